This is an optimization exercise on Yosys and OpenROAD, whose aim is small area, a short achievable clock period and few clock cycles per item, not a production implementation.
RTL that was checked went through simulation tests only; none was proved equivalent to the original.
Runs are listed by start time; runs that overlapped did not see each other's results, and the first one shown may already differ from the original design.
The series may have gaps, and a smaller design here may also do less where the tests do not look.
The RTL of runs 1 to 6, 9, 11 to 17, 22 to 25 and 43 was laid out without a check of its function.
No activity file was given, so power comes from the tool's default toggle rates.

--- design/flow/run.sh ---
#!/bin/bash
# synth_recipe.tcl (not shown) runs the flow's synth.tcl, then flattens the netlist and writes it again
# the make line also repeats each setting of config.mk as NAME=value (left out here)
make -C /OpenROAD-flow-scripts/flow DESIGN_CONFIG=/design/flow/config.mk WORK_HOME=/design/flow/orfs CLKGATE_MAP_FILE= SYNTH_SCRIPT=/design/flow/synth_recipe.tcl finish
--- design/flow/config.mk ---
export PLATFORM = sky130hd
export DESIGN_NAME = sparse_top
export DESIGN_NICKNAME = sparse_top
export VERILOG_FILES = /design/flow/design.v
export SDC_FILE = /design/flow/constraint.sdc
export NUM_CORES = 4
export LEC_CHECK = 0
export CAP_MARGIN = 20
export CORE_MARGIN = 2
export CORE_UTILIZATION = 40
export SLEW_MARGIN = 20
--- design/flow/constraint.sdc ---
create_clock -name core_clock -period 7.0 [get_ports {clk}]
set_input_delay 1.4000 -clock core_clock [delete_from_list [all_inputs] [get_ports {clk}]]
set_output_delay 1.4000 -clock core_clock [all_outputs]
set_load 0.01 [all_outputs]
--- design/flow/design.v ---
`timescale 1ns/1ns
package sparse_cfg_pkg;
  localparam int LANES_DEF = 4;
  localparam int DATA_W_DEF = 8;
  localparam int ACC_W_DEF = 24;
  localparam int SHIFT_DEF = 4;
endpackage
`timescale 1ns/1ns
package ctrl_pkg;
  typedef enum logic [1:0] {
    IDLE  = 2'd0,
    ACCUM = 2'd1,
    DRAIN = 2'd2,
    HOLD  = 2'd3
  } ctrl_state_e;
  typedef enum logic [1:0] {
    MAC_HOLD  = 2'd0,
    MAC_START = 2'd1,
    MAC_ACC   = 2'd2,
    MAC_LAST  = 2'd3
  } mac_op_e;
endpackage
`timescale 1ns/1ns
module sparse_decoder #(
  parameter int LANES  = 4,
  parameter int DATA_W = 8
) (
  input  logic [LANES*DATA_W-1:0] act_packed,
  input  logic [LANES-1:0]        act_mask,
  output logic [LANES*DATA_W-1:0] lanes_d
);
  always_comb begin
    int idx;
    idx = 0;
    for (int i = 0; i < LANES; i++) begin
      lanes_d[i*DATA_W +: DATA_W] = '0;
      if (act_mask[i]) begin
        lanes_d[i*DATA_W +: DATA_W] = act_packed[idx*DATA_W +: DATA_W];
        idx = idx + 1;
      end
    end
  end
endmodule
`timescale 1ns/1ns
module mac_lanes #(
  parameter int LANES  = 4,
  parameter int DATA_W = 8,
  parameter int ACC_W  = 24
) (
  input  logic                    clk,
  input  logic [LANES*DATA_W-1:0] lanes_d,
  input  logic                    accept,
  input  logic                    s0_first,
  input  logic                    weight_load,
  input  logic [LANES*DATA_W-1:0] weight_word,
  input  logic                    s1_en,
  input  logic                    acc_en,
  output logic [LANES*ACC_W-1:0]  acc_lanes
);
  localparam int P_W = 2*DATA_W;
  logic [LANES*DATA_W-1:0] weight_q;
  logic [LANES*DATA_W-1:0] act_q;
  logic                    first0, first1;
  logic signed [P_W-1:0]   prod   [LANES];
  logic signed [P_W-1:0]   prod_q [LANES];
  logic signed [ACC_W-1:0] acc_q  [LANES];
  always_comb begin
    for (int i = 0; i < LANES; i++) begin
      prod[i] = $signed({1'b0, act_q[i*DATA_W +: DATA_W]})
                * $signed(weight_q[i*DATA_W +: DATA_W]);
      acc_lanes[i*ACC_W +: ACC_W] = acc_q[i];
    end
  end
  always_ff @(posedge clk) begin
    if (weight_load) begin
      weight_q <= weight_word;
    end
    if (accept) begin
      act_q  <= lanes_d;
      first0 <= s0_first;
    end
    if (s1_en) begin
      first1 <= first0;
      for (int i = 0; i < LANES; i++) begin
        prod_q[i] <= prod[i];
      end
    end
    if (acc_en) begin
      for (int i = 0; i < LANES; i++) begin
        acc_q[i] <= (first1 ? '0 : acc_q[i]) + ACC_W'(prod_q[i]);
      end
    end
  end
endmodule
`timescale 1ns/1ns
module result_encoder #(
  parameter int LANES     = 4,
  parameter int DATA_W    = 8,
  parameter int ACC_W     = 24,
  parameter int OUT_SHIFT = 4
) (
  input  logic                    clk,
  input  logic [LANES*ACC_W-1:0]  acc_lanes,
  input  logic                    out_load,
  output logic [LANES*DATA_W-1:0] out_packed,
  output logic [LANES-1:0]        out_mask
);
  localparam logic signed [ACC_W-1:0] Q_MAX = ACC_W'((1 << DATA_W) - 1);
  logic [LANES*DATA_W-1:0] packed_d;
  logic [LANES-1:0]        mask_d;
  always_comb begin
    logic signed [ACC_W-1:0] shifted;
    logic [DATA_W-1:0]       q;
    int                      idx;
    idx      = 0;
    packed_d = '0;
    for (int i = 0; i < LANES; i++) begin
      shifted = $signed(acc_lanes[i*ACC_W +: ACC_W]) >>> OUT_SHIFT;
      if (shifted < 0) begin
        q = '0;
      end else if (shifted > Q_MAX) begin
        q = '1;
      end else begin
        q = shifted[DATA_W-1:0];
      end
      mask_d[i] = |q;
      if (|q) begin
        packed_d[idx*DATA_W +: DATA_W] = q;
        idx = idx + 1;
      end
    end
  end
  always_ff @(posedge clk) begin
    if (out_load) begin
      out_packed <= packed_d;
      out_mask   <= mask_d;
    end
  end
endmodule
`timescale 1ns/1ns
module flow_controller (
  input  logic clk,
  input  logic rst_n,
  input  logic weights_valid,
  output logic weights_ready,
  input  logic act_valid,
  input  logic act_last,
  output logic act_ready,
  output logic out_valid,
  input  logic out_ready,
  output logic accept,       
  output logic weight_load,
  output logic s0_first,     
  output logic s1_en,        
  output logic acc_en,       
  output logic out_load      
);
  logic in_group;
  logic v0, last0;
  logic v1, last1;
  logic pend;
  logic stall;
  logic v0_n, v1_n, pend_n, out_valid_n, in_group_n, act_ready_n;
  assign accept      = act_valid && act_ready;
  assign weight_load = weights_valid && weights_ready;
  assign s0_first    = !in_group;
  assign stall    = pend && out_valid && !out_ready;
  assign s1_en    = !stall;
  assign acc_en   = v1 && !stall;
  assign out_load = pend && !stall;
  always_comb begin
    in_group_n  = accept ? !act_last : in_group;
    v0_n        = accept || (v0 && stall);
    v1_n        = stall ? v1 : v0;
    pend_n      = stall ? pend : (v1 && last1);
    out_valid_n = out_load || (out_valid && !out_ready);
    act_ready_n = !(v0_n && pend_n && out_valid_n);
  end
  always_ff @(posedge clk or negedge rst_n) begin
    if (!rst_n) begin
      in_group      <= 1'b0;
      v0            <= 1'b0;
      v1            <= 1'b0;
      pend          <= 1'b0;
      out_valid     <= 1'b0;
      act_ready     <= 1'b0;
      weights_ready <= 1'b0;
    end else begin
      in_group      <= in_group_n;
      v0            <= v0_n;
      v1            <= v1_n;
      pend          <= pend_n;
      out_valid     <= out_valid_n;
      act_ready     <= act_ready_n;
      weights_ready <= act_ready_n && !in_group_n;
    end
  end
  always_ff @(posedge clk) begin
    if (accept) begin
      last0 <= act_last;
    end
    if (s1_en) begin
      last1 <= last0;
    end
  end
endmodule
`timescale 1ns/1ns
module sparse_top #(
  parameter int LANES     = sparse_cfg_pkg::LANES_DEF,
  parameter int DATA_W    = sparse_cfg_pkg::DATA_W_DEF,
  parameter int ACC_W     = sparse_cfg_pkg::ACC_W_DEF,
  parameter int OUT_SHIFT = sparse_cfg_pkg::SHIFT_DEF
) (
  input  logic                    clk,
  input  logic                    rst_n,
  input  logic [LANES*DATA_W-1:0] weights_in,
  input  logic                    weights_valid,
  output logic                    weights_ready,
  input  logic [LANES*DATA_W-1:0] act_packed,
  input  logic [LANES-1:0]        act_mask,
  input  logic                    act_last,
  input  logic                    act_valid,
  output logic                    act_ready,
  output logic [LANES*DATA_W-1:0] out_packed,
  output logic [LANES-1:0]        out_mask,
  output logic                    out_valid,
  input  logic                    out_ready
);
  logic [LANES*DATA_W-1:0] lanes_d;
  logic [LANES*ACC_W-1:0]  acc_lanes;
  logic accept, weight_load, s0_first, s1_en, acc_en, out_load;
  flow_controller controller (
    .clk(clk), .rst_n(rst_n),
    .weights_valid(weights_valid), .weights_ready(weights_ready),
    .act_valid(act_valid), .act_last(act_last), .act_ready(act_ready),
    .out_valid(out_valid), .out_ready(out_ready),
    .accept(accept), .weight_load(weight_load), .s0_first(s0_first),
    .s1_en(s1_en), .acc_en(acc_en), .out_load(out_load)
  );
  sparse_decoder #(.LANES(LANES), .DATA_W(DATA_W)) decoder (
    .act_packed(act_packed), .act_mask(act_mask), .lanes_d(lanes_d)
  );
  mac_lanes #(.LANES(LANES), .DATA_W(DATA_W), .ACC_W(ACC_W)) mac (
    .clk(clk),
    .lanes_d(lanes_d), .accept(accept), .s0_first(s0_first),
    .weight_load(weight_load), .weight_word(weights_in),
    .s1_en(s1_en), .acc_en(acc_en), .acc_lanes(acc_lanes)
  );
  result_encoder #(
    .LANES(LANES), .DATA_W(DATA_W), .ACC_W(ACC_W), .OUT_SHIFT(OUT_SHIFT)
  ) encoder (
    .clk(clk),
    .acc_lanes(acc_lanes), .out_load(out_load),
    .out_packed(out_packed), .out_mask(out_mask)
  );
endmodule
==> summary.txt, run 1 <==
Fillers 5304; Max-Cap Viols 0; Post-synth EDFFs 264; Pwr Density approximately 400 nW/um^2; vias in the first global route 16100; CP most frequent cell inv_1; worst hold slack 0.419 ns; Setup CP Type flip-flop to flip-flop; htree depth 2; setup TNS 0 ns; Max Slew Vio Count 0; port bufs 112; WL/cell approximately 16 um; NumNets Final approximately 2800; Post-synth top cells 276 x inv_1, 264 x edfxtp_1, 260 x ha_1; initial DRC count between 1000 and 1500; Worst Skew 0.0212 ns; CP Data Required Time 7.28 ns; global-route wire length before repair between 80000 and 90000 um; RSZ-0062 raised after global routing no; Worst Path Arrival 5.08 ns; detailed placement HPWL approximately 40000 um; cell count after synthesis 2210; ys flop type edfxtp_1; fraction of synthesized area in multiplexers 2.03%; CTS buffer count 34; drt first pass iters 5; Area Overhead vs Synth 13.7%; largest net degree at the start of global routing 97; xor and xnor fraction of the mapped netlist area approximately 4.5%; startpoint types flip-flop; clock slew at reported path FFs approximately 0.06 ns; remaining global-route overflow 0; gpl congestion 0.900; status timing/DRC/antenna clean; Initial Utilization 40.4%; Worst Min Path Start controller.last0; # DRC 0; final WL 49900 um; Root Buffer clkbuf_16; largest family of logic cells by synthesized area adder cells; Worst Path Max Fanout 8; Via Count between 15000 and 20000; synth top area cells edfxtp_1 34%, ha_1 14%, fa_1 13%; Die H 245 um; fin crit period 4.80 ns; Syn Area/Cell 10.5 um^2; Total GRT Usage 17.2%; top-count cell post-synth inv_1; I/O pins 113; post-synth top area share 34.2%; share of post-route cells with drive strength above 1 under 10%; flip-flop and latch area roughly 8100 um^2; die area 59900 um^2; Vias per Instance 5.05; achievable frequency 0.208 GHz; syn nets about 2700; biggest area consumer among synthesized cells edfxtp_1; Max stage delay cell, worst path fa_1; period utilization 68.6%; peak supply drop 170 uV; Synth async-reset ratio 2.58%; Synth Cell Area 23200 um^2; clock buffer depth 3; post-route ant nets 0; footprint of the multi-input gates 14000 um^2; initial antenna violation count 0; # setup viols final 0; worst skew pair latency 0.54 ns; FF-to-FF Start mac.act_q[29]; Worst setup startpoint mac.act_q[29]; Compound-Gate Fraction of Synth Area 10.1%; Core Rows 88; Leak 11.6 nW; Seq cells post-synth 271; area share of fa/ha/maj cells after synthesis 27.2%; CORE AREA between 50000 and 60000 um^2; cells along the critical path and2_1, ha_1, inv_1, fa_1, inv_1, ha_1, inv_1, fa_1, inv_1, ha_1, a21o_1, a21oi_1, o21ai_1, a21oi_1, nand2b_1, a21boi_1, o31a_1, o41ai_1, xnor2_1; CTS tree done; Yosys Warn Count 7; Die X 245 um; register area share after synthesis 34.9%; Yosys cell types 73; CTS Sinks between 200 and 300; crit-path max cell delay 0.61 ns; setup bufs post-CTS 0; HP Class flip-flop to flip-flop; Worst setup EP type flip-flop; Simple-Gate Fraction of Synth Area about 16%; post-CTS sizing 0; Final Hold Vio Count 0; Slew HR 33.6%; worst slew pin tran just under 1 ns; cts hold-fix bufs 0
cell type report:
cell class	instances	area share, %
antenna	1	0.00948
clock buffer	40	3.39
clock inverter	19	0.801
tap	765	3.63
multi-input combinational	1639	53.0
timing repair buffer	118	4.47
inverter	278	3.95
sequential	271	30.7
cell usage in the layout, fill, tap and decap left out, types with 6 or more instances in the layout:
master,n
a211oi_1,9
a21boi_1,18
a21o_1,32
a21oi_1,122
a22o_1,17
a22oi_1,7
and2_1,167
clkbuf_16,35
clkdlybuf4s50_1,112
clkinv_1,6
dfrtp_1,7
edfxtp_1,264
fa_1,153
ha_1,260
inv_1,276
mux2i_1,10
mux4_2,16
nand2_1,129
nand2b_1,51
nand3_1,28
nor2_1,159
nor2b_1,102
nor3_1,23
nor4_1,13
o211ai_1,10
o21a_1,12
o21ai_0,27
o21ai_1,28
o21bai_1,10
o22ai_1,9
o31ai_1,7
o32ai_1,7
o41ai_1,6
or2_2,14
xnor2_1,93
xor2_1,26
state kept, by name, summed over array words and instances, names as in the netlist, 4 cells and up:
name	cells
encoder.out_packed	32
mac.acc_q	96
encoder.out_mask	4
mac.act_q	32
mac.weight_q	32
mac.prod_q	64
worst max-delay path: cells and delay by family (launching register included):
kind                     cells  cell delay, ns
AO/OA/AOI/OAI                7            1.35
flip-flops                   1            0.55
AND/OR/NAND/NOR              2            0.36
XOR/XNOR                     1            0.13
buffers and inverters        4            0.21
adder cells (fa/ha/maj)      5            1.93
cells by family (layout without fill, tap and decap cells):
kind of cell,Yosys count,in the layout
simple gates,722,722
fa+ha+maj,413,413
compound gates,357,357
buf+inv,300,455
flops,271,271
xor+xnor,120,120
mux,27,27
other cells,0,1
through the flow:
| stage | std cells | util, % | instance area [um^2] | worst slack [ns] | power (mW) |
|---|---|---|---|---|---|
| after global routing | 3130 | 45.9 | 26400 | 1.84 | 11.6 |
| after floorplan | 2210 | - | 23200 | 1.21 | 7.42 |
| after CTS | 3130 | 45.9 | 26400 | 1.85 | 10.7 |
| after detailed placement | 3071 | 44.0 | 25300 | 1.86 | 8.85 |
| final | 3131 | 45.9 | 26400 | 2.20 | 10.6 |
| after global placement | 3071 | 44.0 | 25300 | 2.04 | 8.73 |
per-layer routing:
layer / global-route usage (%) / routed length, um / share of wire [%]
met3: 3.11 / 2490 / 5.0
met5: 0 / 0 / 0
met1: 25.5 / 25500 / 51
met2: 25.4 / 20600 / 41
met4: 5.09 / 1350 / 2.7
path summary, 6_finish.rpt:
path | slack, ns | depth (start not counted) | endpoint
worst max-delay path | 2.20 | 19 | mac.prod_q[3][15]
worst max register to register | 2.20 | 19 | mac.prod_q[3][15]
min in group asynchronous | 1.13 | 1 | controller.v1
worst min register to register | 0.42 | 0 | controller.last1
worst min-delay path | 0.42 | 0 | controller.last1
max in group asynchronous | 5.62 | 1 | controller.weights_ready
report_power, final:
part / internal (mW) / switching (mW)
combinational: 2.56 / 3.07
sequential: 2.81 / 0.425
clock: 1.06 / 0.690
==> inputs of run 2 (changes only) <==
--- a/design/flow/design.v
+++ b/design/flow/design.v
@@ -53,45 +53,439 @@
   input  logic                    s0_first,
   input  logic                    weight_load,
   input  logic [LANES*DATA_W-1:0] weight_word,
-  input  logic                    s1_en,
   input  logic                    acc_en,
   output logic [LANES*ACC_W-1:0]  acc_lanes
 );
-  localparam int P_W = 2*DATA_W;
   logic [LANES*DATA_W-1:0] weight_q;
   logic [LANES*DATA_W-1:0] act_q;
-  logic                    first0, first1;
-  logic signed [P_W-1:0]   prod   [LANES];
-  logic signed [P_W-1:0]   prod_q [LANES];
-  logic signed [ACC_W-1:0] acc_q  [LANES];
-  always_comb begin
-    for (int i = 0; i < LANES; i++) begin
-      prod[i] = $signed({1'b0, act_q[i*DATA_W +: DATA_W]})
-                * $signed(weight_q[i*DATA_W +: DATA_W]);
-      acc_lanes[i*ACC_W +: ACC_W] = acc_q[i];
-    end
+  logic                    first_q;
+  logic [ACC_W-1:0]        acc_q   [LANES];
+  logic [ACC_W-1:0]        acc_sum [LANES];
+  for (genvar i = 0; i < LANES; i++) begin : g_lane
+    mac_tree tree (
+      .a(act_q[i*DATA_W +: DATA_W]), .w(weight_q[i*DATA_W +: DATA_W]),
+      .acc_in(first_q ? '0 : acc_q[i]), .sum(acc_sum[i])
+    );
+    assign acc_lanes[i*ACC_W +: ACC_W] = acc_q[i];
   end
   always_ff @(posedge clk) begin
     if (weight_load) begin
       weight_q <= weight_word;
     end
     if (accept) begin
-      act_q  <= lanes_d;
-      first0 <= s0_first;
-    end
-    if (s1_en) begin
-      first1 <= first0;
-      for (int i = 0; i < LANES; i++) begin
-        prod_q[i] <= prod[i];
-      end
+      act_q   <= lanes_d;
+      first_q <= s0_first;
     end
     if (acc_en) begin
       for (int i = 0; i < LANES; i++) begin
-        acc_q[i] <= (first1 ? '0 : acc_q[i]) + ACC_W'(prod_q[i]);
+        acc_q[i] <= acc_sum[i];
       end
     end
   end
 endmodule
+module mac_tree (
+  input  logic [7:0]  a,
+  input  logic [7:0]  w,
+  input  logic [23:0] acc_in,
+  output logic [23:0] sum
+);
+  logic pp0_0;
+  logic pp0_1;
+  logic pp0_2;
+  logic pp0_3;
+  logic pp0_4;
+  logic pp0_5;
+  logic pp0_6;
+  logic pp0_7;
+  logic pp1_0;
+  logic pp1_1;
+  logic pp1_2;
+  logic pp1_3;
+  logic pp1_4;
+  logic pp1_5;
+  logic pp1_6;
+  logic pp1_7;
+  logic pp2_0;
+  logic pp2_1;
+  logic pp2_2;
+  logic pp2_3;
+  logic pp2_4;
+  logic pp2_5;
+  logic pp2_6;
+  logic pp2_7;
+  logic pp3_0;
+  logic pp3_1;
+  logic pp3_2;
+  logic pp3_3;
+  logic pp3_4;
+  logic pp3_5;
+  logic pp3_6;
+  logic pp3_7;
+  logic pp4_0;
+  logic pp4_1;
+  logic pp4_2;
+  logic pp4_3;
+  logic pp4_4;
+  logic pp4_5;
+  logic pp4_6;
+  logic pp4_7;
+  logic pp5_0;
+  logic pp5_1;
+  logic pp5_2;
+  logic pp5_3;
+  logic pp5_4;
+  logic pp5_5;
+  logic pp5_6;
+  logic pp5_7;
+  logic pp6_0;
+  logic pp6_1;
+  logic pp6_2;
+  logic pp6_3;
+  logic pp6_4;
+  logic pp6_5;
+  logic pp6_6;
+  logic pp6_7;
+  logic pp7_0;
+  logic pp7_1;
+  logic pp7_2;
+  logic pp7_3;
+  logic pp7_4;
+  logic pp7_5;
+  logic pp7_6;
+  logic pp7_7;
+  logic s1;
+  logic c2;
+  logic s3;
+  logic c4;
+  logic s5;
+  logic c6;
+  logic s7;
+  logic c8;
+  logic s9;
+  logic c10;
+  logic s11;
+  logic c12;
+  logic s13;
+  logic c14;
+  logic s15;
+  logic c16;
+  logic s17;
+  logic c18;
+  logic s19;
+  logic c20;
+  logic s21;
+  logic c22;
+  logic s23;
+  logic c24;
+  logic s25;
+  logic c26;
+  logic s27;
+  logic c28;
+  logic s29;
+  logic c30;
+  logic s31;
+  logic c32;
+  logic s33;
+  logic c34;
+  logic s35;
+  logic c36;
+  logic s37;
+  logic c38;
+  logic s39;
+  logic c40;
+  logic s41;
+  logic c42;
+  logic s43;
+  logic c44;
+  logic s45;
+  logic c46;
+  logic s47;
+  logic c48;
+  logic s49;
+  logic c50;
+  logic s51;
+  logic c52;
+  logic s53;
+  logic c54;
+  logic s55;
+  logic c56;
+  logic s57;
+  logic c58;
+  logic s59;
+  logic c60;
+  logic s61;
+  logic c62;
+  logic s63;
+  logic c64;
+  logic s65;
+  logic c66;
+  logic s67;
+  logic c68;
+  logic s69;
+  logic c70;
+  logic s71;
+  logic c72;
+  logic s73;
+  logic c74;
+  logic s75;
+  logic c76;
+  logic s77;
+  logic c78;
+  logic s79;
+  logic c80;
+  logic s81;
+  logic c82;
+  logic s83;
+  logic c84;
+  logic s85;
+  logic c86;
+  logic s87;
+  logic c88;
+  logic s89;
+  logic c90;
+  logic s91;
+  logic c92;
+  logic s93;
+  logic c94;
+  logic s95;
+  logic c96;
+  logic s97;
+  logic c98;
+  logic s99;
+  logic c100;
+  logic s101;
+  logic c102;
+  logic s103;
+  logic c104;
+  logic s105;
+  logic c106;
+  logic s107;
+  logic c108;
+  logic s109;
+  logic c110;
+  logic s111;
+  logic c112;
+  logic s113;
+  logic c114;
+  logic s115;
+  logic c116;
+  logic s117;
+  logic c118;
+  logic s119;
+  logic c120;
+  logic s121;
+  logic c122;
+  logic s123;
+  logic c124;
+  logic s125;
+  logic c126;
+  logic s127;
+  logic c128;
+  logic s129;
+  logic c130;
+  logic s131;
+  logic c132;
+  logic [23:0] row_a, row_b;
+  assign pp0_0 = a[0] & w[0];
+  assign pp0_1 = a[1] & w[0];
+  assign pp0_2 = a[2] & w[0];
+  assign pp0_3 = a[3] & w[0];
+  assign pp0_4 = a[4] & w[0];
+  assign pp0_5 = a[5] & w[0];
+  assign pp0_6 = a[6] & w[0];
+  assign pp0_7 = a[7] & w[0];
+  assign pp1_0 = a[0] & w[1];
+  assign pp1_1 = a[1] & w[1];
+  assign pp1_2 = a[2] & w[1];
+  assign pp1_3 = a[3] & w[1];
+  assign pp1_4 = a[4] & w[1];
+  assign pp1_5 = a[5] & w[1];
+  assign pp1_6 = a[6] & w[1];
+  assign pp1_7 = a[7] & w[1];
+  assign pp2_0 = a[0] & w[2];
+  assign pp2_1 = a[1] & w[2];
+  assign pp2_2 = a[2] & w[2];
+  assign pp2_3 = a[3] & w[2];
+  assign pp2_4 = a[4] & w[2];
+  assign pp2_5 = a[5] & w[2];
+  assign pp2_6 = a[6] & w[2];
+  assign pp2_7 = a[7] & w[2];
+  assign pp3_0 = a[0] & w[3];
+  assign pp3_1 = a[1] & w[3];
+  assign pp3_2 = a[2] & w[3];
+  assign pp3_3 = a[3] & w[3];
+  assign pp3_4 = a[4] & w[3];
+  assign pp3_5 = a[5] & w[3];
+  assign pp3_6 = a[6] & w[3];
+  assign pp3_7 = a[7] & w[3];
+  assign pp4_0 = a[0] & w[4];
+  assign pp4_1 = a[1] & w[4];
+  assign pp4_2 = a[2] & w[4];
+  assign pp4_3 = a[3] & w[4];
+  assign pp4_4 = a[4] & w[4];
+  assign pp4_5 = a[5] & w[4];
+  assign pp4_6 = a[6] & w[4];
+  assign pp4_7 = a[7] & w[4];
+  assign pp5_0 = a[0] & w[5];
+  assign pp5_1 = a[1] & w[5];
+  assign pp5_2 = a[2] & w[5];
+  assign pp5_3 = a[3] & w[5];
+  assign pp5_4 = a[4] & w[5];
+  assign pp5_5 = a[5] & w[5];
+  assign pp5_6 = a[6] & w[5];
+  assign pp5_7 = a[7] & w[5];
+  assign pp6_0 = a[0] & w[6];
+  assign pp6_1 = a[1] & w[6];
+  assign pp6_2 = a[2] & w[6];
+  assign pp6_3 = a[3] & w[6];
+  assign pp6_4 = a[4] & w[6];
+  assign pp6_5 = a[5] & w[6];
+  assign pp6_6 = a[6] & w[6];
+  assign pp6_7 = a[7] & w[6];
+  assign pp7_0 = ~(a[0] & w[7]);
+  assign pp7_1 = ~(a[1] & w[7]);
+  assign pp7_2 = ~(a[2] & w[7]);
+  assign pp7_3 = ~(a[3] & w[7]);
+  assign pp7_4 = ~(a[4] & w[7]);
+  assign pp7_5 = ~(a[5] & w[7]);
+  assign pp7_6 = ~(a[6] & w[7]);
+  assign pp7_7 = ~(a[7] & w[7]);
+  assign s1 = 1'b1 ^ acc_in[7];
+  assign c2 = 1'b1 & acc_in[7];
+  assign s3 = acc_in[5] ^ pp0_5;
+  assign c4 = acc_in[5] & pp0_5;
+  assign s5 = acc_in[6] ^ pp0_6 ^ pp1_5;
+  assign c6 = (acc_in[6] & pp0_6) | (acc_in[6] & pp1_5) | (pp0_6 & pp1_5);
+  assign s7 = pp2_4 ^ pp3_3;
+  assign c8 = pp2_4 & pp3_3;
+  assign s9 = pp0_7 ^ pp1_6 ^ pp2_5;
+  assign c10 = (pp0_7 & pp1_6) | (pp0_7 & pp2_5) | (pp1_6 & pp2_5);
+  assign s11 = pp3_4 ^ pp4_3 ^ pp5_2;
+  assign c12 = (pp3_4 & pp4_3) | (pp3_4 & pp5_2) | (pp4_3 & pp5_2);
+  assign s13 = pp6_1 ^ pp7_0;
+  assign c14 = pp6_1 & pp7_0;
+  assign s15 = acc_in[8] ^ pp1_7 ^ pp2_6;
+  assign c16 = (acc_in[8] & pp1_7) | (acc_in[8] & pp2_6) | (pp1_7 & pp2_6);
+  assign s17 = pp3_5 ^ pp4_4 ^ pp5_3;
+  assign c18 = (pp3_5 & pp4_4) | (pp3_5 & pp5_3) | (pp4_4 & pp5_3);
+  assign s19 = pp6_2 ^ pp7_1 ^ c2;
+  assign c20 = (pp6_2 & pp7_1) | (pp6_2 & c2) | (pp7_1 & c2);
+  assign s21 = acc_in[9] ^ pp2_7 ^ pp3_6;
+  assign c22 = (acc_in[9] & pp2_7) | (acc_in[9] & pp3_6) | (pp2_7 & pp3_6);
+  assign s23 = pp4_5 ^ pp5_4 ^ pp6_3;
+  assign c24 = (pp4_5 & pp5_4) | (pp4_5 & pp6_3) | (pp5_4 & pp6_3);
+  assign s25 = acc_in[10] ^ pp3_7 ^ pp4_6;
+  assign c26 = (acc_in[10] & pp3_7) | (acc_in[10] & pp4_6) | (pp3_7 & pp4_6);
+  assign s27 = acc_in[3] ^ pp0_3;
+  assign c28 = acc_in[3] & pp0_3;
+  assign s29 = acc_in[4] ^ pp0_4 ^ pp1_3;
+  assign c30 = (acc_in[4] & pp0_4) | (acc_in[4] & pp1_3) | (pp0_4 & pp1_3);
+  assign s31 = pp2_2 ^ pp3_1;
+  assign c32 = pp2_2 & pp3_1;
+  assign s33 = pp1_4 ^ pp2_3 ^ pp3_2;
+  assign c34 = (pp1_4 & pp2_3) | (pp1_4 & pp3_2) | (pp2_3 & pp3_2);
+  assign s35 = pp4_1 ^ pp5_0 ^ s3;
+  assign c36 = (pp4_1 & pp5_0) | (pp4_1 & s3) | (pp5_0 & s3);
+  assign s37 = pp4_2 ^ pp5_1 ^ pp6_0;
+  assign c38 = (pp4_2 & pp5_1) | (pp4_2 & pp6_0) | (pp5_1 & pp6_0);
+  assign s39 = c4 ^ s5 ^ s7;
+  assign c40 = (c4 & s5) | (c4 & s7) | (s5 & s7);
+  assign s41 = s1 ^ c6 ^ c8;
+  assign c42 = (s1 & c6) | (s1 & c8) | (c6 & c8);
+  assign s43 = s9 ^ s11 ^ s13;
+  assign c44 = (s9 & s11) | (s9 & s13) | (s11 & s13);
+  assign s45 = c10 ^ c12 ^ c14;
+  assign c46 = (c10 & c12) | (c10 & c14) | (c12 & c14);
+  assign s47 = s15 ^ s17 ^ s19;
+  assign c48 = (s15 & s17) | (s15 & s19) | (s17 & s19);
+  assign s49 = pp7_2 ^ c16 ^ c18;
+  assign c50 = (pp7_2 & c16) | (pp7_2 & c18) | (c16 & c18);
+  assign s51 = c20 ^ s21 ^ s23;
+  assign c52 = (c20 & s21) | (c20 & s23) | (s21 & s23);
+  assign s53 = pp5_5 ^ pp6_4 ^ pp7_3;
+  assign c54 = (pp5_5 & pp6_4) | (pp5_5 & pp7_3) | (pp6_4 & pp7_3);
+  assign s55 = c22 ^ c24 ^ s25;
+  assign c56 = (c22 & c24) | (c22 & s25) | (c24 & s25);
+  assign s57 = acc_in[11] ^ pp4_7 ^ pp5_6;
+  assign c58 = (acc_in[11] & pp4_7) | (acc_in[11] & pp5_6) | (pp4_7 & pp5_6);
+  assign s59 = pp6_5 ^ pp7_4 ^ c26;
+  assign c60 = (pp6_5 & pp7_4) | (pp6_5 & c26) | (pp7_4 & c26);
+  assign s61 = acc_in[12] ^ pp5_7 ^ pp6_6;
+  assign c62 = (acc_in[12] & pp5_7) | (acc_in[12] & pp6_6) | (pp5_7 & pp6_6);
+  assign s63 = acc_in[2] ^ pp0_2;
+  assign c64 = acc_in[2] & pp0_2;
+  assign s65 = pp1_2 ^ pp2_1 ^ pp3_0;
+  assign c66 = (pp1_2 & pp2_1) | (pp1_2 & pp3_0) | (pp2_1 & pp3_0);
+  assign s67 = pp4_0 ^ c28 ^ s29;
+  assign c68 = (pp4_0 & c28) | (pp4_0 & s29) | (c28 & s29);
+  assign s69 = c30 ^ c32 ^ s33;
+  assign c70 = (c30 & c32) | (c30 & s33) | (c32 & s33);
+  assign s71 = c34 ^ c36 ^ s37;
+  assign c72 = (c34 & c36) | (c34 & s37) | (c36 & s37);
+  assign s73 = c38 ^ c40 ^ s41;
+  assign c74 = (c38 & c40) | (c38 & s41) | (c40 & s41);
+  assign s75 = c42 ^ c44 ^ s45;
+  assign c76 = (c42 & c44) | (c42 & s45) | (c44 & s45);
+  assign s77 = c46 ^ c48 ^ s49;
+  assign c78 = (c46 & c48) | (c46 & s49) | (c48 & s49);
+  assign s79 = c50 ^ c52 ^ s53;
+  assign c80 = (c50 & c52) | (c50 & s53) | (c52 & s53);
+  assign s81 = c54 ^ c56 ^ s57;
+  assign c82 = (c54 & c56) | (c54 & s57) | (c56 & s57);
+  assign s83 = pp7_5 ^ c58 ^ c60;
+  assign c84 = (pp7_5 & c58) | (pp7_5 & c60) | (c58 & c60);
+  assign s85 = acc_in[13] ^ pp6_7 ^ pp7_6;
+  assign c86 = (acc_in[13] & pp6_7) | (acc_in[13] & pp7_6) | (pp6_7 & pp7_6);
+  assign s87 = acc_in[1] ^ pp0_1;
+  assign c88 = acc_in[1] & pp0_1;
+  assign s89 = pp1_1 ^ pp2_0 ^ s63;
+  assign c90 = (pp1_1 & pp2_0) | (pp1_1 & s63) | (pp2_0 & s63);
+  assign s91 = s27 ^ c64 ^ s65;
+  assign c92 = (s27 & c64) | (s27 & s65) | (c64 & s65);
+  assign s93 = s31 ^ c66 ^ s67;
+  assign c94 = (s31 & c66) | (s31 & s67) | (c66 & s67);
+  assign s95 = s35 ^ c68 ^ s69;
+  assign c96 = (s35 & c68) | (s35 & s69) | (c68 & s69);
+  assign s97 = s39 ^ c70 ^ s71;
+  assign c98 = (s39 & c70) | (s39 & s71) | (c70 & s71);
+  assign s99 = s43 ^ c72 ^ s73;
+  assign c100 = (s43 & c72) | (s43 & s73) | (c72 & s73);
+  assign s101 = s47 ^ c74 ^ s75;
+  assign c102 = (s47 & c74) | (s47 & s75) | (c74 & s75);
+  assign s103 = s51 ^ c76 ^ s77;
+  assign c104 = (s51 & c76) | (s51 & s77) | (c76 & s77);
+  assign s105 = s55 ^ c78 ^ s79;
+  assign c106 = (s55 & c78) | (s55 & s79) | (c78 & s79);
+  assign s107 = s59 ^ c80 ^ s81;
+  assign c108 = (s59 & c80) | (s59 & s81) | (c80 & s81);
+  assign s109 = s61 ^ c82 ^ s83;
+  assign c110 = (s61 & c82) | (s61 & s83) | (c82 & s83);
+  assign s111 = c62 ^ c84 ^ s85;
+  assign c112 = (c62 & c84) | (c62 & s85) | (c84 & s85);
+  assign s113 = acc_in[14] ^ pp7_7 ^ c86;
+  assign c114 = (acc_in[14] & pp7_7) | (acc_in[14] & c86) | (pp7_7 & c86);
+  assign s115 = 1'b1 ^ acc_in[15];
+  assign c116 = 1'b1 & acc_in[15];
+  assign s117 = 1'b1 ^ acc_in[16];
+  assign c118 = 1'b1 & acc_in[16];
+  assign s119 = 1'b1 ^ acc_in[17];
+  assign c120 = 1'b1 & acc_in[17];
+  assign s121 = 1'b1 ^ acc_in[18];
+  assign c122 = 1'b1 & acc_in[18];
+  assign s123 = 1'b1 ^ acc_in[19];
+  assign c124 = 1'b1 & acc_in[19];
+  assign s125 = 1'b1 ^ acc_in[20];
+  assign c126 = 1'b1 & acc_in[20];
+  assign s127 = 1'b1 ^ acc_in[21];
+  assign c128 = 1'b1 & acc_in[21];
+  assign s129 = 1'b1 ^ acc_in[22];
+  assign c130 = 1'b1 & acc_in[22];
+  assign s131 = 1'b1 ^ acc_in[23];
+  assign c132 = 1'b1 & acc_in[23];
+  assign row_a = {c130, c128, c126, c124, c122, c120, c118, c116, c114, c112, c110, c108, c106, c104, c102, c100, c98, c96, c94, c92, c90, c88, pp1_0, acc_in[0]};
+  assign row_b = {s131, s129, s127, s125, s123, s121, s119, s117, s115, s113, s111, s109, s107, s105, s103, s101, s99, s97, s95, s93, s91, s89, s87, pp0_0};
+  assign sum = row_a + row_b;
+endmodule
 `timescale 1ns/1ns
 module result_encoder #(
   parameter int LANES     = 4,
@@ -151,28 +545,24 @@
   output logic accept,       
   output logic weight_load,
   output logic s0_first,     
-  output logic s1_en,        
   output logic acc_en,       
   output logic out_load      
 );
   logic in_group;
   logic v0, last0;
-  logic v1, last1;
   logic pend;
   logic stall;
-  logic v0_n, v1_n, pend_n, out_valid_n, in_group_n, act_ready_n;
+  logic v0_n, pend_n, out_valid_n, in_group_n, act_ready_n;
   assign accept      = act_valid && act_ready;
   assign weight_load = weights_valid && weights_ready;
   assign s0_first    = !in_group;
   assign stall    = pend && out_valid && !out_ready;
-  assign s1_en    = !stall;
-  assign acc_en   = v1 && !stall;
+  assign acc_en   = v0 && !stall;
   assign out_load = pend && !stall;
   always_comb begin
     in_group_n  = accept ? !act_last : in_group;
     v0_n        = accept || (v0 && stall);
-    v1_n        = stall ? v1 : v0;
-    pend_n      = stall ? pend : (v1 && last1);
+    pend_n      = stall ? pend : (v0 && last0);
     out_valid_n = out_load || (out_valid && !out_ready);
     act_ready_n = !(v0_n && pend_n && out_valid_n);
   end
@@ -180,7 +570,6 @@
     if (!rst_n) begin
       in_group      <= 1'b0;
       v0            <= 1'b0;
-      v1            <= 1'b0;
       pend          <= 1'b0;
       out_valid     <= 1'b0;
       act_ready     <= 1'b0;
@@ -188,7 +577,6 @@
     end else begin
       in_group      <= in_group_n;
       v0            <= v0_n;
-      v1            <= v1_n;
       pend          <= pend_n;
       out_valid     <= out_valid_n;
       act_ready     <= act_ready_n;
@@ -199,9 +587,6 @@
     if (accept) begin
       last0 <= act_last;
     end
-    if (s1_en) begin
-      last1 <= last0;
-    end
   end
 endmodule
 `timescale 1ns/1ns
@@ -228,14 +613,14 @@
 );
   logic [LANES*DATA_W-1:0] lanes_d;
   logic [LANES*ACC_W-1:0]  acc_lanes;
-  logic accept, weight_load, s0_first, s1_en, acc_en, out_load;
+  logic accept, weight_load, s0_first, acc_en, out_load;
   flow_controller controller (
     .clk(clk), .rst_n(rst_n),
     .weights_valid(weights_valid), .weights_ready(weights_ready),
     .act_valid(act_valid), .act_last(act_last), .act_ready(act_ready),
     .out_valid(out_valid), .out_ready(out_ready),
     .accept(accept), .weight_load(weight_load), .s0_first(s0_first),
-    .s1_en(s1_en), .acc_en(acc_en), .out_load(out_load)
+    .acc_en(acc_en), .out_load(out_load)
   );
   sparse_decoder #(.LANES(LANES), .DATA_W(DATA_W)) decoder (
     .act_packed(act_packed), .act_mask(act_mask), .lanes_d(lanes_d)
@@ -244,7 +629,7 @@
     .clk(clk),
     .lanes_d(lanes_d), .accept(accept), .s0_first(s0_first),
     .weight_load(weight_load), .weight_word(weights_in),
-    .s1_en(s1_en), .acc_en(acc_en), .acc_lanes(acc_lanes)
+    .acc_en(acc_en), .acc_lanes(acc_lanes)
   );
   result_encoder #(
     .LANES(LANES), .DATA_W(DATA_W), .ACC_W(ACC_W), .OUT_SHIFT(OUT_SHIFT)
==> run 2 against run 1 <==
Against the previous run:
- synthesized cell count fell by 15%
- register-to-register slack got worse by 0.95 ns
- via count fell by 10%
- critical path type unchanged
- critical endpoint is now mac.acc_q[0][23]
- highest routed layer is now met5
==> summary.txt, run 2 <==
Synth Cell Area 19300 um^2 (-17%); port bufs 112 (unchanged); Worst Path Max Fanout 36 (+28); Max Slew Vio Count 0 (unchanged); syn nets 2280 (-15%); clock slew at reported path FFs 0.07 ns (about the same); Slew HR 30.0% (-3.6 points); Post-synth EDFFs 198 (-25%); achievable frequency 0.174 GHz (-16%); Max-Cap Viols 0 (unchanged); Root Buffer clkbuf_16; share of post-route cells with drive strength above 1 4.34% (-0.27 points); I/O pins 113 (unchanged); post-synth top area share 30.7% (-3.4 points); ys flop type edfxtp_1; initial antenna violation count 1 (+1); CTS Sinks 204 (-25%); Die H 224 um (-8.5%); Worst setup EP type flip-flop; Fillers 4423 (-17%); Via Count 14200 (-10%); setup TNS 0 ns (unchanged); post-route ant nets 0 (unchanged); worst slew pin tran 1.05 ns (+0.0562 ns); # DRC 0 (unchanged); WL/cell 18.5 um (+16%); Design Power 10.7 mW (+0.39%); HP Class flip-flop to flip-flop; cell count after synthesis 1877 (-15%); register area share after synthesis 31.5% (-3.4 points); Leak 9.53 nW (-18%); CTS tree done; RSZ-0062 raised after global routing no; Seq cells post-synth 204 (-25%); fin crit period 5.75 ns (+0.948 ns); clock buffer depth 3 (unchanged); CORE AREA 47700 um^2 (-17%); Area Overhead vs Synth 14.7%; most frequent cells in the layout 258 x inv_1, 201 x fa_1, 198 x edfxtp_1; Final Hold Vio Count 0 (unchanged); Pwr Density 480 nW/um^2 (+19%); detailed placement HPWL 38800 um (-0.59%); period utilization 82.2% (+14 points); Synth async-reset ratio 2.94% (+0.36 points); most common cell after layout, fill and taps aside inv_1; post-CTS sizing 0 (unchanged); peak supply drop 229 uV (+35%); setup bufs post-CTS 0 (unchanged); Post-synth top cells 258 x inv_1, 201 x fa_1, 198 x edfxtp_1; Worst Path Arrival 6.06 ns (+0.98 ns); biggest area consumer among synthesized cells edfxtp_1; startpoint types flip-flop; Total GRT Usage 20.2% (+3.1 points); # setup viols final 0 (unchanged); final WL 48800 um (-2.2%); number of diodes 0 (-1); vias in the first global route 14800 (-8.4%); die area 50100 um^2 (-16%); gpl congestion 0.931 (+3.4%); Worst Skew 0.0168 ns (-0.00441 ns); drt first pass iters 7 (+2); worst skew pair latency 0.56 ns (+0.02 ns); Syn Area/Cell 10.3 um^2 (-1.8%); Setup CP Type flip-flop to flip-flop; Vias per Instance 5.37 (+6.3%); synth top area cells edfxtp_1 31%, fa_1 21%, ha_1 8.3%; htree depth 1 (-1); cts hold-fix bufs 0 (unchanged); Core Rows 80 (-9.1%); CP Data Required Time 7.31 ns (+0.03 ns); largest net degree at the start of global routing 60 (-38%); max reg flops 96 (unchanged); remaining global-route overflow 0 (unchanged); Yosys Warn Count 7 (unchanged); NumNets Final 2409 (-15%); top-count cell post-synth inv_1; Yosys cell types 60 (-18%); Die X 224 um (-8.5%); Top reg by flops mac.acc_q; Initial Utilization 40.5% (+0.16 points); status timing/DRC/antenna clean; global-route wire length before repair 79800 um (-4.9%); CTS buffer count 27 (-21%); initial DRC count 1107 (+2.6%)
-- run 2: final timing paths --
path / cells past startpoint / slack [ns] / end / start
min in group asynchronous: 1 / 1.09 / controller.weights_ready / rst_n
setup reg to reg: 17 / 1.25 / mac.acc_q[0][23] / mac.first_q
hold reg to reg: 1 / 0.53 / mac.first_q / controller.in_group
hold / removal: 1 / 0.53 / mac.first_q / controller.in_group
max in group asynchronous: 1 / 5.70 / controller.in_group / rst_n
setup / recovery: 17 / 1.25 / mac.acc_q[0][23] / mac.first_q
-- run 2: kinds of logic (layout without fill, tap and decap cells) --
group	after synthesis	count (layout)	share of synthesized area, %
DFF	204	204	31.5
xor gates and xnor gates	71	71	3.21
muxes	28	28	2.48
AOI/OAI and AO/OA	301	301	10.2
and+or+nand+nor	663	663	18.1
buffers and inverters	281	430	5.46
adders and majority gates	329	329	29.1
-- run 2: final cells by class --
class	instances	area [um^2]	share of cell area, %
multi-input combinational	1392	12200	55.1
sequential	204	6100	27.5
timing repair buffer	122	1220	5.48
inverter	259	972	4.38
tap	615	769	3.47
clock buffer	30	697	3.14
clock inverter	19	218	0.981
-- run 2: layer usage --
metal	vias up	wire (um)	global-route usage, %
li1	6630	-	-
met1	7077	21700	27.6
met2	401	22800	33.8
met3	75	3160	3.27
met4	2	1090	4.73
met5	-	11	0
-- run 2: worst max-delay path: stages (launching register included) --
cell and delay (ns):
edfxtp_1 0.74, buf_4 0.49, nor2b_1 0.13, fa_1 0.55, inv_1 0.05, fa_1 0.38
inv_1 0.09, fa_1 0.43, fa_1 0.45, ha_1 0.24, or3_1 0.39, a211oi_1 0.29
a2111oi_0 0.22, a211oi_1 0.42, o211ai_1 0.19, a31oi_1 0.20, o21bai_1 0.09, xnor2_1 0.13
-- run 2: power breakdown --
group	internal (mW)	leakage, nW	switching (mW)
Sequential	2.17	1.99	0.342
Combinational	2.90	7.10	3.80
Clock	0.866	0.439	0.578
-- run 2: stage by stage --
stage          hold WS, ns  std cells  utilization (%)  worst slack [ns]  cell area, um^2
6_report             0.532       2641             46.5              1.25            22200
5_1_grt              0.564       2641             46.5             0.806            22200
4_1_cts              0.528       2640             46.4              1.21            22200
3_5_place_dp         0.522       2591             44.5              1.23            21200
3_3_place_gp         0.519       2591             44.5              1.39            21200
2_1_floorplan        0.482       1877                -             0.405            19300
==> inputs of run 3 (changes only) <==
--- a/design/flow/design.v
+++ b/design/flow/design.v
@@ -63,8 +63,8 @@
   logic [ACC_W-1:0]        acc_sum [LANES];
   for (genvar i = 0; i < LANES; i++) begin : g_lane
     mac_tree tree (
-      .a(act_q[i*DATA_W +: DATA_W]), .w(weight_q[i*DATA_W +: DATA_W]),
-      .acc_in(first_q ? '0 : acc_q[i]), .sum(acc_sum[i])
+      .a(act_q[i*DATA_W +: DATA_W]), .w(weight_q[i*DATA_W +: DATA_W]), .en(acc_en),
+      .acc_in((first_q && acc_en) ? '0 : acc_q[i]), .sum(acc_sum[i])
     );
     assign acc_lanes[i*ACC_W +: ACC_W] = acc_q[i];
   end
@@ -76,16 +76,15 @@
       act_q   <= lanes_d;
       first_q <= s0_first;
     end
-    if (acc_en) begin
-      for (int i = 0; i < LANES; i++) begin
-        acc_q[i] <= acc_sum[i];
-      end
+    for (int i = 0; i < LANES; i++) begin
+      acc_q[i] <= acc_sum[i];
     end
   end
 endmodule
 module mac_tree (
   input  logic [7:0]  a,
   input  logic [7:0]  w,
+  input  logic        en,
   input  logic [23:0] acc_in,
   output logic [23:0] sum
 );
@@ -286,70 +285,70 @@
   logic s131;
   logic c132;
   logic [23:0] row_a, row_b;
-  assign pp0_0 = a[0] & w[0];
-  assign pp0_1 = a[1] & w[0];
-  assign pp0_2 = a[2] & w[0];
-  assign pp0_3 = a[3] & w[0];
-  assign pp0_4 = a[4] & w[0];
-  assign pp0_5 = a[5] & w[0];
-  assign pp0_6 = a[6] & w[0];
-  assign pp0_7 = a[7] & w[0];
-  assign pp1_0 = a[0] & w[1];
-  assign pp1_1 = a[1] & w[1];
-  assign pp1_2 = a[2] & w[1];
-  assign pp1_3 = a[3] & w[1];
-  assign pp1_4 = a[4] & w[1];
-  assign pp1_5 = a[5] & w[1];
-  assign pp1_6 = a[6] & w[1];
-  assign pp1_7 = a[7] & w[1];
-  assign pp2_0 = a[0] & w[2];
-  assign pp2_1 = a[1] & w[2];
-  assign pp2_2 = a[2] & w[2];
-  assign pp2_3 = a[3] & w[2];
-  assign pp2_4 = a[4] & w[2];
-  assign pp2_5 = a[5] & w[2];
-  assign pp2_6 = a[6] & w[2];
-  assign pp2_7 = a[7] & w[2];
-  assign pp3_0 = a[0] & w[3];
-  assign pp3_1 = a[1] & w[3];
-  assign pp3_2 = a[2] & w[3];
-  assign pp3_3 = a[3] & w[3];
-  assign pp3_4 = a[4] & w[3];
-  assign pp3_5 = a[5] & w[3];
-  assign pp3_6 = a[6] & w[3];
-  assign pp3_7 = a[7] & w[3];
-  assign pp4_0 = a[0] & w[4];
-  assign pp4_1 = a[1] & w[4];
-  assign pp4_2 = a[2] & w[4];
-  assign pp4_3 = a[3] & w[4];
-  assign pp4_4 = a[4] & w[4];
-  assign pp4_5 = a[5] & w[4];
-  assign pp4_6 = a[6] & w[4];
-  assign pp4_7 = a[7] & w[4];
-  assign pp5_0 = a[0] & w[5];
-  assign pp5_1 = a[1] & w[5];
-  assign pp5_2 = a[2] & w[5];
-  assign pp5_3 = a[3] & w[5];
-  assign pp5_4 = a[4] & w[5];
-  assign pp5_5 = a[5] & w[5];
-  assign pp5_6 = a[6] & w[5];
-  assign pp5_7 = a[7] & w[5];
-  assign pp6_0 = a[0] & w[6];
-  assign pp6_1 = a[1] & w[6];
-  assign pp6_2 = a[2] & w[6];
-  assign pp6_3 = a[3] & w[6];
-  assign pp6_4 = a[4] & w[6];
-  assign pp6_5 = a[5] & w[6];
-  assign pp6_6 = a[6] & w[6];
-  assign pp6_7 = a[7] & w[6];
-  assign pp7_0 = ~(a[0] & w[7]);
-  assign pp7_1 = ~(a[1] & w[7]);
-  assign pp7_2 = ~(a[2] & w[7]);
-  assign pp7_3 = ~(a[3] & w[7]);
-  assign pp7_4 = ~(a[4] & w[7]);
-  assign pp7_5 = ~(a[5] & w[7]);
-  assign pp7_6 = ~(a[6] & w[7]);
-  assign pp7_7 = ~(a[7] & w[7]);
+  assign pp0_0 = a[0] & w[0] & en;
+  assign pp0_1 = a[1] & w[0] & en;
+  assign pp0_2 = a[2] & w[0] & en;
+  assign pp0_3 = a[3] & w[0] & en;
+  assign pp0_4 = a[4] & w[0] & en;
+  assign pp0_5 = a[5] & w[0] & en;
+  assign pp0_6 = a[6] & w[0] & en;
+  assign pp0_7 = a[7] & w[0] & en;
+  assign pp1_0 = a[0] & w[1] & en;
+  assign pp1_1 = a[1] & w[1] & en;
+  assign pp1_2 = a[2] & w[1] & en;
+  assign pp1_3 = a[3] & w[1] & en;
+  assign pp1_4 = a[4] & w[1] & en;
+  assign pp1_5 = a[5] & w[1] & en;
+  assign pp1_6 = a[6] & w[1] & en;
+  assign pp1_7 = a[7] & w[1] & en;
+  assign pp2_0 = a[0] & w[2] & en;
+  assign pp2_1 = a[1] & w[2] & en;
+  assign pp2_2 = a[2] & w[2] & en;
+  assign pp2_3 = a[3] & w[2] & en;
+  assign pp2_4 = a[4] & w[2] & en;
+  assign pp2_5 = a[5] & w[2] & en;
+  assign pp2_6 = a[6] & w[2] & en;
+  assign pp2_7 = a[7] & w[2] & en;
+  assign pp3_0 = a[0] & w[3] & en;
+  assign pp3_1 = a[1] & w[3] & en;
+  assign pp3_2 = a[2] & w[3] & en;
+  assign pp3_3 = a[3] & w[3] & en;
+  assign pp3_4 = a[4] & w[3] & en;
+  assign pp3_5 = a[5] & w[3] & en;
+  assign pp3_6 = a[6] & w[3] & en;
+  assign pp3_7 = a[7] & w[3] & en;
+  assign pp4_0 = a[0] & w[4] & en;
+  assign pp4_1 = a[1] & w[4] & en;
+  assign pp4_2 = a[2] & w[4] & en;
+  assign pp4_3 = a[3] & w[4] & en;
+  assign pp4_4 = a[4] & w[4] & en;
+  assign pp4_5 = a[5] & w[4] & en;
+  assign pp4_6 = a[6] & w[4] & en;
+  assign pp4_7 = a[7] & w[4] & en;
+  assign pp5_0 = a[0] & w[5] & en;
+  assign pp5_1 = a[1] & w[5] & en;
+  assign pp5_2 = a[2] & w[5] & en;
+  assign pp5_3 = a[3] & w[5] & en;
+  assign pp5_4 = a[4] & w[5] & en;
+  assign pp5_5 = a[5] & w[5] & en;
+  assign pp5_6 = a[6] & w[5] & en;
+  assign pp5_7 = a[7] & w[5] & en;
+  assign pp6_0 = a[0] & w[6] & en;
+  assign pp6_1 = a[1] & w[6] & en;
+  assign pp6_2 = a[2] & w[6] & en;
+  assign pp6_3 = a[3] & w[6] & en;
+  assign pp6_4 = a[4] & w[6] & en;
+  assign pp6_5 = a[5] & w[6] & en;
+  assign pp6_6 = a[6] & w[6] & en;
+  assign pp6_7 = a[7] & w[6] & en;
+  assign pp7_0 = ~(a[0] & w[7] & en);
+  assign pp7_1 = ~(a[1] & w[7] & en);
+  assign pp7_2 = ~(a[2] & w[7] & en);
+  assign pp7_3 = ~(a[3] & w[7] & en);
+  assign pp7_4 = ~(a[4] & w[7] & en);
+  assign pp7_5 = ~(a[5] & w[7] & en);
+  assign pp7_6 = ~(a[6] & w[7] & en);
+  assign pp7_7 = ~(a[7] & w[7] & en);
   assign s1 = 1'b1 ^ acc_in[7];
   assign c2 = 1'b1 & acc_in[7];
   assign s3 = acc_in[5] ^ pp0_5;
@@ -556,7 +555,7 @@
   assign accept      = act_valid && act_ready;
   assign weight_load = weights_valid && weights_ready;
   assign s0_first    = !in_group;
-  assign stall    = pend && out_valid && !out_ready;
+  assign stall    = pend && out_valid;
   assign acc_en   = v0 && !stall;
   assign out_load = pend && !stall;
   always_comb begin
==> run 3 against run 2 <==
Against the previous run:
- still clean on timing, DRC and antenna
- first-iteration DRC count down 11%
- synthesized area down 4.4%
- sequential share of layout area down 3.3 points
- count of clock-buffer cells in the layout up 3
- critical endpoint is now mac.acc_q[3][22]
- largest cell class unchanged
==> summary.txt, run 3 <==
Final Hold Vio Count 0 (unchanged); Hold Crit Depth 1 (unchanged); global-route wire length before repair 76300 um (-4.4%); fin worst setup slack 0.953 ns (-0.296 ns); Synth Cell Area 18500 um^2 (-4.4%); post-synth top area share 21.8% (-9.0 points); flip-flop and latch area 5130 um^2 (-16%); initial antenna violation count 0 (-1); initial DRC count 986 (-11%); post-CTS sizing 0 (unchanged); Die X 219 um (-2.2%); Worst Hold End controller.pend; Yosys cell types 82 (+37%); Core Rows 78 (-2.5%); Worst Path Max Fanout 45 (+25%); max reg flops 96 (unchanged); biggest area consumer among synthesized cells fa_1; Total GRT Usage 20.0% (-0.18 points); R2R Path End mac.acc_q[3][22]; port bufs 112 (unchanged); Yosys Warn Count 7 (unchanged); Slew HR 34.8% (+4.8 points); Worst Path Arrival 6.52 ns (+0.46 ns); post-route ant nets 0 (unchanged); placed cells 2607 (+0.62%); ys flop type edfxtp_1; Die H 219 um (-2.2%); die area 48000 um^2 (-4.4%); fin cells 2656 (+0.57%); WL/cell 17.6 um (-4.8%); detailed placement HPWL 37800 um (-2.6%); Top reg by flops mac.acc_q; number of diodes 0 (unchanged); I/O pins 113 (unchanged); CORE AREA 45500 um^2 (-4.7%); Worst Skew 0.0125 ns (-0.00434 ns); worst slew pin tran 0.978 ns (-0.0726 ns); pre-CTS WS 1.05 ns (-0.183 ns); register area share after synthesis 27.8% (-3.7 points); Vias per Instance 5.21 (-3.1%); worst skew pair latency 0.55 ns (about the same); clock buffer depth 3 (unchanged); Reg2Reg Depth 18 (+1); Max Slew Vio Count 0 (unchanged); setup TNS 0 ns (unchanged); syn nets 2341 (+2.7%); CP Data Required Time 7.47 ns (+0.16 ns); Setup CP Type flip-flop to flip-flop; Worst Min Path Start controller.last0; largest net degree at the start of global routing 66 (+10%); top-count cell post-synth inv_1; Seq cells post-synth 204 (unchanged); CTS Sinks 204 (unchanged); # DRC 0 (unchanged); clock slew at reported path FFs 0.06 ns (about the same); RSZ-0062 raised after global routing no; startpoint types flip-flop; Post-synth top cells 285 x inv_1, 238 x nand2_1, 201 x fa_1; fin crit period 6.05 ns (+0.296 ns); Synth async-reset ratio 2.94% (unchanged); Initial Utilization 40.7% (+0.13 points); Post-synth EDFFs 102 (-48%); setup bufs post-CTS 0 (unchanged); Via Count 13800 (-2.5%); remaining global-route overflow 0 (unchanged); Max-Cap Viols 0 (unchanged); Root Buffer clkbuf_16; CTS buffer count 26 (-3.7%); share of post-route cells with drive strength above 1 5.20% (+0.86 points); Syn Area/Cell 9.54 um^2 (-7.4%); NumNets Final 2439 (+1.2%); cts hold-fix bufs 0 (unchanged); status timing/DRC/antenna clean; Worst setup EP type flip-flop; # setup viols final 0 (unchanged); drt first pass iters 5 (-2); footprint of the multi-input gates 12100 um^2 (-0.94%); gpl congestion 0.913 (-1.9%); final WL 46800 um (-4.2%); CTS tree done; achievable frequency 0.165 GHz (-4.9%); most frequent cells in the layout 285 x inv_1, 237 x nand2_1, 201 x fa_1; cell count after synthesis 1938 (+3.2%); htree depth 1 (unchanged); Fillers 4384 (-0.88%); FF-to-FF Start controller.out_valid; synth top area cells fa_1 22%, edfxtp_1 17%, dfxtp_1 10%; Area Overhead vs Synth 14.8% (about the same); HP Class flip-flop to flip-flop; period utilization 86.4% (+4.2 points); worst reg-to-reg setup slack 0.95 ns (-0.30 ns); most common cell after layout, fill and taps aside inv_1; vias in the first global route 14200 (-4.0%)
-- run 3: cell types whose count changed after synthesis, sizes merged, moves of 39 or more --
cell	change
and3	+101
nand2	+109
and2	-110
dfxtp	+96
nor2b	-39
edfxtp	-96
nand2b	-58
-- run 3: cell families (layout without fill, tap and decap cells) --
kind of cell	count (synthesis)	count (layout)	share of synthesized area [%]
and+or+nand+nor	654	654	17.7
adders and majority gates	329	329	30.4
DFF	204	204	27.8
xor gates and xnor gates	85	85	4.03
muxes	27	27	2.54
AOI/OAI and AO/OA	300	300	10.6
buffers and inverters	339	457	6.91
-- run 3: area by class of cell --
cell class / instances / area share (%)
clock inverter: 15 / 0.973
sequential: 204 / 24.2
tap: 600 / 3.54
clock buffer: 33 / 3.38
multi-input combinational: 1395 / 57.0
inverter: 286 / 5.06
timing repair buffer: 123 / 5.82
-- run 3: critical path, stage by stage (launching register included) --
cell,delay (ns)
dfrtp_1,0.49
a21boi_4,0.52
buf_4,0.47
and2_1,0.30
nand2_1,0.10
fa_1,0.50
inv_1,0.06
fa_1,0.42
fa_1,0.54
fa_1,0.42
ha_1,0.36
a21o_1,0.20
a21o_1,0.19
a21oi_1,0.27
a2bb2oi_1,0.26
a31oi_1,0.21
a221o_1,0.35
a21oi_1,0.17
xnor2_1,0.13
-- run 3: worst max path at each step --
stage                                     from  cells after the start               end  slack [ns]
after floorplan           controller.out_valid                     19  mac.acc_q[3][22]        1.46
after global placement    controller.out_valid                     18  mac.acc_q[3][22]        1.23
after detailed placement  controller.out_valid                     18  mac.acc_q[3][22]        1.05
after CTS                 controller.out_valid                     18  mac.acc_q[3][22]        1.01
after global routing      controller.out_valid                     16  mac.acc_q[1][21]        0.57
final                     controller.out_valid                     18  mac.acc_q[3][22]        0.95
-- run 3: metrics by stage --
step,utilization (%),cell area [um^2],hold WS [ns]
2_1_floorplan,-,18500,0.466
3_3_place_gp,44.6,20300,0.498
3_5_place_dp,44.6,20300,0.499
4_1_cts,46.6,21200,0.512
5_1_grt,46.7,21200,0.553
6_report,46.7,21200,0.509
-- run 3: layer usage --
layer	GRT usage, %	wire length (um)	part of all wire [%]
met1	28.7	22300	48
met2	31.8	20800	44
met3	2.58	2510	5.4
met4	5.61	1230	2.6
met5	0	0	0
Power of run 3 is left out: the tool's default activity adds up to more than one toggle a clock period on the data nets, which glitch-free logic cannot reach.
==> inputs of run 4 (changes only) <==
--- a/design/flow/config.mk
+++ b/design/flow/config.mk
@@ -8,4 +8,5 @@
 export CAP_MARGIN = 20
 export CORE_MARGIN = 2
 export CORE_UTILIZATION = 40
+export SETUP_SLACK_MARGIN = 1.5
 export SLEW_MARGIN = 20
==> run 4 against run 3 <==
Against the previous run:
- still clean
- first-iteration DRC count increased by 8.4%
- count of clock-buffer cells in the layout decreased by 2
- routed wire length is 4.1% higher
- setup slack improved by 0.76 ns
- clock skew is 0.024 ns higher
- hold slack better by 0.00090 ns
- highest routed layer unchanged
==> summary.txt, run 4 <==
status timing/DRC/antenna clean; biggest area consumer among synthesized cells fa_1; syn nets 2341 (unchanged); post-route ant nets 0 (unchanged); # setup viols final 0 (unchanged); Total GRT Usage 20.6% (+0.60 points); Worst setup EP type flip-flop; Post-synth top cells 285 x inv_1, 238 x nand2_1, 201 x fa_1; Setup CP Type flip-flop to flip-flop; cts hold-fix bufs 0 (unchanged); Max Slew Vio Count 0 (unchanged); RSZ-0062 raised after global routing yes; Final Hold Vio Count 0 (unchanged); Area Overhead vs Synth 17.1%; CP Data Required Time 7.49 ns (+0.02 ns); setup TNS 0 ns (unchanged); CORE AREA 45500 um^2 (unchanged); register area share after synthesis 27.8% (unchanged); startpoint types flip-flop; Worst Path Max Fanout 17 (-62%); Die X 219 um (unchanged); NumNets Final 2459 (+0.82%); number of diodes 0 (unchanged); HP Class flip-flop to flip-flop; max reg flops 96 (unchanged); Max-Cap Viols 0 (unchanged); Seq cells post-synth 204 (unchanged); period utilization 75.5% (-11 points); FF-to-FF Start controller.out_valid; CTS tree done; cell count after synthesis 1938 (unchanged); Post-synth EDFFs 102 (unchanged); vias in the first global route 14400 (+1.2%); Reg2Reg Depth 18 (unchanged); remaining global-route overflow 0 (unchanged); port bufs 112 (unchanged); CP most frequent cell fa_1; CTS Sinks 204 (unchanged); Root Buffer clkbuf_16; drt first pass iters 6 (+1); Worst Min Path Start controller.last0; largest net degree at the start of global routing 37 (-44%); fin worst setup slack 1.71 ns (+0.759 ns); top-count cell post-synth inv_1; WL met2 21600 um (+4.0%); met3 WL 2810 um (+12%); I/O pins 113 (unchanged); R2R Path End mac.acc_q[2][18]; worst skew pair latency 0.57 ns (+0.02 ns); Synth async-reset ratio 2.94% (unchanged); pre-CTS WS 1.09 ns (+0.0387 ns); htree depth 1 (unchanged); cells along the critical path buf_4, a21boi_2, and3_1, ha_1, inv_1, fa_1, inv_1, fa_1, fa_1, ha_4, a21o_2, a21o_1, a221oi_2, o21ai_2, o41ai_4, o21bai_1, a21oi_1, xnor2_1; achievable frequency 0.189 GHz (+14%); Worst Hold End controller.pend; synth top area cells fa_1 22%, edfxtp_1 17%, dfxtp_1 10%; Hold Crit Depth 1 (unchanged); gpl congestion 0.920 (+0.80%); post-synth top area share 21.8% (unchanged); detailed placement HPWL 38300 um (+1.5%); most common cell after layout, fill and taps aside inv_1; worst reg-to-reg setup slack 1.71 ns (+0.76 ns); Syn Area/Cell 9.54 um^2 (unchanged); top sig layer met4; share of post-route cells with drive strength above 1 7.51% (+2.3 points); final WL 48700 um (+4.1%); Via Count 14100 (+1.8%); CTS buffer count 26 (unchanged); worst slew pin tran 0.994 ns (+0.0160 ns); Max stage delay cell, worst path a21boi_2; fin crit period 5.29 ns (-0.759 ns); Worst Skew 0.0363 ns (+0.0238 ns); initial antenna violation count 1 (+1); WL/cell 18.2 um (+3.3%); die area 48000 um^2 (unchanged); Slew HR 33.7% (-1.1 points); initial DRC count 1069 (+8.4%); ys flop type edfxtp_1; Worst Path Arrival 5.78 ns (-0.74 ns); global-route wire length before repair 77900 um (+2.2%); Vias per Instance 5.26 (+1.0%); Yosys Warn Count 7 (unchanged); Synth Cell Area 18500 um^2 (unchanged); Yosys cell types 82 (unchanged); most frequent cells in the layout 285 x inv_1, 237 x nand2_1, 200 x fa_1; Top reg by flops mac.acc_q; Post-Route M1 WL 23000 um (+3.3%); clock buffer depth 3 (unchanged); Initial Utilization 40.7% (unchanged); clock slew at reported path FFs 0.06 ns (about the same); Core Rows 78 (unchanged); Die H 219 um (unchanged); crit-path max cell delay 0.60 ns (+0.06 ns); # DRC 0 (unchanged)
-- run 4: cell counts after synthesis --
Identical to the previous run, type by type.
-- run 4: how the worst max path moves through the flow --
stage / startpoint / endpoint / slack [ns] / depth (start not counted)
final: controller.out_valid / mac.acc_q[2][18] / 1.71 / 18
after global routing: controller.v0 / mac.acc_q[0][22] / 1.48 / 19
after CTS: controller.pend / mac.acc_q[0][22] / 1.50 / 19
after detailed placement: controller.out_valid / mac.acc_q[1][21] / 1.09 / 16
after global placement: controller.out_valid / mac.acc_q[1][21] / 1.20 / 16
after floorplan: controller.out_valid / mac.acc_q[3][22] / 1.55 / 19
-- run 4: cell families after synthesis --
logic type / Yosys count / synth area share (%)
adder cells (fa/ha/maj): 329 / 30.4
flip-flops: 204 / 27.8
AO/OA/AOI/OAI: 300 / 10.6
buffers and inverters: 339 / 6.91
AND/OR/NAND/NOR: 654 / 17.7
multiplexers: 27 / 2.54
XOR/XNOR: 85 / 4.03
-- run 4: per-layer routing --
metal	vias up	global-route usage, %
li1	6746	-
met1	6853	29.6
met2	416	32.4
met3	63	2.79
met4	0	6.35
met5	-	0
-- run 4: cell type report --
class	instances	area, um^2
multi-input cells	1397	12300
well taps	600	751
flip-flops and latches	204	5140
clock inverters	17	273
repair buffers	141	1490
fillers	4323	23800
inverters	286	1070
clock buffers	31	669
-- run 4: what timing repair did --
action	in CTS	in global routing
setup buffers	4	8
resized for setup	11	34
hold endpoints to repair	0	0
endpoints found under the setup margin	35	26
pin swaps	1	8
cloned	3	2
-- run 4: critical path: cells and delay by family, from the launching register on --
family          cells  cell delay (ns)
compound gates      8             2.17
fa+ha+maj           5             1.86
flops               1             0.47
buf+inv             3             0.29
simple gates        1             0.26
xor+xnor            1             0.14
-- run 4: through the flow --
step                instances  util, %  hold WS [ns]  area, um^2
floorplan                1938        -         0.466       18500
finish                   2676     47.6         0.510       21700
global placement         2610     44.6         0.494       20300
detailed placement       2610     44.6         0.500       20300
global route             2676     47.6         0.532       21700
CTS                      2665     47.0         0.513       21400
Power of run 4 is left out for the same reason.
==> inputs of run 5 (changes only) <==
--- a/design/flow/config.mk
+++ b/design/flow/config.mk
@@ -8,5 +8,5 @@
 export CAP_MARGIN = 20
 export CORE_MARGIN = 2
 export CORE_UTILIZATION = 40
-export SETUP_SLACK_MARGIN = 1.5
+export SETUP_SLACK_MARGIN = 2.5
 export SLEW_MARGIN = 20
==> run 5 against run 4 <==
Against the previous run:
- fmax increased by 2.5%
- setup slack better by 0.13 ns
- routed wire length increased by 18%
==> summary.txt, run 5 <==
status timing/DRC/antenna clean; Max-Cap Viols 0 (unchanged); NumNets Final 2543 (+3.4%); Buf/Inv on CP 5 (+2); vias in the first global route 15600 (+8.3%); Synth Cell Area 18500 um^2 (unchanged); Total GRT Usage 23.6% (+3.0 points); Worst Path Arrival 5.63 ns (-0.15 ns); port bufs 112 (unchanged); CP Data Required Time 7.48 ns (about the same); Vias per Instance 5.50 (+4.5%); Post-synth EDFFs 102 (unchanged); worst skew pair latency 0.56 ns (about the same); Seq cells post-synth 204 (unchanged); remaining global-route overflow 0 (unchanged); cell count after synthesis 1938 (unchanged); Syn Area/Cell 9.54 um^2 (unchanged); Yosys Warn Count 7 (unchanged); top-count cell post-synth inv_1; final WL 57300 um (+18%); initial DRC count 1320 (+23%); post-route cell area 23400 um^2 (+8.2%); WL/cell 20.7 um (+14%); Max Slew Vio Count 0 (unchanged); Core Rows 78 (unchanged); synth top area cells fa_1 22%, edfxtp_1 17%, dfxtp_1 10%; ys flop type edfxtp_1; worst hold slack 0.501 ns (-0.00869 ns); Setup CP Type flip-flop to flip-flop; RSZ-0062 raised after global routing yes; worst reg-to-reg setup slack 1.84 ns (+0.13 ns); cells along the critical path a21boi_4, buf_12, buf_6, nand2_8, buf_16, buf_12, nand2_2, fa_2, inv_1, fa_2, fa_1, fa_1, ha_4, a21oi_4, nor3b_2, nand3_2, a31o_4, nor2b_4, nor3_4, a311oi_2, xnor2_1; placed cells 2607 (-0.11%); global-route wire length before repair 87000 um (+12%); Post-synth top cells 285 x inv_1, 238 x nand2_1, 201 x fa_1; period utilization 73.7% (-1.8 points); Worst Path Max Fanout 8 (-9); Final Hold Vio Count 0 (unchanged); clock slew at reported path FFs 0.06 ns (about the same); max reg flops 96 (unchanged); Root Buffer clkbuf_16; Reg2Reg Depth 21 (+3); startpoint types flip-flop; Max stage delay cell, worst path fa_1; critical path's top delay family adder cells; post-route ant nets 0 (unchanged); drt first pass iters 7 (+1); most frequent cells in the layout 276 x inv_1, 216 x nand2_1, 171 x fa_1; Slew HR 33.4% (-0.37 points); syn nets 2341 (unchanged); most common cell after layout, fill and taps aside inv_1; Yosys cell types 82 (unchanged); Hold Crit Depth 1 (unchanged); clock buffer depth 3 (unchanged); worst slew pin tran 0.998 ns (+0.00344 ns); fin cells 2761 (+3.2%); Synth async-reset ratio 2.94% (unchanged); Worst Skew 0.0195 ns (-0.0169 ns); setup TNS 0 ns (unchanged); largest net degree at the start of global routing 37 (unchanged); HP Class flip-flop to flip-flop; Worst setup EP type flip-flop; biggest area consumer among synthesized cells fa_1; CORE AREA 45500 um^2 (unchanged); share of post-route cells with drive strength above 1 19.4% (+12 points); Initial Utilization 40.7% (unchanged); CTS buffer count 26 (unchanged); Worst Min Path Start controller.last0; initial antenna violation count 2 (+1); die area 48000 um^2 (unchanged); CTS tree done; detailed placement HPWL 40500 um (+5.8%); I/O pins 113 (unchanged); htree depth 1 (unchanged); Area Overhead vs Synth 26.7%; Top reg by flops mac.acc_q; post-synth top area share 21.8% (unchanged); R2R Path End mac.acc_q[1][20]; FF-to-FF Start controller.v0; register area share after synthesis 27.8% (unchanged); # setup viols final 0 (unchanged); gpl congestion 0.906 (-1.5%); Die X 219 um (unchanged); crit-path max cell delay 0.58 ns (-0.02 ns); Via Count 15200 (+7.8%); fin crit period 5.16 ns (-0.129 ns); Worst Hold End controller.pend; DP Area 20600 um^2 (+1.4%); Die H 219 um (unchanged); achievable frequency 0.194 GHz (+2.5%); CTS Sinks 204 (unchanged); cts hold-fix bufs 0 (unchanged); # DRC 0 (unchanged)
==> run 5: worst max path at each step <==
stage / to / start / depth (start not counted)
floorplan: mac.acc_q[2][22] / controller.out_valid / 20
global placement: mac.acc_q[3][22] / controller.out_valid / 20
detailed placement: mac.acc_q[1][20] / controller.out_valid / 18
CTS: mac.acc_q[2][20] / controller.pend / 17
global route: mac.acc_q[2][20] / controller.pend / 19
finish: mac.acc_q[1][20] / controller.v0 / 21
==> run 5: worst register-to-register path, cell delays in order (launching register included) <==
cell and delay [ns]:
dfrtp_1 0.37, a21boi_4 0.14, buf_12 0.15, buf_6 0.14, nand2_8 0.10, buf_16 0.14
buf_12 0.14, nand2_2 0.07, fa_2 0.56, inv_1 0.05, fa_2 0.36, fa_1 0.47
fa_1 0.58, ha_4 0.24, a21oi_4 0.15, nor3b_2 0.21, nand3_2 0.13, a31o_4 0.28
nor2b_4 0.14, nor3_4 0.07, a311oi_2 0.38, xnor2_1 0.19
==> run 5: metal layers <==
metal,GRT usage [%],vias to the layer above,part of all wire [%]
met2,39.9,552,48
met5,0,-,0.023
met3,3.96,91,7.8
li1,-,6928,-
met1,31.0,7603,41
met4,7.43,2,3.2
==> run 5: final cells by class <==
| class | count | area (um^2) |
|---|---|---|
| fillers | 4140 | 22000 |
| inverters | 286 | 1070 |
| clock inverters | 18 | 145 |
| repair buffers | 225 | 2380 |
| multi-input cells | 1397 | 13200 |
| well taps | 600 | 751 |
| diodes | 1 | 2.50 |
| flip-flops and latches | 204 | 5140 |
| clock buffers | 30 | 708 |
==> run 5: per-stage QoR <==
stage / worst slack (ns) / util, %
after floorplan: 2.12 / -
after global placement: 1.37 / 45.3
after detailed placement: 1.22 / 45.3
after CTS: 1.91 / 49.9
after global routing: 1.67 / 51.5
final: 1.84 / 51.5
==> run 5: kinds of logic (layout without fill, tap and decap cells) <==
| group | after synthesis | after routing | share of synthesized area [%] |
|---|---|---|---|
| buf+inv | 339 | 559 | 6.91 |
| simple gates | 654 | 655 | 17.7 |
| xor+xnor | 85 | 85 | 4.03 |
| other cells | 0 | 1 | 0 |
| mux | 27 | 27 | 2.54 |
| compound gates | 300 | 301 | 10.6 |
| flops | 204 | 204 | 27.8 |
| fa+ha+maj | 329 | 329 | 30.4 |
==> run 5: what timing repair did <==
item	CTS	global route
setup buffers	55	36
setup endpoints to repair	78	81
endpoints found under the hold margin	0	0
resized for setup	119	104
cloned	11	3
pin swaps	48	63
Power of run 5 is left out for the same reason.
==> inputs of run 6 (changes only) <==
--- a/design/flow/design.v
+++ b/design/flow/design.v
@@ -50,21 +50,20 @@
   input  logic                    clk,
   input  logic [LANES*DATA_W-1:0] lanes_d,
   input  logic                    accept,
-  input  logic                    s0_first,
   input  logic                    weight_load,
   input  logic [LANES*DATA_W-1:0] weight_word,
   input  logic                    acc_en,
+  input  logic                    acc_clr,
   output logic [LANES*ACC_W-1:0]  acc_lanes
 );
   logic [LANES*DATA_W-1:0] weight_q;
   logic [LANES*DATA_W-1:0] act_q;
-  logic                    first_q;
   logic [ACC_W-1:0]        acc_q   [LANES];
   logic [ACC_W-1:0]        acc_sum [LANES];
   for (genvar i = 0; i < LANES; i++) begin : g_lane
     mac_tree tree (
       .a(act_q[i*DATA_W +: DATA_W]), .w(weight_q[i*DATA_W +: DATA_W]), .en(acc_en),
-      .acc_in((first_q && acc_en) ? '0 : acc_q[i]), .sum(acc_sum[i])
+      .acc_in(acc_clr ? '0 : acc_q[i]), .sum(acc_sum[i])
     );
     assign acc_lanes[i*ACC_W +: ACC_W] = acc_q[i];
   end
@@ -73,8 +72,7 @@
       weight_q <= weight_word;
     end
     if (accept) begin
-      act_q   <= lanes_d;
-      first_q <= s0_first;
+      act_q <= lanes_d;
     end
     for (int i = 0; i < LANES; i++) begin
       acc_q[i] <= acc_sum[i];
@@ -152,6 +150,7 @@
   logic pp7_5;
   logic pp7_6;
   logic pp7_7;
+  logic nacc7;
   logic s1;
   logic c2;
   logic s3;
@@ -282,8 +281,6 @@
   logic c128;
   logic s129;
   logic c130;
-  logic s131;
-  logic c132;
   logic [23:0] row_a, row_b;
   assign pp0_0 = a[0] & w[0] & en;
   assign pp0_1 = a[1] & w[0] & en;
@@ -349,140 +346,139 @@
   assign pp7_5 = ~(a[5] & w[7] & en);
   assign pp7_6 = ~(a[6] & w[7] & en);
   assign pp7_7 = ~(a[7] & w[7] & en);
-  assign s1 = 1'b1 ^ acc_in[7];
-  assign c2 = 1'b1 & acc_in[7];
-  assign s3 = acc_in[5] ^ pp0_5;
-  assign c4 = acc_in[5] & pp0_5;
-  assign s5 = acc_in[6] ^ pp0_6 ^ pp1_5;
-  assign c6 = (acc_in[6] & pp0_6) | (acc_in[6] & pp1_5) | (pp0_6 & pp1_5);
-  assign s7 = pp2_4 ^ pp3_3;
-  assign c8 = pp2_4 & pp3_3;
-  assign s9 = pp0_7 ^ pp1_6 ^ pp2_5;
-  assign c10 = (pp0_7 & pp1_6) | (pp0_7 & pp2_5) | (pp1_6 & pp2_5);
-  assign s11 = pp3_4 ^ pp4_3 ^ pp5_2;
-  assign c12 = (pp3_4 & pp4_3) | (pp3_4 & pp5_2) | (pp4_3 & pp5_2);
-  assign s13 = pp6_1 ^ pp7_0;
-  assign c14 = pp6_1 & pp7_0;
-  assign s15 = acc_in[8] ^ pp1_7 ^ pp2_6;
-  assign c16 = (acc_in[8] & pp1_7) | (acc_in[8] & pp2_6) | (pp1_7 & pp2_6);
-  assign s17 = pp3_5 ^ pp4_4 ^ pp5_3;
-  assign c18 = (pp3_5 & pp4_4) | (pp3_5 & pp5_3) | (pp4_4 & pp5_3);
-  assign s19 = pp6_2 ^ pp7_1 ^ c2;
-  assign c20 = (pp6_2 & pp7_1) | (pp6_2 & c2) | (pp7_1 & c2);
-  assign s21 = acc_in[9] ^ pp2_7 ^ pp3_6;
-  assign c22 = (acc_in[9] & pp2_7) | (acc_in[9] & pp3_6) | (pp2_7 & pp3_6);
-  assign s23 = pp4_5 ^ pp5_4 ^ pp6_3;
-  assign c24 = (pp4_5 & pp5_4) | (pp4_5 & pp6_3) | (pp5_4 & pp6_3);
-  assign s25 = acc_in[10] ^ pp3_7 ^ pp4_6;
-  assign c26 = (acc_in[10] & pp3_7) | (acc_in[10] & pp4_6) | (pp3_7 & pp4_6);
-  assign s27 = acc_in[3] ^ pp0_3;
-  assign c28 = acc_in[3] & pp0_3;
-  assign s29 = acc_in[4] ^ pp0_4 ^ pp1_3;
-  assign c30 = (acc_in[4] & pp0_4) | (acc_in[4] & pp1_3) | (pp0_4 & pp1_3);
-  assign s31 = pp2_2 ^ pp3_1;
-  assign c32 = pp2_2 & pp3_1;
-  assign s33 = pp1_4 ^ pp2_3 ^ pp3_2;
-  assign c34 = (pp1_4 & pp2_3) | (pp1_4 & pp3_2) | (pp2_3 & pp3_2);
-  assign s35 = pp4_1 ^ pp5_0 ^ s3;
-  assign c36 = (pp4_1 & pp5_0) | (pp4_1 & s3) | (pp5_0 & s3);
-  assign s37 = pp4_2 ^ pp5_1 ^ pp6_0;
-  assign c38 = (pp4_2 & pp5_1) | (pp4_2 & pp6_0) | (pp5_1 & pp6_0);
-  assign s39 = c4 ^ s5 ^ s7;
-  assign c40 = (c4 & s5) | (c4 & s7) | (s5 & s7);
-  assign s41 = s1 ^ c6 ^ c8;
-  assign c42 = (s1 & c6) | (s1 & c8) | (c6 & c8);
-  assign s43 = s9 ^ s11 ^ s13;
-  assign c44 = (s9 & s11) | (s9 & s13) | (s11 & s13);
-  assign s45 = c10 ^ c12 ^ c14;
-  assign c46 = (c10 & c12) | (c10 & c14) | (c12 & c14);
-  assign s47 = s15 ^ s17 ^ s19;
-  assign c48 = (s15 & s17) | (s15 & s19) | (s17 & s19);
-  assign s49 = pp7_2 ^ c16 ^ c18;
-  assign c50 = (pp7_2 & c16) | (pp7_2 & c18) | (c16 & c18);
-  assign s51 = c20 ^ s21 ^ s23;
-  assign c52 = (c20 & s21) | (c20 & s23) | (s21 & s23);
-  assign s53 = pp5_5 ^ pp6_4 ^ pp7_3;
-  assign c54 = (pp5_5 & pp6_4) | (pp5_5 & pp7_3) | (pp6_4 & pp7_3);
-  assign s55 = c22 ^ c24 ^ s25;
-  assign c56 = (c22 & c24) | (c22 & s25) | (c24 & s25);
-  assign s57 = acc_in[11] ^ pp4_7 ^ pp5_6;
-  assign c58 = (acc_in[11] & pp4_7) | (acc_in[11] & pp5_6) | (pp4_7 & pp5_6);
-  assign s59 = pp6_5 ^ pp7_4 ^ c26;
-  assign c60 = (pp6_5 & pp7_4) | (pp6_5 & c26) | (pp7_4 & c26);
-  assign s61 = acc_in[12] ^ pp5_7 ^ pp6_6;
-  assign c62 = (acc_in[12] & pp5_7) | (acc_in[12] & pp6_6) | (pp5_7 & pp6_6);
-  assign s63 = acc_in[2] ^ pp0_2;
-  assign c64 = acc_in[2] & pp0_2;
-  assign s65 = pp1_2 ^ pp2_1 ^ pp3_0;
-  assign c66 = (pp1_2 & pp2_1) | (pp1_2 & pp3_0) | (pp2_1 & pp3_0);
-  assign s67 = pp4_0 ^ c28 ^ s29;
-  assign c68 = (pp4_0 & c28) | (pp4_0 & s29) | (c28 & s29);
-  assign s69 = c30 ^ c32 ^ s33;
-  assign c70 = (c30 & c32) | (c30 & s33) | (c32 & s33);
-  assign s71 = c34 ^ c36 ^ s37;
-  assign c72 = (c34 & c36) | (c34 & s37) | (c36 & s37);
-  assign s73 = c38 ^ c40 ^ s41;
-  assign c74 = (c38 & c40) | (c38 & s41) | (c40 & s41);
-  assign s75 = c42 ^ c44 ^ s45;
-  assign c76 = (c42 & c44) | (c42 & s45) | (c44 & s45);
-  assign s77 = c46 ^ c48 ^ s49;
-  assign c78 = (c46 & c48) | (c46 & s49) | (c48 & s49);
-  assign s79 = c50 ^ c52 ^ s53;
-  assign c80 = (c50 & c52) | (c50 & s53) | (c52 & s53);
-  assign s81 = c54 ^ c56 ^ s57;
-  assign c82 = (c54 & c56) | (c54 & s57) | (c56 & s57);
-  assign s83 = pp7_5 ^ c58 ^ c60;
-  assign c84 = (pp7_5 & c58) | (pp7_5 & c60) | (c58 & c60);
-  assign s85 = acc_in[13] ^ pp6_7 ^ pp7_6;
-  assign c86 = (acc_in[13] & pp6_7) | (acc_in[13] & pp7_6) | (pp6_7 & pp7_6);
-  assign s87 = acc_in[1] ^ pp0_1;
-  assign c88 = acc_in[1] & pp0_1;
-  assign s89 = pp1_1 ^ pp2_0 ^ s63;
-  assign c90 = (pp1_1 & pp2_0) | (pp1_1 & s63) | (pp2_0 & s63);
-  assign s91 = s27 ^ c64 ^ s65;
-  assign c92 = (s27 & c64) | (s27 & s65) | (c64 & s65);
-  assign s93 = s31 ^ c66 ^ s67;
-  assign c94 = (s31 & c66) | (s31 & s67) | (c66 & s67);
-  assign s95 = s35 ^ c68 ^ s69;
-  assign c96 = (s35 & c68) | (s35 & s69) | (c68 & s69);
-  assign s97 = s39 ^ c70 ^ s71;
-  assign c98 = (s39 & c70) | (s39 & s71) | (c70 & s71);
-  assign s99 = s43 ^ c72 ^ s73;
-  assign c100 = (s43 & c72) | (s43 & s73) | (c72 & s73);
-  assign s101 = s47 ^ c74 ^ s75;
-  assign c102 = (s47 & c74) | (s47 & s75) | (c74 & s75);
-  assign s103 = s51 ^ c76 ^ s77;
-  assign c104 = (s51 & c76) | (s51 & s77) | (c76 & s77);
-  assign s105 = s55 ^ c78 ^ s79;
-  assign c106 = (s55 & c78) | (s55 & s79) | (c78 & s79);
+  assign nacc7 = ~acc_in[7];
+  assign s1 = acc_in[5] ^ pp0_5;
+  assign c2 = acc_in[5] & pp0_5;
+  assign s3 = acc_in[6] ^ pp0_6 ^ pp1_5;
+  assign c4 = (acc_in[6] & pp0_6) | (acc_in[6] & pp1_5) | (pp0_6 & pp1_5);
+  assign s5 = pp2_4 ^ pp3_3;
+  assign c6 = pp2_4 & pp3_3;
+  assign s7 = pp0_7 ^ pp1_6 ^ pp2_5;
+  assign c8 = (pp0_7 & pp1_6) | (pp0_7 & pp2_5) | (pp1_6 & pp2_5);
+  assign s9 = pp3_4 ^ pp4_3 ^ pp5_2;
+  assign c10 = (pp3_4 & pp4_3) | (pp3_4 & pp5_2) | (pp4_3 & pp5_2);
+  assign s11 = pp6_1 ^ pp7_0;
+  assign c12 = pp6_1 & pp7_0;
+  assign s13 = acc_in[8] ^ pp1_7 ^ pp2_6;
+  assign c14 = (acc_in[8] & pp1_7) | (acc_in[8] & pp2_6) | (pp1_7 & pp2_6);
+  assign s15 = pp3_5 ^ pp4_4 ^ pp5_3;
+  assign c16 = (pp3_5 & pp4_4) | (pp3_5 & pp5_3) | (pp4_4 & pp5_3);
+  assign s17 = pp6_2 ^ pp7_1 ^ acc_in[7];
+  assign c18 = (pp6_2 & pp7_1) | (pp6_2 & acc_in[7]) | (pp7_1 & acc_in[7]);
+  assign s19 = acc_in[9] ^ pp2_7 ^ pp3_6;
+  assign c20 = (acc_in[9] & pp2_7) | (acc_in[9] & pp3_6) | (pp2_7 & pp3_6);
+  assign s21 = pp4_5 ^ pp5_4 ^ pp6_3;
+  assign c22 = (pp4_5 & pp5_4) | (pp4_5 & pp6_3) | (pp5_4 & pp6_3);
+  assign s23 = acc_in[10] ^ pp3_7 ^ pp4_6;
+  assign c24 = (acc_in[10] & pp3_7) | (acc_in[10] & pp4_6) | (pp3_7 & pp4_6);
+  assign s25 = acc_in[3] ^ pp0_3;
+  assign c26 = acc_in[3] & pp0_3;
+  assign s27 = acc_in[4] ^ pp0_4 ^ pp1_3;
+  assign c28 = (acc_in[4] & pp0_4) | (acc_in[4] & pp1_3) | (pp0_4 & pp1_3);
+  assign s29 = pp2_2 ^ pp3_1;
+  assign c30 = pp2_2 & pp3_1;
+  assign s31 = pp1_4 ^ pp2_3 ^ pp3_2;
+  assign c32 = (pp1_4 & pp2_3) | (pp1_4 & pp3_2) | (pp2_3 & pp3_2);
+  assign s33 = pp4_1 ^ pp5_0 ^ s1;
+  assign c34 = (pp4_1 & pp5_0) | (pp4_1 & s1) | (pp5_0 & s1);
+  assign s35 = pp4_2 ^ pp5_1 ^ pp6_0;
+  assign c36 = (pp4_2 & pp5_1) | (pp4_2 & pp6_0) | (pp5_1 & pp6_0);
+  assign s37 = c2 ^ s3 ^ s5;
+  assign c38 = (c2 & s3) | (c2 & s5) | (s3 & s5);
+  assign s39 = nacc7 ^ c4 ^ c6;
+  assign c40 = (nacc7 & c4) | (nacc7 & c6) | (c4 & c6);
+  assign s41 = s7 ^ s9 ^ s11;
+  assign c42 = (s7 & s9) | (s7 & s11) | (s9 & s11);
+  assign s43 = c8 ^ c10 ^ c12;
+  assign c44 = (c8 & c10) | (c8 & c12) | (c10 & c12);
+  assign s45 = s13 ^ s15 ^ s17;
+  assign c46 = (s13 & s15) | (s13 & s17) | (s15 & s17);
+  assign s47 = pp7_2 ^ c14 ^ c16;
+  assign c48 = (pp7_2 & c14) | (pp7_2 & c16) | (c14 & c16);
+  assign s49 = c18 ^ s19 ^ s21;
+  assign c50 = (c18 & s19) | (c18 & s21) | (s19 & s21);
+  assign s51 = pp5_5 ^ pp6_4 ^ pp7_3;
+  assign c52 = (pp5_5 & pp6_4) | (pp5_5 & pp7_3) | (pp6_4 & pp7_3);
+  assign s53 = c20 ^ c22 ^ s23;
+  assign c54 = (c20 & c22) | (c20 & s23) | (c22 & s23);
+  assign s55 = acc_in[11] ^ pp4_7 ^ pp5_6;
+  assign c56 = (acc_in[11] & pp4_7) | (acc_in[11] & pp5_6) | (pp4_7 & pp5_6);
+  assign s57 = pp6_5 ^ pp7_4 ^ c24;
+  assign c58 = (pp6_5 & pp7_4) | (pp6_5 & c24) | (pp7_4 & c24);
+  assign s59 = acc_in[12] ^ pp5_7 ^ pp6_6;
+  assign c60 = (acc_in[12] & pp5_7) | (acc_in[12] & pp6_6) | (pp5_7 & pp6_6);
+  assign s61 = acc_in[2] ^ pp0_2;
+  assign c62 = acc_in[2] & pp0_2;
+  assign s63 = pp1_2 ^ pp2_1 ^ pp3_0;
+  assign c64 = (pp1_2 & pp2_1) | (pp1_2 & pp3_0) | (pp2_1 & pp3_0);
+  assign s65 = pp4_0 ^ c26 ^ s27;
+  assign c66 = (pp4_0 & c26) | (pp4_0 & s27) | (c26 & s27);
+  assign s67 = c28 ^ c30 ^ s31;
+  assign c68 = (c28 & c30) | (c28 & s31) | (c30 & s31);
+  assign s69 = c32 ^ c34 ^ s35;
+  assign c70 = (c32 & c34) | (c32 & s35) | (c34 & s35);
+  assign s71 = c36 ^ c38 ^ s39;
+  assign c72 = (c36 & c38) | (c36 & s39) | (c38 & s39);
+  assign s73 = c40 ^ c42 ^ s43;
+  assign c74 = (c40 & c42) | (c40 & s43) | (c42 & s43);
+  assign s75 = c44 ^ c46 ^ s47;
+  assign c76 = (c44 & c46) | (c44 & s47) | (c46 & s47);
+  assign s77 = c48 ^ c50 ^ s51;
+  assign c78 = (c48 & c50) | (c48 & s51) | (c50 & s51);
+  assign s79 = c52 ^ c54 ^ s55;
+  assign c80 = (c52 & c54) | (c52 & s55) | (c54 & s55);
+  assign s81 = pp7_5 ^ c56 ^ c58;
+  assign c82 = (pp7_5 & c56) | (pp7_5 & c58) | (c56 & c58);
+  assign s83 = acc_in[13] ^ pp6_7 ^ pp7_6;
+  assign c84 = (acc_in[13] & pp6_7) | (acc_in[13] & pp7_6) | (pp6_7 & pp7_6);
+  assign s85 = acc_in[1] ^ pp0_1;
+  assign c86 = acc_in[1] & pp0_1;
+  assign s87 = pp1_1 ^ pp2_0 ^ s61;
+  assign c88 = (pp1_1 & pp2_0) | (pp1_1 & s61) | (pp2_0 & s61);
+  assign s89 = s25 ^ c62 ^ s63;
+  assign c90 = (s25 & c62) | (s25 & s63) | (c62 & s63);
+  assign s91 = s29 ^ c64 ^ s65;
+  assign c92 = (s29 & c64) | (s29 & s65) | (c64 & s65);
+  assign s93 = s33 ^ c66 ^ s67;
+  assign c94 = (s33 & c66) | (s33 & s67) | (c66 & s67);
+  assign s95 = s37 ^ c68 ^ s69;
+  assign c96 = (s37 & c68) | (s37 & s69) | (c68 & s69);
+  assign s97 = s41 ^ c70 ^ s71;
+  assign c98 = (s41 & c70) | (s41 & s71) | (c70 & s71);
+  assign s99 = s45 ^ c72 ^ s73;
+  assign c100 = (s45 & c72) | (s45 & s73) | (c72 & s73);
+  assign s101 = s49 ^ c74 ^ s75;
+  assign c102 = (s49 & c74) | (s49 & s75) | (c74 & s75);
+  assign s103 = s53 ^ c76 ^ s77;
+  assign c104 = (s53 & c76) | (s53 & s77) | (c76 & s77);
+  assign s105 = s57 ^ c78 ^ s79;
+  assign c106 = (s57 & c78) | (s57 & s79) | (c78 & s79);
   assign s107 = s59 ^ c80 ^ s81;
   assign c108 = (s59 & c80) | (s59 & s81) | (c80 & s81);
-  assign s109 = s61 ^ c82 ^ s83;
-  assign c110 = (s61 & c82) | (s61 & s83) | (c82 & s83);
-  assign s111 = c62 ^ c84 ^ s85;
-  assign c112 = (c62 & c84) | (c62 & s85) | (c84 & s85);
-  assign s113 = acc_in[14] ^ pp7_7 ^ c86;
-  assign c114 = (acc_in[14] & pp7_7) | (acc_in[14] & c86) | (pp7_7 & c86);
-  assign s115 = 1'b1 ^ acc_in[15];
-  assign c116 = 1'b1 & acc_in[15];
-  assign s117 = 1'b1 ^ acc_in[16];
-  assign c118 = 1'b1 & acc_in[16];
-  assign s119 = 1'b1 ^ acc_in[17];
-  assign c120 = 1'b1 & acc_in[17];
-  assign s121 = 1'b1 ^ acc_in[18];
-  assign c122 = 1'b1 & acc_in[18];
-  assign s123 = 1'b1 ^ acc_in[19];
-  assign c124 = 1'b1 & acc_in[19];
-  assign s125 = 1'b1 ^ acc_in[20];
-  assign c126 = 1'b1 & acc_in[20];
-  assign s127 = 1'b1 ^ acc_in[21];
-  assign c128 = 1'b1 & acc_in[21];
-  assign s129 = 1'b1 ^ acc_in[22];
-  assign c130 = 1'b1 & acc_in[22];
-  assign s131 = 1'b1 ^ acc_in[23];
-  assign c132 = 1'b1 & acc_in[23];
-  assign row_a = {c130, c128, c126, c124, c122, c120, c118, c116, c114, c112, c110, c108, c106, c104, c102, c100, c98, c96, c94, c92, c90, c88, pp1_0, acc_in[0]};
-  assign row_b = {s131, s129, s127, s125, s123, s121, s119, s117, s115, s113, s111, s109, s107, s105, s103, s101, s99, s97, s95, s93, s91, s89, s87, pp0_0};
+  assign s109 = c60 ^ c82 ^ s83;
+  assign c110 = (c60 & c82) | (c60 & s83) | (c82 & s83);
+  assign s111 = acc_in[14] ^ pp7_7 ^ c84;
+  assign c112 = (acc_in[14] & pp7_7) | (acc_in[14] & c84) | (pp7_7 & c84);
+  assign s113 = 1'b1 ^ acc_in[15];
+  assign c114 = 1'b1 & acc_in[15];
+  assign s115 = 1'b1 ^ acc_in[16];
+  assign c116 = 1'b1 & acc_in[16];
+  assign s117 = 1'b1 ^ acc_in[17];
+  assign c118 = 1'b1 & acc_in[17];
+  assign s119 = 1'b1 ^ acc_in[18];
+  assign c120 = 1'b1 & acc_in[18];
+  assign s121 = 1'b1 ^ acc_in[19];
+  assign c122 = 1'b1 & acc_in[19];
+  assign s123 = 1'b1 ^ acc_in[20];
+  assign c124 = 1'b1 & acc_in[20];
+  assign s125 = 1'b1 ^ acc_in[21];
+  assign c126 = 1'b1 & acc_in[21];
+  assign s127 = 1'b1 ^ acc_in[22];
+  assign c128 = 1'b1 & acc_in[22];
+  assign s129 = 1'b1 ^ acc_in[23];
+  assign c130 = 1'b1 & acc_in[23];
+  assign row_a = {c128, c126, c124, c122, c120, c118, c116, c114, c112, c110, c108, c106, c104, c102, c100, c98, c96, c94, c92, c90, c88, c86, pp1_0, acc_in[0]};
+  assign row_b = {s129, s127, s125, s123, s121, s119, s117, s115, s113, s111, s109, s107, s105, s103, s101, s99, s97, s95, s93, s91, s89, s87, s85, pp0_0};
   assign sum = row_a + row_b;
 endmodule
 `timescale 1ns/1ns
@@ -543,20 +539,18 @@
   input  logic out_ready,
   output logic accept,       
   output logic weight_load,
-  output logic s0_first,     
   output logic acc_en,       
+  output logic acc_clr,      
   output logic out_load      
 );
   logic in_group;
-  logic v0, last0;
+  logic v0, last0, first0;
   logic pend;
   logic stall;
-  logic v0_n, pend_n, out_valid_n, in_group_n, act_ready_n;
+  logic v0_n, pend_n, out_valid_n, in_group_n, act_ready_n, first0_n, acc_en_n;
   assign accept      = act_valid && act_ready;
   assign weight_load = weights_valid && weights_ready;
-  assign s0_first    = !in_group;
   assign stall    = pend && out_valid;
-  assign acc_en   = v0 && !stall;
   assign out_load = pend && !stall;
   always_comb begin
     in_group_n  = accept ? !act_last : in_group;
@@ -564,6 +558,8 @@
     pend_n      = stall ? pend : (v0 && last0);
     out_valid_n = out_load || (out_valid && !out_ready);
     act_ready_n = !(v0_n && pend_n && out_valid_n);
+    first0_n    = accept ? !in_group : first0;
+    acc_en_n    = v0_n && !(pend_n && out_valid_n);
   end
   always_ff @(posedge clk or negedge rst_n) begin
     if (!rst_n) begin
@@ -573,6 +569,8 @@
       out_valid     <= 1'b0;
       act_ready     <= 1'b0;
       weights_ready <= 1'b0;
+      acc_en        <= 1'b0;
+      acc_clr       <= 1'b0;
     end else begin
       in_group      <= in_group_n;
       v0            <= v0_n;
@@ -580,11 +578,14 @@
       out_valid     <= out_valid_n;
       act_ready     <= act_ready_n;
       weights_ready <= act_ready_n && !in_group_n;
+      acc_en        <= acc_en_n;
+      acc_clr       <= acc_en_n && first0_n;
     end
   end
   always_ff @(posedge clk) begin
     if (accept) begin
-      last0 <= act_last;
+      last0  <= act_last;
+      first0 <= !in_group;
     end
   end
 endmodule
@@ -612,23 +613,23 @@
 );
   logic [LANES*DATA_W-1:0] lanes_d;
   logic [LANES*ACC_W-1:0]  acc_lanes;
-  logic accept, weight_load, s0_first, acc_en, out_load;
+  logic accept, weight_load, acc_en, acc_clr, out_load;
   flow_controller controller (
     .clk(clk), .rst_n(rst_n),
     .weights_valid(weights_valid), .weights_ready(weights_ready),
     .act_valid(act_valid), .act_last(act_last), .act_ready(act_ready),
     .out_valid(out_valid), .out_ready(out_ready),
-    .accept(accept), .weight_load(weight_load), .s0_first(s0_first),
-    .acc_en(acc_en), .out_load(out_load)
+    .accept(accept), .weight_load(weight_load),
+    .acc_en(acc_en), .acc_clr(acc_clr), .out_load(out_load)
   );
   sparse_decoder #(.LANES(LANES), .DATA_W(DATA_W)) decoder (
     .act_packed(act_packed), .act_mask(act_mask), .lanes_d(lanes_d)
   );
   mac_lanes #(.LANES(LANES), .DATA_W(DATA_W), .ACC_W(ACC_W)) mac (
     .clk(clk),
-    .lanes_d(lanes_d), .accept(accept), .s0_first(s0_first),
+    .lanes_d(lanes_d), .accept(accept),
     .weight_load(weight_load), .weight_word(weights_in),
-    .acc_en(acc_en), .acc_lanes(acc_lanes)
+    .acc_en(acc_en), .acc_clr(acc_clr), .acc_lanes(acc_lanes)
   );
   result_encoder #(
     .LANES(LANES), .DATA_W(DATA_W), .ACC_W(ACC_W), .OUT_SHIFT(OUT_SHIFT)
==> run 6 against run 5 <==
Against the previous run:
- register-to-register slack better by 0.29 ns
- sequential share of layout area shrank 0.17 points
- fmax up 5.9%
- first-iteration DRC count decreased by 32%
- critical path depth down 4
- design area is 1.7% higher
- utilization grew 0.76 points
- clock skew rose by 0.0096 ns
- critical endpoint is now mac.acc_q[0][23]
==> summary.txt, run 6 <==
status timing/DRC/antenna clean; CORE AREA 45600 um^2 (+0.21%); worst skew pair latency 0.59 ns (+0.03 ns); Worst Skew 0.0291 ns (+0.00962 ns); htree depth 1 (unchanged); Post-synth top cells 249 x inv_1, 201 x fa_1, 145 x and3_1; max reg flops 96 (unchanged); gpl congestion 0.871 (-3.9%); CP most frequent cell fa_1; initial antenna violation count 1 (-1); Slew HR 32.1% (-1.2 points); most common cell after layout, fill and taps aside inv_1; achievable frequency 0.205 GHz (+5.9%); R2R Path End mac.acc_q[0][23]; Die H 220 um (+0.23%); Yosys Warn Count 7 (unchanged); Worst setup EP type flip-flop; Max-Cap Viols 0 (unchanged); biggest area consumer among synthesized cells fa_1; CTS Sinks 206 (+0.98%); FF-to-FF Start controller.acc_en; CP Data Required Time 7.50 ns (+0.02 ns); syn nets 2298 (-1.8%); clock buffer depth 3 (unchanged); Initial Utilization 40.8% (+0.10 points); cells along the critical path buf_12, bufbuf_16, and3_1, fa_1, inv_1, fa_1, fa_2, fa_1, ha_4, a21oi_2, a21oi_2, nand4_1, a21o_1, and3_4, or3b_4, and3_4, a311oi_2; CTS tree done; worst hold slack 0.459 ns (-0.0422 ns); Max Slew Vio Count 0 (unchanged); clock slew at reported path FFs 0.06 ns (about the same); Core Rows 78 (unchanged); register area share after synthesis 27.9% (+0.086 points); cts hold-fix bufs 0 (unchanged); post-route ant nets 0 (unchanged); synth top area cells fa_1 22%, edfxtp_1 16%, dfxtp_1 10%; fin cells 2727 (-1.2%); Via Count 15000 (-1.1%); Setup crit end mac.acc_q[0][23]; post-synth top area share 21.7% (-0.10 points); remaining global-route overflow 0 (unchanged); period utilization 69.6% (-4.1 points); Max stage delay cell, worst path fa_2; Synth async-reset ratio 3.88% (+0.94 points); RSZ-0062 raised after global routing yes; Top reg by flops mac.acc_q; Reg2Reg Depth 17 (-19%); Syn Area/Cell 9.80 um^2 (+2.7%); final WL 53600 um (-6.4%); ys flop type edfxtp_1; post-route cell area 23800 um^2 (+1.7%); placed cells 2566 (-1.6%); largest net degree at the start of global routing 37 (unchanged); vias in the first global route 15400 (-1.2%); Yosys cell types 64 (-22%); share of post-route cells with drive strength above 1 19.8% (+0.45 points); # setup viols final 0 (unchanged); cell count after synthesis 1895 (-2.2%); Worst setup startpoint controller.acc_en; worst slew pin tran 1.02 ns (+0.0207 ns); setup TNS 0 ns (unchanged); drt first pass iters 5 (-2); I/O pins 113 (unchanged); Total GRT Usage 22.2% (-1.4 points); top-count cell post-synth inv_1; initial DRC count 897 (-32%); startpoint types flip-flop; Synth Cell Area 18600 um^2 (+0.47%); global-route wire length before repair 83600 um (-3.9%); die area 48200 um^2 (+0.46%); fin crit period 4.87 ns (-0.288 ns); Post-synth EDFFs 101 (-0.98%); HP Class flip-flop to flip-flop; WL/cell 19.7 um (-5.2%); Setup CP Type flip-flop to flip-flop; Final Hold Vio Count 0 (unchanged); NumNets Final 2508 (-1.4%); Root Buffer clkbuf_16; port bufs 112 (unchanged); Area Overhead vs Synth 28.3%; DP Area 20500 um^2 (-0.42%); Vias per Instance 5.50 (+0.15%); detailed placement HPWL 38000 um (-6.3%); Seq cells post-synth 206 (+0.98%); Worst Path Max Fanout 15 (+7); crit-path max cell delay 0.56 ns (-0.02 ns); Worst Path Arrival 5.37 ns (-0.26 ns); CTS buffer count 27 (+3.8%); worst reg-to-reg setup slack 2.13 ns (+0.29 ns); # DRC 0 (unchanged); most frequent cells in the layout 226 x inv_1, 171 x fa_1, 121 x and3_1; Die X 220 um (+0.23%)
run 6: changes by cell type after synthesis, moves of 22 or more:
cell / previous run / this run
nand2b_1: 9 / 63
and2_1: 75 / 35
a21oi_1: 103 / 81
nor2b_1: 18 / 55
inv_1: 285 / 249
and3_1: 108 / 145
nand3_1: 48 / 126
nand2_1: 238 / 68
run 6: worst min path at each step:
stage / cells past startpoint / end / startpoint
final: 2 / controller.first0 / controller.first0
after global routing: 2 / controller.first0 / controller.first0
after CTS: 2 / controller.first0 / controller.first0
after detailed placement: 2 / controller.first0 / controller.first0
after global placement: 2 / controller.first0 / controller.first0
after floorplan: 2 / controller.first0 / controller.first0
run 6: worst max-delay path, delay by kind of cell, from the launching register on:
kind,cells,cell delay (ns)
adders and majority gates,5,2.21
AOI/OAI and AO/OA,4,0.58
and+or+nand+nor,5,1.00
buffers and inverters,3,0.49
DFF,1,0.51
run 6: layout make-up:
type / instances / area (um^2)
diodes: 1 / 2.50
clock buffers: 30 / 687
clock inverters: 20 / 201
fillers: 4021 / 21800
inverters: 250 / 938
multi-input cells: 1389 / 13500
flip-flops and latches: 206 / 5180
well taps: 600 / 751
repair buffers: 231 / 2610
run 6: cells by family after synthesis:
kind of cell    after synthesis  synth area share [%]
buf+inv                     300                  6.07
simple gates                658                  19.1
xor+xnor                     83                  3.91
mux                          25                  2.42
fa+ha+maj                   329                  30.3
compound gates              294                  10.3
flops                       206                  27.9
run 6: per-stage QoR:
stage	setup WS, ns	util [%]
floorplan	2.34	-
CTS	2.16	50.8
global placement	1.52	45.0
global route	2.04	52.3
finish	2.13	52.3
detailed placement	1.42	45.0
run 6: what timing repair did:
action                     4_1_cts  5_1_grt
resized for setup              185      109
setup endpoints to repair       61       79
pin swaps                      130       81
setup buffers                   76       19
gates cloned                    11        3
run 6: per-layer routing:
layer | vias up | global-route usage [%] | wire (um)
met3 | 119 | 3.04 | 3030
met1 | 7447 | 29.9 | 23500
li1 | 6957 | - | -
met2 | 489 | 36.4 | 25300
met4 | 0 | 8.15 | 1820
met5 | - | 0 | 0
Power of run 6 is left out for the same reason.
## Run 7: large edit since run 6, in outline
design/flow/design.v: 641 -> 729 lines; modules unchanged: 2
  mac_lanes: edited, 37 -> 58 lines, not shown
  mul_tree: new, 367 lines, shown in part
  acc_add: new, 92 lines, not shown
  flow_controller: edited, 62 -> 72 lines, not shown
  sparse_top: edited, 49 -> 49 lines
  removed: mac_tree
==> module mul_tree as of run 7, first 87 of 367 lines <==
module mul_tree (
  input  logic [7:0]  a,
  input  logic [7:0]  w,
  output logic [4:0]  lo,       
  output logic [15:5] hi_s,     
  output logic [15:5] hi_c
);
  logic pp0_0;
  logic pp0_1;
  logic pp0_2;
  logic pp0_3;
  logic pp0_4;
  logic pp0_5;
  logic pp0_6;
  logic pp0_7;
  logic pp1_0;
  logic pp1_1;
  logic pp1_2;
  logic pp1_3;
  logic pp1_4;
  logic pp1_5;
  logic pp1_6;
  logic pp1_7;
  logic pp2_0;
  logic pp2_1;
  logic pp2_2;
  logic pp2_3;
  logic pp2_4;
  logic pp2_5;
  logic pp2_6;
  logic pp2_7;
  logic pp3_0;
  logic pp3_1;
  logic pp3_2;
  logic pp3_3;
  logic pp3_4;
  logic pp3_5;
  logic pp3_6;
  logic pp3_7;
  logic pp4_0;
  logic pp4_1;
  logic pp4_2;
  logic pp4_3;
  logic pp4_4;
  logic pp4_5;
  logic pp4_6;
  logic pp4_7;
  logic pp5_0;
  logic pp5_1;
  logic pp5_2;
  logic pp5_3;
  logic pp5_4;
  logic pp5_5;
  logic pp5_6;
  logic pp5_7;
  logic pp6_0;
  logic pp6_1;
  logic pp6_2;
  logic pp6_3;
  logic pp6_4;
  logic pp6_5;
  logic pp6_6;
  logic pp6_7;
  logic pp7_0;
  logic pp7_1;
  logic pp7_2;
  logic pp7_3;
  logic pp7_4;
  logic pp7_5;
  logic pp7_6;
  logic pp7_7;
  logic s1;
  logic c2;
  logic s3;
  logic c4;
  logic s5;
  logic c6;
  logic s7;
  logic c8;
  logic s9;
  logic c10;
  logic s11;
  logic c12;
  logic s13;
  logic c14;
  logic s15;
  logic c16;
==> module sparse_top, changes in run 7 <==
@@ -21,14 +21,14 @@
 );
   logic [LANES*DATA_W-1:0] lanes_d;
   logic [LANES*ACC_W-1:0]  acc_lanes;
-  logic accept, weight_load, acc_en, acc_clr, out_load;
+  logic accept, weight_load, s1_en, acc_en, acc_clr, out_load;
   flow_controller controller (
     .clk(clk), .rst_n(rst_n),
     .weights_valid(weights_valid), .weights_ready(weights_ready),
     .act_valid(act_valid), .act_last(act_last), .act_ready(act_ready),
     .out_valid(out_valid), .out_ready(out_ready),
     .accept(accept), .weight_load(weight_load),
-    .acc_en(acc_en), .acc_clr(acc_clr), .out_load(out_load)
+    .s1_en(s1_en), .acc_en(acc_en), .acc_clr(acc_clr), .out_load(out_load)
   );
   sparse_decoder #(.LANES(LANES), .DATA_W(DATA_W)) decoder (
     .act_packed(act_packed), .act_mask(act_mask), .lanes_d(lanes_d)
@@ -37,7 +37,7 @@
     .clk(clk),
     .lanes_d(lanes_d), .accept(accept),
     .weight_load(weight_load), .weight_word(weights_in),
-    .acc_en(acc_en), .acc_clr(acc_clr), .acc_lanes(acc_lanes)
+    .s1_en(s1_en), .acc_en(acc_en), .acc_clr(acc_clr), .acc_lanes(acc_lanes)
   );
   result_encoder #(
     .LANES(LANES), .DATA_W(DATA_W), .ACC_W(ACC_W), .OUT_SHIFT(OUT_SHIFT)
--- a/design/flow/config.mk
+++ b/design/flow/config.mk
@@ -8,5 +8,5 @@
 export CAP_MARGIN = 20
 export CORE_MARGIN = 2
 export CORE_UTILIZATION = 40
-export SETUP_SLACK_MARGIN = 2.5
+export SETUP_SLACK_MARGIN = 4
 export SLEW_MARGIN = 20
==> run 7 against run 6 <==
Against the previous run:
- synthesized cell count up 9.0%
- global-route usage down 4.2 points
- via count up 6.7%
- synthesized area up 26%
- setup slack better by 1.3 ns
- non-clock buffer count up 95
- sequential cell count up 107
- critical endpoint is now mac.acc_q[1][23]
==> summary.txt, run 7 <==
Root Buffer clkbuf_16; syn nets 2517 (+9.5%); pre-CTS WS 2.56 ns (+1.14 ns); Synth Cell Area 23400 um^2 (+26%); most common cell after layout, fill and taps aside edfxtp_1; initial DRC count 819 (-8.7%); ys flop type edfxtp_1; status timing/DRC/antenna clean; NumNets Final 2861 (+14%); Top reg by flops mac.acc_q; Worst Min Path Start controller.last0; synth top area cells edfxtp_1 39%, fa_1 17%, ha_1 9.8%; largest net degree at the start of global routing 74 (+100%); max reg flops 96 (unchanged); drt first pass iters 5 (unchanged); initial antenna violation count 2 (+1); Die H 246 um (+12%); crit-path max cell delay 0.50 ns (-0.06 ns); clock slew at reported path FFs 0.06 ns (about the same); startpoint types flip-flop; Yosys Warn Count 16 (+9); post-route cell area 31000 um^2 (+30%); Post-synth EDFFs 303 (+200%); # DRC 0 (unchanged); clock buffer depth 3 (unchanged); final WL 54300 um (+1.4%); Vias per Instance 5.00 (-9.2%); post-route ant nets 0 (unchanged); HP Class flip-flop to flip-flop; Initial Utilization 40.5% (-0.24 points); Final Hold Vio Count 0 (unchanged); Via Count 16000 (+6.7%); Total GRT Usage 18.0% (-4.2 points); gpl congestion 0.884 (+1.5%); top-count cell post-synth edfxtp_1; Max-Cap Viols 0 (unchanged); setup TNS 0 ns (unchanged); fin crit period 3.60 ns (-1.27 ns); CTS Sinks 313 (+52%); Area Overhead vs Synth 32.4%; Yosys cell types 75 (+17%); Seq cells post-synth 313 (+52%); port bufs 112 (unchanged); Worst Path Arrival 3.99 ns (-1.38 ns); cells along the critical path buf_12, buf_12, nor2_4, fa_1, ha_2, a21oi_1, and3_4, a21oi_4, nor4_4, o31ai_2, or4_4, and3_1, a311oi_2; vias in the first global route 16700 (+8.8%); top flop regs mac.acc_q (96), mac.q_hs (44), mac.q_hc (40); number of diodes 0 (-1); I/O pins 113 (unchanged); critical path's top delay family simple AND/OR/NAND/NOR gates; share of post-route cells with drive strength above 1 29.7% (+9.8 points); die area 60400 um^2 (+25%); global-route wire length before repair 86300 um (+3.2%); CP most frequent cell buf_12; worst slew pin tran 1.02 ns (+0.00422 ns); Buf/Inv on CP 2 (-1); remaining global-route overflow 0 (unchanged); CTS buffer count 38 (+41%); Worst Skew 0.0177 ns (-0.0114 ns); Syn Area/Cell 11.3 um^2 (+15%); DP Area 25900 um^2 (+26%); post-synth top area share 38.9% (+17 points); RSZ-0062 raised after global routing yes; register area share after synthesis 40.0% (+12 points); fin worst setup slack 3.40 ns (+1.27 ns); Max stage delay cell, worst path dfrtp_4; Worst setup EP type flip-flop; detailed placement HPWL 37700 um (-0.70%); # setup viols final 0 (unchanged); worst skew pair latency 0.55 ns (-0.04 ns); CORE AREA 57700 um^2 (+27%); cts hold-fix bufs 0 (unchanged); WL/cell 17.0 um (-14%); Slew HR 31.8% (-0.28 points); period utilization 51.5% (-18 points); Worst setup startpoint controller.acc_clr; Core Rows 88 (+13%); CP Data Required Time 7.38 ns (-0.12 ns); achievable frequency 0.278 GHz (+35%); htree depth 2 (+1); Max Slew Vio Count 0 (unchanged); Die X 246 um (+12%); Worst Path Max Fanout 6 (-9); Synth async-reset ratio 2.88% (-1.0 points); most frequent cells in the layout 303 x edfxtp_1, 263 x inv_1, 176 x and2_1; Setup CP Type flip-flop to flip-flop; CTS tree done; cell count after synthesis 2066 (+9.0%); Post-synth top cells 303 x edfxtp_1, 294 x inv_1, 225 x and2_1; FF-to-FF Start controller.acc_clr; biggest area consumer among synthesized cells edfxtp_1
run 7: final timing paths:
path                                     end  slack (ns)  cells past startpoint
setup / recovery            mac.acc_q[1][23]        3.40                     13
setup reg to reg            mac.acc_q[1][23]        3.40                     13
hold / removal              controller.last1        0.43                      0
max in group asynchronous  controller.acc_en        5.55                      1
min in group asynchronous      controller.v0        1.14                      1
hold reg to reg             controller.last1        0.43                      0
run 7: stage by stage:
step                util [%]  cells  hold WS [ns]
floorplan                  -   2066         0.400
global placement        44.9   2925         0.403
detailed placement      44.9   2925         0.416
CTS                     51.4   3154         0.423
global route            53.7   3203         0.451
finish                  53.7   3203         0.425
run 7: per-layer routing:
layer	GRT usage, %	vias up	routed length, um
met4	7.74	0	2020
met3	3.26	126	2610
met5	0	-	0
met1	22.5	7825	23200
met2	30.4	370	26600
li1	-	7693	-
run 7: what timing repair did:
action                                  CTS  global route
pin swaps                               146           150
gates resized for setup                 265           224
endpoints found under the setup margin  144           138
setup buffers                           157            48
gates cloned                              4             0
run 7: worst register-to-register path, stage by stage, from the launching register on:
cell,delay (ns)
dfrtp_4,0.50
buf_12,0.17
buf_12,0.14
nor2_4,0.13
fa_1,0.40
ha_2,0.35
a21oi_1,0.35
and3_4,0.25
a21oi_4,0.07
nor4_4,0.18
o31ai_2,0.11
or4_4,0.45
and3_1,0.18
a311oi_2,0.17
run 7: cell type report:
| type | instances | area (um^2) |
|---|---|---|
| inverters | 295 | 1110 |
| repair buffers | 326 | 3170 |
| fillers | 4816 | 26700 |
| clock inverters | 26 | 340 |
| clock buffers | 42 | 987 |
| flip-flops and latches | 313 | 9350 |
| well taps | 765 | 957 |
| multi-input cells | 1436 | 15000 |
run 7: kinds of logic after synthesis:
group	count (synthesis)	synth area share, %
AOI/OAI and AO/OA	279	7.98
buffers and inverters	317	5.11
adders and majority gates	377	26.4
DFF	313	40.0
xor gates and xnor gates	83	3.11
muxes	27	2.02
and+or+nand+nor	670	15.4
Testbench counts for the RTL of run 7, summed over its fixed seeds: cycles 11,168, groups 2,400.
Power of run 7 is left out for the same reason.
==> inputs of run 8 (changes only) <==
--- a/design/flow/config.mk
+++ b/design/flow/config.mk
@@ -5,8 +5,9 @@
 export SDC_FILE = /design/flow/constraint.sdc
 export NUM_CORES = 4
 export LEC_CHECK = 0
+export ABC_CLOCK_PERIOD_IN_PS = 3000
 export CAP_MARGIN = 20
 export CORE_MARGIN = 2
 export CORE_UTILIZATION = 40
-export SETUP_SLACK_MARGIN = 4
+export SETUP_SLACK_MARGIN = 3
 export SLEW_MARGIN = 20
==> run 8 against run 7 <==
Against the previous run:
- sequential cell count is the same
- die area unchanged
- utilization down 6.7 points
- synthesized area is the same
- cell count is 6.1% lower
- global-route usage down 1.3 points
- synthesized cell count stayed put
- first-iteration DRC count grew 0.98%
- setup slack got worse by 0.23 ns
- critical path depth unchanged
- critical path type unchanged
- largest cell class unchanged
==> summary.txt, run 8 <==
most frequent cells in the layout 303 x edfxtp_1, 293 x inv_1, 224 x and2_1; Yosys cell types 75 (unchanged); detailed placement HPWL 38000 um (+0.86%); Final Hold Vio Count 0 (unchanged); drt first pass iters 7 (+2); worst slew pin tran 0.929 ns (-0.0934 ns); Core Rows 88 (unchanged); HP Class flip-flop to flip-flop; Max stage delay cell, worst path dfrtp_4; gpl congestion 0.858 (-3.0%); clock slew at reported path FFs 0.06 ns (about the same); cell count after synthesis 2066 (unchanged); Worst Skew 0.0196 ns (+0.00193 ns); biggest area consumer among synthesized cells edfxtp_1; RSZ-0062 raised after global routing yes; startpoint types flip-flop; cells along the critical path buf_8, nor2b_1, fa_1, ha_1, a21o_1, a21o_1, a21o_1, a21o_1, a21oi_1, a2bb2oi_1, o31ai_2, o41ai_1, xnor2_1; Top reg by flops mac.acc_q; remaining global-route overflow 0 (unchanged); Setup CP Type flip-flop to flip-flop; worst hold slack 0.418 ns (-0.00742 ns); Initial Utilization 40.5% (unchanged); Synth Cell Area 23400 um^2 (unchanged); Worst Path Arrival 4.13 ns (+0.14 ns); Vias per Instance 5.03 (+0.57%); setup TNS 0 ns (unchanged); top-count cell post-synth edfxtp_1; worst skew pair latency 0.56 ns (about the same); Slew HR 38.1% (+6.2 points); Yosys Warn Count 16 (unchanged); CP Data Required Time 7.30 ns (-0.08 ns); clock buffer depth 3 (unchanged); initial antenna violation count 0 (-2); die area 60400 um^2 (unchanged); Buf/Inv on CP 1 (-1); top flop regs mac.acc_q (96), mac.q_hs (44), mac.q_hc (40); syn nets 2517 (unchanged); Worst setup EP type flip-flop; # setup viols final 0 (unchanged); fin crit period 3.83 ns (+0.227 ns); share of post-route cells with drive strength above 1 6.82% (-23 points); register area share after synthesis 40.0% (unchanged); Via Count 15100 (-5.6%); Seq cells post-synth 313 (unchanged); Max-Cap Viols 0 (unchanged); most common cell after layout, fill and taps aside edfxtp_1; port bufs 112 (unchanged); CTS tree done; Post-synth EDFFs 303 (unchanged); max reg flops 96 (unchanged); initial DRC count 827 (+0.98%); cts hold-fix bufs 0 (unchanged); number of diodes 0 (unchanged); CTS Sinks 313 (unchanged); htree depth 2 (unchanged); Synth async-reset ratio 2.88% (unchanged); Die H 246 um (unchanged); CP most frequent cell a21o_1; vias in the first global route 15800 (-5.7%); I/O pins 113 (unchanged); Root Buffer clkbuf_16; critical path's top delay family compound AO/OA/AOI/OAI gates; crit-path max cell delay 0.55 ns (+0.05 ns); global-route wire length before repair 81000 um (-6.2%); Area Overhead vs Synth 15.9%; final WL 49100 um (-9.7%); Max Slew Vio Count 0 (unchanged); largest net degree at the start of global routing 61 (-18%); Die X 246 um (unchanged); NumNets Final 2664 (-6.9%); achievable frequency 0.261 GHz (-5.9%); post-synth top area share 38.9% (unchanged); CTS buffer count 39 (+2.6%); post-route ant nets 0 (unchanged); WL/cell 16.3 um (-3.8%); # DRC 0 (unchanged); Fillers 5295 (+9.9%); Post-synth top cells 303 x edfxtp_1, 294 x inv_1, 225 x and2_1; Syn Area/Cell 11.3 um^2 (unchanged); Total GRT Usage 16.7% (-1.3 points); synth top area cells edfxtp_1 39%, fa_1 17%, ha_1 9.8%; period utilization 54.7% (+3.2 points); status timing/DRC/antenna clean; CORE AREA 57700 um^2 (unchanged); Worst Path Max Fanout 43 (+37); ys flop type edfxtp_1
-- run 8: logic make-up (layout without fill, tap and decap cells) --
family,count (synthesis),after routing,share of synthesized area (%)
DFF,313,313,40.0
muxes,27,27,2.02
AOI/OAI and AO/OA,279,279,7.98
buffers and inverters,317,493,5.11
and+or+nand+nor,670,670,15.4
adders and majority gates,377,377,26.4
xor gates and xnor gates,83,83,3.11
-- run 8: layer usage --
layer  vias to the layer above  wire length (um)  track usage [%]
met2                       331             23500             28.6
met5                         -                 0                0
met4                         0              1220             4.47
met3                        85              2160             2.83
met1                      7406             22200             21.8
li1                       7298                 -                -
-- run 8: worst paths after layout --
path / start / endpoint / slack, ns / depth (start not counted)
worst max-delay path: controller.acc_clr / mac.acc_q[3][22] / 3.17 / 13
worst min-delay path: controller.last0 / controller.last1 / 0.42 / 0
worst max register to register: controller.acc_clr / mac.acc_q[3][22] / 3.17 / 13
worst min register to register: controller.last0 / controller.last1 / 0.42 / 0
max in group asynchronous: rst_n / controller.acc_clr / 5.54 / 1
min in group asynchronous: rst_n / controller.v1 / 1.15 / 1
-- run 8: timing repair --
| item | 4_1_cts | 5_1_grt |
|---|---|---|
| setup buffers | 6 | 4 |
| endpoints found under the setup margin | 55 | 56 |
| gates resized for setup | 14 | 23 |
| hold endpoints to repair | 0 | 0 |
| pin swaps | 6 | 5 |
-- run 8: cell type report --
class	instances	area [um^2]	area share (%)
tap	765	957	3.53
clock inverter	22	295	1.09
multi-input combinational	1436	13000	48.0
timing repair buffer	128	1290	4.78
sequential	313	9350	34.5
inverter	295	1110	4.09
clock buffer	48	1070	3.96
-- run 8: worst register-to-register path, stage by stage, from the launching register on --
cell and delay [ns]:
dfrtp_4 0.55, buf_8 0.33, nor2b_1 0.12, fa_1 0.48
ha_1 0.37, a21o_1 0.21, a21o_1 0.17, a21o_1 0.19
a21o_1 0.18, a21oi_1 0.18, a2bb2oi_1 0.22, o31ai_2 0.12
o41ai_1 0.34, xnor2_1 0.11
-- run 8: per-stage QoR --
step	setup slack (ns)	util (%)	instances	instance area (um^2)
CTS	3.00	46.7	3002	26900
global route	2.95	47.0	3007	27100
floorplan	3.08	-	2066	23400
global placement	2.47	44.1	2926	25400
finish	3.17	47.0	3007	27100
detailed placement	2.34	44.1	2926	25400
Power of run 8 is not shown: the default activity estimate is doubtful for this run.
==> inputs of run 9 (changes only) <==
--- a/design/flow/design.v
+++ b/design/flow/design.v
@@ -572,30 +572,40 @@
   output logic [LANES*DATA_W-1:0] out_packed,
   output logic [LANES-1:0]        out_mask
 );
-  localparam logic signed [ACC_W-1:0] Q_MAX = ACC_W'((1 << DATA_W) - 1);
   logic [LANES*DATA_W-1:0] packed_d;
   logic [LANES-1:0]        mask_d;
+  logic [DATA_W-1:0] q  [LANES];
+  logic [LANES-1:0]  nz;
   always_comb begin
-    logic signed [ACC_W-1:0] shifted;
-    logic [DATA_W-1:0]       q;
-    int                      idx;
-    idx      = 0;
-    packed_d = '0;
     for (int i = 0; i < LANES; i++) begin
-      shifted = $signed(acc_lanes[i*ACC_W +: ACC_W]) >>> OUT_SHIFT;
-      if (shifted < 0) begin
-        q = '0;
-      end else if (shifted > Q_MAX) begin
-        q = '1;
-      end else begin
-        q = shifted[DATA_W-1:0];
+      logic [ACC_W-1:0] a;
+      logic             neg, ovf;
+      a     = acc_lanes[i*ACC_W +: ACC_W];
+      neg   = a[ACC_W-1];
+      ovf   = |a[ACC_W-2:OUT_SHIFT+DATA_W];
+      q[i]  = (a[OUT_SHIFT +: DATA_W] | {DATA_W{ovf}}) & {DATA_W{!neg}};
+      nz[i] = !neg && (ovf || (|a[OUT_SHIFT +: DATA_W]));
+    end
+  end
+  always_comb begin
+    logic [LANES-1:0] sel [LANES];    
+    for (int k = 0; k < LANES; k++) begin
+      sel[k] = '0;
+    end
+    for (int j = 0; j < LANES; j++) begin
+      for (int m = 0; m < (1 << j); m++) begin
+        if ((nz & LANES'((1 << j) - 1)) == LANES'(m)) begin
+          sel[$countones(m)][j] = 1'b1;
+        end
       end
-      mask_d[i] = |q;
-      if (|q) begin
-        packed_d[idx*DATA_W +: DATA_W] = q;
-        idx = idx + 1;
+    end
+    for (int k = 0; k < LANES; k++) begin
+      packed_d[k*DATA_W +: DATA_W] = '0;
+      for (int j = k; j < LANES; j++) begin
+        packed_d[k*DATA_W +: DATA_W] = packed_d[k*DATA_W +: DATA_W] | (q[j] & {DATA_W{sel[k][j]}});
       end
     end
+    mask_d = nz;
   end
   always_ff @(posedge clk) begin
     if (out_load) begin
--- a/design/flow/config.mk
+++ b/design/flow/config.mk
@@ -5,7 +5,6 @@
 export SDC_FILE = /design/flow/constraint.sdc
 export NUM_CORES = 4
 export LEC_CHECK = 0
-export ABC_CLOCK_PERIOD_IN_PS = 3000
 export CAP_MARGIN = 20
 export CORE_MARGIN = 2
 export CORE_UTILIZATION = 40
==> run 9 against run 8 <==
Against the previous run:
- fmax decreased by 0.69%
- first-iteration DRC count increased by 5.2%
- setup slack got worse by 0.027 ns
- die area up 3.5%
- utilization is 1.1 points lower
- count of clock-buffer cells in the layout is 3 higher
- critical path depth shrank 1
- register-to-register slack got worse by 0.03 ns
==> summary.txt, run 9 <==
Die X 250 um (+1.7%); synth top area cells edfxtp_1 38%, fa_1 16%, ha_1 9.4%; top-count cell post-synth inv_1; Root Buffer clkbuf_16; Slew HR 32.6% (-5.5 points); global-route wire length before repair 86500 um (+6.8%); final WL 53100 um (+8.3%); NumNets Final 2825 (+6.0%); CTS Sinks 313 (unchanged); Max-Cap Viols 0 (unchanged); status timing/DRC/antenna clean; CP Data Required Time 7.30 ns (about the same); RSZ-0062 raised after global routing yes; Core Rows 90 (+2.3%); gpl congestion 0.876 (+2.1%); WL/cell 16.7 um (+2.1%); Initial Utilization 40.3% (-0.27 points); Final Hold Vio Count 0 (unchanged); detailed placement HPWL 41200 um (+8.4%); max reg flops 96 (unchanged); syn nets 2699 (+7.2%); CTS buffer count 39 (unchanged); Worst Skew 0.0166 ns (-0.00300 ns); worst slew pin tran 1.01 ns (+0.0824 ns); Area Overhead vs Synth 14.0%; Worst Path Arrival 4.16 ns (+0.03 ns); drt first pass iters 7 (unchanged); Worst setup EP type flip-flop; biggest area consumer among synthesized cells edfxtp_1; top flop regs mac.acc_q (96), mac.q_hs (44), mac.q_hc (40); Total GRT Usage 17.2% (+0.50 points); Synth Cell Area 24200 um^2 (+3.5%); ys flop type edfxtp_1; Syn Area/Cell 10.8 um^2 (-5.0%); worst skew pair latency 0.56 ns (about the same); most frequent cells in the layout 439 x inv_1, 303 x edfxtp_1, 192 x fa_1; port bufs 112 (unchanged); Seq cells post-synth 313 (unchanged); Synth async-reset ratio 2.88% (unchanged); Post-synth EDFFs 303 (unchanged); Setup CP Type flip-flop to flip-flop; setup TNS 0 ns (unchanged); HP Class flip-flop to flip-flop; initial DRC count 870 (+5.2%); clock slew at reported path FFs 0.06 ns (about the same); CTS tree done; startpoint types flip-flop; Vias per Instance 5.01 (-0.46%); Post-synth top cells 439 x inv_1, 303 x edfxtp_1, 192 x fa_1; # setup viols final 0 (unchanged); achievable frequency 0.259 GHz (-0.69%); largest net degree at the start of global routing 67 (+9.8%); Yosys Warn Count 18 (+2); Yosys cell types 84 (+12%); htree depth 2 (unchanged); fin crit period 3.86 ns (+0.0266 ns); post-synth top area share 37.6% (-1.3 points); remaining global-route overflow 0 (unchanged); Via Count 16000 (+5.6%); period utilization 55.1% (+0.38 points); CORE AREA 60100 um^2 (+4.2%); post-route ant nets 0 (unchanged); most common cell after layout, fill and taps aside inv_1; Worst Path Max Fanout 46 (+7.0%); share of post-route cells with drive strength above 1 5.15% (-1.7 points); Die H 250 um (+1.7%); clock buffer depth 3 (unchanged); Top reg by flops mac.acc_q; vias in the first global route 16500 (+4.4%); die area 62500 um^2 (+3.5%); I/O pins 113 (unchanged); initial antenna violation count 1 (+1); cell count after synthesis 2251 (+9.0%); register area share after synthesis 38.6% (-1.4 points); Max Slew Vio Count 0 (unchanged); # DRC 0 (unchanged)
[run 9: repair_timing]
| action | 4_1_cts | 5_1_grt |
|---|---|---|
| setup endpoints to repair | 4 | 15 |
| gates resized for setup | 1 | 5 |
| cloned | 0 | 0 |
| hold buffers | 0 | 0 |
| setup buffers | 0 | 1 |
[run 9: per-stage QoR]
| step | instance area [um^2] | std cells | hold WS (ns) | setup WS (ns) | utilization (%) |
|---|---|---|---|---|---|
| after floorplan | 24200 | 2251 | 0.400 | 3.04 | - |
| after global placement | 26200 | 3116 | 0.401 | 2.53 | 43.6 |
| after detailed placement | 26200 | 3116 | 0.413 | 2.45 | 43.6 |
| after CTS | 27500 | 3186 | 0.426 | 3.02 | 45.8 |
| after global routing | 27600 | 3188 | 0.451 | 2.99 | 45.9 |
| final | 27600 | 3189 | 0.426 | 3.14 | 45.9 |
[run 9: critical path, stage by stage, from the launching register on]
cell	delay, ns
dfrtp_4	0.61
buf_6	0.27
nand2b_1	0.20
fa_1	0.55
inv_1	0.04
ha_1	0.35
and3_1	0.24
and2_1	0.19
a2111oi_4	0.37
nor2_1	0.13
a221oi_2	0.35
o21ai_1	0.13
xor2_1	0.15
[run 9: path summary, 6_finish.rpt]
kind | startpoint | endpoint | slack, ns | depth (start not counted)
max reg2reg | controller.acc_clr | mac.acc_q[3][19] | 3.14 | 12
min | controller.last0 | controller.last1 | 0.43 | 0
max | controller.acc_clr | mac.acc_q[3][19] | 3.14 | 12
min reg2reg | controller.last0 | controller.last1 | 0.43 | 0
max in group asynchronous | rst_n | controller.acc_en | 5.53 | 1
min in group asynchronous | rst_n | controller.v0 | 1.15 | 1
[run 9: kinds of logic (layout without fill, tap and decap cells)]
| kind of cell | count (synthesis) | in the layout | synth area share, % |
|---|---|---|---|
| buffers and inverters | 474 | 629 | 7.39 |
| multiplexers | 31 | 31 | 2.15 |
| adder cells (fa/ha/maj) | 374 | 374 | 25.3 |
| AO/OA/AOI/OAI | 321 | 321 | 9.16 |
| other | 0 | 1 | 0 |
| AND/OR/NAND/NOR | 663 | 663 | 14.7 |
| XOR/XNOR | 75 | 75 | 2.74 |
| flip-flops | 313 | 313 | 38.6 |
[run 9: layout make-up]
type,instances,area (um^2)
fillers,5612,32500
multi-input cells,1464,13100
flip-flops and latches,313,9350
inverters,440,1650
repair buffers,119,1200
clock buffers,51,1090
well taps,782,978
clock inverters,19,224
diodes,1,2.50
[run 9: metal layers]
layer / vias up / wire length (um) / track usage (%)
met2: 391 / 24600 / 28.4
li1: 7756 / - / -
met3: 90 / 2330 / 2.53
met1: 7725 / 24500 / 23.1
met5: - / 0 / 0
met4: 0 / 1680 / 5.89
Power of run 9 is not shown: default switching activity piles up to over one toggle a cycle in this logic, so the estimate is an artifact.
==> inputs of run 10 (changes only) <==
--- a/design/flow/design.v
+++ b/design/flow/design.v
@@ -572,40 +572,30 @@
   output logic [LANES*DATA_W-1:0] out_packed,
   output logic [LANES-1:0]        out_mask
 );
+  localparam logic signed [ACC_W-1:0] Q_MAX = ACC_W'((1 << DATA_W) - 1);
   logic [LANES*DATA_W-1:0] packed_d;
   logic [LANES-1:0]        mask_d;
-  logic [DATA_W-1:0] q  [LANES];
-  logic [LANES-1:0]  nz;
   always_comb begin
+    logic signed [ACC_W-1:0] shifted;
+    logic [DATA_W-1:0]       q;
+    int                      idx;
+    idx      = 0;
+    packed_d = '0;
     for (int i = 0; i < LANES; i++) begin
-      logic [ACC_W-1:0] a;
-      logic             neg, ovf;
-      a     = acc_lanes[i*ACC_W +: ACC_W];
-      neg   = a[ACC_W-1];
-      ovf   = |a[ACC_W-2:OUT_SHIFT+DATA_W];
-      q[i]  = (a[OUT_SHIFT +: DATA_W] | {DATA_W{ovf}}) & {DATA_W{!neg}};
-      nz[i] = !neg && (ovf || (|a[OUT_SHIFT +: DATA_W]));
-    end
-  end
-  always_comb begin
-    logic [LANES-1:0] sel [LANES];    
-    for (int k = 0; k < LANES; k++) begin
-      sel[k] = '0;
-    end
-    for (int j = 0; j < LANES; j++) begin
-      for (int m = 0; m < (1 << j); m++) begin
-        if ((nz & LANES'((1 << j) - 1)) == LANES'(m)) begin
-          sel[$countones(m)][j] = 1'b1;
-        end
+      shifted = $signed(acc_lanes[i*ACC_W +: ACC_W]) >>> OUT_SHIFT;
+      if (shifted < 0) begin
+        q = '0;
+      end else if (shifted > Q_MAX) begin
+        q = '1;
+      end else begin
+        q = shifted[DATA_W-1:0];
       end
-    end
-    for (int k = 0; k < LANES; k++) begin
-      packed_d[k*DATA_W +: DATA_W] = '0;
-      for (int j = k; j < LANES; j++) begin
-        packed_d[k*DATA_W +: DATA_W] = packed_d[k*DATA_W +: DATA_W] | (q[j] & {DATA_W{sel[k][j]}});
+      mask_d[i] = |q;
+      if (|q) begin
+        packed_d[idx*DATA_W +: DATA_W] = q;
+        idx = idx + 1;
       end
     end
-    mask_d = nz;
   end
   always_ff @(posedge clk) begin
     if (out_load) begin
==> run 10 against run 9 <==
Against the previous run:
- fmax grew 0.69%
- cell count decreased by 5.7%
- synthesized area fell by 3.4%
- sequential share of layout area is 0.64 points higher
- highest routed layer unchanged
- design area shrank 1.8%
- setup slack improved by 0.027 ns
- first-iteration DRC count shrank 4.9%
- utilization rose by 1.1 points
- critical endpoint is now mac.acc_q[3][22]
- via count is 5.3% lower
- critical path type unchanged
- hold slack lost 0.0084 ns
- die area down 3.4%
==> summary.txt, run 10 <==
post-route ant nets 0 (unchanged); Final Hold Vio Count 0 (unchanged); cell count after synthesis 2066 (-8.2%); M1 GR Usage 21.8% (-1.3 points); Root Buffer clkbuf_16; global-route wire length before repair 81000 um (-6.4%); Via Count 15100 (-5.3%); fin worst setup slack 3.17 ns (+0.0266 ns); Syn Area/Cell 11.3 um^2 (+5.2%); final WL 49100 um (-7.7%); I/O pins 113 (unchanged); met3 usage 2.83% (+0.29 points); number of diodes 0 (-1); setup TNS 0 ns (unchanged); CP Data Required Time 7.30 ns (about the same); Core Util, Final 47.0% (+1.1 points); ys flop type edfxtp_1; Setup CP Type flip-flop to flip-flop; drt first pass iters 7 (unchanged); clock slew at reported path FFs 0.06 ns (about the same); cts hold-fix bufs 0 (unchanged); Worst setup startpoint controller.acc_clr; Synth Cell Area 23400 um^2 (-3.4%); HP Class flip-flop to flip-flop; Die X 246 um (-1.7%); status timing/DRC/antenna clean; max reg flops 96 (unchanged); worst slew pin tran 0.929 ns (-0.0824 ns); port bufs 112 (unchanged); # setup viols final 0 (unchanged); GRT met2 Usage 28.6% (+0.14 points); fin crit period 3.83 ns (-0.0266 ns); initial antenna violation count 0 (-1); startpoint types flip-flop; Vias per Instance 5.03 (+0.46%); largest net degree at the start of global routing 61 (-9.0%); CORE AREA 57700 um^2 (-4.1%); Fillers 5295 (-5.6%); Post-synth top cells 303 x edfxtp_1, 294 x inv_1, 225 x and2_1; Total GRT Usage 16.7% (-0.50 points); # DRC 0 (unchanged); pre-CTS WS 2.34 ns (-0.113 ns); Die H 246 um (-1.7%); biggest area consumer among synthesized cells edfxtp_1; top-count cell post-synth edfxtp_1; Top reg by flops mac.acc_q; post-synth top area share 38.9% (+1.3 points); die area 60400 um^2 (-3.4%); Yosys Warn Count 16 (-2); vias in the first global route 15800 (-4.2%); placed cells 2926 (-6.1%); remaining global-route overflow 0 (unchanged); Max-Cap Viols 0 (unchanged); RSZ-0062 raised after global routing yes; most frequent cells in the layout 303 x edfxtp_1, 293 x inv_1, 224 x and2_1; Worst Path Max Fanout 43 (-6.5%); Worst Skew 0.0196 ns (+0.00300 ns); CTS tree done; gpl congestion 0.858 (-2.1%); Worst Min Path Start controller.last0; Yosys cell types 75 (-11%); fin cells 3007 (-5.7%); Worst setup EP type flip-flop; achievable frequency 0.261 GHz (+0.69%); synth top area cells edfxtp_1 39%, fa_1 17%, ha_1 9.8%; register area share after synthesis 40.0% (+1.4 points); clock buffer depth 3 (unchanged); period utilization 54.7% (-0.38 points); Post-synth EDFFs 303 (unchanged); Worst Path Arrival 4.13 ns (-0.03 ns); Slew HR 38.1% (+5.5 points); Area Overhead vs Synth 15.9%; WL/cell 16.3 um (-2.1%); CTS Sinks 313 (unchanged); initial DRC count 827 (-4.9%); Max Slew Vio Count 0 (unchanged); worst skew pair latency 0.56 ns (about the same); most common cell after layout, fill and taps aside edfxtp_1; CTS buffer count 39 (unchanged); detailed placement HPWL 38000 um (-7.8%); Seq cells post-synth 313 (unchanged); Top Usage Layer GRT met2; syn nets 2517 (-6.7%); FF-to-FF Start controller.acc_clr; Initial Utilization 40.5% (+0.27 points); Core Rows 88 (-2.2%); share of post-route cells with drive strength above 1 6.82% (+1.7 points); top flop regs mac.acc_q (96), mac.q_hs (44), mac.q_hc (40); htree depth 2 (unchanged); NumNets Final 2664 (-5.7%); Synth async-reset ratio 2.88% (unchanged)
==> run 10: changes by cell type after synthesis, moves of 18 or more <==
cell / previous run / this run
nand2b_1: 74 / 40
nand2_1: 147 / 108
o21bai_1: 28 / 10
and2_1: 179 / 225
inv_1: 439 / 294
nor2_1: 86 / 126
==> run 10: layout make-up <==
| type | instances | area [um^2] | area share (%) |
|---|---|---|---|
| Multi-Input combinational cell | 1436 | 13000 | 48.0 |
| Sequential cell | 313 | 9350 | 34.5 |
| Clock inverter | 22 | 295 | 1.09 |
| Timing Repair Buffer | 128 | 1290 | 4.78 |
| Clock buffer | 48 | 1070 | 3.96 |
| Inverter | 295 | 1110 | 4.09 |
| Tap cell | 765 | 957 | 3.53 |
==> run 10: layer usage <==
metal / part of all wire [%] / up-vias / wire length [um]
li1: - / 7298 / -
met1: 45 / 7406 / 22200
met2: 48 / 331 / 23500
met3: 4.4 / 85 / 2160
met4: 2.5 / 0 / 1220
met5: 0 / - / 0
==> run 10: worst paths after layout <==
path / to / slack [ns] / cells past startpoint
max: mac.acc_q[3][22] / 3.17 / 13
min reg2reg: controller.last1 / 0.42 / 0
max in group asynchronous: controller.acc_clr / 5.54 / 1
min: controller.last1 / 0.42 / 0
max reg2reg: mac.acc_q[3][22] / 3.17 / 13
min in group asynchronous: controller.v1 / 1.15 / 1
==> run 10: metrics by stage <==
| step | cell area [um^2] | hold WS, ns |
|---|---|---|
| 6_report | 27100 | 0.418 |
| 5_1_grt | 27100 | 0.426 |
| 3_3_place_gp | 25400 | 0.403 |
| 4_1_cts | 26900 | 0.420 |
| 2_1_floorplan | 23400 | 0.400 |
| 3_5_place_dp | 25400 | 0.407 |
==> run 10: what timing repair did <==
item,4_1_cts,5_1_grt
resized for setup,14,23
setup buffers,6,4
hold endpoints to repair,0,0
setup endpoints to repair,55,56
pin swaps,6,5
==> run 10: critical path, cell delays in order (launching register included) <==
cell and delay, ns:
dfrtp_4 0.55, buf_8 0.31, nor2b_1 0.11, fa_1 0.48, ha_1 0.37, a21o_1 0.21
a21o_1 0.17, a21o_1 0.19, a21o_1 0.18, a21oi_1 0.18, a2bb2oi_1 0.22, o31ai_2 0.12
o41ai_1 0.34, xnor2_1 0.11
==> run 10: logic make-up after synthesis <==
family | synth area share (%)
simple gates | 15.4
fa+ha+maj | 26.4
compound gates | 7.98
xor+xnor | 3.11
buf+inv | 5.11
flops | 40.0
mux | 2.02
Testbench counts for the RTL of run 10, summed over its fixed seeds: cycles 11,168, groups 2,400.
Power of run 10 is not shown: the default activity estimate is doubtful for this run.
==> inputs of run 11 (changes only) <==
--- a/design/flow/design.v
+++ b/design/flow/design.v
@@ -572,30 +572,40 @@
   output logic [LANES*DATA_W-1:0] out_packed,
   output logic [LANES-1:0]        out_mask
 );
-  localparam logic signed [ACC_W-1:0] Q_MAX = ACC_W'((1 << DATA_W) - 1);
   logic [LANES*DATA_W-1:0] packed_d;
   logic [LANES-1:0]        mask_d;
+  logic [DATA_W-1:0] q  [LANES];
+  logic [LANES-1:0]  nz;
   always_comb begin
-    logic signed [ACC_W-1:0] shifted;
-    logic [DATA_W-1:0]       q;
-    int                      idx;
-    idx      = 0;
-    packed_d = '0;
     for (int i = 0; i < LANES; i++) begin
-      shifted = $signed(acc_lanes[i*ACC_W +: ACC_W]) >>> OUT_SHIFT;
-      if (shifted < 0) begin
-        q = '0;
-      end else if (shifted > Q_MAX) begin
-        q = '1;
-      end else begin
-        q = shifted[DATA_W-1:0];
+      logic [ACC_W-1:0] a;
+      logic             neg, ovf;
+      a     = acc_lanes[i*ACC_W +: ACC_W];
+      neg   = a[ACC_W-1];
+      ovf   = |a[ACC_W-2:OUT_SHIFT+DATA_W];
+      q[i]  = (a[OUT_SHIFT +: DATA_W] | {DATA_W{ovf}}) & {DATA_W{!neg}};
+      nz[i] = !neg && (ovf || (|a[OUT_SHIFT +: DATA_W]));
+    end
+  end
+  always_comb begin
+    logic [LANES-1:0] sel [LANES];    
+    for (int k = 0; k < LANES; k++) begin
+      sel[k] = '0;
+    end
+    for (int j = 0; j < LANES; j++) begin
+      for (int m = 0; m < (1 << j); m++) begin
+        if ((nz & LANES'((1 << j) - 1)) == LANES'(m)) begin
+          sel[$countones(m)][j] = 1'b1;
+        end
       end
-      mask_d[i] = |q;
-      if (|q) begin
-        packed_d[idx*DATA_W +: DATA_W] = q;
-        idx = idx + 1;
+    end
+    for (int k = 0; k < LANES; k++) begin
+      packed_d[k*DATA_W +: DATA_W] = '0;
+      for (int j = k; j < LANES; j++) begin
+        packed_d[k*DATA_W +: DATA_W] = packed_d[k*DATA_W +: DATA_W] | (q[j] & {DATA_W{sel[k][j]}});
       end
     end
+    mask_d = nz;
   end
   always_ff @(posedge clk) begin
     if (out_load) begin
--- a/design/flow/config.mk
+++ b/design/flow/config.mk
@@ -8,5 +8,5 @@
 export CAP_MARGIN = 20
 export CORE_MARGIN = 2
 export CORE_UTILIZATION = 40
-export SETUP_SLACK_MARGIN = 3
+export SETUP_SLACK_MARGIN = 4
 export SLEW_MARGIN = 20
==> run 11 against run 10 <==
Against the previous run:
- still clean on timing, DRC and antenna
- cell count is 12% higher
- hold slack improved by 0.0084 ns
- synthesized area up 3.5%
- design area rose by 15%
- synthesized cell count is 9.0% higher
- first-iteration DRC count up 26%
- utilization up 4.8 points
- critical path type unchanged
==> summary.txt, run 11 <==
top flop regs mac.acc_q (96), mac.q_hs (44), mac.q_hc (40); NumNets Final 3009 (+13%); status timing/DRC/antenna clean; share of post-route cells with drive strength above 1 23.9% (+17 points); cts hold-fix bufs 0 (unchanged); crit-path max cell delay 0.59 ns (+0.04 ns); Slew HR 33.9% (-4.2 points); most common cell after layout, fill and taps aside inv_1; max reg flops 96 (unchanged); ys flop type edfxtp_1; fin cells 3374 (+12%); Yosys Warn Count 18 (+2); Worst Skew 0.0188 ns (-0.000785 ns); CP most frequent cell buf_12; biggest area consumer among synthesized cells edfxtp_1; Core Rows 90 (+2.3%); CP Data Required Time 7.33 ns (+0.03 ns); clock slew at reported path FFs 0.06 ns (about the same); Max stage delay cell, worst path dfrtp_4; Worst setup EP type flip-flop; cell count after synthesis 2251 (+9.0%); register area share after synthesis 38.6% (-1.4 points); Post-synth top cells 439 x inv_1, 303 x edfxtp_1, 192 x fa_1; FF-to-FF Start controller.acc_clr; Worst Path Max Fanout 7 (-84%); Root Buffer clkbuf_16; I/O pins 113 (unchanged); CTS Sinks 313 (unchanged); WP depth 13 (unchanged); port bufs 112 (unchanged); Die H 250 um (+1.7%); worst hold slack 0.426 ns (+0.00842 ns); achievable frequency 0.288 GHz (+10%); most frequent cells in the layout 395 x inv_1, 303 x edfxtp_1, 171 x and2_1; fin crit period 3.47 ns (-0.358 ns); worst slew pin tran 0.992 ns (+0.0632 ns); critical path's top delay family simple AND/OR/NAND/NOR gates; drt first pass iters 5 (-2); pre-CTS WS 2.43 ns (+0.0887 ns); WL/cell 17.7 um (+8.6%); Die X 250 um (+1.7%); Syn Area/Cell 10.8 um^2 (-5.0%); Max-Cap Viols 0 (unchanged); startpoint types flip-flop; RSZ-0062 raised after global routing yes; gpl congestion 0.892 (+3.9%); Synth async-reset ratio 2.88% (unchanged); Post-synth EDFFs 303 (unchanged); R2R Path End mac.acc_q[0][23]; Setup crit end mac.acc_q[0][23]; Total GRT Usage 19.0% (+2.3 points); Area Overhead vs Synth 28.6%; Top reg by flops mac.acc_q; initial antenna violation count 3 (+3); initial DRC count 1042 (+26%); vias in the first global route 17600 (+11%); Worst setup startpoint controller.acc_clr; worst skew pair latency 0.57 ns (about the same); Vias per Instance 5.06 (+0.72%); CORE AREA 60100 um^2 (+4.2%); top-count cell post-synth inv_1; syn nets 2699 (+7.2%); clock buffer depth 3 (unchanged); Seq cells post-synth 313 (unchanged); final WL 59800 um (+22%); Worst Path Arrival 3.80 ns (-0.33 ns); htree depth 2 (unchanged); CTS tree done; largest net degree at the start of global routing 69 (+13%); Reg2Reg Depth 13 (unchanged); global-route wire length before repair 94300 um (+17%); # setup viols final 0 (unchanged); detailed placement HPWL 41900 um (+10%); Setup CP Type flip-flop to flip-flop; die area 62500 um^2 (+3.5%); setup TNS 0 ns (unchanged); post-route ant nets 0 (unchanged); remaining global-route overflow 0 (unchanged); placed cells 3116 (+6.5%); cells along the critical path buf_12, buf_12, nand2b_4, fa_1, inv_1, ha_4, buf_4, nand4_1, a21oi_1, and3_4, a2111oi_4, or3_1, and3_1; # DRC 0 (unchanged); Max Slew Vio Count 0 (unchanged); CTS buffer count 40 (+2.6%); Initial Utilization 40.3% (-0.27 points); synth top area cells edfxtp_1 38%, fa_1 16%, ha_1 9.4%; Via Count 17100 (+13%); worst reg-to-reg setup slack 3.53 ns (+0.36 ns); Final Hold Vio Count 0 (unchanged); post-synth top area share 37.6% (-1.3 points); Buf/Inv on CP 4 (+3); Yosys cell types 84 (+12%); Fillers 5189 (-2.0%); fin worst setup slack 3.53 ns (+0.358 ns); period utilization 49.6% (-5.1 points); Synth Cell Area 24200 um^2 (+3.5%); HP Class flip-flop to flip-flop
==> run 11: cell count changes after synthesis, moves of 13 or more <==
| cell | delta |
|---|---|
| nor2_1 | -40 |
| inv_1 | +145 |
| nand2b_1 | +34 |
| o21bai_1 | +18 |
| o21ai_0 | +17 |
| xnor2_1 | -17 |
| and2_1 | -46 |
| a22o_1 | -14 |
| a21o_1 | +13 |
| nand2_1 | +39 |
==> run 11: per-stage QoR <==
| stage | utilization (%) | cell area (um^2) |
|---|---|---|
| final | 51.8 | 31100 |
| after CTS | 49.9 | 30000 |
| after detailed placement | 44.2 | 26600 |
| after floorplan | - | 24700 |
| after global placement | 44.2 | 26600 |
| after global routing | 51.8 | 31100 |
==> run 11: worst min-delay path by stage <==
stage / from / end / cells after the start
after CTS: controller.last0 / controller.last1 / 0
after floorplan: controller.last0 / controller.last1 / 0
after global routing: controller.last0 / controller.last1 / 0
after global placement: controller.last0 / controller.last1 / 0
after detailed placement: controller.last0 / controller.last1 / 0
final: controller.last0 / controller.last1 / 0
==> run 11: cell families after synthesis <==
family | count (synthesis) | synth area share [%]
AOI/OAI and AO/OA | 321 | 9.16
xor gates and xnor gates | 75 | 2.74
adders and majority gates | 374 | 25.3
buffers and inverters | 474 | 7.39
DFF | 313 | 38.6
muxes | 31 | 2.15
and+or+nand+nor | 663 | 14.7
==> run 11: repair_timing <==
action                     in CTS  in global routing
gates cloned                    7                  0
setup buffers                 134                 43
pin swaps                     138                128
setup endpoints to repair     146                124
resized for setup             210                187
==> run 11: final cells by class <==
| class | count | area (um^2) | area share, % |
|---|---|---|---|
| Antenna cell | 1 | 2.50 | 0.00804 |
| Clock buffer | 47 | 1060 | 3.40 |
| Clock inverter | 25 | 240 | 0.772 |
| Inverter | 440 | 1660 | 5.35 |
| Multi-Input combinational cell | 1464 | 14900 | 47.9 |
| Sequential cell | 313 | 9350 | 30.1 |
| Tap cell | 782 | 978 | 3.14 |
| Timing Repair Buffer | 302 | 2910 | 9.36 |
==> run 11: layer usage <==
layer | GRT usage [%] | share of wire, %
met5 | 0 | 0
met4 | 6.64 | 3.2
met3 | 2.26 | 3.9
met2 | 32.2 | 49
met1 | 25.1 | 44
Power of run 11 is not shown: default switching activity piles up to over one toggle a cycle in this logic, so the estimate is an artifact.
==> inputs of run 12 (changes only) <==
--- a/design/flow/config.mk
+++ b/design/flow/config.mk
@@ -7,6 +7,6 @@
 export LEC_CHECK = 0
 export CAP_MARGIN = 20
 export CORE_MARGIN = 2
-export CORE_UTILIZATION = 40
+export CORE_UTILIZATION = 60
 export SETUP_SLACK_MARGIN = 4
 export SLEW_MARGIN = 20
==> run 12 against run 11 <==
Against the previous run:
- global-route usage up 7.8 points
- utilization up 25 points
- synthesized cell count unchanged
- sequential share of layout area up 0.48 points
- die area down 33%
==> summary.txt, run 12 <==
status timing/DRC/antenna clean; Yosys cell types 84 (unchanged); ys flop type edfxtp_1; Top reg by flops mac.acc_q; Post-synth top cells 439 x inv_1, 303 x edfxtp_1, 192 x fa_1; detailed placement HPWL 39900 um (-4.9%); htree depth 2 (unchanged); Via Count 17300 (+1.5%); vias in the first global route 17200 (-2.3%); HP Class flip-flop to flip-flop; setup TNS 0 ns (unchanged); Synth async-reset ratio 2.88% (unchanged); share of post-route cells with drive strength above 1 24.2% (+0.32 points); largest net degree at the start of global routing 66 (-4.3%); CTS Sinks 313 (unchanged); CTS tree done; CORE AREA 39700 um^2 (-34%); period utilization 50.3% (+0.72 points); Die X 205 um (-18%); initial DRC count 1008 (-3.3%); Worst Path Arrival 3.81 ns (about the same); CTS buffer count 36 (-10%); top-count cell post-synth inv_1; clock buffer depth 3 (unchanged); Fillers 2518 (-51%); Root Buffer clkbuf_16; top flop regs mac.acc_q (96), mac.q_hs (44), mac.q_hc (40); remaining global-route overflow 0 (unchanged); synth top area cells edfxtp_1 38%, fa_1 16%, ha_1 9.4%; biggest area consumer among synthesized cells edfxtp_1; final WL 57900 um (-3.2%); Die H 205 um (-18%); syn nets 2699 (unchanged); global-route wire length before repair 87900 um (-6.8%); achievable frequency 0.284 GHz (-1.4%); clock slew at reported path FFs 0.06 ns (about the same); fin cells 3107 (-7.9%); drt first pass iters 8 (+3); Post-synth EDFFs 303 (unchanged); # setup viols final 0 (unchanged); worst slew pin tran 0.926 ns (-0.0662 ns); Synth Cell Area 24200 um^2 (unchanged); Syn Area/Cell 10.8 um^2 (unchanged); Total GRT Usage 26.8% (+7.8 points); pre-CTS WS 2.45 ns (+0.0272 ns); RSZ-0062 raised after global routing yes; cell count after synthesis 2251 (unchanged); worst skew pair latency 0.55 ns (-0.02 ns); placed cells 2859 (-8.2%); Max-Cap Viols 0 (unchanged); die area 42000 um^2 (-33%); post-route ant nets 0 (unchanged); cts hold-fix bufs 0 (unchanged); Worst Path Max Fanout 6 (-1); CP Data Required Time 7.29 ns (-0.04 ns); number of diodes 0 (-1); startpoint types flip-flop; Worst Skew 0.0172 ns (-0.00166 ns); Yosys Warn Count 18 (unchanged); Worst setup EP type flip-flop; I/O pins 113 (unchanged); Initial Utilization 60.9% (+21 points); port bufs 112 (unchanged); fin crit period 3.52 ns (+0.0507 ns); most common cell after layout, fill and taps aside inv_1; gpl congestion 0.952 (+6.7%); max reg flops 96 (unchanged); Max Slew Vio Count 0 (unchanged); Final Hold Vio Count 0 (unchanged); initial antenna violation count 0 (-3); WL/cell 18.6 um (+5.2%); Hold Crit Depth 0 (unchanged); Slew HR 38.3% (+4.4 points); Setup CP Type flip-flop to flip-flop; Seq cells post-synth 313 (unchanged); # DRC 0 (unchanged); NumNets Final 3007 (-0.066%); post-synth top area share 37.6% (unchanged); Vias per Instance 5.58 (+10%); register area share after synthesis 38.6% (unchanged); Core Rows 73 (-19%); fin worst setup slack 3.48 ns (-0.0507 ns); Area Overhead vs Synth 26.6%; Reg2Reg Depth 12 (-1); most frequent cells in the layout 379 x inv_1, 303 x edfxtp_1, 167 x fa_1
[run 12: cell counts after synthesis]
Identical to the previous run, type by type.
[run 12: cell families after synthesis]
| logic type | count (synthesis) | share of synthesized area (%) |
|---|---|---|
| DFF | 313 | 38.6 |
| xor gates and xnor gates | 75 | 2.74 |
| buffers and inverters | 474 | 7.39 |
| adders and majority gates | 374 | 25.3 |
| AOI/OAI and AO/OA | 321 | 9.16 |
| and+or+nand+nor | 663 | 14.7 |
| muxes | 31 | 2.15 |
[run 12: critical path: stages (launching register included)]
cell and delay (ns):
dfrtp_4 0.57, buf_12 0.17, clkbuf_16 0.15, nand2b_1 0.18
fa_1 0.54, inv_1 0.06, ha_4 0.28, nand4_1 0.22
o32ai_4 0.34, nor3_4 0.07, o31ai_4 0.27, nand2_1 0.10
a311o_1 0.31
[run 12: final timing paths]
| path | from | end | slack [ns] |
|---|---|---|---|
| setup / recovery | controller.acc_clr | mac.acc_q[3][20] | 3.48 |
| hold / removal | controller.last0 | controller.last1 | 0.42 |
| setup reg to reg | controller.acc_clr | mac.acc_q[3][20] | 3.48 |
| hold reg to reg | controller.last0 | controller.last1 | 0.42 |
| max in group asynchronous | rst_n | controller.acc_clr | 5.49 |
| min in group asynchronous | rst_n | controller.v0 | 1.17 |
[run 12: final cells by class]
class / count / area, um^2 / area share (%)
Tap cell: 525 / 657 / 2.14
Inverter: 440 / 1660 / 5.42
Timing Repair Buffer: 304 / 2930 / 9.57
Sequential cell: 313 / 9350 / 30.5
Clock buffer: 45 / 956 / 3.12
Multi-Input combinational cell: 1464 / 14900 / 48.7
Clock inverter: 16 / 165 / 0.539
[run 12: layer usage]
metal / share of wire, % / global-route usage (%) / routed length (um)
met5: 0 / 0 / 0
met4: 3.7 / 11.3 / 2160
met3: 5.3 / 3.39 / 3050
met2: 48 / 43.3 / 27800
met1: 43 / 36.9 / 24900
[run 12: per-stage QoR]
step / instance area, um^2 / util [%] / hold slack (ns)
floorplan: 24700 / - / 0.400
global placement: 26300 / 66.1 / 0.404
detailed placement: 26300 / 66.1 / 0.424
CTS: 28700 / 72.2 / 0.433
global route: 30600 / 77.1 / 0.441
finish: 30600 / 77.1 / 0.424
[run 12: what timing repair did]
item / CTS / global route
setup endpoints to repair: 141 / 124
setup buffers: 89 / 91
cloned: 2 / 4
resized for setup: 129 / 282
pin swaps: 69 / 150
Power of run 12 is left out for the same reason.
==> inputs of run 13 (changes only) <==
--- a/design/flow/config.mk
+++ b/design/flow/config.mk
@@ -5,8 +5,9 @@
 export SDC_FILE = /design/flow/constraint.sdc
 export NUM_CORES = 4
 export LEC_CHECK = 0
+export ABC_AREA = 1
 export CAP_MARGIN = 20
 export CORE_MARGIN = 2
-export CORE_UTILIZATION = 60
+export CORE_UTILIZATION = 40
 export SETUP_SLACK_MARGIN = 4
 export SLEW_MARGIN = 20
==> run 13 against run 12 <==
Against the previous run:
- utilization down 29 points
- fmax up 12%
- largest cell class unchanged
- critical path depth down 2
- non-clock buffer count down 79
- still clean on timing, DRC and antenna
- setup slack better by 0.38 ns
==> summary.txt, run 13 <==
status timing/DRC/antenna clean; Root Buffer clkbuf_16; # setup viols final 0 (unchanged); Core Rows 95 (+30%); WP depth 10 (-2); number of diodes 0 (unchanged); Worst setup EP type flip-flop; ys flop type edfxtp_1; Initial Utilization 40.2% (-21 points); Max Slew Vio Count 0 (unchanged); initial antenna violation count 0 (unchanged); crit-path max cell delay 0.53 ns (-0.04 ns); Yosys cell types 41 (-51%); Synth async-reset ratio 2.88% (unchanged); top flop regs mac.acc_q (96), mac.q_hs (44), mac.q_hc (40); FF-to-FF Start mac.act_q[23]; CTS Sinks 313 (unchanged); post-synth top area share 33.8% (-3.8 points); most common cell after layout, fill and taps aside nand2_1; I/O pins 113 (unchanged); Vias per Instance 4.56 (-18%); worst hold slack 0.421 ns (-0.00331 ns); Area Overhead vs Synth 19.0%; Worst Path Max Fanout 3 (-3); CTS buffer count 39 (+8.3%); Syn Area/Cell 7.73 um^2 (-28%); CORE AREA 66900 um^2 (+68%); worst reg-to-reg setup slack 3.86 ns (+0.38 ns); Final Hold Vio Count 0 (unchanged); syn nets 3930 (+46%); setup TNS 0 ns (unchanged); remaining global-route overflow 0 (unchanged); Die H 263 um (+29%); synth top area cells edfxtp_1 34%, nand2_1 15%, fa_1 14%; Max stage delay cell, worst path fa_1; cell count after synthesis 3482 (+55%); Slew HR 36.6% (-1.6 points); DP Area 28800 um^2 (+9.7%); worst skew pair latency 0.58 ns (+0.03 ns); most frequent cells in the layout 992 x nand2_1, 946 x inv_1, 303 x edfxtp_1; Worst Skew 0.0186 ns (+0.00140 ns); gpl congestion 0.879 (-7.6%); Post-synth EDFFs 303 (unchanged); CP Data Required Time 7.32 ns (+0.03 ns); Reg2Reg Depth 10 (-2); vias in the first global route 20000 (+17%); die area 69400 um^2 (+65%); Max-Cap Viols 0 (unchanged); Die X 263 um (+29%); initial DRC count 1542 (+53%); post-route ant nets 0 (unchanged); biggest area consumer among synthesized cells edfxtp_1; top-count cell post-synth nand2_1; port bufs 112 (unchanged); Seq cells post-synth 313 (unchanged); HP Class flip-flop to flip-flop; period utilization 44.9% (-5.5 points); Setup CP Type flip-flop to flip-flop; NumNets Final 4111 (+37%); WL/cell 14.6 um (-22%); post-route cell area 32000 um^2 (+4.6%); cells along the critical path buf_6, nand2_4, fa_1, inv_1, fa_2, inv_2, fa_1, fa_1, inv_1, ha_2; R2R Path End mac.q_hc[2][10]; fin crit period 3.14 ns (-0.383 ns); global-route wire length before repair 107000 um (+22%); # DRC 0 (unchanged); Synth Cell Area 26900 um^2 (+11%); htree depth 2 (unchanged); cts hold-fix bufs 0 (unchanged); worst slew pin tran 0.950 ns (+0.0243 ns); Via Count 20800 (+20%); CTS tree done; Core Util, Final 47.9% (-29 points); achievable frequency 0.318 GHz (+12%); critical path's top delay family adder cells; startpoint types flip-flop; detailed placement HPWL 49900 um (+25%); share of post-route cells with drive strength above 1 11.7% (-13 points); Total GRT Usage 19.2% (-7.6 points); Worst setup startpoint mac.act_q[23]; Setup crit end mac.q_hc[2][10]; drt first pass iters 5 (-3); CP most frequent cell fa_1; final WL 66600 um (+15%); Top reg by flops mac.acc_q; clock slew at reported path FFs 0.06 ns (about the same); Yosys Warn Count 18 (unchanged); RSZ-0062 raised after global routing yes; register area share after synthesis 34.7% (-3.9 points); max reg flops 96 (unchanged); clock buffer depth 3 (unchanged); Post-synth top cells 1059 x nand2_1, 976 x inv_1, 303 x edfxtp_1; Worst Path Arrival 3.46 ns (-0.35 ns); largest net degree at the start of global routing 77 (+17%); Buf/Inv on CP 4 (+1)
==> run 13: per-stage QoR <==
stage                     worst slack, ns  std cells
after global routing                 3.81       4567
after global placement               2.67       4384
after CTS                            3.84       4539
final                                3.86       4567
after floorplan                      4.01       3482
after detailed placement             2.63       4384
==> run 13: logic make-up (layout without fill, tap and decap cells) <==
group,count (synthesis),after routing,synth area share (%)
xor gates and xnor gates,49,49,1.59
buffers and inverters,1073,1285,15.1
DFF,313,313,34.7
and+or+nand+nor,1526,1526,22.9
adders and majority gates,374,374,22.7
AOI/OAI and AO/OA,147,147,2.94
==> run 13: how the worst min path moves through the flow <==
stage,from,end,slack [ns],cells after the start
floorplan,controller.last0,controller.last1,0.40,0
global placement,controller.last0,controller.last1,0.40,0
detailed placement,controller.last0,controller.last1,0.41,0
CTS,controller.last0,controller.last1,0.42,0
global route,controller.last0,controller.last1,0.43,0
finish,controller.last0,controller.last1,0.42,0
==> run 13: routing by layer <==
layer	global-route usage, %	part of all wire [%]
met1	28.9	49
met2	28.5	43
met3	3.08	5.8
met4	4.94	2.1
met5	0	0
==> run 13: repair_timing <==
item                                    CTS  global route
gates resized for setup                  84           207
endpoints found under the setup margin  114            95
setup buffers                            78            28
pin swaps                                37            46
gates cloned                              5             0
==> run 13: final cells by class <==
type | count | area (um^2)
well taps | 873 | 1090
inverters | 983 | 3710
clock inverters | 27 | 328
repair inverters | 5 | 53.8
flip-flops and latches | 313 | 9350
multi-input cells | 2096 | 14400
repair buffers | 225 | 2070
clock buffers | 45 | 1020
fillers | 6511 | 34900
Power of run 13 is left out for the same reason.
==> run 14: too many edits to list; what changed since run 13 <==
design/flow/design.v: 739 -> 749 lines; modules unchanged: 2
  mac_lanes: edited, 58 -> 41 lines, not shown
  mac_tree: new, 496 lines, shown in part
  flow_controller: edited, 72 -> 62 lines, not shown
  sparse_top: edited, 49 -> 49 lines
  removed: mul_tree, acc_add
==> module mac_tree as of run 14, first 81 of 496 lines <==
module mac_tree (
  input  logic [7:0]  a,
  input  logic [7:0]  w,
  input  logic        en,
  input  logic [23:0] acc_s,
  input  logic [23:0] acc_c,
  output logic [23:0] sum_s,
  output logic [23:0] sum_c
);
  logic pp0_0;
  logic pp0_1;
  logic pp0_2;
  logic pp0_3;
  logic pp0_4;
  logic pp0_5;
  logic pp0_6;
  logic pp0_7;
  logic pp1_0;
  logic pp1_1;
  logic pp1_2;
  logic pp1_3;
  logic pp1_4;
  logic pp1_5;
  logic pp1_6;
  logic pp1_7;
  logic pp2_0;
  logic pp2_1;
  logic pp2_2;
  logic pp2_3;
  logic pp2_4;
  logic pp2_5;
  logic pp2_6;
  logic pp2_7;
  logic pp3_0;
  logic pp3_1;
  logic pp3_2;
  logic pp3_3;
  logic pp3_4;
  logic pp3_5;
  logic pp3_6;
  logic pp3_7;
  logic pp4_0;
  logic pp4_1;
  logic pp4_2;
  logic pp4_3;
  logic pp4_4;
  logic pp4_5;
  logic pp4_6;
  logic pp4_7;
  logic pp5_0;
  logic pp5_1;
  logic pp5_2;
  logic pp5_3;
  logic pp5_4;
  logic pp5_5;
  logic pp5_6;
  logic pp5_7;
  logic pp6_0;
  logic pp6_1;
  logic pp6_2;
  logic pp6_3;
  logic pp6_4;
  logic pp6_5;
  logic pp6_6;
  logic pp6_7;
  logic pp7_0;
  logic pp7_1;
  logic pp7_2;
  logic pp7_3;
  logic pp7_4;
  logic pp7_5;
  logic pp7_6;
  logic pp7_7;
  logic s1;
  logic c2;
  logic s3;
  logic c4;
  logic s5;
  logic c6;
  logic s7;
  logic c8;
==> module sparse_top, changes in run 14 <==
@@ -21,14 +21,14 @@
 );
   logic [LANES*DATA_W-1:0] lanes_d;
   logic [LANES*ACC_W-1:0]  acc_lanes;
-  logic accept, weight_load, s1_en, acc_en, acc_clr, out_load;
+  logic accept, weight_load, acc_en, acc_clr, out_load;
   flow_controller controller (
     .clk(clk), .rst_n(rst_n),
     .weights_valid(weights_valid), .weights_ready(weights_ready),
     .act_valid(act_valid), .act_last(act_last), .act_ready(act_ready),
     .out_valid(out_valid), .out_ready(out_ready),
     .accept(accept), .weight_load(weight_load),
-    .s1_en(s1_en), .acc_en(acc_en), .acc_clr(acc_clr), .out_load(out_load)
+    .acc_en(acc_en), .acc_clr(acc_clr), .out_load(out_load)
   );
   sparse_decoder #(.LANES(LANES), .DATA_W(DATA_W)) decoder (
     .act_packed(act_packed), .act_mask(act_mask), .lanes_d(lanes_d)
@@ -37,7 +37,7 @@
     .clk(clk),
     .lanes_d(lanes_d), .accept(accept),
     .weight_load(weight_load), .weight_word(weights_in),
-    .s1_en(s1_en), .acc_en(acc_en), .acc_clr(acc_clr), .acc_lanes(acc_lanes)
+    .acc_en(acc_en), .acc_clr(acc_clr), .acc_lanes(acc_lanes)
   );
   result_encoder #(
     .LANES(LANES), .DATA_W(DATA_W), .ACC_W(ACC_W), .OUT_SHIFT(OUT_SHIFT)
--- a/design/flow/config.mk
+++ b/design/flow/config.mk
@@ -5,9 +5,8 @@
 export SDC_FILE = /design/flow/constraint.sdc
 export NUM_CORES = 4
 export LEC_CHECK = 0
-export ABC_AREA = 1
 export CAP_MARGIN = 20
 export CORE_MARGIN = 2
 export CORE_UTILIZATION = 40
-export SETUP_SLACK_MARGIN = 4
+export SETUP_SLACK_MARGIN = 3
 export SLEW_MARGIN = 20
==> run 14 against run 13 <==
Against the previous run:
- cell count fell by 27%
- sequential cell count fell by 11
- clock skew rose by 0.0088 ns
- fmax fell by 26%
==> summary.txt, run 14 <==
Die H 249 um (-5.7%); Setup CP Type flip-flop to flip-flop; I/O pins 113 (unchanged); detailed placement HPWL 44000 um (-12%); Synth Cell Area 23900 um^2 (-11%); synth top area cells fa_1 21%, dfxtp_1 16%, edfxtp_1 13%; remaining global-route overflow 0 (unchanged); clock buffer depth 3 (unchanged); post-synth top area share 20.8% (-13 points); placed cells 3220 (-27%); Yosys Warn Count 12 (-6); register area share after synthesis 29.7% (-5.0 points); Worst setup EP type flip-flop; CTS Sinks 302 (-3.5%); die area 61800 um^2 (-11%); Worst Path Arrival 4.53 ns (+1.07 ns); CTS buffer count 41 (+5.1%); Vias per Instance 5.22 (+14%); top-count cell post-synth inv_1; Die X 249 um (-5.7%); CTS tree done; period utilization 60.6% (+16 points); initial antenna violation count 4 (+4); Yosys cell types 86 (+110%); Setup crit end encoder.out_packed[14]; Total GRT Usage 18.7% (-0.49 points); largest net degree at the start of global routing 121 (+57%); port bufs 112 (unchanged); startpoint types flip-flop; biggest area consumer among synthesized cells fa_1; clock slew at reported path FFs 0.06 ns (about the same); Final Hold Vio Count 0 (unchanged); worst skew pair latency 0.57 ns (about the same); Post-synth top cells 397 x inv_1, 248 x fa_1, 194 x ha_1; status timing/DRC/antenna clean; Max-Cap Viols 0 (unchanged); post-route ant nets 0 (unchanged); initial DRC count 1126 (-27%); most common cell after layout, fill and taps aside inv_1; drt first pass iters 5 (unchanged); Root Buffer clkbuf_16; Post-synth EDFFs 101 (-67%); # DRC 0 (unchanged); Seq cells post-synth 302 (-3.5%); RSZ-0062 raised after global routing yes; share of post-route cells with drive strength above 1 11.1% (-0.59 points); Slew HR 29.5% (-7.2 points); HP Class flip-flop to flip-flop; WL/cell 17.4 um (+19%); final WL 58100 um (-13%); Worst Skew 0.0273 ns (+0.00878 ns); vias in the first global route 17800 (-11%); Reg2Reg Depth 16 (+6); top flop regs mac.acc_c (96), mac.acc_s (96); FF-to-FF Start mac.acc_c[0][5]; global-route wire length before repair 94300 um (-12%); syn nets 2931 (-25%); most frequent cells in the layout 397 x inv_1, 248 x fa_1, 179 x dfxtp_1; worst reg-to-reg setup slack 2.76 ns (-1.10 ns); gpl congestion 0.865 (-1.6%); worst slew pin tran 1.06 ns (+0.108 ns); cts hold-fix bufs 0 (unchanged); setup TNS 0 ns (unchanged); Syn Area/Cell 9.90 um^2 (+28%); # setup viols final 0 (unchanged); Max Slew Vio Count 0 (unchanged); Worst Path Max Fanout 11 (+8); achievable frequency 0.236 GHz (-26%); Synth async-reset ratio 2.65% (-0.23 points); Initial Utilization 40.5% (+0.29 points); htree depth 2 (unchanged); Core Util, Final 48.2% (+0.29 points); Via Count 17400 (-16%); CORE AREA 59000 um^2 (-12%); NumNets Final 3048 (-26%); ys flop type dfxtp_1; Fillers 5430 (-17%); fin cells 3340 (-27%); fin crit period 4.24 ns (+1.10 ns); Area Overhead vs Synth 18.9%; Worst setup startpoint mac.acc_c[0][5]; CP Data Required Time 7.29 ns (-0.03 ns); cell count after synthesis 2415 (-31%); Core Rows 89 (-6.3%); R2R Path End encoder.out_packed[14]
run 14: cell families after synthesis:
group           synth area share, %
simple gates                   17.8
buf+inv                        7.66
fa+ha+maj                      30.9
compound gates                 9.60
flops                          29.7
xor+xnor                       2.05
mux                            2.31
run 14: stage by stage:
stage               hold slack (ns)  area, um^2  setup WS (ns)
floorplan                     0.422       24200           2.82
CTS                           0.467       28000           2.80
global route                  0.497       28400           2.62
detailed placement            0.452       26000           2.08
finish                        0.458       28400           2.76
global placement              0.447       26000           2.28
run 14: layer usage:
metal | part of all wire, % | up-vias | GRT usage, %
met1 | 48 | 8485 | 26.8
met4 | 1.6 | 2 | 4.21
met3 | 6.7 | 74 | 3.75
met2 | 44 | 514 | 29.1
met5 | 0.019 | - | 0
li1 | - | 8359 | -
run 14: worst min path at each step:
| stage | to | cells past startpoint | from | slack, ns |
|---|---|---|---|---|
| 2_1_floorplan | controller.first0 | 2 | controller.first0 | 0.42 |
| 3_3_place_gp | controller.first0 | 2 | controller.first0 | 0.45 |
| 3_5_place_dp | controller.first0 | 2 | controller.first0 | 0.45 |
| 4_1_cts | controller.first0 | 2 | controller.first0 | 0.47 |
| 5_1_grt | controller.first0 | 2 | controller.first0 | 0.50 |
| 6_report | controller.first0 | 2 | controller.first0 | 0.46 |
run 14: cell type report:
type	instances	area, um^2	area share, %
Sequential cell	302	7120	25.0
Clock buffer	53	1140	4.03
Antenna cell	3	7.51	0.0264
Tap cell	773	967	3.40
Multi-Input combinational cell	1630	15800	55.5
Inverter	399	1500	5.29
Timing Repair Buffer	158	1600	5.64
Clock inverter	22	300	1.06
run 14: repair_timing:
| action | in CTS | in global routing |
|---|---|---|
| endpoints found under the setup margin | 44 | 45 |
| endpoints found under the hold margin | 0 | 0 |
| setup buffers | 26 | 15 |
| pin swaps | 28 | 23 |
| resized for setup | 69 | 73 |
run 14: worst max-delay path: stages (launching register included):
cell,delay (ns)
dfxtp_1,0.37
ha_4,0.24
a21oi_1,0.20
o221ai_2,0.18
a221oi_2,0.37
a21oi_1,0.13
or3_1,0.32
a221o_1,0.38
or4_4,0.56
o21ai_4,0.18
buf_12,0.14
inv_6,0.07
ha_4,0.16
or2_4,0.27
mux2i_4,0.16
buf_12,0.15
o221ai_2,0.09
Power of run 14 is left out for the same reason.
==> inputs of run 15 (changes only) <==
==> design/flow/design.v: back to that of run 9 <==
--- a/design/flow/config.mk
+++ b/design/flow/config.mk
@@ -5,8 +5,9 @@
 export SDC_FILE = /design/flow/constraint.sdc
 export NUM_CORES = 4
 export LEC_CHECK = 0
+export ABC_AREA = 1
 export CAP_MARGIN = 20
 export CORE_MARGIN = 2
 export CORE_UTILIZATION = 40
-export SETUP_SLACK_MARGIN = 3
+export SETUP_SLACK_MARGIN = 3.5
 export SLEW_MARGIN = 20
==> run 15 against run 14 <==
Against the previous run:
- setup slack improved by 0.94 ns
- routed wire length up 7.5%
- utilization is 3.1 points lower
- critical path depth decreased by 6
- global-route usage decreased by 0.28 points
- largest cell class unchanged
- synthesized area rose by 13%
- design area up 6.1%
- still clean on timing, DRC and antenna
- clock skew increased by 0.0017 ns
- via count grew 16%
- critical endpoint is now mac.act_q[25]
- sequential share of layout area is 6.0 points higher
- first-iteration DRC count rose by 32%
- die area rose by 12%
==> summary.txt, run 15 <==
Top reg by flops mac.acc_q; Core Util, Final 45.1% (-3.1 points); achievable frequency 0.303 GHz (+29%); status timing/DRC/antenna clean; Syn Area/Cell 7.73 um^2 (-22%); Synth Cell Area 26900 um^2 (+13%); Worst Skew 0.0290 ns (+0.00166 ns); critical path's top delay family buffers and inverters; ys flop type edfxtp_1; global-route wire length before repair 103000 um (+9.5%); top flop regs mac.acc_q (96), mac.q_hs (44), mac.q_hc (40); register area share after synthesis 34.7% (+5.0 points); startpoint types input pin; Fillers 6618 (+22%); period utilization 47.2% (-13 points); Yosys cell types 41 (-52%); Max stage delay cell, worst path clkdlybuf4s50_1; largest net degree at the start of global routing 79 (-35%); detailed placement HPWL 49600 um (+13%); htree depth 2 (unchanged); Max Slew Vio Count 0 (unchanged); Setup CP Type input pin to flip-flop; cts hold-fix bufs 0 (unchanged); CTS Sinks 313 (+3.6%); CP most frequent cell nand2_1; Buf/Inv on CP 4 (+1); Seq cells post-synth 313 (+3.6%); die area 69400 um^2 (+12%); WL/cell 14.0 um (-19%); CORE AREA 66900 um^2 (+13%); DP Area 28800 um^2 (+11%); Via Count 20300 (+16%); cells along the critical path clkdlybuf4s50_1, inv_1, ha_2, inv_2, nand2_1, nand2_2, inv_4, nand2_1, o211ai_1, a21oi_1; crit-path max cell delay 0.65 ns (+0.09 ns); top-count cell post-synth nand2_1; initial antenna violation count 0 (-4); CTS buffer count 38 (-7.3%); cell count after synthesis 3482 (+44%); biggest area consumer among synthesized cells edfxtp_1; Yosys Warn Count 18 (+6); CP Data Required Time 7.29 ns (about the same); Post-synth EDFFs 303 (+200%); synth top area cells edfxtp_1 34%, nand2_1 15%, fa_1 14%; max reg flops 96; # DRC 0 (unchanged); Initial Utilization 40.2% (-0.29 points); Total GRT Usage 18.4% (-0.28 points); Worst Path Arrival 3.59 ns (-0.94 ns); Max-Cap Viols 0 (unchanged); Core Rows 95 (+6.7%); CTS tree done; Post-synth top cells 1059 x nand2_1, 976 x inv_1, 303 x edfxtp_1; post-synth top area share 33.8% (+13 points); Die H 263 um (+6.0%); port bufs 112 (unchanged); most common cell after layout, fill and taps aside nand2_1; HP Class flip-flop to flip-flop; RSZ-0062 raised after global routing yes; clock buffer depth 3 (unchanged); NumNets Final 4000 (+31%); vias in the first global route 19600 (+10%); remaining global-route overflow 0 (unchanged); final WL 62500 um (+7.5%); most frequent cells in the layout 1058 x nand2_1, 975 x inv_1, 303 x edfxtp_1; Worst setup EP type flip-flop; fin cells 4455 (+33%); worst slew pin tran 1.10 ns (+0.0465 ns); post-route ant nets 0 (unchanged); Area Overhead vs Synth 12.0%; Worst Path Max Fanout 18 (+7); fin crit period 3.30 ns (-0.942 ns); number of diodes 0 (-3); syn nets 3930 (+34%); worst skew pair latency 0.58 ns (about the same); Die X 263 um (+6.0%); Final Hold Vio Count 0 (unchanged); clock slew at reported path FFs 0.06 ns (about the same); initial DRC count 1481 (+32%); # setup viols final 0 (unchanged); setup TNS 0 ns (unchanged); post-route cell area 30200 um^2 (+6.1%); Root Buffer clkbuf_16; Synth async-reset ratio 2.88% (+0.23 points); drt first pass iters 6 (+1); placed cells 4384 (+36%); Vias per Instance 4.56 (-13%); Slew HR 26.4% (-3.1 points); gpl congestion 0.913 (+5.6%); share of post-route cells with drive strength above 1 2.76% (-8.3 points); I/O pins 113 (unchanged)
[run 15: cell count changes after synthesis, moves of 39 or more]
cell      delta
and3_1     -166
dfxtp_1    -192
edfxtp_1   +202
fa_1        -56
inv_1      +579
nand2_1    +972
nand2b_1    -43
nand3_1     +83
nor2_1     +136
nor2b_1    -168
o21ai_0     -42
xnor2_1     -39
[run 15: area by class of cell]
type / instances / area [um^2] / area share (%)
multi-input combinational: 2096 / 13500 / 44.8
sequential: 313 / 9350 / 31.0
inverter: 983 / 3700 / 12.3
timing repair buffer: 120 / 1180 / 3.90
tap: 873 / 1090 / 3.62
clock buffer: 50 / 1080 / 3.58
clock inverter: 20 / 238 / 0.788
[run 15: worst paths after layout]
check,cells past startpoint,slack [ns],to,start
worst min-delay path,0,0.41,controller.last1,controller.last0
min in group asynchronous,1,1.11,controller.weights_ready,rst_n
worst min register to register,0,0.41,controller.last1,controller.last0
worst max-delay path,10,3.70,mac.act_q[25],act_mask[1]
max in group asynchronous,1,5.58,controller.acc_en,rst_n
worst max register to register,9,3.73,mac.q_hc[2][8],mac.act_q[22]
[run 15: kinds of logic (layout without fill, tap and decap cells)]
family / Yosys count / in the layout / synth area share (%)
compound gates: 147 / 147 / 2.94
xor+xnor: 49 / 49 / 1.59
fa+ha+maj: 374 / 374 / 22.7
buf+inv: 1073 / 1173 / 15.1
flops: 313 / 313 / 34.7
simple gates: 1526 / 1526 / 22.9
[run 15: stage by stage]
stage / hold WS [ns] / worst slack (ns)
floorplan: 0.400 / 3.57
global placement: 0.404 / 2.61
detailed placement: 0.406 / 2.64
CTS: 0.421 / 3.52
global route: 0.424 / 3.47
finish: 0.412 / 3.70
[run 15: layer usage]
metal / track usage, % / wire length, um
met3: 2.28 / 3250
met5: 0 / 0
met4: 4.43 / 1310
met1: 28.4 / 32400
met2: 27.3 / 25500
[run 15: repair_timing]
item	in CTS	in global routing
pin swaps	0	0
endpoints found under the setup margin	35	14
cloned	0	0
resized for setup	2	6
setup buffers	0	1
Power of run 15 is left out for the same reason.
==> inputs of run 16 (changes only) <==
--- a/design/flow/config.mk
+++ b/design/flow/config.mk
@@ -9,5 +9,5 @@
 export CAP_MARGIN = 20
 export CORE_MARGIN = 2
 export CORE_UTILIZATION = 40
-export SETUP_SLACK_MARGIN = 3.5
+export SETUP_SLACK_MARGIN = 3
 export SLEW_MARGIN = 20
==> run 16 against run 15 <==
Against the previous run:
- still clean
- fmax decreased by 7.9%
- via count decreased by 0.24%
- routed wire length about the same
- critical path depth increased by 2
- register-to-register slack got worse by 0.31 ns
- clock skew decreased by 0.0019 ns
==> summary.txt, run 16 <==
status timing/DRC/antenna clean; top flop regs mac.acc_q (96), mac.q_hs (44), mac.q_hc (40); initial antenna violation count 0 (unchanged); Fillers 6622 (+0.060%); clock slew at reported path FFs 0.06 ns (about the same); ys flop type edfxtp_1; Area Overhead vs Synth 12.0% (about the same); global-route wire length before repair 103000 um (unchanged); die area 69400 um^2 (unchanged); CTS Sinks 313 (unchanged); WP depth 12 (+2); critical path's top delay family simple AND/OR/NAND/NOR gates; Max-Cap Viols 0 (unchanged); startpoint types flip-flop; Post-synth EDFFs 303 (unchanged); gpl congestion 0.913 (unchanged); post-synth top area share 33.8% (unchanged); final WL 62400 um (about the same); Yosys cell types 41 (unchanged); Initial Utilization 40.2% (unchanged); Top reg by flops mac.acc_q; Core Rows 95 (unchanged); I/O pins 113 (unchanged); setup TNS 0 ns (unchanged); R2R Path End mac.acc_q[0][18]; worst slew pin tran 1.10 ns (-0.00524 ns); most common cell after layout, fill and taps aside nand2_1; number of diodes 0 (unchanged); Worst Path Max Fanout 49 (+31); biggest area consumer among synthesized cells edfxtp_1; footprint of the multi-input gates 13500 um^2 (about the same); Worst setup EP type flip-flop; CP most frequent cell nand2_1; crit-path max cell delay 0.71 ns (+0.06 ns); Post-synth top cells 1059 x nand2_1, 976 x inv_1, 303 x edfxtp_1; max reg flops 96 (unchanged); Seq cells post-synth 313 (unchanged); setup bufs post-CTS 0 (unchanged); fin crit period 3.58 ns (+0.283 ns); fin cells 4454 (-0.022%); Final Hold Vio Count 0 (unchanged); syn nets 3930 (unchanged); initial DRC count 1376 (-7.1%); flip-flop and latch area 9350 um^2 (unchanged); Reg2Reg Depth 12 (+3); port bufs 112 (unchanged); Worst Hold End controller.last1; clock buffer depth 3 (unchanged); Via Count 20200 (-0.24%); CTS buffer count 38 (unchanged); Synth Cell Area 26900 um^2 (unchanged); period utilization 51.2% (+4.0 points); Hold Crit Depth 0 (unchanged); worst hold slack 0.412 ns (+0.000497 ns); Buf/Inv on CP 2 (-2); Vias per Instance 4.55 (-0.22%); achievable frequency 0.279 GHz (-7.9%); vias in the first global route 19600 (+0.015%); post-route ant nets 0 (unchanged); cells along the critical path inv_2, nand2_1, fa_1, inv_1, ha_1, nand2_1, nor2_1, nand3_1, nand3_1, nand2_1, nand3_1, nand2_1; # setup viols final 0 (unchanged); CORE AREA 66900 um^2 (unchanged); drt first pass iters 5 (-1); Die H 263 um (unchanged); Setup CP Type flip-flop to flip-flop; largest net degree at the start of global routing 79 (unchanged); Die X 263 um (unchanged); cell count after synthesis 3482 (unchanged); NumNets Final 3999 (-0.025%); detailed placement HPWL 49600 um (unchanged); Worst Skew 0.0271 ns (-0.00188 ns); most frequent cells in the layout 1058 x nand2_1, 975 x inv_1, 303 x edfxtp_1; Max stage delay cell, worst path inv_2; # DRC 0 (unchanged); worst skew pair latency 0.58 ns (about the same); HP Class flip-flop to flip-flop; CTS tree done; Root Buffer clkbuf_16; worst reg-to-reg setup slack 3.42 ns (-0.31 ns); Max Slew Vio Count 0 (unchanged); htree depth 2 (unchanged); synth top area cells edfxtp_1 34%, nand2_1 15%, fa_1 14%; Total GRT Usage 18.4% (about the same); Synth async-reset ratio 2.88% (unchanged); remaining global-route overflow 0 (unchanged); top-count cell post-synth nand2_1; Slew HR 26.7% (+0.35 points); Worst Path Arrival 3.90 ns (+0.31 ns); FF-to-FF Start controller.acc_clr; register area share after synthesis 34.7% (unchanged); WL/cell 14.0 um (about the same); share of post-route cells with drive strength above 1 2.68% (-0.083 points); Worst Min Path Start controller.last0; placed cells 4384 (unchanged); Yosys Warn Count 18 (unchanged); CP Data Required Time 7.31 ns (+0.02 ns); RSZ-0062 raised after global routing no; Syn Area/Cell 7.73 um^2 (unchanged)
[run 16: timing repair]
item                                    4_1_cts  5_1_grt
hold buffers                                  0        0
gates resized for setup                       0        1
endpoints found under the setup margin        0        8
[run 16: how the worst max path moves through the flow]
stage	end	from	slack [ns]
2_1_floorplan	controller.weights_ready	controller.out_valid	3.57
3_3_place_gp	mac.act_q[24]	act_mask[0]	2.61
3_5_place_dp	mac.act_q[29]	act_mask[0]	2.64
4_1_cts	mac.act_q[25]	act_mask[0]	3.25
5_1_grt	mac.acc_q[2][23]	controller.acc_clr	3.11
6_report	mac.acc_q[0][18]	controller.acc_clr	3.42
[run 16: layout make-up]
| cell class | count | area share [%] |
|---|---|---|
| inverters | 983 | 12.2 |
| repair buffers | 119 | 3.90 |
| flip-flops and latches | 313 | 31.0 |
| clock buffers | 50 | 3.58 |
| multi-input cells | 2096 | 44.8 |
| clock inverters | 20 | 0.789 |
| well taps | 873 | 3.62 |
[run 16: logic make-up (layout without fill, tap and decap cells)]
group                    after synthesis  count (layout)  share of synthesized area (%)
XOR/XNOR                              49              49                           1.59
adder cells (fa/ha/maj)              374             374                           22.7
flip-flops                           313             313                           34.7
AND/OR/NAND/NOR                     1526            1526                           22.9
AO/OA/AOI/OAI                        147             147                           2.94
buffers and inverters               1073            1172                           15.1
[run 16: per-stage QoR]
stage	cell area (um^2)	setup slack (ns)	util, %
6_report	30100	3.42	45.0
5_1_grt	30100	3.11	45.0
4_1_cts	30100	3.25	45.0
3_5_place_dp	28800	2.64	43.1
3_3_place_gp	28800	2.61	43.1
2_1_floorplan	26900	3.57	-
[run 16: metal layers]
| layer | part of all wire (%) | vias up | track usage [%] | wire (um) |
|---|---|---|---|---|
| met5 | 0 | - | 0 | 0 |
| met1 | 52 | 9185 | 28.3 | 32400 |
| met3 | 5.2 | 71 | 2.28 | 3220 |
| met2 | 41 | 486 | 27.3 | 25500 |
| li1 | - | 10500 | - | - |
| met4 | 2.1 | 0 | 4.43 | 1300 |
Power of run 16 is not shown: the default activity estimate is doubtful for this run.
==> inputs of run 17 (changes only) <==
--- a/design/flow/config.mk
+++ b/design/flow/config.mk
@@ -9,5 +9,5 @@
 export CAP_MARGIN = 20
 export CORE_MARGIN = 2
 export CORE_UTILIZATION = 40
-export SETUP_SLACK_MARGIN = 3
+export SETUP_SLACK_MARGIN = 4.5
 export SLEW_MARGIN = 20
==> run 17 against run 16 <==
Against the previous run:
- critical path depth is 3 lower
- die area stayed put
- non-clock buffer count is 240 higher
- highest routed layer unchanged
- routed wire length is 16% higher
- hold slack better by 0.039 ns
- still clean
- via count is 9.6% higher
- fmax is 12% higher
- cell count is 5.5% higher
==> summary.txt, run 17 <==
worst reg-to-reg setup slack 3.80 ns (+0.39 ns); Post-synth EDFFs 303 (unchanged); register area share after synthesis 34.7% (unchanged); Synth async-reset ratio 2.88% (unchanged); clock slew at reported path FFs 0.06 ns (about the same); Core Util, Final 54.3% (+9.3 points); Vias per Instance 4.72 (+3.8%); Max stage delay cell, worst path fa_1; Post-synth top cells 1059 x nand2_1, 976 x inv_1, 303 x edfxtp_1; post-route ant nets 0 (unchanged); CP Data Required Time 7.33 ns (+0.02 ns); Total GRT Usage 20.2% (+1.8 points); cell count after synthesis 3482 (unchanged); Fillers 5966 (-9.9%); share of post-route cells with drive strength above 1 32.6% (+30 points); Die X 263 um (unchanged); status timing/DRC/antenna clean; Initial Utilization 40.2% (unchanged); vias in the first global route 21700 (+11%); # DRC 0 (unchanged); Worst Min Path Start controller.last0; top-count cell post-synth nand2_1; period utilization 45.7% (-5.6 points); biggest area consumer among synthesized cells edfxtp_1; largest net degree at the start of global routing 79 (unchanged); number of diodes 0 (unchanged); Reg2Reg Depth 9 (-3); NumNets Final 4244 (+6.1%); critical path's top delay family adder cells; Buf/Inv on CP 3 (+1); Worst Skew 0.0251 ns (-0.00198 ns); CORE AREA 66900 um^2 (unchanged); Via Count 22200 (+9.6%); FF-to-FF Start mac.act_q[18]; Final Hold Vio Count 0 (unchanged); worst skew pair latency 0.58 ns (about the same); Seq cells post-synth 313 (unchanged); Worst Path Arrival 3.53 ns (-0.37 ns); HP Class flip-flop to flip-flop; achievable frequency 0.313 GHz (+12%); top flop regs mac.acc_q (96), mac.q_hs (44), mac.q_hc (40); detailed placement HPWL 51200 um (+3.3%); I/O pins 113 (unchanged); clock buffer depth 3 (unchanged); most common cell after layout, fill and taps aside inv_1; RSZ-0062 raised after global routing yes; initial DRC count 1225 (-11%); Root Buffer clkbuf_16; initial antenna violation count 1 (+1); CTS buffer count 40 (+5.3%); # setup viols final 0 (unchanged); CTS Sinks 313 (unchanged); CP most frequent cell inv_2; syn nets 3930 (unchanged); post-synth top area share 33.8% (unchanged); Syn Area/Cell 7.73 um^2 (unchanged); port bufs 112 (unchanged); CTS tree done; die area 69400 um^2 (unchanged); crit-path max cell delay 0.59 ns (-0.12 ns); Worst setup EP type flip-flop; htree depth 2 (unchanged); remaining global-route overflow 0 (unchanged); Slew HR 34.4% (+7.7 points); startpoint types flip-flop; cts hold-fix bufs 0 (unchanged); Area Overhead vs Synth 35.0%; worst slew pin tran 0.983 ns (-0.116 ns); Setup CP Type flip-flop to flip-flop; Yosys Warn Count 18 (unchanged); synth top area cells edfxtp_1 34%, nand2_1 15%, fa_1 14%; final WL 72300 um (+16%); ys flop type edfxtp_1; Worst Hold End controller.last1; Top reg by flops mac.acc_q; Worst Path Max Fanout 2 (-96%); Yosys cell types 41 (unchanged); Die H 263 um (unchanged); max reg flops 96 (unchanged); setup TNS 0 ns (unchanged); WL/cell 15.4 um (+9.7%); Hold Crit Depth 0 (unchanged); gpl congestion 0.898 (-1.7%); Max Slew Vio Count 0 (unchanged); Core Rows 95 (unchanged); fin crit period 3.20 ns (-0.389 ns); R2R Path End mac.q_hc[2][8]; drt first pass iters 5 (unchanged); Synth Cell Area 26900 um^2 (unchanged); global-route wire length before repair 112000 um (+8.2%); cells along the critical path nand2_4, fa_1, inv_2, fa_2, inv_2, fa_1, fa_2, inv_2, ha_4; Max-Cap Viols 0 (unchanged); most frequent cells in the layout 780 x inv_1, 724 x nand2_1, 303 x edfxtp_1
-- run 17: cell counts after synthesis --
Identical to the previous run, type by type.
-- run 17: kinds of logic (layout without fill, tap and decap cells) --
kind of cell,Yosys count,count (layout),synth area share [%]
AO/OA/AOI/OAI,147,147,2.94
XOR/XNOR,49,49,1.59
adder cells (fa/ha/maj),374,374,22.7
buffers and inverters,1073,1418,15.1
flip-flops,313,313,34.7
AND/OR/NAND/NOR,1526,1526,22.9
-- run 17: how the worst max path moves through the flow --
stage	startpoint	end	slack, ns	cells past startpoint
floorplan	mac.act_q[2]	mac.q_hc[0][8]	4.06	10
global placement	act_mask[0]	mac.act_q[30]	2.78	5
detailed placement	act_mask[0]	mac.act_q[30]	2.82	5
CTS	mac.act_q[18]	mac.q_hc[2][8]	3.86	9
global route	mac.act_q[18]	mac.q_hc[2][8]	3.77	9
finish	mac.act_q[18]	mac.q_hc[2][8]	3.80	9
-- run 17: per-layer routing --
metal	vias up	GRT usage [%]	share of wire, %
met5	-	0	0
met4	0	7.83	3.9
met3	173	3.37	5.1
met2	527	34.8	49
met1	10500	25.3	42
li1	11000	-	-
-- run 17: repair_timing --
action / in CTS / in global routing
pin swaps: 331 / 302
hold endpoints to repair: 0 / 0
setup buffers: 174 / 63
resized for setup: 766 / 391
endpoints found under the setup margin: 265 / 245
gates cloned: 7 / 0
-- run 17: final cells by class --
cell class / count / area, um^2 / share of cell area (%)
clock buffers: 50 / 1080 / 2.97
clock inverters: 23 / 297 / 0.816
inverters: 983 / 3750 / 10.3
multi-input cells: 2096 / 17400 / 47.9
flip-flops and latches: 313 / 9350 / 25.7
well taps: 873 / 1090 / 3.00
repair buffers: 359 / 3320 / 9.13
repair inverters: 3 / 40.0 / 0.110
-- run 17: per-stage QoR --
step	area, um^2	std cells	hold WS, ns	worst slack (ns)
2_1_floorplan	28400	3482	0.400	4.06
3_3_place_gp	29800	4383	0.451	2.78
3_5_place_dp	29800	4383	0.442	2.82
4_1_cts	34500	4637	0.458	3.86
5_1_grt	36400	4700	0.479	3.77
6_report	36400	4700	0.451	3.80
Power of run 17 is not shown: default switching activity piles up to over one toggle a cycle in this logic, so the estimate is an artifact.
==> inputs of run 18 (changes only) <==
--- a/design/flow/design.v
+++ b/design/flow/design.v
@@ -574,6 +574,12 @@
 );
   logic [LANES*DATA_W-1:0] packed_d;
   logic [LANES-1:0]        mask_d;
+  function automatic int ones(input int m);
+    ones = 0;
+    for (int b = 0; b < LANES; b++) begin
+      ones = ones + ((m >> b) & 1);
+    end
+  endfunction
   logic [DATA_W-1:0] q  [LANES];
   logic [LANES-1:0]  nz;
   always_comb begin
@@ -595,7 +601,7 @@
     for (int j = 0; j < LANES; j++) begin
       for (int m = 0; m < (1 << j); m++) begin
         if ((nz & LANES'((1 << j) - 1)) == LANES'(m)) begin
-          sel[$countones(m)][j] = 1'b1;
+          sel[ones(m)][j] = 1'b1;
         end
       end
     end
--- a/design/flow/config.mk
+++ b/design/flow/config.mk
@@ -9,5 +9,5 @@
 export CAP_MARGIN = 20
 export CORE_MARGIN = 2
 export CORE_UTILIZATION = 40
-export SETUP_SLACK_MARGIN = 4.5
+export SETUP_SLACK_MARGIN = 4
 export SLEW_MARGIN = 20
==> run 18 against run 17 <==
Against the previous run:
- critical path type unchanged
- setup slack gained 0.056 ns
- die area is the same
- routed wire length shrank 7.9%
==> summary.txt, run 18 <==
status timing/DRC/antenna clean; RSZ-0062 raised after global routing yes; period utilization 44.9% (-0.80 points); cts hold-fix bufs 0 (unchanged); I/O pins 113 (unchanged); Seq cells post-synth 313 (unchanged); Final Hold Vio Count 0 (unchanged); fin crit period 3.14 ns (-0.0563 ns); # DRC 0 (unchanged); Hold Crit Depth 0 (unchanged); max reg flops 96 (unchanged); Vias per Instance 4.56 (-3.3%); WP depth 10 (+1); CTS tree done; Worst Path Max Fanout 3 (+1); top flop regs mac.acc_q (96), mac.q_hs (44), mac.q_hc (40); largest net degree at the start of global routing 77 (-2.5%); Post-synth top cells 1059 x nand2_1, 976 x inv_1, 303 x edfxtp_1; Initial Utilization 40.2% (unchanged); CP most frequent cell fa_1; Synth Cell Area 26900 um^2 (unchanged); WL/cell 14.6 um (-5.2%); cell count after synthesis 3482 (unchanged); gpl congestion 0.879 (-2.1%); worst slew pin tran 0.950 ns (-0.0330 ns); clock slew at reported path FFs 0.06 ns (about the same); post-route ant nets 0 (unchanged); Root Buffer clkbuf_16; ys flop type edfxtp_1; Synth async-reset ratio 2.88% (unchanged); drt first pass iters 5 (unchanged); Fillers 6511 (+9.1%); worst skew pair latency 0.58 ns (about the same); Syn Area/Cell 7.73 um^2 (unchanged); most common cell after layout, fill and taps aside nand2_1; Worst Min Path Start controller.last0; detailed placement HPWL 49900 um (-2.6%); post-synth top area share 33.8% (unchanged); Post-synth EDFFs 303 (unchanged); Buf/Inv on CP 4 (+1); initial DRC count 1542 (+26%); syn nets 3930 (unchanged); register area share after synthesis 34.7% (unchanged); final WL 66600 um (-7.9%); Worst Path Arrival 3.46 ns (-0.07 ns); CTS buffer count 39 (-2.5%); Max stage delay cell, worst path fa_1; Yosys cell types 41 (unchanged); most frequent cells in the layout 992 x nand2_1, 946 x inv_1, 303 x edfxtp_1; share of post-route cells with drive strength above 1 11.7% (-21 points); initial antenna violation count 0 (-1); startpoint types flip-flop; die area 69400 um^2 (unchanged); clock buffer depth 3 (unchanged); Setup CP Type flip-flop to flip-flop; vias in the first global route 20000 (-7.8%); remaining global-route overflow 0 (unchanged); achievable frequency 0.318 GHz (+1.8%); HP Class flip-flop to flip-flop; worst reg-to-reg setup slack 3.86 ns (+0.06 ns); CORE AREA 66900 um^2 (unchanged); crit-path max cell delay 0.53 ns (-0.06 ns); Core Rows 95 (unchanged); Max-Cap Viols 0 (unchanged); Worst setup startpoint mac.act_q[23]; Via Count 20800 (-6.0%); biggest area consumer among synthesized cells edfxtp_1; Yosys Warn Count 18 (unchanged); port bufs 112 (unchanged); CP Data Required Time 7.32 ns (about the same); cells along the critical path buf_6, nand2_4, fa_1, inv_1, fa_2, inv_2, fa_1, fa_1, inv_1, ha_2; # setup viols final 0 (unchanged); Die H 263 um (unchanged); Area Overhead vs Synth 19.0%; Worst Skew 0.0186 ns (-0.00658 ns); NumNets Final 4111 (-3.1%); global-route wire length before repair 107000 um (-4.4%); Die X 263 um (unchanged); setup TNS 0 ns (unchanged); Top reg by flops mac.acc_q; critical path's top delay family adder cells; synth top area cells edfxtp_1 34%, nand2_1 15%, fa_1 14%; FF-to-FF Start mac.act_q[23]; Max Slew Vio Count 0 (unchanged); top-count cell post-synth nand2_1; number of diodes 0 (unchanged); htree depth 2 (unchanged); Worst setup EP type flip-flop; Reg2Reg Depth 10 (+1); Slew HR 36.6% (+2.2 points); Total GRT Usage 19.2% (-1.0 points); CTS Sinks 313 (unchanged)
-- run 18: what timing repair did --
action,CTS,global route
gates cloned,5,0
pin swaps,37,46
endpoints found under the setup margin,114,95
resized for setup,84,207
setup buffers,78,28
-- run 18: area by class of cell --
type	instances	area (um^2)	share of cell area, %
Inverter	983	3710	11.6
Timing Repair inverter	5	53.8	0.168
Clock buffer	45	1020	3.18
Sequential cell	313	9350	29.2
Timing Repair Buffer	225	2070	6.46
Tap cell	873	1090	3.41
Clock inverter	27	328	1.02
Multi-Input combinational cell	2096	14400	45.0
-- run 18: logic make-up after synthesis --
group	synth area share, %
and+or+nand+nor	22.9
buffers and inverters	15.1
adders and majority gates	22.7
DFF	34.7
AOI/OAI and AO/OA	2.94
xor gates and xnor gates	1.59
-- run 18: final timing paths --
check / to
max: mac.q_hc[2][10]
min: controller.last1
max reg2reg: mac.q_hc[2][10]
min reg2reg: controller.last1
max in group asynchronous: controller.acc_en
min in group asynchronous: controller.weights_ready
-- run 18: layer usage --
metal	wire (um)	track usage, %
met3	3860	3.08
met2	28700	28.5
met4	1420	4.94
met5	0	0
met1	32600	28.9
-- run 18: stage by stage --
step | setup slack, ns | hold slack [ns] | instance area [um^2] | cells | utilization [%]
floorplan | 4.01 | 0.400 | 27000 | 3482 | -
CTS | 3.84 | 0.420 | 31000 | 4539 | 46.4
finish | 3.86 | 0.421 | 32000 | 4567 | 47.9
global placement | 2.67 | 0.402 | 28800 | 4384 | 43.1
global route | 3.81 | 0.427 | 32000 | 4567 | 47.9
detailed placement | 2.63 | 0.406 | 28800 | 4384 | 43.1
-- run 18: worst reg2reg max path, delay by kind of cell, from the launching register on --
family | cells | cell delay, ns
adders and majority gates | 5 | 2.03
DFF | 1 | 0.48
buffers and inverters | 4 | 0.34
and+or+nand+nor | 1 | 0.05
Testbench counts for the RTL of run 18, summed over its fixed seeds: cycles 11,168, groups 2,400.
Power of run 18 is left out for the same reason.
==> inputs of run 19 (changes only) <==
--- a/design/flow/config.mk
+++ b/design/flow/config.mk
@@ -8,6 +8,7 @@
 export ABC_AREA = 1
 export CAP_MARGIN = 20
 export CORE_MARGIN = 2
-export CORE_UTILIZATION = 40
+export CORE_UTILIZATION = 55
+export CTS_CLUSTER_SIZE = 20
 export SETUP_SLACK_MARGIN = 4
 export SLEW_MARGIN = 20
==> run 19 against run 18 <==
Against the previous run:
- utilization is 17 points higher
- synthesized area unchanged
- register-to-register slack about the same
- largest cell class unchanged
- die area fell by 27%
- cell count shrank 5.9%
- still clean
- via count increased by 3.8%
==> summary.txt, run 19 <==
# setup viols final 0 (unchanged); share of post-route cells with drive strength above 1 11.4% (-0.27 points); CP most frequent cell fa_1; period utilization 44.8% (about the same); port bufs 112 (unchanged); max reg flops 96 (unchanged); clock buffer depth 3 (unchanged); FF-to-FF Start mac.act_q[22]; drt first pass iters 6 (+1); synth top area cells edfxtp_1 34%, nand2_1 15%, fa_1 14%; register area share after synthesis 34.7% (unchanged); Max-Cap Viols 0 (unchanged); Worst setup EP type flip-flop; Worst Min Path Start controller.last0; most common cell after layout, fill and taps aside nand2_1; top flop regs mac.acc_q (96), mac.q_hs (44), mac.q_hc (40); initial DRC count 2038 (+32%); largest net degree at the start of global routing 70 (-9.1%); worst skew pair latency 0.56 ns (-0.02 ns); Die X 225 um (-14%); CORE AREA 48600 um^2 (-27%); Post-synth top cells 1059 x nand2_1, 976 x inv_1, 303 x edfxtp_1; Via Count 21600 (+3.8%); CTS Sinks 313 (unchanged); CP Data Required Time 7.32 ns (about the same); achievable frequency 0.319 GHz (about the same); crit-path max cell delay 0.56 ns (+0.03 ns); post-synth top area share 33.8% (unchanged); Synth Cell Area 26900 um^2 (unchanged); Synth async-reset ratio 2.88% (unchanged); gpl congestion 0.960 (+9.2%); Post-synth EDFFs 303 (unchanged); I/O pins 113 (unchanged); global-route wire length before repair 109000 um (+1.6%); fin crit period 3.14 ns (-0.00177 ns); CTS buffer count 38 (-2.6%); Seq cells post-synth 313 (unchanged); startpoint types flip-flop; Core Rows 81 (-15%); Final Hold Vio Count 0 (unchanged); Yosys Warn Count 18 (unchanged); Die H 225 um (-14%); detailed placement HPWL 52000 um (+4.2%); Top reg by flops mac.acc_q; post-route ant nets 0 (unchanged); Max Slew Vio Count 0 (unchanged); top-count cell post-synth nand2_1; Worst Path Max Fanout 5 (+2); Worst Skew 0.0149 ns (-0.00371 ns); Worst Path Arrival 3.45 ns (about the same); Slew HR 41.9% (+5.2 points); HP Class flip-flop to flip-flop; cts hold-fix bufs 0 (unchanged); Vias per Instance 5.03 (+10%); Total GRT Usage 27.4% (+8.2 points); cell count after synthesis 3482 (unchanged); htree depth 2 (unchanged); Area Overhead vs Synth 17.3%; cells along the critical path nand2_2, fa_1, inv_2, fa_2, inv_2, fa_1, fa_1, inv_1, ha_2; remaining global-route overflow 0 (unchanged); number of diodes 0 (unchanged); ys flop type edfxtp_1; Worst setup startpoint mac.act_q[22]; Syn Area/Cell 7.73 um^2 (unchanged); die area 50700 um^2 (-27%); worst slew pin tran 0.872 ns (-0.0783 ns); final WL 69500 um (+4.3%); WL/cell 16.2 um (+11%); clock slew at reported path FFs 0.06 ns (about the same); RSZ-0062 raised after global routing yes; most frequent cells in the layout 990 x nand2_1, 938 x inv_1, 303 x edfxtp_1; DP Area 28500 um^2 (-1.1%); # DRC 0 (unchanged); Initial Utilization 55.3% (+15 points); vias in the first global route 21100 (+5.4%); Setup CP Type flip-flop to flip-flop; setup TNS 0 ns (unchanged); post-route cell area 31600 um^2 (-1.4%); NumNets Final 4095 (-0.39%); status timing/DRC/antenna clean; Yosys cell types 41 (unchanged); Root Buffer clkbuf_16; syn nets 3930 (unchanged); initial antenna violation count 1 (+1); Max stage delay cell, worst path edfxtp_1; CTS tree done; biggest area consumer among synthesized cells edfxtp_1
-- run 19: cell type report --
cell class | instances | area [um^2]
fill | 4130 | 17100
clock buffer | 43 | 991
tap | 622 | 778
timing repair buffer | 213 | 2030
sequential | 313 | 9350
clock inverter | 26 | 319
timing repair inverter | 2 | 36.3
inverter | 983 | 3720
multi-input combinational | 2096 | 14400
-- run 19: final timing paths --
| kind | endpoint | slack [ns] | cells past startpoint |
|---|---|---|---|
| min in group asynchronous | controller.out_valid | 1.14 | 1 |
| setup / recovery | mac.q_hc[2][8] | 3.86 | 9 |
| hold reg to reg | controller.last1 | 0.43 | 0 |
| setup reg to reg | mac.q_hc[2][8] | 3.86 | 9 |
| hold / removal | controller.last1 | 0.43 | 0 |
| max in group asynchronous | controller.acc_en | 5.53 | 1 |
-- run 19: timing repair --
item	4_1_cts	5_1_grt
setup buffers	65	26
setup endpoints to repair	115	115
pin swaps	30	57
cloned	2	3
resized for setup	71	238
-- run 19: metrics by stage --
step / instances / utilization [%] / setup WS (ns) / hold slack (ns)
floorplan: 3482 / - / 4.01 / 0.400
global placement: 4133 / 58.6 / 2.70 / 0.403
detailed placement: 4133 / 58.6 / 2.64 / 0.422
CTS: 4269 / 62.7 / 3.86 / 0.434
global route: 4298 / 64.9 / 3.80 / 0.434
finish: 4298 / 64.9 / 3.86 / 0.426
-- run 19: routing by layer --
metal	share of wire (%)	vias to the layer above	wire [um]	track usage (%)
li1	-	10700	-	-
met1	47	10100	32400	40.2
met2	44	712	30600	42.0
met3	6.4	130	4420	4.26
met4	2.9	2	2020	8.61
met5	0.019	-	13	0
-- run 19: critical path, delay by kind of cell, from the launching register on --
kind          cells  cell delay, ns
flops             1            0.56
buf+inv           3            0.15
fa+ha+maj         5            2.06
simple gates      1            0.11
-- run 19: logic make-up (layout without fill, tap and decap cells) --
group                      Yosys count  after routing  share of synthesized area [%]
and+or+nand+nor                   1526           1526                           22.9
AOI/OAI and AO/OA                  147            147                           2.94
xor gates and xnor gates            49             49                           1.59
buffers and inverters             1073           1267                           15.1
DFF                                313            313                           34.7
adders and majority gates          374            374                           22.7
Power of run 19 is left out for the same reason.
--- run 20: outline of the changes from run 19 ---
design/flow/design.v: 745 -> 677 lines; modules unchanged: 4
  mac_lanes: edited, 58 -> 58 lines
  mul_tree: edited, 367 -> 263 lines, shown in part
  acc_add: edited, 92 -> 128 lines, not shown
==> module mac_lanes, changes in run 20 <==
@@ -13,15 +13,15 @@
   input  logic                    acc_clr,
   output logic [LANES*ACC_W-1:0]  acc_lanes
 );
-  localparam int NL = 5;
+  localparam int NL = 3;
   logic [LANES*DATA_W-1:0] weight_q;
   logic [LANES*DATA_W-1:0] act_q;
   logic [NL-1:0]           lo_d  [LANES];
-  logic [15:NL]            hs_d  [LANES];
-  logic [15:NL]            hc_d  [LANES];
+  logic [16:NL]            hs_d  [LANES];
+  logic [16:NL]            hc_d  [LANES];
   logic [NL-1:0]           q_lo  [LANES];
-  logic [15:NL]            q_hs  [LANES];
-  logic [15:NL]            q_hc  [LANES];
+  logic [16:NL]            q_hs  [LANES];
+  logic [16:NL]            q_hc  [LANES];
   logic [ACC_W-1:0]        acc_q   [LANES];
   logic [ACC_W-1:0]        acc_sum [LANES];
   for (genvar i = 0; i < LANES; i++) begin : g_lane
==> module mul_tree, changes in run 20, first 96 of 437 lines <==
@@ -1,10 +1,11 @@
 module mul_tree (
   input  logic [7:0]  a,
   input  logic [7:0]  w,
-  output logic [4:0]  lo,       
-  output logic [15:5] hi_s,     
-  output logic [15:5] hi_c
+  output logic [2:0]  lo,       
+  output logic [16:3] hi_s,     
+  output logic [16:3] hi_c
 );
+  logic neg0, one0, two0, nneg0;
   logic pp0_0;
   logic pp0_1;
   logic pp0_2;
@@ -13,6 +14,8 @@
   logic pp0_5;
   logic pp0_6;
   logic pp0_7;
+  logic pp0_8;
+  logic neg1, one1, two1, nneg1;
   logic pp1_0;
   logic pp1_1;
   logic pp1_2;
@@ -21,6 +24,8 @@
   logic pp1_5;
   logic pp1_6;
   logic pp1_7;
+  logic pp1_8;
+  logic neg2, one2, two2, nneg2;
   logic pp2_0;
   logic pp2_1;
   logic pp2_2;
@@ -29,6 +34,8 @@
   logic pp2_5;
   logic pp2_6;
   logic pp2_7;
+  logic pp2_8;
+  logic neg3, one3, two3, nneg3;
   logic pp3_0;
   logic pp3_1;
   logic pp3_2;
@@ -37,38 +44,7 @@
   logic pp3_5;
   logic pp3_6;
   logic pp3_7;
-  logic pp4_0;
-  logic pp4_1;
-  logic pp4_2;
-  logic pp4_3;
-  logic pp4_4;
-  logic pp4_5;
-  logic pp4_6;
-  logic pp4_7;
-  logic pp5_0;
-  logic pp5_1;
-  logic pp5_2;
-  logic pp5_3;
-  logic pp5_4;
-  logic pp5_5;
-  logic pp5_6;
-  logic pp5_7;
-  logic pp6_0;
-  logic pp6_1;
-  logic pp6_2;
-  logic pp6_3;
-  logic pp6_4;
-  logic pp6_5;
-  logic pp6_6;
-  logic pp6_7;
-  logic pp7_0;
-  logic pp7_1;
-  logic pp7_2;
-  logic pp7_3;
-  logic pp7_4;
-  logic pp7_5;
-  logic pp7_6;
-  logic pp7_7;
+  logic pp3_8;
   logic s1;
   logic c2;
   logic s3;
@@ -149,219 +125,139 @@
   logic c78;
   logic s79;
   logic c80;
-  logic s81;
-  logic c82;
-  logic s83;
-  logic c84;
-  logic s85;
-  logic c86;
-  logic s87;
-  logic c88;
-  logic s89;
-  logic c90;
--- a/design/flow/config.mk
+++ b/design/flow/config.mk
@@ -8,7 +8,6 @@
 export ABC_AREA = 1
 export CAP_MARGIN = 20
 export CORE_MARGIN = 2
-export CORE_UTILIZATION = 55
-export CTS_CLUSTER_SIZE = 20
+export CORE_UTILIZATION = 40
 export SETUP_SLACK_MARGIN = 4
 export SLEW_MARGIN = 20
==> run 20 against run 19 <==
Against the previous run:
- clock skew is 0.0078 ns higher
- cell count is 3.6% higher
- first-iteration DRC count is 34% lower
- fmax is 4.4% higher
- sequential cell count is 12 higher
- critical path depth is 7 higher
- hold slack worse by 0.0023 ns
- setup slack better by 0.13 ns
- utilization is 17 points lower
- non-clock buffer count is 22 lower
- synthesized cell count is 3.6% lower
- critical path type unchanged
- critical endpoint is now mac.acc_q[0][15]
==> summary.txt, run 20 <==
Top reg by flops mac.acc_q; die area 69400 um^2 (+37%); global-route wire length before repair 106000 um (-2.0%); Yosys cell types 41 (unchanged); worst slew pin tran 0.941 ns (+0.0690 ns); # setup viols final 0 (unchanged); Final Hold Vio Count 0 (unchanged); RSZ-0062 raised after global routing yes; largest net degree at the start of global routing 65 (-7.1%); Post-synth EDFFs 315 (+4.0%); max reg flops 96 (unchanged); achievable frequency 0.333 GHz (+4.4%); top-count cell post-synth nand2_1; Max-Cap Viols 0 (unchanged); clock buffer depth 3 (unchanged); Syn Area/Cell 8.03 um^2 (+3.8%); Yosys Warn Count 18 (unchanged); NumNets Final 3964 (-3.2%); gpl congestion 0.925 (-3.6%); biggest area consumer among synthesized cells edfxtp_1; CP Data Required Time 7.30 ns (-0.02 ns); final WL 66700 um (-4.0%); clock slew at reported path FFs 0.06 ns (about the same); drt first pass iters 5 (-1); port bufs 112 (unchanged); I/O pins 113 (unchanged); critical path's top delay family adder cells; Die H 263 um (+17%); vias in the first global route 20200 (-4.0%); worst skew pair latency 0.57 ns (about the same); crit-path max cell delay 0.50 ns (-0.06 ns); Root Buffer clkbuf_16; Worst Path Max Fanout 5 (unchanged); register area share after synthesis 36.0% (+1.3 points); Synth async-reset ratio 2.77% (-0.11 points); initial antenna violation count 0 (-1); post-synth top area share 35.1% (+1.3 points); most common cell after layout, fill and taps aside inv_1; Post-synth top cells 857 x nand2_1, 774 x inv_1, 315 x edfxtp_1; Total GRT Usage 19.1% (-8.3 points); status timing/DRC/antenna clean; Seq cells post-synth 325 (+3.8%); Worst Path Arrival 3.31 ns (-0.14 ns); setup TNS 0 ns (unchanged); period utilization 42.9% (-1.9 points); remaining global-route overflow 0 (unchanged); flip-flop and latch area 9710 um^2 (+3.9%); # DRC 0 (unchanged); Setup CP Type flip-flop to flip-flop; Worst Skew 0.0227 ns (+0.00784 ns); fin worst setup slack 3.99 ns (+0.133 ns); cells along the critical path clkinv_8, buf_16, nand2_1, fa_2, fa_1, inv_1, ha_4, nand2_4, inv_1, nand2_1, nand2_1, inv_1, nand2_1, inv_1, nand2_2, xor2_1; startpoint types flip-flop; fin crit period 3.01 ns (-0.133 ns); Max stage delay cell, worst path fa_1; cts hold-fix bufs 0 (unchanged); Area Overhead vs Synth 20.2%; syn nets 3771 (-4.0%); Core Rows 95 (+17%); Worst setup EP type flip-flop; top flop regs mac.acc_q (96), mac.q_hc (52), mac.q_hs (52); Max Slew Vio Count 0 (unchanged); htree depth 2 (unchanged); Initial Utilization 40.2% (-15 points); Buf/Inv on CP 6 (+3); WL/cell 15.0 um (-7.3%); detailed placement HPWL 50600 um (-2.7%); Via Count 21300 (-1.6%); CTS tree done; CTS Sinks 325 (+3.8%); cell count after synthesis 3355 (-3.6%); Synth Cell Area 26900 um^2 (about the same); synth top area cells edfxtp_1 35%, nand2_1 12%, ha_1 11%; pre-CTS WS 2.64 ns (+0.00526 ns); CORE AREA 66900 um^2 (+38%); initial DRC count 1355 (-34%); share of post-route cells with drive strength above 1 13.8% (+2.4 points); Vias per Instance 4.78 (-5.0%); post-route ant nets 0 (unchanged); most frequent cells in the layout 764 x inv_1, 755 x nand2_1, 315 x edfxtp_1; Fillers 6517 (+58%); footprint of the multi-input gates 15400 um^2 (+7.2%); HP Class flip-flop to flip-flop; Die X 263 um (+17%); Slew HR 37.2% (-4.7 points); CTS buffer count 41 (+7.9%); ys flop type edfxtp_1
run 20: cell count changes in the layout (fill, tap and decap cells not counted), sizes merged, moves of 52 or more:
| cell | delta |
|---|---|
| nand2 | -201 |
| inv | -189 |
| xor2 | +116 |
| o22ai | +112 |
| fa | -84 |
| nor2 | +61 |
| ha | +52 |
run 20: cell families (layout without fill, tap and decap cells):
family / Yosys count / count (layout) / synth area share [%]
adders and majority gates: 342 / 342 / 18.9
AOI/OAI and AO/OA: 280 / 280 / 5.99
DFF: 325 / 325 / 36.0
and+or+nand+nor: 1396 / 1396 / 21.3
xor gates and xnor gates: 172 / 172 / 5.59
buffers and inverters: 840 / 1062 / 12.1
other: 0 / 1 / 0
run 20: what timing repair did:
item	CTS	global route
resized for setup	129	240
hold endpoints to repair	0	0
setup endpoints to repair	138	108
setup buffers	26	43
pin swaps	18	54
cloned	4	1
run 20: worst paths after layout:
path                               startpoint                        to  slack, ns  depth (start not counted)
max                        controller.acc_clr          mac.acc_q[0][15]       3.99                         16
min in group asynchronous               rst_n  controller.weights_ready       1.14                          1
min                          controller.last0          controller.last1       0.42                          0
max reg2reg                controller.acc_clr          mac.acc_q[0][15]       3.99                         16
min reg2reg                  controller.last0          controller.last1       0.42                          0
max in group asynchronous               rst_n         controller.acc_en       5.52                          1
run 20: worst reg2reg max path: cells and delay by family, from the launching register on:
| kind | cells | cell delay (ns) |
|---|---|---|
| adders and majority gates | 3 | 1.14 |
| buffers and inverters | 6 | 0.49 |
| DFF | 1 | 0.48 |
| and+or+nand+nor | 6 | 0.47 |
| xor gates and xnor gates | 1 | 0.17 |
run 20: metrics by stage:
stage / hold slack (ns) / cells / util [%] / cell area [um^2]
finish: 0.424 / 4451 / 48.4 / 32400
global route: 0.427 / 4450 / 48.4 / 32400
global placement: 0.408 / 4304 / 43.5 / 29100
CTS: 0.424 / 4406 / 46.5 / 31200
floorplan: 0.400 / 3355 / - / 27100
detailed placement: 0.411 / 4304 / 43.5 / 29100
run 20: layer usage:
layer	wire, um	vias up	share of wire (%)	global-route usage [%]
met3	3470	119	5.2	3.00
met5	0	-	0	0
met4	1790	0	2.7	5.99
met2	31100	457	47	31.5
li1	-	10900	-	-
met1	30400	9792	46	25.7
run 20: layout make-up:
type / instances / area share [%]
clock buffers: 46 / 3.23
clock inverters: 26 / 0.738
repair inverters: 1 / 0.0271
diodes: 1 / 0.00773
repair buffers: 191 / 5.71
well taps: 873 / 3.37
inverters: 798 / 9.36
flip-flops and latches: 325 / 30.0
multi-input cells: 2190 / 47.5
Testbench counts for the RTL of run 20, summed over its fixed seeds: cycles 11,168, groups 2,400.
Power of run 20 is left out for the same reason.
==> inputs of run 21 (changes only) <==
--- a/design/flow/config.mk
+++ b/design/flow/config.mk
@@ -9,5 +9,5 @@
 export CAP_MARGIN = 20
 export CORE_MARGIN = 2
 export CORE_UTILIZATION = 40
-export SETUP_SLACK_MARGIN = 4
+export SETUP_SLACK_MARGIN = 3.7
 export SLEW_MARGIN = 20
==> run 21 against run 20 <==
Against the previous run:
- clock skew shrank 0.0033 ns
- utilization shrank 2.2 points
- synthesized cell count is the same
- non-clock buffer count shrank 56
- fmax shrank 5.1%
- routed wire length shrank 0.99%
- cell count shrank 1.1%
- highest routed layer unchanged
==> summary.txt, run 21 <==
Max Slew Vio Count 0 (unchanged); area share of fa/ha/maj cells after synthesis 18.9% (unchanged); I/O pins 113 (unchanged); most frequent cells in the layout 844 x nand2_1, 772 x inv_1, 315 x edfxtp_1; Synth Cell Area 26900 um^2 (unchanged); initial antenna violation count 1 (+1); Post-synth EDFFs 315 (unchanged); remaining global-route overflow 0 (unchanged); CP Data Required Time 7.33 ns (+0.03 ns); clock buffer depth 3 (unchanged); xor and xnor fraction of the mapped netlist area 5.59% (unchanged); Slew HR 39.7% (+2.6 points); CTS buffer count 42 (+2.4%); cell count after synthesis 3355 (unchanged); Worst Min Path Start controller.last0; port bufs 112 (unchanged); Simple-Gate Fraction of Synth Area 21.3% (unchanged); share of post-route cells with drive strength above 1 6.09% (-7.7 points); CTS tree done; synth top area cells edfxtp_1 35%, nand2_1 12%, ha_1 11%; NumNets Final 3910 (-1.4%); # DRC 0 (unchanged); Reg2Reg Depth 15 (-1); max reg flops 96 (unchanged); most common cell after layout, fill and taps aside nand2_1; drt first pass iters 5 (unchanged); Worst Path Max Fanout 11 (+6); fin cells 4401 (-1.1%); register area share after synthesis 36.0% (unchanged); Worst Path Arrival 3.50 ns (+0.19 ns); CTS Sinks 325 (unchanged); gpl congestion 0.916 (-1.0%); Seq cells post-synth 325 (unchanged); largest net degree at the start of global routing 65 (unchanged); post-synth top area share 35.1% (unchanged); HP Class flip-flop to flip-flop; syn nets 3771 (unchanged); Final Hold Vio Count 0 (unchanged); top flop regs mac.acc_q (96), mac.q_hc (52), mac.q_hs (52); final WL 66000 um (-0.99%); largest family of logic cells by synthesized area simple AND/OR/NAND/NOR gates; Syn Area/Cell 8.03 um^2 (unchanged); Worst Skew 0.0194 ns (-0.00327 ns); startpoint types flip-flop; Top reg by flops mac.acc_q; achievable frequency 0.316 GHz (-5.1%); Worst setup EP type flip-flop; Via Count 21000 (-1.4%); global-route wire length before repair 107000 um (+0.46%); ys flop type edfxtp_1; fin crit period 3.17 ns (+0.162 ns); Total GRT Usage 19.2% (+0.088 points); die area 69400 um^2 (unchanged); detailed placement HPWL 51400 um (+1.6%); Compound-Gate Fraction of Synth Area 5.99% (unchanged); RSZ-0062 raised after global routing yes; Vias per Instance 4.77 (-0.29%); footprint of the multi-input gates 14200 um^2 (-7.4%); worst skew pair latency 0.58 ns (about the same); CORE AREA 66900 um^2 (unchanged); fraction of synthesized area in multiplexers 0% (unchanged); biggest area consumer among synthesized cells edfxtp_1; Setup CP Type flip-flop to flip-flop; htree depth 2 (unchanged); R2R Path End mac.acc_q[1][22]; number of diodes 0 (-1); post-route ant nets 0 (unchanged); met3 usage 2.52% (-0.49 points); status timing/DRC/antenna clean; Hold Crit Depth 0 (unchanged); top-count cell post-synth nand2_1; Max-Cap Viols 0 (unchanged); Synth async-reset ratio 2.77% (unchanged); Core Rows 95 (unchanged); Area Overhead vs Synth 14.8%; flip-flop and latch area 9710 um^2 (about the same); worst reg-to-reg setup slack 3.83 ns (-0.16 ns); # setup viols final 0 (unchanged); Worst Hold End controller.last1; setup TNS 0 ns (unchanged); period utilization 45.2% (+2.3 points); Yosys Warn Count 18 (unchanged); vias in the first global route 20300 (+0.38%); Fillers 6647 (+2.0%); clock slew at reported path FFs 0.06 ns (about the same); M1 GR Usage 26.0% (+0.31 points); initial DRC count 1447 (+6.8%); Post-synth top cells 857 x nand2_1, 774 x inv_1, 315 x edfxtp_1; Top Usage Layer GRT met2; Yosys cell types 41 (unchanged); Die X 263 um (unchanged); Root Buffer clkbuf_16; placed cells 4304 (unchanged); WL/cell 15.0 um (+0.13%); worst slew pin tran 0.902 ns (-0.0384 ns); Die H 263 um (unchanged); FF-to-FF Start controller.acc_clr; Initial Utilization 40.2% (unchanged); GRT met2 Usage 32.2% (+0.64 points)
run 21: changes by cell type in the layout (fill, tap and decap cells not counted), sizes merged, moves of 3 or more:
cell      previous run  this run
buf                 78        21
clkbuf              48        57
clkinv              20        16
clkinvlp             9         6
inv                793       796
run 21: cell families after synthesis:
| family | after synthesis |
|---|---|
| AND/OR/NAND/NOR | 1396 |
| flip-flops | 325 |
| buffers and inverters | 840 |
| adder cells (fa/ha/maj) | 342 |
| AO/OA/AOI/OAI | 280 |
| XOR/XNOR | 172 |
run 21: worst max-delay path by stage:
stage | slack, ns | cells after the start | end | startpoint
after floorplan | 3.74 | 17 | mac.acc_q[0][16] | controller.acc_clr
after global placement | 2.57 | 16 | mac.acc_q[0][16] | controller.acc_clr
after detailed placement | 2.52 | 16 | mac.acc_q[0][16] | controller.acc_clr
after CTS | 3.71 | 15 | mac.acc_q[1][22] | controller.acc_clr
after global routing | 3.69 | 15 | mac.acc_q[0][23] | controller.acc_clr
final | 3.83 | 15 | mac.acc_q[1][22] | controller.acc_clr
run 21: stage by stage:
stage	instance area, um^2	hold slack, ns	util, %	worst slack (ns)
6_report	30900	0.429	46.2	3.83
2_1_floorplan	26900	0.400	-	3.74
3_3_place_gp	28900	0.405	43.2	2.57
5_1_grt	30900	0.462	46.2	3.69
4_1_cts	30700	0.432	45.9	3.71
3_5_place_dp	28900	0.420	43.2	2.52
run 21: area by class of cell:
class | count | share of cell area (%)
clock buffer | 57 | 3.96
clock inverter | 21 | 0.712
inverter | 798 | 9.76
multi-input combinational | 2190 | 46.1
sequential | 325 | 31.4
tap | 873 | 3.53
timing repair buffer | 135 | 4.50
timing repair inverter | 2 | 0.0567
run 21: worst max-delay path, cell delays in order, from the launching register on:
cell     delay (ns)
dfrtp_2        0.42
buf_12         0.15
inv_16         0.09
nand2_1        0.11
fa_1           0.45
fa_1           0.52
inv_1          0.06
ha_4           0.24
nand2_1        0.12
inv_1          0.06
a21oi_1        0.23
nand2_1        0.13
nand2_1        0.12
nand3_1        0.08
nand2_1        0.07
nand2_1        0.05
run 21: timing repair:
action	4_1_cts	5_1_grt
setup endpoints to repair	99	65
pin swaps	1	4
gates cloned	4	0
setup buffers	15	0
hold buffers	0	0
gates resized for setup	27	64
run 21: layer usage:
metal,part of all wire (%),routed length [um]
met1,46,30500
met2,46,30500
met3,5.2,3430
met4,2.3,1500
met5,0,0
Power of run 21 is left out for the same reason.
==> inputs of run 22 (changes only) <==
--- a/design/flow/design.v
+++ b/design/flow/design.v
@@ -428,6 +428,158 @@
   logic c56;
   logic s57;
   logic c58;
+  logic g59;
+  logic p60;
+  logic g61;
+  logic p62;
+  logic g63;
+  logic p64;
+  logic g65;
+  logic p66;
+  logic g67;
+  logic p68;
+  logic g69;
+  logic p70;
+  logic g71;
+  logic p72;
+  logic g73;
+  logic p74;
+  logic g75;
+  logic p76;
+  logic g77;
+  logic p78;
+  logic g79;
+  logic p80;
+  logic g81;
+  logic p82;
+  logic g83;
+  logic p84;
+  logic g85;
+  logic p86;
+  logic g87;
+  logic p88;
+  logic g89;
+  logic p90;
+  logic g91;
+  logic p92;
+  logic g93;
+  logic p94;
+  logic g95;
+  logic p96;
+  logic g97;
+  logic p98;
+  logic g99;
+  logic p100;
+  logic g101;
+  logic p102;
+  logic g103;
+  logic p104;
+  logic g105;
+  logic p106;
+  logic g107;
+  logic g108;
+  logic p109;
+  logic g110;
+  logic p111;
+  logic g112;
+  logic p113;
+  logic g114;
+  logic p115;
+  logic g116;
+  logic p117;
+  logic g118;
+  logic p119;
+  logic g120;
+  logic p121;
+  logic g122;
+  logic p123;
+  logic g124;
+  logic p125;
+  logic g126;
+  logic p127;
+  logic g128;
+  logic p129;
+  logic g130;
+  logic g131;
+  logic g132;
+  logic p133;
+  logic g134;
+  logic p135;
+  logic g136;
+  logic p137;
+  logic g138;
+  logic p139;
+  logic g140;
+  logic p141;
+  logic g142;
+  logic p143;
+  logic g144;
+  logic p145;
+  logic g146;
+  logic p147;
+  logic g148;
+  logic p149;
+  logic g150;
+  logic p151;
+  logic g152;
+  logic g153;
+  logic g154;
+  logic g155;
+  logic g156;
+  logic p157;
+  logic g158;
+  logic p159;
+  logic g160;
+  logic p161;
+  logic g162;
+  logic p163;
+  logic g164;
+  logic p165;
+  logic g166;
+  logic p167;
+  logic g168;
+  logic p169;
+  logic g170;
+  logic p171;
+  logic g172;
+  logic g173;
+  logic g174;
+  logic g175;
+  logic g176;
+  logic g177;
+  logic g178;
+  logic g179;
+  logic g180;
+  logic g181;
+  logic g182;
+  logic g183;
+  logic g184;
+  logic g185;
+  logic g186;
+  logic g187;
+  logic o188;
+  logic o189;
+  logic o190;
+  logic o191;
+  logic o192;
+  logic o193;
+  logic o194;
+  logic o195;
+  logic o196;
+  logic o197;
+  logic o198;
+  logic o199;
+  logic o200;
+  logic o201;
+  logic o202;
+  logic o203;
+  logic o204;
+  logic o205;
+  logic o206;
+  logic o207;
+  logic o208;
+  logic o209;
+  logic o210;
   logic [23:0] row_a, row_b;
   assign s1 = acc_in[9] ^ hi_s[9];
   assign c2 = acc_in[9] & hi_s[9];
@@ -487,9 +639,161 @@
   assign c56 = acc_in[22] & 1'b1;
   assign s57 = acc_in[23] ^ 1'b1;
   assign c58 = acc_in[23] & 1'b1;
+  assign g59 = acc_in[0] & lo[0];
+  assign p60 = acc_in[0] ^ lo[0];
+  assign g61 = acc_in[1] & lo[1];
+  assign p62 = acc_in[1] ^ lo[1];
+  assign g63 = acc_in[2] & lo[2];
+  assign p64 = acc_in[2] ^ lo[2];
+  assign g65 = hi_c[3] & s17;
+  assign p66 = hi_c[3] ^ s17;
+  assign g67 = c18 & s19;
+  assign p68 = c18 ^ s19;
+  assign g69 = c20 & s21;
+  assign p70 = c20 ^ s21;
+  assign g71 = c22 & s23;
+  assign p72 = c22 ^ s23;
+  assign g73 = c24 & s25;
+  assign p74 = c24 ^ s25;
+  assign g75 = c26 & s27;
+  assign p76 = c26 ^ s27;
+  assign g77 = c28 & s29;
+  assign p78 = c28 ^ s29;
+  assign g79 = c30 & s31;
+  assign p80 = c30 ^ s31;
+  assign g81 = c32 & s33;
+  assign p82 = c32 ^ s33;
+  assign g83 = c34 & s35;
+  assign p84 = c34 ^ s35;
+  assign g85 = c36 & s37;
+  assign p86 = c36 ^ s37;
+  assign g87 = c38 & s39;
+  assign p88 = c38 ^ s39;
+  assign g89 = c40 & s41;
+  assign p90 = c40 ^ s41;
+  assign g91 = c42 & s43;
+  assign p92 = c42 ^ s43;
+  assign g93 = c44 & s45;
+  assign p94 = c44 ^ s45;
+  assign g95 = c46 & s47;
+  assign p96 = c46 ^ s47;
+  assign g97 = c48 & s49;
+  assign p98 = c48 ^ s49;
+  assign g99 = c50 & s51;
+  assign p100 = c50 ^ s51;
+  assign g101 = c52 & s53;
+  assign p102 = c52 ^ s53;
+  assign g103 = c54 & s55;
+  assign p104 = c54 ^ s55;
+  assign g105 = c56 & s57;
+  assign p106 = c56 ^ s57;
+  assign g107 = g61 | (p62 & g59);
+  assign g108 = g65 | (p66 & g63);
+  assign p109 = p66 & p64;
+  assign g110 = g69 | (p70 & g67);
+  assign p111 = p70 & p68;
+  assign g112 = g73 | (p74 & g71);
+  assign p113 = p74 & p72;
+  assign g114 = g77 | (p78 & g75);
+  assign p115 = p78 & p76;
+  assign g116 = g81 | (p82 & g79);
+  assign p117 = p82 & p80;
+  assign g118 = g85 | (p86 & g83);
+  assign p119 = p86 & p84;
+  assign g120 = g89 | (p90 & g87);
+  assign p121 = p90 & p88;
+  assign g122 = g93 | (p94 & g91);
+  assign p123 = p94 & p92;
+  assign g124 = g97 | (p98 & g95);
+  assign p125 = p98 & p96;
+  assign g126 = g101 | (p102 & g99);
+  assign p127 = p102 & p100;
+  assign g128 = g105 | (p106 & g103);
+  assign p129 = p106 & p104;
+  assign g130 = g63 | (p64 & g107);
+  assign g131 = g108 | (p109 & g107);
+  assign g132 = g71 | (p72 & g110);
+  assign p133 = p72 & p111;
+  assign g134 = g112 | (p113 & g110);
+  assign p135 = p113 & p111;
+  assign g136 = g79 | (p80 & g114);
+  assign p137 = p80 & p115;
+  assign g138 = g116 | (p117 & g114);
+  assign p139 = p117 & p115;
+  assign g140 = g87 | (p88 & g118);
+  assign p141 = p88 & p119;
+  assign g142 = g120 | (p121 & g118);
+  assign p143 = p121 & p119;
+  assign g144 = g95 | (p96 & g122);
+  assign p145 = p96 & p123;
+  assign g146 = g124 | (p125 & g122);
+  assign p147 = p125 & p123;
+  assign g148 = g103 | (p104 & g126);
+  assign p149 = p104 & p127;
+  assign g150 = g128 | (p129 & g126);
+  assign p151 = p129 & p127;
+  assign g152 = g67 | (p68 & g131);
+  assign g153 = g110 | (p111 & g131);
+  assign g154 = g132 | (p133 & g131);
+  assign g155 = g134 | (p135 & g131);
+  assign g156 = g83 | (p84 & g138);
+  assign p157 = p84 & p139;
+  assign g158 = g118 | (p119 & g138);
+  assign p159 = p119 & p139;
+  assign g160 = g140 | (p141 & g138);
+  assign p161 = p141 & p139;
+  assign g162 = g142 | (p143 & g138);
+  assign p163 = p143 & p139;
+  assign g164 = g99 | (p100 & g146);
+  assign p165 = p100 & p147;
+  assign g166 = g126 | (p127 & g146);
+  assign p167 = p127 & p147;
+  assign g168 = g148 | (p149 & g146);
+  assign p169 = p149 & p147;
+  assign g170 = g150 | (p151 & g146);
+  assign p171 = p151 & p147;
+  assign g172 = g75 | (p76 & g155);
+  assign g173 = g114 | (p115 & g155);
+  assign g174 = g136 | (p137 & g155);
+  assign g175 = g138 | (p139 & g155);
+  assign g176 = g156 | (p157 & g155);
+  assign g177 = g158 | (p159 & g155);
+  assign g178 = g160 | (p161 & g155);
+  assign g179 = g162 | (p163 & g155);
+  assign g180 = g91 | (p92 & g179);
+  assign g181 = g122 | (p123 & g179);
+  assign g182 = g144 | (p145 & g179);
+  assign g183 = g146 | (p147 & g179);
+  assign g184 = g164 | (p165 & g179);
+  assign g185 = g166 | (p167 & g179);
+  assign g186 = g168 | (p169 & g179);
+  assign g187 = g170 | (p171 & g179);
+  assign o188 = p62 ^ g59;
+  assign o189 = p64 ^ g107;
+  assign o190 = p66 ^ g130;
+  assign o191 = p68 ^ g131;
+  assign o192 = p70 ^ g152;
+  assign o193 = p72 ^ g153;
+  assign o194 = p74 ^ g154;
+  assign o195 = p76 ^ g155;
+  assign o196 = p78 ^ g172;
+  assign o197 = p80 ^ g173;
+  assign o198 = p82 ^ g174;
+  assign o199 = p84 ^ g175;
+  assign o200 = p86 ^ g176;
+  assign o201 = p88 ^ g177;
+  assign o202 = p90 ^ g178;
+  assign o203 = p92 ^ g179;
+  assign o204 = p94 ^ g180;
+  assign o205 = p96 ^ g181;
+  assign o206 = p98 ^ g182;
+  assign o207 = p100 ^ g183;
+  assign o208 = p102 ^ g184;
+  assign o209 = p104 ^ g185;
+  assign o210 = p106 ^ g186;
   assign row_a = {c56, c54, c52, c50, c48, c46, c44, c42, c40, c38, c36, c34, c32, c30, c28, c26, c24, c22, c20, c18, hi_c[3], acc_in[2], acc_in[1], acc_in[0]};
   assign row_b = {s57, s55, s53, s51, s49, s47, s45, s43, s41, s39, s37, s35, s33, s31, s29, s27, s25, s23, s21, s19, s17, lo[2], lo[1], lo[0]};
-  assign sum = row_a + row_b;
+  assign sum = {o210, o209, o208, o207, o206, o205, o204, o203, o202, o201, o200, o199, o198, o197, o196, o195, o194, o193, o192, o191, o190, o189, o188, p60};
 endmodule
 `timescale 1ns/1ns
 module result_encoder #(
--- a/design/flow/config.mk
+++ b/design/flow/config.mk
@@ -9,5 +9,5 @@
 export CAP_MARGIN = 20
 export CORE_MARGIN = 2
 export CORE_UTILIZATION = 40
-export SETUP_SLACK_MARGIN = 3.7
+export SETUP_SLACK_MARGIN = 4
 export SLEW_MARGIN = 20
==> run 22 against run 21 <==
Against the previous run:
- still clean on timing, DRC and antenna
- design area fell by 3.4%
- clock skew fell by 0.0038 ns
- critical path depth did not move
- non-clock buffer count rose by 83
- sequential share of layout area rose by 1.1 points
- utilization rose by 3.4 points
- global-route usage fell by 1.1 points
- routed wire length fell by 13%
- sequential cell count did not move
- synthesized cell count fell by 22%
- die area fell by 9.6%
- fmax fell by 6.3%
- critical endpoint is now mac.acc_q[2][16]
==> summary.txt, run 22 <==
share of post-route cells with drive strength above 1 16.4% (+10 points); startpoint types flip-flop; Max-Cap Viols 0 (unchanged); Max stage delay cell, worst path fa_1; Worst Path Max Fanout 8 (-3); synth top area cells edfxtp_1 39%, ha_1 12%, fa_1 10%; Vias per Instance 4.87 (+2.2%); detailed placement HPWL 41200 um (-20%); Worst Min Path Start controller.last0; max reg flops 96 (unchanged); gpl congestion 0.930 (+1.6%); # setup viols final 0 (unchanged); Worst Path Arrival 3.69 ns (+0.19 ns); remaining global-route overflow 0 (unchanged); Synth Cell Area 24300 um^2 (-9.8%); Post-synth top cells 581 x inv_1, 411 x nand2_1, 315 x edfxtp_1; Setup CP Type flip-flop to flip-flop; most frequent cells in the layout 559 x inv_1, 347 x nand2_1, 315 x edfxtp_1; drt first pass iters 5 (unchanged); worst skew pair latency 0.56 ns (-0.02 ns); ys flop type edfxtp_1; CTS tree done; global-route wire length before repair 91300 um (-15%); Final Hold Vio Count 0 (unchanged); initial antenna violation count 1 (unchanged); CTS Sinks 325 (unchanged); worst reg-to-reg setup slack 3.62 ns (-0.21 ns); Worst setup EP type flip-flop; crit-path max cell delay 0.53 ns (about the same); biggest area consumer among synthesized cells edfxtp_1; top-count cell post-synth inv_1; CTS buffer count 41 (-2.4%); Worst Skew 0.0156 ns (-0.00379 ns); Max Slew Vio Count 0 (unchanged); die area 62700 um^2 (-9.6%); Yosys cell types 42 (+2.4%); largest net degree at the start of global routing 80 (+23%); register area share after synthesis 39.9% (+3.9 points); fin crit period 3.38 ns (+0.213 ns); FF-to-FF Start controller.acc_clr; HP Class flip-flop to flip-flop; clock slew at reported path FFs 0.06 ns (about the same); most common cell after layout, fill and taps aside inv_1; # DRC 0 (unchanged); final WL 57300 um (-13%); Top reg by flops mac.acc_q; Via Count 17800 (-15%); R2R Path End mac.acc_q[2][16]; Seq cells post-synth 325 (unchanged); footprint of the multi-input gates 13400 um^2 (-5.8%); cells along the critical path buf_12, buf_16, nor2_4, ha_4, fa_1, ha_4, nand2_2, inv_2, nand2_2, nor3_2, nand2_2, nand2_4, inv_2, fa_2, inv_1; CP most frequent cell nand2_2; Worst Hold End controller.last1; Core Util, Final 49.6% (+3.4 points); Yosys Warn Count 18 (unchanged); Slew HR 30.2% (-9.6 points); setup TNS 0 ns (unchanged); CP Data Required Time 7.31 ns (-0.02 ns); I/O pins 113 (unchanged); Hold Crit Depth 0 (unchanged); Syn Area/Cell 9.31 um^2 (+16%); Synth async-reset ratio 2.77% (unchanged); NumNets Final 3260 (-17%); htree depth 2 (unchanged); cell count after synthesis 2610 (-22%); Core Rows 90 (-5.3%); vias in the first global route 17800 (-12%); syn nets 3038 (-19%); Fillers 5420 (-18%); RSZ-0062 raised after global routing yes; initial DRC count 1030 (-29%); achievable frequency 0.296 GHz (-6.3%); Post-synth EDFFs 315 (unchanged); post-route ant nets 0 (unchanged); status timing/DRC/antenna clean; Worst setup startpoint controller.acc_clr; worst slew pin tran 1.05 ns (+0.145 ns); post-synth top area share 38.9% (+3.8 points); Reg2Reg Depth 15 (unchanged); WL/cell 15.7 um (+4.7%); Root Buffer clkbuf_16; period utilization 48.3% (+3.0 points); port bufs 112 (unchanged); number of diodes 0 (unchanged); Die X 250 um (-4.9%); Die H 250 um (-4.9%); top flop regs mac.acc_q (96), mac.q_hc (52), mac.q_hs (52); Total GRT Usage 18.1% (-1.1 points); clock buffer depth 3 (unchanged); flip-flop and latch area 9710 um^2 (unchanged); Initial Utilization 40.3% (+0.099 points); Area Overhead vs Synth 22.9%; cts hold-fix bufs 0 (unchanged); CORE AREA 60200 um^2 (-10%)
==> run 22: cell count changes after synthesis, sizes merged, moves of 8 or more <==
cell | before | now
a21oi | 95 | 131
nand4 | 22 | 9
xor2 | 164 | 148
nand3b | 14 | 3
fa | 108 | 124
nand2 | 863 | 429
a21o | 8 | 0
inv | 790 | 591
nand3 | 164 | 107
xnor2 | 8 | 24
nor2 | 294 | 216
a21boi | 0 | 8
==> run 22: kinds of logic (layout without fill, tap and decap cells) <==
kind of cell,count (synthesis),after routing,synth area share [%]
AOI/OAI and AO/OA,331,331,7.99
DFF,325,325,39.9
adders and majority gates,354,354,22.1
xor gates and xnor gates,172,172,6.20
and+or+nand+nor,788,788,13.6
buffers and inverters,640,895,10.2
==> run 22: worst max path at each step <==
stage               cells past startpoint               end  slack, ns
floorplan                              15  mac.acc_q[0][16]       3.79
global placement                       11     mac.act_q[29]       2.34
detailed placement                     10     mac.act_q[28]       2.19
CTS                                    15  mac.acc_q[2][16]       3.72
global route                           15  mac.acc_q[0][16]       3.56
finish                                 15  mac.acc_q[2][16]       3.62
==> run 22: layout make-up <==
type	count	area share, %
inverter	598	7.63
clock buffer	50	3.69
timing repair inverter	3	0.126
tap	782	3.28
clock inverter	26	0.712
sequential	325	32.5
timing repair buffer	218	7.17
multi-input combinational	1645	44.9
==> run 22: per-layer routing <==
metal | wire length [um] | up-vias | GRT usage [%]
li1 | - | 8877 | -
met1 | 26600 | 8379 | 24.9
met2 | 26200 | 415 | 29.5
met3 | 2650 | 106 | 2.19
met4 | 1800 | 0 | 6.72
met5 | 0 | - | 0
==> run 22: through the flow <==
stage	setup WS, ns	cells	instance area, um^2	hold WS [ns]
after detailed placement	2.19	3469	26500	0.408
final	3.62	3647	29900	0.419
after floorplan	3.79	2610	24600	0.400
after global routing	3.56	3647	29900	0.429
after CTS	3.72	3601	28900	0.422
after global placement	2.34	3469	26500	0.411
==> run 22: critical path: cells and delay by family (launching register included) <==
kind,cells,cell delay (ns)
buf+inv,5,0.46
simple gates,6,0.66
flops,1,0.44
fa+ha+maj,4,1.56
==> run 22: repair_timing <==
action                     4_1_cts  5_1_grt
setup endpoints to repair      142       99
gates cloned                     8        0
setup buffers                   48       46
hold endpoints to repair         0        0
pin swaps                       49       74
resized for setup              140      153
Power of run 22 is left out for the same reason.
==> inputs of run 23 (changes only) <==
--- a/design/flow/config.mk
+++ b/design/flow/config.mk
@@ -5,7 +5,6 @@
 export SDC_FILE = /design/flow/constraint.sdc
 export NUM_CORES = 4
 export LEC_CHECK = 0
-export ABC_AREA = 1
 export CAP_MARGIN = 20
 export CORE_MARGIN = 2
 export CORE_UTILIZATION = 40
==> run 23 against run 22 <==
Against the previous run:
- global-route usage increased by 1.1 points
- sequential share of layout area decreased by 2.0 points
- critical path depth unchanged
- design area increased by 6.4%
- utilization increased by 1.8 points
- cell count decreased by 0.74%
- critical path type unchanged
==> summary.txt, run 23 <==
register area share after synthesis 38.6% (-1.3 points); period utilization 51.9% (+3.6 points); most frequent cells in the layout 315 x edfxtp_1, 311 x inv_1, 197 x ha_1, 197 x buf_4, 180 x nor2_1; drt first pass iters 6 (+1); max reg flops 96 (unchanged); ys flop type edfxtp_1; top flop regs mac.acc_q (96), mac.q_hc (52), mac.q_hs (52); Worst Skew 0.0290 ns (+0.0133 ns); Root Buffer clkbuf_16; port bufs 112 (unchanged); top-count cell post-synth inv_1; # DRC 0 (unchanged); WL/cell 17.8 um (+13%); achievable frequency 0.275 GHz (-7.0%); Vias per Instance 5.32 (+9.0%); HP Class flip-flop to flip-flop; CTS buffer count 39 (-4.9%); Setup CP Type flip-flop to flip-flop; CTS Sinks 325 (unchanged); Worst Path Arrival 3.96 ns (+0.27 ns); Synth Cell Area 25100 um^2 (+3.3%); Post-synth top cells 333 x inv_1, 315 x edfxtp_1, 230 x ha_1; fraction of synthesized area in multiplexers 1.92% (+1.9 points); clock buffer depth 3 (unchanged); Final Hold Vio Count 0 (unchanged); vias in the first global route 18600 (+4.5%); Total GRT Usage 19.3% (+1.1 points); fin crit period 3.63 ns (+0.253 ns); Fillers 5429 (+0.17%); Yosys cell types 63 (+50%); post-route ant nets 0 (unchanged); clock slew at reported path FFs 0.06 ns (about the same); die area 64800 um^2 (+3.3%); Max Slew Vio Count 0 (unchanged); Synth async-reset ratio 2.77% (unchanged); Seq cells post-synth 325 (unchanged); Core Util, Final 51.3% (+1.8 points); gpl congestion 0.896 (-3.7%); Buf/Inv on CP 5 (unchanged); I/O pins 113 (unchanged); Initial Utilization 40.5% (+0.21 points); synth top area cells edfxtp_1 38%, ha_1 11%, fa_1 9.9%; Slew HR 35.9% (+5.7 points); worst slew pin tran 0.957 ns (-0.0898 ns); initial antenna violation count 0 (-1); Die X 255 um (+1.6%); Max stage delay cell, worst path fa_1; area share of fa/ha/maj cells after synthesis 22.9% (+0.84 points); Die H 255 um (+1.6%); Core Rows 91 (+1.1%); global-route wire length before repair 99400 um (+8.9%); critical path's top delay family adder cells; remaining global-route overflow 0 (unchanged); xor and xnor fraction of the mapped netlist area 3.52% (-2.7 points); cells along the critical path buf_12, buf_16, buf_12, nand2b_4, fa_1, inv_2, ha_4, o2111a_1, o21ai_2, a31oi_4, nand3_2, nand2_2, a21oi_2, fa_2, inv_2; NumNets Final 3182 (-2.4%); htree depth 2 (unchanged); largest family of logic cells by synthesized area adder cells; syn nets 2923 (-3.8%); Worst Path Max Fanout 7 (-1); largest net degree at the start of global routing 63 (-21%); Max-Cap Viols 0 (unchanged); CTS tree done; post-synth top area share 37.7% (-1.3 points); Syn Area/Cell 10.1 um^2 (+8.1%); Simple-Gate Fraction of Synth Area 12.1% (-1.5 points); biggest area consumer among synthesized cells edfxtp_1; crit-path max cell delay 0.53 ns (about the same); number of diodes 0 (unchanged); final WL 64500 um (+13%); cell count after synthesis 2495 (-4.4%); share of post-route cells with drive strength above 1 20.9% (+4.5 points); startpoint types flip-flop; most common cell after layout, fill and taps aside edfxtp_1; status timing/DRC/antenna clean; Via Count 19200 (+8.2%); CP Data Required Time 7.33 ns (+0.02 ns); Area Overhead vs Synth 26.6%; detailed placement HPWL 42600 um (+3.3%); initial DRC count 1285 (+25%); Worst setup EP type flip-flop; Top reg by flops mac.acc_q; CORE AREA 61900 um^2 (+2.8%); worst skew pair latency 0.56 ns (about the same); RSZ-0062 raised after global routing yes; Compound-Gate Fraction of Synth Area 13.7% (+5.7 points); Post-synth EDFFs 315 (unchanged); Yosys Warn Count 18 (unchanged); # setup viols final 0 (unchanged); setup TNS 0 ns (unchanged)
-- run 23: layer usage --
metal / global-route usage, % / vias to the layer above / share of wire (%)
met5: 0 / - / 0
met4: 5.86 / 0 / 2.4
met3: 2.26 / 106 / 5.3
met2: 31.1 / 611 / 47
met1: 27.1 / 9298 / 46
li1: - / 9226 / -
-- run 23: final timing paths --
| kind | from | end | slack [ns] | cells past startpoint |
|---|---|---|---|---|
| worst max-delay path | controller.acc_clr | mac.acc_q[2][16] | 3.37 | 15 |
| worst max register to register | controller.acc_clr | mac.acc_q[2][16] | 3.37 | 15 |
| min in group asynchronous | rst_n | controller.out_valid | 1.16 | 1 |
| max in group asynchronous | rst_n | controller.acc_clr | 5.48 | 1 |
| worst min register to register | controller.last0 | controller.last1 | 0.42 | 0 |
| worst min-delay path | controller.last0 | controller.last1 | 0.42 | 0 |
-- run 23: cells by family after synthesis --
| kind of cell | count (synthesis) |
|---|---|
| simple gates | 637 |
| compound gates | 532 |
| buf+inv | 479 |
| fa+ha+maj | 393 |
| flops | 325 |
| xor+xnor | 101 |
| mux | 28 |
-- run 23: metrics by stage --
stage | cell area [um^2] | setup WS [ns] | hold slack (ns) | instances
floorplan | 25700 | 3.43 | 0.400 | 2495
global placement | 27300 | 2.51 | 0.407 | 3313
detailed placement | 27300 | 2.30 | 0.412 | 3313
CTS | 30300 | 3.38 | 0.427 | 3516
global route | 31800 | 3.26 | 0.427 | 3620
finish | 31800 | 3.37 | 0.424 | 3620
-- run 23: layout make-up --
class                           count  area (um^2)  area share (%)
Tap cell                          837         1050            3.29
Multi-Input combinational cell   1691        15000            47.1
Sequential cell                   325         9710            30.5
Inverter                          339         1310            4.10
Timing Repair Buffer              358         3410            10.7
Clock inverter                     23          313           0.984
Clock buffer                       47         1020            3.19
-- run 23: what timing repair did --
item | in CTS | in global routing
resized for setup | 148 | 138
hold buffers | 0 | 0
cloned | 2 | 5
setup buffers | 131 | 98
pin swaps | 52 | 85
setup endpoints to repair | 181 | 121
Power of run 23 is not shown: the default activity estimate is doubtful for this run.
--- run 24: outline of the changes from run 23 ---
design/flow/design.v: 981 -> 649 lines; modules unchanged: 4
  mac_lanes: edited, 58 -> 58 lines
  mul_tree: edited, 263 -> 231 lines, shown in part
  acc_add: edited, 432 -> 132 lines, not shown
==> module mac_lanes, changes in run 24 <==
@@ -13,7 +13,7 @@
   input  logic                    acc_clr,
   output logic [LANES*ACC_W-1:0]  acc_lanes
 );
-  localparam int NL = 3;
+  localparam int NL = 2;
   logic [LANES*DATA_W-1:0] weight_q;
   logic [LANES*DATA_W-1:0] act_q;
   logic [NL-1:0]           lo_d  [LANES];
==> module mul_tree as of run 24, first 115 of 231 lines <==
module mul_tree (
  input  logic [7:0]  a,
  input  logic [7:0]  w,
  output logic [1:0]  lo,       
  output logic [16:2] hi_s,     
  output logic [16:2] hi_c
);
  logic neg0, one0, two0, nneg0;
  logic pp0_0;
  logic pp0_1;
  logic pp0_2;
  logic pp0_3;
  logic pp0_4;
  logic pp0_5;
  logic pp0_6;
  logic pp0_7;
  logic pp0_8;
  logic neg1, one1, two1, nneg1;
  logic pp1_0;
  logic pp1_1;
  logic pp1_2;
  logic pp1_3;
  logic pp1_4;
  logic pp1_5;
  logic pp1_6;
  logic pp1_7;
  logic pp1_8;
  logic neg2, one2, two2, nneg2;
  logic pp2_0;
  logic pp2_1;
  logic pp2_2;
  logic pp2_3;
  logic pp2_4;
  logic pp2_5;
  logic pp2_6;
  logic pp2_7;
  logic pp2_8;
  logic neg3, one3, two3, nneg3;
  logic pp3_0;
  logic pp3_1;
  logic pp3_2;
  logic pp3_3;
  logic pp3_4;
  logic pp3_5;
  logic pp3_6;
  logic pp3_7;
  logic pp3_8;
  logic s1;
  logic c2;
  logic s3;
  logic c4;
  logic s5;
  logic c6;
  logic s7;
  logic c8;
  logic s9;
  logic c10;
  logic s11;
  logic c12;
  logic s13;
  logic c14;
  logic s15;
  logic c16;
  logic s17;
  logic c18;
  logic s19;
  logic c20;
  logic s21;
  logic c22;
  logic s23;
  logic c24;
  logic s25;
  logic c26;
  logic s27;
  logic c28;
  logic s29;
  logic c30;
  logic s31;
  logic c32;
  logic s33;
  logic c34;
  logic s35;
  logic c36;
  logic s37;
  logic c38;
  logic s39;
  logic c40;
  logic s41;
  logic c42;
  logic s43;
  logic c44;
  logic s45;
  logic c46;
  logic s47;
  logic c48;
  logic s49;
  logic c50;
  logic s51;
  logic c52;
  logic s53;
  logic c54;
  logic s55;
  logic c56;
  logic s57;
  logic c58;
  logic s59;
  logic c60;
  logic s61;
  logic c62;
  logic s63;
  logic c64;
  assign neg0 = w[1];
  assign nneg0 = ~w[1];
  assign one0 = w[0] ^ 1'b0;
  assign two0 = (w[1] & ~w[0] & ~1'b0) | (~w[1] & w[0] & 1'b0);
--- a/design/flow/config.mk
+++ b/design/flow/config.mk
@@ -5,6 +5,7 @@
 export SDC_FILE = /design/flow/constraint.sdc
 export NUM_CORES = 4
 export LEC_CHECK = 0
+export ABC_AREA = 1
 export CAP_MARGIN = 20
 export CORE_MARGIN = 2
 export CORE_UTILIZATION = 40
==> run 24 against run 23 <==
Against the previous run:
- still clean on timing, DRC and antenna
- critical path depth is 1 lower
- fmax grew 21%
- sequential share of layout area fell by 0.44 points
- synthesized area grew 5.3%
- synthesized cell count increased by 32%
- die area increased by 5.2%
- sequential cell count increased by 4
- critical path type unchanged
==> summary.txt, run 24 <==
clock buffer depth 3 (unchanged); FF-to-FF Start controller.acc_clr; Max-Cap Viols 0 (unchanged); Synth async-reset ratio 2.74% (-0.034 points); Core Rows 94 (+3.3%); Root Buffer clkbuf_16; setup TNS 0 ns (unchanged); Die H 261 um (+2.6%); critical path's top delay family adder cells; Seq cells post-synth 329 (+1.2%); CTS buffer count 41 (+5.1%); initial DRC count 1556 (+21%); Post-synth top cells 868 x nand2_1, 748 x inv_1, 319 x edfxtp_1; final WL 65100 um (+1.0%); Vias per Instance 4.80 (-9.6%); synth top area cells edfxtp_1 36%, nand2_1 12%, inv_1 11%; Slew HR 33.2% (-2.7 points); share of post-route cells with drive strength above 1 16.4% (-4.5 points); R2R Path End mac.acc_q[3][20]; Yosys cell types 42 (-33%); Buf/Inv on CP 4 (-1); CP Data Required Time 7.32 ns (about the same); status timing/DRC/antenna clean; syn nets 3680 (+26%); fin crit period 3.01 ns (-0.620 ns); Reg2Reg Depth 14 (-1); WL/cell 14.9 um (-16%); worst skew pair latency 0.58 ns (+0.02 ns); Worst Min Path Start controller.last0; initial antenna violation count 2 (+2); post-synth top area share 36.2% (-1.5 points); Die X 261 um (+2.6%); worst reg-to-reg setup slack 3.99 ns (+0.62 ns); cts hold-fix bufs 0 (unchanged); Max Slew Vio Count 0 (unchanged); HP Class flip-flop to flip-flop; Worst Skew 0.0200 ns (-0.00898 ns); Synth Cell Area 26500 um^2 (+5.3%); achievable frequency 0.332 GHz (+21%); Syn Area/Cell 8.03 um^2 (-20%); Initial Utilization 40.3% (-0.24 points); Max stage delay cell, worst path fa_1; crit-path max cell delay 0.52 ns (about the same); RSZ-0062 raised after global routing yes; worst slew pin tran 1.00 ns (+0.0445 ns); htree depth 2 (unchanged); biggest area consumer among synthesized cells edfxtp_1; # DRC 0 (unchanged); most frequent cells in the layout 714 x nand2_1, 701 x inv_1, 319 x edfxtp_1; CTS tree done; most common cell after layout, fill and taps aside nand2_1; top flop regs mac.acc_q (96), mac.q_hc (56), mac.q_hs (56); cells along the critical path buf_12, clkinv_16, buf_12, nand2_4, fa_2, fa_1, inv_2, ha_4, nand2_4, nor2_4, nand2_1, nand3b_1, nand4_1, nand2_1; Worst Path Arrival 3.34 ns (-0.62 ns); worst hold slack 0.426 ns (+0.00139 ns); die area 68200 um^2 (+5.2%); CORE AREA 65600 um^2 (+6.0%); cell count after synthesis 3292 (+32%); Via Count 21000 (+9.2%); Final Hold Vio Count 0 (unchanged); drt first pass iters 6 (unchanged); startpoint types flip-flop; Worst setup EP type flip-flop; # setup viols final 0 (unchanged); detailed placement HPWL 48500 um (+14%); max reg flops 96 (unchanged); Area Overhead vs Synth 23.4%; I/O pins 113 (unchanged); remaining global-route overflow 0 (unchanged); post-route ant nets 0 (unchanged); Worst Path Max Fanout 6 (-1); gpl congestion 0.916 (+2.2%); Top reg by flops mac.acc_q; global-route wire length before repair 104000 um (+4.5%); period utilization 43.1% (-8.9 points); port bufs 112 (unchanged); NumNets Final 3864 (+21%); Hold Crit Depth 0 (unchanged); ys flop type edfxtp_1; top-count cell post-synth nand2_1; Total GRT Usage 19.1% (-0.14 points); Post-synth EDFFs 319 (+1.3%); largest net degree at the start of global routing 71 (+13%); CTS Sinks 329 (+1.2%); Setup CP Type flip-flop to flip-flop; register area share after synthesis 37.1% (-1.5 points); vias in the first global route 20200 (+8.7%); Yosys Warn Count 18 (unchanged); Worst Hold End controller.last1; clock slew at reported path FFs 0.06 ns (about the same)
## run 24: cell types whose count changed in the layout (fill, tap and decap cells not counted), sizes merged, moves of 52 or more
cell / change
buf: -173
nor2b: -90
nand2: +724
nand3: +128
nor2: +88
a21oi: -69
nand2b: -65
xor2: +124
xnor2: -52
inv: +416
## run 24: worst max-delay path by stage
stage                  startpoint  cells after the start  slack [ns]               end
2_1_floorplan  controller.acc_clr                     16        4.00  mac.acc_q[1][17]
3_3_place_gp          act_mask[0]                      9        2.22     mac.act_q[31]
6_report       controller.acc_clr                     14        3.99  mac.acc_q[3][20]
4_1_cts        controller.acc_clr                     15        3.95  mac.acc_q[1][14]
3_5_place_dp          act_mask[0]                      9        2.19     mac.act_q[31]
5_1_grt        controller.acc_clr                     16        3.88  mac.acc_q[1][22]
## run 24: cell families (layout without fill, tap and decap cells)
kind of cell | Yosys count | count (layout) | share of synthesized area, %
XOR/XNOR | 173 | 173 | 5.73
AND/OR/NAND/NOR | 1395 | 1395 | 21.6
flip-flops | 329 | 329 | 37.1
other | 0 | 1 | 0
adder cells (fa/ha/maj) | 314 | 314 | 17.9
buffers and inverters | 807 | 1024 | 11.7
AO/OA/AOI/OAI | 274 | 274 | 5.93
## run 24: timing repair
| item | in CTS | in global routing |
|---|---|---|
| pin swaps | 58 | 164 |
| setup endpoints to repair | 104 | 99 |
| gates resized for setup | 195 | 350 |
| setup buffers | 33 | 24 |
| gates cloned | 6 | 0 |
## run 24: final cells by class
cell class / count / area [um^2]
fillers: 6274 / 33000
multi-input cells: 2156 / 15600
flip-flops and latches: 329 / 9830
inverters: 765 / 2930
repair buffers: 182 / 1820
clock buffers: 49 / 1130
well taps: 864 / 1080
clock inverters: 27 / 289
repair inverters: 1 / 5.00
diodes: 1 / 2.50
## run 24: through the flow
stage / cells / utilization (%) / cell area [um^2] / setup slack (ns)
2_1_floorplan: 3292 / - / 26700 / 4.00
3_3_place_gp: 4234 / 43.7 / 28700 / 2.22
3_5_place_dp: 4234 / 43.7 / 28700 / 2.19
4_1_cts: 4349 / 47.5 / 31200 / 3.95
5_1_grt: 4373 / 49.7 / 32600 / 3.88
6_report: 4374 / 49.8 / 32700 / 3.99
## run 24: layer usage
| metal | global-route usage (%) | share of wire (%) |
|---|---|---|
| met1 | 25.8 | 45 |
| met2 | 31.6 | 46 |
| met3 | 2.94 | 5.4 |
| met4 | 6.00 | 2.9 |
| met5 | 0 | 0 |
## run 24: worst register-to-register path: stages (launching register included)
cell	delay (ns)
dfrtp_2	0.42
buf_12	0.16
clkinv_16	0.08
buf_12	0.15
nand2_4	0.06
fa_2	0.34
fa_1	0.52
inv_2	0.05
ha_4	0.33
nand2_4	0.11
nor2_4	0.10
nand2_1	0.05
nand3b_1	0.22
nand4_1	0.13
nand2_1	0.07
Power of run 24 is not shown: default switching activity piles up to over one toggle a cycle in this logic, so the estimate is an artifact.
==> inputs of run 25 (changes only) <==
--- a/design/flow/config.mk
+++ b/design/flow/config.mk
@@ -9,5 +9,5 @@
 export CAP_MARGIN = 20
 export CORE_MARGIN = 2
 export CORE_UTILIZATION = 40
-export SETUP_SLACK_MARGIN = 4
+export SETUP_SLACK_MARGIN = 3.7
 export SLEW_MARGIN = 20
==> run 25 against run 24 <==
Against the previous run:
- register-to-register slack got worse by 0.17 ns
- non-clock buffer count decreased by 49
- first-iteration DRC count decreased by 12%
- die area unchanged
- critical endpoint is now mac.acc_q[0][20]
- highest routed layer unchanged
==> summary.txt, run 25 <==
Fillers 6474 (+3.2%); post-route ant nets 0 (unchanged); CTS Sinks 329 (unchanged); met3 usage 2.52% (-0.43 points); WL/cell 14.6 um (-2.0%); gpl congestion 0.929 (+1.5%); Worst Path Arrival 3.51 ns (+0.17 ns); Vias per Instance 4.77 (-0.70%); Synth async-reset ratio 2.74% (unchanged); cells along the critical path buf_16, nor2_1, ha_1, inv_1, fa_1, inv_1, ha_2, nand2_2, nor2_2, nand2_1, nand3b_1, nand4_1, nand2_1; top-count cell post-synth nand2_1; period utilization 45.5% (+2.4 points); cell count after synthesis 3292 (unchanged); Area Overhead vs Synth 15.3%; Post-synth top cells 868 x nand2_1, 748 x inv_1, 319 x edfxtp_1; Max Slew Vio Count 0 (unchanged); number of diodes 0 (-1); critical path's top delay family adder cells; placed cells 4235 (+0.024%); detailed placement HPWL 48600 um (+0.11%); Syn Area/Cell 8.03 um^2 (unchanged); Seq cells post-synth 329 (unchanged); largest net degree at the start of global routing 76 (+7.0%); top flop regs mac.acc_q (96), mac.q_hc (56), mac.q_hs (56); syn nets 3680 (unchanged); Core Rows 94 (unchanged); Worst Min Path Start controller.last0; setup TNS 0 ns (unchanged); HP Class flip-flop to flip-flop; Post-synth EDFFs 319 (unchanged); I/O pins 113 (unchanged); Via Count 20600 (-1.9%); Setup crit end mac.acc_q[0][20]; # DRC 0 (unchanged); Setup CP Type flip-flop to flip-flop; Synth Cell Area 26500 um^2 (unchanged); startpoint types flip-flop; achievable frequency 0.314 GHz (-5.3%); M1 GR Usage 25.0% (-0.76 points); Top Usage Layer GRT met2; footprint of the multi-input gates 13900 um^2 (-10%); ys flop type edfxtp_1; clock buffer depth 3 (unchanged); # setup viols final 0 (unchanged); fin cells 4322 (-1.2%); CTS buffer count 40 (-2.4%); CP Data Required Time 7.33 ns (about the same); Die H 261 um (unchanged); worst slew pin tran 1.11 ns (+0.108 ns); R2R Path End mac.acc_q[0][20]; worst reg-to-reg setup slack 3.82 ns (-0.17 ns); drt first pass iters 5 (-1); Reg2Reg Depth 13 (-1); Yosys cell types 42 (unchanged); CORE AREA 65600 um^2 (unchanged); Initial Utilization 40.3% (unchanged); Root Buffer clkbuf_16; share of post-route cells with drive strength above 1 6.30% (-10 points); initial DRC count 1363 (-12%); crit-path max cell delay 0.55 ns (+0.03 ns); WP depth 13 (-1); remaining global-route overflow 0 (unchanged); max reg flops 96 (unchanged); vias in the first global route 20000 (-1.0%); Worst setup EP type flip-flop; register area share after synthesis 37.1% (unchanged); die area 68200 um^2 (unchanged); clock slew at reported path FFs 0.06 ns (about the same); htree depth 2 (unchanged); flip-flop and latch area 9830 um^2 (about the same); Final Hold Vio Count 0 (unchanged); worst skew pair latency 0.58 ns (about the same); CTS tree done; Buf/Inv on CP 3 (-1); Slew HR 26.0% (-7.2 points); FF-to-FF Start controller.acc_clr; Worst Skew 0.0258 ns (+0.00585 ns); status timing/DRC/antenna clean; final WL 63100 um (-3.2%); most frequent cells in the layout 847 x nand2_1, 743 x inv_1, 319 x edfxtp_1; initial antenna violation count 0 (-2); GRT met2 Usage 31.0% (-0.61 points); post-synth top area share 36.2% (unchanged); port bufs 112 (unchanged); Total GRT Usage 18.7% (-0.43 points); synth top area cells edfxtp_1 36%, nand2_1 12%, inv_1 11%; Worst Path Max Fanout 18 (+12); biggest area consumer among synthesized cells edfxtp_1; NumNets Final 3815 (-1.3%); most common cell after layout, fill and taps aside nand2_1; Max-Cap Viols 0 (unchanged); RSZ-0062 raised after global routing yes; Max stage delay cell, worst path dfrtp_4; fin crit period 3.18 ns (+0.169 ns); Yosys Warn Count 18 (unchanged); Die X 261 um (unchanged); global-route wire length before repair 102000 um (-2.0%); Top reg by flops mac.acc_q; Worst setup startpoint controller.acc_clr
## run 25: what timing repair did
action,4_1_cts,5_1_grt
hold endpoints to repair,0,0
setup endpoints to repair,78,53
cloned,2,1
setup buffers,7,4
resized for setup,31,97
hold buffers,0,0
pin swaps,0,9
## run 25: cell families after synthesis
family | synth area share, %
AOI/OAI and AO/OA | 5.93
xor gates and xnor gates | 5.73
adders and majority gates | 17.9
buffers and inverters | 11.7
DFF | 37.1
and+or+nand+nor | 21.6
## run 25: how the worst min path moves through the flow
| stage | endpoint | slack [ns] | cells past startpoint |
|---|---|---|---|
| 3_5_place_dp | controller.last1 | 0.41 | 0 |
| 3_3_place_gp | controller.last1 | 0.40 | 0 |
| 6_report | controller.last1 | 0.41 | 0 |
| 2_1_floorplan | controller.last1 | 0.40 | 0 |
| 5_1_grt | controller.last1 | 0.43 | 0 |
| 4_1_cts | controller.last1 | 0.42 | 0 |
## run 25: area by class of cell
type                    instances  share of cell area (%)
multi-input cells            2156                    45.7
flip-flops and latches        329                    32.2
inverters                     765                    9.48
repair buffers                133                    4.52
well taps                     864                    3.55
clock buffers                  45                    3.48
clock inverters                28                   0.997
repair inverters                2                  0.0451
## run 25: metrics by stage
stage	cell area (um^2)	worst slack, ns	hold WS [ns]	utilization, %
after floorplan	26500	3.74	0.400	-
after global placement	28500	2.21	0.402	43.4
after detailed placement	28500	2.19	0.407	43.4
after CTS	30100	3.69	0.417	45.8
after global routing	30500	3.67	0.425	46.5
final	30500	3.82	0.414	46.5
## run 25: routing by layer
layer  up-vias  part of all wire, %
met5         -                    0
met4         0                  3.2
met3       119                  4.8
met2       485                   45
met1      9389                   47
li1      10600                    -
## run 25: worst register-to-register path, stage by stage, from the launching register on
cell	delay, ns
dfrtp_4	0.55
buf_16	0.20
nor2_1	0.28
ha_1	0.18
inv_1	0.05
fa_1	0.54
inv_1	0.05
ha_2	0.39
nand2_2	0.12
nor2_2	0.16
nand2_1	0.06
nand3b_1	0.19
nand4_1	0.12
nand2_1	0.07
Power of run 25 is left out for the same reason.
==> inputs of run 26 (changes only) <==
--- a/design/flow/design.v
+++ b/design/flow/design.v
@@ -211,6 +211,12 @@
   logic c62;
   logic s63;
   logic c64;
+  logic s65;
+  logic c66;
+  logic s67;
+  logic c68;
+  logic s69;
+  logic c70;
   assign neg0 = w[1];
   assign nneg0 = ~w[1];
   assign one0 = w[0] ^ 1'b0;
@@ -269,67 +275,73 @@
   assign c4 = pp0_7 & pp1_5;
   assign s5 = pp0_8 ^ pp1_6;
   assign c6 = pp0_8 & pp1_6;
-  assign s7 = nneg0 ^ pp1_7;
-  assign c8 = nneg0 & pp1_7;
-  assign s9 = neg1 ^ pp0_2;
-  assign c10 = neg1 & pp0_2;
-  assign s11 = pp0_3 ^ pp1_1;
-  assign c12 = pp0_3 & pp1_1;
-  assign s13 = neg2 ^ pp0_4 ^ pp1_2;
-  assign c14 = (neg2 & pp0_4) | (neg2 & pp1_2) | (pp0_4 & pp1_2);
-  assign s15 = pp0_5 ^ pp1_3 ^ pp2_1;
-  assign c16 = (pp0_5 & pp1_3) | (pp0_5 & pp2_1) | (pp1_3 & pp2_1);
-  assign s17 = pp1_4 ^ pp2_2 ^ pp3_0;
-  assign c18 = (pp1_4 & pp2_2) | (pp1_4 & pp3_0) | (pp2_2 & pp3_0);
-  assign s19 = pp2_3 ^ pp3_1 ^ c2;
-  assign c20 = (pp2_3 & pp3_1) | (pp2_3 & c2) | (pp3_1 & c2);
-  assign s21 = pp2_4 ^ pp3_2 ^ c4;
-  assign c22 = (pp2_4 & pp3_2) | (pp2_4 & c4) | (pp3_2 & c4);
-  assign s23 = pp2_5 ^ pp3_3 ^ c6;
-  assign c24 = (pp2_5 & pp3_3) | (pp2_5 & c6) | (pp3_3 & c6);
-  assign s25 = pp1_8 ^ pp2_6 ^ pp3_4;
-  assign c26 = (pp1_8 & pp2_6) | (pp1_8 & pp3_4) | (pp2_6 & pp3_4);
-  assign s27 = nneg1 ^ pp2_7 ^ pp3_5;
-  assign c28 = (nneg1 & pp2_7) | (nneg1 & pp3_5) | (pp2_7 & pp3_5);
-  assign s29 = pp2_8 ^ pp3_6;
-  assign c30 = pp2_8 & pp3_6;
-  assign s31 = nneg2 ^ pp3_7;
-  assign c32 = nneg2 & pp3_7;
-  assign s33 = neg0 ^ pp0_0;
-  assign c34 = neg0 & pp0_0;
-  assign s35 = pp0_1 ^ c34;
-  assign c36 = pp0_1 & c34;
-  assign s37 = pp1_0 ^ s9 ^ c36;
-  assign c38 = (pp1_0 & s9) | (pp1_0 & c36) | (s9 & c36);
-  assign s39 = pp1_0 ^ s9;
-  assign c40 = pp1_0 & s9;
-  assign s41 = c10 ^ s11;
-  assign c42 = c10 & s11;
-  assign s43 = pp2_0 ^ c12 ^ s13;
-  assign c44 = (pp2_0 & c12) | (pp2_0 & s13) | (c12 & s13);
-  assign s45 = c14 ^ s15;
-  assign c46 = c14 & s15;
-  assign s47 = s1 ^ c16 ^ s17;
-  assign c48 = (s1 & c16) | (s1 & s17) | (c16 & s17);
-  assign s49 = s3 ^ c18 ^ s19;
-  assign c50 = (s3 & c18) | (s3 & s19) | (c18 & s19);
-  assign s51 = s5 ^ c20 ^ s21;
-  assign c52 = (s5 & c20) | (s5 & s21) | (c20 & s21);
-  assign s53 = s7 ^ c22 ^ s23;
-  assign c54 = (s7 & c22) | (s7 & s23) | (c22 & s23);
-  assign s55 = c8 ^ s25 ^ c24;
-  assign c56 = (c8 & s25) | (c8 & c24) | (s25 & c24);
-  assign s57 = c26 ^ s27;
-  assign c58 = c26 & s27;
-  assign s59 = s29 ^ c28;
-  assign c60 = s29 & c28;
-  assign s61 = c30 ^ s31;
-  assign c62 = c30 & s31;
-  assign s63 = pp3_8 ^ c32;
-  assign c64 = pp3_8 & c32;
-  assign lo = {s35, s33};
-  assign hi_s = {1'b0, nneg3, c62, c60, c58, c56, c54, c52, c50, c48, c46, c44, c42, c40, c36};
-  assign hi_c = {1'b0, c64, s63, s61, s59, s57, s55, s53, s51, s49, s47, s45, s43, s41, s39};
+  assign s7 = nneg0 ^ 1'b1 ^ pp1_7;
+  assign c8 = (nneg0 & 1'b1) | (nneg0 & pp1_7) | (1'b1 & pp1_7);
+  assign s9 = 1'b1 ^ pp1_8;
+  assign c10 = 1'b1 & pp1_8;
+  assign s11 = neg1 ^ pp0_2;
+  assign c12 = neg1 & pp0_2;
+  assign s13 = pp0_3 ^ pp1_1;
+  assign c14 = pp0_3 & pp1_1;
+  assign s15 = neg2 ^ pp0_4 ^ pp1_2;
+  assign c16 = (neg2 & pp0_4) | (neg2 & pp1_2) | (pp0_4 & pp1_2);
+  assign s17 = pp0_5 ^ pp1_3 ^ pp2_1;
+  assign c18 = (pp0_5 & pp1_3) | (pp0_5 & pp2_1) | (pp1_3 & pp2_1);
+  assign s19 = pp1_4 ^ pp2_2 ^ pp3_0;
+  assign c20 = (pp1_4 & pp2_2) | (pp1_4 & pp3_0) | (pp2_2 & pp3_0);
+  assign s21 = pp2_3 ^ pp3_1 ^ c2;
+  assign c22 = (pp2_3 & pp3_1) | (pp2_3 & c2) | (pp3_1 & c2);
+  assign s23 = pp2_4 ^ pp3_2 ^ c4;
+  assign c24 = (pp2_4 & pp3_2) | (pp2_4 & c4) | (pp3_2 & c4);
+  assign s25 = pp2_5 ^ pp3_3 ^ c6;
+  assign c26 = (pp2_5 & pp3_3) | (pp2_5 & c6) | (pp3_3 & c6);
+  assign s27 = pp2_6 ^ pp3_4 ^ s9;
+  assign c28 = (pp2_6 & pp3_4) | (pp2_6 & s9) | (pp3_4 & s9);
+  assign s29 = nneg1 ^ pp2_7 ^ pp3_5;
+  assign c30 = (nneg1 & pp2_7) | (nneg1 & pp3_5) | (pp2_7 & pp3_5);
+  assign s31 = 1'b1 ^ pp2_8 ^ pp3_6;
+  assign c32 = (1'b1 & pp2_8) | (1'b1 & pp3_6) | (pp2_8 & pp3_6);
+  assign s33 = nneg2 ^ pp3_7;
+  assign c34 = nneg2 & pp3_7;
+  assign s35 = 1'b1 ^ pp3_8;
+  assign c36 = 1'b1 & pp3_8;
+  assign s37 = neg0 ^ pp0_0;
+  assign c38 = neg0 & pp0_0;
+  assign s39 = pp0_1 ^ c38;
+  assign c40 = pp0_1 & c38;
+  assign s41 = pp1_0 ^ s11 ^ c40;
+  assign c42 = (pp1_0 & s11) | (pp1_0 & c40) | (s11 & c40);
+  assign s43 = pp1_0 ^ s11;
+  assign c44 = pp1_0 & s11;
+  assign s45 = c12 ^ s13;
+  assign c46 = c12 & s13;
+  assign s47 = pp2_0 ^ c14 ^ s15;
+  assign c48 = (pp2_0 & c14) | (pp2_0 & s15) | (c14 & s15);
+  assign s49 = c16 ^ s17;
+  assign c50 = c16 & s17;
+  assign s51 = s1 ^ c18 ^ s19;
+  assign c52 = (s1 & c18) | (s1 & s19) | (c18 & s19);
+  assign s53 = s3 ^ c20 ^ s21;
+  assign c54 = (s3 & c20) | (s3 & s21) | (c20 & s21);
+  assign s55 = s5 ^ c22 ^ s23;
+  assign c56 = (s5 & c22) | (s5 & s23) | (c22 & s23);
+  assign s57 = s7 ^ c24 ^ s25;
+  assign c58 = (s7 & c24) | (s7 & s25) | (c24 & s25);
+  assign s59 = c8 ^ c26 ^ s27;
+  assign c60 = (c8 & c26) | (c8 & s27) | (c26 & s27);
+  assign s61 = c10 ^ s29 ^ c28;
+  assign c62 = (c10 & s29) | (c10 & c28) | (s29 & c28);
+  assign s63 = c30 ^ s31;
+  assign c64 = c30 & s31;
+  assign s65 = s33 ^ c32;
+  assign c66 = s33 & c32;
+  assign s67 = c34 ^ s35;
+  assign c68 = c34 & s35;
+  assign s69 = nneg3 ^ c36;
+  assign c70 = nneg3 & c36;
+  assign lo = {s39, s37};
+  assign hi_s = {c70, c68, c66, c64, c62, c60, c58, c56, c54, c52, c50, c48, c46, c44, c40};
+  assign hi_c = {1'b0, s69, s67, s65, s63, s61, s59, s57, s55, s53, s51, s49, s47, s45, s43};
 endmodule
 module acc_add (
   input  logic [23:0] acc_in,
@@ -368,99 +380,41 @@
   logic c28;
   logic s29;
   logic c30;
-  logic s31;
-  logic c32;
-  logic s33;
-  logic c34;
-  logic s35;
-  logic c36;
-  logic s37;
-  logic c38;
-  logic s39;
-  logic c40;
-  logic s41;
-  logic c42;
-  logic s43;
-  logic c44;
-  logic s45;
-  logic c46;
-  logic s47;
-  logic c48;
-  logic s49;
-  logic c50;
-  logic s51;
-  logic c52;
-  logic s53;
-  logic c54;
-  logic s55;
-  logic c56;
-  logic s57;
-  logic c58;
-  logic s59;
-  logic c60;
   logic [23:0] row_a, row_b;
-  assign s1 = acc_in[9] ^ hi_s[9];
-  assign c2 = acc_in[9] & hi_s[9];
-  assign s3 = acc_in[10] ^ hi_s[10] ^ hi_c[10];
-  assign c4 = (acc_in[10] & hi_s[10]) | (acc_in[10] & hi_c[10]) | (hi_s[10] & hi_c[10]);
-  assign s5 = acc_in[11] ^ hi_s[11];
-  assign c6 = acc_in[11] & hi_s[11];
-  assign s7 = acc_in[12] ^ hi_s[12] ^ hi_c[12];
-  assign c8 = (acc_in[12] & hi_s[12]) | (acc_in[12] & hi_c[12]) | (hi_s[12] & hi_c[12]);
-  assign s9 = acc_in[13] ^ hi_s[13];
-  assign c10 = acc_in[13] & hi_s[13];
-  assign s11 = acc_in[14] ^ hi_s[14] ^ hi_c[14];
-  assign c12 = (acc_in[14] & hi_s[14]) | (acc_in[14] & hi_c[14]) | (hi_s[14] & hi_c[14]);
-  assign s13 = acc_in[15] ^ hi_s[15];
-  assign c14 = acc_in[15] & hi_s[15];
-  assign s15 = acc_in[16] ^ hi_s[16] ^ hi_c[16];
-  assign c16 = (acc_in[16] & hi_s[16]) | (acc_in[16] & hi_c[16]) | (hi_s[16] & hi_c[16]);
-  assign s17 = acc_in[2] ^ hi_s[2];
-  assign c18 = acc_in[2] & hi_s[2];
-  assign s19 = acc_in[3] ^ hi_s[3] ^ hi_c[3];
-  assign c20 = (acc_in[3] & hi_s[3]) | (acc_in[3] & hi_c[3]) | (hi_s[3] & hi_c[3]);
-  assign s21 = acc_in[4] ^ hi_s[4] ^ hi_c[4];
-  assign c22 = (acc_in[4] & hi_s[4]) | (acc_in[4] & hi_c[4]) | (hi_s[4] & hi_c[4]);
-  assign s23 = acc_in[5] ^ hi_s[5] ^ hi_c[5];
-  assign c24 = (acc_in[5] & hi_s[5]) | (acc_in[5] & hi_c[5]) | (hi_s[5] & hi_c[5]);
-  assign s25 = acc_in[6] ^ hi_s[6] ^ hi_c[6];
-  assign c26 = (acc_in[6] & hi_s[6]) | (acc_in[6] & hi_c[6]) | (hi_s[6] & hi_c[6]);
-  assign s27 = acc_in[7] ^ hi_s[7] ^ hi_c[7];
-  assign c28 = (acc_in[7] & hi_s[7]) | (acc_in[7] & hi_c[7]) | (hi_s[7] & hi_c[7]);
-  assign s29 = acc_in[8] ^ hi_s[8] ^ hi_c[8];
-  assign c30 = (acc_in[8] & hi_s[8]) | (acc_in[8] & hi_c[8]) | (hi_s[8] & hi_c[8]);
-  assign s31 = hi_c[9] ^ 1'b1 ^ s1;
-  assign c32 = (hi_c[9] & 1'b1) | (hi_c[9] & s1) | (1'b1 & s1);
-  assign s33 = 1'b1 ^ c2 ^ s3;
-  assign c34 = (1'b1 & c2) | (1'b1 & s3) | (c2 & s3);
-  assign s35 = hi_c[11] ^ s5 ^ c4;
-  assign c36 = (hi_c[11] & s5) | (hi_c[11] & c4) | (s5 & c4);
-  assign s37 = 1'b1 ^ c6 ^ s7;
-  assign c38 = (1'b1 & c6) | (1'b1 & s7) | (c6 & s7);
-  assign s39 = hi_c[13] ^ s9 ^ c8;
-  assign c40 = (hi_c[13] & s9) | (hi_c[13] & c8) | (s9 & c8);
-  assign s41 = 1'b1 ^ c10 ^ s11;
-  assign c42 = (1'b1 & c10) | (1'b1 & s11) | (c10 & s11);
-  assign s43 = hi_c[15] ^ s13 ^ c12;
-  assign c44 = (hi_c[15] & s13) | (hi_c[15] & c12) | (s13 & c12);
-  assign s45 = 1'b1 ^ c14 ^ s15;
-  assign c46 = (1'b1 & c14) | (1'b1 & s15) | (c14 & s15);
-  assign s47 = acc_in[17] ^ 1'b1 ^ c16;
-  assign c48 = (acc_in[17] & 1'b1) | (acc_in[17] & c16) | (1'b1 & c16);
-  assign s49 = acc_in[18] ^ 1'b1;
-  assign c50 = acc_in[18] & 1'b1;
-  assign s51 = acc_in[19] ^ 1'b1;
-  assign c52 = acc_in[19] & 1'b1;
-  assign s53 = acc_in[20] ^ 1'b1;
-  assign c54 = acc_in[20] & 1'b1;
-  assign s55 = acc_in[21] ^ 1'b1;
-  assign c56 = acc_in[21] & 1'b1;
-  assign s57 = acc_in[22] ^ 1'b1;
-  assign c58 = acc_in[22] & 1'b1;
-  assign s59 = acc_in[23] ^ 1'b1;
-  assign c60 = acc_in[23] & 1'b1;
-  assign row_a = {c58, c56, c54, c52, c50, c48, c46, c44, c42, c40, c38, c36, c34, c32, c30, c28, c26, c24, c22, c20, c18, hi_c[2], acc_in[1], acc_in[0]};
-  assign row_b = {s59, s57, s55, s53, s51, s49, s47, s45, s43, s41, s39, s37, s35, s33, s31, s29, s27, s25, s23, s21, s19, s17, lo[1], lo[0]};
+  logic [7:0]  hi_dec;
+  assign hi_dec = acc_in[23:16] - 8'd1;
+  assign s1 = acc_in[2] ^ hi_s[2];
+  assign c2 = acc_in[2] & hi_s[2];
+  assign s3 = acc_in[3] ^ hi_s[3] ^ hi_c[3];
+  assign c4 = (acc_in[3] & hi_s[3]) | (acc_in[3] & hi_c[3]) | (hi_s[3] & hi_c[3]);
+  assign s5 = acc_in[4] ^ hi_s[4] ^ hi_c[4];
+  assign c6 = (acc_in[4] & hi_s[4]) | (acc_in[4] & hi_c[4]) | (hi_s[4] & hi_c[4]);
+  assign s7 = acc_in[5] ^ hi_s[5] ^ hi_c[5];
+  assign c8 = (acc_in[5] & hi_s[5]) | (acc_in[5] & hi_c[5]) | (hi_s[5] & hi_c[5]);
+  assign s9 = acc_in[6] ^ hi_s[6] ^ hi_c[6];
+  assign c10 = (acc_in[6] & hi_s[6]) | (acc_in[6] & hi_c[6]) | (hi_s[6] & hi_c[6]);
+  assign s11 = acc_in[7] ^ hi_s[7] ^ hi_c[7];
+  assign c12 = (acc_in[7] & hi_s[7]) | (acc_in[7] & hi_c[7]) | (hi_s[7] & hi_c[7]);
+  assign s13 = acc_in[8] ^ hi_s[8] ^ hi_c[8];
+  assign c14 = (acc_in[8] & hi_s[8]) | (acc_in[8] & hi_c[8]) | (hi_s[8] & hi_c[8]);
+  assign s15 = acc_in[9] ^ hi_s[9] ^ hi_c[9];
+  assign c16 = (acc_in[9] & hi_s[9]) | (acc_in[9] & hi_c[9]) | (hi_s[9] & hi_c[9]);
+  assign s17 = acc_in[10] ^ hi_s[10] ^ hi_c[10];
+  assign c18 = (acc_in[10] & hi_s[10]) | (acc_in[10] & hi_c[10]) | (hi_s[10] & hi_c[10]);
+  assign s19 = acc_in[11] ^ hi_s[11] ^ hi_c[11];
+  assign c20 = (acc_in[11] & hi_s[11]) | (acc_in[11] & hi_c[11]) | (hi_s[11] & hi_c[11]);
+  assign s21 = acc_in[12] ^ hi_s[12] ^ hi_c[12];
+  assign c22 = (acc_in[12] & hi_s[12]) | (acc_in[12] & hi_c[12]) | (hi_s[12] & hi_c[12]);
+  assign s23 = acc_in[13] ^ hi_s[13] ^ hi_c[13];
+  assign c24 = (acc_in[13] & hi_s[13]) | (acc_in[13] & hi_c[13]) | (hi_s[13] & hi_c[13]);
+  assign s25 = acc_in[14] ^ hi_s[14] ^ hi_c[14];
+  assign c26 = (acc_in[14] & hi_s[14]) | (acc_in[14] & hi_c[14]) | (hi_s[14] & hi_c[14]);
+  assign s27 = acc_in[15] ^ hi_s[15] ^ hi_c[15];
+  assign c28 = (acc_in[15] & hi_s[15]) | (acc_in[15] & hi_c[15]) | (hi_s[15] & hi_c[15]);
+  assign s29 = hi_dec[0] ^ hi_s[16] ^ hi_c[16];
+  assign c30 = (hi_dec[0] & hi_s[16]) | (hi_dec[0] & hi_c[16]) | (hi_s[16] & hi_c[16]);
+  assign row_a = {hi_dec[7], hi_dec[6], hi_dec[5], hi_dec[4], hi_dec[3], hi_dec[2], hi_dec[1], c28, c26, c24, c22, c20, c18, c16, c14, c12, c10, c8, c6, c4, c2, hi_c[2], acc_in[1], acc_in[0]};
+  assign row_b = {1'b0, 1'b0, 1'b0, 1'b0, 1'b0, 1'b0, c30, s29, s27, s25, s23, s21, s19, s17, s15, s13, s11, s9, s7, s5, s3, s1, lo[1], lo[0]};
   assign sum = row_a + row_b;
 endmodule
 `timescale 1ns/1ns
--- a/design/flow/config.mk
+++ b/design/flow/config.mk
@@ -9,5 +9,5 @@
 export CAP_MARGIN = 20
 export CORE_MARGIN = 2
 export CORE_UTILIZATION = 40
-export SETUP_SLACK_MARGIN = 3.7
+export SETUP_SLACK_MARGIN = 4
 export SLEW_MARGIN = 20
==> run 26 against run 25 <==
Against the previous run:
- still clean
- count of clock-buffer cells in the layout is 11 higher
- sequential share of layout area grew 0.90 points
- synthesized cell count down 14%
- global-route usage is 1.3 points higher
- via count decreased by 6.0%
- sequential cell count grew 4
- synthesized area down 5.9%
- fmax up 7.5%
- cell count decreased by 9.9%
- first-iteration DRC count shrank 3.9%
==> summary.txt, run 26 <==
post-synth top area share 39.0% (+2.8 points); CTS buffer count 43 (+7.5%); Post-Route M1 WL 28800 um (-2.3%); synth top area cells edfxtp_1 39%, fa_1 9.3%, nand2_1 8.7%; Buf/Inv on CP 5 (+2); top-count cell post-synth nand2_1; largest net degree at the start of global routing 80 (+5.3%); Worst Path Max Fanout 6 (-12); cells along the critical path buf_12, buf_16, clkinv_16, buf_12, nand2_1, fa_1, inv_1, ha_4, nand2_2, nor3_2, nand2_1, nand2_2, nand2_1, nand2_2, nand2_1, nand2_1, nand2_1; pre-CTS WS 2.55 ns (+0.366 ns); max reg flops 96 (unchanged); Die X 253 um (-3.0%); Worst setup EP type flip-flop; Vias per Instance 4.98 (+4.3%); most frequent cells in the layout 547 x inv_1, 521 x nand2_1, 323 x edfxtp_1; detailed placement HPWL 47000 um (-3.2%); crit-path max cell delay 0.53 ns (-0.02 ns); Final Hold Vio Count 0 (unchanged); worst slew pin tran 0.981 ns (-0.129 ns); WL met2 29800 um (+4.5%); met3 WL 3540 um (+16%); Post-synth EDFFs 323 (+1.3%); Max stage delay cell, worst path fa_1; CP Data Required Time 7.33 ns (about the same); startpoint types flip-flop; top flop regs mac.acc_q (96), mac.q_hs (60), mac.q_hc (56); post-route ant nets 0 (unchanged); Yosys Warn Count 18 (unchanged); final WL 63900 um (+1.4%); fin worst setup slack 4.04 ns (+0.222 ns); status timing/DRC/antenna clean; Syn Area/Cell 8.76 um^2 (+9.0%); die area 64200 um^2 (-5.8%); worst hold slack 0.425 ns (+0.0111 ns); period utilization 42.3% (-3.2 points); clock slew at reported path FFs 0.06 ns (about the same); critical path's top delay family adder cells; cts hold-fix bufs 0 (unchanged); CTS Sinks 333 (+1.2%); WL/cell 16.4 um (+13%); remaining global-route overflow 0 (unchanged); Core Rows 91 (-3.2%); WP depth 17 (+4); Max-Cap Viols 0 (unchanged); Seq cells post-synth 333 (+1.2%); Setup CP Type flip-flop to flip-flop; HP Class flip-flop to flip-flop; Total GRT Usage 20.0% (+1.3 points); # DRC 0 (unchanged); Synth async-reset ratio 2.70% (-0.033 points); RSZ-0062 raised after global routing yes; Synth Cell Area 24900 um^2 (-5.9%); CORE AREA 61600 um^2 (-6.1%); syn nets 3190 (-13%); biggest area consumer among synthesized cells edfxtp_1; gpl congestion 0.920 (-1.0%); Area Overhead vs Synth 20.6%; # setup viols final 0 (unchanged); initial antenna violation count 0 (unchanged); cell count after synthesis 2842 (-14%); NumNets Final 3372 (-12%); Via Count 19400 (-6.0%); Yosys cell types 47 (+12%); setup TNS 0 ns (unchanged); Slew HR 34.6% (+8.6 points); Reg2Reg Depth 17 (+4); top sig layer met4; Initial Utilization 40.4% (+0.094 points); initial DRC count 1310 (-3.9%); Die H 253 um (-3.0%); achievable frequency 0.338 GHz (+7.5%); share of post-route cells with drive strength above 1 12.7% (+6.4 points); Top reg by flops mac.acc_q; worst skew pair latency 0.57 ns (about the same); vias in the first global route 18900 (-5.3%); fin crit period 2.96 ns (-0.222 ns); most common cell after layout, fill and taps aside inv_1; port bufs 112 (unchanged); register area share after synthesis 40.0% (+2.8 points); Hold Crit Depth 0 (unchanged); CTS tree done; number of diodes 0 (unchanged); clock buffer depth 3 (unchanged); global-route wire length before repair 101000 um (-0.58%); Worst Path Arrival 3.29 ns (-0.22 ns); Worst Skew 0.0112 ns (-0.0147 ns); Max Slew Vio Count 0 (unchanged); htree depth 2 (unchanged); Post-synth top cells 575 x nand2_1, 560 x inv_1, 323 x edfxtp_1; Root Buffer clkbuf_16; CP most frequent cell nand2_1; drt first pass iters 7 (+2); I/O pins 113 (unchanged); ys flop type edfxtp_1
run 26: kinds of logic after synthesis:
group / count (synthesis) / share of synthesized area, %
buffers and inverters: 624 / 9.75
XOR/XNOR: 207 / 7.32
adder cells (fa/ha/maj): 274 / 17.3
AO/OA/AOI/OAI: 344 / 7.80
flip-flops: 333 / 40.0
AND/OR/NAND/NOR: 1060 / 17.9
run 26: timing repair:
| action | 4_1_cts | 5_1_grt |
|---|---|---|
| setup endpoints to repair | 131 | 107 |
| gates resized for setup | 77 | 181 |
| setup buffers | 22 | 30 |
| pin swaps | 5 | 34 |
| cloned | 6 | 2 |
run 26: final cells by class:
cell class	count	area, um^2
Clock buffer	56	1200
Clock inverter	23	174
Fill cell	5779	31600
Inverter	583	2210
Multi-Input combinational cell	1885	13600
Sequential cell	333	9950
Tap cell	837	1050
Timing Repair Buffer	172	1680
Timing Repair inverter	6	139
run 26: worst reg2reg max path, stage by stage, from the launching register on:
cell and delay (ns):
dfrtp_2 0.45, buf_12 0.15, buf_16 0.19, clkinv_16 0.10
buf_12 0.11, nand2_1 0.07, fa_1 0.53, inv_1 0.06
ha_4 0.31, nand2_2 0.09, nor3_2 0.17, nand2_1 0.08
nand2_2 0.09, nand2_1 0.09, nand2_2 0.09, nand2_1 0.05
nand2_1 0.05, nand2_1 0.04
run 26: worst paths after layout:
path | end | slack, ns | start
hold / removal | controller.last1 | 0.42 | controller.last0
hold reg to reg | controller.last1 | 0.42 | controller.last0
setup / recovery | mac.acc_q[2][23] | 4.04 | controller.acc_clr
setup reg to reg | mac.acc_q[2][23] | 4.04 | controller.acc_clr
min in group asynchronous | controller.acc_clr | 1.14 | rst_n
max in group asynchronous | controller.acc_en | 5.54 | rst_n
run 26: stage by stage:
stage	utilization, %	std cells	instance area (um^2)
after global routing	48.7	3895	30000
after CTS	47.1	3863	29000
final	48.7	3895	30000
after global placement	43.8	3756	27000
after detailed placement	43.8	3756	27000
after floorplan	-	2842	25000
run 26: routing by layer:
metal	up-vias	GRT usage (%)
met5	-	0
met4	0	6.76
met3	99	2.98
met2	542	32.8
met1	9169	27.1
li1	9575	-
Testbench counts for the RTL of run 26, summed over its fixed seeds: cycles 11,168, groups 2,400.
Power of run 26 is left out for the same reason.
==> inputs of run 27 (changes only) <==
--- a/design/flow/config.mk
+++ b/design/flow/config.mk
@@ -9,5 +9,5 @@
 export CAP_MARGIN = 20
 export CORE_MARGIN = 2
 export CORE_UTILIZATION = 40
-export SETUP_SLACK_MARGIN = 4
+export SETUP_SLACK_MARGIN = 4.3
 export SLEW_MARGIN = 20
==> run 27 against run 26 <==
Against the previous run:
- count of clock-buffer cells in the layout decreased by 10
- non-clock buffer count increased by 46
- utilization increased by 1.8 points
- register-to-register slack improved by 0.05 ns
- critical endpoint is now mac.acc_q[3][19]
==> summary.txt, run 27 <==
crit-path max cell delay 0.59 ns (+0.06 ns); setup TNS 0 ns (unchanged); Synth async-reset ratio 2.70% (unchanged); Yosys cell types 47 (unchanged); Post-synth top cells 575 x nand2_1, 560 x inv_1, 323 x edfxtp_1; Slew HR 37.5% (+2.9 points); Worst setup startpoint controller.acc_clr; placed cells 3756 (unchanged); share of post-route cells with drive strength above 1 19.5% (+6.8 points); HP Class flip-flop to flip-flop; Die X 253 um (unchanged); Core Rows 91 (unchanged); Initial Utilization 40.4% (unchanged); Total GRT Usage 20.4% (+0.44 points); drt first pass iters 5 (-2); global-route wire length before repair 104000 um (+2.4%); Synth Cell Area 24900 um^2 (unchanged); Setup CP Type flip-flop to flip-flop; DP Area 27600 um^2 (+2.4%); CTS buffer count 40 (-7.0%); number of diodes 0 (unchanged); Compound-Gate Fraction of Synth Area 7.80% (unchanged); Worst setup EP type flip-flop; top-count cell post-synth nand2_1; most frequent cells in the layout 506 x inv_1, 466 x nand2_1, 323 x edfxtp_1; Seq cells post-synth 333 (unchanged); post-route cell area 31100 um^2 (+3.7%); # DRC 0 (unchanged); Die H 253 um (unchanged); critical path's top delay family adder cells; worst hold slack 0.422 ns (-0.00248 ns); Vias per Instance 5.00 (+0.49%); Top reg by flops mac.acc_q; cells along the critical path buf_16, buf_4, nor2_1, fa_1, ha_4, a21o_1, nor2_2, nor2_1, nor2_1, nand2_2, xor2_1; period utilization 41.6% (-0.67 points); synth top area cells edfxtp_1 39%, fa_1 9.3%, nand2_1 8.7%; CTS tree done; Worst Skew 0.0131 ns (+0.00196 ns); final WL 65800 um (+2.9%); worst reg-to-reg setup slack 4.09 ns (+0.05 ns); largest family of logic cells by synthesized area simple AND/OR/NAND/NOR gates; clock slew at reported path FFs 0.06 ns (about the same); Post-synth EDFFs 323 (unchanged); fin cells 3933 (+0.98%); largest net degree at the start of global routing 73 (-8.8%); R2R Path End mac.acc_q[3][19]; die area 64200 um^2 (unchanged); most common cell after layout, fill and taps aside inv_1; clock buffer depth 3 (unchanged); Fillers 5729 (-0.87%); Via Count 19700 (+1.5%); ys flop type edfxtp_1; Syn Area/Cell 8.76 um^2 (unchanged); I/O pins 113 (unchanged); NumNets Final 3418 (+1.4%); Area Overhead vs Synth 25.1%; status timing/DRC/antenna clean; biggest area consumer among synthesized cells edfxtp_1; fin crit period 2.91 ns (-0.0468 ns); Max Slew Vio Count 0 (unchanged); max reg flops 96 (unchanged); Final Hold Vio Count 0 (unchanged); post-synth top area share 39.0% (unchanged); RSZ-0062 raised after global routing yes; Buf/Inv on CP 2 (-3); Reg2Reg Depth 11 (-6); # setup viols final 0 (unchanged); achievable frequency 0.343 GHz (+1.6%); WP depth 11 (-6); initial antenna violation count 0 (unchanged); cts hold-fix bufs 0 (unchanged); Worst Path Max Fanout 9 (+3); startpoint types flip-flop; Setup crit end mac.acc_q[3][19]; M1 GR Usage 26.2% (-0.82 points); xor and xnor fraction of the mapped netlist area 7.32% (unchanged); gpl congestion 0.929 (+1.1%); vias in the first global route 19600 (+3.5%); top flop regs mac.acc_q (96), mac.q_hs (60), mac.q_hc (56); post-route ant nets 0 (unchanged); port bufs 112 (unchanged); worst skew pair latency 0.56 ns (about the same); WL/cell 16.7 um (+1.9%); CP most frequent cell nor2_1; initial DRC count 1228 (-6.3%); Worst Path Arrival 3.22 ns (-0.07 ns); met3 usage 2.33% (-0.65 points); CORE AREA 61600 um^2 (unchanged); GRT met2 Usage 35.8% (+3.0 points); Root Buffer clkbuf_16; syn nets 3190 (unchanged); Yosys Warn Count 18 (unchanged); Top Usage Layer GRT met2; register area share after synthesis 40.0% (unchanged); fraction of synthesized area in multiplexers 0% (unchanged); worst slew pin tran 0.937 ns (-0.0437 ns); FF-to-FF Start controller.acc_clr; detailed placement HPWL 48400 um (+2.8%); CTS Sinks 333 (unchanged); Max stage delay cell, worst path fa_1; remaining global-route overflow 0 (unchanged); area share of fa/ha/maj cells after synthesis 17.3% (unchanged); Max-Cap Viols 0 (unchanged); htree depth 2 (unchanged); Simple-Gate Fraction of Synth Area 17.9% (unchanged); CP Data Required Time 7.31 ns (-0.02 ns); cell count after synthesis 2842 (unchanged)
[run 27: cell types whose count changed in the layout (fill, tap and decap cells not counted), moves of 18 or more]
cell             before  now
nor2_1              219  193
nand2_1             521  466
clkdlybuf4s50_1     110   71
inv_1               547  506
inv_2                21   57
nor2_2               27   45
nand2_2              53   96
buf_4                52   93
dlygate4sd2_1         0   33
[run 27: worst min-delay path by stage]
stage | endpoint | start | slack (ns) | cells after the start
6_report | controller.last1 | controller.last0 | 0.42 | 0
2_1_floorplan | controller.last1 | controller.last0 | 0.40 | 0
3_5_place_dp | controller.last1 | controller.last0 | 0.41 | 0
5_1_grt | controller.last1 | controller.last0 | 0.44 | 0
3_3_place_gp | controller.last1 | controller.last0 | 0.40 | 0
4_1_cts | controller.last1 | controller.last0 | 0.43 | 0
[run 27: cells by family after synthesis]
logic type,Yosys count
AO/OA/AOI/OAI,344
XOR/XNOR,207
adder cells (fa/ha/maj),274
buffers and inverters,624
flip-flops,333
AND/OR/NAND/NOR,1060
[run 27: metrics by stage]
| step | util, % | setup WS [ns] |
|---|---|---|
| 6_report | 50.5 | 4.09 |
| 5_1_grt | 50.5 | 3.96 |
| 4_1_cts | 48.9 | 4.10 |
| 3_5_place_dp | 44.9 | 2.83 |
| 3_3_place_gp | 44.9 | 2.92 |
| 2_1_floorplan | - | 4.04 |
[run 27: cell type report]
cell class,count,area [um^2],area share [%]
clock buffer,46,1070,3.42
clock inverter,22,198,0.635
timing repair buffer,218,1970,6.33
tap,837,1050,3.36
timing repair inverter,9,194,0.623
inverter,583,2230,7.15
sequential,333,9950,32.0
multi-input combinational,1885,14500,46.5
[run 27: what timing repair did]
action / CTS / global route
setup buffers: 43 / 54
setup endpoints to repair: 214 / 135
cloned: 11 / 1
resized for setup: 258 / 173
pin swaps: 54 / 63
[run 27: per-layer routing]
layer / routed length [um] / up-vias
met1: 28900 / 9440
met5: 0 / -
li1: - / 9646
met4: 1930 / 0
met3: 2680 / 112
met2: 32300 / 473
[run 27: worst register-to-register path: cells and delay by family (launching register included)]
kind | cells | cell delay, ns
AOI/OAI and AO/OA | 1 | 0.22
xor gates and xnor gates | 1 | 0.14
adders and majority gates | 2 | 0.83
buffers and inverters | 2 | 0.50
DFF | 1 | 0.50
and+or+nand+nor | 5 | 0.49
Power of run 27 is left out for the same reason.
==> inputs of run 28 (changes only) <==
--- a/design/flow/config.mk
+++ b/design/flow/config.mk
@@ -5,9 +5,8 @@
 export SDC_FILE = /design/flow/constraint.sdc
 export NUM_CORES = 4
 export LEC_CHECK = 0
-export ABC_AREA = 1
 export CAP_MARGIN = 20
 export CORE_MARGIN = 2
 export CORE_UTILIZATION = 40
-export SETUP_SLACK_MARGIN = 4.3
+export SETUP_SLACK_MARGIN = 4
 export SLEW_MARGIN = 20
==> run 28 against run 27 <==
Against the previous run:
- synthesized area up 2.0%
- sequential share of layout area fell by 0.68 points
- die area increased by 2.0%
- critical path type unchanged
- fmax down 19%
- non-clock buffer count increased by 89
- routed wire length is 2.6% lower
- utilization grew 0.074 points
- sequential cell count unchanged
- via count is 0.50% lower
- first-iteration DRC count is 20% higher
- clock skew grew 0.0022 ns
==> summary.txt, run 28 <==
status timing/DRC/antenna clean; worst slew pin tran 0.972 ns (+0.0340 ns); CORE AREA 62900 um^2 (+2.0%); Worst setup EP type flip-flop; Area Overhead vs Synth 25.3%; flip-flop and latch area 9950 um^2 (unchanged); post-route ant nets 0 (unchanged); share of post-route cells with drive strength above 1 18.8% (-0.70 points); HP Class flip-flop to flip-flop; top flop regs mac.acc_q (96), mac.q_hs (60), mac.q_hc (56); Yosys Warn Count 18 (unchanged); register area share after synthesis 39.2% (-0.78 points); Worst Skew 0.0153 ns (+0.00218 ns); Seq cells post-synth 333 (unchanged); worst hold slack 0.420 ns (-0.00208 ns); Post-synth EDFFs 323 (unchanged); Yosys cell types 87 (+85%); global-route wire length before repair 102000 um (-1.8%); Post-synth top cells 323 x edfxtp_1, 309 x nand2_1, 307 x inv_1; Final Hold Vio Count 0 (unchanged); crit-path max cell delay 0.50 ns (-0.09 ns); # setup viols final 0 (unchanged); Setup CP Type flip-flop to flip-flop; WL/cell 17.2 um (+2.9%); cell count after synthesis 2638 (-7.2%); Die H 256 um (+0.98%); startpoint types flip-flop; drt first pass iters 7 (+2); Core Rows 92 (+1.1%); # DRC 0 (unchanged); DP Area 27600 um^2 (about the same); gpl congestion 0.888 (-4.4%); achievable frequency 0.276 GHz (-19%); Synth async-reset ratio 2.70% (unchanged); GRT met2 Usage 29.8% (-6.0 points); Die X 256 um (+0.98%); Worst Path Arrival 3.94 ns (+0.72 ns); initial antenna violation count 0 (unchanged); Slew HR 35.2% (-2.3 points); clock slew at reported path FFs 0.06 ns (about the same); htree depth 2 (unchanged); Fillers 5616 (-2.0%); clock buffer depth 3 (unchanged); NumNets Final 3191 (-6.6%); biggest area consumer among synthesized cells edfxtp_1; largest net degree at the start of global routing 78 (+6.8%); most frequent cells in the layout 323 x edfxtp_1, 285 x inv_1, 278 x nand2_1; M1 GR Usage 27.5% (+1.3 points); met3 usage 2.37% (+0.033 points); Max stage delay cell, worst path dfrtp_2; cts hold-fix bufs 0 (unchanged); CTS tree done; footprint of the multi-input gates 15100 um^2 (+4.3%); syn nets 2986 (-6.4%); vias in the first global route 18900 (-3.5%); CP Data Required Time 7.32 ns (about the same); Max Slew Vio Count 0 (unchanged); initial DRC count 1472 (+20%); Synth Cell Area 25400 um^2 (+2.0%); CTS buffer count 41 (+2.5%); Top Usage Layer GRT met2; setup TNS 0 ns (unchanged); fin cells 3722 (-5.4%); period utilization 51.7% (+10 points); worst skew pair latency 0.57 ns (about the same); Top reg by flops mac.acc_q; Worst Path Max Fanout 5 (-4); ys flop type edfxtp_1; number of diodes 0 (unchanged); Root Buffer clkbuf_16; fin crit period 3.62 ns (+0.705 ns); die area 65500 um^2 (+2.0%); post-route cell area 31800 um^2 (+2.2%); Max-Cap Viols 0 (unchanged); Vias per Instance 5.26 (+5.1%); synth top area cells edfxtp_1 38%, fa_1 9.1%, ha_1 7.8%; post-synth top area share 38.2% (-0.76 points); CTS Sinks 333 (unchanged); Syn Area/Cell 9.62 um^2 (+9.9%); Initial Utilization 40.4% (about the same); Buf/Inv on CP 2 (unchanged); top-count cell post-synth edfxtp_1; most common cell after layout, fill and taps aside edfxtp_1; Via Count 19600 (-0.50%); critical path's top delay family compound AO/OA/AOI/OAI gates; port bufs 112 (unchanged); Total GRT Usage 19.0% (-1.5 points); cells along the critical path buf_6, buf_16, nor2b_4, fa_1, ha_1, or3_1, o21ai_0, o31ai_4, a2111oi_4, or2_4, nor4_4, xnor2_1; placed cells 3458 (-7.9%); final WL 64100 um (-2.6%); detailed placement HPWL 43200 um (-11%); RSZ-0062 raised after global routing yes; I/O pins 113 (unchanged); remaining global-route overflow 0 (unchanged); max reg flops 96 (unchanged)
## run 28: cell types whose count changed in the layout (fill, tap and decap cells not counted), sizes merged, moves of 77 or more
cell   delta
nor2b    +77
nand2   -274
buf      +85
nand3   -107
xor2    -155
inv     -259
## run 28: repair_timing
item                                    in CTS  in global routing
pin swaps                                   95                 86
setup buffers                              105                 74
gates cloned                                 8                  0
endpoints found under the setup margin     154                118
gates resized for setup                    167                103
## run 28: per-layer routing
| metal | up-vias | share of wire, % | wire [um] |
|---|---|---|---|
| li1 | 9583 | - | - |
| met1 | 9314 | 47 | 30300 |
| met2 | 576 | 45 | 28700 |
| met3 | 100 | 5.2 | 3350 |
| met4 | 0 | 2.8 | 1780 |
| met5 | - | 0 | 0 |
## run 28: worst paths after layout
check / to / slack [ns] / start / depth (start not counted)
worst max-delay path: mac.acc_q[3][23] / 3.38 / controller.acc_clr / 12
worst min-delay path: controller.last1 / 0.42 / controller.last0 / 0
worst max register to register: mac.acc_q[3][23] / 3.38 / controller.acc_clr / 12
worst min register to register: controller.last1 / 0.42 / controller.last0 / 0
max in group asynchronous: controller.acc_en / 5.55 / rst_n / 1
min in group asynchronous: controller.weights_ready / 1.14 / rst_n / 1
## run 28: metrics by stage
stage	setup slack, ns	util (%)
after floorplan	3.40	-
after global placement	2.55	43.9
after detailed placement	2.47	43.9
after CTS	3.37	49.0
after global routing	3.23	50.6
final	3.38	50.6
## run 28: area by class of cell
cell class | instances | share of cell area (%)
clock inverters | 26 | 0.920
repair inverters | 4 | 0.216
clock buffers | 50 | 3.66
inverters | 311 | 3.76
well taps | 846 | 3.33
multi-input cells | 1845 | 47.5
repair buffers | 307 | 9.35
flip-flops and latches | 333 | 31.3
## run 28: logic make-up after synthesis
| group | Yosys count | synth area share, % |
|---|---|---|
| AND/OR/NAND/NOR | 784 | 14.2 |
| AO/OA/AOI/OAI | 600 | 15.2 |
| buffers and inverters | 460 | 6.89 |
| flip-flops | 333 | 39.2 |
| adder cells (fa/ha/maj) | 312 | 18.4 |
| XOR/XNOR | 119 | 4.14 |
| multiplexers | 30 | 2.01 |
Power of run 28 is left out for the same reason.
==> inputs of run 29 (changes only) <==
--- a/design/flow/config.mk
+++ b/design/flow/config.mk
@@ -5,8 +5,9 @@
 export SDC_FILE = /design/flow/constraint.sdc
 export NUM_CORES = 4
 export LEC_CHECK = 0
+export ABC_AREA = 1
 export CAP_MARGIN = 20
 export CORE_MARGIN = 2
 export CORE_UTILIZATION = 40
-export SETUP_SLACK_MARGIN = 4
+export SETUP_SLACK_MARGIN = 3.8
 export SLEW_MARGIN = 20
==> run 29 against run 28 <==
Against the previous run:
- cell count increased by 3.4%
- global-route usage increased by 0.29 points
- largest cell class unchanged
- sequential cell count unchanged
- synthesized cell count increased by 7.7%
==> summary.txt, run 29 <==
Vias per Instance 4.92 (-6.4%); area share of fa/ha/maj cells after synthesis 17.3% (-1.2 points); detailed placement HPWL 47200 um (+9.2%); status timing/DRC/antenna clean; Die X 253 um (-0.97%); setup TNS 0 ns (unchanged); cell count after synthesis 2842 (+7.7%); cts hold-fix bufs 0 (unchanged); cells along the critical path clkbuf_16, buf_4, clkinv_16, nand2_1, fa_1, inv_1, ha_1, a21oi_1, nor2_1, nor2_1, nor2_1, nor2_1, nand3_1, nand3_1, nand2_1; gpl congestion 0.909 (+2.4%); Reg2Reg Depth 15 (+3); top-count cell post-synth nand2_1; remaining global-route overflow 0 (unchanged); Synth async-reset ratio 2.70% (unchanged); Area Overhead vs Synth 15.0%; Worst Path Arrival 3.40 ns (-0.54 ns); Synth Cell Area 24900 um^2 (-2.0%); # DRC 0 (unchanged); largest family of logic cells by synthesized area simple AND/OR/NAND/NOR gates; initial antenna violation count 1 (+1); achievable frequency 0.325 GHz (+18%); post-synth top area share 39.0% (+0.76 points); Worst Path Max Fanout 22 (+17); CTS Sinks 333 (unchanged); Post-synth EDFFs 323 (unchanged); CTS tree done; CTS buffer count 40 (-2.4%); RSZ-0062 raised after global routing yes; NumNets Final 3330 (+4.4%); biggest area consumer among synthesized cells edfxtp_1; Initial Utilization 40.4% (about the same); htree depth 2 (unchanged); flip-flop and latch area 9950 um^2 (about the same); most common cell after layout, fill and taps aside nand2_1; period utilization 44.0% (-7.8 points); fin crit period 3.08 ns (-0.543 ns); die area 64200 um^2 (-1.9%); critical path's top delay family adder cells; syn nets 3190 (+6.8%); CP Data Required Time 7.32 ns (about the same); CORE AREA 61600 um^2 (-2.0%); post-route ant nets 0 (unchanged); synth top area cells edfxtp_1 39%, fa_1 9.3%, nand2_1 8.7%; Max stage delay cell, worst path fa_1; max reg flops 96 (unchanged); crit-path max cell delay 0.54 ns (+0.04 ns); drt first pass iters 7 (unchanged); I/O pins 113 (unchanged); vias in the first global route 18600 (-1.8%); clock buffer depth 3 (unchanged); fraction of synthesized area in multiplexers 0% (-2.0 points); fin cells 3847 (+3.4%); most frequent cells in the layout 568 x nand2_1, 558 x inv_1, 323 x edfxtp_1; placed cells 3756 (+8.6%); worst skew pair latency 0.57 ns (about the same); number of diodes 0 (unchanged); Simple-Gate Fraction of Synth Area 17.9% (+3.7 points); Top reg by flops mac.acc_q; # setup viols final 0 (unchanged); top flop regs mac.acc_q (96), mac.q_hs (60), mac.q_hc (56); Yosys cell types 47 (-46%); Slew HR 31.2% (-4.0 points); xor and xnor fraction of the mapped netlist area 7.32% (+3.2 points); global-route wire length before repair 98000 um (-3.7%); Compound-Gate Fraction of Synth Area 7.80% (-7.4 points); Core Rows 91 (-1.1%); Syn Area/Cell 8.76 um^2 (-9.0%); initial DRC count 1183 (-20%); Total GRT Usage 19.3% (+0.29 points); Buf/Inv on CP 4 (+2); startpoint types flip-flop; CP most frequent cell nor2_1; worst slew pin tran 1.03 ns (+0.0605 ns); Post-synth top cells 575 x nand2_1, 560 x inv_1, 323 x edfxtp_1; share of post-route cells with drive strength above 1 5.61% (-13 points); Worst Skew 0.0163 ns (+0.000985 ns); WL/cell 16.1 um (-6.2%); Root Buffer clkbuf_16; Hold Crit Depth 0 (unchanged); footprint of the multi-input gates 12700 um^2 (-16%); port bufs 112 (unchanged); Final Hold Vio Count 0 (unchanged); WP depth 15 (+3); Fillers 6014 (+7.1%); Setup CP Type flip-flop to flip-flop; clock slew at reported path FFs 0.06 ns (about the same); HP Class flip-flop to flip-flop; Max-Cap Viols 0 (unchanged); ys flop type edfxtp_1; worst hold slack 0.420 ns (-0.000624 ns); Via Count 18900 (-3.2%); Die H 253 um (-0.97%); Worst setup EP type flip-flop; final WL 62100 um (-3.1%); largest net degree at the start of global routing 78 (unchanged); Yosys Warn Count 18 (unchanged); Seq cells post-synth 333 (unchanged); register area share after synthesis 40.0% (+0.78 points); Max Slew Vio Count 0 (unchanged)
## run 29: cell types whose count changed after synthesis, moves of 52 or more
cell / before / now
clkbuf_1: 134 / 16
inv_1: 307 / 560
nand2_1: 309 / 575
nand3_1: 55 / 159
nor2_1: 193 / 245
nor2b_1: 77 / 1
o22ai_1: 55 / 116
xnor2_1: 82 / 16
xor2_1: 36 / 190
## run 29: kinds of logic after synthesis
group | after synthesis
xor+xnor | 207
flops | 333
simple gates | 1060
buf+inv | 624
compound gates | 344
fa+ha+maj | 274
## run 29: layout make-up
class	instances	area share, %
Inverter	583	7.75
Multi-Input combinational cell	1885	44.3
Timing Repair Buffer	136	4.73
Tap cell	837	3.66
Sequential cell	333	34.8
Timing Repair inverter	3	0.249
Clock buffer	44	3.62
Clock inverter	26	0.944
## run 29: path summary, 6_finish.rpt
check	slack [ns]	startpoint	to
max	3.92	controller.acc_clr	mac.acc_q[1][23]
max in group asynchronous	5.50	rst_n	controller.acc_en
max reg2reg	3.92	controller.acc_clr	mac.acc_q[1][23]
min reg2reg	0.42	controller.last0	controller.last1
min in group asynchronous	1.15	rst_n	controller.v0
min	0.42	controller.last0	controller.last1
## run 29: stage by stage
step	setup slack [ns]	utilization, %	instance area, um^2
4_1_cts	3.81	45.9	28300
3_5_place_dp	2.03	43.6	26900
2_1_floorplan	3.80	-	24900
5_1_grt	3.72	46.5	28600
3_3_place_gp	2.16	43.6	26900
6_report	3.92	46.5	28600
## run 29: what timing repair did
action / 4_1_cts / 5_1_grt
setup buffers: 4 / 13
gates cloned: 2 / 2
endpoints found under the setup margin: 92 / 71
gates resized for setup: 11 / 51
pin swaps: 1 / 1
## run 29: per-layer routing
layer	track usage, %	vias up	wire [um]
li1	-	9480	-
met1	26.2	8874	29000
met2	32.1	467	28500
met3	2.57	118	2830
met4	5.51	0	1810
met5	0	-	0
Power of run 29 is left out for the same reason.
==> inputs of run 30 (changes only) <==
--- a/design/flow/config.mk
+++ b/design/flow/config.mk
@@ -9,5 +9,5 @@
 export CAP_MARGIN = 20
 export CORE_MARGIN = 2
 export CORE_UTILIZATION = 40
-export SETUP_SLACK_MARGIN = 3.8
+export SETUP_SLACK_MARGIN = 3.6
 export SLEW_MARGIN = 20
==> run 30 against run 29 <==
Against the previous run:
- still clean on timing, DRC and antenna
- critical path depth is 2 lower
- synthesized cell count stayed put
- hold slack better by 0.0060 ns
- count of clock-buffer cells in the layout grew 5
- non-clock buffer count decreased by 15
- clock skew grew 0.0027 ns
- cell count shrank 0.36%
- synthesized area unchanged
- global-route usage about the same
- via count is 1.0% lower
- critical endpoint is now mac.acc_q[3][20]
- largest cell class unchanged
==> summary.txt, run 30 <==
Area Overhead vs Synth 13.7%; Worst Skew 0.0190 ns (+0.00273 ns); most frequent cells in the layout 574 x nand2_1, 558 x inv_1, 323 x edfxtp_1; detailed placement HPWL 47100 um (about the same); Fillers 5986 (-0.47%); Core Util, Final 46.0% (-0.52 points); Worst setup startpoint controller.acc_clr; vias in the first global route 18700 (+0.83%); htree depth 2 (unchanged); Synth async-reset ratio 2.70% (unchanged); Top reg by flops mac.acc_q; footprint of the multi-input gates 12600 um^2 (-1.0%); setup TNS 0 ns (unchanged); drt first pass iters 5 (-2); fin crit period 3.20 ns (+0.124 ns); WL/cell 15.9 um (-1.8%); status timing/DRC/antenna clean; HP Class flip-flop to flip-flop; period utilization 45.7% (+1.8 points); Yosys Warn Count 18 (unchanged); global-route wire length before repair 98200 um (+0.18%); Slew HR 27.5% (-3.7 points); CORE AREA 61600 um^2 (unchanged); cell count after synthesis 2842 (unchanged); final WL 60800 um (-2.1%); Setup CP Type flip-flop to flip-flop; achievable frequency 0.312 GHz (-3.9%); CTS tree done; Yosys cell types 47 (unchanged); CP Data Required Time 7.32 ns (about the same); max reg flops 96 (unchanged); DP Area 26900 um^2 (unchanged); top-count cell post-synth nand2_1; initial antenna violation count 2 (+1); Final Hold Vio Count 0 (unchanged); synth top area cells edfxtp_1 39%, fa_1 9.3%, nand2_1 8.7%; Synth Cell Area 24900 um^2 (unchanged); # setup viols final 0 (unchanged); I/O pins 113 (unchanged); Syn Area/Cell 8.76 um^2 (unchanged); startpoint types flip-flop; Vias per Instance 4.89 (-0.67%); post-synth top area share 39.0% (unchanged); clock buffer depth 3 (unchanged); top flop regs mac.acc_q (96), mac.q_hs (60), mac.q_hc (56); CTS Sinks 333 (unchanged); worst slew pin tran 1.08 ns (+0.0442 ns); Core Rows 91 (unchanged); Post-synth EDFFs 323 (unchanged); register area share after synthesis 40.0% (unchanged); Worst Path Arrival 3.52 ns (+0.12 ns); Max Slew Vio Count 0 (unchanged); post-route cell area 28300 um^2 (-1.1%); CTS buffer count 40 (unchanged); Root Buffer clkbuf_16; die area 64200 um^2 (unchanged); FF-to-FF Start controller.acc_clr; NumNets Final 3314 (-0.48%); Die X 253 um (unchanged); RSZ-0062 raised after global routing no; Worst Path Max Fanout 30 (+36%); gpl congestion 0.931 (+2.4%); remaining global-route overflow 0 (unchanged); post-route ant nets 0 (unchanged); Via Count 18700 (-1.0%); Seq cells post-synth 333 (unchanged); syn nets 3190 (unchanged); biggest area consumer among synthesized cells edfxtp_1; cts hold-fix bufs 0 (unchanged); # DRC 0 (unchanged); Die H 253 um (unchanged); worst hold slack 0.426 ns (+0.00597 ns); number of diodes 0 (unchanged); Worst setup EP type flip-flop; most common cell after layout, fill and taps aside nand2_1; Max-Cap Viols 0 (unchanged); Worst Min Path Start controller.last0; ys flop type edfxtp_1; initial DRC count 1343 (+14%); Initial Utilization 40.4% (unchanged); largest net degree at the start of global routing 76 (-2.6%); flip-flop and latch area 9950 um^2 (about the same); Total GRT Usage 19.2% (-0.020 points); Post-synth top cells 575 x nand2_1, 560 x inv_1, 323 x edfxtp_1; clock slew at reported path FFs 0.06 ns (about the same); port bufs 112 (unchanged); worst skew pair latency 0.57 ns (about the same); share of post-route cells with drive strength above 1 4.11% (-1.5 points)
run 30: changes by cell type in the layout (fill, tap and decap cells not counted), moves of 5 or more:
cell,before,now
a21oi_1,84,92
nand2_1,568,574
clkbuf_1,3,8
a21oi_2,10,2
clkinv_2,9,4
buf_4,19,8
nand2_2,12,6
run 30: cell type report:
class | instances | share of cell area (%)
Sequential cell | 333 | 35.1
Tap cell | 837 | 3.70
Timing Repair Buffer | 121 | 4.23
Inverter | 583 | 7.84
Clock inverter | 23 | 0.942
Clock buffer | 49 | 3.73
Timing Repair inverter | 2 | 0.0707
Multi-Input combinational cell | 1885 | 44.3
run 30: logic make-up (layout without fill, tap and decap cells):
logic type      count (synthesis)  count (layout)  synth area share (%)
simple gates                 1060            1060                  17.9
fa+ha+maj                     274             274                  17.3
xor+xnor                      207             207                  7.32
flops                         333             333                  40.0
compound gates                344             344                  7.80
buf+inv                       624             778                  9.75
run 30: routing by layer:
metal	routed length, um	global-route usage [%]
met1	28400	26.1
met2	28500	32.3
met3	2560	2.49
met4	1370	5.33
met5	0	0
run 30: worst max-delay path, stage by stage (launching register included):
cell     delay [ns]
dfrtp_1        0.38
buf_8          0.22
inv_8          0.23
nand2_1        0.11
fa_1           0.54
inv_1          0.04
ha_1           0.35
nand2_1        0.13
nor3_1         0.30
nand3_1        0.12
nand3_1        0.24
nand2_1        0.10
nand2_1        0.08
nand2_1        0.08
run 30: through the flow:
stage	std cells	setup WS (ns)
global route	3833	3.62
detailed placement	3756	1.99
floorplan	2842	3.79
CTS	3832	3.65
finish	3833	3.80
global placement	3756	2.16
run 30: timing repair:
| item | 4_1_cts | 5_1_grt |
|---|---|---|
| setup endpoints to repair | 75 | 38 |
| gates cloned | 1 | 1 |
| resized for setup | 9 | 9 |
| setup buffers | 3 | 0 |
| pin swaps | 1 | 0 |
run 30: final timing paths:
check	end	slack [ns]	depth (start not counted)
min in group asynchronous	controller.weights_ready	1.15	1
max in group asynchronous	controller.acc_en	5.50	1
worst max register to register	mac.acc_q[3][20]	3.80	13
worst min register to register	controller.last1	0.43	0
worst min-delay path	controller.last1	0.43	0
worst max-delay path	mac.acc_q[3][20]	3.80	13
Power of run 30 is left out for the same reason.
==> inputs of run 31 (changes only) <==
--- a/design/flow/config.mk
+++ b/design/flow/config.mk
@@ -8,6 +8,6 @@
 export ABC_AREA = 1
 export CAP_MARGIN = 20
 export CORE_MARGIN = 2
-export CORE_UTILIZATION = 40
-export SETUP_SLACK_MARGIN = 3.6
+export CORE_UTILIZATION = 50
+export SETUP_SLACK_MARGIN = 3.8
 export SLEW_MARGIN = 20
==> run 31 against run 30 <==
Against the previous run:
- design area is 0.37% lower
- sequential cell count stayed put
- via count is 0.90% higher
- critical endpoint is now mac.acc_q[2][20]
==> summary.txt, run 31 <==
status timing/DRC/antenna clean; number of diodes 0 (unchanged); CTS buffer count 40 (unchanged); DP Area 26700 um^2 (-0.81%); Initial Utilization 50.7% (+10 points); vias in the first global route 18500 (-1.4%); Worst Path Max Fanout 30 (unchanged); biggest area consumer among synthesized cells edfxtp_1; Final Hold Vio Count 0 (unchanged); htree depth 2 (unchanged); worst hold slack 0.439 ns (+0.0133 ns); drt first pass iters 5 (unchanged); initial DRC count 1146 (-15%); WL/cell 16.4 um (+3.6%); most frequent cells in the layout 571 x nand2_1, 558 x inv_1, 323 x edfxtp_1; Yosys cell types 47 (unchanged); top flop regs mac.acc_q (96), mac.q_hs (60), mac.q_hc (56); footprint of the multi-input gates 12600 um^2 (+0.75%); detailed placement HPWL 46100 um (-2.1%); ys flop type edfxtp_1; Reg2Reg Depth 13 (unchanged); Worst setup EP type flip-flop; Total GRT Usage 23.6% (+4.4 points); Max Slew Vio Count 0 (unchanged); share of post-route cells with drive strength above 1 4.80% (+0.69 points); CTS Sinks 333 (unchanged); cts hold-fix bufs 0 (unchanged); register area share after synthesis 40.0% (unchanged); worst skew pair latency 0.56 ns (about the same); Worst Skew 0.0155 ns (-0.00351 ns); Vias per Instance 5.16 (+5.6%); post-route cell area 28200 um^2 (-0.37%); Die X 227 um (-10%); Seq cells post-synth 333 (unchanged); top sig layer met4; WL met2 28400 um (-0.11%); NumNets Final 3319 (+0.15%); post-route ant nets 0 (unchanged); # DRC 0 (unchanged); Root Buffer clkbuf_16; Core Rows 81 (-11%); startpoint types flip-flop; Via Count 18900 (+0.90%); Synth Cell Area 24900 um^2 (unchanged); Syn Area/Cell 8.76 um^2 (unchanged); post-synth top area share 39.0% (unchanged); fin crit period 3.08 ns (-0.125 ns); met3 WL 2790 um (+8.9%); max reg flops 96 (unchanged); die area 51600 um^2 (-20%); CORE AREA 49100 um^2 (-20%); Fillers 4494 (-25%); fin cells 3664 (-4.4%); Max-Cap Viols 0 (unchanged); placed cells 3583 (-4.6%); achievable frequency 0.325 GHz (+4.1%); Synth async-reset ratio 2.70% (unchanged); worst reg-to-reg setup slack 3.92 ns (+0.13 ns); Setup CP Type flip-flop to flip-flop; global-route wire length before repair 95700 um (-2.5%); RSZ-0062 raised after global routing yes; largest net degree at the start of global routing 69 (-9.2%); Hold Crit Depth 0 (unchanged); final WL 60200 um (-0.95%); top-count cell post-synth nand2_1; clock slew at reported path FFs 0.06 ns (about the same); Die H 227 um (-10%); period utilization 43.9% (-1.8 points); # setup viols final 0 (unchanged); most common cell after layout, fill and taps aside nand2_1; port bufs 112 (unchanged); initial antenna violation count 0 (-2); Worst Path Arrival 3.39 ns (-0.13 ns); Slew HR 41.1% (+14 points); syn nets 3190 (unchanged); HP Class flip-flop to flip-flop; CP Data Required Time 7.31 ns (about the same); synth top area cells edfxtp_1 39%, fa_1 9.3%, nand2_1 8.7%; Post-synth top cells 575 x nand2_1, 560 x inv_1, 323 x edfxtp_1; setup TNS 0 ns (unchanged); Top reg by flops mac.acc_q; cell count after synthesis 2842 (unchanged); Post-synth EDFFs 323 (unchanged); gpl congestion 0.932 (+0.11%); clock buffer depth 3 (unchanged); Yosys Warn Count 18 (unchanged); I/O pins 113 (unchanged); CTS tree done; Post-Route M1 WL 27600 um (-2.8%); remaining global-route overflow 0 (unchanged); Area Overhead vs Synth 13.3%; worst slew pin tran 0.883 ns (-0.193 ns); flip-flop and latch area 9950 um^2 (unchanged)
-- run 31: cell count changes in the layout (fill, tap and decap cells not counted), moves of 3 or more --
cell / previous run / this run
buf_4: 8 / 12
clkinv_2: 4 / 10
ha_1: 157 / 153
inv_6: 4 / 1
nand2_1: 574 / 571
nand3_1: 159 / 155
nand3_2: 3 / 7
-- run 31: repair_timing --
action / in CTS / in global routing
gates resized for setup: 9 / 33
gates cloned: 2 / 0
setup endpoints to repair: 89 / 78
pin swaps: 1 / 0
setup buffers: 1 / 7
-- run 31: cell type report --
type,instances,area share (%)
Clock buffer,48,3.73
Sequential cell,333,35.3
Timing Repair inverter,2,0.0887
Clock inverter,23,0.799
Timing Repair Buffer,126,4.45
Multi-Input combinational cell,1885,44.8
Tap cell,664,2.95
Inverter,583,7.87
-- run 31: worst max-delay path, cell delays in order (launching register included) --
cell and delay [ns]:
dfrtp_1 0.39, buf_12 0.20, clkinv_8 0.18, nand2_1 0.10, fa_1 0.53, inv_1 0.04, ha_1 0.34, a21oi_1 0.25
a21boi_0 0.22, nand3_1 0.19, nand3_1 0.16, nand2_1 0.06, nand2_1 0.06, nand2_1 0.06
-- run 31: cells by family (layout without fill, tap and decap cells) --
family / count (synthesis) / after routing / synth area share [%]
buffers and inverters: 624 / 782 / 9.75
adders and majority gates: 274 / 274 / 17.3
xor gates and xnor gates: 207 / 207 / 7.32
DFF: 333 / 333 / 40.0
AOI/OAI and AO/OA: 344 / 344 / 7.80
and+or+nand+nor: 1060 / 1060 / 17.9
-- run 31: final timing paths --
path,startpoint,endpoint
setup / recovery,controller.acc_clr,mac.acc_q[2][20]
hold / removal,controller.last0,controller.last1
setup reg to reg,controller.acc_clr,mac.acc_q[2][20]
hold reg to reg,controller.last0,controller.last1
max in group asynchronous,rst_n,controller.acc_en
min in group asynchronous,rst_n,controller.in_group
-- run 31: through the flow --
| stage | setup slack (ns) | utilization (%) |
|---|---|---|
| after global placement | 2.22 | 54.3 |
| final | 3.92 | 57.5 |
| after global routing | 3.76 | 57.5 |
| after CTS | 3.78 | 57.1 |
| after detailed placement | 2.07 | 54.3 |
| after floorplan | 3.80 | - |
-- run 31: routing by layer --
metal	vias to the layer above	global-route usage (%)
met4	0	5.88
met2	456	40.5
li1	9438	-
met5	-	0
met1	8912	31.8
met3	107	3.28
Power of run 31 is left out for the same reason.
==> inputs of run 32 (changes only) <==
--- a/design/flow/config.mk
+++ b/design/flow/config.mk
@@ -8,6 +8,6 @@
 export ABC_AREA = 1
 export CAP_MARGIN = 20
 export CORE_MARGIN = 2
-export CORE_UTILIZATION = 50
+export CORE_UTILIZATION = 60
 export SETUP_SLACK_MARGIN = 3.8
 export SLEW_MARGIN = 20
==> run 32 against run 31 <==
Against the previous run:
- still clean
- synthesized area is the same
- synthesized cell count is the same
- routed wire length shrank 2.0%
- via count grew 1.4%
- setup slack lost 0.0032 ns
- cell count shrank 3.7%
- clock skew grew 0.0025 ns
- fmax shrank 0.10%
- die area shrank 16%
- count of clock-buffer cells in the layout grew 1
- hold slack lost 0.013 ns
- critical path type unchanged
- critical endpoint is now mac.acc_q[1][21]
==> summary.txt, run 32 <==
Worst Path Arrival 3.39 ns (about the same); Setup CP Type flip-flop to flip-flop; die area 43100 um^2 (-16%); # DRC 0 (unchanged); Core Rows 74 (-8.6%); Final Hold Vio Count 0 (unchanged); Worst Min Path Start controller.last0; gpl congestion 0.993 (+6.6%); max reg flops 96 (unchanged); Total GRT Usage 27.5% (+3.9 points); fin worst setup slack 3.92 ns (-0.00318 ns); register area share after synthesis 40.0% (unchanged); pre-CTS WS 2.01 ns (-0.0558 ns); # setup viols final 0 (unchanged); Initial Utilization 60.8% (+10 points); Vias per Instance 5.44 (+5.3%); Slew HR 44.3% (+3.2 points); post-route ant nets 0 (unchanged); CP most frequent cell nand2_1; global-route wire length before repair 95800 um (about the same); detailed placement HPWL 44900 um (-2.6%); achievable frequency 0.325 GHz (-0.10%); Die H 208 um (-8.6%); Yosys cell types 47 (unchanged); Worst setup EP type flip-flop; ys flop type edfxtp_1; Post-synth top cells 575 x nand2_1, 560 x inv_1, 323 x edfxtp_1; R2R Path End mac.acc_q[1][21]; cell count after synthesis 2842 (unchanged); Top reg by flops mac.acc_q; crit-path max cell delay 0.48 ns (-0.05 ns); top flop regs mac.acc_q (96), mac.q_hs (60), mac.q_hc (56); initial antenna violation count 0 (unchanged); number of diodes 0 (unchanged); CORE AREA 40900 um^2 (-17%); cells along the critical path buf_12, inv_16, nand2_1, fa_1, inv_1, ha_1, a21oi_1, nand2_1, a21oi_1, nand2_2, nand3_1, nand2_1, nand2_1, nand2_1; Reg2Reg Depth 14 (+1); HP Class flip-flop to flip-flop; worst reg-to-reg setup slack 3.92 ns (about the same); fin crit period 3.08 ns (+0.00318 ns); FF-to-FF Start controller.acc_clr; share of post-route cells with drive strength above 1 5.01% (+0.21 points); startpoint types flip-flop; Via Count 19200 (+1.4%); Area Overhead vs Synth 13.1%; most frequent cells in the layout 571 x nand2_1, 559 x inv_1, 323 x edfxtp_1; Max-Cap Viols 0 (unchanged); Synth async-reset ratio 2.70% (unchanged); top-count cell post-synth nand2_1; synth top area cells edfxtp_1 39%, fa_1 9.3%, nand2_1 8.7%; Worst Path Max Fanout 30 (unchanged); largest net degree at the start of global routing 68 (-1.4%); clock slew at reported path FFs 0.06 ns (about the same); initial DRC count 1281 (+12%); Worst Skew 0.0180 ns (+0.00251 ns); Die X 208 um (-8.6%); Worst Hold End controller.last1; htree depth 2 (unchanged); post-synth top area share 39.0% (unchanged); setup TNS 0 ns (unchanged); clock buffer depth 3 (unchanged); remaining global-route overflow 0 (unchanged); worst slew pin tran 0.835 ns (-0.0480 ns); vias in the first global route 18900 (+2.5%); Max stage delay cell, worst path fa_1; I/O pins 113 (unchanged); CTS buffer count 39 (-2.5%); Hold Crit Depth 0 (unchanged); drt first pass iters 5 (unchanged); port bufs 112 (unchanged); Yosys Warn Count 18 (unchanged); CTS tree done; status timing/DRC/antenna clean; Seq cells post-synth 333 (unchanged); final WL 59000 um (-2.0%); NumNets Final 3316 (-0.090%); Max Slew Vio Count 0 (unchanged); syn nets 3190 (unchanged); worst skew pair latency 0.57 ns (about the same); cts hold-fix bufs 0 (unchanged); CP Data Required Time 7.31 ns (about the same); Root Buffer clkbuf_16; Synth Cell Area 24900 um^2 (unchanged); RSZ-0062 raised after global routing yes; CTS Sinks 333 (unchanged); Post-synth EDFFs 323 (unchanged); period utilization 44.0% (+0.045 points); WL/cell 16.7 um (+1.7%); biggest area consumer among synthesized cells edfxtp_1; Syn Area/Cell 8.76 um^2 (unchanged); most common cell after layout, fill and taps aside nand2_1
-- run 32: cell counts after synthesis --
No cell type changed its count.
-- run 32: cells by family (layout without fill, tap and decap cells) --
kind of cell / after synthesis / in the layout / share of synthesized area (%)
AOI/OAI and AO/OA: 344 / 344 / 7.80
xor gates and xnor gates: 207 / 207 / 7.32
adders and majority gates: 274 / 274 / 17.3
buffers and inverters: 624 / 779 / 9.75
DFF: 333 / 333 / 40.0
and+or+nand+nor: 1060 / 1060 / 17.9
-- run 32: worst max-delay path by stage --
stage | depth (start not counted) | endpoint | startpoint | slack, ns
after floorplan | 12 | mac.act_q[25] | act_mask[0] | 3.80
final | 14 | mac.acc_q[1][21] | controller.acc_clr | 3.92
after CTS | 9 | mac.q_hc[0][9] | mac.weight_q[1] | 3.83
after global placement | 10 | mac.act_q[24] | act_mask[0] | 2.17
after global routing | 16 | mac.acc_q[1][21] | controller.acc_clr | 3.77
after detailed placement | 10 | mac.act_q[24] | act_mask[0] | 2.01
-- run 32: layer usage --
| metal | share of wire, % | global-route usage, % | vias to the layer above |
|---|---|---|---|
| met5 | 0 | 0 | - |
| met4 | 3.0 | 8.61 | 0 |
| met3 | 6.2 | 4.58 | 140 |
| met2 | 49 | 47.8 | 580 |
| met1 | 42 | 35.3 | 9027 |
| li1 | - | - | 9440 |
-- run 32: worst max-delay path, delay by kind of cell, from the launching register on --
| family | cells | cell delay, ns |
|---|---|---|
| compound gates | 2 | 0.47 |
| fa+ha+maj | 2 | 0.85 |
| buf+inv | 3 | 0.42 |
| flops | 1 | 0.40 |
| simple gates | 7 | 0.64 |
-- run 32: timing repair --
item,CTS,global route
setup buffers,3,3
endpoints found under the setup margin,89,72
hold endpoints to repair,0,0
pin swaps,1,2
resized for setup,12,37
gates cloned,2,0
-- run 32: cell type report --
class / count / area (um^2)
flip-flops and latches: 333 / 9950
fillers: 3316 / 12800
clock buffers: 49 / 1120
clock inverters: 21 / 274
well taps: 532 / 666
multi-input cells: 1885 / 12700
repair buffers: 124 / 1230
inverters: 583 / 2220
repair inverters: 2 / 31.3
-- run 32: through the flow --
| step | util [%] | hold slack, ns | area (um^2) | instances |
|---|---|---|---|---|
| final | 68.8 | 0.426 | 28100 | 3529 |
| after CTS | 68.3 | 0.421 | 28000 | 3526 |
| after floorplan | - | 0.400 | 24900 | 2842 |
| after global placement | 64.7 | 0.403 | 26500 | 3451 |
| after detailed placement | 64.7 | 0.407 | 26500 | 3451 |
| after global routing | 68.8 | 0.429 | 28100 | 3529 |
Power of run 32 is left out for the same reason.
==> inputs of run 33 (changes only) <==
--- a/design/flow/config.mk
+++ b/design/flow/config.mk
@@ -8,6 +8,7 @@
 export ABC_AREA = 1
 export CAP_MARGIN = 20
 export CORE_MARGIN = 2
-export CORE_UTILIZATION = 60
-export SETUP_SLACK_MARGIN = 3.8
+export CORE_UTILIZATION = 50
+export SETUP_SLACK_MARGIN = 4
 export SLEW_MARGIN = 20
+export TNS_END_PERCENT = 10
==> run 33 against run 32 <==
Against the previous run:
- fmax grew 0.80%
- critical path type unchanged
- synthesized cell count unchanged
- clock skew up 0.0017 ns
- sequential share of layout area down 0.20 points
- register-to-register slack improved by 0.02 ns
- global-route usage shrank 3.8 points
==> summary.txt, run 33 <==
Synth Cell Area 24900 um^2 (unchanged); crit-path max cell delay 0.54 ns (+0.06 ns); Seq cells post-synth 333 (unchanged); CORE AREA 49100 um^2 (+20%); Top Usage Layer GRT met2; most common cell after layout, fill and taps aside nand2_1; footprint of the multi-input gates 12700 um^2 (about the same); period utilization 43.6% (-0.35 points); share of post-route cells with drive strength above 1 5.36% (+0.35 points); syn nets 3190 (unchanged); Worst setup EP type flip-flop; CTS tree done; fin crit period 3.05 ns (-0.0244 ns); clock buffer depth 3 (unchanged); die area 51600 um^2 (+20%); status timing/DRC/antenna clean; post-route ant nets 0 (unchanged); Die H 227 um (+9.4%); flip-flop and latch area 9950 um^2 (unchanged); vias in the first global route 18600 (-1.8%); biggest area consumer among synthesized cells edfxtp_1; port bufs 112 (unchanged); remaining global-route overflow 0 (unchanged); post-synth top area share 39.0% (unchanged); drt first pass iters 5 (unchanged); NumNets Final 3324 (+0.24%); Worst Skew 0.0197 ns (+0.00172 ns); number of diodes 0 (unchanged); Yosys cell types 47 (unchanged); Buf/Inv on CP 4 (+1); Vias per Instance 5.19 (-4.5%); Post-synth EDFFs 323 (unchanged); htree depth 2 (unchanged); Core Util, Final 57.7% (-11 points); CP most frequent cell nand2_1; Die X 227 um (+9.4%); Total GRT Usage 23.7% (-3.8 points); CTS buffer count 40 (+2.6%); M1 GR Usage 31.9% (-3.4 points); Root Buffer clkbuf_16; top flop regs mac.acc_q (96), mac.q_hs (60), mac.q_hc (56); Worst Path Arrival 3.37 ns (-0.02 ns); Max-Cap Viols 0 (unchanged); max reg flops 96 (unchanged); Top reg by flops mac.acc_q; Post-synth top cells 575 x nand2_1, 560 x inv_1, 323 x edfxtp_1; Final Hold Vio Count 0 (unchanged); Max Slew Vio Count 0 (unchanged); Core Rows 81 (+9.5%); I/O pins 113 (unchanged); critical path's top delay family simple AND/OR/NAND/NOR gates; setup TNS 0 ns (unchanged); register area share after synthesis 40.0% (unchanged); gpl congestion 0.931 (-6.3%); achievable frequency 0.327 GHz (+0.80%); fin worst setup slack 3.95 ns (+0.0244 ns); pre-CTS WS 2.11 ns (+0.103 ns); most frequent cells in the layout 570 x nand2_1, 558 x inv_1, 323 x edfxtp_1; CTS Sinks 333 (unchanged); Area Overhead vs Synth 13.7%; HP Class flip-flop to flip-flop; cells along the critical path buf_12, inv_16, nand2_1, fa_1, inv_1, ha_1, nand2_1, inv_1, nand2_1, nor3_1, nand2_1, nand2_1, nand3_1, nand3_1, nand2_1; # setup viols final 0 (unchanged); initial antenna violation count 1 (+1); # DRC 0 (unchanged); WL/cell 16.3 um (-2.5%); cts hold-fix bufs 0 (unchanged); Syn Area/Cell 8.76 um^2 (unchanged); global-route wire length before repair 96400 um (+0.70%); worst skew pair latency 0.56 ns (about the same); largest net degree at the start of global routing 69 (+1.5%); worst slew pin tran 0.911 ns (+0.0757 ns); Synth async-reset ratio 2.70% (unchanged); final WL 59800 um (+1.4%); RSZ-0062 raised after global routing yes; met3 usage 2.67% (-1.9 points); detailed placement HPWL 46100 um (+2.5%); DP Area 26700 um^2 (+0.62%); synth top area cells edfxtp_1 39%, fa_1 9.3%, nand2_1 8.7%; Fillers 4458 (+34%); startpoint types flip-flop; Slew HR 39.3% (-5.0 points); ys flop type edfxtp_1; Setup CP Type flip-flop to flip-flop; Yosys Warn Count 18 (unchanged); top-count cell post-synth nand2_1; Worst Path Max Fanout 31 (+3.3%); clock slew at reported path FFs 0.06 ns (about the same); cell count after synthesis 2842 (unchanged); initial DRC count 1274 (-0.55%); CP Data Required Time 7.32 ns (about the same); GRT met2 Usage 40.0% (-7.8 points); post-route cell area 28300 um^2 (+0.56%); Initial Utilization 50.7% (-10 points); Max stage delay cell, worst path fa_1; Via Count 19100 (-0.69%)
==> run 33: kinds of logic after synthesis <==
| logic type | Yosys count | synth area share (%) |
|---|---|---|
| flip-flops | 333 | 40.0 |
| AND/OR/NAND/NOR | 1060 | 17.9 |
| XOR/XNOR | 207 | 7.32 |
| buffers and inverters | 624 | 9.75 |
| AO/OA/AOI/OAI | 344 | 7.80 |
| adder cells (fa/ha/maj) | 274 | 17.3 |
==> run 33: final cells by class <==
type | instances | area share, %
clock buffers | 49 | 3.80
clock inverters | 22 | 0.902
inverters | 583 | 7.80
multi-input cells | 1885 | 44.7
flip-flops and latches | 333 | 35.2
well taps | 664 | 2.94
repair buffers | 130 | 4.48
repair inverters | 3 | 0.168
==> run 33: final timing paths <==
kind | start | end | slack [ns] | cells after the start
max in group asynchronous | rst_n | controller.acc_en | 5.51 | 1
max | controller.acc_clr | mac.acc_q[3][21] | 3.95 | 15
max reg2reg | controller.acc_clr | mac.acc_q[3][21] | 3.95 | 15
min reg2reg | controller.last0 | controller.last1 | 0.42 | 0
min in group asynchronous | rst_n | controller.acc_clr | 1.15 | 1
min | controller.last0 | controller.last1 | 0.42 | 0
==> run 33: per-stage QoR <==
step | cells | hold WS (ns)
6_report | 3669 | 0.418
2_1_floorplan | 2842 | 0.400
3_3_place_gp | 3583 | 0.403
4_1_cts | 3662 | 0.421
5_1_grt | 3669 | 0.435
3_5_place_dp | 3583 | 0.406
==> run 33: repair_timing <==
item                                   in CTS  in global routing
gates cloned                                3                  0
endpoints found under the hold margin       0                  0
setup endpoints to repair                 124                128
gates resized for setup                    24                 32
setup buffers                               5                  7
pin swaps                                   1                  0
==> run 33: routing by layer <==
metal | up-vias | share of wire [%]
li1 | 9474 | -
met1 | 8974 | 45
met2 | 500 | 47
met3 | 107 | 4.9
met4 | 0 | 3.1
met5 | - | 0
Power of run 33 is left out for the same reason.
==> inputs of run 34 (changes only) <==
--- a/design/flow/config.mk
+++ b/design/flow/config.mk
@@ -9,6 +9,6 @@
 export CAP_MARGIN = 20
 export CORE_MARGIN = 2
 export CORE_UTILIZATION = 50
-export SETUP_SLACK_MARGIN = 4
+export SETUP_SLACK_MARGIN = 3.8
 export SLEW_MARGIN = 20
-export TNS_END_PERCENT = 10
+export TNS_END_PERCENT = 0
==> run 34 against run 33 <==
Against the previous run:
- fmax down 2.2%
- count of clock-buffer cells in the layout did not move
- synthesized cell count did not move
- critical path type unchanged
- still clean
- hold slack is essentially flat
- die area unchanged
- highest routed layer unchanged
- global-route usage is 0.37 points lower
- sequential cell count unchanged
- setup slack got worse by 0.070 ns
==> summary.txt, run 34 <==
synth top area cells edfxtp_1 39%, fa_1 9.3%, nand2_1 8.7%; WL/cell 16.2 um (-0.49%); period utilization 44.6% (+1.0 points); Final Hold Vio Count 0 (unchanged); initial DRC count 1278 (+0.31%); most common cell after layout, fill and taps aside nand2_1; Vias per Instance 5.18 (-0.23%); top sig layer met4; Core Rows 81 (unchanged); number of diodes 0 (unchanged); HP Class flip-flop to flip-flop; Initial Utilization 50.7% (unchanged); final WL 59400 um (-0.76%); clock slew at reported path FFs 0.06 ns (about the same); # setup viols final 0 (unchanged); most frequent cells in the layout 574 x nand2_1, 558 x inv_1, 323 x edfxtp_1; Synth async-reset ratio 2.70% (unchanged); Yosys Warn Count 18 (unchanged); global-route wire length before repair 95400 um (-1.1%); max reg flops 96 (unchanged); Die H 227 um (unchanged); initial antenna violation count 1 (unchanged); top-count cell post-synth nand2_1; NumNets Final 3314 (-0.30%); Yosys cell types 47 (unchanged); Top reg by flops mac.acc_q; register area share after synthesis 40.0% (unchanged); Max Slew Vio Count 0 (unchanged); Worst Path Max Fanout 13 (-58%); Worst setup EP type flip-flop; achievable frequency 0.320 GHz (-2.2%); Worst Skew 0.0204 ns (+0.000699 ns); Via Count 19000 (-0.50%); Syn Area/Cell 8.76 um^2 (unchanged); fin crit period 3.12 ns (+0.0701 ns); Setup CP Type flip-flop to flip-flop; Root Buffer clkbuf_16; status timing/DRC/antenna clean; remaining global-route overflow 0 (unchanged); RSZ-0062 raised after global routing yes; cell count after synthesis 2842 (unchanged); Seq cells post-synth 333 (unchanged); top flop regs mac.acc_q (96), mac.q_hs (60), mac.q_hc (56); Fillers 4473 (+0.34%); Worst Path Arrival 3.42 ns (+0.05 ns); syn nets 3190 (unchanged); share of post-route cells with drive strength above 1 4.11% (-1.3 points); CORE AREA 49100 um^2 (unchanged); Synth Cell Area 24900 um^2 (unchanged); worst skew pair latency 0.56 ns (about the same); # DRC 0 (unchanged); post-synth top area share 39.0% (unchanged); gpl congestion 0.931 (unchanged); Max-Cap Viols 0 (unchanged); Slew HR 39.4% (+0.13 points); Die X 227 um (unchanged); post-route ant nets 0 (unchanged); Post-Route M1 WL 26800 um (-1.2%); htree depth 2 (unchanged); CP Data Required Time 7.30 ns (-0.02 ns); CTS Sinks 333 (unchanged); clock buffer depth 3 (unchanged); worst slew pin tran 0.909 ns (-0.00191 ns); CTS buffer count 40 (unchanged); detailed placement HPWL 46100 um (unchanged); CTS tree done; Post-synth top cells 575 x nand2_1, 560 x inv_1, 323 x edfxtp_1; Post-synth EDFFs 323 (unchanged); WL met2 27500 um (-1.5%); port bufs 112 (unchanged); drt first pass iters 7 (+2); startpoint types flip-flop; biggest area consumer among synthesized cells edfxtp_1; met3 WL 3160 um (+7.3%); Area Overhead vs Synth 12.9%; setup TNS 0 ns (unchanged); vias in the first global route 18600 (-0.16%); die area 51600 um^2 (unchanged); ys flop type edfxtp_1; largest net degree at the start of global routing 90 (+30%); Total GRT Usage 23.3% (-0.37 points); I/O pins 113 (unchanged)
-- run 34: worst paths after layout --
kind / slack, ns / endpoint / startpoint / depth (start not counted)
hold / removal: 0.42 / controller.last1 / controller.last0 / 0
setup / recovery: 3.88 / mac.q_hc[3][9] / mac.weight_q[25] / 9
max in group asynchronous: 5.51 / controller.acc_en / rst_n / 1
setup reg to reg: 3.88 / mac.q_hc[3][9] / mac.weight_q[25] / 9
min in group asynchronous: 1.15 / controller.acc_clr / rst_n / 1
hold reg to reg: 0.42 / controller.last1 / controller.last0 / 0
-- run 34: layer usage --
layer	vias up	global-route usage [%]
met5	-	0
met2	520	39.3
met1	8880	31.3
li1	9449	-
met4	0	8.10
met3	110	2.72
-- run 34: layout make-up --
cell class | instances | area (um^2) | share of cell area (%)
Clock buffer | 49 | 1080 | 3.83
Clock inverter | 22 | 255 | 0.908
Inverter | 583 | 2220 | 7.89
Multi-Input combinational cell | 1885 | 12500 | 44.7
Sequential cell | 333 | 9950 | 35.4
Tap cell | 664 | 831 | 2.96
Timing Repair Buffer | 121 | 1200 | 4.28
Timing Repair inverter | 2 | 22.5 | 0.0801
-- run 34: kinds of logic (layout without fill, tap and decap cells) --
kind of cell    after synthesis  count (layout)  synth area share (%)
flops                       333             333                  40.0
compound gates              344             344                  7.80
simple gates               1060            1060                  17.9
fa+ha+maj                   274             274                  17.3
xor+xnor                    207             207                  7.32
buf+inv                     624             777                  9.75
-- run 34: repair_timing --
action / in CTS / in global routing
pin swaps: 1 / 0
setup endpoints to repair: 91 / 106
setup buffers: 2 / 1
endpoints found under the hold margin: 0 / 0
cloned: 0 / 2
gates resized for setup: 9 / 9
hold buffers: 0 / 0
-- run 34: critical path: stages, from the launching register on --
cell and delay [ns]:
edfxtp_1 0.71, nor2_1 0.13, a21oi_1 0.48, o22ai_1 0.16
xor2_1 0.19, ha_1 0.18, inv_1 0.05, fa_1 0.47
inv_1 0.05, fa_1 0.44
-- run 34: stage by stage --
step	instance area, um^2	worst slack (ns)	util (%)	cells	hold slack [ns]
final	28100	3.88	57.3	3659	0.418
after global routing	28100	3.67	57.3	3659	0.435
after CTS	28000	3.55	57.1	3656	0.421
after detailed placement	26700	2.11	54.3	3583	0.406
after global placement	26700	2.22	54.3	3583	0.403
after floorplan	24900	3.79	-	2842	0.400
Power of run 34 is left out for the same reason.
==> inputs of run 35 (changes only) <==
--- a/design/flow/config.mk
+++ b/design/flow/config.mk
@@ -9,6 +9,7 @@
 export CAP_MARGIN = 20
 export CORE_MARGIN = 2
 export CORE_UTILIZATION = 50
+export CTS_CLUSTER_DIAMETER = 171
+export CTS_CLUSTER_SIZE = 20
 export SETUP_SLACK_MARGIN = 3.8
 export SLEW_MARGIN = 20
-export TNS_END_PERCENT = 0
==> run 35 against run 34 <==
Against the previous run:
- critical path depth grew 4
- still clean on timing, DRC and antenna
- via count shrank 0.62%
- die area is the same
==> summary.txt, run 35 <==
status timing/DRC/antenna clean; htree depth 1 (-1); top-count cell post-synth nand2_1; Core Rows 81 (unchanged); Setup CP Type flip-flop to flip-flop; CTS tree done; largest family of logic cells by synthesized area simple AND/OR/NAND/NOR gates; Worst Skew 0.0163 ns (-0.00413 ns); vias in the first global route 18300 (-1.4%); NumNets Final 3300 (-0.42%); post-route cell area 27500 um^2 (-2.0%); # setup viols final 0 (unchanged); startpoint types flip-flop; CORE AREA 49100 um^2 (unchanged); Slew HR 41.2% (+1.8 points); Area Overhead vs Synth 10.7%; I/O pins 113 (unchanged); clock buffer depth 3 (unchanged); Worst Min Path Start controller.last0; Synth Cell Area 24900 um^2 (unchanged); Max stage delay cell, worst path fa_1; # DRC 0 (unchanged); drt first pass iters 5 (-2); fraction of synthesized area in multiplexers 0% (unchanged); cell count after synthesis 2842 (unchanged); RSZ-0062 raised after global routing yes; WL/cell 16.6 um (+2.1%); Post-synth EDFFs 323 (unchanged); worst skew pair latency 0.56 ns (about the same); fin crit period 3.08 ns (-0.0457 ns); period utilization 44.0% (-0.65 points); CTS buffer count 20 (-50%); Max Slew Vio Count 0 (unchanged); number of diodes 0 (unchanged); Worst Path Max Fanout 23 (+10); Fillers 4540 (+1.5%); most frequent cells in the layout 570 x nand2_1, 558 x inv_1, 323 x edfxtp_1; Post-synth top cells 575 x nand2_1, 560 x inv_1, 323 x edfxtp_1; initial DRC count 1336 (+4.5%); biggest area consumer among synthesized cells edfxtp_1; cells along the critical path buf_12, clkinv_16, nand2_1, fa_1, inv_1, ha_1, a21oi_1, nor2_1, nor2_2, nand3_1, nand2_1, nand2_1, xor2_1; Buf/Inv on CP 3 (+1); die area 51600 um^2 (unchanged); Worst setup EP type flip-flop; Syn Area/Cell 8.76 um^2 (unchanged); FF-to-FF Start controller.acc_clr; ys flop type edfxtp_1; achievable frequency 0.325 GHz (+1.5%); Yosys Warn Count 18 (unchanged); clock slew at reported path FFs 0.10 ns (+0.04 ns); xor and xnor fraction of the mapped netlist area 7.32% (unchanged); detailed placement HPWL 46100 um (+0.11%); share of post-route cells with drive strength above 1 3.95% (-0.15 points); Initial Utilization 50.7% (unchanged); critical path's top delay family adder cells; Seq cells post-synth 333 (unchanged); CTS Sinks 333 (unchanged); Via Count 18800 (-0.62%); top flop regs mac.acc_q (96), mac.q_hs (60), mac.q_hc (56); Synth async-reset ratio 2.70% (unchanged); Max-Cap Viols 0 (unchanged); global-route wire length before repair 94900 um (-0.45%); crit-path max cell delay 0.53 ns (-0.18 ns); Final Hold Vio Count 0 (unchanged); Top reg by flops mac.acc_q; most common cell after layout, fill and taps aside nand2_1; max reg flops 96 (unchanged); synth top area cells edfxtp_1 39%, fa_1 9.3%, nand2_1 8.7%; Worst Path Arrival 3.40 ns (-0.02 ns); post-synth top area share 39.0% (unchanged); Worst setup startpoint controller.acc_clr; setup TNS 0 ns (unchanged); port bufs 112 (unchanged); HP Class flip-flop to flip-flop; Compound-Gate Fraction of Synth Area 7.80% (unchanged); largest net degree at the start of global routing 69 (-23%); register area share after synthesis 40.0% (unchanged); gpl congestion 0.932 (about the same); Root Buffer clkbuf_16; Vias per Instance 5.20 (+0.37%); Simple-Gate Fraction of Synth Area 17.9% (unchanged); Yosys cell types 47 (unchanged); area share of fa/ha/maj cells after synthesis 17.3% (unchanged); remaining global-route overflow 0 (unchanged); DP Area 26700 um^2 (unchanged); Die H 227 um (unchanged); syn nets 3190 (unchanged); CP most frequent cell nand2_1; initial antenna violation count 0 (-1); CP Data Required Time 7.32 ns (+0.02 ns); final WL 60100 um (+1.1%); Total GRT Usage 23.3% (-0.034 points); post-route ant nets 0 (unchanged); Die X 227 um (unchanged); worst slew pin tran 0.882 ns (-0.0268 ns)
[run 35: cell types whose count changed in the layout (fill, tap and decap cells not counted), moves of 4 or more]
cell,before,now
ha_1,157,151
nand2_1,574,570
ha_2,0,4
a21oi_1,93,87
nand3_1,159,152
buf_4,8,12
clkinv_1,17,13
a21oi_2,1,7
bufinv_16,5,0
nand3_2,3,10
clkbuf_16,41,22
clkinv_2,6,0
[run 35: area by class of cell]
class	count	area, um^2	share of cell area, %
clock inverter	1	8.76	0.0318
multi-input combinational	1885	12700	46.0
timing repair buffer	127	1280	4.65
inverter	583	2220	8.05
sequential	333	9950	36.1
clock buffer	28	552	2.00
tap	664	831	3.02
timing repair inverter	2	28.8	0.104
[run 35: repair_timing]
item | in CTS | in global routing
hold buffers | 0 | 0
endpoints found under the setup margin | 89 | 76
pin swaps | 1 | 0
hold endpoints to repair | 0 | 0
setup buffers | 1 | 7
gates resized for setup | 10 | 44
gates cloned | 2 | 1
[run 35: stage by stage]
stage | cells | util [%] | hold slack, ns | worst slack (ns)
floorplan | 2842 | - | 0.400 | 3.80
global placement | 3583 | 54.3 | 0.412 | 2.22
detailed placement | 3583 | 54.3 | 0.424 | 2.07
CTS | 3615 | 55.6 | 0.444 | 3.78
global route | 3623 | 56.2 | 0.472 | 3.76
finish | 3623 | 56.2 | 0.441 | 3.92
[run 35: path summary, 6_finish.rpt]
| kind | to | slack [ns] | cells after the start |
|---|---|---|---|
| hold reg to reg | controller.last1 | 0.44 | 0 |
| setup / recovery | mac.acc_q[3][19] | 3.92 | 13 |
| setup reg to reg | mac.acc_q[3][19] | 3.92 | 13 |
| hold / removal | controller.last1 | 0.44 | 0 |
| max in group asynchronous | controller.acc_en | 5.52 | 1 |
| min in group asynchronous | controller.v0 | 1.15 | 1 |
[run 35: per-layer routing]
layer  wire length [um]  vias to the layer above  track usage, %
met5                  0                        -               0
met4               1310                        0            5.46
met3               2520                       88            1.99
met2              28400                      452            40.1
met1              27800                     8918            32.1
li1                   -                     9384               -
[run 35: cell families (layout without fill, tap and decap cells)]
family                     count (synthesis)  count (layout)
and+or+nand+nor                         1060            1060
buffers and inverters                    624             741
AOI/OAI and AO/OA                        344             344
DFF                                      333             333
adders and majority gates                274             274
xor gates and xnor gates                 207             207
Power of run 35 is left out for the same reason.
==> inputs of run 36 (changes only) <==
--- a/design/flow/config.mk
+++ b/design/flow/config.mk
@@ -9,7 +9,7 @@
 export CAP_MARGIN = 20
 export CORE_MARGIN = 2
 export CORE_UTILIZATION = 50
-export CTS_CLUSTER_DIAMETER = 171
-export CTS_CLUSTER_SIZE = 20
+export CTS_CLUSTER_DIAMETER = 250
+export CTS_CLUSTER_SIZE = 25
 export SETUP_SLACK_MARGIN = 3.8
 export SLEW_MARGIN = 20
==> run 36 against run 35 <==
Against the previous run:
- still clean
- synthesized cell count stayed put
- non-clock buffer count is 2 higher
- hold slack better by 0.013 ns
- synthesized area stayed put
- via count hardly changed
- critical path depth is 4 lower
- fmax is 1.1% higher
- global-route usage is 0.056 points lower
- clock skew is 0.011 ns higher
- first-iteration DRC count is 3.2% lower
- utilization is 0.24 points lower
- die area stayed put
- critical endpoint is now encoder.out_packed[17]
==> summary.txt, run 36 <==
post-route ant nets 0 (unchanged); Post-synth EDFFs 323 (unchanged); CTS tree done; worst skew pair latency 0.55 ns (about the same); post-route cell area 27400 um^2 (-0.44%); Via Count 18800 (-0.032%); Initial Utilization 50.7% (unchanged); Core Util, Final 55.9% (-0.24 points); HP Class flip-flop to flip-flop; clock slew at reported path FFs 0.10 ns (about the same); die area 51600 um^2 (unchanged); Seq cells post-synth 333 (unchanged); cells along the critical path nor4_1, nand3b_1, nand2_4, inv_1, ha_1, nor2_1, nand3_1, nand3_1, o21ai_0; setup TNS 0 ns (unchanged); Worst Path Max Fanout 19 (-17%); critical path's top delay family simple AND/OR/NAND/NOR gates; vias in the first global route 18300 (-0.0055%); # DRC 0 (unchanged); Max-Cap Viols 0 (unchanged); # setup viols final 0 (unchanged); Buf/Inv on CP 1 (-2); period utilization 43.5% (-0.46 points); detailed placement HPWL 46100 um (unchanged); most common cell after layout, fill and taps aside nand2_1; fin crit period 3.05 ns (-0.0324 ns); status timing/DRC/antenna clean; Syn Area/Cell 8.76 um^2 (unchanged); worst slew pin tran 0.910 ns (+0.0278 ns); post-synth top area share 39.0% (unchanged); synth top area cells edfxtp_1 39%, fa_1 9.3%, nand2_1 8.7%; Synth async-reset ratio 2.70% (unchanged); Synth Cell Area 24900 um^2 (unchanged); Area Overhead vs Synth 10.2%; Yosys Warn Count 18 (unchanged); Max Slew Vio Count 0 (unchanged); ys flop type edfxtp_1; biggest area consumer among synthesized cells edfxtp_1; initial DRC count 1293 (-3.2%); Setup CP Type flip-flop to flip-flop; Worst setup EP type flip-flop; CTS Sinks 333 (unchanged); top flop regs mac.acc_q (96), mac.q_hs (60), mac.q_hc (56); cell count after synthesis 2842 (unchanged); gpl congestion 0.932 (unchanged); Core Rows 81 (unchanged); I/O pins 113 (unchanged); WL/cell 16.5 um (-0.69%); syn nets 3190 (unchanged); global-route wire length before repair 94800 um (-0.12%); Die H 227 um (unchanged); Worst Skew 0.0273 ns (+0.0110 ns); NumNets Final 3299 (-0.030%); achievable frequency 0.328 GHz (+1.1%); final WL 59600 um (-0.80%); share of post-route cells with drive strength above 1 3.59% (-0.37 points); startpoint types flip-flop; CP Data Required Time 7.27 ns (-0.05 ns); port bufs 112 (unchanged); CTS buffer count 17 (-15%); Post-synth top cells 575 x nand2_1, 560 x inv_1, 323 x edfxtp_1; CORE AREA 49100 um^2 (unchanged); Worst Path Arrival 3.31 ns (-0.09 ns); Hold Crit Depth 0 (unchanged); Root Buffer clkbuf_16; WP depth 9 (-4); drt first pass iters 5 (unchanged); largest net degree at the start of global routing 69 (unchanged); CP most frequent cell nand3_1; clock buffer depth 3 (unchanged); number of diodes 0 (unchanged); RSZ-0062 raised after global routing yes; Total GRT Usage 23.2% (-0.056 points); Top reg by flops mac.acc_q; Final Hold Vio Count 0 (unchanged); DP Area 26700 um^2 (unchanged); initial antenna violation count 0 (unchanged); Yosys cell types 47 (unchanged); most frequent cells in the layout 571 x nand2_1, 558 x inv_1, 323 x edfxtp_1; Slew HR 39.3% (-1.9 points); top-count cell post-synth nand2_1; register area share after synthesis 40.0% (unchanged); remaining global-route overflow 0 (unchanged); max reg flops 96 (unchanged); Die X 227 um (unchanged); htree depth 1 (unchanged); Vias per Instance 5.20 (about the same); Reg2Reg Depth 9 (-4); Max stage delay cell, worst path nor4_1; crit-path max cell delay 0.60 ns (+0.07 ns)
==> run 36: area by class of cell <==
| class | instances | area, um^2 |
|---|---|---|
| multi-input cells | 1885 | 12600 |
| fillers | 4553 | 21600 |
| repair buffers | 129 | 1290 |
| repair inverters | 2 | 28.8 |
| inverters | 583 | 2220 |
| clock inverters | 1 | 20.0 |
| flip-flops and latches | 333 | 9950 |
| clock buffers | 22 | 444 |
| well taps | 664 | 831 |
==> run 36: repair_timing <==
action	4_1_cts	5_1_grt
endpoints found under the hold margin	0	0
hold buffers	0	0
gates cloned	2	1
resized for setup	11	34
pin swaps	1	1
setup buffers	1	9
setup endpoints to repair	89	78
==> run 36: path summary, 6_finish.rpt <==
check,endpoint,from,slack [ns]
setup / recovery,encoder.out_packed[17],mac.acc_q[0][15],3.95
hold reg to reg,controller.last1,controller.last0,0.45
setup reg to reg,encoder.out_packed[17],mac.acc_q[0][15],3.95
max in group asynchronous,controller.acc_en,rst_n,5.50
min in group asynchronous,controller.in_group,rst_n,1.15
hold / removal,controller.last1,controller.last0,0.45
==> run 36: routing by layer <==
metal / vias up / routed length, um / GRT usage (%)
li1: 9379 / - / -
met1: 8882 / 27600 / 32.1
met2: 487 / 27700 / 39.8
met3: 88 / 2800 / 2.18
met4: 0 / 1430 / 5.27
met5: - / 0 / 0
==> run 36: cells by family after synthesis <==
logic type	count (synthesis)	share of synthesized area, %
buf+inv	624	9.75
flops	333	40.0
compound gates	344	7.80
fa+ha+maj	274	17.3
simple gates	1060	17.9
xor+xnor	207	7.32
==> run 36: through the flow <==
stage / std cells / worst slack [ns] / hold slack (ns)
floorplan: 2842 / 3.80 / 0.400
global placement: 3583 / 2.22 / 0.412
detailed placement: 3583 / 2.07 / 0.424
CTS: 3609 / 3.81 / 0.460
global route: 3619 / 3.79 / 0.493
finish: 3619 / 3.95 / 0.454
Power of run 36 is left out for the same reason.
==> inputs of run 37 (changes only) <==
--- a/design/flow/config.mk
+++ b/design/flow/config.mk
@@ -11,5 +11,6 @@
 export CORE_UTILIZATION = 50
 export CTS_CLUSTER_DIAMETER = 250
 export CTS_CLUSTER_SIZE = 25
-export SETUP_SLACK_MARGIN = 3.8
+export SETUP_SLACK_MARGIN = 4
 export SLEW_MARGIN = 20
+export TNS_END_PERCENT = 10
==> run 37 against run 36 <==
Against the previous run:
- utilization increased by 0.35 points
- synthesized area stayed put
- global-route usage grew 0.073 points
- still clean on timing, DRC and antenna
==> summary.txt, run 37 <==
Top reg by flops mac.acc_q; DP Area 26700 um^2 (unchanged); FF-to-FF Start controller.acc_clr; Yosys cell types 47 (unchanged); Reg2Reg Depth 15 (+6); worst skew pair latency 0.54 ns (about the same); Vias per Instance 5.21 (+0.13%); Via Count 18900 (+0.51%); max reg flops 96 (unchanged); Initial Utilization 50.7% (unchanged); Worst setup startpoint controller.acc_clr; fin crit period 3.06 ns (+0.0165 ns); remaining global-route overflow 0 (unchanged); global-route wire length before repair 95600 um (+0.87%); # setup viols final 0 (unchanged); HP Class flip-flop to flip-flop; die area 51600 um^2 (unchanged); CP Data Required Time 7.27 ns (about the same); port bufs 112 (unchanged); Setup CP Type flip-flop to flip-flop; Die X 227 um (unchanged); most frequent cells in the layout 568 x nand2_1, 558 x inv_1, 323 x edfxtp_1; clock buffer depth 3 (unchanged); CORE AREA 49100 um^2 (unchanged); vias in the first global route 18400 (+0.74%); Worst Path Max Fanout 16 (-3); largest net degree at the start of global routing 69 (unchanged); syn nets 3190 (unchanged); Slew HR 38.3% (-0.99 points); drt first pass iters 5 (unchanged); # DRC 0 (unchanged); Worst setup EP type flip-flop; Yosys Warn Count 18 (unchanged); top-count cell post-synth nand2_1; Final Hold Vio Count 0 (unchanged); Total GRT Usage 23.3% (+0.073 points); Worst Path Arrival 3.33 ns (+0.02 ns); Core Rows 81 (unchanged); Worst Skew 0.0435 ns (+0.0162 ns); NumNets Final 3313 (+0.42%); post-synth top area share 39.0% (unchanged); Root Buffer clkbuf_16; Seq cells post-synth 333 (unchanged); Post-synth EDFFs 323 (unchanged); clock slew at reported path FFs 0.10 ns (about the same); CTS Sinks 333 (unchanged); share of post-route cells with drive strength above 1 4.61% (+1.0 points); Hold Crit Depth 0 (unchanged); worst slew pin tran 0.925 ns (+0.0149 ns); ys flop type edfxtp_1; startpoint types flip-flop; Max Slew Vio Count 0 (unchanged); biggest area consumer among synthesized cells edfxtp_1; register area share after synthesis 40.0% (unchanged); Core Util, Final 56.3% (+0.35 points); detailed placement HPWL 46100 um (-0.11%); Synth Cell Area 24900 um^2 (unchanged); I/O pins 113 (unchanged); CTS buffer count 17 (unchanged); post-route ant nets 0 (unchanged); htree depth 1 (unchanged); synth top area cells edfxtp_1 39%, fa_1 9.3%, nand2_1 8.7%; setup TNS 0 ns (unchanged); gpl congestion 0.931 (about the same); cell count after synthesis 2842 (unchanged); achievable frequency 0.327 GHz (-0.54%); period utilization 43.8% (+0.24 points); initial DRC count 1218 (-5.8%); status timing/DRC/antenna clean; most common cell after layout, fill and taps aside nand2_1; Max-Cap Viols 0 (unchanged); CTS tree done; Area Overhead vs Synth 10.9%; crit-path max cell delay 0.54 ns (-0.06 ns); final WL 59800 um (+0.44%); Worst Min Path Start controller.last0; Max stage delay cell, worst path fa_1; WL/cell 16.5 um (about the same); cells along the critical path clkbuf_16, inv_16, nand2_1, fa_1, inv_1, ha_1, nand2_1, inv_1, nand2_1, nand2_1, a21oi_1, nand2_2, nand2_1, nand2_1, xor2_1; RSZ-0062 raised after global routing yes; Post-synth top cells 575 x nand2_1, 560 x inv_1, 323 x edfxtp_1; number of diodes 0 (unchanged); post-route cell area 27600 um^2 (+0.63%); initial antenna violation count 1 (+1); CP most frequent cell nand2_1; Fillers 4531 (-0.48%); top flop regs mac.acc_q (96), mac.q_hs (60), mac.q_hc (56); Syn Area/Cell 8.76 um^2 (unchanged); Die H 227 um (unchanged); Synth async-reset ratio 2.70% (unchanged)
## run 37: layer usage
layer	share of wire, %	up-vias	track usage, %
li1	-	9417	-
met4	3.2	0	6.33
met1	46	8941	31.9
met2	47	468	39.9
met3	4.3	107	2.09
met5	0	-	0
## run 37: cells by family (layout without fill, tap and decap cells)
| family | after synthesis | after routing | synth area share [%] |
|---|---|---|---|
| adders and majority gates | 274 | 274 | 17.3 |
| DFF | 333 | 333 | 40.0 |
| xor gates and xnor gates | 207 | 207 | 7.32 |
| buffers and inverters | 624 | 751 | 9.75 |
| and+or+nand+nor | 1060 | 1060 | 17.9 |
| AOI/OAI and AO/OA | 344 | 344 | 7.80 |
## run 37: per-stage QoR
stage	hold WS, ns	cells	setup slack (ns)
after floorplan	0.400	2842	3.79
after global placement	0.403	3583	2.22
after detailed placement	0.406	3583	2.11
after CTS	0.429	3614	3.94
after global routing	0.444	3633	3.79
final	0.427	3633	3.94
## run 37: path summary, 6_finish.rpt
| check | to | slack (ns) |
|---|---|---|
| setup / recovery | mac.acc_q[3][17] | 3.94 |
| hold / removal | controller.last1 | 0.43 |
| setup reg to reg | mac.acc_q[3][17] | 3.94 |
| hold reg to reg | controller.last1 | 0.43 |
| max in group asynchronous | controller.acc_en | 5.48 |
| min in group asynchronous | controller.weights_ready | 1.17 |
## run 37: critical path: cells and delay by family, from the launching register on
family                     cells  cell delay (ns)
adders and majority gates      2             0.90
and+or+nand+nor                7             0.66
buffers and inverters          4             0.49
DFF                            1             0.43
AOI/OAI and AO/OA              1             0.16
xor gates and xnor gates       1             0.14
## run 37: final cells by class
cell class	count	area (um^2)	share of cell area (%)
clock buffer	22	444	1.61
clock inverter	1	20.0	0.0725
inverter	583	2210	8.00
multi-input combinational	1885	12700	46.1
sequential	333	9950	36.0
tap	664	831	3.01
timing repair buffer	142	1370	4.95
timing repair inverter	3	57.6	0.209
## run 37: what timing repair did
action,4_1_cts,5_1_grt
pin swaps,1,1
setup buffers,5,18
gates cloned,3,1
hold buffers,0,0
gates resized for setup,25,41
setup endpoints to repair,118,125
Power of run 37 is left out for the same reason.
==> inputs of run 38 (changes only) <==
--- a/design/flow/design.v
+++ b/design/flow/design.v
@@ -74,7 +74,7 @@
       .lo(lo_d[i]), .hi_s(hs_d[i]), .hi_c(hc_d[i])
     );
     acc_add add (
-      .acc_in(acc_clr ? '0 : acc_q[i]),
+      .en(acc_en), .acc_in(acc_clr ? '0 : acc_q[i]),
       .lo(q_lo[i]), .hi_s(q_hs[i]), .hi_c(q_hc[i]), .sum(acc_sum[i])
     );
     assign acc_lanes[i*ACC_W +: ACC_W] = acc_q[i];
@@ -93,10 +93,8 @@
         q_hc[i] <= hc_d[i];
       end
     end
-    if (acc_en) begin
-      for (int i = 0; i < LANES; i++) begin
-        acc_q[i] <= acc_sum[i];
-      end
+    for (int i = 0; i < LANES; i++) begin
+      acc_q[i] <= acc_sum[i];
     end
   end
 endmodule
@@ -344,6 +342,7 @@
   assign hi_c = {1'b0, s69, s67, s65, s63, s61, s59, s57, s55, s53, s51, s49, s47, s45, s43};
 endmodule
 module acc_add (
+  input  logic        en,
   input  logic [23:0] acc_in,
   input  logic [1:0]  lo,
   input  logic [16:2] hi_s,
@@ -382,39 +381,44 @@
   logic c30;
   logic [23:0] row_a, row_b;
   logic [7:0]  hi_dec;
-  assign hi_dec = acc_in[23:16] - 8'd1;
-  assign s1 = acc_in[2] ^ hi_s[2];
-  assign c2 = acc_in[2] & hi_s[2];
-  assign s3 = acc_in[3] ^ hi_s[3] ^ hi_c[3];
-  assign c4 = (acc_in[3] & hi_s[3]) | (acc_in[3] & hi_c[3]) | (hi_s[3] & hi_c[3]);
-  assign s5 = acc_in[4] ^ hi_s[4] ^ hi_c[4];
-  assign c6 = (acc_in[4] & hi_s[4]) | (acc_in[4] & hi_c[4]) | (hi_s[4] & hi_c[4]);
-  assign s7 = acc_in[5] ^ hi_s[5] ^ hi_c[5];
-  assign c8 = (acc_in[5] & hi_s[5]) | (acc_in[5] & hi_c[5]) | (hi_s[5] & hi_c[5]);
-  assign s9 = acc_in[6] ^ hi_s[6] ^ hi_c[6];
-  assign c10 = (acc_in[6] & hi_s[6]) | (acc_in[6] & hi_c[6]) | (hi_s[6] & hi_c[6]);
-  assign s11 = acc_in[7] ^ hi_s[7] ^ hi_c[7];
-  assign c12 = (acc_in[7] & hi_s[7]) | (acc_in[7] & hi_c[7]) | (hi_s[7] & hi_c[7]);
-  assign s13 = acc_in[8] ^ hi_s[8] ^ hi_c[8];
-  assign c14 = (acc_in[8] & hi_s[8]) | (acc_in[8] & hi_c[8]) | (hi_s[8] & hi_c[8]);
-  assign s15 = acc_in[9] ^ hi_s[9] ^ hi_c[9];
-  assign c16 = (acc_in[9] & hi_s[9]) | (acc_in[9] & hi_c[9]) | (hi_s[9] & hi_c[9]);
-  assign s17 = acc_in[10] ^ hi_s[10] ^ hi_c[10];
-  assign c18 = (acc_in[10] & hi_s[10]) | (acc_in[10] & hi_c[10]) | (hi_s[10] & hi_c[10]);
-  assign s19 = acc_in[11] ^ hi_s[11] ^ hi_c[11];
-  assign c20 = (acc_in[11] & hi_s[11]) | (acc_in[11] & hi_c[11]) | (hi_s[11] & hi_c[11]);
-  assign s21 = acc_in[12] ^ hi_s[12] ^ hi_c[12];
-  assign c22 = (acc_in[12] & hi_s[12]) | (acc_in[12] & hi_c[12]) | (hi_s[12] & hi_c[12]);
-  assign s23 = acc_in[13] ^ hi_s[13] ^ hi_c[13];
-  assign c24 = (acc_in[13] & hi_s[13]) | (acc_in[13] & hi_c[13]) | (hi_s[13] & hi_c[13]);
-  assign s25 = acc_in[14] ^ hi_s[14] ^ hi_c[14];
-  assign c26 = (acc_in[14] & hi_s[14]) | (acc_in[14] & hi_c[14]) | (hi_s[14] & hi_c[14]);
-  assign s27 = acc_in[15] ^ hi_s[15] ^ hi_c[15];
-  assign c28 = (acc_in[15] & hi_s[15]) | (acc_in[15] & hi_c[15]) | (hi_s[15] & hi_c[15]);
-  assign s29 = hi_dec[0] ^ hi_s[16] ^ hi_c[16];
-  assign c30 = (hi_dec[0] & hi_s[16]) | (hi_dec[0] & hi_c[16]) | (hi_s[16] & hi_c[16]);
-  assign row_a = {hi_dec[7], hi_dec[6], hi_dec[5], hi_dec[4], hi_dec[3], hi_dec[2], hi_dec[1], c28, c26, c24, c22, c20, c18, c16, c14, c12, c10, c8, c6, c4, c2, hi_c[2], acc_in[1], acc_in[0]};
-  assign row_b = {1'b0, 1'b0, 1'b0, 1'b0, 1'b0, 1'b0, c30, s29, s27, s25, s23, s21, s19, s17, s15, s13, s11, s9, s7, s5, s3, s1, lo[1], lo[0]};
+  logic [1:0]  glo;
+  logic [16:2] ghs, ghc;
+  assign glo = lo & {2{en}};
+  assign ghs = hi_s & {15{en}};
+  assign ghc = hi_c & {15{en}};
+  assign hi_dec = acc_in[23:16] - {7'd0, en};
+  assign s1 = acc_in[2] ^ ghs[2];
+  assign c2 = acc_in[2] & ghs[2];
+  assign s3 = acc_in[3] ^ ghs[3] ^ ghc[3];
+  assign c4 = (acc_in[3] & ghs[3]) | (acc_in[3] & ghc[3]) | (ghs[3] & ghc[3]);
+  assign s5 = acc_in[4] ^ ghs[4] ^ ghc[4];
+  assign c6 = (acc_in[4] & ghs[4]) | (acc_in[4] & ghc[4]) | (ghs[4] & ghc[4]);
+  assign s7 = acc_in[5] ^ ghs[5] ^ ghc[5];
+  assign c8 = (acc_in[5] & ghs[5]) | (acc_in[5] & ghc[5]) | (ghs[5] & ghc[5]);
+  assign s9 = acc_in[6] ^ ghs[6] ^ ghc[6];
+  assign c10 = (acc_in[6] & ghs[6]) | (acc_in[6] & ghc[6]) | (ghs[6] & ghc[6]);
+  assign s11 = acc_in[7] ^ ghs[7] ^ ghc[7];
+  assign c12 = (acc_in[7] & ghs[7]) | (acc_in[7] & ghc[7]) | (ghs[7] & ghc[7]);
+  assign s13 = acc_in[8] ^ ghs[8] ^ ghc[8];
+  assign c14 = (acc_in[8] & ghs[8]) | (acc_in[8] & ghc[8]) | (ghs[8] & ghc[8]);
+  assign s15 = acc_in[9] ^ ghs[9] ^ ghc[9];
+  assign c16 = (acc_in[9] & ghs[9]) | (acc_in[9] & ghc[9]) | (ghs[9] & ghc[9]);
+  assign s17 = acc_in[10] ^ ghs[10] ^ ghc[10];
+  assign c18 = (acc_in[10] & ghs[10]) | (acc_in[10] & ghc[10]) | (ghs[10] & ghc[10]);
+  assign s19 = acc_in[11] ^ ghs[11] ^ ghc[11];
+  assign c20 = (acc_in[11] & ghs[11]) | (acc_in[11] & ghc[11]) | (ghs[11] & ghc[11]);
+  assign s21 = acc_in[12] ^ ghs[12] ^ ghc[12];
+  assign c22 = (acc_in[12] & ghs[12]) | (acc_in[12] & ghc[12]) | (ghs[12] & ghc[12]);
+  assign s23 = acc_in[13] ^ ghs[13] ^ ghc[13];
+  assign c24 = (acc_in[13] & ghs[13]) | (acc_in[13] & ghc[13]) | (ghs[13] & ghc[13]);
+  assign s25 = acc_in[14] ^ ghs[14] ^ ghc[14];
+  assign c26 = (acc_in[14] & ghs[14]) | (acc_in[14] & ghc[14]) | (ghs[14] & ghc[14]);
+  assign s27 = acc_in[15] ^ ghs[15] ^ ghc[15];
+  assign c28 = (acc_in[15] & ghs[15]) | (acc_in[15] & ghc[15]) | (ghs[15] & ghc[15]);
+  assign s29 = hi_dec[0] ^ ghs[16] ^ ghc[16];
+  assign c30 = (hi_dec[0] & ghs[16]) | (hi_dec[0] & ghc[16]) | (ghs[16] & ghc[16]);
+  assign row_a = {hi_dec[7], hi_dec[6], hi_dec[5], hi_dec[4], hi_dec[3], hi_dec[2], hi_dec[1], c28, c26, c24, c22, c20, c18, c16, c14, c12, c10, c8, c6, c4, c2, ghc[2], acc_in[1], acc_in[0]};
+  assign row_b = {1'b0, 1'b0, 1'b0, 1'b0, 1'b0, 1'b0, c30, s29, s27, s25, s23, s21, s19, s17, s15, s13, s11, s9, s7, s5, s3, s1, glo[1], glo[0]};
   assign sum = row_a + row_b;
 endmodule
 `timescale 1ns/1ns
--- a/design/flow/config.mk
+++ b/design/flow/config.mk
@@ -11,6 +11,5 @@
 export CORE_UTILIZATION = 50
 export CTS_CLUSTER_DIAMETER = 250
 export CTS_CLUSTER_SIZE = 25
-export SETUP_SLACK_MARGIN = 4
+export SETUP_SLACK_MARGIN = 3.8
 export SLEW_MARGIN = 20
-export TNS_END_PERCENT = 10
==> run 38 against run 37 <==
Against the previous run:
- clock skew down 0.013 ns
- count of clock-buffer cells in the layout grew 6
- hold slack gained 0.0022 ns
- utilization grew 0.23 points
- routed wire length increased by 2.5%
- via count is 2.7% lower
- cell count shrank 3.4%
- global-route usage up 1.2 points
- first-iteration DRC count up 27%
- largest cell class unchanged
- critical path depth fell by 4
- fmax decreased by 0.59%
==> summary.txt, run 38 <==
# DRC 0 (unchanged); WL met2 25100 um (-10%); Area Overhead vs Synth 11.0% (about the same); Die H 222 um (-2.2%); CTS Sinks 333 (unchanged); Synth async-reset ratio 2.70% (unchanged); Core Rows 79 (-2.5%); post-route cell area 26400 um^2 (-4.3%); Top reg by flops mac.acc_q; Worst setup EP type flip-flop; remaining global-route overflow 0 (unchanged); global-route wire length before repair 96900 um (+1.3%); setup TNS 0 ns (unchanged); WL/cell 17.5 um (+6.1%); register area share after synthesis 37.8% (-2.2 points); most common cell after layout, fill and taps aside nand2_1; vias in the first global route 17600 (-4.3%); initial antenna violation count 0 (-1); met3 WL 3280 um (+27%); ys flop type edfxtp_1; gpl congestion 0.910 (-2.3%); RSZ-0062 raised after global routing yes; achievable frequency 0.325 GHz (-0.59%); worst reg-to-reg setup slack 3.92 ns (-0.02 ns); clock slew at reported path FFs 0.11 ns (about the same); worst skew pair latency 0.54 ns (about the same); Yosys cell types 49 (+4.3%); post-synth top area share 28.6% (-10 points); startpoint types input pin; Max Slew Vio Count 0 (unchanged); Post-Route M1 WL 31600 um (+16%); Via Count 18400 (-2.7%); most frequent cells in the layout 527 x nand2_1, 467 x inv_1, 260 x nor2_1; CP most frequent cell inv_1; CTS tree done; syn nets 3123 (-2.1%); period utilization 44.0% (+0.26 points); R2R Path End mac.acc_q[0][22]; Seq cells post-synth 333 (unchanged); largest net degree at the start of global routing 83 (+20%); Synth Cell Area 23800 um^2 (-4.4%); Post-synth top cells 529 x nand2_1, 469 x inv_1, 266 x nor2_1; FF-to-FF Start controller.acc_clr; max reg flops 96 (unchanged); CP Data Required Time 7.29 ns (+0.02 ns); biggest area consumer among synthesized cells edfxtp_1; top-count cell post-synth nand2_1; worst slew pin tran 1.04 ns (+0.118 ns); Vias per Instance 5.25 (+0.76%); Initial Utilization 50.9% (+0.17 points); Setup crit end mac.act_q[28]; Worst setup startpoint act_mask[0]; Worst Path Max Fanout 26 (+10); initial DRC count 1542 (+27%); die area 49400 um^2 (-4.3%); DP Area 25500 um^2 (-4.3%); Total GRT Usage 24.6% (+1.2 points); Worst Skew 0.0303 ns (-0.0133 ns); Final Hold Vio Count 0 (unchanged); synth top area cells edfxtp_1 29%, fa_1 9.8%, ha_1 8.5%; status timing/DRC/antenna clean; crit-path max cell delay 0.46 ns (-0.08 ns); Syn Area/Cell 8.59 um^2 (-1.9%); # setup viols final 0 (unchanged); Reg2Reg Depth 13 (-2); final WL 61300 um (+2.5%); top flop regs mac.acc_q (96), mac.q_hs (60), mac.q_hc (56); NumNets Final 3243 (-2.1%); Post-synth EDFFs 227 (-30%); port bufs 112 (unchanged); Max stage delay cell, worst path ha_4; I/O pins 113 (unchanged); HP Class flip-flop to flip-flop; htree depth 1 (unchanged); cells along the critical path clkdlybuf4s18_2, inv_1, ha_4, inv_2, nand2_1, nand2_4, buf_4, o21ai_0, o22ai_1, inv_1, nor2_1; Slew HR 30.5% (-7.9 points); cell count after synthesis 2771 (-2.5%); Worst Path Arrival 3.37 ns (+0.04 ns); Setup CP Type input pin to flip-flop; detailed placement HPWL 47400 um (+2.9%); Root Buffer clkbuf_16; post-route ant nets 0 (unchanged); top sig layer met4; Die X 222 um (-2.2%); clock buffer depth 3 (unchanged); Yosys Warn Count 18 (unchanged); drt first pass iters 5 (unchanged); fin crit period 3.08 ns (+0.0183 ns); Max-Cap Viols 0 (unchanged); CTS buffer count 17 (unchanged); share of post-route cells with drive strength above 1 4.79% (+0.18 points); CORE AREA 46800 um^2 (-4.7%); number of diodes 0 (unchanged)
-- run 38: logic make-up after synthesis --
kind of cell / Yosys count / synth area share, %
AO/OA/AOI/OAI: 421 / 9.93
XOR/XNOR: 216 / 8.11
adder cells (fa/ha/maj): 278 / 18.3
buffers and inverters: 538 / 8.66
flip-flops: 333 / 37.8
AND/OR/NAND/NOR: 985 / 17.3
-- run 38: area by class of cell --
type	instances	area (um^2)
clock buffers	28	467
multi-input cells	1900	12800
flip-flops and latches	333	8990
clock inverters	1	20.0
repair buffers	147	1460
fillers	4381	20300
well taps	607	759
inverters	489	1850
repair inverters	3	23.8
-- run 38: worst min path at each step --
| stage | depth (start not counted) | start | slack (ns) | endpoint |
|---|---|---|---|---|
| 3_5_place_dp | 0 | controller.last0 | 0.41 | controller.last1 |
| 4_1_cts | 0 | controller.last0 | 0.43 | controller.last1 |
| 5_1_grt | 0 | controller.last0 | 0.44 | controller.last1 |
| 6_report | 0 | controller.last0 | 0.43 | controller.last1 |
| 3_3_place_gp | 0 | controller.last0 | 0.41 | controller.last1 |
| 2_1_floorplan | 0 | controller.last0 | 0.40 | controller.last1 |
-- run 38: per-stage QoR --
step           hold WS (ns)  utilization, %  cells  worst slack [ns]
4_1_cts               0.429            55.9   3482              3.81
2_1_floorplan         0.400               -   2771              3.81
5_1_grt               0.436            56.5   3508              3.76
3_5_place_dp          0.406            54.6   3448              1.90
3_3_place_gp          0.408            54.6   3448              2.03
6_report              0.429            56.5   3508              3.92
-- run 38: per-layer routing --
metal | vias up | track usage, %
met5 | - | 0
met4 | 0 | 5.58
met3 | 60 | 3.02
met2 | 530 | 35.0
met1 | 8598 | 39.4
li1 | 9232 | -
-- run 38: critical path, delay by kind of cell --
kind	cells	cell delay [ns]
simple gates	3	0.29
buf+inv	5	0.96
fa+ha+maj	1	0.46
compound gates	2	0.25
-- run 38: timing repair --
item,CTS,global route
gates resized for setup,24,31
hold buffers,0,0
setup buffers,4,24
setup endpoints to repair,88,83
pin swaps,0,3
cloned,1,2
Testbench counts for the RTL of run 38, summed over its fixed seeds: cycles 11,168, groups 2,400.
Power of run 38 is not shown: the default activity estimate is doubtful for this run.
==> inputs of run 39 (changes only) <==
--- a/design/flow/config.mk
+++ b/design/flow/config.mk
@@ -11,5 +11,5 @@
 export CORE_UTILIZATION = 50
 export CTS_CLUSTER_DIAMETER = 250
 export CTS_CLUSTER_SIZE = 25
-export SETUP_SLACK_MARGIN = 3.8
+export SETUP_SLACK_MARGIN = 4
 export SLEW_MARGIN = 20
==> run 39 against run 38 <==
Against the previous run:
- largest cell class unchanged
- critical endpoint is now mac.acc_q[2][17]
- sequential cell count unchanged
- synthesized cell count unchanged
- routed wire length increased by 0.48%
- via count increased by 0.94%
- synthesized area unchanged
- critical path depth increased by 2
- register-to-register slack improved by 0.14 ns
- die area unchanged
- count of clock-buffer cells in the layout unchanged
==> summary.txt, run 39 <==
fin cells 3521 (+0.37%); Total GRT Usage 24.4% (-0.17 points); achievable frequency 0.340 GHz (+4.9%); Worst Skew 0.0256 ns (-0.00462 ns); Setup CP Type flip-flop to flip-flop; top-count cell post-synth nand2_1; post-route ant nets 0 (unchanged); Max stage delay cell, worst path dfrtp_4; fin crit period 2.94 ns (-0.144 ns); Hold Crit Depth 0 (unchanged); Fillers 4198 (-4.2%); most frequent cells in the layout 520 x nand2_1, 467 x inv_1, 248 x nor2_1; Yosys Warn Count 18 (unchanged); footprint of the multi-input gates 13200 um^2 (+2.9%); pre-CTS WS 1.96 ns (+0.0550 ns); initial DRC count 1658 (+7.5%); Post-synth EDFFs 227 (unchanged); Synth async-reset ratio 2.70% (unchanged); Initial Utilization 50.9% (unchanged); Syn Area/Cell 8.59 um^2 (unchanged); cts hold-fix bufs 0 (unchanged); Final Hold Vio Count 0 (unchanged); post-synth top area share 28.6% (unchanged); flip-flop and latch area 8990 um^2 (about the same); startpoint types flip-flop; R2R Path End mac.acc_q[2][17]; worst skew pair latency 0.56 ns (+0.02 ns); number of diodes 0 (unchanged); # DRC 0 (unchanged); top flop regs mac.acc_q (96), mac.q_hs (60), mac.q_hc (56); Via Count 18600 (+0.94%); placed cells 3448 (unchanged); global-route wire length before repair 96200 um (-0.68%); worst slew pin tran 0.957 ns (-0.0861 ns); drt first pass iters 6 (+1); Post-synth top cells 529 x nand2_1, 469 x inv_1, 266 x nor2_1; Slew HR 36.2% (+5.7 points); htree depth 1 (unchanged); Worst Path Arrival 3.39 ns (+0.02 ns); # setup viols final 0 (unchanged); clock slew at reported path FFs 0.10 ns (about the same); cells along the critical path clkbuf_4, buf_4, nand2_1, inv_1, fa_1, ha_1, nand2_1, nor2_1, nand2_1, o21ai_1, nand2_1, nand3_1, nand2_1; Root Buffer clkbuf_16; worst reg-to-reg setup slack 4.06 ns (+0.14 ns); Max-Cap Viols 0 (unchanged); crit-path max cell delay 0.53 ns (+0.07 ns); cell count after synthesis 2771 (unchanged); CTS tree done; I/O pins 113 (unchanged); period utilization 42.0% (-2.1 points); most common cell after layout, fill and taps aside nand2_1; Die X 222 um (unchanged); ys flop type edfxtp_1; Yosys cell types 49 (unchanged); Buf/Inv on CP 3 (-2); port bufs 112 (unchanged); Vias per Instance 5.28 (+0.57%); Worst Path Max Fanout 5 (-81%); gpl congestion 0.956 (+5.1%); FF-to-FF Start controller.acc_en; Area Overhead vs Synth 13.4%; share of post-route cells with drive strength above 1 7.62% (+2.8 points); setup TNS 0 ns (unchanged); RSZ-0062 raised after global routing yes; NumNets Final 3255 (+0.37%); fin worst setup slack 4.06 ns (+0.144 ns); critical path's top delay family adder cells; Worst setup EP type flip-flop; Synth Cell Area 23800 um^2 (unchanged); final WL 61600 um (+0.48%); Core Rows 79 (unchanged); Worst Min Path Start controller.last0; largest net degree at the start of global routing 76 (-8.4%); detailed placement HPWL 46300 um (-2.4%); synth top area cells edfxtp_1 29%, fa_1 9.8%, ha_1 8.5%; CP most frequent cell nand2_1; CTS buffer count 17 (unchanged); biggest area consumer among synthesized cells edfxtp_1; WL/cell 17.5 um (+0.11%); CTS Sinks 333 (unchanged); Core Util, Final 57.7% (+1.2 points); CP Data Required Time 7.45 ns (+0.16 ns); Seq cells post-synth 333 (unchanged); Die H 222 um (unchanged); CORE AREA 46800 um^2 (unchanged); syn nets 3123 (unchanged); status timing/DRC/antenna clean; register area share after synthesis 37.8% (unchanged); die area 49400 um^2 (unchanged); Max Slew Vio Count 0 (unchanged); HP Class flip-flop to flip-flop; Worst Hold End controller.last1; remaining global-route overflow 0 (unchanged); Reg2Reg Depth 13 (unchanged); vias in the first global route 17600 (-0.37%); initial antenna violation count 1 (+1); clock buffer depth 3 (unchanged); max reg flops 96 (unchanged); Top reg by flops mac.acc_q
run 39: timing repair:
action | 4_1_cts | 5_1_grt
gates cloned | 3 | 4
setup buffers | 21 | 15
pin swaps | 1 | 10
resized for setup | 35 | 110
setup endpoints to repair | 127 | 82
run 39: area by class of cell:
class | count | area share, %
Inverter | 489 | 6.84
Clock buffer | 28 | 1.73
Multi-Input combinational cell | 1900 | 49.0
Sequential cell | 333 | 33.3
Timing Repair inverter | 3 | 0.0742
Clock inverter | 2 | 0.107
Tap cell | 607 | 2.81
Timing Repair Buffer | 159 | 6.10
run 39: logic make-up (layout without fill, tap and decap cells):
group	Yosys count	after routing	synth area share [%]
DFF	333	333	37.8
and+or+nand+nor	985	985	17.3
buffers and inverters	538	681	8.66
xor gates and xnor gates	216	216	8.11
adders and majority gates	278	278	18.3
AOI/OAI and AO/OA	421	421	9.93
run 39: through the flow:
step	hold slack, ns	cell area (um^2)
finish	0.446	27000
floorplan	0.400	23800
CTS	0.448	26400
global route	0.462	27000
global placement	0.405	25500
detailed placement	0.426	25500
run 39: metal layers:
layer / global-route usage [%] / wire length (um)
met4: 5.12 / 1550
met3: 2.11 / 3310
met5: 0 / 12
met1: 39.2 / 31400
met2: 35.6 / 25300
run 39: worst max path at each step:
stage	from	to	slack, ns	depth (start not counted)
floorplan	controller.acc_en	mac.acc_q[1][14]	4.01	14
global placement	act_mask[0]	mac.act_q[26]	2.04	10
detailed placement	act_mask[0]	mac.act_q[29]	1.96	10
CTS	controller.acc_clr	mac.acc_q[0][14]	3.95	14
global route	controller.acc_en	mac.acc_q[2][17]	3.88	14
finish	controller.acc_en	mac.acc_q[2][17]	4.06	13
run 39: worst reg2reg max path: stages, from the launching register on:
cell	delay (ns)
dfrtp_4	0.53
clkbuf_4	0.20
buf_4	0.16
nand2_1	0.08
inv_1	0.06
fa_1	0.45
ha_1	0.41
nand2_1	0.14
nor2_1	0.17
nand2_1	0.07
o21ai_1	0.31
nand2_1	0.13
nand3_1	0.09
nand2_1	0.05
Power of run 39 is not shown: the default activity estimate is doubtful for this run.
==> inputs of run 40 (changes only) <==
--- a/design/flow/config.mk
+++ b/design/flow/config.mk
@@ -8,7 +8,7 @@
 export ABC_AREA = 1
 export CAP_MARGIN = 20
 export CORE_MARGIN = 2
-export CORE_UTILIZATION = 50
+export CORE_UTILIZATION = 40
 export CTS_CLUSTER_DIAMETER = 250
 export CTS_CLUSTER_SIZE = 25
 export SETUP_SLACK_MARGIN = 4
==> run 40 against run 39 <==
Against the previous run:
- synthesized cell count unchanged
- non-clock buffer count down 4
- highest routed layer is now met4
- fmax increased by 0.55%
- utilization shrank 11 points
- via count fell by 0.31%
- design area rose by 1.9%
- still clean
- clock skew grew 0.0091 ns
- global-route usage shrank 5.2 points
- critical endpoint is now mac.acc_q[0][14]
- critical path type unchanged
- register-to-register slack improved by 0.02 ns
==> summary.txt, run 40 <==
final WL 60500 um (-1.8%); fin cells 3684 (+4.6%); initial DRC count 1479 (-11%); Reg2Reg Depth 14 (+1); Yosys Warn Count 18 (unchanged); htree depth 1 (unchanged); Worst Path Arrival 3.37 ns (-0.02 ns); top flop regs mac.acc_q (96), mac.q_hs (60), mac.q_hc (56); fin crit period 2.92 ns (-0.0161 ns); port bufs 112 (unchanged); Vias per Instance 5.03 (-4.7%); # DRC 0 (unchanged); Worst Path Max Fanout 10 (+5); Root Buffer clkbuf_16; Core Rows 89 (+13%); top-count cell post-synth nand2_1; Yosys cell types 49 (unchanged); Synth async-reset ratio 2.70% (unchanged); cell count after synthesis 2771 (unchanged); Hold Crit Depth 0 (unchanged); Post-synth EDFFs 227 (unchanged); Total GRT Usage 19.2% (-5.2 points); biggest area consumer among synthesized cells edfxtp_1; I/O pins 113 (unchanged); syn nets 3123 (unchanged); global-route wire length before repair 94300 um (-2.0%); CTS tree done; post-route ant nets 0 (unchanged); Worst Min Path Start controller.last0; HP Class flip-flop to flip-flop; Initial Utilization 40.4% (-11 points); # setup viols final 0 (unchanged); Worst Skew 0.0347 ns (+0.00907 ns); Worst Hold End controller.last1; Synth Cell Area 23800 um^2 (unchanged); vias in the first global route 17400 (-0.88%); CTS Sinks 333 (unchanged); Post-synth top cells 529 x nand2_1, 469 x inv_1, 266 x nor2_1; WL/cell 16.4 um (-6.1%); Top reg by flops mac.acc_q; initial antenna violation count 0 (-1); clock slew at reported path FFs 0.11 ns (about the same); most frequent cells in the layout 515 x nand2_1, 467 x inv_1, 227 x edfxtp_1; register area share after synthesis 37.8% (unchanged); CTS buffer count 17 (unchanged); worst hold slack 0.444 ns (-0.00171 ns); max reg flops 96 (unchanged); Max Slew Vio Count 0 (unchanged); Seq cells post-synth 333 (unchanged); startpoint types flip-flop; clock buffer depth 3 (unchanged); detailed placement HPWL 45200 um (-2.3%); Syn Area/Cell 8.59 um^2 (unchanged); achievable frequency 0.342 GHz (+0.55%); NumNets Final 3252 (-0.092%); remaining global-route overflow 0 (unchanged); die area 61500 um^2 (+25%); CP Data Required Time 7.45 ns (about the same); Area Overhead vs Synth 15.5%; placed cells 3613 (+4.8%); worst skew pair latency 0.56 ns (about the same); Worst setup EP type flip-flop; ys flop type edfxtp_1; worst slew pin tran 0.916 ns (-0.0413 ns); Worst setup startpoint controller.acc_clr; post-synth top area share 28.6% (unchanged); synth top area cells edfxtp_1 29%, fa_1 9.8%, ha_1 8.5%; R2R Path End mac.acc_q[0][14]; CORE AREA 58900 um^2 (+26%); setup TNS 0 ns (unchanged); RSZ-0062 raised after global routing yes; FF-to-FF Start controller.acc_clr; Via Count 18500 (-0.31%); period utilization 41.7% (-0.23 points); gpl congestion 0.948 (-0.85%); Final Hold Vio Count 0 (unchanged); Setup CP Type flip-flop to flip-flop; Slew HR 38.9% (+2.8 points); Die X 248 um (+12%); share of post-route cells with drive strength above 1 9.03% (+1.4 points); Max-Cap Viols 0 (unchanged); largest net degree at the start of global routing 74 (-2.6%); most common cell after layout, fill and taps aside nand2_1; Core Util, Final 46.7% (-11 points); worst reg-to-reg setup slack 4.08 ns (+0.02 ns); drt first pass iters 6 (unchanged); Die H 248 um (+12%); cts hold-fix bufs 0 (unchanged); status timing/DRC/antenna clean; number of diodes 0 (unchanged)
==> run 40: cell counts after synthesis <==
Identical to the previous run, type by type.
==> run 40: routing by layer <==
| layer | vias up | global-route usage (%) | part of all wire [%] |
|---|---|---|---|
| li1 | 9236 | - | - |
| met1 | 8651 | 30.1 | 51 |
| met2 | 563 | 27.7 | 41 |
| met3 | 85 | 2.08 | 5.4 |
| met4 | 0 | 5.07 | 2.6 |
| met5 | - | 0 | 0 |
==> run 40: worst max-delay path, stage by stage, from the launching register on <==
cell and delay, ns:
dfrtp_4 0.58, buf_12 0.17, inv_16 0.09, nand2_1 0.08, fa_1 0.54, inv_1 0.05
ha_2 0.33, a21oi_2 0.15, nand2_1 0.15, a21boi_2 0.21, o21ai_1 0.13, nand2_1 0.11
inv_1 0.05, o21bai_1 0.11, nand2_1 0.06
==> run 40: cells by family after synthesis <==
| family | count (synthesis) | share of synthesized area (%) |
|---|---|---|
| adder cells (fa/ha/maj) | 278 | 18.3 |
| XOR/XNOR | 216 | 8.11 |
| flip-flops | 333 | 37.8 |
| AO/OA/AOI/OAI | 421 | 9.93 |
| buffers and inverters | 538 | 8.66 |
| AND/OR/NAND/NOR | 985 | 17.3 |
==> run 40: through the flow <==
step	setup WS, ns	area [um^2]
final	4.08	27500
after detailed placement	1.99	25700
after floorplan	4.01	23800
after global placement	2.13	25700
after global routing	3.90	27500
after CTS	3.93	26600
==> run 40: final cells by class <==
cell class	count	area [um^2]
inverters	489	1860
clock inverters	2	28.8
repair buffers	155	1610
repair inverters	4	32.5
flip-flops and latches	333	8990
well taps	773	967
fillers	5491	31400
clock buffers	28	467
multi-input cells	1900	13500
==> run 40: worst max path at each step <==
| stage | endpoint | slack, ns | cells after the start |
|---|---|---|---|
| 2_1_floorplan | mac.acc_q[1][14] | 4.01 | 14 |
| 3_3_place_gp | mac.act_q[31] | 2.13 | 10 |
| 3_5_place_dp | mac.act_q[26] | 1.99 | 10 |
| 4_1_cts | mac.acc_q[1][23] | 3.93 | 13 |
| 5_1_grt | mac.acc_q[0][14] | 3.90 | 14 |
| 6_report | mac.acc_q[0][14] | 4.08 | 14 |
==> run 40: timing repair <==
action	4_1_cts	5_1_grt
pin swaps	1	12
gates resized for setup	48	155
setup buffers	22	12
cloned	4	3
endpoints found under the setup margin	129	87
Power of run 40 is not shown: the default activity estimate is doubtful for this run.
==> inputs of run 41 (changes only) <==
--- a/design/flow/config.mk
+++ b/design/flow/config.mk
@@ -8,8 +8,8 @@
 export ABC_AREA = 1
 export CAP_MARGIN = 20
 export CORE_MARGIN = 2
-export CORE_UTILIZATION = 40
-export CTS_CLUSTER_DIAMETER = 250
-export CTS_CLUSTER_SIZE = 25
+export CORE_UTILIZATION = 50
+export CTS_CLUSTER_DIAMETER = 200
+export CTS_CLUSTER_SIZE = 20
 export SETUP_SLACK_MARGIN = 4
 export SLEW_MARGIN = 20
==> run 41 against run 40 <==
Against the previous run:
- critical path depth fell by 1
- first-iteration DRC count increased by 3.5%
- largest cell class unchanged
- die area decreased by 20%
- global-route usage increased by 5.3 points
==> summary.txt, run 41 <==
status timing/DRC/antenna clean; Initial Utilization 50.9% (+11 points); I/O pins 113 (unchanged); # DRC 0 (unchanged); biggest area consumer among synthesized cells edfxtp_1; startpoint types flip-flop; Fillers 4178 (-24%); post-synth top area share 28.6% (unchanged); Post-synth top cells 529 x nand2_1, 469 x inv_1, 266 x nor2_1; Worst Path Arrival 3.40 ns (+0.03 ns); number of diodes 0 (unchanged); Top reg by flops mac.acc_q; most frequent cells in the layout 515 x nand2_1, 467 x inv_1, 233 x nor2_1; clock buffer depth 3 (unchanged); fin worst setup slack 4.06 ns (-0.0219 ns); initial DRC count 1531 (+3.5%); Core Rows 79 (-11%); Seq cells post-synth 333 (unchanged); drt first pass iters 5 (-1); global-route wire length before repair 96400 um (+2.3%); HP Class flip-flop to flip-flop; worst slew pin tran 0.952 ns (+0.0360 ns); most common cell after layout, fill and taps aside nand2_1; CTS tree done; Via Count 18600 (+0.52%); remaining global-route overflow 0 (unchanged); Worst setup EP type flip-flop; largest net degree at the start of global routing 76 (+2.7%); Die X 222 um (-10%); CTS buffer count 20 (+3); cell count after synthesis 2771 (unchanged); fin cells 3523 (-4.4%); Syn Area/Cell 8.59 um^2 (unchanged); vias in the first global route 17600 (+1.1%); die area 49400 um^2 (-20%); Vias per Instance 5.29 (+5.1%); Final Hold Vio Count 0 (unchanged); Synth Cell Area 23800 um^2 (unchanged); Area Overhead vs Synth 14.7%; final WL 61900 um (+2.3%); gpl congestion 0.956 (+0.85%); Die H 222 um (-10%); Core Util, Final 58.4% (+12 points); clock slew at reported path FFs 0.10 ns (about the same); initial antenna violation count 1 (+1); Worst Path Max Fanout 24 (+14); Worst Skew 0.0288 ns (-0.00591 ns); Slew HR 36.5% (-2.4 points); NumNets Final 3254 (+0.062%); achievable frequency 0.340 GHz (-0.75%); CORE AREA 46800 um^2 (-21%); Setup CP Type flip-flop to flip-flop; synth top area cells edfxtp_1 29%, fa_1 9.8%, ha_1 8.5%; period utilization 42.0% (+0.31 points); placed cells 3448 (-4.6%); htree depth 1 (unchanged); Max-Cap Viols 0 (unchanged); CTS Sinks 333 (unchanged); Max Slew Vio Count 0 (unchanged); # setup viols final 0 (unchanged); Yosys Warn Count 18 (unchanged); Synth async-reset ratio 2.70% (unchanged); port bufs 112 (unchanged); Root Buffer clkbuf_16; register area share after synthesis 37.8% (unchanged); pre-CTS WS 1.96 ns (-0.0327 ns); WL/cell 17.6 um (+7.0%); detailed placement HPWL 46300 um (+2.4%); worst skew pair latency 0.57 ns (about the same); max reg flops 96 (unchanged); top flop regs mac.acc_q (96), mac.q_hs (60), mac.q_hc (56); flip-flop and latch area 8990 um^2 (about the same); top-count cell post-synth nand2_1; post-route ant nets 0 (unchanged); setup TNS 0 ns (unchanged); Yosys cell types 49 (unchanged); Total GRT Usage 24.5% (+5.3 points); share of post-route cells with drive strength above 1 9.29% (+0.26 points); Post-synth EDFFs 227 (unchanged); footprint of the multi-input gates 13500 um^2 (-0.34%); ys flop type edfxtp_1; syn nets 3123 (unchanged); RSZ-0062 raised after global routing yes; CP Data Required Time 7.45 ns (about the same); fin crit period 2.94 ns (+0.0219 ns)
run 41: metal layers:
| metal | vias to the layer above | wire, um | GRT usage, % |
|---|---|---|---|
| met4 | 2 | 1330 | 5.21 |
| met2 | 632 | 25700 | 35.6 |
| li1 | 9256 | - | - |
| met1 | 8674 | 31300 | 39.1 |
| met5 | - | 11 | 0 |
| met3 | 67 | 3550 | 2.52 |
run 41: final cells by class:
| type | count | area share (%) |
|---|---|---|
| multi-input cells | 1900 | 49.4 |
| flip-flops and latches | 333 | 32.9 |
| inverters | 489 | 6.77 |
| repair buffers | 155 | 5.92 |
| well taps | 607 | 2.78 |
| clock buffers | 34 | 2.03 |
| clock inverters | 2 | 0.0917 |
| repair inverters | 3 | 0.0733 |
run 41: logic make-up after synthesis:
logic type / after synthesis / share of synthesized area (%)
AOI/OAI and AO/OA: 421 / 9.93
xor gates and xnor gates: 216 / 8.11
adders and majority gates: 278 / 18.3
buffers and inverters: 538 / 8.66
DFF: 333 / 37.8
and+or+nand+nor: 985 / 17.3
run 41: critical path, stage by stage, from the launching register on:
cell and delay, ns:
dfrtp_4 0.60, buf_4 0.18, clkbuf_16 0.19, nand2_1 0.07, inv_1 0.07, fa_1 0.49, ha_4 0.32, nand2_1 0.09
nor2_1 0.16, inv_1 0.08, o21ai_1 0.30, nand2_1 0.12, nand3b_1 0.10, nand2_1 0.05
run 41: per-stage QoR:
step           instance area [um^2]  hold slack (ns)
3_3_place_gp                  25500            0.405
3_5_place_dp                  25500            0.426
6_report                      27300            0.445
2_1_floorplan                 23800            0.400
4_1_cts                       26400            0.446
5_1_grt                       27300            0.459
run 41: final timing paths:
| kind | cells past startpoint | slack (ns) | start | to |
|---|---|---|---|---|
| max reg2reg | 13 | 4.06 | controller.acc_en | mac.acc_q[0][14] |
| max | 13 | 4.06 | controller.acc_en | mac.acc_q[0][14] |
| max in group asynchronous | 1 | 5.55 | rst_n | controller.acc_en |
| min reg2reg | 0 | 0.45 | controller.last0 | controller.last1 |
| min in group asynchronous | 1 | 1.12 | rst_n | controller.out_valid |
| min | 0 | 0.45 | controller.last0 | controller.last1 |
run 41: what timing repair did:
| action | in CTS | in global routing |
|---|---|---|
| hold buffers | 0 | 0 |
| cloned | 3 | 4 |
| resized for setup | 39 | 166 |
| hold endpoints to repair | 0 | 0 |
| setup endpoints to repair | 127 | 76 |
| pin swaps | 1 | 7 |
| setup buffers | 21 | 11 |
Power of run 41 is not shown: the default activity estimate is doubtful for this run.
==> inputs of run 42 (changes only) <==
--- a/design/flow/config.mk
+++ b/design/flow/config.mk
@@ -9,7 +9,8 @@
 export CAP_MARGIN = 20
 export CORE_MARGIN = 2
 export CORE_UTILIZATION = 50
-export CTS_CLUSTER_DIAMETER = 200
-export CTS_CLUSTER_SIZE = 20
+export CTS_CLUSTER_DIAMETER = 250
+export CTS_CLUSTER_SIZE = 25
+export PLACE_DENSITY = 0.75
 export SETUP_SLACK_MARGIN = 4
 export SLEW_MARGIN = 20
==> run 42 against run 41 <==
Against the previous run:
- critical path depth shrank 4
- clock skew shrank 0.0046 ns
- sequential cell count is the same
- hold slack lost 0.0071 ns
- non-clock buffer count grew 1
- count of clock-buffer cells in the layout shrank 6
- register-to-register slack is essentially flat
- first-iteration DRC count shrank 8.4%
- sequential share of layout area is essentially flat
- setup slack gained 0.0080 ns
- via count grew 1.3%
- die area is the same
- highest routed layer is now met4
==> summary.txt, run 42 <==
CP Data Required Time 7.46 ns (about the same); Setup CP Type flip-flop to flip-flop; pre-CTS WS 1.92 ns (-0.0346 ns); Top reg by flops mac.acc_q; global-route wire length before repair 95000 um (-1.5%); fraction of synthesized area in multiplexers 0% (unchanged); synth top area cells edfxtp_1 29%, fa_1 9.8%, ha_1 8.5%; Worst Skew 0.0242 ns (-0.00456 ns); number of diodes 0 (unchanged); Initial Utilization 50.9% (unchanged); biggest area consumer among synthesized cells edfxtp_1; detailed placement HPWL 44300 um (-4.2%); final WL 60800 um (-1.8%); Core Rows 79 (unchanged); status timing/DRC/antenna clean; Reg2Reg Depth 9 (-4); Yosys cell types 49 (unchanged); CTS tree done; ys flop type edfxtp_1; worst slew pin tran 1.07 ns (+0.115 ns); largest net degree at the start of global routing 84 (+11%); die area 49400 um^2 (unchanged); cts hold-fix bufs 0 (unchanged); Seq cells post-synth 333 (unchanged); Synth Cell Area 23800 um^2 (unchanged); Simple-Gate Fraction of Synth Area 17.3% (unchanged); worst skew pair latency 0.53 ns (-0.04 ns); Die X 222 um (unchanged); CORE AREA 46800 um^2 (unchanged); port bufs 112 (unchanged); Post-synth top cells 529 x nand2_1, 469 x inv_1, 266 x nor2_1; CTS Sinks 333 (unchanged); placed cells 3447 (-0.029%); top flop regs mac.acc_q (96), mac.q_hs (60), mac.q_hc (56); gpl congestion 1.01 (+5.4%); Worst Min Path Start controller.last0; cell count after synthesis 2771 (unchanged); RSZ-0062 raised after global routing yes; top-count cell post-synth nand2_1; Worst Hold End controller.last1; initial antenna violation count 0 (-1); fin cells 3519 (-0.11%); clock slew at reported path FFs 0.10 ns (about the same); Worst setup EP type flip-flop; vias in the first global route 18000 (+2.1%); Total GRT Usage 23.8% (-0.66 points); Max Slew Vio Count 0 (unchanged); Final Hold Vio Count 0 (unchanged); remaining global-route overflow 0 (unchanged); Slew HR 28.9% (-7.7 points); syn nets 3123 (unchanged); fin crit period 2.94 ns (-0.00800 ns); Compound-Gate Fraction of Synth Area 9.93% (unchanged); worst reg-to-reg setup slack 4.06 ns (about the same); HP Class flip-flop to flip-flop; Worst Path Arrival 3.40 ns (about the same); Root Buffer clkbuf_16; NumNets Final 3254 (unchanged); Max-Cap Viols 0 (unchanged); Worst Path Max Fanout 29 (+21%); clock buffer depth 3 (unchanged); largest family of logic cells by synthesized area adder cells; startpoint types flip-flop; xor and xnor fraction of the mapped netlist area 8.11% (unchanged); FF-to-FF Start controller.acc_clr; # setup viols final 0 (unchanged); WL/cell 17.3 um (-1.7%); Post-synth EDFFs 227 (unchanged); most common cell after layout, fill and taps aside nand2_1; fin worst setup slack 4.06 ns (+0.00800 ns); # DRC 0 (unchanged); post-route ant nets 0 (unchanged); I/O pins 113 (unchanged); Synth async-reset ratio 2.70% (unchanged); achievable frequency 0.341 GHz (+0.27%); Core Util, Final 58.3% (-0.059 points); period utilization 41.9% (-0.11 points); register area share after synthesis 37.8% (unchanged); Area Overhead vs Synth 14.6%; post-synth top area share 28.6% (unchanged); setup TNS 0 ns (unchanged); Hold Crit Depth 0 (unchanged); Via Count 18900 (+1.3%); most frequent cells in the layout 517 x nand2_1, 467 x inv_1, 227 x edfxtp_1; Vias per Instance 5.37 (+1.5%); Die H 222 um (unchanged); Yosys Warn Count 18 (unchanged); share of post-route cells with drive strength above 1 9.34% (+0.047 points); Syn Area/Cell 8.59 um^2 (unchanged); area share of fa/ha/maj cells after synthesis 18.3% (unchanged); htree depth 1 (unchanged); R2R Path End mac.acc_q[3][14]; initial DRC count 1403 (-8.4%); max reg flops 96 (unchanged); CTS buffer count 17 (-15%); drt first pass iters 6 (+1)
==> run 42: cell counts after synthesis <==
Identical to the previous run, type by type.
==> run 42: how the worst max path moves through the flow <==
stage | startpoint | end | slack, ns
after floorplan | controller.acc_en | mac.acc_q[1][14] | 4.01
after global routing | controller.acc_clr | mac.acc_q[2][17] | 3.96
after global placement | act_mask[0] | mac.act_q[26] | 2.06
after detailed placement | act_mask[0] | mac.act_q[29] | 1.92
after CTS | controller.acc_clr | mac.acc_q[2][17] | 3.95
final | controller.acc_clr | mac.acc_q[3][14] | 4.06
==> run 42: final cells by class <==
class | instances | area [um^2]
fillers | 4117 | 19500
multi-input cells | 1900 | 13500
flip-flops and latches | 333 | 8990
inverters | 489 | 1860
repair buffers | 156 | 1600
well taps | 607 | 759
clock buffers | 28 | 467
repair inverters | 5 | 45.0
clock inverters | 1 | 20.0
==> run 42: cell families after synthesis <==
| family | after synthesis |
|---|---|
| compound gates | 421 |
| xor+xnor | 216 |
| fa+ha+maj | 278 |
| buf+inv | 538 |
| flops | 333 |
| simple gates | 985 |
==> run 42: metal layers <==
| layer | track usage, % | part of all wire (%) | vias up |
|---|---|---|---|
| li1 | - | - | 9245 |
| met1 | 35.1 | 47 | 8957 |
| met2 | 38.4 | 45 | 604 |
| met3 | 2.21 | 5.2 | 75 |
| met4 | 4.58 | 2.2 | 0 |
| met5 | 0 | 0 | - |
==> run 42: repair_timing <==
item,4_1_cts,5_1_grt
setup buffers,24,11
pin swaps,0,14
setup endpoints to repair,138,71
gates cloned,4,4
gates resized for setup,46,164
==> run 42: per-stage QoR <==
stage	hold WS (ns)	instance area [um^2]
after floorplan	0.400	23800
after global placement	0.403	25500
after detailed placement	0.416	25500
after CTS	0.441	26400
after global routing	0.455	27300
final	0.438	27300
==> run 42: worst max-delay path: stages (launching register included) <==
cell and delay [ns]:
dfrtp_4 0.58, buf_16 0.22, nor2_2 0.21, fa_1 0.42
ha_1 0.40, nand2_1 0.13, nor2_1 0.31, a21oi_2 0.15
o21ai_0 0.22, xor2_1 0.20
Power of run 42 is not shown: the default activity estimate is doubtful for this run.
==> inputs of run 43 (changes only) <==
--- a/design/flow/design.v
+++ b/design/flow/design.v
@@ -379,6 +379,135 @@
   logic c28;
   logic s29;
   logic c30;
+  logic g31;
+  logic p32;
+  logic g33;
+  logic p34;
+  logic g35;
+  logic p36;
+  logic g37;
+  logic p38;
+  logic g39;
+  logic p40;
+  logic g41;
+  logic p42;
+  logic g43;
+  logic p44;
+  logic g45;
+  logic p46;
+  logic g47;
+  logic p48;
+  logic g49;
+  logic p50;
+  logic g51;
+  logic p52;
+  logic g53;
+  logic p54;
+  logic g55;
+  logic p56;
+  logic g57;
+  logic p58;
+  logic g59;
+  logic p60;
+  logic g61;
+  logic p62;
+  logic g63;
+  logic p64;
+  logic g65;
+  logic p66;
+  logic g67;
+  logic p68;
+  logic g69;
+  logic p70;
+  logic g71;
+  logic p72;
+  logic g73;
+  logic p74;
+  logic g75;
+  logic p76;
+  logic g77;
+  logic p78;
+  logic g79;
+  logic g80;
+  logic p81;
+  logic g82;
+  logic p83;
+  logic g84;
+  logic p85;
+  logic g86;
+  logic p87;
+  logic g88;
+  logic p89;
+  logic g90;
+  logic p91;
+  logic g92;
+  logic p93;
+  logic g94;
+  logic p95;
+  logic g96;
+  logic p97;
+  logic g98;
+  logic p99;
+  logic g100;
+  logic p101;
+  logic g102;
+  logic g103;
+  logic p104;
+  logic g105;
+  logic p106;
+  logic g107;
+  logic p108;
+  logic g109;
+  logic p110;
+  logic g111;
+  logic p112;
+  logic g113;
+  logic g114;
+  logic p115;
+  logic g116;
+  logic p117;
+  logic g118;
+  logic g119;
+  logic g120;
+  logic g121;
+  logic g122;
+  logic g123;
+  logic g124;
+  logic g125;
+  logic g126;
+  logic g127;
+  logic g128;
+  logic g129;
+  logic g130;
+  logic g131;
+  logic g132;
+  logic g133;
+  logic g134;
+  logic g135;
+  logic g136;
+  logic o137;
+  logic o138;
+  logic o139;
+  logic o140;
+  logic o141;
+  logic o142;
+  logic o143;
+  logic o144;
+  logic o145;
+  logic o146;
+  logic o147;
+  logic o148;
+  logic o149;
+  logic o150;
+  logic o151;
+  logic o152;
+  logic o153;
+  logic o154;
+  logic o155;
+  logic o156;
+  logic o157;
+  logic o158;
+  logic o159;
   logic [23:0] row_a, row_b;
   logic [7:0]  hi_dec;
   logic [1:0]  glo;
@@ -417,9 +546,138 @@
   assign c28 = (acc_in[15] & ghs[15]) | (acc_in[15] & ghc[15]) | (ghs[15] & ghc[15]);
   assign s29 = hi_dec[0] ^ ghs[16] ^ ghc[16];
   assign c30 = (hi_dec[0] & ghs[16]) | (hi_dec[0] & ghc[16]) | (ghs[16] & ghc[16]);
+  assign g31 = acc_in[0] & glo[0];
+  assign p32 = acc_in[0] ^ glo[0];
+  assign g33 = acc_in[1] & glo[1];
+  assign p34 = acc_in[1] ^ glo[1];
+  assign g35 = ghc[2] & s1;
+  assign p36 = ghc[2] ^ s1;
+  assign g37 = c2 & s3;
+  assign p38 = c2 ^ s3;
+  assign g39 = c4 & s5;
+  assign p40 = c4 ^ s5;
+  assign g41 = c6 & s7;
+  assign p42 = c6 ^ s7;
+  assign g43 = c8 & s9;
+  assign p44 = c8 ^ s9;
+  assign g45 = c10 & s11;
+  assign p46 = c10 ^ s11;
+  assign g47 = c12 & s13;
+  assign p48 = c12 ^ s13;
+  assign g49 = c14 & s15;
+  assign p50 = c14 ^ s15;
+  assign g51 = c16 & s17;
+  assign p52 = c16 ^ s17;
+  assign g53 = c18 & s19;
+  assign p54 = c18 ^ s19;
+  assign g55 = c20 & s21;
+  assign p56 = c20 ^ s21;
+  assign g57 = c22 & s23;
+  assign p58 = c22 ^ s23;
+  assign g59 = c24 & s25;
+  assign p60 = c24 ^ s25;
+  assign g61 = c26 & s27;
+  assign p62 = c26 ^ s27;
+  assign g63 = c28 & s29;
+  assign p64 = c28 ^ s29;
+  assign g65 = hi_dec[1] & c30;
+  assign p66 = hi_dec[1] ^ c30;
+  assign g67 = hi_dec[2] & 1'b0;
+  assign p68 = hi_dec[2] ^ 1'b0;
+  assign g69 = hi_dec[3] & 1'b0;
+  assign p70 = hi_dec[3] ^ 1'b0;
+  assign g71 = hi_dec[4] & 1'b0;
+  assign p72 = hi_dec[4] ^ 1'b0;
+  assign g73 = hi_dec[5] & 1'b0;
+  assign p74 = hi_dec[5] ^ 1'b0;
+  assign g75 = hi_dec[6] & 1'b0;
+  assign p76 = hi_dec[6] ^ 1'b0;
+  assign g77 = hi_dec[7] & 1'b0;
+  assign p78 = hi_dec[7] ^ 1'b0;
+  assign g79 = g33 | (p34 & g31);
+  assign g80 = g37 | (p38 & g35);
+  assign p81 = p38 & p36;
+  assign g82 = g41 | (p42 & g39);
+  assign p83 = p42 & p40;
+  assign g84 = g45 | (p46 & g43);
+  assign p85 = p46 & p44;
+  assign g86 = g49 | (p50 & g47);
+  assign p87 = p50 & p48;
+  assign g88 = g53 | (p54 & g51);
+  assign p89 = p54 & p52;
+  assign g90 = g57 | (p58 & g55);
+  assign p91 = p58 & p56;
+  assign g92 = g61 | (p62 & g59);
+  assign p93 = p62 & p60;
+  assign g94 = g65 | (p66 & g63);
+  assign p95 = p66 & p64;
+  assign g96 = g69 | (p70 & g67);
+  assign p97 = p70 & p68;
+  assign g98 = g73 | (p74 & g71);
+  assign p99 = p74 & p72;
+  assign g100 = g77 | (p78 & g75);
+  assign p101 = p78 & p76;
+  assign g102 = g80 | (p81 & g79);
+  assign g103 = g84 | (p85 & g82);
+  assign p104 = p85 & p83;
+  assign g105 = g88 | (p89 & g86);
+  assign p106 = p89 & p87;
+  assign g107 = g92 | (p93 & g90);
+  assign p108 = p93 & p91;
+  assign g109 = g96 | (p97 & g94);
+  assign p110 = p97 & p95;
+  assign g111 = g100 | (p101 & g98);
+  assign p112 = p101 & p99;
+  assign g113 = g103 | (p104 & g102);
+  assign g114 = g107 | (p108 & g105);
+  assign p115 = p108 & p106;
+  assign g116 = g111 | (p112 & g109);
+  assign p117 = p112 & p110;
+  assign g118 = g114 | (p115 & g113);
+  assign g119 = g35 | (p36 & g79);
+  assign g120 = g39 | (p40 & g102);
+  assign g121 = g82 | (p83 & g102);
+  assign g122 = g43 | (p44 & g121);
+  assign g123 = g47 | (p48 & g113);
+  assign g124 = g86 | (p87 & g113);
+  assign g125 = g51 | (p52 & g124);
+  assign g126 = g105 | (p106 & g113);
+  assign g127 = g55 | (p56 & g126);
+  assign g128 = g90 | (p91 & g126);
+  assign g129 = g59 | (p60 & g128);
+  assign g130 = g63 | (p64 & g118);
+  assign g131 = g94 | (p95 & g118);
+  assign g132 = g67 | (p68 & g131);
+  assign g133 = g109 | (p110 & g118);
+  assign g134 = g71 | (p72 & g133);
+  assign g135 = g98 | (p99 & g133);
+  assign g136 = g75 | (p76 & g135);
+  assign o137 = p34 ^ g31;
+  assign o138 = p36 ^ g79;
+  assign o139 = p38 ^ g119;
+  assign o140 = p40 ^ g102;
+  assign o141 = p42 ^ g120;
+  assign o142 = p44 ^ g121;
+  assign o143 = p46 ^ g122;
+  assign o144 = p48 ^ g113;
+  assign o145 = p50 ^ g123;
+  assign o146 = p52 ^ g124;
+  assign o147 = p54 ^ g125;
+  assign o148 = p56 ^ g126;
+  assign o149 = p58 ^ g127;
+  assign o150 = p60 ^ g128;
+  assign o151 = p62 ^ g129;
+  assign o152 = p64 ^ g118;
+  assign o153 = p66 ^ g130;
+  assign o154 = p68 ^ g131;
+  assign o155 = p70 ^ g132;
+  assign o156 = p72 ^ g133;
+  assign o157 = p74 ^ g134;
+  assign o158 = p76 ^ g135;
+  assign o159 = p78 ^ g136;
   assign row_a = {hi_dec[7], hi_dec[6], hi_dec[5], hi_dec[4], hi_dec[3], hi_dec[2], hi_dec[1], c28, c26, c24, c22, c20, c18, c16, c14, c12, c10, c8, c6, c4, c2, ghc[2], acc_in[1], acc_in[0]};
   assign row_b = {1'b0, 1'b0, 1'b0, 1'b0, 1'b0, 1'b0, c30, s29, s27, s25, s23, s21, s19, s17, s15, s13, s11, s9, s7, s5, s3, s1, glo[1], glo[0]};
-  assign sum = row_a + row_b;
+  assign sum = {o159, o158, o157, o156, o155, o154, o153, o152, o151, o150, o149, o148, o147, o146, o145, o144, o143, o142, o141, o140, o139, o138, o137, p32};
 endmodule
 `timescale 1ns/1ns
 module result_encoder #(
--- a/design/flow/config.mk
+++ b/design/flow/config.mk
@@ -11,6 +11,5 @@
 export CORE_UTILIZATION = 50
 export CTS_CLUSTER_DIAMETER = 250
 export CTS_CLUSTER_SIZE = 25
-export PLACE_DENSITY = 0.75
 export SETUP_SLACK_MARGIN = 4
 export SLEW_MARGIN = 20
==> run 43 against run 42 <==
Against the previous run:
- sequential share of layout area fell by 0.27 points
- synthesized cell count fell by 12%
- register-to-register slack got worse by 0.20 ns
- first-iteration DRC count fell by 26%
- non-clock buffer count rose by 81
- global-route usage rose by 0.18 points
- highest routed layer unchanged
- critical path type unchanged
==> summary.txt, run 43 <==
status timing/DRC/antenna clean; Syn Area/Cell 9.37 um^2 (+9.1%); initial antenna violation count 0 (unchanged); syn nets 2819 (-9.7%); Worst Path Max Fanout 8 (-72%); period utilization 44.8% (+2.9 points); HP Class flip-flop to flip-flop; max reg flops 96 (unchanged); worst slew pin tran 0.943 ns (-0.124 ns); top-count cell post-synth nand2_1; crit-path max cell delay 0.53 ns (-0.05 ns); Setup CP Type flip-flop to flip-flop; startpoint types flip-flop; Area Overhead vs Synth 20.9%; worst skew pair latency 0.55 ns (+0.02 ns); Post-synth top cells 441 x nand2_1, 426 x inv_1, 227 x edfxtp_1; Top reg by flops mac.acc_q; Yosys cell types 43 (-12%); register area share after synthesis 39.5% (+1.8 points); Via Count 16700 (-12%); # DRC 0 (unchanged); Die X 217 um (-2.2%); cells along the critical path buf_12, clkinv_16, buf_12, nand2_2, fa_1, inv_1, ha_4, nand2_1, inv_1, nand3_2, nor2_2, nand2_2, nand2_2, buf_4, inv_2, fa_2, inv_1; setup TNS 0 ns (unchanged); Seq cells post-synth 333 (unchanged); clock buffer depth 3 (unchanged); drt first pass iters 5 (-1); CTS Sinks 333 (unchanged); WL/cell 17.7 um (+2.3%); Worst Skew 0.0237 ns (-0.000507 ns); most common cell after layout, fill and taps aside inv_1; post-synth top area share 30.0% (+1.3 points); Post-synth EDFFs 227 (unchanged); most frequent cells in the layout 387 x inv_1, 355 x nand2_1, 227 x edfxtp_1; global-route wire length before repair 88600 um (-6.7%); fin crit period 3.14 ns (+0.202 ns); # setup viols final 0 (unchanged); Core Rows 78 (-1.3%); Yosys Warn Count 18 (unchanged); Vias per Instance 5.14 (-4.2%); number of diodes 0 (unchanged); ys flop type edfxtp_1; Max stage delay cell, worst path fa_1; CP Data Required Time 7.45 ns (about the same); htree depth 1 (unchanged); Total GRT Usage 24.0% (+0.18 points); Worst setup EP type flip-flop; biggest area consumer among synthesized cells edfxtp_1; cell count after synthesis 2427 (-12%); Die H 217 um (-2.2%); Root Buffer clkbuf_16; NumNets Final 3023 (-7.1%); final WL 57300 um (-5.8%); achievable frequency 0.319 GHz (-6.4%); detailed placement HPWL 38700 um (-13%); CTS tree done; CTS buffer count 17 (unchanged); gpl congestion 0.965 (-4.2%); Worst Path Arrival 3.58 ns (+0.18 ns); synth top area cells edfxtp_1 30%, fa_1 13%, ha_1 9.4%; Max-Cap Viols 0 (unchanged); remaining global-route overflow 0 (unchanged); post-route ant nets 0 (unchanged); vias in the first global route 16300 (-9.7%); Synth Cell Area 22700 um^2 (-4.5%); Synth async-reset ratio 2.70% (unchanged); top flop regs mac.acc_q (96), mac.q_hs (60), mac.q_hc (56); die area 47200 um^2 (-4.4%); largest net degree at the start of global routing 73 (-13%); RSZ-0062 raised after global routing yes; cts hold-fix bufs 0 (unchanged); Slew HR 37.2% (+8.3 points); share of post-route cells with drive strength above 1 17.4% (+8.1 points); initial DRC count 1043 (-26%); Max Slew Vio Count 0 (unchanged); CORE AREA 45100 um^2 (-3.6%); Final Hold Vio Count 0 (unchanged); clock slew at reported path FFs 0.10 ns (about the same); Initial Utilization 50.4% (-0.47 points); I/O pins 113 (unchanged); port bufs 112 (unchanged)
[run 43: cell types whose count changed in the layout (fill, tap and decap cells not counted), sizes merged, moves of 50 or more]
cell	change
o21ai	-67
nor2	-53
inv	-50
a21oi	-59
buf	+78
nand2	-82
[run 43: logic make-up (layout without fill, tap and decap cells)]
logic type / Yosys count / in the layout / synth area share (%)
AND/OR/NAND/NOR: 807 / 808 / 14.9
buffers and inverters: 503 / 717 / 8.83
flip-flops: 333 / 333 / 39.5
adder cells (fa/ha/maj): 318 / 318 / 22.4
AO/OA/AOI/OAI: 276 / 276 / 7.02
XOR/XNOR: 190 / 190 / 7.32
[run 43: timing repair]
action                     CTS  global route
setup buffers               65            42
gates resized for setup    178           159
cloned                      11             6
pin swaps                   65            80
setup endpoints to repair  130            88
[run 43: worst paths after layout]
check / from / endpoint / slack, ns / cells past startpoint
hold / removal: controller.last0 / controller.last1 / 0.44 / 0
setup / recovery: controller.acc_clr / mac.acc_q[1][16] / 3.86 / 17
hold reg to reg: controller.last0 / controller.last1 / 0.44 / 0
setup reg to reg: controller.acc_clr / mac.acc_q[1][16] / 3.86 / 17
min in group asynchronous: rst_n / controller.v0 / 1.13 / 1
max in group asynchronous: rst_n / controller.acc_en / 5.56 / 1
[run 43: area by class of cell]
| cell class | count | area, um^2 |
|---|---|---|
| clock inverters | 2 | 28.8 |
| repair buffers | 237 | 2560 |
| repair inverters | 4 | 52.6 |
| clock buffers | 28 | 467 |
| well taps | 600 | 751 |
| flip-flops and latches | 333 | 8990 |
| multi-input cells | 1592 | 12900 |
| fillers | 3818 | 17600 |
| inverters | 446 | 1710 |
[run 43: routing by layer]
layer	share of wire (%)	GRT usage, %	up-vias
met5	0	0	-
met4	3.0	6.71	0
met3	5.4	3.65	78
met2	44	37.1	488
met1	47	35.1	7915
li1	-	-	8185
[run 43: metrics by stage]
stage               util, %  setup slack, ns  cells  area, um^2  hold WS [ns]
floorplan                 -             3.94   2427       22900         0.400
global placement       54.2             2.26   3088       24400         0.405
detailed placement     54.2             2.21   3088       24400         0.416
CTS                    58.8             3.88   3194       26500         0.441
global route           61.0             3.71   3242       27500         0.449
finish                 61.0             3.86   3242       27500         0.438
[run 43: worst max-delay path, delay by kind of cell, from the launching register on]
family        cells  cell delay (ns)
fa+ha+maj         3             1.32
buf+inv           8             0.67
flops             1             0.52
simple gates      6             0.50
Power of run 43 is not shown: the default activity estimate is doubtful for this run.

## re-timing with driven ports
Ports are ideal in the flow. The routed layouts listed here were re-timed in OpenROAD. Step 1: set_driving_cell puts a clkbuf_16 on clk and a buf_2 on each other input, an assumption about the parent block. Step 2 adds t to the input delays and takes it off the output delays; t is the mean of the earliest and latest rising clock arrival at the registers after step 1. Input paths then give back, and output paths get back, about the clock's delay inside the block. Three values: ideal ports, drivers, drivers and shift; two values: the first two.
run | shift t [ns] | setup slack, ns | hold WS [ns]
run 1 | 0.579 | 2.197 / 2.197 / 2.197 | 0.419 / 0.419 / 0.419
run 2 | 0.601 | 1.249 / 1.249 / 1.249 | 0.532 / 0.532 / 0.532
run 3 | 0.599 | 0.953 / 0.953 / 0.953 | 0.509 / 0.509 / 0.509
run 4 | 0.611 | 1.713 / 1.713 / 1.713 | 0.510 / 0.510 / 0.510
run 5 | 0.605 | 1.842 / 1.842 / 1.842 | 0.501 / 0.501 / 0.501
run 6 | 0.625 | 2.130 / 2.130 / 2.130 | 0.459 / 0.459 / 0.459
run 7 | 0.601 | 3.397 / 3.397 / 3.397 | 0.425 / 0.425 / 0.425
run 8 | 0.601 | 3.169 / 3.169 / 2.868 | 0.418 / 0.418 / 0.418
run 9 | 0.611 | 3.143 / 3.143 / 2.581 | 0.426 / 0.426 / 0.426
run 10 | 0.601 | 3.169 / 3.169 / 2.868 | 0.418 / 0.418 / 0.418
run 11 | 0.625 | 3.528 / 3.528 / 3.459 | 0.426 / 0.426 / 0.426
run 12 | 0.599 | 3.477 / 3.477 / 3.477 | 0.424 / 0.424 / 0.424
run 13 | 0.627 | 3.860 / 3.860 / 3.556 | 0.421 / 0.421 / 0.421
run 14 | 0.613 | 2.757 / 2.757 / 2.757 | 0.458 / 0.458 / 0.458
run 15 | 0.623 | 3.698 / 3.728 / 3.108 | 0.412 / 0.412 / 0.412
run 16 | 0.622 | 3.415 / 3.415 / 2.926 | 0.412 / 0.412 / 0.412
run 17 | 0.630 | 3.804 / 3.804 / 3.804 | 0.451 / 0.451 / 0.451
run 18 | 0.627 | 3.860 / 3.860 / 3.556 | 0.421 / 0.421 / 0.421
run 19 | 0.616 | 3.862 / 3.862 / 3.679 | 0.426 / 0.426 / 0.426
run 20 | 0.620 | 3.995 / 3.995 / 3.597 | 0.424 / 0.424 / 0.424
run 21 | 0.631 | 3.833 / 3.833 / 3.435 | 0.429 / 0.429 / 0.429
run 22 | 0.608 | 3.620 / 3.620 / 3.566 | 0.419 / 0.419 / 0.419
run 23 | 0.612 | 3.367 / 3.367 / 3.367 | 0.424 / 0.424 / 0.424
run 24 | 0.623 | 3.986 / 3.986 / 3.573 | 0.426 / 0.426 / 0.426
run 25 | 0.621 | 3.817 / 3.817 / 3.283 | 0.414 / 0.414 / 0.414
run 26 | 0.619 | 4.038 / 4.012 / 3.577 | 0.425 / 0.425 / 0.425
run 27 | 0.613 | 4.085 / 4.085 / 3.848 | 0.422 / 0.422 / 0.422
run 28 | 0.617 | 3.380 / 3.380 / 3.380 | 0.420 / 0.420 / 0.420
run 29 | 0.619 | 3.923 / 3.923 / 3.361 | 0.420 / 0.420 / 0.420
run 30 | 0.615 | 3.799 / 3.799 / 3.308 | 0.426 / 0.426 / 0.426
run 31 | 0.617 | 3.925 / 3.925 / 3.410 | 0.439 / 0.439 / 0.439
run 32 | 0.615 | 3.922 / 3.922 / 3.384 | 0.426 / 0.426 / 0.426
run 33 | 0.612 | 3.946 / 3.946 / 3.444 | 0.418 / 0.418 / 0.418
run 34 | 0.612 | 3.876 / 3.876 / 3.349 | 0.418 / 0.418 / 0.418
run 35 | 0.611 | 3.922 / 3.922 / 3.430 | 0.441 / 0.441 / 0.441
run 36 | 0.593 | 3.954 / 3.954 / 3.411 | 0.454 / 0.454 / 0.454
run 37 | 0.583 | 3.937 / 3.937 / 3.429 | 0.427 / 0.427 / 0.427
run 38 | 0.579 | 3.919 / 3.924 / 3.370 | 0.429 / 0.429 / 0.429
run 39 | 0.599 | 4.063 / 4.027 / 3.598 | 0.446 / 0.446 / 0.446
run 40 | 0.595 | 4.079 / 4.032 / 3.589 | 0.444 / 0.444 / 0.444
run 41 | 0.607 | 4.057 / 4.057 / 3.608 | 0.445 / 0.445 / 0.445
run 42 | 0.577 | 4.065 / 4.037 / 3.624 | 0.438 / 0.438 / 0.438
run 43 | 0.598 | 3.863 / 3.863 / 3.624 | 0.438 / 0.438 / 0.438
After both steps every run listed still meets setup and hold. For run 15, which loses most, drivers alone change the setup slack by +0.030 ns; drivers and shift together by -0.590 ns.
